This design comes from an exercise in tuning for small area, a short achievable clock period and few clock cycles per item on the open sky130 flow, not from production work.
RTL that was checked went through simulation tests only; none was proved equivalent to the original.
Runs are listed by start time; runs that overlapped did not see each other's results, and the first one shown may already differ from the original design.
The series may have gaps, and a smaller design here may also do less where the tests do not look.
Only the layout flow was run in runs 4, 7 to 10, 12, 14 and 15; the RTL was not checked for function there.
Power and IR drop assume default switching activity.

$ cat flow/config.mk
export PLATFORM = sky130hd
export DESIGN_NAME = pwm_timing_param_calc
export DESIGN_NICKNAME = pwm_timing_param_calc
export VERILOG_FILES = /design/flow/design.v
export SDC_FILE = /design/flow/constraint.sdc
export NUM_CORES = 4
export LEC_CHECK = 0
export CAP_MARGIN = 20
export CORE_MARGIN = 2
export CORE_UTILIZATION = 40
export SLEW_MARGIN = 20
$ cat flow/constraint.sdc
create_clock -name core_clock -period 8.0 [get_ports {clock}]
set_input_delay 1.6000 -clock core_clock [delete_from_list [all_inputs] [get_ports {clock}]]
set_output_delay 1.6000 -clock core_clock [all_outputs]
set_load 0.01 [all_outputs]
$ cat flow/design.v
package ptpc_pkg;
   localparam int MUL_W  = 32;             
   localparam int PROD_W = 2 * MUL_W;      
   localparam int DIVD_W = 64;             
   localparam int DIVR_W = 33;             
   localparam int CYC_W  = 35;             
   localparam int CSR_IDX_W = 1;
   localparam int PERIOD_BITS_DEF  = 16;
   localparam int MAX_DIV_CODE_DEF = 7;
   localparam logic [DIVR_W-1:0] NS_PER_SEC  = 33'd1000000000;
   localparam logic [DIVR_W-1:0] PCT_DIVISOR = 33'd100;
   localparam logic [6:0]        PCT_FULL    = 7'd100;
   localparam logic [63:0]       PRESCALE_LIMIT = 64'd256;
   localparam logic [15:0]       FIELD16_MAX = 16'hffff;
   localparam logic [31:0] CLK_HZ_RESET = 32'd200000000;
   localparam logic [31:0] PERIOD_RESET = 32'd50000;
   localparam logic [CSR_IDX_W-1:0] CSR_CLK_HZ = 1'b0;
   localparam logic [CSR_IDX_W-1:0] CSR_PERIOD = 1'b1;
   localparam logic [1:0] STATUS_OK      = 2'd0;
   localparam logic [1:0] STATUS_BAD_PCT = 2'd1;
   localparam logic [1:0] STATUS_RANGE   = 2'd2;
   typedef struct packed {
      logic busy;
      logic done;
   } unit_status_type;
   typedef enum logic [3:0] {
      ST_IDLE,
      ST_CYC_MUL,
      ST_CYC_DIV,
      ST_FIT,
      ST_PRE_DIV,
      ST_PRD_DIV,
      ST_DNS_MUL,
      ST_DNS_DIV,
      ST_DCY_MUL,
      ST_DCY_DIV,
      ST_DUTY_DIV
   } state_type;
endpackage
import ptpc_pkg::*;
module ptpc_mul (
   input  logic                            clock,
   input  logic                            reset,
   input  logic                            go,
   input  logic [ptpc_pkg::MUL_W-1:0]      mcand,
   input  logic [ptpc_pkg::MUL_W-1:0]      mplier,
   output logic [ptpc_pkg::PROD_W-1:0]     prod,
   output ptpc_pkg::unit_status_type       st
);
   localparam int CNT_W = $clog2(MUL_W + 1);
   logic [MUL_W-1:0]  mcand_ff, mcand_in;
   logic [PROD_W-1:0] prod_ff, prod_in;
   logic [CNT_W-1:0]  cnt_ff, cnt_in;
   logic              done_ff, done_in;
   logic [MUL_W:0]    sum;
   always_comb begin
      sum = {1'b0, prod_ff[PROD_W-1:MUL_W]}
            + (prod_ff[0] ? {1'b0, mcand_ff} : {(MUL_W + 1){1'b0}});
      mcand_in = mcand_ff;
      prod_in  = prod_ff;
      cnt_in   = cnt_ff;
      done_in  = 1'b0;
      if (go) begin
         mcand_in = mcand;
         prod_in  = {{MUL_W{1'b0}}, mplier};
         cnt_in   = CNT_W'(MUL_W);
      end else if (cnt_ff != '0) begin
         prod_in = {sum, prod_ff[MUL_W-1:1]};
         cnt_in  = cnt_ff - CNT_W'(1);
         done_in = (cnt_ff == CNT_W'(1));
      end
   end
   always_ff @(posedge clock) begin
      if (reset) begin
         cnt_ff  <= '0;
         done_ff <= 1'b0;
      end else begin
         cnt_ff  <= cnt_in;
         done_ff <= done_in;
      end
      mcand_ff <= mcand_in;
      prod_ff  <= prod_in;
   end
   assign prod    = prod_ff;
   assign st.busy = (cnt_ff != '0);
   assign st.done = done_ff;
endmodule
import ptpc_pkg::*;
module ptpc_div (
   input  logic                            clock,
   input  logic                            reset,
   input  logic                            go,
   input  logic [ptpc_pkg::DIVD_W-1:0]     dividend,
   input  logic [ptpc_pkg::DIVR_W-1:0]     divisor,
   output logic [ptpc_pkg::DIVD_W-1:0]     quo,
   output logic [ptpc_pkg::DIVR_W-1:0]     rem,
   output ptpc_pkg::unit_status_type       st
);
   localparam int CNT_W = $clog2(DIVD_W + 1);
   logic [DIVD_W-1:0] q_ff, q_in;
   logic [DIVR_W-1:0] rem_ff, rem_in;
   logic [DIVR_W-1:0] dsor_ff, dsor_in;
   logic [CNT_W-1:0]  cnt_ff, cnt_in;
   logic              done_ff, done_in;
   logic [DIVR_W:0]   shifted;
   logic [DIVR_W:0]   diff;
   logic              fits;
   always_comb begin
      shifted = {rem_ff, q_ff[DIVD_W-1]};
      diff    = shifted - {1'b0, dsor_ff};
      fits    = (shifted >= {1'b0, dsor_ff});
      q_in    = q_ff;
      rem_in  = rem_ff;
      dsor_in = dsor_ff;
      cnt_in  = cnt_ff;
      done_in = 1'b0;
      if (go) begin
         q_in    = dividend;
         rem_in  = '0;
         dsor_in = divisor;
         cnt_in  = CNT_W'(DIVD_W);
      end else if (cnt_ff != '0) begin
         rem_in  = fits ? diff[DIVR_W-1:0] : shifted[DIVR_W-1:0];
         q_in    = {q_ff[DIVD_W-2:0], fits};
         cnt_in  = cnt_ff - CNT_W'(1);
         done_in = (cnt_ff == CNT_W'(1));
      end
   end
   always_ff @(posedge clock) begin
      if (reset) begin
         cnt_ff  <= '0;
         done_ff <= 1'b0;
      end else begin
         cnt_ff  <= cnt_in;
         done_ff <= done_in;
      end
      q_ff    <= q_in;
      rem_ff  <= rem_in;
      dsor_ff <= dsor_in;
   end
   assign quo     = q_ff;
   assign rem     = rem_ff;
   assign st.busy = (cnt_ff != '0);
   assign st.done = done_ff;
endmodule
import ptpc_pkg::*;
module pwm_timing_param_calc #(
   parameter int PERIOD_BITS  = ptpc_pkg::PERIOD_BITS_DEF,
   parameter int MAX_DIV_CODE = ptpc_pkg::MAX_DIV_CODE_DEF
) (
   input  logic                               clock,
   input  logic                               reset,
   input  logic                               req_start,
   output logic                               busy,
   input  logic [6:0]                         req_percent,
   output logic                               rsp_valid,
   output logic [2:0]                         rsp_div_code,
   output logic [7:0]                         rsp_prescale_code,
   output logic [15:0]                        rsp_period_code,
   output logic [15:0]                        rsp_duty_code,
   output logic                               rsp_duty_zero,
   output logic [1:0]                         rsp_status,
   input  logic                               csr_valid,
   output logic                               csr_ready,
   input  logic [ptpc_pkg::CSR_IDX_W-1:0]     csr_index,
   input  logic [31:0]                        csr_wdata
);
   localparam int DIV_W = (MAX_DIV_CODE < 1) ? 1 : $clog2(MAX_DIV_CODE + 1);
   localparam logic [DIV_W-1:0] DIV_MAX = DIV_W'(MAX_DIV_CODE);
   localparam logic [63:0] PMAX  = (64'd1 << PERIOD_BITS) - 64'd1;
   localparam logic [63:0] LIMIT = PMAX << 8;
   ptpc_pkg::state_type state_ff;
   ptpc_pkg::state_type state_in;
   logic [31:0]      clk_hz_ff, clk_hz_in;
   logic [31:0]      period_ff, period_in;
   logic [6:0]       pct_ff, pct_in;
   logic [CYC_W-1:0] cycles_ff, cycles_in;
   logic [DIV_W-1:0] divc_ff, divc_in;
   logic [8:0]       pre_ff, pre_in;
   logic [15:0]      prd_ff, prd_in;
   logic [31:0]      dns_ff, dns_in;
   logic [CYC_W-1:0] dcyc_ff, dcyc_in;
   logic [1:0]       status_ff, status_in;
   logic             rsp_valid_ff, rsp_valid_in;
   logic [2:0]       rsp_div_code_ff, rsp_div_code_in;
   logic [7:0]       rsp_prescale_ff, rsp_prescale_in;
   logic [15:0]      rsp_period_ff, rsp_period_in;
   logic [15:0]      rsp_duty_ff, rsp_duty_in;
   logic             rsp_zero_ff, rsp_zero_in;
   logic [1:0]       rsp_status_ff, rsp_status_in;
   logic              mul_go;
   logic [MUL_W-1:0]  mul_a, mul_b;
   logic [PROD_W-1:0] mul_prod;
   ptpc_pkg::unit_status_type   mul_st;
   logic              div_go;
   logic [DIVD_W-1:0] div_n;
   logic [DIVR_W-1:0] div_d;
   logic [DIVD_W-1:0] div_quo;
   logic [DIVR_W-1:0] div_rem;
   ptpc_pkg::unit_status_type   div_st;
   logic [5:0]        shamt;
   logic [63:0]       scaled;
   logic [63:0]       pre_raw, pre_clip;
   logic [63:0]       prd_raw, prd_clip;
   logic [15:0]       divc_wide;
   logic [8:0]        pre_m1;
   ptpc_mul u_mul (
      .clock  (clock),
      .reset  (reset),
      .go     (mul_go),
      .mcand  (mul_a),
      .mplier (mul_b),
      .prod   (mul_prod),
      .st     (mul_st)
   );
   ptpc_div u_div (
      .clock    (clock),
      .reset    (reset),
      .go       (div_go),
      .dividend (div_n),
      .divisor  (div_d),
      .quo      (div_quo),
      .rem      (div_rem),
      .st       (div_st)
   );
   assign shamt     = 6'(divc_ff) + 6'd1;
   assign scaled    = 64'(cycles_ff) >> shamt;
   assign divc_wide = 16'(divc_ff);
   assign pre_m1    = pre_ff - 9'd1;
   assign pre_raw  = div_quo + 64'(div_rem != '0);
   assign pre_clip = (pre_raw > PRESCALE_LIMIT) ? PRESCALE_LIMIT : pre_raw;
   assign prd_raw  = (div_quo == 64'd0) ? 64'd0 : div_quo - 64'd1;
   assign prd_clip = (prd_raw > PMAX) ? PMAX : prd_raw;
   always_comb begin
      state_in  = state_ff;
      clk_hz_in = clk_hz_ff;
      period_in = period_ff;
      pct_in    = pct_ff;
      cycles_in = cycles_ff;
      divc_in   = divc_ff;
      pre_in    = pre_ff;
      prd_in    = prd_ff;
      dns_in    = dns_ff;
      dcyc_in   = dcyc_ff;
      status_in = status_ff;
      rsp_valid_in    = 1'b0;
      rsp_div_code_in = rsp_div_code_ff;
      rsp_prescale_in = rsp_prescale_ff;
      rsp_period_in   = rsp_period_ff;
      rsp_duty_in     = rsp_duty_ff;
      rsp_zero_in     = rsp_zero_ff;
      rsp_status_in   = rsp_status_ff;
      mul_go = 1'b0;
      mul_a  = clk_hz_ff;
      mul_b  = period_ff;
      div_go = 1'b0;
      div_n  = '0;
      div_d  = NS_PER_SEC;
      if (csr_valid && csr_ready) begin
         case (csr_index)
            CSR_CLK_HZ: clk_hz_in = csr_wdata;
            CSR_PERIOD: period_in = csr_wdata;
            default: ;
         endcase
      end
      case (state_ff)
         ST_IDLE: begin
            if (req_start) begin
               pct_in    = req_percent;
               divc_in   = '0;
               status_in = STATUS_OK;
               if (req_percent > PCT_FULL) begin
                  rsp_valid_in    = 1'b1;
                  rsp_div_code_in = 3'd0;
                  rsp_prescale_in = 8'd0;
                  rsp_period_in   = 16'd0;
                  rsp_duty_in     = 16'd0;
                  rsp_zero_in     = 1'b0;
                  rsp_status_in   = STATUS_BAD_PCT;
               end else begin
                  mul_go   = 1'b1;
                  state_in = ST_CYC_MUL;
               end
            end
         end
         ST_CYC_MUL: begin
            if (mul_st.done) begin
               div_go   = 1'b1;
               div_n    = mul_prod;
               div_d    = NS_PER_SEC;
               state_in = ST_CYC_DIV;
            end
         end
         ST_CYC_DIV: begin
            if (div_st.done) begin
               cycles_in = div_quo[CYC_W-1:0];
               state_in  = ST_FIT;
            end
         end
         ST_FIT: begin
            if (scaled <= LIMIT || divc_ff == DIV_MAX) begin
               if (scaled > LIMIT) begin
                  status_in = STATUS_RANGE;
               end
               div_go   = 1'b1;
               div_n    = scaled;
               div_d    = DIVR_W'(PMAX);
               state_in = ST_PRE_DIV;
            end else begin
               divc_in = divc_ff + DIV_W'(1);
            end
         end
         ST_PRE_DIV: begin
            if (div_st.done) begin
               if (pre_raw == 64'd0) begin
                  pre_in    = 9'd1;
                  prd_in    = 16'd0;
                  status_in = STATUS_RANGE;
                  mul_go    = 1'b1;
                  mul_a     = period_ff;
                  mul_b     = 32'(pct_ff);
                  state_in  = ST_DNS_MUL;
               end else begin
                  pre_in   = pre_clip[8:0];
                  div_go   = 1'b1;
                  div_n    = scaled;
                  div_d    = DIVR_W'(pre_clip[8:0]);
                  state_in = ST_PRD_DIV;
               end
            end
         end
         ST_PRD_DIV: begin
            if (div_st.done) begin
               prd_in   = prd_clip[15:0];
               mul_go   = 1'b1;
               mul_a    = period_ff;
               mul_b    = 32'(pct_ff);
               state_in = ST_DNS_MUL;
            end
         end
         ST_DNS_MUL: begin
            if (mul_st.done) begin
               div_go   = 1'b1;
               div_n    = mul_prod;
               div_d    = PCT_DIVISOR;
               state_in = ST_DNS_DIV;
            end
         end
         ST_DNS_DIV: begin
            if (div_st.done) begin
               dns_in   = div_quo[31:0];
               mul_go   = 1'b1;
               mul_a    = clk_hz_ff;
               mul_b    = div_quo[31:0];
               state_in = ST_DCY_MUL;
            end
         end
         ST_DCY_MUL: begin
            if (mul_st.done) begin
               div_go   = 1'b1;
               div_n    = mul_prod;
               div_d    = NS_PER_SEC;
               state_in = ST_DCY_DIV;
            end
         end
         ST_DCY_DIV: begin
            if (div_st.done) begin
               dcyc_in  = div_quo[CYC_W-1:0];
               div_go   = 1'b1;
               div_n    = 64'(div_quo[CYC_W-1:0]) >> shamt;
               div_d    = DIVR_W'(pre_ff);
               state_in = ST_DUTY_DIV;
            end
         end
         ST_DUTY_DIV: begin
            if (div_st.done) begin
               rsp_valid_in    = 1'b1;
               rsp_div_code_in = divc_wide[2:0];
               rsp_prescale_in = pre_m1[7:0];
               rsp_period_in   = prd_ff;
               rsp_duty_in     = (div_quo > 64'(FIELD16_MAX)) ? FIELD16_MAX
                                                             : div_quo[15:0];
               rsp_zero_in     = (div_quo == 64'd0);
               rsp_status_in   = status_ff;
               state_in        = ST_IDLE;
            end
         end
         default: begin
            state_in = ST_IDLE;
         end
      endcase
   end
   always_ff @(posedge clock) begin
      if (reset) begin
         state_ff     <= ST_IDLE;
         clk_hz_ff    <= CLK_HZ_RESET;
         period_ff    <= PERIOD_RESET;
         rsp_valid_ff <= 1'b0;
      end else begin
         state_ff     <= state_in;
         clk_hz_ff    <= clk_hz_in;
         period_ff    <= period_in;
         rsp_valid_ff <= rsp_valid_in;
      end
      pct_ff          <= pct_in;
      cycles_ff       <= cycles_in;
      divc_ff         <= divc_in;
      pre_ff          <= pre_in;
      prd_ff          <= prd_in;
      dns_ff          <= dns_in;
      dcyc_ff         <= dcyc_in;
      status_ff       <= status_in;
      rsp_div_code_ff <= rsp_div_code_in;
      rsp_prescale_ff <= rsp_prescale_in;
      rsp_period_ff   <= rsp_period_in;
      rsp_duty_ff     <= rsp_duty_in;
      rsp_zero_ff     <= rsp_zero_in;
      rsp_status_ff   <= rsp_status_in;
   end
   assign busy              = (state_ff != ST_IDLE);
   assign csr_ready         = (state_ff == ST_IDLE);
   assign rsp_valid         = rsp_valid_ff;
   assign rsp_div_code      = rsp_div_code_ff;
   assign rsp_prescale_code = rsp_prescale_ff;
   assign rsp_period_code   = rsp_period_ff;
   assign rsp_duty_code     = rsp_duty_ff;
   assign rsp_duty_zero     = rsp_zero_ff;
   assign rsp_status        = rsp_status_ff;
endmodule
$ cat flow/run.sh
#!/bin/bash
# synth_recipe.tcl (not shown) runs the flow's synth.tcl, then flattens the netlist and writes it again
# the make line also repeats each setting of config.mk as NAME=value (left out here)
make -C /OpenROAD-flow-scripts/flow DESIGN_CONFIG=/design/flow/config.mk WORK_HOME=/design/flow/orfs CLKGATE_MAP_FILE= SYNTH_SCRIPT=/design/flow/synth_recipe.tcl finish
==> results of run 1 <==
## cells in the final DEF, fill, tap and decap left out, types with 9 or more instances in the layout
| master | synthesis | routed |
|---|---|---|
| sky130_fd_sc_hd__mux2_2 | 43 | 43 |
| sky130_fd_sc_hd__a21o_1 | 19 | 19 |
| sky130_fd_sc_hd__nand4_1 | 55 | 55 |
| sky130_fd_sc_hd__or3_1 | 20 | 20 |
| sky130_fd_sc_hd__nor2b_1 | 11 | 11 |
| sky130_fd_sc_hd__clkdlybuf4s50_1 | 0 | 91 |
| sky130_fd_sc_hd__nand3_1 | 90 | 90 |
| sky130_fd_sc_hd__mux2i_1 | 84 | 84 |
| sky130_fd_sc_hd__nor4_1 | 45 | 44 |
| sky130_fd_sc_hd__and2_1 | 61 | 61 |
| sky130_fd_sc_hd__a31oi_1 | 17 | 17 |
| sky130_fd_sc_hd__a2111oi_0 | 9 | 9 |
| sky130_fd_sc_hd__o211ai_1 | 54 | 54 |
| sky130_fd_sc_hd__o21ai_0 | 122 | 122 |
| sky130_fd_sc_hd__o31ai_1 | 11 | 11 |
| sky130_fd_sc_hd__buf_4 | 2 | 28 |
| sky130_fd_sc_hd__nor2_1 | 254 | 251 |
| sky130_fd_sc_hd__or4_1 | 12 | 12 |
| sky130_fd_sc_hd__and3_1 | 21 | 19 |
| sky130_fd_sc_hd__ha_1 | 68 | 68 |
| sky130_fd_sc_hd__nand2b_1 | 16 | 16 |
| sky130_fd_sc_hd__edfxtp_1 | 256 | 256 |
| sky130_fd_sc_hd__dfxtp_1 | 149 | 149 |
| sky130_fd_sc_hd__a211oi_1 | 40 | 40 |
| sky130_fd_sc_hd__nand3b_1 | 25 | 25 |
| sky130_fd_sc_hd__a22oi_1 | 32 | 32 |
| sky130_fd_sc_hd__xor2_1 | 40 | 40 |
| sky130_fd_sc_hd__inv_1 | 91 | 90 |
| sky130_fd_sc_hd__a22o_1 | 25 | 24 |
| sky130_fd_sc_hd__clkbuf_16 | 0 | 48 |
| sky130_fd_sc_hd__mux4_2 | 45 | 45 |
| sky130_fd_sc_hd__nand2_1 | 304 | 302 |
| sky130_fd_sc_hd__a21oi_1 | 228 | 228 |
| sky130_fd_sc_hd__clkbuf_1 | 163 | 9 |
| sky130_fd_sc_hd__xnor2_1 | 56 | 56 |
| sky130_fd_sc_hd__o21a_1 | 15 | 14 |
| sky130_fd_sc_hd__nor3_1 | 73 | 72 |
## per-layer routing
metal | vias up | part of all wire, % | global-route usage, %
li1 | 10050 | - | -
met1 | 10520 | 43 | 32.17
met2 | 894 | 47 | 38.84
met3 | 151 | 6.6 | 3.062
met4 | 0 | 3.1 | 8.370
met5 | - | 0 | 0
## cell type report
cell class              count  area (sq um)
clock inverters            24         269.0
inverters                  95         356.6
multi-input cells        2022         13350
well taps                 837          1047
flip-flops and latches    405         10670
clock buffers              62          1304
fillers                  5831         33600
repair buffers            125          1229
## stage by stage
step	total power, uW	area (sq um)	setup WS, ns	std cells	utilization [%]
after floorplan	6961	25100	1.985	2722	-
after global placement	8308	26590	1.676	3482	43.01
after detailed placement	8396	26590	1.456	3482	43.01
after CTS	10620	28160	1.429	3568	45.55
after global routing	11310	28230	1.034	3570	45.66
final	10670	28230	1.585	3570	45.66
## state kept, by name, indices dropped and copies added, names as in the netlist, 7 cells and up
signal           count
pre_ff               9
rsp_period_ff       16
u_div.q_ff          64
u_div.cnt_ff         7
u_div.rem_ff        33
cycles_ff           34
u_mul.prod_ff       64
prd_ff              16
clk_hz_ff           32
rsp_prescale_ff      8
u_div.dsor_ff       12
pct_ff               7
rsp_duty_ff         16
u_mul.mcand_ff      32
period_ff           32
## power by group
group,internal [uW],switching (uW)
sequential,3010,1090
combinational,1780,2600
clock,1310,881
## path summary, 6_finish.rpt
| path | end | depth (start not counted) |
|---|---|---|
| worst max-delay path | u_mul.prod_ff[21] | 18 |
| worst min-delay path | clk_hz_ff[10] | 2 |
| worst max register to register | u_mul.prod_ff[21] | 18 |
| worst min register to register | clk_hz_ff[10] | 2 |
## cells by family (layout without fill, tap and decap cells)
| kind of cell | count (synthesis) | count (layout) |
|---|---|---|
| AOI/OAI and AO/OA | 656 | 656 |
| xor gates and xnor gates | 96 | 96 |
| adders and majority gates | 70 | 70 |
| buffers and inverters | 295 | 306 |
| DFF | 405 | 405 |
| muxes | 175 | 175 |
| and+or+nand+nor | 1025 | 1025 |
## worst register-to-register path, cell delays in order, from the launching register on
cell and delay [ns]:
sky130_fd_sc_hd__dfxtp_1 0.50, sky130_fd_sc_hd__nor4_1 0.08, sky130_fd_sc_hd__nand4_1 0.10, sky130_fd_sc_hd__nor4_1 0.05
sky130_fd_sc_hd__nand4_1 0.16, sky130_fd_sc_hd__ha_1 0.32, sky130_fd_sc_hd__ha_1 0.37, sky130_fd_sc_hd__nand4_1 0.25
sky130_fd_sc_hd__nor4_1 0.73, sky130_fd_sc_hd__nand4_1 0.21, sky130_fd_sc_hd__nand4bb_1 0.24, sky130_fd_sc_hd__a2111oi_0 0.53
sky130_fd_sc_hd__nand4_1 0.18, sky130_fd_sc_hd__or4_4 0.66, sky130_fd_sc_hd__nor2_2 0.51, sky130_fd_sc_hd__a21oi_1 0.28
sky130_fd_sc_hd__inv_2 0.32, sky130_fd_sc_hd__buf_12 0.37, sky130_fd_sc_hd__o21ai_0 0.25
==> run notes, run 1 <==
run status=finished clean; leakage power figure=0.01030 uW; Root Buffer=sky130_fd_sc_hd__clkbuf_16; clock latency on the worst-skew pair=0.60 ns; ports placed on the boundary=93; sequential-to-total area share from yosys stat=42.51%; pin count of the biggest net entering global routing=90; setup slack, reg-to-reg=1.59 ns; die height=254.5 um; global router's overall resource usage=23.68%; clock slew at the register clock pins of the worst setup and hold paths=0.06 ns; fin crit share=80.19%; master of the slowest instance on the critical path=sky130_fd_sc_hd__nor4_1; power per cell area=377.9 nW/um^2; maximum level of the CTS H-tree=2; count of port buffers added during placement=92; Worst-Margin Slew=1.050 ns; Sinks on Clock Net=405; Largest stage delay, worst path=0.73 ns; number of antenna cells inserted=0; final setup TNS=0 ns; combined buffer and inverter count along the critical path=2; Max rail drop VDD=0.0001779 V; number of buffers created by CTS=47; total core area=61830 sq um; class of the tightest hold or removal check=register to register; number of hold buffers added after CTS=0; HPWL after DPL=55620 um; die outline area=64770 sq um; fraction of final layout cells sized beyond drive strength 1=8.525%; DRC=0; number of library cell types mapped by synthesis=84; cell taking the most area after synthesis=sky130_fd_sc_hd__edfxtp_1; Setup Crit Path Kind=register to register; last weighted congestion value of the routability-driven placer=0.9338; placement row count=91; via count=21610; post-synthesis adder-cell area fraction=3.549%; cells along the critical path=nor4_1 > nand4_1 > nor4_1 > nand4_1 > ha_1 > ha_1 > nand4_1 > nor4_1 > nand4_1 > nand4bb_1 > a2111oi_0 > nand4_1 > or4_4 > nor2_2 > a21oi_1 > inv_2 > buf_12 > o21ai_0; via count of the first global-routing pass=20490; kind of start point of the critical path=register; FF+latch count, synth=405; number of routed nets with antenna violations=0; multiplexer area fraction after synthesis=9.452%; final period demand of the worst path=6.415 ns; leading post-synthesis cells by instance count=304 x sky130_fd_sc_hd__nand2_1, 256 x sky130_fd_sc_hd__edfxtp_1, 254 x sky130_fd_sc_hd__nor2_1; Crit Reg-Reg Startpoint=u_div.rem_ff[15]; Hold Violations, Final=0; mean instance size in the synthesized netlist=9.221 sq um; number of detailed-routing iterations run before antenna repair=7; DR vias/cell=6.054; most frequent cell after synthesis=sky130_fd_sc_hd__nand2_1; drt wl/cell=21.76 um; top area cells in the synthesized netlist=sky130_fd_sc_hd__edfxtp_1 31%, sky130_fd_sc_hd__dfxtp_1 12%, sky130_fd_sc_hd__a21oi_1 4.5%, sky130_fd_sc_hd__nand2_1 4.5%, sky130_fd_sc_hd__mux4_2 4.0%; buffer count from post-CTS setup fixing=0; global route total overflow=0; Post-Route Skew=0.03718 ns; cell repeated most along the worst path=sky130_fd_sc_hd__nand4_1; count of routing violations after the opening detailed-route iteration=2307; area fraction in compound gates after synthesis=16.68%; first-pass GRT wire length=119500 um; fmax=155.9 MHz; die width=254.5 um; number of enable-type register cells in the synthesized netlist=256; clk buf depth=3; final net count=2810; instance count of the mapped netlist=2722; number of antenna violations at the first check in global routing=0; Async S/R FF share, synth=0%; max-capacitance violation count=0; post-synthesis xor/xnor area fraction=3.350%; number of nets in the synthesized netlist=2836; count of synthesis-stage warnings from yosys=3; largest fanout of any net on the critical path=89; Hold Path Origin=clk_hz_ff[10]; post-synthesis share of cell area spent on and, or, nand and nor gates=19.87%; Final Max Tran Viols=0; combinational family with the most area after synthesis=simple AND/OR/NAND/NOR gates; arrival time at the worst endpoint=6.72 ns; most used flip-flop cell after synthesis=sky130_fd_sc_hd__edfxtp_1; Detailed Route WL=77680 um; RSZ-0062 raised after global routing=false; post-synthesis cell area=25100 sq um; kind of cell adding the most delay to the critical path=simple AND/OR/NAND/NOR gates; setup violation total in the final timing report=0; proportion of netlist area held by the largest area contributor=30.63%; Final Hold Slack=0.4547 ns; worst relative slew slack=29.77%; synthesis-to-finish area growth=12.47%; CTS tree=done; Initial Utilization=40.60%; startpoint of the most critical setup path=u_div.rem_ff[15]; Critical Path RT=8.30 ns; element type at the critical path end=register; post-cts sizing count=0
Testbench counts, summed over its fixed seeds: cycles 1,180,199, items 2,400.
==> run 2: changes to the inputs <==
==> flow/design.v (replaced) <==
module pwm_timing_param_calc #(
   parameter int PERIOD_BITS  = 16,
   parameter int MAX_DIV_CODE = 7
) (
   input  logic        clock,
   input  logic        reset,
   input  logic        req_start,
   output logic        busy,
   input  logic [6:0]  req_percent,
   output logic        rsp_valid,
   output logic [2:0]  rsp_div_code,
   output logic [7:0]  rsp_prescale_code,
   output logic [15:0] rsp_period_code,
   output logic [15:0] rsp_duty_code,
   output logic        rsp_duty_zero,
   output logic [1:0]  rsp_status,
   input  logic        csr_valid,
   output logic        csr_ready,
   input  logic [0:0]  csr_index,
   input  logic [31:0] csr_wdata
);
   localparam logic [30:0] G1 = 31'd1000000000;
   localparam logic [34:0] FIT_LIMIT = 35'd16776960;    
   localparam logic [7:0]  PCT100 = 8'd100;
   localparam logic [3:0] CF_DONE  = 4'd0;
   localparam logic [3:0] CF_CLK   = 4'd1;    
   localparam logic [3:0] CF_CLKR  = 4'd2;    
   localparam logic [3:0] CF_CLKS  = 4'd3;    
   localparam logic [3:0] CF_CQ    = 4'd4;    
   localparam logic [3:0] CF_CQF   = 4'd5;    
   localparam logic [3:0] CF_CYC   = 4'd6;    
   localparam logic [3:0] CF_CYF   = 4'd7;    
   localparam logic [3:0] CF_FIT   = 4'd8;    
   localparam logic [3:0] CF_PRE   = 4'd9;    
   localparam logic [3:0] CF_DP3   = 4'd10;   
   localparam logic [3:0] CF_PRD   = 4'd11;   
   localparam logic [3:0] CF_WAIT  = 4'd12;   
   localparam logic [3:0] CF_PDEC  = 4'd13;   
   localparam logic [1:0] A_EMPTY = 2'd0;
   localparam logic [1:0] A_WAIT  = 2'd1;    
   localparam logic [1:0] A_RUN   = 2'd2;
   localparam logic [1:0] A_DONE  = 2'd3;
   logic [31:0] per_r;
   logic [2:0]  kq;          
   logic [30:0] kr;          
   logic        k_raw;
   logic [27:0] cqq;
   logic [30:0] cqr;
   logic [6:0]  rr;
   logic [2:0]  divc;
   logic [7:0]  prem1;
   logic [16:0] dp;          
   logic [18:0] dp3;         
   logic [15:0] period;
   logic        psat;
   logic        st2;
   logic        nofit;
   logic        szero;
   logic        cfg_ok;
   logic        cfg_dp;      
   logic [3:0]  cf_st;
   logic [1:0]  a_st;
   logic [6:0]  a_pct;
   logic        a_bad;
   logic [4:0]  cnt;
   logic        a_p;         
   logic        a_pn;        
   logic [6:0]  a_t;         
   logic [1:0]  a_u;         
   logic [2:0]  a_d;         
   logic        raw0;        
   logic [32:0] xs, xc;
   logic [34:0] a_y;
   logic        c_busy;
   logic        c_prd;       
   logic        c_bad;
   logic        c_first;
   logic        c_sat;
   logic [2:0]  c_cnt;
   logic [18:0] c_r;
   logic [15:0] c_yq;
   logic        o_valid;
   logic        o_bad;
   logic [15:0] o_duty;
   logic        o_zero;
   logic        m_clk, m_cq, m_cyc, a_step;
   logic        p_next;
   logic [8:0]  t2, t_n;
   logic [1:0]  u_n;
   logic [32:0] r1, r2, r3, r4;
   logic [32:0] s1, c1, s2, c2, ndg, xs_n, xc_n;
   logic [5:0]  est;
   logic [2:0]  d;
   logic [34:0] y_n;
   logic [32:0] x_bin;
   logic        x_ge;
   logic [34:0] y_res0, y_res1, y_fin;
   assign m_clk  = (cf_st == CF_CLKR);
   assign m_cq   = (cf_st == CF_CQ);
   assign m_cyc  = (cf_st == CF_CYC);
   assign a_step = m_clk || m_cq || m_cyc || (a_st == A_RUN);
   assign p_next = m_cyc ? PCT100[cnt[2:0] - 3'd1] : (!m_cq && a_pct[5]);
   assign t2 = {1'b0, a_t, 1'b0} + (m_cq ? 9'(a_pn) : (p_next ? 9'(rr) : 9'd0));
   always_comb begin
      if (t2 >= 9'd200)      u_n = 2'd2;
      else if (t2 >= 9'd100) u_n = 2'd1;
      else                   u_n = 2'd0;
   end
   assign t_n = t2 - 9'(u_n) * 9'd100;
   assign r1 = {xs[31:0], m_clk & raw0};
   assign r2 = {xc[31:0], 1'b0};
   assign r3 = a_p ? {2'b0, cqr} : 33'd0;
   always_comb begin
      case (a_u)
         2'd1:    r4 = {2'b0, kr};
         2'd2:    r4 = {1'b0, kr, 1'b0};
         default: r4 = 33'd0;
      endcase
   end
   assign est = r1[32:27] + r2[32:27] + r3[32:27] + r4[32:27];
   always_comb begin
      if (est >= 6'd61)      d = 3'd0;    
      else if (est >= 6'd53) d = 3'd7;
      else if (est >= 6'd45) d = 3'd6;
      else if (est >= 6'd38) d = 3'd5;
      else if (est >= 6'd30) d = 3'd4;
      else if (est >= 6'd23) d = 3'd3;
      else if (est >= 6'd15) d = 3'd2;
      else if (est >= 6'd8)  d = 3'd1;
      else                   d = 3'd0;
      case (d)
         3'd1:    ndg = 33'h1c4653600;
         3'd2:    ndg = 33'h188ca6c00;
         3'd3:    ndg = 33'h14d2fa200;
         3'd4:    ndg = 33'h11194d800;
         3'd5:    ndg = 33'h0d5fa0e00;
         3'd6:    ndg = 33'h09a5f4400;
         3'd7:    ndg = 33'h05ec47a00;
         default: ndg = 33'h000000000;
      endcase
   end
   assign s1   = r1 ^ r2 ^ r3;
   assign c1   = {((r1 & r2) | (r1 & r3) | (r2 & r3)), 1'b0};
   assign s2   = s1 ^ c1 ^ r4;
   assign c2   = {((s1 & c1) | (s1 & r4) | (c1 & r4)), 1'b0};
   assign xs_n = s2 ^ c2 ^ ndg;
   assign xc_n = {((s2 & c2) | (s2 & ndg) | (c2 & ndg)), 1'b0};
   assign y_n = {a_y[33:0], 1'b0} + (a_p ? {7'b0, cqq} : 35'd0)
              + {30'd0, 5'(a_u) * 5'(kq) + {1'b0, a_d, 1'b0}};
   assign x_bin  = xs + xc;
   assign x_ge   = (x_bin[30:0] >= G1);
   assign y_res0 = a_y + 35'(a_d);
   assign y_res1 = a_y + 35'(a_d) + 35'd1;
   assign y_fin  = x_ge ? y_res1 : y_res0;
   logic [16:0] hl;
   logic [7:0]  pm1;
   assign hl  = {9'b0, xs[23:16]} + {1'b0, xs[15:0]} + 17'd1;
   assign pm1 = xs[23:16] + 8'(hl[16]);
   logic [18:0] q4;
   logic [18:0] dp1, dp2;
   logic [1:0]  qd;
   logic [18:0] q4_n;
   logic [15:0] yq_n;
   logic        sat_n;
   logic        c_last;
   assign dp1 = {2'b0, dp};
   assign dp2 = {1'b0, dp, 1'b0};
   assign q4  = {c_r[16:0], c_yq[15:14]};
   always_comb begin
      if (q4 >= dp3)      begin qd = 2'd3; q4_n = q4 - dp3; end
      else if (q4 >= dp2) begin qd = 2'd2; q4_n = q4 - dp2; end
      else if (q4 >= dp1) begin qd = 2'd1; q4_n = q4 - dp1; end
      else                begin qd = 2'd0; q4_n = q4;       end
   end
   assign yq_n   = {c_yq[13:0], qd};
   assign sat_n  = c_sat || (c_first && (c_r >= dp1));
   assign c_last = c_busy && (c_cnt == 3'd0);
   logic c_free, a_to_c, acc_item, acc_write;
   assign c_free    = !c_busy || c_last;
   assign a_to_c    = (a_st == A_DONE) && c_free;
   assign busy      = !((a_st == A_EMPTY) || a_to_c);
   assign csr_ready = (a_st == A_EMPTY) && !(c_busy && !c_prd);
   assign acc_item  = !reset && req_start && !busy;
   assign acc_write = !reset && csr_valid && csr_ready;
   always_ff @(posedge clock) begin
      if (reset) begin
         per_r   <= 32'd50000;
         kq      <= 3'd0;
         kr      <= 31'd200000000;
         k_raw   <= 1'b0;
         cfg_ok  <= 1'b0;
         cf_st   <= CF_CLK;
         a_st    <= A_EMPTY;
         c_busy  <= 1'b0;
         o_valid <= 1'b0;
      end else begin
         o_valid <= 1'b0;
         if (a_step) begin
            a_t  <= t_n[6:0];
            a_u  <= u_n;
            a_p  <= p_next;
            a_pn <= per_r[cnt - 5'd2];
            a_d  <= d;
            xs   <= xs_n;
            xc   <= xc_n;
            a_y  <= y_n;
            cnt  <= cnt - 5'd1;
         end
         case (cf_st)
            CF_CLK, CF_CLKS: begin
               if (cf_st == CF_CLK && k_raw) begin
                  xs    <= {2'b0, kq[0], kr[30:1]};
                  xc    <= '0;
                  raw0  <= kr[0];
                  a_p   <= 1'b0;
                  a_u   <= 2'd0;
                  a_d   <= '0;
                  cf_st <= CF_CLKR;
               end else begin
                  if (cf_st == CF_CLKS) begin
                     kq    <= a_d;
                     kr    <= x_bin[30:0];
                     k_raw <= 1'b0;
                  end
                  if (per_r[31:25] >= 7'd100) begin
                     a_u <= 2'd1;
                     a_t <= per_r[31:25] - 7'd100;
                  end else begin
                     a_u <= 2'd0;
                     a_t <= per_r[31:25];
                  end
                  a_pn  <= per_r[24];
                  a_p   <= 1'b0;
                  a_d   <= '0;
                  xs    <= '0;
                  xc    <= '0;
                  a_y   <= '0;
                  cnt   <= 5'd25;
                  cf_st <= CF_CQ;
               end
            end
            CF_CLKR: begin
               cf_st <= CF_CLKS;
            end
            CF_CQ: begin
               if (cnt == 5'd0) begin
                  rr    <= a_t;
                  cf_st <= CF_CQF;
               end
            end
            CF_CQF: begin
               cqr   <= x_bin[30:0];
               cqq   <= y_res0[27:0];
               a_t   <= rr;
               a_u   <= 2'd0;
               a_p   <= 1'b1;
               a_d   <= '0;
               xs    <= '0;
               xc    <= '0;
               a_y   <= '0;
               cnt   <= 5'd6;
               cf_st <= CF_CYC;
            end
            CF_CYC: begin
               if (cnt == 5'd0) cf_st <= CF_CYF;
            end
            CF_CYF: begin
               a_y   <= y_fin >> 1;
               divc  <= 3'd0;
               cf_st <= CF_FIT;
            end
            CF_FIT: begin
               if (a_y <= FIT_LIMIT || divc == 3'd7) begin
                  nofit <= (a_y > FIT_LIMIT);
                  szero <= (a_y == 35'd0);
                  xs    <= 33'(a_y[23:0] - 24'd1);
                  cf_st <= CF_PRE;
               end else begin
                  a_y  <= a_y >> 1;
                  divc <= divc + 3'd1;
               end
            end
            CF_PRE: begin
               if (nofit) begin
                  prem1 <= 8'd255;
                  dp    <= 17'd256;
               end else if (szero) begin
                  prem1 <= 8'd0;
                  dp    <= 17'd1;
               end else begin
                  prem1 <= pm1;
                  dp    <= 17'(pm1) + 17'd1;
               end
               st2   <= nofit || szero;
               cf_st <= CF_DP3;
            end
            CF_DP3: begin
               dp3   <= dp1 + dp2;
               cf_st <= cfg_dp ? CF_DONE : CF_PRD;
               if (cfg_dp) cfg_ok <= 1'b1;
            end
            CF_PRD: begin
               cf_st <= CF_WAIT;
            end
            CF_WAIT: begin
               if (c_last) begin
                  period <= yq_n;
                  psat   <= sat_n;
                  cf_st  <= CF_PDEC;
               end
            end
            CF_PDEC: begin
               if (psat)                  period <= 16'hffff;
               else if (period != 16'd0)  period <= period - 16'd1;
               dp     <= dp << ({1'b0, divc} + 4'd1);
               cfg_dp <= 1'b1;
               cf_st  <= CF_DP3;
            end
            default: ;
         endcase
         if (cf_st == CF_CLK) cfg_dp <= 1'b0;
         case (a_st)
            A_WAIT: begin
               if (cfg_ok) begin
                  a_st <= A_RUN;
                  a_p  <= a_pct[6];
                  a_t  <= a_pct[6] ? rr : 7'd0;
                  a_u  <= 2'd0;
                  a_d  <= '0;
                  xs   <= '0;
                  xc   <= '0;
                  a_y  <= '0;
                  cnt  <= 5'd6;
               end
            end
            A_RUN: begin
               a_pct <= {a_pct[5:0], 1'b0};
               if (cnt == 5'd0) a_st <= A_DONE;
            end
            A_DONE: begin
               if (a_to_c) a_st <= A_EMPTY;
            end
            default: ;
         endcase
         if (acc_item) begin
            a_pct <= req_percent;
            a_bad <= (req_percent > 7'd100);
            if (cfg_ok) begin
               a_st <= A_RUN;
               a_p  <= req_percent[6];
               a_t  <= req_percent[6] ? rr : 7'd0;
               a_u  <= 2'd0;
               a_d  <= '0;
               xs   <= '0;
               xc   <= '0;
               a_y  <= '0;
               cnt  <= 5'd6;
            end else begin
               a_st <= A_WAIT;
            end
         end
         if (c_busy) begin
            c_r     <= q4_n;
            c_yq    <= yq_n;
            c_sat   <= sat_n;
            c_first <= 1'b0;
            c_cnt   <= c_cnt - 3'd1;
            if (c_last) begin
               c_busy <= 1'b0;
               if (!c_prd) begin
                  o_valid <= 1'b1;
                  o_bad   <= c_bad;
                  o_duty  <= c_bad ? 16'd0 : (sat_n ? 16'hffff : yq_n);
                  o_zero  <= !c_bad && !sat_n && (yq_n == 16'd0);
               end
            end
         end
         if (a_to_c) begin
            c_busy  <= 1'b1;
            c_prd   <= 1'b0;
            c_bad   <= a_bad;
            c_first <= 1'b1;
            c_sat   <= 1'b0;
            c_cnt   <= 3'd7;
            c_r     <= y_fin[34:16];
            c_yq    <= y_fin[15:0];
         end
         if (cf_st == CF_PRD) begin
            c_busy  <= 1'b1;
            c_prd   <= 1'b1;
            c_first <= 1'b1;
            c_sat   <= 1'b0;
            c_cnt   <= 3'd7;
            c_r     <= a_y[34:16];
            c_yq    <= a_y[15:0];
         end
         if (acc_write) begin
            if (csr_index == 1'b0) begin
               kq    <= {2'b0, csr_wdata[31]};
               kr    <= csr_wdata[30:0];
               k_raw <= 1'b1;
            end else begin
               per_r <= csr_wdata;
            end
            cfg_ok <= 1'b0;
            cf_st  <= CF_CLK;
            c_busy <= 1'b0;
         end
      end
   end
   assign rsp_valid         = o_valid;
   assign rsp_div_code      = o_bad ? 3'd0 : divc;
   assign rsp_prescale_code = o_bad ? 8'd0 : prem1;
   assign rsp_period_code   = o_bad ? 16'd0 : period;
   assign rsp_duty_code     = o_duty;
   assign rsp_duty_zero     = o_zero;
   assign rsp_status        = o_bad ? 2'd1 : (st2 ? 2'd2 : 2'd0);
endmodule
==> run notes, run 2 <==
clk buf depth=3 (unchanged); DRC=0 (unchanged); global route total overflow=0 (unchanged); count of synthesis-stage warnings from yosys=1 (was 3); most frequent cell after synthesis=sky130_fd_sc_hd__nand2_1 (unchanged); proportion of netlist area held by the largest area contributor=28.99% (was 30.63%); pin count of the biggest net entering global routing=136 (was 90); fraction of final layout cells sized beyond drive strength 1=5.374% (was 8.525%); Setup Crit Path Kind=register to register (unchanged); ports placed on the boundary=93 (unchanged); internal portion of total power=4480 uW (was 6098 uW); number of antenna cells inserted=0 (unchanged); Finished Core Util=44.72% (was 45.66%); smallest setup slack after layout=1.382 ns (was 1.585 ns); switching power summed over all nets=2474 uW (was 4569 uW); number of enable-type register cells in the synthesized netlist=321 (was 256); number of antenna violations at the first check in global routing=0 (unchanged); Critical Path RT=8.36 ns (was 8.30 ns); Cell Count Post-Placement=4828 (was 3482); global router's overall resource usage=25.53% (was 23.68%); CTS tree=done (unchanged); Sw Share=35.58% (was 42.83%); number of routed nets with antenna violations=0 (unchanged); Worst-Margin Slew=1.199 ns (was 1.050 ns); max-capacitance violation count=0 (unchanged); number of nets in the synthesized netlist=4200 (was 2836); count of routing violations after the opening detailed-route iteration=2846 (was 2307); fmax=151.1 MHz (was 155.9 MHz); leakage power figure=0.01440 uW (was 0.01030 uW); Detailed Route WL=110300 um (was 77680 um); number of hold buffers added after CTS=0 (unchanged); leading post-synthesis cells by instance count=553 x sky130_fd_sc_hd__nand2_1, 324 x sky130_fd_sc_hd__nor2_1, 321 x sky130_fd_sc_hd__edfxtp_1 (was 304 x sky130_fd_sc_hd__nand2_1, 256 x sky130_fd_sc_hd__edfxtp_1, 254 x sky130_fd_sc_hd__nor2_1); share of power burned in the clock network=32.7% (was 20.6%); via count of the first global-routing pass=27930 (was 20490); clock latency on the worst-skew pair=0.62 ns (was 0.60 ns); total core area=82240 sq um (was 61830 sq um); arrival time at the worst endpoint=6.97 ns (was 6.72 ns); fin crit share=82.72% (was 80.19%); number of detailed-routing iterations run before antenna repair=8 (was 7); flip-flop count of the largest register, all copies and words added=35; power per cell area=189.1 nW/um^2 (was 377.9 nW/um^2); most frequent cells in the layout=552 x sky130_fd_sc_hd__nand2_1, 321 x sky130_fd_sc_hd__nor2_1, 321 x sky130_fd_sc_hd__edfxtp_1, 272 x sky130_fd_sc_hd__a21oi_1, 250 x sky130_fd_sc_hd__inv_1 (was 302 x sky130_fd_sc_hd__nand2_1, 256 x sky130_fd_sc_hd__edfxtp_1, 251 x sky130_fd_sc_hd__nor2_1, 228 x sky130_fd_sc_hd__a21oi_1, 149 x sky130_fd_sc_hd__dfxtp_1); first-pass GRT wire length=170400 um (was 119500 um); cell taking the most area after synthesis=sky130_fd_sc_hd__edfxtp_1 (unchanged); post-synthesis cell area=33250 sq um (was 25100 sq um); HPWL after DPL=82840 um (was 55620 um); final period demand of the worst path=6.618 ns (was 6.415 ns); mean instance size in the synthesized netlist=8.693 sq um (was 9.221 sq um); portion of total power attributed to combinational logic=30.8% (was 41.0%); element type at the critical path end=register (unchanged); final standard cell count with taps included and fillers excluded=4922 (was 3570); Final Max Tran Viols=0 (unchanged); kind of start point of the critical path=register (unchanged); buffer count from post-CTS setup fixing=0 (unchanged); sequential share of power=36.5% (was 38.5%); clock slew at the register clock pins of the worst setup and hold paths=0.06 ns (about the same); most used flip-flop cell after synthesis=sky130_fd_sc_hd__edfxtp_1 (unchanged); final net count=4185 (was 2810); largest fanout of any net on the critical path=17 (was 89); setup violation total in the final timing report=0 (unchanged); final setup TNS=0 ns (unchanged); register name with the most flops=a_y; FF+latch count, synth=397 (was 405); DR vias/cell=5.903 (was 6.054); RSZ-0062 raised after global routing=false (unchanged); drt wl/cell=22.40 um (was 21.76 um); Initial Utilization=40.43% (was 40.60%); Post-Route Skew=0.03618 ns (was 0.03718 ns); Root Buffer=sky130_fd_sc_hd__clkbuf_16 (unchanged); most frequent standard cell in the layout excluding fill and tap cells=sky130_fd_sc_hd__nand2_1 (unchanged); top area cells in the synthesized netlist=sky130_fd_sc_hd__edfxtp_1 29%, sky130_fd_sc_hd__ha_1 8.7%, sky130_fd_sc_hd__nand2_1 6.2%, sky130_fd_sc_hd__fa_1 6.1%, sky130_fd_sc_hd__dfxtp_1 4.6% (was sky130_fd_sc_hd__edfxtp_1 31%, sky130_fd_sc_hd__dfxtp_1 12%, sky130_fd_sc_hd__a21oi_1 4.5%, sky130_fd_sc_hd__nand2_1 4.5%, sky130_fd_sc_hd__mux4_2 4.0%); die width=292.3 um (was 254.5 um); maximum level of the CTS H-tree=2 (unchanged); worst setup slack after placement=1.532 ns (was 1.456 ns); worst relative slew slack=19.45% (was 29.77%); Async S/R FF share, synth=0% (unchanged); Hold Violations, Final=0 (unchanged); die outline area=85450 sq um (was 64770 sq um); post-cts sizing count=0 (unchanged); placement row count=105 (was 91); Sinks on Clock Net=397 (was 405); number of buffers created by CTS=50 (was 47); synthesis-to-finish area growth=10.61% (was 12.47%); last weighted congestion value of the routability-driven placer=0.9335 (was 0.9338); via count=29050 (was 21610); number of library cell types mapped by synthesis=90 (was 84); run status=finished clean (unchanged); sequential-to-total area share from yosys stat=33.56% (was 42.51%); Max rail drop VDD=0.0001823 V (was 0.0001779 V); die height=292.3 um (was 254.5 um); class of the tightest hold or removal check=register to register (unchanged); count of port buffers added during placement=92 (unchanged); instance count of the mapped netlist=3825 (was 2722)
run 2: changes by cell type in the layout (fill, tap and decap cells not counted), moves of 46 or more:
cell	change
sky130_fd_sc_hd__nand2_1	+250
sky130_fd_sc_hd__ha_1	+162
sky130_fd_sc_hd__inv_1	+160
sky130_fd_sc_hd__o21ai_0	+100
sky130_fd_sc_hd__fa_1	+99
sky130_fd_sc_hd__xnor2_1	+96
sky130_fd_sc_hd__dfxtp_1	-73
sky130_fd_sc_hd__nor2_1	+70
sky130_fd_sc_hd__edfxtp_1	+65
sky130_fd_sc_hd__mux2i_1	-46
run 2: path summary, 6_finish.rpt:
path         endpoint  slack (ns)  cells past startpoint  startpoint
max reg2reg    xs[11]        1.38                     23      a_u[0]
max            xs[11]        1.38                     23      a_u[0]
min reg2reg  per_r[0]        0.46                      2    per_r[0]
min          per_r[0]        0.46                      2    per_r[0]
run 2: routing by layer:
layer / GRT usage, % / up-vias / part of all wire [%] / wire length, um
li1: - / 13660 / - / -
met3: 4.090 / 187 / 7.5 / 8295
met1: 34.86 / 14080 / 43 / 47630
met2: 41.32 / 1133 / 46 / 50580
met5: 0 / - / 0 / 0
met4: 8.393 / 0 / 3.4 / 3752
run 2: critical path: stages, from the launching register on:
cell,delay [ns]
sky130_fd_sc_hd__edfxtp_1,0.45
sky130_fd_sc_hd__inv_1,0.07
sky130_fd_sc_hd__ha_1,0.33
sky130_fd_sc_hd__nor2b_2,0.57
sky130_fd_sc_hd__buf_4,0.36
sky130_fd_sc_hd__a22o_1,0.25
sky130_fd_sc_hd__fa_1,0.48
sky130_fd_sc_hd__fa_1,0.51
sky130_fd_sc_hd__a21o_1,0.18
sky130_fd_sc_hd__a21oi_1,0.18
sky130_fd_sc_hd__xnor2_1,0.38
sky130_fd_sc_hd__nor2_1,0.15
sky130_fd_sc_hd__o21ai_0,0.18
sky130_fd_sc_hd__a21oi_1,0.08
sky130_fd_sc_hd__nor2_1,0.20
sky130_fd_sc_hd__inv_1,0.12
sky130_fd_sc_hd__ha_1,0.23
sky130_fd_sc_hd__o21ai_0,0.45
sky130_fd_sc_hd__nand2_1,0.22
sky130_fd_sc_hd__fa_1,0.50
sky130_fd_sc_hd__nand2_1,0.07
sky130_fd_sc_hd__a21oi_1,0.08
sky130_fd_sc_hd__a221oi_1,0.24
sky130_fd_sc_hd__nor2_1,0.06
run 2: metrics by stage:
step / power [uW] / area (sq um) / hold slack [ns]
final: 6954 / 36780 / 0.4582
after global routing: 7339 / 36780 / 0.4943
after CTS: 6971 / 36770 / 0.4593
after detailed placement: 4683 / 35150 / 0.4486
after global placement: 4670 / 35150 / 0.4446
after floorplan: 4063 / 33250 / 0.4003
run 2: power groups by stage:
stage	combinational, uW	sequential (uW)	clock (uW)
global placement	2100	2570	0
finish	2140	2530	2280
detailed placement	2110	2570	0
global route	2400	2550	2390
floorplan	1600	2470	0
CTS	2120	2530	2320
run 2: cell families (layout without fill, tap and decap cells):
logic type      after synthesis  count (layout)  share of synthesized area [%]
compound gates              970             970                          18.79
mux                          59              59                          2.397
simple gates               1377            1377                          19.06
xor+xnor                    233             233                          6.160
buf+inv                     457             484                          5.264
fa+ha+maj                   332             332                          14.77
flops                       397             397                          33.56
run 2: cell type report:
cell class              count  area, sq um
inverters                 255        962.2
repair buffers            135         1251
well taps                1070         1339
clock buffers              70         1461
multi-input cells        2971        20440
fillers                  8065        45460
clock inverters            24        163.9
flip-flops and latches    397        11160
Testbench counts for the RTL of run 2, summed over its fixed seeds: cycles 26,749, items 2,400.
==> run 3: changes to the inputs <==
--- a/flow/config.mk
+++ b/flow/config.mk
@@ -5,7 +5,9 @@
 export SDC_FILE = /design/flow/constraint.sdc
 export NUM_CORES = 4
 export LEC_CHECK = 0
+export ABC_CLOCK_PERIOD_IN_PS = 4500
 export CAP_MARGIN = 20
 export CORE_MARGIN = 2
 export CORE_UTILIZATION = 40
+export SETUP_SLACK_MARGIN = 3.0
 export SLEW_MARGIN = 20
==> run notes, run 3 <==
area fraction in compound gates after synthesis=18.79% (unchanged); FF+latch count, synth=397 (unchanged); most frequent cell after synthesis=sky130_fd_sc_hd__nand2_1 (unchanged); final period demand of the worst path=5.205 ns (was 6.618 ns); sequential-to-total area share from yosys stat=33.56% (unchanged); maximum level of the CTS H-tree=2 (unchanged); total core area=82240 sq um (unchanged); pin count of the biggest net entering global routing=73 (was 136); Async S/R FF share, synth=0% (unchanged); number of antenna violations at the first check in global routing=1 (was 0); setup slack, reg-to-reg=2.79 ns (was 1.38 ns); number of enable-type register cells in the synthesized netlist=321 (unchanged); worst relative slew slack=12.70% (was 19.45%); count of port buffers added during placement=92 (unchanged); internal portion of total power=4886 uW (was 4480 uW); number of antenna cells inserted=0 (unchanged); top area cells in the synthesized netlist=sky130_fd_sc_hd__edfxtp_1 29%, sky130_fd_sc_hd__ha_1 8.7%, sky130_fd_sc_hd__nand2_1 6.2%, sky130_fd_sc_hd__fa_1 6.1%, sky130_fd_sc_hd__dfxtp_1 4.6% (unchanged); die height=292.3 um (unchanged); Root Buffer=sky130_fd_sc_hd__clkbuf_16 (unchanged); Critical Path RT=8.37 ns (was 8.36 ns); most used flip-flop cell after synthesis=sky130_fd_sc_hd__edfxtp_1 (unchanged); DRC=0 (unchanged); drt wl/cell=22.54 um (was 22.40 um); clk buf depth=3 (unchanged); synthesis-to-finish area growth=15.56% (was 10.61%); cell taking the most area after synthesis=sky130_fd_sc_hd__edfxtp_1 (unchanged); die width=292.3 um (unchanged); Initial Utilization=40.43% (unchanged); proportion of netlist area held by the largest area contributor=28.99% (unchanged); largest fanout of any net on the critical path=5 (was 17); end of the worst register-to-register path=xs[12] (was xs[11]); RSZ-0062 raised after global routing=true (was false); max-capacitance violation count=0 (unchanged); Worst-Margin Slew=1.310 ns (was 1.199 ns); global router's overall resource usage=25.71% (was 25.53%); count of routing violations after the opening detailed-route iteration=3060 (was 2846); final net count=4258 (was 4185); combinational family with the most area after synthesis=simple AND/OR/NAND/NOR gates (unchanged); Crit Reg-Reg Startpoint=a_u[1] (was a_u[0]); element type at the critical path end=register (unchanged); clock latency on the worst-skew pair=0.63 ns (was 0.62 ns); register name with the most flops=a_y (unchanged); fraction of final layout cells sized beyond drive strength 1=11.16% (was 5.374%); most frequent cells in the layout=537 x sky130_fd_sc_hd__nand2_1, 321 x sky130_fd_sc_hd__edfxtp_1, 312 x sky130_fd_sc_hd__nor2_1, 246 x sky130_fd_sc_hd__a21oi_1, 242 x sky130_fd_sc_hd__inv_1 (was 552 x sky130_fd_sc_hd__nand2_1, 321 x sky130_fd_sc_hd__nor2_1, 321 x sky130_fd_sc_hd__edfxtp_1, 272 x sky130_fd_sc_hd__a21oi_1, 250 x sky130_fd_sc_hd__inv_1); run status=finished clean (unchanged); global route total overflow=0 (unchanged); Sw Share=35.87% (was 35.58%); DR vias/cell=5.914 (was 5.903); ports placed on the boundary=93 (unchanged); HPWL after DPL=82470 um (was 82840 um); number of detailed-routing iterations run before antenna repair=5 (was 8); number of nets in the synthesized netlist=4200 (unchanged); destination of the worst hold path=per_r[0] (unchanged); clock slew at the register clock pins of the worst setup and hold paths=0.06 ns (about the same); fmax=192.1 MHz (was 151.1 MHz); Hold Violations, Final=0 (unchanged); post-synthesis cell area=33250 sq um (unchanged); Detailed Route WL=112500 um (was 110300 um); count of synthesis-stage warnings from yosys=1 (unchanged); power per cell area=198.3 nW/um^2 (was 189.1 nW/um^2); count of filler cells inserted in the layout=7968 (was 8065); post-synthesis share of cell area spent on and, or, nand and nor gates=19.06% (unchanged); multiplexer area fraction after synthesis=2.397% (unchanged); die outline area=85450 sq um (unchanged); final setup TNS=0 ns (unchanged); Hold Path Cell Cnt=2 (unchanged); Cell Count Post-Placement=4830 (was 4828); count of cells along the worst register-to-register path=27 (was 23); via count=29530 (was 29050); number of routed nets with antenna violations=0 (unchanged); Final Max Tran Viols=0 (unchanged); final standard cell count with taps included and fillers excluded=4993 (was 4922); Setup Crit Path Kind=register to register (unchanged); portion of total power attributed to combinational logic=36.3% (was 30.8%); via count of the first global-routing pass=27960 (was 27930); number of library cell types mapped by synthesis=90 (unchanged); most frequent standard cell in the layout excluding fill and tap cells=sky130_fd_sc_hd__nand2_1 (unchanged); mean instance size in the synthesized netlist=8.693 sq um (unchanged); Post-Route Skew=0.05403 ns (was 0.03618 ns); leading post-synthesis cells by instance count=553 x sky130_fd_sc_hd__nand2_1, 324 x sky130_fd_sc_hd__nor2_1, 321 x sky130_fd_sc_hd__edfxtp_1 (unchanged); CTS tree=done (unchanged); number of buffers created by CTS=50 (unchanged); post-synthesis adder-cell area fraction=14.77% (unchanged); placement row count=105 (unchanged); setup violation total in the final timing report=0 (unchanged); class of the tightest hold or removal check=register to register (unchanged); share of power burned in the clock network=30.6% (was 32.7%); Sinks on Clock Net=397 (unchanged); leakage power figure=0.01503 uW (was 0.01440 uW); instance count of the mapped netlist=3825 (unchanged); arrival time at the worst endpoint=5.57 ns (was 6.97 ns); last weighted congestion value of the routability-driven placer=0.9260 (was 0.9335); Max rail drop VDD=0.0001880 V (was 0.0001823 V); flip-flop count of the largest register, all copies and words added=35 (unchanged); post-synthesis xor/xnor area fraction=6.160% (unchanged); number of hold buffers added after CTS=0 (unchanged); Hold Path Origin=per_r[0] (unchanged); switching power summed over all nets=2733 uW (was 2474 uW); sequential share of power=33.1% (was 36.5%); fin crit share=65.06% (was 82.72%); kind of start point of the critical path=register (unchanged); first-pass GRT wire length=171100 um (was 170400 um)
-- run 3: area by class of cell --
cell class                      count  area (sq um)  share of cell area, %
Timing Repair Buffer              208          1904                  4.956
Tap cell                         1070          1339                  3.484
Inverter                          255         962.2                  2.504
Sequential cell                   397         11160                  29.05
Clock buffer                       65          1423                  3.702
Clock inverter                     27         232.7                 0.6056
Multi-Input combinational cell   2971         21400                  55.70
-- run 3: power by group through the flow --
stage	Sequential, uW	Clock, uW	Combinational, uW
2_1_floorplan	2460	0	1620
3_3_place_gp	2570	0	2140
3_5_place_dp	2580	0	2150
4_1_cts	2520	2350	2420
5_1_grt	2530	2440	3050
6_report	2520	2330	2760
-- run 3: worst max-delay path by stage --
stage,from,end,cells after the start
6_report,a_u[1],xs[12],27
4_1_cts,a_u[1],xs[22],24
5_1_grt,a_u[1],xs[18],27
3_5_place_dp,cnt[0],a_t[6],27
2_1_floorplan,a_u[1],xs[28],25
3_3_place_gp,cnt[0],a_t[6],27
-- run 3: logic make-up after synthesis --
logic type / Yosys count
AND/OR/NAND/NOR: 1377
XOR/XNOR: 233
AO/OA/AOI/OAI: 970
buffers and inverters: 457
adder cells (fa/ha/maj): 332
flip-flops: 397
multiplexers: 59
-- run 3: timing repair --
item	4_1_cts	5_1_grt
setup buffers	27	42
pin swaps	59	121
endpoints found under the setup margin	85	77
cloned	2	0
resized for setup	94	137
-- run 3: critical path, cell delays in order, from the launching register on --
cell and delay, ns:
sky130_fd_sc_hd__edfxtp_1 0.48, sky130_fd_sc_hd__ha_4 0.34, sky130_fd_sc_hd__nor2b_4 0.05, sky130_fd_sc_hd__buf_12 0.12
sky130_fd_sc_hd__a22oi_2 0.16, sky130_fd_sc_hd__inv_1 0.07, sky130_fd_sc_hd__fa_1 0.44, sky130_fd_sc_hd__ha_2 0.20
sky130_fd_sc_hd__fa_2 0.37, sky130_fd_sc_hd__a21o_1 0.20, sky130_fd_sc_hd__a21oi_4 0.19, sky130_fd_sc_hd__xnor2_4 0.12
sky130_fd_sc_hd__a21oi_2 0.19, sky130_fd_sc_hd__buf_4 0.14, sky130_fd_sc_hd__nor2_2 0.03, sky130_fd_sc_hd__nor2_1 0.11
sky130_fd_sc_hd__nor2_2 0.07, sky130_fd_sc_hd__buf_4 0.14, sky130_fd_sc_hd__ha_4 0.18, sky130_fd_sc_hd__buf_6 0.13
sky130_fd_sc_hd__o21ai_4 0.16, sky130_fd_sc_hd__buf_6 0.14, sky130_fd_sc_hd__nand2_4 0.05, sky130_fd_sc_hd__fa_2 0.43
sky130_fd_sc_hd__nand2_1 0.08, sky130_fd_sc_hd__a21oi_2 0.07, sky130_fd_sc_hd__a221oi_2 0.21, sky130_fd_sc_hd__nor2_1 0.08
-- run 3: layer usage --
layer / vias up / global-route usage, % / share of wire, %
met5: - / 0 / 0
met4: 0 / 9.443 / 4.1
met3: 227 / 3.726 / 7.2
met2: 1228 / 41.58 / 46
met1: 14280 / 34.98 / 43
li1: 13800 / - / -
-- run 3: through the flow --
step | cell area (sq um) | hold WS, ns | setup slack, ns | total power, uW | util (%)
after floorplan | 33360 | 0.4003 | 2.927 | 4086 | -
after global placement | 35210 | 0.4440 | 2.175 | 4711 | 42.82
after detailed placement | 35210 | 0.4543 | 1.964 | 4722 | 42.82
after CTS | 37530 | 0.4626 | 2.815 | 7300 | 45.63
after global routing | 38430 | 0.4989 | 2.602 | 8019 | 46.72
final | 38430 | 0.4654 | 2.795 | 7618 | 46.72
==> run 4: changes to the inputs <==
==> flow/design.v (replaced) <==
module pwm_timing_param_calc #(
   parameter int PERIOD_BITS  = 16,
   parameter int MAX_DIV_CODE = 7
) (
   input  logic        clock,
   input  logic        reset,
   input  logic        req_start,
   output logic        busy,
   input  logic [6:0]  req_percent,
   output logic        rsp_valid,
   output logic [2:0]  rsp_div_code,
   output logic [7:0]  rsp_prescale_code,
   output logic [15:0] rsp_period_code,
   output logic [15:0] rsp_duty_code,
   output logic        rsp_duty_zero,
   output logic [1:0]  rsp_status,
   input  logic        csr_valid,
   output logic        csr_ready,
   input  logic [0:0]  csr_index,
   input  logic [31:0] csr_wdata
);
   localparam logic [30:0] G1 = 31'd1000000000;
   localparam logic [34:0] FIT_LIMIT = 35'd16776960;    
   localparam logic [7:0]  PCT100 = 8'd100;
   localparam logic [3:0] CF_DONE  = 4'd0;
   localparam logic [3:0] CF_CLK   = 4'd1;    
   localparam logic [3:0] CF_CLKR  = 4'd2;    
   localparam logic [3:0] CF_CLKS  = 4'd3;    
   localparam logic [3:0] CF_CQ    = 4'd4;    
   localparam logic [3:0] CF_CQF   = 4'd5;    
   localparam logic [3:0] CF_CYC   = 4'd6;    
   localparam logic [3:0] CF_CYF   = 4'd7;    
   localparam logic [3:0] CF_FIT   = 4'd8;    
   localparam logic [3:0] CF_PRE   = 4'd9;    
   localparam logic [3:0] CF_DP3   = 4'd10;   
   localparam logic [3:0] CF_WAIT  = 4'd11;   
   localparam logic [3:0] CF_PDEC  = 4'd12;   
   localparam logic [1:0] A_EMPTY = 2'd0;
   localparam logic [1:0] A_WAIT  = 2'd1;    
   localparam logic [1:0] A_RUN   = 2'd2;
   localparam logic [1:0] A_DONE  = 2'd3;
   logic [31:0] per_r;
   logic [2:0]  kq;          
   logic [30:0] kr;          
   logic        k_raw;
   logic [27:0] cqq;
   logic [30:0] cqr;
   logic [6:0]  rr;
   logic [2:0]  divc;
   logic [7:0]  prem1;
   logic [16:0] dp;          
   logic [18:0] dp3;         
   logic [15:0] period;
   logic        psat;
   logic        st2;
   logic        nofit;
   logic        szero;
   logic        cfg_a_ok;    
   logic        cfg_ok;      
   logic [3:0]  cf_st;
   logic [1:0]  a_st;
   logic [6:0]  a_pct;
   logic        a_bad;
   logic [4:0]  cnt;
   logic        a_p;         
   logic        a_pn;        
   logic [6:0]  a_t;         
   logic [1:0]  a_u;         
   logic [5:0]  a_e34;       
   logic [2:0]  a_d;         
   logic        raw0;        
   logic [32:0] xs, xc;
   logic [34:0] ys, yc;
   logic        c_busy;
   logic        c_prd;       
   logic        c_bad;
   logic        c_first;
   logic        c_sat;
   logic [2:0]  c_cnt;
   logic [18:0] c_r;
   logic [15:0] c_yq;
   logic        o_valid;
   logic        o_bad;
   logic [15:0] o_duty;
   logic        o_zero;
   logic        busy_r;
   logic        ready_r;
   logic        m_clk, m_cq, m_cyc, a_step;
   logic        p_next;
   logic [8:0]  ta;
   logic [7:0]  tb;
   logic [6:0]  ta_n, tb_n, t_n;
   logic [1:0]  ua, ub, u_n;
   logic [5:0]  e34_n;
   logic [32:0] r1, r2, r3, r4;
   logic [32:0] s1, c1, s2, c2, ndg, xs_n, xc_n;
   logic [5:0]  est;
   logic [2:0]  d;
   logic [34:0] q1, q2, q3, qs, qc, ys_n, yc_n;
   logic [4:0]  ysm;
   logic [34:0] ps, pc;
   logic [32:0] x_bin;
   logic        x_ge;
   logic [34:0] y_res0, y_fin;
   assign m_clk  = (cf_st == CF_CLKR);
   assign m_cq   = (cf_st == CF_CQ);
   assign m_cyc  = (cf_st == CF_CYC);
   assign a_step = m_clk || m_cq || m_cyc || (a_st == A_RUN);
   assign p_next = m_cyc ? PCT100[cnt[2:0] - 3'd1] : (!m_cq && a_pct[5]);
   assign ta = {1'b0, a_t, 1'b0} + {2'b0, rr};       
   assign tb = {a_t, m_cq & a_pn};                   
   always_comb begin
      if (ta >= 9'd200)      begin ua = 2'd2; ta_n = 7'(ta - 9'd200); end
      else if (ta >= 9'd100) begin ua = 2'd1; ta_n = 7'(ta - 9'd100); end
      else                   begin ua = 2'd0; ta_n = ta[6:0];         end
      if (tb >= 8'd100)      begin ub = 2'd1; tb_n = 7'(tb - 8'd100); end
      else                   begin ub = 2'd0; tb_n = tb[6:0];         end
      if (p_next) begin u_n = ua; t_n = ta_n; end
      else        begin u_n = ub; t_n = tb_n; end
   end
   assign e34_n = (p_next ? {2'b0, cqr[30:27]} : 6'd0)
                + ((u_n == 2'd2) ? {1'b0, kr[30:26]} : (u_n == 2'd1) ? {2'b0, kr[30:27]} : 6'd0);
   assign r1 = {xs[31:0], m_clk & raw0};
   assign r2 = {xc[31:0], 1'b0};
   assign r3 = a_p ? {2'b0, cqr} : 33'd0;
   always_comb begin
      case (a_u)
         2'd1:    r4 = {2'b0, kr};
         2'd2:    r4 = {1'b0, kr, 1'b0};
         default: r4 = 33'd0;
      endcase
   end
   assign est = r1[32:27] + r2[32:27] + a_e34;
   always_comb begin
      if (est >= 6'd61)      d = 3'd0;    
      else if (est >= 6'd53) d = 3'd7;
      else if (est >= 6'd45) d = 3'd6;
      else if (est >= 6'd38) d = 3'd5;
      else if (est >= 6'd30) d = 3'd4;
      else if (est >= 6'd23) d = 3'd3;
      else if (est >= 6'd15) d = 3'd2;
      else if (est >= 6'd8)  d = 3'd1;
      else                   d = 3'd0;
      case (d)
         3'd1:    ndg = 33'h1c4653600;
         3'd2:    ndg = 33'h188ca6c00;
         3'd3:    ndg = 33'h14d2fa200;
         3'd4:    ndg = 33'h11194d800;
         3'd5:    ndg = 33'h0d5fa0e00;
         3'd6:    ndg = 33'h09a5f4400;
         3'd7:    ndg = 33'h05ec47a00;
         default: ndg = 33'h000000000;
      endcase
   end
   assign s1   = r1 ^ r2 ^ r3;
   assign c1   = {((r1 & r2) | (r1 & r3) | (r2 & r3)), 1'b0};
   assign s2   = s1 ^ c1 ^ r4;
   assign c2   = {((s1 & c1) | (s1 & r4) | (c1 & r4)), 1'b0};
   assign xs_n = s2 ^ c2 ^ ndg;
   assign xc_n = {((s2 & c2) | (s2 & ndg) | (c2 & ndg)), 1'b0};
   assign ysm  = 5'(a_u) * 5'(kq) + {1'b0, a_d, 1'b0};
   assign q1   = {ys[33:0], 1'b0};
   assign q2   = {yc[33:0], 1'b0};
   assign q3   = a_p ? {7'b0, cqq} : 35'd0;
   assign qs   = q1 ^ q2 ^ q3;
   assign qc   = {((q1 & q2) | (q1 & q3) | (q2 & q3)), 1'b0};
   assign ys_n = qs ^ qc ^ {30'd0, ysm};
   assign yc_n = {((qs & qc) | (qs & {30'd0, ysm}) | (qc & {30'd0, ysm})), 1'b0};
   assign x_bin  = xs + xc;
   assign x_ge   = (x_bin[30:0] >= G1);
   assign ps     = ys ^ yc ^ {32'd0, a_d};
   assign pc     = {((ys & yc) | (ys & {32'd0, a_d}) | (yc & {32'd0, a_d})), 1'b0};
   logic [34:0] yp, yp_all;
   assign y_res0 = ps + pc;
   assign yp     = ps ^ pc;
   always_comb begin
      yp_all[0] = 1'b1;
      for (int i = 1; i < 35; i++) yp_all[i] = yp_all[i-1] & yp[i-1];
   end
   assign y_fin  = y_res0 ^ (yp_all & {35{x_ge}});
   logic [4:0] cq_start;
   logic [6:0] cq_top;
   logic       cq_pn;
   always_comb begin
      if (per_r[31:8] == '0)       begin cq_start = 5'd1;  cq_top = per_r[7:1];   cq_pn = per_r[0];  end
      else if (per_r[31:12] == '0) begin cq_start = 5'd5;  cq_top = per_r[11:5];  cq_pn = per_r[4];  end
      else if (per_r[31:16] == '0) begin cq_start = 5'd9;  cq_top = per_r[15:9];  cq_pn = per_r[8];  end
      else if (per_r[31:20] == '0) begin cq_start = 5'd13; cq_top = per_r[19:13]; cq_pn = per_r[12]; end
      else if (per_r[31:24] == '0) begin cq_start = 5'd17; cq_top = per_r[23:17]; cq_pn = per_r[16]; end
      else if (per_r[31:28] == '0) begin cq_start = 5'd21; cq_top = per_r[27:21]; cq_pn = per_r[20]; end
      else                         begin cq_start = 5'd25; cq_top = per_r[31:25]; cq_pn = per_r[24]; end
   end
   logic [34:0] scaled;
   logic [16:0] hl;
   logic [7:0]  pm1;
   assign scaled = {c_r[18:0], c_yq};
   assign hl     = {9'b0, scaled[23:16]} + {1'b0, scaled[15:0]};
   assign pm1    = scaled[23:16] + 8'(hl[16]);
   logic [18:0] q4;
   logic [19:0] df1, df2, df3;
   logic [1:0]  qd;
   logic [18:0] q4_n;
   logic [15:0] yq_n;
   logic        sat_n;
   logic        c_last;
   assign q4  = {c_r[16:0], c_yq[15:14]};
   assign df1 = {1'b0, q4} - {3'b0, dp};
   assign df2 = {1'b0, q4} - {2'b0, dp, 1'b0};
   assign df3 = {1'b0, q4} - {1'b0, dp3};
   always_comb begin
      if (!df3[19])      begin qd = 2'd3; q4_n = df3[18:0]; end
      else if (!df2[19]) begin qd = 2'd2; q4_n = df2[18:0]; end
      else if (!df1[19]) begin qd = 2'd1; q4_n = df1[18:0]; end
      else               begin qd = 2'd0; q4_n = q4;        end
   end
   assign yq_n   = {c_yq[13:0], qd};
   assign sat_n  = c_sat || (c_first && (c_r >= {2'b0, dp}));
   assign c_last = c_busy && (c_cnt == 3'd0);
   logic       a_to_c, acc_item, acc_write, prd_go;
   logic [1:0] a_st_n;
   logic       c_busy_n;
   logic [2:0] c_cnt_n;
   logic       cfg_ok_n;
   assign busy      = busy_r;
   assign csr_ready = ready_r;
   assign acc_item  = !reset && req_start && !busy_r;
   assign acc_write = !reset && csr_valid && ready_r;
   assign a_to_c    = (a_st == A_DONE) && (!c_busy || c_last) && cfg_ok;
   assign prd_go    = (cf_st == CF_DP3);
   always_comb begin
      a_st_n = a_st;
      case (a_st)
         A_WAIT:  if (cfg_a_ok) a_st_n = A_RUN;
         A_RUN:   if (cnt == 5'd0) a_st_n = A_DONE;
         A_DONE:  if (a_to_c) a_st_n = A_EMPTY;
         default: ;
      endcase
      if (acc_item) a_st_n = cfg_a_ok ? A_RUN : A_WAIT;
      if (reset) a_st_n = A_EMPTY;
      c_busy_n = c_busy;
      c_cnt_n  = c_cnt - 3'd1;
      if (c_last) c_busy_n = 1'b0;
      if (a_to_c || prd_go) begin
         c_busy_n = 1'b1;
         c_cnt_n  = 3'd7;
      end
      if (acc_write && (c_prd || prd_go)) c_busy_n = 1'b0;
      if (reset) c_busy_n = 1'b0;
      cfg_ok_n = cfg_ok;
      if (cf_st == CF_PDEC) cfg_ok_n = 1'b1;
      if (acc_write || reset) cfg_ok_n = 1'b0;
   end
   always_ff @(posedge clock) begin
      a_st    <= a_st_n;
      c_busy  <= c_busy_n;
      c_cnt   <= c_cnt_n;
      cfg_ok  <= cfg_ok_n;
      busy_r  <= !((a_st_n == A_EMPTY) ||
                   ((a_st_n == A_DONE) && (!c_busy_n || c_cnt_n == 3'd0) && cfg_ok_n));
      ready_r <= (a_st_n == A_EMPTY);
      if (reset) begin
         per_r    <= 32'd50000;
         kq       <= 3'd0;
         kr       <= 31'd200000000;
         k_raw    <= 1'b0;
         cfg_a_ok <= 1'b0;
         cf_st    <= CF_CLK;
         o_valid  <= 1'b0;
      end else begin
         o_valid <= 1'b0;
         if (a_step) begin
            a_t   <= t_n;
            a_u   <= u_n;
            a_p   <= p_next;
            a_e34 <= e34_n;
            a_pn  <= per_r[cnt - 5'd2];
            a_d   <= d;
            xs    <= xs_n;
            xc    <= xc_n;
            ys    <= ys_n;
            yc    <= yc_n;
            cnt   <= cnt - 5'd1;
         end
         case (cf_st)
            CF_CLK, CF_CLKS: begin
               if (cf_st == CF_CLK && k_raw) begin
                  xs    <= {2'b0, kq[0], kr[30:1]};
                  xc    <= '0;
                  raw0  <= kr[0];
                  a_p   <= 1'b0;
                  a_u   <= 2'd0;
                  a_e34 <= 6'd0;
                  a_d   <= '0;
                  cf_st <= CF_CLKR;
               end else begin
                  if (cf_st == CF_CLKS) begin
                     kq    <= a_d;
                     kr    <= x_bin[30:0];
                     k_raw <= 1'b0;
                  end
                  if (cq_top >= 7'd100) begin
                     a_u   <= 2'd1;
                     a_t   <= cq_top - 7'd100;
                     a_e34 <= {2'b0, (cf_st == CF_CLKS) ? x_bin[30:27] : kr[30:27]};
                  end else begin
                     a_u   <= 2'd0;
                     a_t   <= cq_top;
                     a_e34 <= 6'd0;
                  end
                  a_pn  <= cq_pn;
                  a_p   <= 1'b0;
                  a_d   <= '0;
                  xs    <= '0;
                  xc    <= '0;
                  ys    <= '0;
                  yc    <= '0;
                  cnt   <= cq_start;
                  cf_st <= CF_CQ;
               end
            end
            CF_CLKR: begin
               cf_st <= CF_CLKS;
            end
            CF_CQ: begin
               if (cnt == 5'd0) begin
                  rr    <= a_t;
                  cf_st <= CF_CQF;
               end
            end
            CF_CQF: begin
               cqr   <= x_bin[30:0];
               cqq   <= y_res0[27:0];
               a_t   <= rr;
               a_u   <= 2'd0;
               a_p   <= 1'b1;
               a_e34 <= {2'b0, x_bin[30:27]};
               a_d   <= '0;
               xs    <= '0;
               xc    <= '0;
               ys    <= '0;
               yc    <= '0;
               cnt   <= 5'd6;
               cf_st <= CF_CYC;
            end
            CF_CYC: begin
               if (cnt == 5'd0) cf_st <= CF_CYF;
            end
            CF_CYF: begin
               {c_r, c_yq} <= y_fin >> 1;
               divc     <= 3'd0;
               cfg_a_ok <= 1'b1;
               cf_st    <= CF_FIT;
            end
            CF_FIT: begin
               if (scaled <= FIT_LIMIT || divc == 3'd7) begin
                  nofit <= (scaled > FIT_LIMIT);
                  szero <= (scaled == 35'd0);
                  cf_st <= CF_PRE;
               end else begin
                  {c_r, c_yq} <= scaled >> 1;
                  divc <= divc + 3'd1;
               end
            end
            CF_PRE: begin
               if (nofit) begin
                  prem1 <= 8'd255;
                  dp    <= 17'd256;
               end else if (szero) begin
                  prem1 <= 8'd0;
                  dp    <= 17'd1;
               end else begin
                  prem1 <= pm1;
                  dp    <= 17'(pm1) + 17'd1;
               end
               st2    <= nofit || szero;
               cf_st  <= CF_DP3;
            end
            CF_DP3: begin
               dp3   <= {2'b0, dp} + {1'b0, dp, 1'b0};
               cf_st <= CF_WAIT;
            end
            CF_WAIT: begin
               if (c_last) begin
                  period <= yq_n;
                  psat   <= sat_n;
                  cf_st  <= CF_PDEC;
               end
            end
            CF_PDEC: begin
               if (psat)                  period <= 16'hffff;
               else if (period != 16'd0)  period <= period - 16'd1;
               dp     <= dp << ({1'b0, divc} + 4'd1);
               dp3    <= dp3 << ({1'b0, divc} + 4'd1);
               cf_st  <= CF_DONE;
            end
            default: ;
         endcase
         if (a_st == A_WAIT && cfg_a_ok) begin
            a_p   <= a_pct[6];
            a_t   <= a_pct[6] ? rr : 7'd0;
            a_u   <= 2'd0;
            a_e34 <= a_pct[6] ? {2'b0, cqr[30:27]} : 6'd0;
            a_d   <= '0;
            xs    <= '0;
            xc    <= '0;
            ys    <= '0;
            yc    <= '0;
            cnt   <= 5'd6;
         end
         if (a_st == A_RUN) a_pct <= {a_pct[5:0], 1'b0};
         if (acc_item) begin
            a_pct <= req_percent;
            a_bad <= (req_percent > 7'd100);
            if (cfg_a_ok) begin
               a_p   <= req_percent[6];
               a_t   <= req_percent[6] ? rr : 7'd0;
               a_u   <= 2'd0;
               a_e34 <= req_percent[6] ? {2'b0, cqr[30:27]} : 6'd0;
               a_d   <= '0;
               xs    <= '0;
               xc    <= '0;
               ys    <= '0;
               yc    <= '0;
               cnt   <= 5'd6;
            end
         end
         if (c_busy) begin
            c_r     <= q4_n;
            c_yq    <= yq_n;
            c_sat   <= sat_n;
            c_first <= 1'b0;
            if (c_last && !c_prd) begin
               o_valid <= 1'b1;
               o_bad   <= c_bad;
               o_duty  <= c_bad ? 16'd0 : (sat_n ? 16'hffff : yq_n);
               o_zero  <= !c_bad && !sat_n && (yq_n == 16'd0);
            end
         end
         if (a_to_c) begin
            c_prd   <= 1'b0;
            c_bad   <= a_bad;
            c_first <= 1'b1;
            c_sat   <= 1'b0;
            c_r     <= y_fin[34:16];
            c_yq    <= y_fin[15:0];
         end
         if (prd_go) begin
            c_prd   <= 1'b1;
            c_first <= 1'b1;
            c_sat   <= 1'b0;
         end
         if (acc_write) begin
            if (csr_index == 1'b0) begin
               kq    <= {2'b0, csr_wdata[31]};
               kr    <= csr_wdata[30:0];
               k_raw <= 1'b1;
            end else begin
               per_r <= csr_wdata;
            end
            cfg_a_ok <= 1'b0;
            cf_st    <= CF_CLK;
         end
      end
   end
   assign rsp_valid         = o_valid;
   assign rsp_div_code      = o_bad ? 3'd0 : divc;
   assign rsp_prescale_code = o_bad ? 8'd0 : prem1;
   assign rsp_period_code   = o_bad ? 16'd0 : period;
   assign rsp_duty_code     = o_duty;
   assign rsp_duty_zero     = o_zero;
   assign rsp_status        = o_bad ? 2'd1 : (st2 ? 2'd2 : 2'd0);
endmodule
--- a/flow/config.mk
+++ b/flow/config.mk
@@ -5,7 +5,6 @@
 export SDC_FILE = /design/flow/constraint.sdc
 export NUM_CORES = 4
 export LEC_CHECK = 0
-export ABC_CLOCK_PERIOD_IN_PS = 4500
 export CAP_MARGIN = 20
 export CORE_MARGIN = 2
 export CORE_UTILIZATION = 40
==> run notes, run 4 <==
run status=finished clean (unchanged); global route total overflow=0 (unchanged); count of routing violations after the opening detailed-route iteration=2982 (was 3060); CTS tree=done (unchanged); element type at the critical path end=register (unchanged); number of hold buffers added after CTS=0 (unchanged); first-pass GRT wire length=179200 um (was 171100 um); max-capacitance violation count=0 (unchanged); FF+latch count, synth=440 (was 397); fmax=203.3 MHz (was 192.1 MHz); cell taking the most area after synthesis=sky130_fd_sc_hd__edfxtp_1 (unchanged); worst relative slew slack=27.95% (was 12.70%); most frequent standard cell in the layout excluding fill and tap cells=sky130_fd_sc_hd__nand2_1 (unchanged); DR vias/cell=5.867 (was 5.914); HPWL after DPL=84740 um (was 82470 um); final period demand of the worst path=4.920 ns (was 5.205 ns); master of the slowest instance on the critical path=sky130_fd_sc_hd__fa_1 (was sky130_fd_sc_hd__edfxtp_1); Hold Violations, Final=0 (unchanged); cells along the critical path=fa_1 > ha_1 > fa_1 > a21o_1 > a21oi_2 > xnor2_2 > o21ai_0 > a2111oi_1 > a21oi_1 > ha_2 > or2_4 > mux2_2 > a21o_1 > fa_1 > nand2_1 > a311oi_1; die height=306.4 um (was 292.3 um); number of nets in the synthesized netlist=4557 (was 4200); total core area=90290 sq um (was 82240 sq um); most used flip-flop cell after synthesis=sky130_fd_sc_hd__edfxtp_1 (unchanged); share of power burned in the clock network=28.8% (was 30.6%); sequential share of power=31.7% (was 33.1%); Largest stage delay, worst path=0.48 ns (about the same); count of port buffers added during placement=92 (unchanged); number of routed nets with antenna violations=0 (unchanged); most frequent cell after synthesis=sky130_fd_sc_hd__nand2_1 (unchanged); Critical Path RT=8.47 ns (was 8.37 ns); via count of the first global-routing pass=29730 (was 27960); via count=31390 (was 29530); leading post-synthesis cells by instance count=609 x sky130_fd_sc_hd__nand2_1, 358 x sky130_fd_sc_hd__edfxtp_1, 329 x sky130_fd_sc_hd__a21oi_1 (was 553 x sky130_fd_sc_hd__nand2_1, 324 x sky130_fd_sc_hd__nor2_1, 321 x sky130_fd_sc_hd__edfxtp_1); top area cells in the synthesized netlist=sky130_fd_sc_hd__edfxtp_1 29%, sky130_fd_sc_hd__ha_1 9.2%, sky130_fd_sc_hd__fa_1 7.2%, sky130_fd_sc_hd__nand2_1 6.3%, sky130_fd_sc_hd__a21oi_1 4.5% (was sky130_fd_sc_hd__edfxtp_1 29%, sky130_fd_sc_hd__ha_1 8.7%, sky130_fd_sc_hd__nand2_1 6.2%, sky130_fd_sc_hd__fa_1 6.1%, sky130_fd_sc_hd__dfxtp_1 4.6%); final standard cell area without fillers=41030 sq um (was 38430 sq um); kind of start point of the critical path=register (unchanged); number of detailed-routing iterations run before antenna repair=6 (was 5); combined buffer and inverter count along the critical path=0 (was 6); DRC=0 (unchanged); class of the tightest hold or removal check=register to register (unchanged); registers with the most flip-flops=yc x35, ys x35; pin count of the biggest net entering global routing=84 (was 73); smallest setup slack after layout=3.080 ns (was 2.795 ns); Root Buffer=sky130_fd_sc_hd__clkbuf_16 (unchanged); Final Max Tran Viols=0 (unchanged); proportion of netlist area held by the largest area contributor=29.40% (was 28.99%); RSZ-0062 raised after global routing=true (unchanged); Sw Share=38.26% (was 35.87%); Finished Core Util=45.45% (was 46.72%); power per cell area=223.3 nW/um^2 (was 198.3 nW/um^2); portion of total power attributed to combinational logic=39.5% (was 36.3%); Post-Route Skew=0.02092 ns (was 0.05403 ns); count of synthesis-stage warnings from yosys=1 (unchanged); final standard cell count with taps included and fillers excluded=5351 (was 4993); maximum level of the CTS H-tree=2 (unchanged); placement-stage cell area=38700 sq um (was 35210 sq um); clock latency on the worst-skew pair=0.65 ns (was 0.63 ns); instance count of the mapped netlist=4112 (was 3825); sequential-to-total area share from yosys stat=33.89% (was 33.56%); switching power summed over all nets=3506 uW (was 2733 uW); clock slew at the register clock pins of the worst setup and hold paths=0.06 ns (about the same); synthesis-to-finish area growth=12.20% (was 15.56%); number of enable-type register cells in the synthesized netlist=358 (was 321); number of antenna violations at the first check in global routing=3 (was 1); final setup TNS=0 ns (unchanged); final net count=4572 (was 4258); leakage power figure=0.01625 uW (was 0.01503 uW); fraction of final layout cells sized beyond drive strength 1=7.643% (was 11.16%); placement row count=110 (was 105); setup violation total in the final timing report=0 (unchanged); most frequent cells in the layout=608 x sky130_fd_sc_hd__nand2_1, 358 x sky130_fd_sc_hd__edfxtp_1, 321 x sky130_fd_sc_hd__a21oi_1, 319 x sky130_fd_sc_hd__nor2_1, 280 x sky130_fd_sc_hd__inv_1 (was 537 x sky130_fd_sc_hd__nand2_1, 321 x sky130_fd_sc_hd__edfxtp_1, 312 x sky130_fd_sc_hd__nor2_1, 246 x sky130_fd_sc_hd__a21oi_1, 242 x sky130_fd_sc_hd__inv_1); die outline area=93860 sq um (was 85450 sq um); Setup Crit Path Kind=register to register (unchanged); largest fanout of any net on the critical path=7 (was 5); drt wl/cell=21.79 um (was 22.54 um); Cell Count Post-Placement=5222 (was 4830); post-synthesis cell area=36570 sq um (was 33250 sq um); global router's overall resource usage=24.36% (was 25.71%); worst setup slack after placement=2.597 ns (was 1.964 ns); mean instance size in the synthesized netlist=8.893 sq um (was 8.693 sq um); Detailed Route WL=116600 um (was 112500 um); number of buffers created by CTS=55 (was 50); Initial Utilization=40.50% (was 40.43%); ports placed on the boundary=93 (unchanged); cell repeated most along the worst path=sky130_fd_sc_hd__fa_1; Async S/R FF share, synth=0% (unchanged); arrival time at the worst endpoint=5.39 ns (was 5.57 ns); internal portion of total power=5657 uW (was 4886 uW); fin crit share=61.50% (was 65.06%); clk buf depth=3 (unchanged); die width=306.4 um (was 292.3 um); number of library cell types mapped by synthesis=98 (was 90); Max rail drop VDD=0.0001831 V (was 0.0001880 V); Worst-Margin Slew=1.081 ns (was 1.310 ns); Sinks on Clock Net=440 (was 397); kind of cell adding the most delay to the critical path=adder cells (unchanged); last weighted congestion value of the routability-driven placer=0.9373 (was 0.9260)
==> run 4: cell types whose count changed in the layout (fill, tap and decap cells not counted), sizes merged, moves of 30 or more <==
cell,before,now
inv,253,283
fa,101,131
a211oi,56,90
ha,230,270
edfxtp,321,358
nand2,555,611
a21oi,277,331
xnor2,153,123
==> run 4: per-stage QoR <==
| stage | hold WS (ns) | power, uW |
|---|---|---|
| after detailed placement | 0.3866 | 6371 |
| after floorplan | 0.3710 | 5349 |
| after global routing | 0.4176 | 9709 |
| final | 0.4000 | 9163 |
| after global placement | 0.3825 | 6350 |
| after CTS | 0.3991 | 9075 |
==> run 4: repair_timing <==
action | CTS | global route
cloned | 0 | 0
endpoints found under the hold margin | 0 | 0
setup endpoints to repair | 22 | 54
gates resized for setup | 9 | 44
setup buffers | 1 | 23
pin swaps | 1 | 7
==> run 4: cell type report <==
type / instances / area [sq um]
inverters: 284 / 1074
clock inverters: 29 / 336.6
well taps: 1176 / 1471
clock buffers: 75 / 1543
diodes: 1 / 2.502
flip-flops and latches: 440 / 12390
repair buffers: 178 / 1582
fillers: 8804 / 49250
multi-input cells: 3168 / 22630
==> run 4: layer usage <==
metal  GRT usage (%)  vias to the layer above  share of wire, %
li1                -                    14800                 -
met1           34.33                    15230                45
met2           38.21                     1172                45
met3           3.892                      181               7.5
met4           7.820                        4               3.2
met5               0                        -             0.024
==> run 4: worst paths after layout <==
kind,from,to,slack (ns),cells after the start
worst min register to register,c_cnt[0],c_cnt[0],0.40,1
worst max-delay path,xs[27],xs[18],3.08,16
worst min-delay path,c_cnt[0],c_cnt[0],0.40,1
worst max register to register,xs[27],xs[18],3.08,16
==> run 4: cell families after synthesis <==
family / share of synthesized area, %
simple gates: 17.54
compound gates: 19.86
buf+inv: 5.259
fa+ha+maj: 16.44
mux: 2.614
flops: 33.89
xor+xnor: 4.407
==> run 4: worst register-to-register path, cell delays in order (launching register included) <==
cell and delay, ns:
sky130_fd_sc_hd__edfxtp_1 0.45, sky130_fd_sc_hd__fa_1 0.48, sky130_fd_sc_hd__ha_1 0.24, sky130_fd_sc_hd__fa_1 0.41
sky130_fd_sc_hd__a21o_1 0.18, sky130_fd_sc_hd__a21oi_2 0.17, sky130_fd_sc_hd__xnor2_2 0.19, sky130_fd_sc_hd__o21ai_0 0.13
sky130_fd_sc_hd__a2111oi_1 0.43, sky130_fd_sc_hd__a21oi_1 0.17, sky130_fd_sc_hd__ha_2 0.28, sky130_fd_sc_hd__or2_4 0.33
sky130_fd_sc_hd__mux2_2 0.31, sky130_fd_sc_hd__a21o_1 0.18, sky130_fd_sc_hd__fa_1 0.47, sky130_fd_sc_hd__nand2_1 0.05
sky130_fd_sc_hd__a311oi_1 0.28
==> run 4: power groups by stage <==
stage | Clock [uW] | Combinational (uW) | Sequential [uW]
6_report | 2640 | 3620 | 2910
5_1_grt | 2760 | 4020 | 2930
4_1_cts | 2680 | 3480 | 2910
3_5_place_dp | 0 | 3420 | 2960
3_3_place_gp | 0 | 3400 | 2950
2_1_floorplan | 0 | 2460 | 2890
==> run 5: changes to the inputs <==
--- a/flow/design.v
+++ b/flow/design.v
@@ -35,6 +35,7 @@
    localparam logic [3:0] CF_DP3   = 4'd10;   
    localparam logic [3:0] CF_WAIT  = 4'd11;   
    localparam logic [3:0] CF_PDEC  = 4'd12;   
+   localparam logic [3:0] CF_CYS   = 4'd13;   
    localparam logic [1:0] A_EMPTY = 2'd0;
    localparam logic [1:0] A_WAIT  = 2'd1;    
    localparam logic [1:0] A_RUN   = 2'd2;
@@ -79,6 +80,10 @@
    logic [2:0]  c_cnt;
    logic [18:0] c_r;
    logic [15:0] c_yq;
+   logic        s_v;
+   logic        s_bad;
+   logic        s_inc;       
+   logic [34:0] s_y;
    logic        o_valid;
    logic        o_bad;
    logic [15:0] o_duty;
@@ -170,14 +175,13 @@
    assign x_ge   = (x_bin[30:0] >= G1);
    assign ps     = ys ^ yc ^ {32'd0, a_d};
    assign pc     = {((ys & yc) | (ys & {32'd0, a_d}) | (yc & {32'd0, a_d})), 1'b0};
-   logic [34:0] yp, yp_all;
    assign y_res0 = ps + pc;
-   assign yp     = ps ^ pc;
+   logic [34:0] s_ones;
    always_comb begin
-      yp_all[0] = 1'b1;
-      for (int i = 1; i < 35; i++) yp_all[i] = yp_all[i-1] & yp[i-1];
+      s_ones[0] = 1'b1;
+      for (int i = 1; i < 35; i++) s_ones[i] = s_ones[i-1] & s_y[i-1];
    end
-   assign y_fin  = y_res0 ^ (yp_all & {35{x_ge}});
+   assign y_fin  = s_y ^ (s_ones & {35{s_inc}});
    logic [4:0] cq_start;
    logic [6:0] cq_top;
    logic       cq_pn;
@@ -216,7 +220,8 @@
    assign yq_n   = {c_yq[13:0], qd};
    assign sat_n  = c_sat || (c_first && (c_r >= {2'b0, dp}));
    assign c_last = c_busy && (c_cnt == 3'd0);
-   logic       a_to_c, acc_item, acc_write, prd_go;
+   logic       a_to_s, s_to_c, acc_item, acc_write, prd_go;
+   logic       s_v_n;
    logic [1:0] a_st_n;
    logic       c_busy_n;
    logic [2:0] c_cnt_n;
@@ -225,14 +230,15 @@
    assign csr_ready = ready_r;
    assign acc_item  = !reset && req_start && !busy_r;
    assign acc_write = !reset && csr_valid && ready_r;
-   assign a_to_c    = (a_st == A_DONE) && (!c_busy || c_last) && cfg_ok;
+   assign s_to_c    = s_v && (!c_busy || c_last) && cfg_ok;
+   assign a_to_s    = (a_st == A_DONE) && (!s_v || s_to_c);
    assign prd_go    = (cf_st == CF_DP3);
    always_comb begin
       a_st_n = a_st;
       case (a_st)
          A_WAIT:  if (cfg_a_ok) a_st_n = A_RUN;
          A_RUN:   if (cnt == 5'd0) a_st_n = A_DONE;
-         A_DONE:  if (a_to_c) a_st_n = A_EMPTY;
+         A_DONE:  if (a_to_s) a_st_n = A_EMPTY;
          default: ;
       endcase
       if (acc_item) a_st_n = cfg_a_ok ? A_RUN : A_WAIT;
@@ -240,12 +246,16 @@
       c_busy_n = c_busy;
       c_cnt_n  = c_cnt - 3'd1;
       if (c_last) c_busy_n = 1'b0;
-      if (a_to_c || prd_go) begin
+      if (s_to_c || prd_go) begin
          c_busy_n = 1'b1;
          c_cnt_n  = 3'd7;
       end
       if (acc_write && (c_prd || prd_go)) c_busy_n = 1'b0;
       if (reset) c_busy_n = 1'b0;
+      s_v_n = s_v;
+      if (s_to_c) s_v_n = 1'b0;
+      if (a_to_s) s_v_n = 1'b1;
+      if (reset) s_v_n = 1'b0;
       cfg_ok_n = cfg_ok;
       if (cf_st == CF_PDEC) cfg_ok_n = 1'b1;
       if (acc_write || reset) cfg_ok_n = 1'b0;
@@ -255,9 +265,11 @@
       c_busy  <= c_busy_n;
       c_cnt   <= c_cnt_n;
       cfg_ok  <= cfg_ok_n;
+      s_v     <= s_v_n;
       busy_r  <= !((a_st_n == A_EMPTY) ||
-                   ((a_st_n == A_DONE) && (!c_busy_n || c_cnt_n == 3'd0) && cfg_ok_n));
-      ready_r <= (a_st_n == A_EMPTY);
+                   ((a_st_n == A_DONE) &&
+                    (!s_v_n || ((!c_busy_n || c_cnt_n == 3'd0) && cfg_ok_n))));
+      ready_r <= (a_st_n == A_EMPTY) && !s_v_n;
       if (reset) begin
          per_r    <= 32'd50000;
          kq       <= 3'd0;
@@ -346,9 +358,14 @@
                if (cnt == 5'd0) cf_st <= CF_CYF;
             end
             CF_CYF: begin
+               s_y      <= y_res0;
+               s_inc    <= x_ge;
+               cfg_a_ok <= 1'b1;
+               cf_st    <= CF_CYS;
+            end
+            CF_CYS: begin
                {c_r, c_yq} <= y_fin >> 1;
                divc     <= 3'd0;
-               cfg_a_ok <= 1'b1;
                cf_st    <= CF_FIT;
             end
             CF_FIT: begin
@@ -436,9 +453,14 @@
                o_zero  <= !c_bad && !sat_n && (yq_n == 16'd0);
             end
          end
-         if (a_to_c) begin
+         if (a_to_s) begin
+            s_bad <= a_bad;
+            s_inc <= x_ge;
+            s_y   <= y_res0;
+         end
+         if (s_to_c) begin
             c_prd   <= 1'b0;
-            c_bad   <= a_bad;
+            c_bad   <= s_bad;
             c_first <= 1'b1;
             c_sat   <= 1'b0;
             c_r     <= y_fin[34:16];
==> run notes, run 5 <==
setup violation total in the final timing report=0 (unchanged); most frequent standard cell in the layout excluding fill and tap cells=sky130_fd_sc_hd__nand2_1 (unchanged); area fraction in compound gates after synthesis=17.57% (was 19.85%); count of filler cells inserted in the layout=8771 (was 8804); cells along the critical path=fa_1 > ha_1 > inv_1 > fa_2 > inv_1 > a21o_1 > a21oi_1 > xnor2_2 > o21a_1 > nor2_1 > o31ai_2 > o31ai_4 > buf_4 > ha_2 > or2_4 > mux2i_4 > a21boi_2 > fa_1 > a211oi_1 > a21oi_1 > nor2_1 (was fa_1 > ha_1 > fa_1 > a21o_1 > a21oi_2 > xnor2_2 > o21ai_0 > a2111oi_1 > a21oi_1 > ha_2 > or2_4 > mux2_2 > a21o_1 > fa_1 > nand2_1 > a311oi_1); post-synthesis adder-cell area fraction=16.30% (was 16.44%); die height=307.7 um (was 306.4 um); FF+latch count, synth=478 (was 440); mean instance size in the synthesized netlist=9.116 sq um (was 8.893 sq um); Sinks on Clock Net=478 (was 440); Async S/R FF share, synth=0% (unchanged); leakage power figure=0.01638 uW (was 0.01625 uW); Finished Core Util=45.10% (was 45.45%); post-synthesis xor/xnor area fraction=4.698% (was 4.407%); class of the tightest hold or removal check=register to register (unchanged); largest fanout of any net on the critical path=9 (was 7); run status=finished clean (unchanged); via count=29830 (was 31390); count of routing violations after the opening detailed-route iteration=2456 (was 2982); busiest layer in global routing=met2 (unchanged); worst relative slew slack=28.21% (was 27.95%); clk buf depth=3 (unchanged); drt wl/cell=20.15 um (was 21.79 um); instance count of the mapped netlist=4046 (was 4112); number of antenna violations at the first check in global routing=0 (was 3); post-synthesis cell area=36880 sq um (was 36570 sq um); HPWL after DPL=75800 um (was 84740 um); Post-Route Skew=0.03602 ns (was 0.02092 ns); number of library cell types mapped by synthesis=91 (was 98); Max rail drop VDD=0.0002514 V (was 0.0001831 V); Root Buffer=sky130_fd_sc_hd__clkbuf_16 (unchanged); global-route track usage on met3=2.794% (was 3.892%); element type at the critical path end=register (unchanged); number of buffers created by CTS=60 (was 55); Critical Path RT=8.52 ns (was 8.47 ns); CTS tree=done (unchanged); met2 layer usage reported by global route=36.49% (was 38.21%); maximum level of the CTS H-tree=2 (unchanged); number of routed nets with antenna violations=0 (unchanged); multiplexer area fraction after synthesis=2.843% (was 2.614%); number of detailed-routing iterations run before antenna repair=5 (was 6); fmax=208.0 MHz (was 203.3 MHz); post-synthesis share of cell area spent on and, or, nand and nor gates=17.13% (was 17.54%); final net count=4500 (was 4572); ports placed on the boundary=93 (unchanged); combinational family with the most area after synthesis=compound AO/OA/AOI/OAI gates (unchanged); arrival time at the worst endpoint=5.33 ns (was 5.39 ns); fin crit share=60.10% (was 61.50%); total core area=91520 sq um (was 90290 sq um); Final Max Tran Viols=0 (unchanged); die outline area=94650 sq um (was 93860 sq um); sequential-to-total area share from yosys stat=36.66% (was 33.89%); top area cells in the synthesized netlist=sky130_fd_sc_hd__edfxtp_1 32%, sky130_fd_sc_hd__ha_1 9.2%, sky130_fd_sc_hd__fa_1 7.1%, sky130_fd_sc_hd__nand2_1 5.8%, sky130_fd_sc_hd__a21oi_1 4.7% (was sky130_fd_sc_hd__edfxtp_1 29%, sky130_fd_sc_hd__ha_1 9.2%, sky130_fd_sc_hd__fa_1 7.2%, sky130_fd_sc_hd__nand2_1 6.3%, sky130_fd_sc_hd__a21oi_1 4.5%); combined buffer and inverter count along the critical path=3 (was 0); Worst-Margin Slew=1.074 ns (was 1.081 ns); placement row count=111 (was 110); Hold Violations, Final=0 (unchanged); RSZ-0062 raised after global routing=false (was true); most frequent cells in the layout=572 x sky130_fd_sc_hd__nand2_1, 395 x sky130_fd_sc_hd__edfxtp_1, 373 x sky130_fd_sc_hd__nor2_1, 339 x sky130_fd_sc_hd__a21oi_1, 273 x sky130_fd_sc_hd__inv_1 (was 608 x sky130_fd_sc_hd__nand2_1, 358 x sky130_fd_sc_hd__edfxtp_1, 321 x sky130_fd_sc_hd__a21oi_1, 319 x sky130_fd_sc_hd__nor2_1, 280 x sky130_fd_sc_hd__inv_1); kind of start point of the critical path=register (unchanged); kind of cell adding the most delay to the critical path=adder cells (unchanged); number of antenna cells inserted=0 (was 1); via count of the first global-routing pass=28840 (was 29730); smallest setup slack after layout=3.192 ns (was 3.080 ns); pin count of the biggest net entering global routing=184 (was 84); global route total overflow=0 (unchanged); last weighted congestion value of the routability-driven placer=0.9060 (was 0.9373); proportion of netlist area held by the largest area contributor=32.16% (was 29.40%); power per cell area=220.6 nW/um^2 (was 223.3 nW/um^2); clock latency on the worst-skew pair=0.68 ns (was 0.65 ns); DRC=0 (unchanged); final setup TNS=0 ns (unchanged); DR vias/cell=5.640 (was 5.867); first-pass GRT wire length=168000 um (was 179200 um); Setup Crit Path Kind=register to register (unchanged); max-capacitance violation count=0 (unchanged); sequential cell area=13520 sq um (was 12390 sq um); final period demand of the worst path=4.808 ns (was 4.920 ns); die width=307.7 um (was 306.4 um); most frequent cell after synthesis=sky130_fd_sc_hd__nand2_1 (unchanged); clock slew at the register clock pins of the worst setup and hold paths=0.06 ns (about the same); synthesis-to-finish area growth=11.92% (was 12.20%); master of the slowest instance on the critical path=sky130_fd_sc_hd__fa_1 (unchanged); count of synthesis-stage warnings from yosys=1 (unchanged); area occupied by multi-input gates=21790 sq um (was 22630 sq um); count of port buffers added during placement=92 (unchanged); worst setup slack after placement=2.649 ns (was 2.597 ns); number of nets in the synthesized netlist=4491 (was 4557); Initial Utilization=40.30% (was 40.50%); Detailed Route WL=106600 um (was 116600 um); cell taking the most area after synthesis=sky130_fd_sc_hd__edfxtp_1 (unchanged); leading post-synthesis cells by instance count=574 x sky130_fd_sc_hd__nand2_1, 395 x sky130_fd_sc_hd__edfxtp_1, 376 x sky130_fd_sc_hd__nor2_1 (was 609 x sky130_fd_sc_hd__nand2_1, 358 x sky130_fd_sc_hd__edfxtp_1, 329 x sky130_fd_sc_hd__a21oi_1); fraction of final layout cells sized beyond drive strength 1=6.459% (was 7.643%); Largest stage delay, worst path=0.58 ns (was 0.48 ns); registers with the most flip-flops=s_y x35, yc x35, ys x35 (was yc x35, ys x35); most used flip-flop cell after synthesis=sky130_fd_sc_hd__edfxtp_1 (unchanged); fraction of met1 tracks used by global routing=30.85% (was 34.33%); global router's overall resource usage=22.39% (was 24.36%); number of enable-type register cells in the synthesized netlist=395 (was 358)
## run 5: cell types whose count changed in the layout (fill, tap and decap cells not counted), sizes merged, moves of 15 or more
| cell | delta |
|---|---|
| buf | -37 |
| nand3 | +15 |
| nand2 | -36 |
| a311oi | -27 |
| nor2 | +52 |
| edfxtp | +37 |
## run 5: routing by layer
metal	share of wire, %	vias to the layer above	wire, um
met3	5.6	189	5950
met5	0	-	0
met1	45	14280	48200
met2	46	924	48970
met4	3.2	0	3438
li1	-	14440	-
## run 5: kinds of logic after synthesis
logic type,after synthesis
buffers and inverters,468
and+or+nand+nor,1400
muxes,76
xor gates and xnor gates,197
AOI/OAI and AO/OA,1025
adders and majority gates,402
DFF,478
## run 5: area by class of cell
class                   instances  area share [%]
clock buffers                  85           4.310
multi-input cells            3100           52.80
clock inverters                25          0.8911
flip-flops and latches        478           32.76
well taps                    1186           3.595
inverters                     274           2.510
repair buffers                141           3.140
## run 5: path summary, 6_finish.rpt
check                           startpoint        to  slack (ns)  cells after the start
worst min-delay path              c_cnt[0]  c_cnt[0]        0.40                      1
worst min register to register    c_cnt[0]  c_cnt[0]        0.40                      1
worst max-delay path              a_e34[1]    xs[18]        3.19                     21
worst max register to register    a_e34[1]    xs[18]        3.19                     21
## run 5: metrics by stage
step | cells | total power [uW] | instance area (sq um) | hold slack, ns
floorplan | 4046 | 5217 | 36890 | 0.3710
detailed placement | 5171 | 6033 | 38960 | 0.3895
CTS | 5282 | 9032 | 41140 | 0.4031
global placement | 5171 | 6008 | 38960 | 0.3841
global route | 5289 | 9685 | 41280 | 0.4186
finish | 5289 | 9108 | 41280 | 0.4027
## run 5: what timing repair did
action                     in CTS  in global routing
hold buffers                    0                  0
resized for setup               6                 18
setup buffers                   1                  7
setup endpoints to repair      19                 20
pin swaps                       1                  4
## run 5: power by group
group | switching, uW | internal (uW)
Clock | 1170 | 1780
Sequential | 190 | 2940
Combinational | 1840 | 1200
Total | 3200 | 5910
Testbench counts for the RTL of run 5, summed over its fixed seeds: cycles 23,656, items 2,400.
==> run 6: changes to the inputs <==
--- a/flow/config.mk
+++ b/flow/config.mk
@@ -7,6 +7,7 @@
 export LEC_CHECK = 0
 export CAP_MARGIN = 20
 export CORE_MARGIN = 2
-export CORE_UTILIZATION = 40
+export CORE_UTILIZATION = 60
+export PLACE_DENSITY = 0.72
 export SETUP_SLACK_MARGIN = 3.0
 export SLEW_MARGIN = 20
==> run notes, run 6 <==
synthesis-to-finish area growth=9.712% (was 11.92%); power per cell area=218.7 nW/um^2 (was 220.6 nW/um^2); global route total overflow=0 (unchanged); kind of start point of the critical path=register (unchanged); final net count=4491 (was 4500); FF+latch count, synth=478 (unchanged); RSZ-0062 raised after global routing=false (unchanged); Setup Crit Path Kind=register to register (unchanged); end of the worst register-to-register path=xs[28] (was xs[18]); die width=251.9 um (was 307.7 um); number of routed nets with antenna violations=0 (unchanged); Detailed Route WL=104900 um (was 106600 um); most frequent cells in the layout=572 x sky130_fd_sc_hd__nand2_1, 395 x sky130_fd_sc_hd__edfxtp_1, 372 x sky130_fd_sc_hd__nor2_1, 339 x sky130_fd_sc_hd__a21oi_1, 273 x sky130_fd_sc_hd__inv_1 (was 572 x sky130_fd_sc_hd__nand2_1, 395 x sky130_fd_sc_hd__edfxtp_1, 373 x sky130_fd_sc_hd__nor2_1, 339 x sky130_fd_sc_hd__a21oi_1, 273 x sky130_fd_sc_hd__inv_1); number of nets in the synthesized netlist=4491 (unchanged); post-synthesis cell area=36880 sq um (unchanged); clk buf depth=3 (unchanged); cell taking the most area after synthesis=sky130_fd_sc_hd__edfxtp_1 (unchanged); run status=finished clean (unchanged); fin crit share=59.73% (was 60.10%); number of enable-type register cells in the synthesized netlist=395 (unchanged); first-pass GRT wire length=166700 um (was 168000 um); count of filler cells inserted in the layout=4995 (was 8771); number of detailed-routing iterations run before antenna repair=6 (was 5); mean instance size in the synthesized netlist=9.116 sq um (unchanged); Sinks on Clock Net=478 (unchanged); final period demand of the worst path=4.778 ns (was 4.808 ns); count of cells along the worst register-to-register path=20 (was 21); met3 WL post-DR=9124 um (was 5950 um); sequential-to-total area share from yosys stat=36.66% (unchanged); Crit Reg-Reg Startpoint=xs[27] (was a_e34[1]); most used flip-flop cell after synthesis=sky130_fd_sc_hd__edfxtp_1 (unchanged); top area cells in the synthesized netlist=sky130_fd_sc_hd__edfxtp_1 32%, sky130_fd_sc_hd__ha_1 9.2%, sky130_fd_sc_hd__fa_1 7.1%, sky130_fd_sc_hd__nand2_1 5.8%, sky130_fd_sc_hd__a21oi_1 4.7% (unchanged); HPWL after DPL=74710 um (was 75800 um); CTS tree=done (unchanged); most frequent cell after synthesis=sky130_fd_sc_hd__nand2_1 (unchanged); number of antenna cells inserted=0 (unchanged); final standard cell area without fillers=40470 sq um (was 41280 sq um); instance count of the mapped netlist=4046 (unchanged); final standard cell count with taps included and fillers excluded=4874 (was 5289); max-capacitance violation count=0 (unchanged); most frequent standard cell in the layout excluding fill and tap cells=sky130_fd_sc_hd__nand2_1 (unchanged); setup slack, reg-to-reg=3.22 ns (was 3.19 ns); largest fanout of any net on the critical path=6 (was 9); leakage power figure=0.01626 uW (was 0.01638 uW); placement-stage cell area=38430 sq um (was 38960 sq um); arrival time at the worst endpoint=5.24 ns (was 5.33 ns); CP Capture Point=xs[28] (was xs[18]); uppermost metal layer occupied by signal nets=met4 (unchanged); drt wl/cell=21.52 um (was 20.15 um); final setup TNS=0 ns (unchanged); worst relative slew slack=23.53% (was 28.21%); global router's overall resource usage=33.31% (was 22.39%); clock slew at the register clock pins of the worst setup and hold paths=0.06 ns (about the same); total core area=60580 sq um (was 91520 sq um); worst setup slack after placement=2.658 ns (was 2.649 ns); number of library cell types mapped by synthesis=91 (unchanged); Initial Utilization=60.88% (was 40.30%); count of synthesis-stage warnings from yosys=1 (unchanged); last weighted congestion value of the routability-driven placer=0.9334 (was 0.9060); fmax=209.3 MHz (was 208.0 MHz); Root Buffer=sky130_fd_sc_hd__clkbuf_16 (unchanged); Hold Path Cell Cnt=1 (unchanged); DRC=0 (unchanged); Critical Path RT=8.46 ns (was 8.52 ns); number of antenna violations at the first check in global routing=2 (was 0); Async S/R FF share, synth=0% (unchanged); number of hold buffers added after CTS=0 (unchanged); placement row count=90 (was 111); clock latency on the worst-skew pair=0.65 ns (was 0.68 ns); Final Max Tran Viols=0 (unchanged); smallest setup slack after layout=3.222 ns (was 3.192 ns); ports placed on the boundary=93 (unchanged); element type at the critical path end=register (unchanged); fraction of final layout cells sized beyond drive strength 1=6.036% (was 6.459%); proportion of netlist area held by the largest area contributor=32.16% (unchanged); pin count of the biggest net entering global routing=184 (unchanged); Max rail drop VDD=0.0001790 V (was 0.0002514 V); routed length on met2=45720 um (was 48970 um); leading post-synthesis cells by instance count=574 x sky130_fd_sc_hd__nand2_1, 395 x sky130_fd_sc_hd__edfxtp_1, 376 x sky130_fd_sc_hd__nor2_1 (unchanged); via count=30530 (was 29830); class of the tightest hold or removal check=register to register (unchanged); Metal-1 WL=46250 um (was 48200 um); registers with the most flip-flops=s_y x35, yc x35, ys x35 (unchanged); DR vias/cell=6.264 (was 5.640); maximum level of the CTS H-tree=2 (unchanged); Worst-Margin Slew=1.147 ns (was 1.074 ns); Cell Count Post-Placement=4764 (was 5171); setup violation total in the final timing report=0 (unchanged); count of routing violations after the opening detailed-route iteration=3483 (was 2456); number of buffers created by CTS=55 (was 60); die height=251.9 um (was 307.7 um); die outline area=63470 sq um (was 94650 sq um); Hold Violations, Final=0 (unchanged); Post-Route Skew=0.03884 ns (was 0.03602 ns); count of port buffers added during placement=92 (unchanged); Finished Core Util=66.79% (was 45.10%); startpoint of the most critical setup path=xs[27] (was a_e34[1]); via count of the first global-routing pass=29280 (was 28840)
run 6: cell counts after synthesis:
No cell type changed its count.
run 6: where the power goes:
group	leakage, uW	internal (uW)	switching (uW)	total, uW
registers	0.00445	2940	188	3130
logic	0.0109	1160	1860	3020
clock network	0.000934	1600	1110	2710
total	0.0163	5700	3150	8850
run 6: cell families (layout without fill, tap and decap cells):
logic type | Yosys count | in the layout | synth area share (%)
compound gates | 1025 | 1025 | 17.57
flops | 478 | 478 | 36.66
fa+ha+maj | 402 | 402 | 16.30
buf+inv | 468 | 514 | 4.804
mux | 76 | 76 | 2.843
xor+xnor | 197 | 197 | 4.698
simple gates | 1400 | 1400 | 17.13
run 6: how the worst min path moves through the flow:
stage	startpoint	to	slack, ns
after floorplan	c_cnt[0]	c_cnt[0]	0.37
after global placement	c_cnt[0]	c_cnt[0]	0.38
after detailed placement	c_cnt[0]	c_cnt[0]	0.41
after CTS	c_cnt[0]	c_cnt[0]	0.42
after global routing	c_cnt[0]	c_cnt[0]	0.42
final	c_cnt[0]	c_cnt[0]	0.42
run 6: area by class of cell:
cell class | instances | area (sq um) | share of cell area, %
clock buffers | 69 | 1479 | 3.655
repair buffers | 137 | 1266 | 3.129
clock inverters | 34 | 414.1 | 1.023
well taps | 782 | 978.4 | 2.418
flip-flops and latches | 478 | 13520 | 33.42
multi-input cells | 3100 | 21770 | 53.80
inverters | 274 | 1036 | 2.560
run 6: critical path, stage by stage (launching register included):
cell	delay [ns]
sky130_fd_sc_hd__edfxtp_1	0.48
sky130_fd_sc_hd__fa_1	0.54
sky130_fd_sc_hd__ha_1	0.18
sky130_fd_sc_hd__inv_1	0.06
sky130_fd_sc_hd__fa_1	0.39
sky130_fd_sc_hd__inv_1	0.07
sky130_fd_sc_hd__a21o_1	0.10
sky130_fd_sc_hd__a21oi_1	0.09
sky130_fd_sc_hd__xnor2_2	0.19
sky130_fd_sc_hd__buf_4	0.16
sky130_fd_sc_hd__nor2_2	0.05
sky130_fd_sc_hd__nor2_1	0.11
sky130_fd_sc_hd__a21oi_1	0.07
sky130_fd_sc_hd__o31ai_4	0.29
sky130_fd_sc_hd__inv_1	0.12
sky130_fd_sc_hd__ha_1	0.30
sky130_fd_sc_hd__o41ai_2	0.54
sky130_fd_sc_hd__fa_1	0.48
sky130_fd_sc_hd__a211oi_1	0.21
sky130_fd_sc_hd__a21oi_1	0.06
sky130_fd_sc_hd__nor2_1	0.11
run 6: through the flow:
stage	hold WS (ns)	power, uW
6_report	0.4163	8850
3_3_place_gp	0.3808	5959
4_1_cts	0.4189	8765
2_1_floorplan	0.3710	5217
3_5_place_dp	0.4058	6030
5_1_grt	0.4237	9331
run 6: timing repair:
| item | CTS | global route |
|---|---|---|
| resized for setup | 7 | 12 |
| setup buffers | 1 | 6 |
| pin swaps | 1 | 2 |
| endpoints found under the setup margin | 16 | 20 |
run 6: layer usage:
metal | vias up | track usage, %
met5 | - | 0
met4 | 0 | 11.90
met3 | 215 | 5.241
met2 | 1332 | 50.37
met1 | 14580 | 48.69
li1 | 14410 | -
==> run 7: changes to the inputs <==
--- a/flow/design.v
+++ b/flow/design.v
@@ -36,6 +36,7 @@
    localparam logic [3:0] CF_WAIT  = 4'd11;   
    localparam logic [3:0] CF_PDEC  = 4'd12;   
    localparam logic [3:0] CF_CYS   = 4'd13;   
+   localparam logic [3:0] CF_CQS   = 4'd14;   
    localparam logic [1:0] A_EMPTY = 2'd0;
    localparam logic [1:0] A_WAIT  = 2'd1;    
    localparam logic [1:0] A_RUN   = 2'd2;
@@ -48,6 +49,7 @@
    logic [30:0] cqr;
    logic [6:0]  rr;
    logic [2:0]  divc;
+   logic [2:0]  divc_o;      
    logic [7:0]  prem1;
    logic [16:0] dp;          
    logic [18:0] dp3;         
@@ -69,7 +71,6 @@
    logic [1:0]  a_u;         
    logic [5:0]  a_e34;       
    logic [2:0]  a_d;         
-   logic        raw0;        
    logic [32:0] xs, xc;
    logic [34:0] ys, yc;
    logic        c_busy;
@@ -82,7 +83,7 @@
    logic [15:0] c_yq;
    logic        s_v;
    logic        s_bad;
-   logic        s_inc;       
+   logic [3:0]  s_d;         
    logic [34:0] s_y;
    logic        o_valid;
    logic        o_bad;
@@ -103,7 +104,7 @@
    logic [2:0]  d;
    logic [34:0] q1, q2, q3, qs, qc, ys_n, yc_n;
    logic [4:0]  ysm;
-   logic [34:0] ps, pc;
+   logic [3:0]  s_dn;
    logic [32:0] x_bin;
    logic        x_ge;
    logic [34:0] y_res0, y_fin;
@@ -123,37 +124,55 @@
       if (p_next) begin u_n = ua; t_n = ta_n; end
       else        begin u_n = ub; t_n = tb_n; end
    end
-   assign e34_n = (p_next ? {2'b0, cqr[30:27]} : 6'd0)
-                + ((u_n == 2'd2) ? {1'b0, kr[30:26]} : (u_n == 2'd1) ? {2'b0, kr[30:27]} : 6'd0);
-   assign r1 = {xs[31:0], m_clk & raw0};
+   logic [5:0] e_c1, e_c2;
+   assign e_c1 = {2'b0, cqr[30:27]} + {2'b0, kr[30:27]};
+   assign e_c2 = {2'b0, cqr[30:27]} + {1'b0, kr[30:26]};
+   always_comb begin
+      case ({p_next, u_n})
+         3'b001:  e34_n = {2'b0, kr[30:27]};
+         3'b010:  e34_n = {1'b0, kr[30:26]};
+         3'b100:  e34_n = {2'b0, cqr[30:27]};
+         3'b101:  e34_n = e_c1;
+         3'b110:  e34_n = e_c2;
+         default: e34_n = 6'd0;
+      endcase
+   end
+   assign r1 = {xs[31:0], 1'b0};
    assign r2 = {xc[31:0], 1'b0};
    assign r3 = a_p ? {2'b0, cqr} : 33'd0;
    always_comb begin
       case (a_u)
-         2'd1:    r4 = {2'b0, kr};
+         2'd1:    r4 = {1'b0, m_clk & kq[0], kr};    
          2'd2:    r4 = {1'b0, kr, 1'b0};
          default: r4 = 33'd0;
       endcase
    end
-   assign est = r1[32:27] + r2[32:27] + a_e34;
+   logic [5:0] ea, eb, es, ek;
+   logic [5:3] ep, eg;
+   logic       g1, p1, g2, p2, ci3, ci4, ci5;
+   assign ea  = r1[32:27];
+   assign eb  = r2[32:27];
+   assign es  = ea ^ eb ^ a_e34;
+   assign ek  = (ea & eb) | (ea & a_e34) | (eb & a_e34);
+   assign g1  = es[1] & ek[0];
+   assign p1  = es[1] ^ ek[0];
+   assign g2  = es[2] & ek[1];
+   assign p2  = es[2] ^ ek[1];
+   assign ci3 = g2 | (p2 & g1);
+   assign ep  = es[5:3] ^ ek[4:2];
+   assign eg  = es[5:3] & ek[4:2];
+   assign ci4 = eg[3] | (ep[3] & ci3);
+   assign ci5 = eg[4] | (ep[4] & eg[3]) | (ep[4] & ep[3] & ci3);
+   assign est = {ep[5] ^ ci5, ep[4] ^ ci4, ep[3] ^ ci3, 3'b0};
+   assign d   = (est[5:3] == 3'd7) ? 3'd0 : est[5:3];
    always_comb begin
-      if (est >= 6'd61)      d = 3'd0;    
-      else if (est >= 6'd53) d = 3'd7;
-      else if (est >= 6'd45) d = 3'd6;
-      else if (est >= 6'd38) d = 3'd5;
-      else if (est >= 6'd30) d = 3'd4;
-      else if (est >= 6'd23) d = 3'd3;
-      else if (est >= 6'd15) d = 3'd2;
-      else if (est >= 6'd8)  d = 3'd1;
-      else                   d = 3'd0;
-      case (d)
+      case (est[5:3])
          3'd1:    ndg = 33'h1c4653600;
          3'd2:    ndg = 33'h188ca6c00;
          3'd3:    ndg = 33'h14d2fa200;
          3'd4:    ndg = 33'h11194d800;
          3'd5:    ndg = 33'h0d5fa0e00;
          3'd6:    ndg = 33'h09a5f4400;
-         3'd7:    ndg = 33'h05ec47a00;
          default: ndg = 33'h000000000;
       endcase
    end
@@ -171,17 +190,14 @@
    assign qc   = {((q1 & q2) | (q1 & q3) | (q2 & q3)), 1'b0};
    assign ys_n = qs ^ qc ^ {30'd0, ysm};
    assign yc_n = {((qs & qc) | (qs & {30'd0, ysm}) | (qc & {30'd0, ysm})), 1'b0};
+   logic [32:0] x_red, x_sel;
    assign x_bin  = xs + xc;
-   assign x_ge   = (x_bin[30:0] >= G1);
-   assign ps     = ys ^ yc ^ {32'd0, a_d};
-   assign pc     = {((ys & yc) | (ys & {32'd0, a_d}) | (yc & {32'd0, a_d})), 1'b0};
-   assign y_res0 = ps + pc;
-   logic [34:0] s_ones;
-   always_comb begin
-      s_ones[0] = 1'b1;
-      for (int i = 1; i < 35; i++) s_ones[i] = s_ones[i-1] & s_y[i-1];
-   end
-   assign y_fin  = s_y ^ (s_ones & {35{s_inc}});
+   assign x_red  = xs + xc + 33'h1c4653600;            
+   assign x_ge   = !x_red[32];
+   assign x_sel  = x_ge ? x_red : x_bin;                 
+   assign y_res0 = ys + yc;
+   assign s_dn   = {1'b0, a_d} + {3'b0, x_ge};           
+   assign y_fin  = s_y + {31'd0, s_d};
    logic [4:0] cq_start;
    logic [6:0] cq_top;
    logic       cq_pn;
@@ -211,12 +227,11 @@
    assign df1 = {1'b0, q4} - {3'b0, dp};
    assign df2 = {1'b0, q4} - {2'b0, dp, 1'b0};
    assign df3 = {1'b0, q4} - {1'b0, dp3};
-   always_comb begin
-      if (!df3[19])      begin qd = 2'd3; q4_n = df3[18:0]; end
-      else if (!df2[19]) begin qd = 2'd2; q4_n = df2[18:0]; end
-      else if (!df1[19]) begin qd = 2'd1; q4_n = df1[18:0]; end
-      else               begin qd = 2'd0; q4_n = q4;        end
-   end
+   logic [18:0] q4_lo, q4_hi;
+   assign q4_lo = df1[19] ? q4 : df1[18:0];
+   assign q4_hi = df3[19] ? df2[18:0] : df3[18:0];
+   assign q4_n  = df2[19] ? q4_lo : q4_hi;
+   assign qd    = {!df2[19], df2[19] ? !df1[19] : !df3[19]};
    assign yq_n   = {c_yq[13:0], qd};
    assign sat_n  = c_sat || (c_first && (c_r >= {2'b0, dp}));
    assign c_last = c_busy && (c_cnt == 3'd0);
@@ -296,24 +311,23 @@
          case (cf_st)
             CF_CLK, CF_CLKS: begin
                if (cf_st == CF_CLK && k_raw) begin
-                  xs    <= {2'b0, kq[0], kr[30:1]};
+                  xs    <= '0;
                   xc    <= '0;
-                  raw0  <= kr[0];
                   a_p   <= 1'b0;
-                  a_u   <= 2'd0;
-                  a_e34 <= 6'd0;
+                  a_u   <= 2'd1;
+                  a_e34 <= {1'b0, kq[0], kr[30:27]};
                   a_d   <= '0;
                   cf_st <= CF_CLKR;
                end else begin
                   if (cf_st == CF_CLKS) begin
-                     kq    <= a_d;
-                     kr    <= x_bin[30:0];
+                     kq    <= s_dn[2:0];
+                     kr    <= x_sel[30:0];
                      k_raw <= 1'b0;
                   end
                   if (cq_top >= 7'd100) begin
                      a_u   <= 2'd1;
                      a_t   <= cq_top - 7'd100;
-                     a_e34 <= {2'b0, (cf_st == CF_CLKS) ? x_bin[30:27] : kr[30:27]};
+                     a_e34 <= {2'b0, (cf_st == CF_CLKS) ? x_sel[30:27] : kr[30:27]};
                   end else begin
                      a_u   <= 2'd0;
                      a_t   <= cq_top;
@@ -340,12 +354,17 @@
                end
             end
             CF_CQF: begin
-               cqr   <= x_bin[30:0];
-               cqq   <= y_res0[27:0];
+               cqr   <= x_sel[30:0];
+               s_y   <= y_res0;
+               s_d   <= s_dn;
+               cf_st <= CF_CQS;
+            end
+            CF_CQS: begin
+               cqq   <= y_fin[27:0];
                a_t   <= rr;
                a_u   <= 2'd0;
                a_p   <= 1'b1;
-               a_e34 <= {2'b0, x_bin[30:27]};
+               a_e34 <= {2'b0, cqr[30:27]};
                a_d   <= '0;
                xs    <= '0;
                xc    <= '0;
@@ -359,7 +378,7 @@
             end
             CF_CYF: begin
                s_y      <= y_res0;
-               s_inc    <= x_ge;
+               s_d      <= s_dn;
                cfg_a_ok <= 1'b1;
                cf_st    <= CF_CYS;
             end
@@ -379,6 +398,7 @@
                end
             end
             CF_PRE: begin
+               divc_o <= divc;
                if (nofit) begin
                   prem1 <= 8'd255;
                   dp    <= 17'd256;
@@ -455,7 +475,7 @@
          end
          if (a_to_s) begin
             s_bad <= a_bad;
-            s_inc <= x_ge;
+            s_d   <= s_dn;
             s_y   <= y_res0;
          end
          if (s_to_c) begin
@@ -485,7 +505,7 @@
       end
    end
    assign rsp_valid         = o_valid;
-   assign rsp_div_code      = o_bad ? 3'd0 : divc;
+   assign rsp_div_code      = o_bad ? 3'd0 : divc_o;
    assign rsp_prescale_code = o_bad ? 8'd0 : prem1;
    assign rsp_period_code   = o_bad ? 16'd0 : period;
    assign rsp_duty_code     = o_duty;
==> run notes, run 7 <==
run status=finished clean (unchanged); HPWL after DPL=79220 um (was 74710 um); number of enable-type register cells in the synthesized netlist=402 (was 395); uppermost metal layer occupied by signal nets=met4 (unchanged); die width=256.5 um (was 251.9 um); fin crit share=59.82% (was 59.73%); die height=256.5 um (was 251.9 um); post-synthesis cell area=38260 sq um (was 36880 sq um); mean instance size in the synthesized netlist=9.148 sq um (was 9.116 sq um); number of antenna violations at the first check in global routing=0 (was 2); DRC=0 (unchanged); Hold Path Cell Cnt=1 (unchanged); Root Buffer=sky130_fd_sc_hd__clkbuf_16 (unchanged); count of port buffers added during placement=92 (unchanged); count of routing violations after the opening detailed-route iteration=2946 (was 3483); class of the tightest hold or removal check=register to register (unchanged); power per cell area=252.2 nW/um^2 (was 218.7 nW/um^2); final setup TNS=0 ns (unchanged); Sw Share=39.28% (was 35.61%); portion of total power attributed to combinational logic=41.4% (was 34.1%); maximum level of the CTS H-tree=2 (unchanged); global router's overall resource usage=32.64% (was 33.31%); ports placed on the boundary=93 (unchanged); Cell Count Post-Placement=4968 (was 4764); worst relative slew slack=29.71% (was 23.53%); leading post-synthesis cells by instance count=573 x sky130_fd_sc_hd__nand2_1, 402 x sky130_fd_sc_hd__edfxtp_1, 372 x sky130_fd_sc_hd__a21oi_1 (was 574 x sky130_fd_sc_hd__nand2_1, 395 x sky130_fd_sc_hd__edfxtp_1, 376 x sky130_fd_sc_hd__nor2_1); largest fanout of any net on the critical path=5 (was 6); final standard cell count with taps included and fillers excluded=5079 (was 4874); number of nets in the synthesized netlist=4615 (was 4491); Initial Utilization=60.65% (was 60.88%); worst setup slack after placement=2.863 ns (was 2.658 ns); via count of the first global-routing pass=30290 (was 29280); number of library cell types mapped by synthesis=101 (was 91); clk buf depth=3 (unchanged); most frequent cells in the layout=571 x sky130_fd_sc_hd__nand2_1, 402 x sky130_fd_sc_hd__edfxtp_1, 369 x sky130_fd_sc_hd__a21oi_1, 295 x sky130_fd_sc_hd__inv_1, 292 x sky130_fd_sc_hd__nor2_1 (was 572 x sky130_fd_sc_hd__nand2_1, 395 x sky130_fd_sc_hd__edfxtp_1, 372 x sky130_fd_sc_hd__nor2_1, 339 x sky130_fd_sc_hd__a21oi_1, 273 x sky130_fd_sc_hd__inv_1); number of antenna cells inserted=0 (unchanged); number of routed nets with antenna violations=0 (unchanged); placement row count=92 (was 90); most frequent standard cell in the layout excluding fill and tap cells=sky130_fd_sc_hd__nand2_1 (unchanged); RSZ-0062 raised after global routing=true (was false); via count=31820 (was 30530); fmax=208.9 MHz (was 209.3 MHz); FF+latch count, synth=485 (was 478); share of power burned in the clock network=26.2% (was 30.6%); met3 WL post-DR=7540 um (was 9124 um); Async S/R FF share, synth=0% (unchanged); pin count of the biggest net entering global routing=83 (was 184); setup violation total in the final timing report=0 (unchanged); switching power summed over all nets=4162 uW (was 3152 uW); Critical Path RT=8.40 ns (was 8.46 ns); internal portion of total power=6432 uW (was 5698 uW); arrival time at the worst endpoint=5.18 ns (was 5.24 ns); count of cells along the worst register-to-register path=18 (was 20); drt wl/cell=21.39 um (was 21.52 um); Detailed Route WL=108700 um (was 104900 um); setup slack, reg-to-reg=3.21 ns (was 3.22 ns); CTS tree=done (unchanged); total core area=63080 sq um (was 60580 sq um); max-capacitance violation count=0 (unchanged); Setup Crit Path Kind=register to register (unchanged); DR vias/cell=6.264 (about the same); last weighted congestion value of the routability-driven placer=0.9714 (was 0.9334); Final Max Tran Viols=0 (unchanged); registers with the most flip-flops=s_y x35, yc x35, ys x35 (unchanged); end of the worst register-to-register path=a_e34[2] (was xs[28]); most frequent cell after synthesis=sky130_fd_sc_hd__nand2_1 (unchanged); number of detailed-routing iterations run before antenna repair=9 (was 6); kind of start point of the critical path=register (unchanged); Worst-Margin Slew=1.054 ns (was 1.147 ns); clock slew at the register clock pins of the worst setup and hold paths=0.06 ns (about the same); top area cells in the synthesized netlist=sky130_fd_sc_hd__edfxtp_1 32%, sky130_fd_sc_hd__ha_1 8.2%, sky130_fd_sc_hd__fa_1 7.2%, sky130_fd_sc_hd__nand2_1 5.6%, sky130_fd_sc_hd__a21oi_1 4.9% (was sky130_fd_sc_hd__edfxtp_1 32%, sky130_fd_sc_hd__ha_1 9.2%, sky130_fd_sc_hd__fa_1 7.1%, sky130_fd_sc_hd__nand2_1 5.8%, sky130_fd_sc_hd__a21oi_1 4.7%); synthesis-to-finish area growth=9.815% (was 9.712%); fraction of final layout cells sized beyond drive strength 1=6.331% (was 6.036%); Sinks on Clock Net=485 (was 478); destination of the worst hold path=c_cnt[0] (unchanged); count of filler cells inserted in the layout=5319 (was 4995); sequential share of power=32.4% (was 35.3%); element type at the critical path end=register (unchanged); proportion of netlist area held by the largest area contributor=31.56% (was 32.16%); Hold Path Origin=c_cnt[0] (unchanged); count of synthesis-stage warnings from yosys=1 (unchanged); global route total overflow=0 (unchanged); clock latency on the worst-skew pair=0.66 ns (was 0.65 ns); number of buffers created by CTS=56 (was 55); leakage power figure=0.01662 uW (was 0.01626 uW); cell taking the most area after synthesis=sky130_fd_sc_hd__edfxtp_1 (unchanged); Metal-1 WL=46240 um (was 46250 um); final standard cell area without fillers=42010 sq um (was 40470 sq um); first-pass GRT wire length=171400 um (was 166700 um); final net count=4618 (was 4491); routed length on met2=51280 um (was 45720 um); Max rail drop VDD=0.0002216 V (was 0.0001790 V); instance count of the mapped netlist=4182 (was 4046); placement-stage cell area=39930 sq um (was 38430 sq um); Crit Reg-Reg Startpoint=xs[0] (was xs[27]); smallest setup slack after layout=3.214 ns (was 3.222 ns); sequential-to-total area share from yosys stat=35.90% (was 36.66%); final period demand of the worst path=4.786 ns (was 4.778 ns); most used flip-flop cell after synthesis=sky130_fd_sc_hd__edfxtp_1 (unchanged); Post-Route Skew=0.04442 ns (was 0.03884 ns); Hold Violations, Final=0 (unchanged); die outline area=65790 sq um (was 63470 sq um)
==> run 7: cell count changes in the layout (fill, tap and decap cells not counted), sizes merged, moves of 11 or more <==
cell	before	now
mux2i	44	63
and3	32	21
a22oi	43	54
a211oi	78	67
ha	270	252
nor2	376	296
inv	276	299
nor2b	47	65
or4	11	23
xor2	66	83
or3	11	24
a21oi	344	376
==> run 7: power groups by stage <==
| stage | Sequential, uW | Clock [uW] | Combinational, uW |
|---|---|---|---|
| after floorplan | 3370 | 0 | 3190 |
| after global placement | 3470 | 0 | 4180 |
| after detailed placement | 3480 | 0 | 4250 |
| after CTS | 3430 | 2800 | 4300 |
| after global routing | 3470 | 2890 | 4870 |
| final | 3430 | 2770 | 4390 |
==> run 7: how the worst max path moves through the flow <==
stage               start  endpoint  slack (ns)  cells past startpoint
floorplan           reset    s_d[0]        3.26                      5
global placement    xs[0]     kq[2]        2.94                     17
detailed placement  xs[0]     kq[2]        2.86                     17
CTS                 xs[0]     kq[2]        3.03                     17
global route        xs[0]     kq[2]        2.92                     17
finish              xs[0]  a_e34[2]        3.21                     18
==> run 7: repair_timing <==
action,4_1_cts,5_1_grt
hold buffers,0,0
setup buffers,0,4
resized for setup,2,9
setup endpoints to repair,5,12
pin swaps,0,4
==> run 7: area by class of cell <==
class | count | area (sq um) | share of cell area, %
clock buffers | 77 | 1531 | 3.645
repair buffers | 140 | 1296 | 3.086
well taps | 846 | 1059 | 2.520
multi-input cells | 3206 | 22840 | 54.37
flip-flops and latches | 485 | 13730 | 32.69
clock inverters | 29 | 431.7 | 1.028
inverters | 296 | 1119 | 2.663
==> run 7: cells by family (layout without fill, tap and decap cells) <==
kind of cell	after synthesis	after routing	share of synthesized area, %
simple gates	1397	1397	17.04
compound gates	1110	1110	18.78
buf+inv	491	542	4.873
flops	485	485	35.90
fa+ha+maj	390	390	15.44
xor+xnor	217	217	4.968
mux	92	92	3.002
==> run 7: worst max-delay path, cell delays in order, from the launching register on <==
cell	delay, ns
sky130_fd_sc_hd__edfxtp_1	0.44
sky130_fd_sc_hd__ha_1	0.29
sky130_fd_sc_hd__fa_1	0.46
sky130_fd_sc_hd__a211oi_2	0.28
sky130_fd_sc_hd__o21a_1	0.28
sky130_fd_sc_hd__o22ai_1	0.14
sky130_fd_sc_hd__or2_2	0.33
sky130_fd_sc_hd__ha_1	0.27
sky130_fd_sc_hd__nor4_1	0.27
sky130_fd_sc_hd__a311oi_1	0.08
sky130_fd_sc_hd__nand3_1	0.16
sky130_fd_sc_hd__o311ai_1	0.13
sky130_fd_sc_hd__o21ai_1	0.29
sky130_fd_sc_hd__o2111ai_2	0.23
sky130_fd_sc_hd__a21boi_2	0.23
sky130_fd_sc_hd__inv_1	0.09
sky130_fd_sc_hd__a211oi_4	0.30
sky130_fd_sc_hd__o41a_1	0.22
sky130_fd_sc_hd__a21oi_1	0.06
==> run 7: metrics by stage <==
step	total power (uW)	utilization [%]	hold WS [ns]
global placement	7646	63.29	0.3804
floorplan	6559	-	0.3710
CTS	10520	66.42	0.4002
global route	11230	66.60	0.4091
finish	10590	66.60	0.3992
detailed placement	7722	63.29	0.3873
==> run 7: metal layers <==
| metal | track usage (%) | vias to the layer above |
|---|---|---|
| li1 | - | 15060 |
| met1 | 44.82 | 15310 |
| met2 | 53.83 | 1265 |
| met3 | 4.389 | 186 |
| met4 | 10.34 | 0 |
| met5 | 0 | - |
==> run 8: changes to the inputs <==
--- a/flow/design.v
+++ b/flow/design.v
@@ -37,6 +37,7 @@
    localparam logic [3:0] CF_PDEC  = 4'd12;   
    localparam logic [3:0] CF_CYS   = 4'd13;   
    localparam logic [3:0] CF_CQS   = 4'd14;   
+   localparam logic [3:0] CF_CLKT  = 4'd15;   
    localparam logic [1:0] A_EMPTY = 2'd0;
    localparam logic [1:0] A_WAIT  = 2'd1;    
    localparam logic [1:0] A_RUN   = 2'd2;
@@ -83,7 +84,8 @@
    logic [15:0] c_yq;
    logic        s_v;
    logic        s_bad;
-   logic [3:0]  s_d;         
+   logic [2:0]  s_d;         
+   logic        s_inc;       
    logic [34:0] s_y;
    logic        o_valid;
    logic        o_bad;
@@ -104,7 +106,7 @@
    logic [2:0]  d;
    logic [34:0] q1, q2, q3, qs, qc, ys_n, yc_n;
    logic [4:0]  ysm;
-   logic [3:0]  s_dn;
+   logic [30:0] xr_sel;
    logic [32:0] x_bin;
    logic        x_ge;
    logic [34:0] y_res0, y_fin;
@@ -190,14 +192,13 @@
    assign qc   = {((q1 & q2) | (q1 & q3) | (q2 & q3)), 1'b0};
    assign ys_n = qs ^ qc ^ {30'd0, ysm};
    assign yc_n = {((qs & qc) | (qs & {30'd0, ysm}) | (qc & {30'd0, ysm})), 1'b0};
-   logic [32:0] x_red, x_sel;
+   logic [32:0] x_red;
    assign x_bin  = xs + xc;
    assign x_red  = xs + xc + 33'h1c4653600;            
    assign x_ge   = !x_red[32];
-   assign x_sel  = x_ge ? x_red : x_bin;                 
    assign y_res0 = ys + yc;
-   assign s_dn   = {1'b0, a_d} + {3'b0, x_ge};           
-   assign y_fin  = s_y + {31'd0, s_d};
+   assign y_fin  = s_y + {31'd0, {1'b0, s_d} + {3'b0, s_inc}};
+   assign xr_sel = ys[32] ? yc[30:0] : ys[30:0];
    logic [4:0] cq_start;
    logic [6:0] cq_top;
    logic       cq_pn;
@@ -265,7 +266,7 @@
          c_busy_n = 1'b1;
          c_cnt_n  = 3'd7;
       end
-      if (acc_write && (c_prd || prd_go)) c_busy_n = 1'b0;
+      if (acc_write && ((c_busy && c_prd) || prd_go)) c_busy_n = 1'b0;
       if (reset) c_busy_n = 1'b0;
       s_v_n = s_v;
       if (s_to_c) s_v_n = 1'b0;
@@ -273,7 +274,7 @@
       if (reset) s_v_n = 1'b0;
       cfg_ok_n = cfg_ok;
       if (cf_st == CF_PDEC) cfg_ok_n = 1'b1;
-      if (acc_write || reset) cfg_ok_n = 1'b0;
+      if (cf_st == CF_CYF || reset) cfg_ok_n = 1'b0;
    end
    always_ff @(posedge clock) begin
       a_st    <= a_st_n;
@@ -284,7 +285,7 @@
       busy_r  <= !((a_st_n == A_EMPTY) ||
                    ((a_st_n == A_DONE) &&
                     (!s_v_n || ((!c_busy_n || c_cnt_n == 3'd0) && cfg_ok_n))));
-      ready_r <= (a_st_n == A_EMPTY) && !s_v_n;
+      ready_r <= (a_st_n == A_EMPTY) && (cfg_ok_n || !s_v_n);
       if (reset) begin
          per_r    <= 32'd50000;
          kq       <= 3'd0;
@@ -320,14 +321,14 @@
                   cf_st <= CF_CLKR;
                end else begin
                   if (cf_st == CF_CLKS) begin
-                     kq    <= s_dn[2:0];
-                     kr    <= x_sel[30:0];
+                     kq    <= a_d + {2'b0, !ys[32]};
+                     kr    <= xr_sel;
                      k_raw <= 1'b0;
                   end
                   if (cq_top >= 7'd100) begin
                      a_u   <= 2'd1;
                      a_t   <= cq_top - 7'd100;
-                     a_e34 <= {2'b0, (cf_st == CF_CLKS) ? x_sel[30:27] : kr[30:27]};
+                     a_e34 <= {2'b0, (cf_st == CF_CLKS) ? xr_sel[30:27] : kr[30:27]};
                   end else begin
                      a_u   <= 2'd0;
                      a_t   <= cq_top;
@@ -345,6 +346,11 @@
                end
             end
             CF_CLKR: begin
+               cf_st <= CF_CLKT;
+            end
+            CF_CLKT: begin
+               ys    <= {2'b0, x_red};
+               yc    <= {2'b0, x_bin};
                cf_st <= CF_CLKS;
             end
             CF_CQ: begin
@@ -354,17 +360,22 @@
                end
             end
             CF_CQF: begin
-               cqr   <= x_sel[30:0];
-               s_y   <= y_res0;
-               s_d   <= s_dn;
-               cf_st <= CF_CQS;
+               if (!s_v && !(c_busy && !c_prd)) begin
+                  s_y   <= y_res0;
+                  s_d   <= a_d;
+                  s_inc <= x_ge;
+                  ys    <= {2'b0, x_red};
+                  yc    <= {2'b0, x_bin};
+                  cf_st <= CF_CQS;
+               end
             end
             CF_CQS: begin
+               cqr   <= xr_sel;
                cqq   <= y_fin[27:0];
                a_t   <= rr;
                a_u   <= 2'd0;
                a_p   <= 1'b1;
-               a_e34 <= {2'b0, cqr[30:27]};
+               a_e34 <= {2'b0, xr_sel[30:27]};
                a_d   <= '0;
                xs    <= '0;
                xc    <= '0;
@@ -378,7 +389,8 @@
             end
             CF_CYF: begin
                s_y      <= y_res0;
-               s_d      <= s_dn;
+               s_d      <= a_d;
+               s_inc    <= x_ge;
                cfg_a_ok <= 1'b1;
                cf_st    <= CF_CYS;
             end
@@ -475,7 +487,8 @@
          end
          if (a_to_s) begin
             s_bad <= a_bad;
-            s_d   <= s_dn;
+            s_d   <= a_d;
+            s_inc <= x_ge;
             s_y   <= y_res0;
          end
          if (s_to_c) begin
--- a/flow/config.mk
+++ b/flow/config.mk
@@ -9,5 +9,5 @@
 export CORE_MARGIN = 2
 export CORE_UTILIZATION = 60
 export PLACE_DENSITY = 0.72
-export SETUP_SLACK_MARGIN = 3.0
+export SETUP_SLACK_MARGIN = 3.5
 export SLEW_MARGIN = 20
==> run notes, run 8 <==
run status=finished clean (unchanged); synthesis-to-finish area growth=9.131% (was 9.815%); Worst-Margin Slew=1.100 ns (was 1.054 ns); number of routed nets with antenna violations=0 (unchanged); die outline area=66060 sq um (was 65790 sq um); most frequent standard cell in the layout excluding fill and tap cells=sky130_fd_sc_hd__nand2_1 (unchanged); Final Hold Slack=0.4091 ns (was 0.3992 ns); fraction of final layout cells sized beyond drive strength 1=6.458% (was 6.331%); count of port buffers added during placement=92 (unchanged); FF+latch count, synth=485 (unchanged); Sinks on Clock Net=485 (unchanged); end of the worst register-to-register path=c_r[0] (was a_e34[2]); final period demand of the worst path=4.269 ns (was 4.786 ns); internal portion of total power=6475 uW (was 6432 uW); most frequent cell after synthesis=sky130_fd_sc_hd__nand2_1 (unchanged); number of buffers created by CTS=55 (was 56); ports placed on the boundary=93 (unchanged); power per cell area=254.8 nW/um^2 (was 252.2 nW/um^2); portion of total power attributed to combinational logic=42.6% (was 41.4%); max-capacitance violation count=0 (unchanged); CTS tree=done (unchanged); first-pass GRT wire length=172300 um (was 171400 um); share of power burned in the clock network=24.8% (was 26.2%); via count of the first global-routing pass=30680 (was 30290); Async S/R FF share, synth=0% (unchanged); buffer count from post-CTS setup fixing=0 (unchanged); number of hold buffers added after CTS=0 (unchanged); top area cells in the synthesized netlist=sky130_fd_sc_hd__edfxtp_1 31%, sky130_fd_sc_hd__ha_1 8.1%, sky130_fd_sc_hd__fa_1 7.2%, sky130_fd_sc_hd__nand2_1 4.8%, sky130_fd_sc_hd__a21oi_1 4.3% (was sky130_fd_sc_hd__edfxtp_1 32%, sky130_fd_sc_hd__ha_1 8.2%, sky130_fd_sc_hd__fa_1 7.2%, sky130_fd_sc_hd__nand2_1 5.6%, sky130_fd_sc_hd__a21oi_1 4.9%); Crit Reg-Reg Startpoint=dp[1] (was xs[0]); placement row count=92 (unchanged); most frequent cells in the layout=486 x sky130_fd_sc_hd__nand2_1, 402 x sky130_fd_sc_hd__edfxtp_1, 390 x sky130_fd_sc_hd__nor2_1, 328 x sky130_fd_sc_hd__a21oi_1, 249 x sky130_fd_sc_hd__ha_1 (was 571 x sky130_fd_sc_hd__nand2_1, 402 x sky130_fd_sc_hd__edfxtp_1, 369 x sky130_fd_sc_hd__a21oi_1, 295 x sky130_fd_sc_hd__inv_1, 292 x sky130_fd_sc_hd__nor2_1); clock latency on the worst-skew pair=0.63 ns (was 0.66 ns); worst relative slew slack=24.79% (was 29.71%); proportion of netlist area held by the largest area contributor=31.43% (was 31.56%); Sw Share=39.38% (was 39.28%); instance count of the mapped netlist=4141 (was 4182); count of synthesis-stage warnings from yosys=1 (unchanged); class of the tightest hold or removal check=register to register (unchanged); HPWL after DPL=80990 um (was 79220 um); sequential share of power=32.7% (was 32.4%); leakage power figure=0.01638 uW (was 0.01662 uW); number of nets in the synthesized netlist=4573 (was 4615); global route total overflow=0 (unchanged); final net count=4566 (was 4618); mean instance size in the synthesized netlist=9.276 sq um (was 9.148 sq um); DRC=0 (unchanged); count of routing violations after the opening detailed-route iteration=2972 (was 2946); die width=257.0 um (was 256.5 um); total core area=63200 sq um (was 63080 sq um); number of enable-type register cells in the synthesized netlist=402 (unchanged); clk buf depth=3 (unchanged); global router's overall resource usage=32.86% (was 32.64%); post-synthesis cell area=38410 sq um (was 38260 sq um); fin crit share=53.36% (was 59.82%); post-cts sizing count=0 (was 2); Initial Utilization=60.78% (was 60.65%); startpoint of the most critical setup path=dp[1] (was xs[0]); sequential-to-total area share from yosys stat=35.75% (was 35.90%); most used flip-flop cell after synthesis=sky130_fd_sc_hd__edfxtp_1 (unchanged); number of antenna violations at the first check in global routing=4 (was 0); power consumption=10680 uW (was 10590 uW); Setup Crit Path Kind=register to register (unchanged); leading post-synthesis cells by instance count=487 x sky130_fd_sc_hd__nand2_1, 402 x sky130_fd_sc_hd__edfxtp_1, 393 x sky130_fd_sc_hd__nor2_1 (was 573 x sky130_fd_sc_hd__nand2_1, 402 x sky130_fd_sc_hd__edfxtp_1, 372 x sky130_fd_sc_hd__a21oi_1); setup violation total in the final timing report=0 (unchanged); Post-Route Skew=0.02744 ns (was 0.04442 ns); pin count of the biggest net entering global routing=179 (was 83); Max rail drop VDD=0.0002513 V (was 0.0002216 V); last weighted congestion value of the routability-driven placer=0.9422 (was 0.9714); DR vias/cell=6.302 (was 6.264); Root Buffer=sky130_fd_sc_hd__clkbuf_16 (unchanged); drt wl/cell=21.71 um (was 21.39 um); clock slew at the register clock pins of the worst setup and hold paths=0.06 ns (about the same); kind of start point of the critical path=register (unchanged); largest fanout of any net on the critical path=31 (was 5); cell taking the most area after synthesis=sky130_fd_sc_hd__edfxtp_1 (unchanged); Hold Path Origin=c_cnt[0] (unchanged); die height=257.0 um (was 256.5 um); Hold Violations, Final=0 (unchanged); maximum level of the CTS H-tree=2 (unchanged); fmax=234.2 MHz (was 208.9 MHz); registers with the most flip-flops=s_y x35, yc x35, ys x35 (unchanged); destination of the worst hold path=c_cnt[0] (unchanged); element type at the critical path end=register (unchanged); arrival time at the worst endpoint=4.61 ns (was 5.18 ns); setup slack, reg-to-reg=3.73 ns (was 3.21 ns); Finished Core Util=66.33% (was 66.60%); Critical Path RT=8.34 ns (was 8.40 ns); count of cells along the worst register-to-register path=14 (was 18); RSZ-0062 raised after global routing=false (was true); number of detailed-routing iterations run before antenna repair=6 (was 9); switching power summed over all nets=4206 uW (was 4162 uW); number of library cell types mapped by synthesis=105 (was 101); final setup TNS=0 ns (unchanged); Detailed Route WL=109100 um (was 108700 um); Hold Path Cell Cnt=1 (unchanged); Final Max Tran Viols=0 (unchanged); via count=31680 (was 31820)
-- run 8: cell types whose count changed after synthesis, sizes merged, moves of 13 or more --
cell / before / now
nand3: 96 / 82
mux2i: 63 / 100
or4: 23 / 10
o21ai: 221 / 205
mux2: 12 / 38
nor2: 296 / 394
a22oi: 54 / 39
and2: 68 / 84
nand2: 574 / 487
a21oi: 376 / 332
o22ai: 29 / 43
inv: 296 / 246
-- run 8: worst max-delay path by stage --
stage / cells past startpoint / endpoint
2_1_floorplan: 3 / s_d[0]
3_3_place_gp: 9 / ys[28]
3_5_place_dp: 8 / a_t[6]
4_1_cts: 14 / c_r[0]
5_1_grt: 14 / c_r[0]
6_report: 14 / c_r[0]
-- run 8: final cells by class --
| class | count | area (sq um) |
|---|---|---|
| flip-flops and latches | 485 | 13730 |
| clock inverters | 33 | 354.1 |
| fillers | 5181 | 21280 |
| multi-input cells | 3210 | 23080 |
| diodes | 1 | 2.502 |
| repair buffers | 135 | 1251 |
| clock buffers | 71 | 1499 |
| well taps | 846 | 1059 |
| inverters | 247 | 934.6 |
-- run 8: worst max-delay path, cell delays in order (launching register included) --
cell                       delay, ns
sky130_fd_sc_hd__edfxtp_1       0.60
sky130_fd_sc_hd__inv_1          0.25
sky130_fd_sc_hd__ha_1           0.34
sky130_fd_sc_hd__nor2b_1        0.13
sky130_fd_sc_hd__o21a_1         0.17
sky130_fd_sc_hd__o21ai_0        0.26
sky130_fd_sc_hd__a31oi_1        0.25
sky130_fd_sc_hd__a41oi_1        0.42
sky130_fd_sc_hd__o21ai_0        0.26
sky130_fd_sc_hd__a31oi_2        0.23
sky130_fd_sc_hd__buf_4          0.32
sky130_fd_sc_hd__mux2_2         0.27
sky130_fd_sc_hd__nand2_1        0.08
sky130_fd_sc_hd__a311oi_1       0.32
sky130_fd_sc_hd__a21oi_1        0.07
-- run 8: metal layers --
| metal | share of wire [%] | global-route usage (%) | routed length [um] | up-vias |
|---|---|---|---|---|
| li1 | - | - | - | 14900 |
| met2 | 47 | 54.27 | 51520 | 1375 |
| met4 | 3.5 | 11.40 | 3828 | 2 |
| met1 | 41 | 44.21 | 44960 | 15210 |
| met3 | 8.1 | 4.984 | 8819 | 197 |
| met5 | 0.012 | 0 | 13 | - |
-- run 8: cells by family (layout without fill, tap and decap cells) --
group / Yosys count / after routing / share of synthesized area (%)
xor gates and xnor gates: 217 / 217 / 4.968
AOI/OAI and AO/OA: 1072 / 1072 / 18.03
buffers and inverters: 446 / 486 / 4.466
and+or+nand+nor: 1375 / 1375 / 16.58
muxes: 157 / 157 / 4.844
DFF: 485 / 485 / 35.75
adders and majority gates: 389 / 389 / 15.36
other: 0 / 1 / 0
-- run 8: through the flow --
step / cell area [sq um] / setup slack, ns / instances
after global routing: 41920 / 3.540 / 5027
after CTS: 41910 / 3.812 / 5027
after floorplan: 38420 / 3.617 / 4141
final: 41920 / 3.731 / 5028
after global placement: 40050 / 3.326 / 4923
after detailed placement: 40050 / 3.284 / 4923
-- run 8: power groups by stage --
stage | combinational [uW] | clock [uW] | sequential [uW]
3_5_place_dp | 4450 | 0 | 3540
4_1_cts | 4490 | 2660 | 3480
2_1_floorplan | 3310 | 0 | 3400
6_report | 4550 | 2640 | 3490
5_1_grt | 5040 | 2750 | 3530
3_3_place_gp | 4380 | 0 | 3530
==> run 9: changes to the inputs <==
--- a/flow/design.v
+++ b/flow/design.v
@@ -199,24 +199,28 @@
    assign y_res0 = ys + yc;
    assign y_fin  = s_y + {31'd0, {1'b0, s_d} + {3'b0, s_inc}};
    assign xr_sel = ys[32] ? yc[30:0] : ys[30:0];
-   logic [4:0] cq_start;
-   logic [6:0] cq_top;
+   logic [4:0] cq_cnt;
+   logic [5:0] cq_top;
    logic       cq_pn;
    always_comb begin
-      if (per_r[31:8] == '0)       begin cq_start = 5'd1;  cq_top = per_r[7:1];   cq_pn = per_r[0];  end
-      else if (per_r[31:12] == '0) begin cq_start = 5'd5;  cq_top = per_r[11:5];  cq_pn = per_r[4];  end
-      else if (per_r[31:16] == '0) begin cq_start = 5'd9;  cq_top = per_r[15:9];  cq_pn = per_r[8];  end
-      else if (per_r[31:20] == '0) begin cq_start = 5'd13; cq_top = per_r[19:13]; cq_pn = per_r[12]; end
-      else if (per_r[31:24] == '0) begin cq_start = 5'd17; cq_top = per_r[23:17]; cq_pn = per_r[16]; end
-      else if (per_r[31:28] == '0) begin cq_start = 5'd21; cq_top = per_r[27:21]; cq_pn = per_r[20]; end
-      else                         begin cq_start = 5'd25; cq_top = per_r[31:25]; cq_pn = per_r[24]; end
+      if (per_r[31:8] == '0)       begin cq_cnt = 5'd2;  cq_top = per_r[7:2];   cq_pn = per_r[1];  end
+      else if (per_r[31:12] == '0) begin cq_cnt = 5'd6;  cq_top = per_r[11:6];  cq_pn = per_r[5];  end
+      else if (per_r[31:16] == '0) begin cq_cnt = 5'd10; cq_top = per_r[15:10]; cq_pn = per_r[9];  end
+      else if (per_r[31:20] == '0) begin cq_cnt = 5'd14; cq_top = per_r[19:14]; cq_pn = per_r[13]; end
+      else if (per_r[31:24] == '0) begin cq_cnt = 5'd18; cq_top = per_r[23:18]; cq_pn = per_r[17]; end
+      else if (per_r[31:28] == '0) begin cq_cnt = 5'd22; cq_top = per_r[27:22]; cq_pn = per_r[21]; end
+      else                         begin cq_cnt = 5'd26; cq_top = per_r[31:26]; cq_pn = per_r[25]; end
    end
    logic [34:0] scaled;
    logic [16:0] hl;
    logic [7:0]  pm1;
    assign scaled = {c_r[18:0], c_yq};
+   logic [8:0]  h1, h2, pre_v;
    assign hl     = {9'b0, scaled[23:16]} + {1'b0, scaled[15:0]};
-   assign pm1    = scaled[23:16] + 8'(hl[16]);
+   assign h1     = {1'b0, scaled[23:16]} + 9'd1;
+   assign h2     = {1'b0, scaled[23:16]} + 9'd2;
+   assign pm1    = hl[16] ? h1[7:0] : scaled[23:16];
+   assign pre_v  = hl[16] ? h2 : h1;
    logic [18:0] q4;
    logic [19:0] df1, df2, df3;
    logic [1:0]  qd;
@@ -325,15 +329,9 @@
                      kr    <= xr_sel;
                      k_raw <= 1'b0;
                   end
-                  if (cq_top >= 7'd100) begin
-                     a_u   <= 2'd1;
-                     a_t   <= cq_top - 7'd100;
-                     a_e34 <= {2'b0, (cf_st == CF_CLKS) ? xr_sel[30:27] : kr[30:27]};
-                  end else begin
-                     a_u   <= 2'd0;
-                     a_t   <= cq_top;
-                     a_e34 <= 6'd0;
-                  end
+                  a_u   <= 2'd0;
+                  a_t   <= {1'b0, cq_top};
+                  a_e34 <= 6'd0;
                   a_pn  <= cq_pn;
                   a_p   <= 1'b0;
                   a_d   <= '0;
@@ -341,7 +339,7 @@
                   xc    <= '0;
                   ys    <= '0;
                   yc    <= '0;
-                  cnt   <= cq_start;
+                  cnt   <= cq_cnt;
                   cf_st <= CF_CQ;
                end
             end
@@ -395,17 +393,17 @@
                cf_st    <= CF_CYS;
             end
             CF_CYS: begin
-               {c_r, c_yq} <= y_fin >> 1;
+               {c_r, c_yq} <= y_fin;
                divc     <= 3'd0;
                cf_st    <= CF_FIT;
             end
             CF_FIT: begin
-               if (scaled <= FIT_LIMIT || divc == 3'd7) begin
-                  nofit <= (scaled > FIT_LIMIT);
-                  szero <= (scaled == 35'd0);
+               {c_r, c_yq} <= scaled >> 1;
+               if ((scaled >> 1) <= FIT_LIMIT || divc == 3'd7) begin
+                  nofit <= ((scaled >> 1) > FIT_LIMIT);
+                  szero <= ((scaled >> 1) == 35'd0);
                   cf_st <= CF_PRE;
                end else begin
-                  {c_r, c_yq} <= scaled >> 1;
                   divc <= divc + 3'd1;
                end
             end
@@ -419,7 +417,7 @@
                   dp    <= 17'd1;
                end else begin
                   prem1 <= pm1;
-                  dp    <= 17'(pm1) + 17'd1;
+                  dp    <= 17'(pre_v);
                end
                st2    <= nofit || szero;
                cf_st  <= CF_DP3;
==> run notes, run 9 <==
count of cells along the worst register-to-register path=15 (was 14); pin count of the biggest net entering global routing=96 (was 179); Final Hold Slack=0.4023 ns (was 0.4091 ns); Root Buffer=sky130_fd_sc_hd__clkbuf_16 (unchanged); number of library cell types mapped by synthesis=93 (was 105); registers with the most flip-flops=s_y x35, yc x35, ys x35 (unchanged); Final Max Tran Viols=0 (unchanged); number of buffers created by CTS=54 (was 55); multiplexer area fraction after synthesis=5.201% (was 4.844%); number of routed nets with antenna violations=0 (unchanged); DR vias/cell=6.382 (was 6.302); Worst-Margin Slew=1.150 ns (was 1.100 ns); worst relative slew slack=22.30% (was 24.79%); last weighted congestion value of the routability-driven placer=0.9517 (was 0.9422); die width=255.7 um (was 257.0 um); post-synthesis adder-cell area fraction=15.43% (was 15.36%); post-synthesis xor/xnor area fraction=5.227% (was 4.968%); power per cell area=251.0 nW/um^2 (was 254.8 nW/um^2); maximum level of the CTS H-tree=2 (unchanged); fraction of final layout cells sized beyond drive strength 1=6.619% (was 6.458%); cell taking the most area after synthesis=sky130_fd_sc_hd__edfxtp_1 (unchanged); sequential-to-total area share from yosys stat=36.13% (was 35.75%); most frequent cell after synthesis=sky130_fd_sc_hd__nand2_1 (unchanged); total core area=62850 sq um (was 63200 sq um); Initial Utilization=60.48% (was 60.78%); proportion of netlist area held by the largest area contributor=31.76% (was 31.43%); number of antenna violations at the first check in global routing=3 (was 4); fin crit share=53.50% (was 53.36%); area fraction in compound gates after synthesis=18.65% (was 18.03%); leakage power figure=0.01611 uW (was 0.01638 uW); global route total overflow=0 (unchanged); final setup TNS=0 ns (unchanged); drt wl/cell=22.30 um (was 21.71 um); Max rail drop VDD=0.0002154 V (was 0.0002513 V); count of port buffers added during placement=92 (unchanged); count of routing violations after the opening detailed-route iteration=3236 (was 2972); element type at the critical path end=register (unchanged); RSZ-0062 raised after global routing=true (was false); max-capacitance violation count=0 (unchanged); final period demand of the worst path=4.280 ns (was 4.269 ns); arrival time at the worst endpoint=4.60 ns (was 4.61 ns); number of hold buffers added after CTS=0 (unchanged); kind of start point of the critical path=register (unchanged); largest fanout of any net on the critical path=11 (was 31); top area cells in the synthesized netlist=sky130_fd_sc_hd__edfxtp_1 32%, sky130_fd_sc_hd__ha_1 8.2%, sky130_fd_sc_hd__fa_1 7.3%, sky130_fd_sc_hd__nand2_1 4.5%, sky130_fd_sc_hd__dfxtp_1 4.4% (was sky130_fd_sc_hd__edfxtp_1 31%, sky130_fd_sc_hd__ha_1 8.1%, sky130_fd_sc_hd__fa_1 7.2%, sky130_fd_sc_hd__nand2_1 4.8%, sky130_fd_sc_hd__a21oi_1 4.3%); Async S/R FF share, synth=0% (unchanged); first-pass GRT wire length=172300 um (about the same); CTS tree=done (unchanged); final net count=4478 (was 4566); setup violation total in the final timing report=0 (unchanged); global router's overall resource usage=33.28% (was 32.86%); post-synthesis cell area=38010 sq um (was 38410 sq um); Post-Route Skew=0.02783 ns (was 0.02744 ns); Hold Path Cell Cnt=1 (unchanged); via count of the first global-routing pass=30010 (was 30680); post-synthesis share of cell area spent on and, or, nand and nor gates=15.09% (was 16.58%); class of the tightest hold or removal check=register to register (unchanged); synthesis-to-finish area growth=9.378% (was 9.131%); DRC=0 (unchanged); most frequent cells in the layout=449 x sky130_fd_sc_hd__nand2_1, 402 x sky130_fd_sc_hd__edfxtp_1, 333 x sky130_fd_sc_hd__nor2_1, 296 x sky130_fd_sc_hd__a21oi_1, 247 x sky130_fd_sc_hd__ha_1 (was 486 x sky130_fd_sc_hd__nand2_1, 402 x sky130_fd_sc_hd__edfxtp_1, 390 x sky130_fd_sc_hd__nor2_1, 328 x sky130_fd_sc_hd__a21oi_1, 249 x sky130_fd_sc_hd__ha_1); mean instance size in the synthesized netlist=9.404 sq um (was 9.276 sq um); area occupied by multi-input gates=22770 sq um (was 23080 sq um); Detailed Route WL=110200 um (was 109100 um); Hold Violations, Final=0 (unchanged); run status=finished clean (unchanged); Critical Path RT=8.32 ns (was 8.34 ns); placement row count=92 (unchanged); combinational family with the most area after synthesis=compound AO/OA/AOI/OAI gates (unchanged); HPWL after DPL=81910 um (was 80990 um); number of antenna cells inserted=0 (was 1); FF+latch count, synth=485 (unchanged); clock latency on the worst-skew pair=0.63 ns (about the same); ports placed on the boundary=93 (unchanged); Setup Crit Path Kind=register to register (unchanged); die outline area=65390 sq um (was 66060 sq um); count of filler cells inserted in the layout=5194 (was 5181); most used flip-flop cell after synthesis=sky130_fd_sc_hd__edfxtp_1 (unchanged); via count=31530 (was 31680); count of synthesis-stage warnings from yosys=1 (unchanged); sequential cell area=13730 sq um (unchanged); fmax=233.6 MHz (was 234.2 MHz); number of enable-type register cells in the synthesized netlist=402 (unchanged); Sinks on Clock Net=485 (unchanged); clock slew at the register clock pins of the worst setup and hold paths=0.06 ns (about the same); die height=255.7 um (was 257.0 um); most frequent standard cell in the layout excluding fill and tap cells=sky130_fd_sc_hd__nand2_1 (unchanged); clk buf depth=3 (unchanged); leading post-synthesis cells by instance count=451 x sky130_fd_sc_hd__nand2_1, 402 x sky130_fd_sc_hd__edfxtp_1, 334 x sky130_fd_sc_hd__nor2_1 (was 487 x sky130_fd_sc_hd__nand2_1, 402 x sky130_fd_sc_hd__edfxtp_1, 393 x sky130_fd_sc_hd__nor2_1); number of nets in the synthesized netlist=4472 (was 4573); instance count of the mapped netlist=4042 (was 4141); number of detailed-routing iterations run before antenna repair=6 (unchanged)
## run 9: changes by cell type in the layout (fill, tap and decap cells not counted), sizes merged, moves of 22 or more
cell   change
a21oi     -30
nor2      -59
nand2     -36
a22oi     +42
xnor2     +31
xor2      -22
o21ai     +29
## run 9: worst paths after layout
check | from | end | slack, ns
setup reg to reg | c_yq[15] | c_r[18] | 3.72
setup / recovery | c_yq[15] | c_r[18] | 3.72
hold reg to reg | c_cnt[0] | c_cnt[0] | 0.40
hold / removal | c_cnt[0] | c_cnt[0] | 0.40
## run 9: cell families after synthesis
kind of cell,Yosys count
DFF,485
AOI/OAI and AO/OA,1096
buffers and inverters,430
adders and majority gates,386
and+or+nand+nor,1248
muxes,171
xor gates and xnor gates,226
## run 9: critical path, stage by stage (launching register included)
cell,delay [ns]
sky130_fd_sc_hd__edfxtp_1,0.61
sky130_fd_sc_hd__inv_1,0.27
sky130_fd_sc_hd__ha_1,0.28
sky130_fd_sc_hd__fa_1,0.40
sky130_fd_sc_hd__nor2b_1,0.13
sky130_fd_sc_hd__o21a_1,0.14
sky130_fd_sc_hd__o21ai_0,0.11
sky130_fd_sc_hd__a21oi_1,0.31
sky130_fd_sc_hd__o211ai_1,0.24
sky130_fd_sc_hd__a21oi_1,0.23
sky130_fd_sc_hd__nor3_1,0.06
sky130_fd_sc_hd__buf_4,0.20
sky130_fd_sc_hd__a211oi_1,0.19
sky130_fd_sc_hd__o21ai_0,0.15
sky130_fd_sc_hd__a211oi_1,0.47
sky130_fd_sc_hd__o22ai_1,0.18
## run 9: what timing repair did
action,in CTS,in global routing
setup buffers,0,3
endpoints found under the setup margin,0,8
gates resized for setup,0,4
hold endpoints to repair,0,0
## run 9: per-layer routing
layer / GRT usage [%] / part of all wire (%) / vias up
met1: 45.12 / 41 / 15210
met5: 0 / 0.012 / -
met3: 4.684 / 7.8 / 221
li1: - / - / 14660
met4: 12.25 / 3.8 / 2
met2: 54.64 / 47 / 1433
## run 9: where the power goes
part	internal [uW]	switching [uW]	leakage [uW]	total, uW
clock	1490	1070	0.000879	2560
combinational	1740	2680	0.0107	4420
sequential	3140	326	0.00450	3460
total	6360	4080	0.0161	10400
## run 9: stage by stage
step | utilization [%] | setup WS [ns] | instance area [sq um] | cells | total power, uW
finish | 66.15 | 3.720 | 41580 | 4940 | 10440
global route | 66.15 | 3.474 | 41580 | 4940 | 11080
CTS | 66.08 | 3.612 | 41530 | 4937 | 10380
detailed placement | 63.23 | 3.180 | 39740 | 4835 | 7815
global placement | 63.23 | 3.247 | 39740 | 4835 | 7742
floorplan | - | 3.581 | 38030 | 4042 | 6582
## run 9: area by class of cell
type / instances / share of cell area [%]
clock buffers: 83 / 3.906
repair buffers: 149 / 3.232
multi-input cells: 3127 / 54.78
flip-flops and latches: 485 / 33.03
inverters: 231 / 2.104
well taps: 846 / 2.546
clock inverters: 19 / 0.4063
==> run 10: changes to the inputs <==
--- a/flow/design.v
+++ b/flow/design.v
@@ -1,3 +1,36 @@
+module ptpc_ks_add #(
+   parameter int W = 8
+) (
+   input  logic [W-1:0] a,
+   input  logic [W-1:0] b,
+   input  logic         cin,
+   output logic [W-1:0] s,
+   output logic         cout
+);
+   localparam int L = $clog2(W);
+   logic [(L+1)*W-1:0] g, p;
+   logic [W-1:0] hs;
+   always_comb begin
+      hs = a ^ b;
+      g[W-1:0] = a & b;
+      p[W-1:0] = hs;
+      g[0] = (a[0] & b[0]) | (hs[0] & cin);
+      for (int l = 0; l < L; l++) begin
+         for (int i = 0; i < W; i++) begin
+            if (i >= (1 << l)) begin
+               g[(l+1)*W+i] = g[l*W+i] | (p[l*W+i] & g[l*W+i-(1<<l)]);
+               p[(l+1)*W+i] = p[l*W+i] & p[l*W+i-(1<<l)];
+            end else begin
+               g[(l+1)*W+i] = g[l*W+i];
+               p[(l+1)*W+i] = p[l*W+i];
+            end
+         end
+      end
+      s[0] = hs[0] ^ cin;
+      for (int i = 1; i < W; i++) s[i] = hs[i] ^ g[L*W+i-1];
+      cout = g[L*W+W-1];
+   end
+endmodule
 module pwm_timing_param_calc #(
    parameter int PERIOD_BITS  = 16,
    parameter int MAX_DIV_CODE = 7
@@ -192,13 +225,16 @@
    assign qc   = {((q1 & q2) | (q1 & q3) | (q2 & q3)), 1'b0};
    assign ys_n = qs ^ qc ^ {30'd0, ysm};
    assign yc_n = {((qs & qc) | (qs & {30'd0, ysm}) | (qc & {30'd0, ysm})), 1'b0};
-   logic [32:0] x_red;
-   assign x_bin  = xs + xc;
-   assign x_red  = xs + xc + 33'h1c4653600;            
-   assign x_ge   = !x_red[32];
-   assign y_res0 = ys + yc;
+   logic [30:0] y_sub;
+   logic        y_ge;
+   logic x_co, y_co;
+   ptpc_ks_add #(.W(33)) u_xbin (.a(xs), .b(xc), .cin(1'b0), .s(x_bin), .cout(x_co));
+   assign x_ge   = (x_bin[30:0] >= G1);
+   ptpc_ks_add #(.W(35)) u_yres (.a(ys), .b(yc), .cin(1'b0), .s(y_res0), .cout(y_co));
    assign y_fin  = s_y + {31'd0, {1'b0, s_d} + {3'b0, s_inc}};
-   assign xr_sel = ys[32] ? yc[30:0] : ys[30:0];
+   assign y_ge   = (ys[30:0] >= G1);
+   assign y_sub  = ys[30:0] - G1;
+   assign xr_sel = y_ge ? y_sub : ys[30:0];
    logic [4:0] cq_cnt;
    logic [5:0] cq_top;
    logic       cq_pn;
@@ -229,9 +265,13 @@
    logic        sat_n;
    logic        c_last;
    assign q4  = {c_r[16:0], c_yq[15:14]};
-   assign df1 = {1'b0, q4} - {3'b0, dp};
-   assign df2 = {1'b0, q4} - {2'b0, dp, 1'b0};
-   assign df3 = {1'b0, q4} - {1'b0, dp3};
+   logic nb1, nb2, nb3;
+   ptpc_ks_add #(.W(19)) u_df1 (.a(q4), .b(~{2'b0, dp}), .cin(1'b1), .s(df1[18:0]), .cout(nb1));
+   ptpc_ks_add #(.W(19)) u_df2 (.a(q4), .b(~{1'b0, dp, 1'b0}), .cin(1'b1), .s(df2[18:0]), .cout(nb2));
+   ptpc_ks_add #(.W(19)) u_df3 (.a(q4), .b(~dp3), .cin(1'b1), .s(df3[18:0]), .cout(nb3));
+   assign df1[19] = !nb1;
+   assign df2[19] = !nb2;
+   assign df3[19] = !nb3;
    logic [18:0] q4_lo, q4_hi;
    assign q4_lo = df1[19] ? q4 : df1[18:0];
    assign q4_hi = df3[19] ? df2[18:0] : df3[18:0];
@@ -325,7 +365,7 @@
                   cf_st <= CF_CLKR;
                end else begin
                   if (cf_st == CF_CLKS) begin
-                     kq    <= a_d + {2'b0, !ys[32]};
+                     kq    <= a_d + {2'b0, y_ge};
                      kr    <= xr_sel;
                      k_raw <= 1'b0;
                   end
@@ -347,8 +387,7 @@
                cf_st <= CF_CLKT;
             end
             CF_CLKT: begin
-               ys    <= {2'b0, x_red};
-               yc    <= {2'b0, x_bin};
+               ys    <= {2'b0, x_bin};
                cf_st <= CF_CLKS;
             end
             CF_CQ: begin
@@ -362,8 +401,7 @@
                   s_y   <= y_res0;
                   s_d   <= a_d;
                   s_inc <= x_ge;
-                  ys    <= {2'b0, x_red};
-                  yc    <= {2'b0, x_bin};
+                  ys    <= {2'b0, x_bin};
                   cf_st <= CF_CQS;
                end
             end
--- a/flow/config.mk
+++ b/flow/config.mk
@@ -9,5 +9,5 @@
 export CORE_MARGIN = 2
 export CORE_UTILIZATION = 60
 export PLACE_DENSITY = 0.72
-export SETUP_SLACK_MARGIN = 3.5
+export SETUP_SLACK_MARGIN = 4.0
 export SLEW_MARGIN = 20
==> run notes, run 10 <==
run status=finished clean (unchanged); final setup TNS=0 ns (unchanged); synthesis-to-finish area growth=10.19% (was 9.378%); proportion of netlist area held by the largest area contributor=32.52% (was 31.76%); DR vias/cell=6.405 (was 6.382); global route total overflow=0 (unchanged); power per cell area=254.9 nW/um^2 (was 251.0 nW/um^2); number of routed nets with antenna violations=0 (unchanged); fraction of final layout cells sized beyond drive strength 1=6.607% (was 6.619%); count of routing violations after the opening detailed-route iteration=3252 (was 3236); first-pass GRT wire length=172300 um (about the same); Largest stage delay, worst path=0.45 ns (was 0.61 ns); FF+latch count, synth=485 (unchanged); Worst-Margin Slew=1.078 ns (was 1.150 ns); master of the slowest instance on the critical path=sky130_fd_sc_hd__a2111oi_2 (was sky130_fd_sc_hd__edfxtp_1); most used flip-flop cell after synthesis=sky130_fd_sc_hd__edfxtp_1 (unchanged); final period demand of the worst path=3.910 ns (was 4.280 ns); count of cells along the worst register-to-register path=12 (was 15); Crit Reg-Reg Startpoint=xs[0] (was c_yq[15]); pin count of the biggest net entering global routing=159 (was 96); die height=252.8 um (was 255.7 um); CTS tree=done (unchanged); DRC=0 (unchanged); HPWL after DPL=81320 um (was 81910 um); number of stages on the worst setup path=12 (was 15); die outline area=63880 sq um (was 65390 sq um); global router's overall resource usage=34.79% (was 33.28%); Hold Violations, Final=0 (unchanged); number of antenna violations at the first check in global routing=0 (was 3); Setup Crit Path Kind=register to register (unchanged); registers with the most flip-flops=s_y x35, yc x35, ys x35 (unchanged); Root Buffer=sky130_fd_sc_hd__clkbuf_16 (unchanged); post-synthesis share of cell area spent on and, or, nand and nor gates=15.44% (was 15.09%); clk buf depth=3 (unchanged); worst relative slew slack=28.11% (was 22.30%); number of buffers created by CTS=55 (was 54); fmax=255.7 MHz (was 233.6 MHz); startpoint of the most critical setup path=xs[0] (was c_yq[15]); mean instance size in the synthesized netlist=9.340 sq um (was 9.404 sq um); sequential-to-total area share from yosys stat=36.99% (was 36.13%); multiplexer area fraction after synthesis=3.323% (was 5.201%); placement row count=91 (was 92); die width=252.8 um (was 255.7 um); RSZ-0062 raised after global routing=true (unchanged); via count of the first global-routing pass=29520 (was 30010); element type at the critical path end=register (unchanged); post-synthesis adder-cell area fraction=15.78% (was 15.43%); drt wl/cell=22.97 um (was 22.30 um); setup violation total in the final timing report=0 (unchanged); number of nets in the synthesized netlist=4405 (was 4472); count of port buffers added during placement=92 (unchanged); Max rail drop VDD=0.0002336 V (was 0.0002154 V); smallest setup slack after layout=4.090 ns (was 3.720 ns); Post-Route Skew=0.01351 ns (was 0.02783 ns); fin crit share=48.88% (was 53.50%); setup slack, reg-to-reg=4.09 ns (was 3.72 ns); worst setup slack after placement=3.290 ns (was 3.180 ns); area fraction in compound gates after synthesis=18.82% (was 18.65%); arrival time at the worst endpoint=4.27 ns (was 4.60 ns); Detailed Route WL=111300 um (was 110200 um); post-synthesis cell area=37130 sq um (was 38010 sq um); kind of cell adding the most delay to the critical path=compound AO/OA/AOI/OAI gates (unchanged); post-synthesis xor/xnor area fraction=5.402% (was 5.227%); Critical Path RT=8.36 ns (was 8.32 ns); count of synthesis-stage warnings from yosys=4 (was 1); via count=31050 (was 31530); number of library cell types mapped by synthesis=94 (was 93); clock latency on the worst-skew pair=0.62 ns (was 0.63 ns); leading post-synthesis cells by instance count=482 x sky130_fd_sc_hd__nand2_1, 402 x sky130_fd_sc_hd__edfxtp_1, 357 x sky130_fd_sc_hd__a21oi_1 (was 451 x sky130_fd_sc_hd__nand2_1, 402 x sky130_fd_sc_hd__edfxtp_1, 334 x sky130_fd_sc_hd__nor2_1); maximum level of the CTS H-tree=2 (unchanged); last weighted congestion value of the routability-driven placer=0.9441 (was 0.9517); number of enable-type register cells in the synthesized netlist=402 (unchanged); ports placed on the boundary=93 (unchanged); class of the tightest hold or removal check=register to register (unchanged); instance count of the mapped netlist=3975 (was 4042); most frequent standard cell in the layout excluding fill and tap cells=sky130_fd_sc_hd__nand2_1 (unchanged); combined buffer and inverter count along the critical path=0 (was 2); top area cells in the synthesized netlist=sky130_fd_sc_hd__edfxtp_1 33%, sky130_fd_sc_hd__ha_1 8.4%, sky130_fd_sc_hd__fa_1 7.4%, sky130_fd_sc_hd__nand2_1 4.9%, sky130_fd_sc_hd__a21oi_1 4.8% (was sky130_fd_sc_hd__edfxtp_1 32%, sky130_fd_sc_hd__ha_1 8.2%, sky130_fd_sc_hd__fa_1 7.3%, sky130_fd_sc_hd__nand2_1 4.5%, sky130_fd_sc_hd__dfxtp_1 4.4%); number of detailed-routing iterations run before antenna repair=7 (was 6); Initial Utilization=60.38% (was 60.48%); combinational family with the most area after synthesis=compound AO/OA/AOI/OAI gates (unchanged); Async S/R FF share, synth=0% (unchanged); number of hold buffers added after CTS=0 (unchanged); max-capacitance violation count=0 (unchanged); end of the worst register-to-register path=s_inc (was c_r[18]); cells along the critical path=ha_1 > fa_1 > a211oi_1 > o211ai_1 > and2_1 > a21o_1 > a21oi_1 > xor2_1 > nor2_1 > a211o_1 > a2111oi_2 > o31ai_1 (was inv_1 > ha_1 > fa_1 > nor2b_1 > o21a_1 > o21ai_0 > a21oi_1 > o211ai_1 > a21oi_1 > nor3_1 > buf_4 > a211oi_1 > o21ai_0 > a211oi_1 > o22ai_1); largest fanout of any net on the critical path=5 (was 11); Finished Core Util=66.53% (was 66.15%); total core area=61480 sq um (was 62850 sq um); Final Max Tran Viols=0 (unchanged); final net count=4439 (was 4478); CP Capture Point=s_inc (was c_r[18]); most frequent cell after synthesis=sky130_fd_sc_hd__nand2_1 (unchanged); kind of start point of the critical path=register (unchanged); Sinks on Clock Net=485 (unchanged); clock slew at the register clock pins of the worst setup and hold paths=0.06 ns (about the same); leakage power figure=0.01609 uW (was 0.01611 uW); cell taking the most area after synthesis=sky130_fd_sc_hd__edfxtp_1 (unchanged); most frequent cells in the layout=478 x sky130_fd_sc_hd__nand2_1, 402 x sky130_fd_sc_hd__edfxtp_1, 353 x sky130_fd_sc_hd__a21oi_1, 330 x sky130_fd_sc_hd__nor2_1, 247 x sky130_fd_sc_hd__ha_1 (was 449 x sky130_fd_sc_hd__nand2_1, 402 x sky130_fd_sc_hd__edfxtp_1, 333 x sky130_fd_sc_hd__nor2_1, 296 x sky130_fd_sc_hd__a21oi_1, 247 x sky130_fd_sc_hd__ha_1)
[run 10: cell types whose count changed after synthesis, moves of 12 or more]
cell,before,now
sky130_fd_sc_hd__a21oi_1,300,357
sky130_fd_sc_hd__mux2i_1,112,76
sky130_fd_sc_hd__mux2_2,42,10
sky130_fd_sc_hd__nand2_1,451,482
sky130_fd_sc_hd__o22ai_1,62,38
sky130_fd_sc_hd__a22oi_1,81,97
sky130_fd_sc_hd__xor2_1,72,88
sky130_fd_sc_hd__o22a_1,17,4
sky130_fd_sc_hd__buf_1,35,23
sky130_fd_sc_hd__xnor2_1,153,141
[run 10: routing by layer]
| layer | wire, um | vias up | GRT usage (%) | share of wire (%) |
|---|---|---|---|---|
| met3 | 9037 | 257 | 5.520 | 8.1 |
| met4 | 5524 | 0 | 15.72 | 5.0 |
| met1 | 45660 | 14970 | 47.10 | 41 |
| met2 | 51110 | 1408 | 55.26 | 46 |
| met5 | 0 | - | 0 | 0 |
| li1 | - | 14420 | - | - |
[run 10: how the worst min path moves through the flow]
| stage | startpoint | endpoint | slack, ns | cells after the start |
|---|---|---|---|---|
| 2_1_floorplan | c_cnt[0] | c_cnt[0] | 0.37 | 1 |
| 5_1_grt | c_cnt[0] | c_cnt[0] | 0.43 | 1 |
| 4_1_cts | c_cnt[0] | c_cnt[0] | 0.41 | 1 |
| 3_5_place_dp | c_cnt[0] | c_cnt[0] | 0.39 | 1 |
| 3_3_place_gp | c_cnt[0] | c_cnt[0] | 0.38 | 1 |
| 6_report | c_cnt[0] | c_cnt[0] | 0.40 | 1 |
[run 10: what timing repair did]
item,CTS,global route
cloned,0,1
setup endpoints to repair,26,65
pin swaps,0,2
gates resized for setup,9,18
setup buffers,8,13
hold endpoints to repair,0,0
[run 10: kinds of logic after synthesis]
| family | Yosys count |
|---|---|
| and+or+nand+nor | 1256 |
| AOI/OAI and AO/OA | 1103 |
| xor gates and xnor gates | 229 |
| muxes | 102 |
| buffers and inverters | 414 |
| DFF | 485 |
| adders and majority gates | 386 |
[run 10: cell type report]
class	instances	area (sq um)
multi-input cells	3076	22040
fillers	5096	20580
flip-flops and latches	485	13730
clock buffers	73	1558
repair buffers	160	1455
well taps	790	988.4
inverters	230	874.6
clock inverters	31	246.5
repair inverters	1	5.005
diodes	1	2.502
[run 10: per-stage QoR]
stage | hold slack, ns | power (uW) | std cells | instance area [sq um]
finish | 0.4018 | 10430 | 4847 | 40910
global route | 0.4319 | 11070 | 4846 | 40910
detailed placement | 0.3928 | 7720 | 4720 | 38780
global placement | 0.3820 | 7652 | 4720 | 38770
floorplan | 0.3712 | 6445 | 3975 | 37150
CTS | 0.4056 | 10310 | 4832 | 40670
[run 10: report_power, final]
| group | leakage (uW) | internal, uW | switching [uW] | total, uW |
|---|---|---|---|---|
| combinational | 0.0107 | 1670 | 2670 | 4340 |
| sequential | 0.00451 | 3150 | 382 | 3530 |
| clock | 0.000878 | 1460 | 1100 | 2560 |
| total | 0.0161 | 6280 | 4150 | 10400 |
==> run 11: changes to the inputs <==
--- a/flow/design.v
+++ b/flow/design.v
@@ -1,36 +1,3 @@
-module ptpc_ks_add #(
-   parameter int W = 8
-) (
-   input  logic [W-1:0] a,
-   input  logic [W-1:0] b,
-   input  logic         cin,
-   output logic [W-1:0] s,
-   output logic         cout
-);
-   localparam int L = $clog2(W);
-   logic [(L+1)*W-1:0] g, p;
-   logic [W-1:0] hs;
-   always_comb begin
-      hs = a ^ b;
-      g[W-1:0] = a & b;
-      p[W-1:0] = hs;
-      g[0] = (a[0] & b[0]) | (hs[0] & cin);
-      for (int l = 0; l < L; l++) begin
-         for (int i = 0; i < W; i++) begin
-            if (i >= (1 << l)) begin
-               g[(l+1)*W+i] = g[l*W+i] | (p[l*W+i] & g[l*W+i-(1<<l)]);
-               p[(l+1)*W+i] = p[l*W+i] & p[l*W+i-(1<<l)];
-            end else begin
-               g[(l+1)*W+i] = g[l*W+i];
-               p[(l+1)*W+i] = p[l*W+i];
-            end
-         end
-      end
-      s[0] = hs[0] ^ cin;
-      for (int i = 1; i < W; i++) s[i] = hs[i] ^ g[L*W+i-1];
-      cout = g[L*W+W-1];
-   end
-endmodule
 module pwm_timing_param_calc #(
    parameter int PERIOD_BITS  = 16,
    parameter int MAX_DIV_CODE = 7
@@ -227,10 +194,9 @@
    assign yc_n = {((qs & qc) | (qs & {30'd0, ysm}) | (qc & {30'd0, ysm})), 1'b0};
    logic [30:0] y_sub;
    logic        y_ge;
-   logic x_co, y_co;
-   ptpc_ks_add #(.W(33)) u_xbin (.a(xs), .b(xc), .cin(1'b0), .s(x_bin), .cout(x_co));
+   assign x_bin  = xs + xc;
    assign x_ge   = (x_bin[30:0] >= G1);
-   ptpc_ks_add #(.W(35)) u_yres (.a(ys), .b(yc), .cin(1'b0), .s(y_res0), .cout(y_co));
+   assign y_res0 = ys + yc;
    assign y_fin  = s_y + {31'd0, {1'b0, s_d} + {3'b0, s_inc}};
    assign y_ge   = (ys[30:0] >= G1);
    assign y_sub  = ys[30:0] - G1;
@@ -265,13 +231,9 @@
    logic        sat_n;
    logic        c_last;
    assign q4  = {c_r[16:0], c_yq[15:14]};
-   logic nb1, nb2, nb3;
-   ptpc_ks_add #(.W(19)) u_df1 (.a(q4), .b(~{2'b0, dp}), .cin(1'b1), .s(df1[18:0]), .cout(nb1));
-   ptpc_ks_add #(.W(19)) u_df2 (.a(q4), .b(~{1'b0, dp, 1'b0}), .cin(1'b1), .s(df2[18:0]), .cout(nb2));
-   ptpc_ks_add #(.W(19)) u_df3 (.a(q4), .b(~dp3), .cin(1'b1), .s(df3[18:0]), .cout(nb3));
-   assign df1[19] = !nb1;
-   assign df2[19] = !nb2;
-   assign df3[19] = !nb3;
+   assign df1 = {1'b0, q4} - {3'b0, dp};
+   assign df2 = {1'b0, q4} - {2'b0, dp, 1'b0};
+   assign df3 = {1'b0, q4} - {1'b0, dp3};
    logic [18:0] q4_lo, q4_hi;
    assign q4_lo = df1[19] ? q4 : df1[18:0];
    assign q4_hi = df3[19] ? df2[18:0] : df3[18:0];
==> run notes, run 11 <==
Critical Path RT=8.36 ns (about the same); maximum level of the CTS H-tree=2 (unchanged); leading post-synthesis cells by instance count=473 x sky130_fd_sc_hd__nand2_1, 402 x sky130_fd_sc_hd__edfxtp_1, 322 x sky130_fd_sc_hd__a21oi_1 (was 482 x sky130_fd_sc_hd__nand2_1, 402 x sky130_fd_sc_hd__edfxtp_1, 357 x sky130_fd_sc_hd__a21oi_1); Root Buffer=sky130_fd_sc_hd__clkbuf_16 (unchanged); setup slack, reg-to-reg=4.14 ns (was 4.09 ns); synthesis-to-finish area growth=10.11% (was 10.19%); die width=254.4 um (was 252.8 um); total core area=61830 sq um (was 61480 sq um); setup violation total in the final timing report=0 (unchanged); element type at the critical path end=register (unchanged); Detailed Route WL=110200 um (was 111300 um); power per cell area=224.7 nW/um^2 (was 254.9 nW/um^2); sequential-to-total area share from yosys stat=36.49% (was 36.99%); largest fanout of any net on the critical path=12 (was 5); most frequent cell after synthesis=sky130_fd_sc_hd__nand2_1 (unchanged); Max rail drop VDD=0.0002461 V (was 0.0002336 V); via count=31200 (was 31050); placement row count=91 (unchanged); count of port buffers added during placement=92 (unchanged); registers with the most flip-flops=s_y x35, yc x35, ys x35 (unchanged); class of the tightest hold or removal check=register to register (unchanged); Setup Crit Path Kind=register to register (unchanged); kind of cell adding the most delay to the critical path=adder cells (was compound AO/OA/AOI/OAI gates); Worst-Margin Slew=1.083 ns (was 1.078 ns); Hold Violations, Final=0 (unchanged); DRC=0 (unchanged); worst setup slack after placement=3.344 ns (was 3.290 ns); number of antenna cells inserted=0 (was 1); drt wl/cell=22.45 um (was 22.97 um); pin count of the biggest net entering global routing=172 (was 159); fin crit share=48.30% (was 48.88%); final net count=4453 (was 4439); count of synthesis-stage warnings from yosys=1 (was 4); number of buffers created by CTS=56 (was 55); via count of the first global-routing pass=29440 (was 29520); arrival time at the worst endpoint=4.23 ns (was 4.27 ns); global route total overflow=0 (unchanged); kind of start point of the critical path=register (unchanged); clock latency on the worst-skew pair=0.65 ns (was 0.62 ns); number of routed nets with antenna violations=0 (unchanged); fraction of final layout cells sized beyond drive strength 1=7.002% (was 6.607%); cells along the critical path=fa_1 > ha_1 > a31o_2 > a21o_1 > a21oi_1 > xnor2_2 > nor2_1 > inv_1 > o21ai_0 > fa_1 > nand2_1 > a21oi_1 (was ha_1 > fa_1 > a211oi_1 > o211ai_1 > and2_1 > a21o_1 > a21oi_1 > xor2_1 > nor2_1 > a211o_1 > a2111oi_2 > o31ai_1); most frequent standard cell in the layout excluding fill and tap cells=sky130_fd_sc_hd__nand2_1 (unchanged); combined buffer and inverter count along the critical path=1 (was 0); worst relative slew slack=27.83% (was 28.11%); top area cells in the synthesized netlist=sky130_fd_sc_hd__edfxtp_1 32%, sky130_fd_sc_hd__ha_1 8.2%, sky130_fd_sc_hd__fa_1 7.3%, sky130_fd_sc_hd__nand2_1 4.7%, sky130_fd_sc_hd__dfxtp_1 4.4% (was sky130_fd_sc_hd__edfxtp_1 33%, sky130_fd_sc_hd__ha_1 8.4%, sky130_fd_sc_hd__fa_1 7.4%, sky130_fd_sc_hd__nand2_1 4.9%, sky130_fd_sc_hd__a21oi_1 4.8%); number of hold buffers added after CTS=0 (unchanged); final setup TNS=0 ns (unchanged); most frequent cells in the layout=471 x sky130_fd_sc_hd__nand2_1, 402 x sky130_fd_sc_hd__edfxtp_1, 318 x sky130_fd_sc_hd__a21oi_1, 292 x sky130_fd_sc_hd__nor2_1, 246 x sky130_fd_sc_hd__ha_1 (was 478 x sky130_fd_sc_hd__nand2_1, 402 x sky130_fd_sc_hd__edfxtp_1, 353 x sky130_fd_sc_hd__a21oi_1, 330 x sky130_fd_sc_hd__nor2_1, 247 x sky130_fd_sc_hd__ha_1); die height=254.4 um (was 252.8 um); ports placed on the boundary=93 (unchanged); Async S/R FF share, synth=0% (unchanged); last weighted congestion value of the routability-driven placer=0.9841 (was 0.9441); post-synthesis cell area=37630 sq um (was 37130 sq um); number of detailed-routing iterations run before antenna repair=6 (was 7); Initial Utilization=60.87% (was 60.38%); cell taking the most area after synthesis=sky130_fd_sc_hd__edfxtp_1 (unchanged); first-pass GRT wire length=171600 um (was 172300 um); final period demand of the worst path=3.864 ns (was 3.910 ns); Largest stage delay, worst path=0.51 ns (was 0.45 ns); CTS tree=done (unchanged); run status=finished clean (unchanged); most used flip-flop cell after synthesis=sky130_fd_sc_hd__edfxtp_1 (unchanged); HPWL after DPL=81380 um (was 81320 um); die outline area=64740 sq um (was 63880 sq um); Sinks on Clock Net=485 (unchanged); Cell Count Post-Placement=4788 (was 4720); leakage power figure=0.01620 uW (was 0.01609 uW); smallest setup slack after layout=4.136 ns (was 4.090 ns); RSZ-0062 raised after global routing=false (was true); Final Hold Slack=0.4063 ns (was 0.4018 ns); max-capacitance violation count=0 (unchanged); count of routing violations after the opening detailed-route iteration=2882 (was 3252); number of library cell types mapped by synthesis=100 (was 94); DR vias/cell=6.359 (was 6.405); FF+latch count, synth=485 (unchanged); number of nets in the synthesized netlist=4436 (was 4405); Post-Route Skew=0.02819 ns (was 0.01351 ns); number of enable-type register cells in the synthesized netlist=402 (unchanged); Final Max Tran Viols=0 (unchanged); instance count of the mapped netlist=4006 (was 3975); clk buf depth=3 (unchanged); proportion of netlist area held by the largest area contributor=32.08% (was 32.52%); global router's overall resource usage=34.25% (was 34.79%); number of antenna violations at the first check in global routing=1 (was 0); fmax=258.8 MHz (was 255.7 MHz); master of the slowest instance on the critical path=sky130_fd_sc_hd__fa_1 (was sky130_fd_sc_hd__a2111oi_2); final standard cell count with taps included and fillers excluded=4907 (was 4847); clock slew at the register clock pins of the worst setup and hold paths=0.06 ns (about the same); mean instance size in the synthesized netlist=9.394 sq um (was 9.340 sq um)
[run 11: cells by family after synthesis]
group | synth area share (%)
flip-flops | 36.49
multiplexers | 3.468
adder cells (fa/ha/maj) | 15.59
buffers and inverters | 4.266
AND/OR/NAND/NOR | 15.81
AO/OA/AOI/OAI | 19.33
XOR/XNOR | 5.047
[run 11: what timing repair did]
item                                   CTS  global route
pin swaps                                1             1
setup endpoints to repair               27            60
endpoints found under the hold margin    0             0
resized for setup                       11            18
setup buffers                            7             7
[run 11: report_power, final]
| group | internal, uW | total (uW) | switching [uW] |
|---|---|---|---|
| clock network | 1510 | 2660 | 1150 |
| registers | 3030 | 3360 | 321 |
| logic | 1320 | 3290 | 1970 |
[run 11: per-layer routing]
metal,vias up,track usage [%],wire (um)
li1,14650,-,-
met1,15020,47.48,46160
met2,1298,54.28,50740
met3,232,3.909,7823
met4,0,15.63,5446
met5,-,0,0
[run 11: path summary, 6_finish.rpt]
kind              depth (start not counted)     start       end
hold reg to reg                           1  c_cnt[0]  c_cnt[0]
setup reg to reg                         12  a_e34[2]    xs[15]
hold / removal                            1  c_cnt[0]  c_cnt[0]
setup / recovery                         12  a_e34[2]    xs[15]
[run 11: cell type report]
type	instances	area, sq um
well taps	837	1047
clock buffers	64	1461
fillers	5114	20390
multi-input cells	3102	22550
clock inverters	41	414.1
flip-flops and latches	485	13730
repair buffers	150	1364
inverters	228	864.6
[run 11: stage by stage]
step / utilization (%) / power (uW) / instance area [sq um]
detailed placement: 63.57 / 6531 / 39300
finish: 67.02 / 9310 / 41440
global route: 67.02 / 9806 / 41440
CTS: 66.76 / 9228 / 41280
floorplan: - / 5596 / 37650
global placement: 63.57 / 6461 / 39300
Testbench counts for the RTL of run 11, summed over its fixed seeds: cycles 23,369, items 2,400.
==> run 12: changes to the inputs <==
--- a/flow/design.v
+++ b/flow/design.v
@@ -1,3 +1,36 @@
+module ptpc_ks_add #(
+   parameter int W = 8
+) (
+   input  logic [W-1:0] a,
+   input  logic [W-1:0] b,
+   input  logic         cin,
+   output logic [W-1:0] s,
+   output logic         cout
+);
+   localparam int L = $clog2(W);
+   logic [(L+1)*W-1:0] g, p;
+   logic [W-1:0] hs;
+   always_comb begin
+      hs = a ^ b;
+      g[W-1:0] = a & b;
+      p[W-1:0] = hs;
+      g[0] = (a[0] & b[0]) | (hs[0] & cin);
+      for (int l = 0; l < L; l++) begin
+         for (int i = 0; i < W; i++) begin
+            if (i >= (1 << l)) begin
+               g[(l+1)*W+i] = g[l*W+i] | (p[l*W+i] & g[l*W+i-(1<<l)]);
+               p[(l+1)*W+i] = p[l*W+i] & p[l*W+i-(1<<l)];
+            end else begin
+               g[(l+1)*W+i] = g[l*W+i];
+               p[(l+1)*W+i] = p[l*W+i];
+            end
+         end
+      end
+      s[0] = hs[0] ^ cin;
+      for (int i = 1; i < W; i++) s[i] = hs[i] ^ g[L*W+i-1];
+      cout = g[L*W+W-1];
+   end
+endmodule
 module pwm_timing_param_calc #(
    parameter int PERIOD_BITS  = 16,
    parameter int MAX_DIV_CODE = 7
@@ -49,8 +82,9 @@
    logic [27:0] cqq;
    logic [30:0] cqr;
    logic [6:0]  rr;
+   logic [6:0]  rr100;       
+   logic [7:0]  rr200;       
    logic [2:0]  divc;
-   logic [2:0]  divc_o;      
    logic [7:0]  prem1;
    logic [16:0] dp;          
    logic [18:0] dp3;         
@@ -70,7 +104,7 @@
    logic        a_pn;        
    logic [6:0]  a_t;         
    logic [1:0]  a_u;         
-   logic [5:0]  a_e34;       
+   logic [2:0]  a_est;       
    logic [2:0]  a_d;         
    logic [32:0] xs, xc;
    logic [34:0] ys, yc;
@@ -88,7 +122,10 @@
    logic        s_inc;       
    logic [34:0] s_y;
    logic        o_valid;
-   logic        o_bad;
+   logic [2:0]  o_divc;
+   logic [7:0]  o_prem1;
+   logic [15:0] o_period;
+   logic [1:0]  o_status;
    logic [15:0] o_duty;
    logic        o_zero;
    logic        busy_r;
@@ -102,7 +139,7 @@
    logic [5:0]  e34_n;
    logic [32:0] r1, r2, r3, r4;
    logic [32:0] s1, c1, s2, c2, ndg, xs_n, xc_n;
-   logic [5:0]  est;
+   logic [2:0]  est_n;
    logic [2:0]  d;
    logic [34:0] q1, q2, q3, qs, qc, ys_n, yc_n;
    logic [4:0]  ysm;
@@ -115,12 +152,14 @@
    assign m_cyc  = (cf_st == CF_CYC);
    assign a_step = m_clk || m_cq || m_cyc || (a_st == A_RUN);
    assign p_next = m_cyc ? PCT100[cnt[2:0] - 3'd1] : (!m_cq && a_pct[5]);
-   assign ta = {1'b0, a_t, 1'b0} + {2'b0, rr};       
+   logic [7:0] tt;
+   assign tt = {a_t, 1'b0};
+   assign ta = {1'b0, tt} + {2'b0, rr};              
    assign tb = {a_t, m_cq & a_pn};                   
    always_comb begin
-      if (ta >= 9'd200)      begin ua = 2'd2; ta_n = 7'(ta - 9'd200); end
-      else if (ta >= 9'd100) begin ua = 2'd1; ta_n = 7'(ta - 9'd100); end
-      else                   begin ua = 2'd0; ta_n = ta[6:0];         end
+      if (tt >= rr200)             begin ua = 2'd2; ta_n = 7'(tt - rr200);        end
+      else if (tt >= {1'b0, rr100}) begin ua = 2'd1; ta_n = 7'(tt - {1'b0, rr100}); end
+      else                         begin ua = 2'd0; ta_n = ta[6:0];              end
       if (tb >= 8'd100)      begin ub = 2'd1; tb_n = 7'(tb - 8'd100); end
       else                   begin ub = 2'd0; tb_n = tb[6:0];         end
       if (p_next) begin u_n = ua; t_n = ta_n; end
@@ -152,10 +191,10 @@
    logic [5:0] ea, eb, es, ek;
    logic [5:3] ep, eg;
    logic       g1, p1, g2, p2, ci3, ci4, ci5;
-   assign ea  = r1[32:27];
-   assign eb  = r2[32:27];
-   assign es  = ea ^ eb ^ a_e34;
-   assign ek  = (ea & eb) | (ea & a_e34) | (eb & a_e34);
+   assign ea  = xs_n[31:26];
+   assign eb  = xc_n[31:26];
+   assign es  = ea ^ eb ^ e34_n;
+   assign ek  = (ea & eb) | (ea & e34_n) | (eb & e34_n);
    assign g1  = es[1] & ek[0];
    assign p1  = es[1] ^ ek[0];
    assign g2  = es[2] & ek[1];
@@ -165,10 +204,10 @@
    assign eg  = es[5:3] & ek[4:2];
    assign ci4 = eg[3] | (ep[3] & ci3);
    assign ci5 = eg[4] | (ep[4] & eg[3]) | (ep[4] & ep[3] & ci3);
-   assign est = {ep[5] ^ ci5, ep[4] ^ ci4, ep[3] ^ ci3, 3'b0};
-   assign d   = (est[5:3] == 3'd7) ? 3'd0 : est[5:3];
+   assign est_n = {ep[5] ^ ci5, ep[4] ^ ci4, ep[3] ^ ci3};
+   assign d     = (a_est == 3'd7) ? 3'd0 : a_est;
    always_comb begin
-      case (est[5:3])
+      case (a_est)
          3'd1:    ndg = 33'h1c4653600;
          3'd2:    ndg = 33'h188ca6c00;
          3'd3:    ndg = 33'h14d2fa200;
@@ -194,9 +233,10 @@
    assign yc_n = {((qs & qc) | (qs & {30'd0, ysm}) | (qc & {30'd0, ysm})), 1'b0};
    logic [30:0] y_sub;
    logic        y_ge;
-   assign x_bin  = xs + xc;
+   logic x_co, y_co;
+   ptpc_ks_add #(.W(33)) u_xbin (.a(xs), .b(xc), .cin(1'b0), .s(x_bin), .cout(x_co));
    assign x_ge   = (x_bin[30:0] >= G1);
-   assign y_res0 = ys + yc;
+   ptpc_ks_add #(.W(35)) u_yres (.a(ys), .b(yc), .cin(1'b0), .s(y_res0), .cout(y_co));
    assign y_fin  = s_y + {31'd0, {1'b0, s_d} + {3'b0, s_inc}};
    assign y_ge   = (ys[30:0] >= G1);
    assign y_sub  = ys[30:0] - G1;
@@ -231,9 +271,13 @@
    logic        sat_n;
    logic        c_last;
    assign q4  = {c_r[16:0], c_yq[15:14]};
-   assign df1 = {1'b0, q4} - {3'b0, dp};
-   assign df2 = {1'b0, q4} - {2'b0, dp, 1'b0};
-   assign df3 = {1'b0, q4} - {1'b0, dp3};
+   logic nb1, nb2, nb3;
+   ptpc_ks_add #(.W(19)) u_df1 (.a(q4), .b(~{2'b0, dp}), .cin(1'b1), .s(df1[18:0]), .cout(nb1));
+   ptpc_ks_add #(.W(19)) u_df2 (.a(q4), .b(~{1'b0, dp, 1'b0}), .cin(1'b1), .s(df2[18:0]), .cout(nb2));
+   ptpc_ks_add #(.W(19)) u_df3 (.a(q4), .b(~dp3), .cin(1'b1), .s(df3[18:0]), .cout(nb3));
+   assign df1[19] = !nb1;
+   assign df2[19] = !nb2;
+   assign df3[19] = !nb3;
    logic [18:0] q4_lo, q4_hi;
    assign q4_lo = df1[19] ? q4 : df1[18:0];
    assign q4_hi = df3[19] ? df2[18:0] : df3[18:0];
@@ -306,7 +350,7 @@
             a_t   <= t_n;
             a_u   <= u_n;
             a_p   <= p_next;
-            a_e34 <= e34_n;
+            a_est <= est_n;
             a_pn  <= per_r[cnt - 5'd2];
             a_d   <= d;
             xs    <= xs_n;
@@ -322,7 +366,7 @@
                   xc    <= '0;
                   a_p   <= 1'b0;
                   a_u   <= 2'd1;
-                  a_e34 <= {1'b0, kq[0], kr[30:27]};
+                  a_est <= {1'b0, kq[0], kr[30]};
                   a_d   <= '0;
                   cf_st <= CF_CLKR;
                end else begin
@@ -333,7 +377,7 @@
                   end
                   a_u   <= 2'd0;
                   a_t   <= {1'b0, cq_top};
-                  a_e34 <= 6'd0;
+                  a_est <= 3'd0;
                   a_pn  <= cq_pn;
                   a_p   <= 1'b0;
                   a_d   <= '0;
@@ -355,6 +399,8 @@
             CF_CQ: begin
                if (cnt == 5'd0) begin
                   rr    <= a_t;
+                  rr100 <= 7'd100 - a_t;
+                  rr200 <= 8'd200 - {1'b0, a_t};
                   cf_st <= CF_CQF;
                end
             end
@@ -373,7 +419,7 @@
                a_t   <= rr;
                a_u   <= 2'd0;
                a_p   <= 1'b1;
-               a_e34 <= {2'b0, xr_sel[30:27]};
+               a_est <= {2'b0, xr_sel[30]};
                a_d   <= '0;
                xs    <= '0;
                xc    <= '0;
@@ -408,7 +454,6 @@
                end
             end
             CF_PRE: begin
-               divc_o <= divc;
                if (nofit) begin
                   prem1 <= 8'd255;
                   dp    <= 17'd256;
@@ -446,7 +491,7 @@
             a_p   <= a_pct[6];
             a_t   <= a_pct[6] ? rr : 7'd0;
             a_u   <= 2'd0;
-            a_e34 <= a_pct[6] ? {2'b0, cqr[30:27]} : 6'd0;
+            a_est <= {2'b0, a_pct[6] & cqr[30]};
             a_d   <= '0;
             xs    <= '0;
             xc    <= '0;
@@ -462,7 +507,7 @@
                a_p   <= req_percent[6];
                a_t   <= req_percent[6] ? rr : 7'd0;
                a_u   <= 2'd0;
-               a_e34 <= req_percent[6] ? {2'b0, cqr[30:27]} : 6'd0;
+               a_est <= {2'b0, req_percent[6] & cqr[30]};
                a_d   <= '0;
                xs    <= '0;
                xc    <= '0;
@@ -478,7 +523,10 @@
             c_first <= 1'b0;
             if (c_last && !c_prd) begin
                o_valid <= 1'b1;
-               o_bad   <= c_bad;
+               o_divc   <= c_bad ? 3'd0 : divc;
+               o_prem1  <= c_bad ? 8'd0 : prem1;
+               o_period <= c_bad ? 16'd0 : period;
+               o_status <= c_bad ? 2'd1 : (st2 ? 2'd2 : 2'd0);
                o_duty  <= c_bad ? 16'd0 : (sat_n ? 16'hffff : yq_n);
                o_zero  <= !c_bad && !sat_n && (yq_n == 16'd0);
             end
@@ -516,10 +564,10 @@
       end
    end
    assign rsp_valid         = o_valid;
-   assign rsp_div_code      = o_bad ? 3'd0 : divc_o;
-   assign rsp_prescale_code = o_bad ? 8'd0 : prem1;
-   assign rsp_period_code   = o_bad ? 16'd0 : period;
+   assign rsp_div_code      = o_divc;
+   assign rsp_prescale_code = o_prem1;
+   assign rsp_period_code   = o_period;
    assign rsp_duty_code     = o_duty;
    assign rsp_duty_zero     = o_zero;
-   assign rsp_status        = o_bad ? 2'd1 : (st2 ? 2'd2 : 2'd0);
+   assign rsp_status        = o_status;
 endmodule
--- a/flow/config.mk
+++ b/flow/config.mk
@@ -9,5 +9,5 @@
 export CORE_MARGIN = 2
 export CORE_UTILIZATION = 60
 export PLACE_DENSITY = 0.72
-export SETUP_SLACK_MARGIN = 4.0
+export SETUP_SLACK_MARGIN = 4.5
 export SLEW_MARGIN = 20
==> run notes, run 12 <==
run status=finished clean (unchanged); DR vias/cell=6.446 (was 6.359); Hold Violations, Final=0 (unchanged); count of routing violations after the opening detailed-route iteration=3659 (was 2882); total core area=63200 sq um (was 61830 sq um); final period demand of the worst path=4.665 ns (was 3.864 ns); maximum level of the CTS H-tree=2 (unchanged); combined buffer and inverter count along the critical path=2 (was 1); global route total overflow=0 (unchanged); most used flip-flop cell after synthesis=sky130_fd_sc_hd__edfxtp_1 (unchanged); number of nets in the synthesized netlist=4535 (was 4436); setup slack, reg-to-reg=3.33 ns (was 4.14 ns); mean instance size in the synthesized netlist=9.396 sq um (was 9.394 sq um); number of stages on the worst setup path=23 (was 12); max-capacitance violation count=0 (unchanged); FF+latch count, synth=519 (was 485); largest fanout of any net on the critical path=4 (was 12); global router's overall resource usage=37.19% (was 34.25%); Max rail drop VDD=0.0002116 V (was 0.0002461 V); die height=257.2 um (was 254.4 um); number of antenna violations at the first check in global routing=4 (was 1); final standard cell count with taps included and fillers excluded=5182 (was 4907); number of buffers created by CTS=59 (was 56); count of synthesis-stage warnings from yosys=4 (was 1); last weighted congestion value of the routability-driven placer=0.9911 (was 0.9841); leading post-synthesis cells by instance count=510 x sky130_fd_sc_hd__nand2_1, 436 x sky130_fd_sc_hd__edfxtp_1, 374 x sky130_fd_sc_hd__a21oi_1 (was 473 x sky130_fd_sc_hd__nand2_1, 402 x sky130_fd_sc_hd__edfxtp_1, 322 x sky130_fd_sc_hd__a21oi_1); setup violation total in the final timing report=0 (unchanged); Final Max Tran Viols=0 (unchanged); instance count of the mapped netlist=4094 (was 4006); top area cells in the synthesized netlist=sky130_fd_sc_hd__edfxtp_1 34%, sky130_fd_sc_hd__ha_1 8.4%, sky130_fd_sc_hd__fa_1 7.2%, sky130_fd_sc_hd__nand2_1 5.0%, sky130_fd_sc_hd__a21oi_1 4.9% (was sky130_fd_sc_hd__edfxtp_1 32%, sky130_fd_sc_hd__ha_1 8.2%, sky130_fd_sc_hd__fa_1 7.3%, sky130_fd_sc_hd__nand2_1 4.7%, sky130_fd_sc_hd__dfxtp_1 4.4%); end of the worst register-to-register path=a_est[0] (was xs[15]); Worst-Margin Slew=1.088 ns (was 1.083 ns); fin crit share=58.32% (was 48.30%); cells along the critical path=buf_6 > ha_4 > nor2b_4 > o21ai_2 > a21boi_2 > o21a_2 > o31ai_4 > nand2_4 > nand2_2 > o211ai_1 > o21ai_1 > a22oi_2 > fa_1 > inv_1 > ha_1 > nor3b_2 > nor2_1 > a21oi_2 > fa_2 > mux2i_1 > o21ai_1 > a31oi_1 > o22ai_1 (was fa_1 > ha_1 > a31o_2 > a21o_1 > a21oi_1 > xnor2_2 > nor2_1 > inv_1 > o21ai_0 > fa_1 > nand2_1 > a21oi_1); sequential-to-total area share from yosys stat=38.35% (was 36.49%); HPWL after DPL=87860 um (was 81380 um); fraction of final layout cells sized beyond drive strength 1=13.91% (was 7.002%); Initial Utilization=60.87% (about the same); Critical Path RT=8.39 ns (was 8.36 ns); kind of cell adding the most delay to the critical path=compound AO/OA/AOI/OAI gates (was adder cells); fmax=214.4 MHz (was 258.8 MHz); die outline area=66150 sq um (was 64740 sq um); Post-Route Skew=0.03471 ns (was 0.02819 ns); worst relative slew slack=27.20% (was 27.83%); final setup TNS=0 ns (unchanged); cell repeated most along the worst path=sky130_fd_sc_hd__o21ai_1; number of library cell types mapped by synthesis=90 (was 100); kind of start point of the critical path=register (unchanged); Sinks on Clock Net=519 (was 485); master of the slowest instance on the critical path=sky130_fd_sc_hd__fa_1 (unchanged); RSZ-0062 raised after global routing=true (was false); cell taking the most area after synthesis=sky130_fd_sc_hd__edfxtp_1 (unchanged); proportion of netlist area held by the largest area contributor=34.03% (was 32.08%); die width=257.2 um (was 254.4 um); count of cells along the worst register-to-register path=23 (was 12); synthesis-to-finish area growth=17.11% (was 10.11%); placement row count=92 (was 91); final net count=4732 (was 4453); clk buf depth=3 (unchanged); Detailed Route WL=126000 um (was 110200 um); most frequent cells in the layout=502 x sky130_fd_sc_hd__nand2_1, 436 x sky130_fd_sc_hd__edfxtp_1, 358 x sky130_fd_sc_hd__a21oi_1, 357 x sky130_fd_sc_hd__nor2_1, 236 x sky130_fd_sc_hd__ha_1 (was 471 x sky130_fd_sc_hd__nand2_1, 402 x sky130_fd_sc_hd__edfxtp_1, 318 x sky130_fd_sc_hd__a21oi_1, 292 x sky130_fd_sc_hd__nor2_1, 246 x sky130_fd_sc_hd__ha_1); startpoint of the most critical setup path=a_t[1] (was a_e34[2]); clock latency on the worst-skew pair=0.67 ns (was 0.65 ns); arrival time at the worst endpoint=5.05 ns (was 4.23 ns); count of port buffers added during placement=92 (unchanged); first-pass GRT wire length=189900 um (was 171600 um); CP Capture Point=a_est[0] (was xs[15]); CTS tree=done (unchanged); number of enable-type register cells in the synthesized netlist=436 (was 402); Root Buffer=sky130_fd_sc_hd__clkbuf_16 (unchanged); pin count of the biggest net entering global routing=89 (was 172); number of hold buffers added after CTS=0 (unchanged); class of the tightest hold or removal check=register to register (unchanged); DRC=0 (unchanged); final standard cell area without fillers=45050 sq um (was 41440 sq um); Crit Reg-Reg Startpoint=a_t[1] (was a_e34[2]); Setup Crit Path Kind=register to register (unchanged); via count of the first global-routing pass=31730 (was 29440); Cell Count Post-Placement=4888 (was 4788); via count=33410 (was 31200); Async S/R FF share, synth=0% (unchanged); element type at the critical path end=register (unchanged); ports placed on the boundary=93 (unchanged); power per cell area=225.7 nW/um^2 (was 224.7 nW/um^2); post-synthesis cell area=38470 sq um (was 37630 sq um); number of routed nets with antenna violations=0 (unchanged); Largest stage delay, worst path=0.53 ns (was 0.51 ns); registers with the most flip-flops=s_y x35, yc x35, ys x35 (unchanged); Hold Path Origin=c_cnt[0] (unchanged); number of detailed-routing iterations run before antenna repair=6 (unchanged); placement-stage cell area=40280 sq um (was 39300 sq um); leakage power figure=0.01783 uW (was 0.01620 uW); clock slew at the register clock pins of the worst setup and hold paths=0.06 ns (about the same); drt wl/cell=24.31 um (was 22.45 um); most frequent cell after synthesis=sky130_fd_sc_hd__nand2_1 (unchanged); most frequent standard cell in the layout excluding fill and tap cells=sky130_fd_sc_hd__nand2_1 (unchanged)
-- run 12: cell types whose count changed in the layout (fill, tap and decap cells not counted), sizes merged, moves of 25 or more --
| cell | before | now |
|---|---|---|
| nand2 | 473 | 511 |
| nor2 | 296 | 367 |
| edfxtp | 402 | 436 |
| nand3 | 69 | 94 |
| buf | 59 | 233 |
| nor3 | 74 | 49 |
| a21oi | 327 | 375 |
-- run 12: worst register-to-register path, cell delays in order, from the launching register on --
cell,delay (ns)
sky130_fd_sc_hd__edfxtp_1,0.47
sky130_fd_sc_hd__buf_6,0.16
sky130_fd_sc_hd__ha_4,0.21
sky130_fd_sc_hd__nor2b_4,0.12
sky130_fd_sc_hd__o21ai_2,0.16
sky130_fd_sc_hd__a21boi_2,0.08
sky130_fd_sc_hd__o21a_2,0.24
sky130_fd_sc_hd__o31ai_4,0.32
sky130_fd_sc_hd__nand2_4,0.10
sky130_fd_sc_hd__nand2_2,0.08
sky130_fd_sc_hd__o211ai_1,0.10
sky130_fd_sc_hd__o21ai_1,0.13
sky130_fd_sc_hd__a22oi_2,0.08
sky130_fd_sc_hd__fa_1,0.53
sky130_fd_sc_hd__inv_1,0.04
sky130_fd_sc_hd__ha_1,0.26
sky130_fd_sc_hd__nor3b_2,0.14
sky130_fd_sc_hd__nor2_1,0.07
sky130_fd_sc_hd__a21oi_2,0.16
sky130_fd_sc_hd__fa_2,0.46
sky130_fd_sc_hd__mux2i_1,0.14
sky130_fd_sc_hd__o21ai_1,0.09
sky130_fd_sc_hd__a31oi_1,0.15
sky130_fd_sc_hd__o22ai_1,0.09
-- run 12: what timing repair did --
| action | CTS | global route |
|---|---|---|
| gates resized for setup | 160 | 125 |
| setup buffers | 109 | 74 |
| endpoints found under the setup margin | 179 | 119 |
| cloned | 5 | 0 |
| pin swaps | 50 | 77 |
-- run 12: layer usage --
metal  track usage (%)  wire (um)
met3             7.486      11650
met2             60.49      57920
met1             47.56      48680
met5                 0         42
met4             18.18       7704
-- run 12: worst min-delay path by stage --
stage          endpoint  slack [ns]  depth (start not counted)
6_report       c_cnt[0]        0.42                          1
5_1_grt        c_cnt[0]        0.43                          1
4_1_cts        c_cnt[0]        0.42                          1
3_5_place_dp   c_cnt[0]        0.40                          1
3_3_place_gp   c_cnt[0]        0.39                          1
2_1_floorplan  c_cnt[0]        0.37                          1
-- run 12: final cells by class --
cell class              instances  area [sq um]
well taps                     846          1059
inverters                     240         940.9
flip-flops and latches        519         14760
clock buffers                  81          1704
multi-input cells            3142         23380
repair buffers                329          2960
diodes                          1         2.502
clock inverters                24         242.7
fillers                      4694         18150
-- run 12: cells by family (layout without fill, tap and decap cells) --
| group | Yosys count | in the layout | synth area share (%) |
|---|---|---|---|
| compound gates | 1086 | 1087 | 17.66 |
| xor+xnor | 232 | 232 | 5.282 |
| fa+ha+maj | 397 | 397 | 15.61 |
| buf+inv | 434 | 674 | 4.284 |
| flops | 519 | 519 | 38.35 |
| mux | 91 | 91 | 3.044 |
| other cells | 0 | 1 | 0 |
| simple gates | 1335 | 1335 | 15.77 |
-- run 12: power breakdown --
group / switching [uW] / total, uW / internal [uW]
clock network: 1210 / 2800 / 1590
registers: 293 / 3560 / 3270
logic: 2220 / 3810 / 1590
-- run 12: stage by stage --
step	total power (uW)	utilization (%)	hold slack, ns	worst slack, ns
2_1_floorplan	5906	-	0.3710	3.503
3_3_place_gp	6805	63.74	0.3860	2.909
3_5_place_dp	6872	63.74	0.4005	2.789
4_1_cts	9929	69.49	0.4150	3.404
5_1_grt	10650	71.28	0.4254	3.066
6_report	10170	71.28	0.4183	3.335
==> run 13: changes to the inputs <==
--- a/flow/design.v
+++ b/flow/design.v
@@ -85,6 +85,7 @@
    logic [6:0]  rr100;       
    logic [7:0]  rr200;       
    logic [2:0]  divc;
+   logic [2:0]  divc_o;      
    logic [7:0]  prem1;
    logic [16:0] dp;          
    logic [18:0] dp3;         
@@ -104,7 +105,7 @@
    logic        a_pn;        
    logic [6:0]  a_t;         
    logic [1:0]  a_u;         
-   logic [2:0]  a_est;       
+   logic [5:0]  a_e34;       
    logic [2:0]  a_d;         
    logic [32:0] xs, xc;
    logic [34:0] ys, yc;
@@ -122,10 +123,7 @@
    logic        s_inc;       
    logic [34:0] s_y;
    logic        o_valid;
-   logic [2:0]  o_divc;
-   logic [7:0]  o_prem1;
-   logic [15:0] o_period;
-   logic [1:0]  o_status;
+   logic        o_bad;
    logic [15:0] o_duty;
    logic        o_zero;
    logic        busy_r;
@@ -139,7 +137,7 @@
    logic [5:0]  e34_n;
    logic [32:0] r1, r2, r3, r4;
    logic [32:0] s1, c1, s2, c2, ndg, xs_n, xc_n;
-   logic [2:0]  est_n;
+   logic [5:0]  est;
    logic [2:0]  d;
    logic [34:0] q1, q2, q3, qs, qc, ys_n, yc_n;
    logic [4:0]  ysm;
@@ -191,10 +189,10 @@
    logic [5:0] ea, eb, es, ek;
    logic [5:3] ep, eg;
    logic       g1, p1, g2, p2, ci3, ci4, ci5;
-   assign ea  = xs_n[31:26];
-   assign eb  = xc_n[31:26];
-   assign es  = ea ^ eb ^ e34_n;
-   assign ek  = (ea & eb) | (ea & e34_n) | (eb & e34_n);
+   assign ea  = r1[32:27];
+   assign eb  = r2[32:27];
+   assign es  = ea ^ eb ^ a_e34;
+   assign ek  = (ea & eb) | (ea & a_e34) | (eb & a_e34);
    assign g1  = es[1] & ek[0];
    assign p1  = es[1] ^ ek[0];
    assign g2  = es[2] & ek[1];
@@ -204,10 +202,10 @@
    assign eg  = es[5:3] & ek[4:2];
    assign ci4 = eg[3] | (ep[3] & ci3);
    assign ci5 = eg[4] | (ep[4] & eg[3]) | (ep[4] & ep[3] & ci3);
-   assign est_n = {ep[5] ^ ci5, ep[4] ^ ci4, ep[3] ^ ci3};
-   assign d     = (a_est == 3'd7) ? 3'd0 : a_est;
+   assign est = {ep[5] ^ ci5, ep[4] ^ ci4, ep[3] ^ ci3, 3'b0};
+   assign d   = (est[5:3] == 3'd7) ? 3'd0 : est[5:3];
    always_comb begin
-      case (a_est)
+      case (est[5:3])
          3'd1:    ndg = 33'h1c4653600;
          3'd2:    ndg = 33'h188ca6c00;
          3'd3:    ndg = 33'h14d2fa200;
@@ -350,7 +348,7 @@
             a_t   <= t_n;
             a_u   <= u_n;
             a_p   <= p_next;
-            a_est <= est_n;
+            a_e34 <= e34_n;
             a_pn  <= per_r[cnt - 5'd2];
             a_d   <= d;
             xs    <= xs_n;
@@ -366,7 +364,7 @@
                   xc    <= '0;
                   a_p   <= 1'b0;
                   a_u   <= 2'd1;
-                  a_est <= {1'b0, kq[0], kr[30]};
+                  a_e34 <= {1'b0, kq[0], kr[30:27]};
                   a_d   <= '0;
                   cf_st <= CF_CLKR;
                end else begin
@@ -377,7 +375,7 @@
                   end
                   a_u   <= 2'd0;
                   a_t   <= {1'b0, cq_top};
-                  a_est <= 3'd0;
+                  a_e34 <= 6'd0;
                   a_pn  <= cq_pn;
                   a_p   <= 1'b0;
                   a_d   <= '0;
@@ -419,7 +417,7 @@
                a_t   <= rr;
                a_u   <= 2'd0;
                a_p   <= 1'b1;
-               a_est <= {2'b0, xr_sel[30]};
+               a_e34 <= {2'b0, xr_sel[30:27]};
                a_d   <= '0;
                xs    <= '0;
                xc    <= '0;
@@ -454,6 +452,7 @@
                end
             end
             CF_PRE: begin
+               divc_o <= divc;
                if (nofit) begin
                   prem1 <= 8'd255;
                   dp    <= 17'd256;
@@ -491,7 +490,7 @@
             a_p   <= a_pct[6];
             a_t   <= a_pct[6] ? rr : 7'd0;
             a_u   <= 2'd0;
-            a_est <= {2'b0, a_pct[6] & cqr[30]};
+            a_e34 <= a_pct[6] ? {2'b0, cqr[30:27]} : 6'd0;
             a_d   <= '0;
             xs    <= '0;
             xc    <= '0;
@@ -507,7 +506,7 @@
                a_p   <= req_percent[6];
                a_t   <= req_percent[6] ? rr : 7'd0;
                a_u   <= 2'd0;
-               a_est <= {2'b0, req_percent[6] & cqr[30]};
+               a_e34 <= req_percent[6] ? {2'b0, cqr[30:27]} : 6'd0;
                a_d   <= '0;
                xs    <= '0;
                xc    <= '0;
@@ -523,10 +522,7 @@
             c_first <= 1'b0;
             if (c_last && !c_prd) begin
                o_valid <= 1'b1;
-               o_divc   <= c_bad ? 3'd0 : divc;
-               o_prem1  <= c_bad ? 8'd0 : prem1;
-               o_period <= c_bad ? 16'd0 : period;
-               o_status <= c_bad ? 2'd1 : (st2 ? 2'd2 : 2'd0);
+               o_bad   <= c_bad;
                o_duty  <= c_bad ? 16'd0 : (sat_n ? 16'hffff : yq_n);
                o_zero  <= !c_bad && !sat_n && (yq_n == 16'd0);
             end
@@ -564,10 +560,10 @@
       end
    end
    assign rsp_valid         = o_valid;
-   assign rsp_div_code      = o_divc;
-   assign rsp_prescale_code = o_prem1;
-   assign rsp_period_code   = o_period;
+   assign rsp_div_code      = o_bad ? 3'd0 : divc_o;
+   assign rsp_prescale_code = o_bad ? 8'd0 : prem1;
+   assign rsp_period_code   = o_bad ? 16'd0 : period;
    assign rsp_duty_code     = o_duty;
    assign rsp_duty_zero     = o_zero;
-   assign rsp_status        = o_status;
+   assign rsp_status        = o_bad ? 2'd1 : (st2 ? 2'd2 : 2'd0);
 endmodule
--- a/flow/config.mk
+++ b/flow/config.mk
@@ -9,5 +9,5 @@
 export CORE_MARGIN = 2
 export CORE_UTILIZATION = 60
 export PLACE_DENSITY = 0.72
-export SETUP_SLACK_MARGIN = 4.5
+export SETUP_SLACK_MARGIN = 4.0
 export SLEW_MARGIN = 20
==> run notes, run 13 <==
run status=finished clean (unchanged); cell repeated most along the worst path=sky130_fd_sc_hd__o31ai_4 (was sky130_fd_sc_hd__o21ai_1); RSZ-0062 raised after global routing=false (was true); total core area=62740 sq um (was 63200 sq um); max-capacitance violation count=0 (unchanged); pin count of the biggest net entering global routing=166 (was 89); cell taking the most area after synthesis=sky130_fd_sc_hd__edfxtp_1 (unchanged); sequential-to-total area share from yosys stat=37.16% (was 38.35%); global router's overall resource usage=32.73% (was 37.19%); number of buffers created by CTS=56 (was 59); final period demand of the worst path=3.865 ns (was 4.665 ns); via count of the first global-routing pass=29300 (was 31730); Sw Share=36.71% (was 36.61%); arrival time at the worst endpoint=4.24 ns (was 5.05 ns); Max rail drop VDD=0.0001776 V (was 0.0002116 V); number of enable-type register cells in the synthesized netlist=414 (was 436); Detailed Route WL=108200 um (was 126000 um); number of detailed-routing iterations run before antenna repair=8 (was 6); count of port buffers added during placement=92 (unchanged); cells along the critical path=ha_1 > inv_1 > fa_1 > and2b_1 > o2111ai_1 > and3_1 > o31ai_4 > and2b_1 > o31ai_4 > o31a_1 > o31ai_4 > a31oi_1 > xnor2_1 (was buf_6 > ha_4 > nor2b_4 > o21ai_2 > a21boi_2 > o21a_2 > o31ai_4 > nand2_4 > nand2_2 > o211ai_1 > o21ai_1 > a22oi_2 > fa_1 > inv_1 > ha_1 > nor3b_2 > nor2_1 > a21oi_2 > fa_2 > mux2i_1 > o21ai_1 > a31oi_1 > o22ai_1); clk buf depth=3 (unchanged); kind of start point of the critical path=register (unchanged); Final Max Tran Viols=0 (unchanged); end of the worst register-to-register path=s_y[34] (was a_est[0]); internal portion of total power=5881 uW (was 6446 uW); setup violation total in the final timing report=0 (unchanged); most frequent cells in the layout=454 x sky130_fd_sc_hd__nand2_1, 414 x sky130_fd_sc_hd__edfxtp_1, 330 x sky130_fd_sc_hd__a21oi_1, 291 x sky130_fd_sc_hd__nor2_1, 260 x sky130_fd_sc_hd__ha_1 (was 502 x sky130_fd_sc_hd__nand2_1, 436 x sky130_fd_sc_hd__edfxtp_1, 358 x sky130_fd_sc_hd__a21oi_1, 357 x sky130_fd_sc_hd__nor2_1, 236 x sky130_fd_sc_hd__ha_1); instance count of the mapped netlist=4020 (was 4094); global route total overflow=0 (unchanged); mean instance size in the synthesized netlist=9.434 sq um (was 9.396 sq um); final setup TNS=0 ns (unchanged); Post-Route Skew=0.02088 ns (was 0.03471 ns); master of the slowest instance on the critical path=sky130_fd_sc_hd__edfxtp_1 (was sky130_fd_sc_hd__fa_1); post-synthesis cell area=37920 sq um (was 38470 sq um); Initial Utilization=60.45% (was 60.87%); number of routed nets with antenna violations=0 (unchanged); first-pass GRT wire length=168900 um (was 189900 um); DR vias/cell=6.282 (was 6.446); global-route track usage on met3=3.819% (was 7.486%); FF+latch count, synth=497 (was 519); number of antenna violations at the first check in global routing=0 (was 4); maximum level of the CTS H-tree=2 (unchanged); leakage power figure=0.01637 uW (was 0.01783 uW); fmax=258.7 MHz (was 214.4 MHz); portion of total power attributed to combinational logic=35.3% (was 37.5%); count of routing violations after the opening detailed-route iteration=3060 (was 3659); Sinks on Clock Net=497 (was 519); most frequent standard cell in the layout excluding fill and tap cells=sky130_fd_sc_hd__nand2_1 (unchanged); HPWL after DPL=80910 um (was 87860 um); number of nets in the synthesized netlist=4461 (was 4535); Setup Crit Path Kind=register to register (unchanged); die outline area=65230 sq um (was 66150 sq um); Crit Reg-Reg Startpoint=yc[0] (was a_t[1]); setup slack, reg-to-reg=4.13 ns (was 3.33 ns); final net count=4473 (was 4732); count of cells along the worst register-to-register path=13 (was 23); leading post-synthesis cells by instance count=456 x sky130_fd_sc_hd__nand2_1, 414 x sky130_fd_sc_hd__edfxtp_1, 334 x sky130_fd_sc_hd__a21oi_1 (was 510 x sky130_fd_sc_hd__nand2_1, 436 x sky130_fd_sc_hd__edfxtp_1, 374 x sky130_fd_sc_hd__a21oi_1); number of hold buffers added after CTS=0 (unchanged); top area cells in the synthesized netlist=sky130_fd_sc_hd__edfxtp_1 33%, sky130_fd_sc_hd__ha_1 8.6%, sky130_fd_sc_hd__fa_1 7.2%, sky130_fd_sc_hd__nand2_1 4.5%, sky130_fd_sc_hd__a21oi_1 4.4% (was sky130_fd_sc_hd__edfxtp_1 34%, sky130_fd_sc_hd__ha_1 8.4%, sky130_fd_sc_hd__fa_1 7.2%, sky130_fd_sc_hd__nand2_1 5.0%, sky130_fd_sc_hd__a21oi_1 4.9%); number of antenna cells inserted=0 (was 1); placement row count=92 (unchanged); class of the tightest hold or removal check=register to register (unchanged); sequential share of power=37.2% (was 35.0%); element type at the critical path end=register (unchanged); last weighted congestion value of the routability-driven placer=0.9701 (was 0.9911); synthesis-to-finish area growth=9.607% (was 17.11%); busiest layer in global routing=met2 (unchanged); worst relative slew slack=22.94% (was 27.20%); switching power summed over all nets=3410 uW (was 3722 uW); Root Buffer=sky130_fd_sc_hd__clkbuf_16 (unchanged); share of power burned in the clock network=27.4% (was 27.5%); number of library cell types mapped by synthesis=94 (was 90); drt wl/cell=21.97 um (was 24.31 um); DRC=0 (unchanged); most used flip-flop cell after synthesis=sky130_fd_sc_hd__edfxtp_1 (unchanged); fraction of final layout cells sized beyond drive strength 1=6.225% (was 13.91%); CP Capture Point=s_y[34] (was a_est[0]); placement-stage cell area=39610 sq um (was 40280 sq um); fin crit share=48.32% (was 58.32%); Worst-Margin Slew=1.147 ns (was 1.088 ns); fraction of met1 tracks used by global routing=45.00% (was 47.56%); die width=255.4 um (was 257.2 um); proportion of netlist area held by the largest area contributor=32.78% (was 34.03%); count of filler cells inserted in the layout=5110 (was 4694); die height=255.4 um (was 257.2 um); clock slew at the register clock pins of the worst setup and hold paths=0.06 ns (about the same); Largest stage delay, worst path=0.61 ns (was 0.53 ns); CTS tree=done (unchanged); Hold Violations, Final=0 (unchanged); registers with the most flip-flops=s_y x35, yc x35, ys x35 (unchanged); met2 layer usage reported by global route=52.54% (was 60.49%); largest fanout of any net on the critical path=5 (was 4); count of synthesis-stage warnings from yosys=4 (unchanged); Critical Path RT=8.37 ns (was 8.39 ns); startpoint of the most critical setup path=yc[0] (was a_t[1]); via count=30940 (was 33410); power per cell area=223.5 nW/um^2 (was 225.7 nW/um^2); final standard cell area without fillers=41570 sq um (was 45050 sq um); ports placed on the boundary=93 (unchanged); clock latency on the worst-skew pair=0.64 ns (was 0.67 ns); most frequent cell after synthesis=sky130_fd_sc_hd__nand2_1 (unchanged); Async S/R FF share, synth=0% (unchanged)
## run 13: changes by cell type in the layout (fill, tap and decap cells not counted), sizes merged, moves of 13 or more
| cell | previous run | this run |
|---|---|---|
| inv | 234 | 255 |
| a22oi | 39 | 57 |
| a21oi | 375 | 335 |
| nor2 | 367 | 298 |
| edfxtp | 436 | 414 |
| buf | 233 | 55 |
| nand2 | 511 | 456 |
| nor3 | 49 | 73 |
| mux2i | 63 | 76 |
| a211oi | 55 | 75 |
| o21a | 39 | 25 |
| nand3 | 94 | 74 |
## run 13: how the worst min path moves through the flow
| stage | end | from | depth (start not counted) | slack (ns) |
|---|---|---|---|---|
| 2_1_floorplan | c_cnt[0] | c_cnt[0] | 1 | 0.37 |
| 3_3_place_gp | c_cnt[0] | c_cnt[0] | 1 | 0.38 |
| 3_5_place_dp | c_cnt[0] | c_cnt[0] | 1 | 0.39 |
| 4_1_cts | c_cnt[0] | c_cnt[0] | 1 | 0.40 |
| 5_1_grt | c_cnt[0] | c_cnt[0] | 1 | 0.43 |
| 6_report | c_cnt[0] | c_cnt[0] | 1 | 0.40 |
## run 13: timing repair
action / CTS / global route
setup buffers: 1 / 9
resized for setup: 1 / 11
endpoints found under the setup margin: 2 / 35
## run 13: stage by stage
step           utilization, %  instances  power [uW]  worst slack (ns)  hold slack [ns]
6_report                66.26       4926        9291             4.135           0.3995
5_1_grt                 66.26       4926        9832             4.022           0.4319
4_1_cts                 66.04       4916        9271             4.041           0.4014
3_5_place_dp            63.14       4809        6707             3.274           0.3889
3_3_place_gp            63.14       4809        6649             3.359           0.3790
2_1_floorplan               -       4020        5771             3.594           0.3710
## run 13: power by group through the flow
stage	Combinational (uW)	Clock [uW]	Sequential (uW)
2_1_floorplan	2420	0	3350
3_3_place_gp	3150	0	3500
3_5_place_dp	3200	0	3510
4_1_cts	3230	2580	3460
5_1_grt	3670	2670	3490
6_report	3280	2550	3460
## run 13: kinds of logic after synthesis
logic type | synth area share, %
adder cells (fa/ha/maj) | 15.79
buffers and inverters | 4.470
multiplexers | 3.312
AND/OR/NAND/NOR | 15.32
XOR/XNOR | 5.473
AO/OA/AOI/OAI | 18.48
flip-flops | 37.16
## run 13: cell type report
type | count | area (sq um) | share of cell area [%]
clock buffer | 77 | 1582 | 3.805
clock inverter | 29 | 219.0 | 0.5268
inverter | 255 | 964.7 | 2.321
multi-input combinational | 3076 | 22280 | 53.61
sequential | 497 | 14090 | 33.91
tap | 846 | 1059 | 2.547
timing repair buffer | 146 | 1366 | 3.287
## run 13: per-layer routing
metal,share of wire (%),vias to the layer above
li1,-,14580
met1,42,14790
met2,46,1345
met3,7.5,226
met4,4.6,0
met5,0,-
## run 13: critical path, delay by kind of cell, from the launching register on
family	cells	cell delay [ns]
adders and majority gates	2	0.70
xor gates and xnor gates	1	0.13
and+or+nand+nor	3	0.73
buffers and inverters	1	0.06
AOI/OAI and AO/OA	6	1.36
DFF	1	0.61
Testbench counts for the RTL of run 13, summed over its fixed seeds: cycles 23,369, items 2,400.
==> run 14: changes to the inputs <==
--- a/flow/design.v
+++ b/flow/design.v
@@ -85,7 +85,6 @@
    logic [6:0]  rr100;       
    logic [7:0]  rr200;       
    logic [2:0]  divc;
-   logic [2:0]  divc_o;      
    logic [7:0]  prem1;
    logic [16:0] dp;          
    logic [18:0] dp3;         
@@ -123,7 +122,10 @@
    logic        s_inc;       
    logic [34:0] s_y;
    logic        o_valid;
-   logic        o_bad;
+   logic [2:0]  o_divc;
+   logic [7:0]  o_prem1;
+   logic [15:0] o_period;
+   logic [1:0]  o_status;
    logic [15:0] o_duty;
    logic        o_zero;
    logic        busy_r;
@@ -452,7 +454,6 @@
                end
             end
             CF_PRE: begin
-               divc_o <= divc;
                if (nofit) begin
                   prem1 <= 8'd255;
                   dp    <= 17'd256;
@@ -522,7 +523,10 @@
             c_first <= 1'b0;
             if (c_last && !c_prd) begin
                o_valid <= 1'b1;
-               o_bad   <= c_bad;
+               o_divc   <= c_bad ? 3'd0 : divc;
+               o_prem1  <= c_bad ? 8'd0 : prem1;
+               o_period <= c_bad ? 16'd0 : period;
+               o_status <= c_bad ? 2'd1 : (st2 ? 2'd2 : 2'd0);
                o_duty  <= c_bad ? 16'd0 : (sat_n ? 16'hffff : yq_n);
                o_zero  <= !c_bad && !sat_n && (yq_n == 16'd0);
             end
@@ -560,10 +564,10 @@
       end
    end
    assign rsp_valid         = o_valid;
-   assign rsp_div_code      = o_bad ? 3'd0 : divc_o;
-   assign rsp_prescale_code = o_bad ? 8'd0 : prem1;
-   assign rsp_period_code   = o_bad ? 16'd0 : period;
+   assign rsp_div_code      = o_divc;
+   assign rsp_prescale_code = o_prem1;
+   assign rsp_period_code   = o_period;
    assign rsp_duty_code     = o_duty;
    assign rsp_duty_zero     = o_zero;
-   assign rsp_status        = o_bad ? 2'd1 : (st2 ? 2'd2 : 2'd0);
+   assign rsp_status        = o_status;
 endmodule
--- a/flow/config.mk
+++ b/flow/config.mk
@@ -9,5 +9,5 @@
 export CORE_MARGIN = 2
 export CORE_UTILIZATION = 60
 export PLACE_DENSITY = 0.72
-export SETUP_SLACK_MARGIN = 4.0
+export SETUP_SLACK_MARGIN = 4.25
 export SLEW_MARGIN = 20
==> run notes, run 14 <==
global router's overall resource usage=34.46% (was 32.73%); Setup Crit Path Kind=register to register (unchanged); count of routing violations after the opening detailed-route iteration=3567 (was 3060); number of antenna cells inserted=0 (unchanged); DRC=0 (unchanged); clock slew at the register clock pins of the worst setup and hold paths=0.06 ns (about the same); mean instance size in the synthesized netlist=9.478 sq um (was 9.434 sq um); leakage power figure=0.01689 uW (was 0.01637 uW); CTS tree=done (unchanged); final net count=4578 (was 4473); Worst-Margin Slew=1.128 ns (was 1.147 ns); die outline area=66770 sq um (was 65230 sq um); fraction of final layout cells sized beyond drive strength 1=7.740% (was 6.225%); element type at the critical path end=register (unchanged); cell taking the most area after synthesis=sky130_fd_sc_hd__edfxtp_1 (unchanged); most frequent standard cell in the layout excluding fill and tap cells=sky130_fd_sc_hd__nand2_1 (unchanged); maximum level of the CTS H-tree=2 (unchanged); kind of start point of the critical path=register (unchanged); proportion of netlist area held by the largest area contributor=33.95% (was 32.78%); most frequent cells in the layout=494 x sky130_fd_sc_hd__nand2_1, 439 x sky130_fd_sc_hd__edfxtp_1, 316 x sky130_fd_sc_hd__a21oi_1, 306 x sky130_fd_sc_hd__nor2_1, 257 x sky130_fd_sc_hd__ha_1 (was 454 x sky130_fd_sc_hd__nand2_1, 414 x sky130_fd_sc_hd__edfxtp_1, 330 x sky130_fd_sc_hd__a21oi_1, 291 x sky130_fd_sc_hd__nor2_1, 260 x sky130_fd_sc_hd__ha_1); total core area=64230 sq um (was 62740 sq um); pin count of the biggest net entering global routing=81 (was 166); power per cell area=265.2 nW/um^2 (was 223.5 nW/um^2); first-pass GRT wire length=178900 um (was 168900 um); run status=finished clean (unchanged); count of port buffers added during placement=92 (unchanged); Sinks on Clock Net=522 (was 497); Detailed Route WL=116300 um (was 108200 um); count of synthesis-stage warnings from yosys=4 (unchanged); number of antenna violations at the first check in global routing=0 (unchanged); Final Hold Slack=0.4123 ns (was 0.3995 ns); Post-Route Skew=0.04169 ns (was 0.02088 ns); via count of the first global-routing pass=30370 (was 29300); RSZ-0062 raised after global routing=true (was false); die height=258.4 um (was 255.4 um); top area cells in the synthesized netlist=sky130_fd_sc_hd__edfxtp_1 34%, sky130_fd_sc_hd__ha_1 8.4%, sky130_fd_sc_hd__fa_1 7.0%, sky130_fd_sc_hd__nand2_1 4.8%, sky130_fd_sc_hd__dfxtp_1 4.3% (was sky130_fd_sc_hd__edfxtp_1 33%, sky130_fd_sc_hd__ha_1 8.6%, sky130_fd_sc_hd__fa_1 7.2%, sky130_fd_sc_hd__nand2_1 4.5%, sky130_fd_sc_hd__a21oi_1 4.4%); number of library cell types mapped by synthesis=91 (was 94); Critical Path RT=8.34 ns (was 8.37 ns); number of nets in the synthesized netlist=4538 (was 4461); FF+latch count, synth=522 (was 497); clock latency on the worst-skew pair=0.66 ns (was 0.64 ns); sequential-to-total area share from yosys stat=38.23% (was 37.16%); synthesis-to-finish area growth=11.01% (was 9.607%); number of enable-type register cells in the synthesized netlist=439 (was 414); Async S/R FF share, synth=0% (unchanged); max-capacitance violation count=0 (unchanged); number of hold buffers added after CTS=0 (unchanged); Final Max Tran Viols=0 (unchanged); fin crit share=47.18% (was 48.32%); setup violation total in the final timing report=0 (unchanged); final setup TNS=0 ns (unchanged); final period demand of the worst path=3.774 ns (was 3.865 ns); number of buffers created by CTS=59 (was 56); arrival time at the worst endpoint=4.12 ns (was 4.24 ns); die width=258.4 um (was 255.4 um); ports placed on the boundary=93 (unchanged); most frequent cell after synthesis=sky130_fd_sc_hd__nand2_1 (unchanged); clk buf depth=3 (unchanged); last weighted congestion value of the routability-driven placer=0.9776 (was 0.9701); registers with the most flip-flops=s_y x35, yc x35, ys x35 (unchanged); fmax=264.9 MHz (was 258.7 MHz); HPWL after DPL=84970 um (was 80910 um); number of routed nets with antenna violations=0 (unchanged); Max rail drop VDD=0.0002459 V (was 0.0001776 V); Hold Violations, Final=0 (unchanged); most used flip-flop cell after synthesis=sky130_fd_sc_hd__edfxtp_1 (unchanged); post-synthesis cell area=38830 sq um (was 37920 sq um); largest fanout of any net on the critical path=5 (unchanged); Initial Utilization=60.45% (about the same); placement row count=93 (was 92); Root Buffer=sky130_fd_sc_hd__clkbuf_16 (unchanged); drt wl/cell=23.06 um (was 21.97 um); class of the tightest hold or removal check=register to register (unchanged); instance count of the mapped netlist=4097 (was 4020); via count=32310 (was 30940); number of detailed-routing iterations run before antenna repair=8 (unchanged); leading post-synthesis cells by instance count=499 x sky130_fd_sc_hd__nand2_1, 439 x sky130_fd_sc_hd__edfxtp_1, 323 x sky130_fd_sc_hd__a21oi_1 (was 456 x sky130_fd_sc_hd__nand2_1, 414 x sky130_fd_sc_hd__edfxtp_1, 334 x sky130_fd_sc_hd__a21oi_1); DR vias/cell=6.410 (was 6.282); worst relative slew slack=24.62% (was 22.94%); global route total overflow=0 (unchanged)
run 14: changes by cell type after synthesis, sizes merged, moves of 9 or more:
cell	previous run	this run
a211oi	75	90
xor2	86	75
edfxtp	414	439
mux2i	76	60
nor4	19	29
clkbuf	146	163
a21oi	335	326
a31oi	33	20
buf	46	30
nor3	73	84
nor2	298	313
nand2	456	499
run 14: worst max-delay path, cell delays in order, from the launching register on:
cell                       delay, ns
sky130_fd_sc_hd__edfxtp_1       0.46
sky130_fd_sc_hd__fa_1           0.52
sky130_fd_sc_hd__ha_1           0.30
sky130_fd_sc_hd__nand2_1        0.06
sky130_fd_sc_hd__a21oi_2        0.13
sky130_fd_sc_hd__nor2_1         0.09
sky130_fd_sc_hd__fa_2           0.48
sky130_fd_sc_hd__xor2_4         0.21
sky130_fd_sc_hd__buf_4          0.16
sky130_fd_sc_hd__a21boi_0       0.39
sky130_fd_sc_hd__fa_1           0.49
sky130_fd_sc_hd__nand2_1        0.08
sky130_fd_sc_hd__a21oi_1        0.08
run 14: through the flow:
| stage | setup slack, ns | power, uW | area (sq um) | utilization, % | std cells |
|---|---|---|---|---|---|
| finish | 4.226 | 11430 | 43110 | 67.11 | 5041 |
| global route | 4.074 | 12070 | 43110 | 67.11 | 5041 |
| CTS | 4.252 | 11190 | 42650 | 66.40 | 5013 |
| detailed placement | 3.321 | 8313 | 40520 | 63.08 | 4894 |
| global placement | 3.316 | 8242 | 40520 | 63.08 | 4894 |
| floorplan | 3.764 | 6949 | 38900 | - | 4097 |
run 14: cell families after synthesis:
logic type / after synthesis / share of synthesized area [%]
simple gates: 1296 / 15.35
compound gates: 1108 / 18.24
flops: 522 / 38.23
buf+inv: 450 / 4.401
fa+ha+maj: 397 / 15.42
xor+xnor: 230 / 5.188
mux: 94 / 3.171
run 14: worst paths after layout:
kind,from,end,slack (ns),cells past startpoint
worst max-delay path,a_e34[2],xs[14],4.23,12
worst min-delay path,c_cnt[0],c_cnt[0],0.41,1
worst max register to register,a_e34[2],xs[14],4.23,12
worst min register to register,c_cnt[0],c_cnt[0],0.41,1
run 14: report_power, final:
part	internal (uW)	leakage, uW	switching [uW]	total, uW
clock network	1580	0.000965	1220	2800
logic	1870	0.0111	2900	4770
registers	3410	0.00484	453	3860
run 14: what timing repair did:
action	4_1_cts	5_1_grt
setup buffers	9	27
pin swaps	2	11
gates cloned	0	1
endpoints found under the hold margin	0	0
resized for setup	21	54
setup endpoints to repair	78	89
run 14: metal layers:
layer	share of wire (%)	vias to the layer above	track usage, %
met2	47	1434	55.99
met4	5.2	0	16.01
met1	41	15660	46.71
met5	0	-	0
li1	-	14940	-
met3	7.0	281	3.697
run 14: area by class of cell:
type	count	area (sq um)
repair buffers	171	1529
clock buffers	79	1675
clock inverters	31	307.8
well taps	855	1070
inverters	257	972.2
flip-flops and latches	522	14840
multi-input cells	3126	22710
fillers	5267	21130
==> run 15: changes to the inputs <==
--- a/flow/design.v
+++ b/flow/design.v
@@ -85,6 +85,7 @@
    logic [6:0]  rr100;       
    logic [7:0]  rr200;       
    logic [2:0]  divc;
+   logic [2:0]  divc_o;      
    logic [7:0]  prem1;
    logic [16:0] dp;          
    logic [18:0] dp3;         
@@ -105,6 +106,7 @@
    logic [6:0]  a_t;         
    logic [1:0]  a_u;         
    logic [5:0]  a_e34;       
+   logic [5:0]  a_xt;        
    logic [2:0]  a_d;         
    logic [32:0] xs, xc;
    logic [34:0] ys, yc;
@@ -122,10 +124,7 @@
    logic        s_inc;       
    logic [34:0] s_y;
    logic        o_valid;
-   logic [2:0]  o_divc;
-   logic [7:0]  o_prem1;
-   logic [15:0] o_period;
-   logic [1:0]  o_status;
+   logic        o_bad;
    logic [15:0] o_duty;
    logic        o_zero;
    logic        busy_r;
@@ -188,23 +187,16 @@
          default: r4 = 33'd0;
       endcase
    end
-   logic [5:0] ea, eb, es, ek;
-   logic [5:3] ep, eg;
-   logic       g1, p1, g2, p2, ci3, ci4, ci5;
-   assign ea  = r1[32:27];
-   assign eb  = r2[32:27];
-   assign es  = ea ^ eb ^ a_e34;
-   assign ek  = (ea & eb) | (ea & a_e34) | (eb & a_e34);
-   assign g1  = es[1] & ek[0];
-   assign p1  = es[1] ^ ek[0];
-   assign g2  = es[2] & ek[1];
-   assign p2  = es[2] ^ ek[1];
-   assign ci3 = g2 | (p2 & g1);
-   assign ep  = es[5:3] ^ ek[4:2];
-   assign eg  = es[5:3] & ek[4:2];
-   assign ci4 = eg[3] | (ep[3] & ci3);
-   assign ci5 = eg[4] | (ep[4] & eg[3]) | (ep[4] & ep[3] & ci3);
-   assign est = {ep[5] ^ ci5, ep[4] ^ ci4, ep[3] ^ ci3, 3'b0};
+   logic [5:0] xt_n;
+   logic [5:0] eg0, ep0;
+   logic       ci3, ci4, ci5;
+   assign xt_n = xs_n[31:26] + xc_n[31:26];
+   assign eg0  = a_xt & a_e34;
+   assign ep0  = a_xt ^ a_e34;
+   assign ci3  = eg0[2] | (ep0[2] & eg0[1]) | (ep0[2] & ep0[1] & eg0[0]);
+   assign ci4  = eg0[3] | (ep0[3] & ci3);
+   assign ci5  = eg0[4] | (ep0[4] & eg0[3]) | (ep0[4] & ep0[3] & ci3);
+   assign est  = {ep0[5] ^ ci5, ep0[4] ^ ci4, ep0[3] ^ ci3, 3'b0};
    assign d   = (est[5:3] == 3'd7) ? 3'd0 : est[5:3];
    always_comb begin
       case (est[5:3])
@@ -354,6 +346,7 @@
             a_pn  <= per_r[cnt - 5'd2];
             a_d   <= d;
             xs    <= xs_n;
+            a_xt  <= xt_n;
             xc    <= xc_n;
             ys    <= ys_n;
             yc    <= yc_n;
@@ -363,6 +356,7 @@
             CF_CLK, CF_CLKS: begin
                if (cf_st == CF_CLK && k_raw) begin
                   xs    <= '0;
+                  a_xt  <= 6'd0;
                   xc    <= '0;
                   a_p   <= 1'b0;
                   a_u   <= 2'd1;
@@ -382,6 +376,7 @@
                   a_p   <= 1'b0;
                   a_d   <= '0;
                   xs    <= '0;
+                  a_xt  <= 6'd0;
                   xc    <= '0;
                   ys    <= '0;
                   yc    <= '0;
@@ -422,6 +417,7 @@
                a_e34 <= {2'b0, xr_sel[30:27]};
                a_d   <= '0;
                xs    <= '0;
+               a_xt  <= 6'd0;
                xc    <= '0;
                ys    <= '0;
                yc    <= '0;
@@ -454,6 +450,7 @@
                end
             end
             CF_PRE: begin
+               divc_o <= divc;
                if (nofit) begin
                   prem1 <= 8'd255;
                   dp    <= 17'd256;
@@ -494,6 +491,7 @@
             a_e34 <= a_pct[6] ? {2'b0, cqr[30:27]} : 6'd0;
             a_d   <= '0;
             xs    <= '0;
+            a_xt  <= 6'd0;
             xc    <= '0;
             ys    <= '0;
             yc    <= '0;
@@ -510,6 +508,7 @@
                a_e34 <= req_percent[6] ? {2'b0, cqr[30:27]} : 6'd0;
                a_d   <= '0;
                xs    <= '0;
+               a_xt  <= 6'd0;
                xc    <= '0;
                ys    <= '0;
                yc    <= '0;
@@ -523,10 +522,7 @@
             c_first <= 1'b0;
             if (c_last && !c_prd) begin
                o_valid <= 1'b1;
-               o_divc   <= c_bad ? 3'd0 : divc;
-               o_prem1  <= c_bad ? 8'd0 : prem1;
-               o_period <= c_bad ? 16'd0 : period;
-               o_status <= c_bad ? 2'd1 : (st2 ? 2'd2 : 2'd0);
+               o_bad   <= c_bad;
                o_duty  <= c_bad ? 16'd0 : (sat_n ? 16'hffff : yq_n);
                o_zero  <= !c_bad && !sat_n && (yq_n == 16'd0);
             end
@@ -564,10 +560,10 @@
       end
    end
    assign rsp_valid         = o_valid;
-   assign rsp_div_code      = o_divc;
-   assign rsp_prescale_code = o_prem1;
-   assign rsp_period_code   = o_period;
+   assign rsp_div_code      = o_bad ? 3'd0 : divc_o;
+   assign rsp_prescale_code = o_bad ? 8'd0 : prem1;
+   assign rsp_period_code   = o_bad ? 16'd0 : period;
    assign rsp_duty_code     = o_duty;
    assign rsp_duty_zero     = o_zero;
-   assign rsp_status        = o_status;
+   assign rsp_status        = o_bad ? 2'd1 : (st2 ? 2'd2 : 2'd0);
 endmodule
--- a/flow/config.mk
+++ b/flow/config.mk
@@ -9,5 +9,5 @@
 export CORE_MARGIN = 2
 export CORE_UTILIZATION = 60
 export PLACE_DENSITY = 0.72
-export SETUP_SLACK_MARGIN = 4.25
+export SETUP_SLACK_MARGIN = 4.5
 export SLEW_MARGIN = 20
==> run notes, run 15 <==
run status=finished clean (unchanged); element type at the critical path end=register (unchanged); power consumption=11190 uW (was 11430 uW); count of synthesis-stage warnings from yosys=4 (unchanged); sequential cell area=14280 sq um (was 14840 sq um); Initial Utilization=60.64% (was 60.45%); DRC=0 (unchanged); number of hold buffers added after CTS=0 (unchanged); first-pass GRT wire length=175100 um (was 178900 um); HPWL after DPL=80480 um (was 84970 um); Hold Path Origin=c_cnt[0] (unchanged); maximum level of the CTS H-tree=2 (unchanged); max-capacitance violation count=0 (unchanged); via count of the first global-routing pass=30590 (was 30370); Detailed Route WL=114700 um (was 116300 um); number of detailed-routing iterations run before antenna repair=9 (was 8); master of the slowest instance on the critical path=sky130_fd_sc_hd__fa_2 (was sky130_fd_sc_hd__fa_1); setup violation total in the final timing report=0 (unchanged); most frequent cell after synthesis=sky130_fd_sc_hd__nand2_1 (unchanged); most used flip-flop cell after synthesis=sky130_fd_sc_hd__edfxtp_1 (unchanged); kind of cell adding the most delay to the critical path=adder cells (unchanged); Largest stage delay, worst path=0.52 ns (about the same); Final Max Tran Viols=0 (unchanged); Metal-1 WL=46560 um (was 47640 um); last weighted congestion value of the routability-driven placer=0.9619 (was 0.9776); number of buffers created by CTS=57 (was 59); leading post-synthesis cells by instance count=488 x sky130_fd_sc_hd__nand2_1, 420 x sky130_fd_sc_hd__edfxtp_1, 378 x sky130_fd_sc_hd__a21oi_1 (was 499 x sky130_fd_sc_hd__nand2_1, 439 x sky130_fd_sc_hd__edfxtp_1, 323 x sky130_fd_sc_hd__a21oi_1); most frequent cells in the layout=483 x sky130_fd_sc_hd__nand2_1, 420 x sky130_fd_sc_hd__edfxtp_1, 362 x sky130_fd_sc_hd__a21oi_1, 329 x sky130_fd_sc_hd__nor2_1, 253 x sky130_fd_sc_hd__ha_1 (was 494 x sky130_fd_sc_hd__nand2_1, 439 x sky130_fd_sc_hd__edfxtp_1, 316 x sky130_fd_sc_hd__a21oi_1, 306 x sky130_fd_sc_hd__nor2_1, 257 x sky130_fd_sc_hd__ha_1); Max rail drop VDD=0.0002050 V (was 0.0002459 V); destination of the worst hold path=c_cnt[0] (unchanged); combined buffer and inverter count along the critical path=4 (was 1); global route total overflow=0 (unchanged); clock latency on the worst-skew pair=0.65 ns (was 0.66 ns); die height=256.5 um (was 258.4 um); leakage power figure=0.01765 uW (was 0.01689 uW); class of the tightest hold or removal check=register to register (unchanged); count of cells along the worst register-to-register path=19 (was 12); clk buf depth=3 (unchanged); drt wl/cell=22.34 um (was 23.06 um); placement row count=92 (was 93); CTS tree=done (unchanged); ports placed on the boundary=93 (unchanged); RSZ-0062 raised after global routing=true (unchanged); met3 WL post-DR=10320 um (was 8140 um); global router's overall resource usage=33.81% (was 34.46%); instance count of the mapped netlist=4093 (was 4097); setup slack, reg-to-reg=3.90 ns (was 4.23 ns); clock slew at the register clock pins of the worst setup and hold paths=0.06 ns (about the same); end of the worst register-to-register path=a_xt[4] (was xs[14]); cells along the critical path=ha_1 > a31o_4 > a21oi_4 > fa_2 > inv_2 > ha_4 > nor2b_4 > nor2_4 > inv_4 > fa_1 > ha_2 > inv_2 > fa_2 > inv_1 > a21o_1 > a21oi_2 > xnor2_1 > nand2_1 > a21oi_2 (was fa_1 > ha_1 > nand2_1 > a21oi_2 > nor2_1 > fa_2 > xor2_4 > buf_4 > a21boi_0 > fa_1 > nand2_1 > a21oi_1); proportion of netlist area held by the largest area contributor=32.97% (was 33.95%); number of antenna cells inserted=0 (unchanged); fmax=243.9 MHz (was 264.9 MHz); fraction of final layout cells sized beyond drive strength 1=11.40% (was 7.740%); power per cell area=255.2 nW/um^2 (was 265.2 nW/um^2); sequential-to-total area share from yosys stat=37.32% (was 38.23%); Hold Path Cell Cnt=1 (unchanged); Hold Violations, Final=0 (unchanged); Crit Reg-Reg Startpoint=a_e34[1] (was a_e34[2]); final setup TNS=0 ns (unchanged); Async S/R FF share, synth=0% (unchanged); number of enable-type register cells in the synthesized netlist=420 (was 439); Critical Path RT=8.49 ns (was 8.34 ns); FF+latch count, synth=503 (was 522); final net count=4690 (was 4578); count of filler cells inserted in the layout=4994 (was 5267); worst relative slew slack=25.76% (was 24.62%); uppermost metal layer occupied by signal nets=met4 (unchanged); fin crit share=51.24% (was 47.18%); count of port buffers added during placement=92 (unchanged); top area cells in the synthesized netlist=sky130_fd_sc_hd__edfxtp_1 33%, sky130_fd_sc_hd__ha_1 8.8%, sky130_fd_sc_hd__fa_1 7.1%, sky130_fd_sc_hd__a21oi_1 4.9%, sky130_fd_sc_hd__nand2_1 4.8% (was sky130_fd_sc_hd__edfxtp_1 34%, sky130_fd_sc_hd__ha_1 8.4%, sky130_fd_sc_hd__fa_1 7.0%, sky130_fd_sc_hd__nand2_1 4.8%, sky130_fd_sc_hd__dfxtp_1 4.3%); via count=32340 (was 32310); count of routing violations after the opening detailed-route iteration=3543 (was 3567); mean instance size in the synthesized netlist=9.346 sq um (was 9.478 sq um); area occupied by multi-input gates=23120 sq um (was 22710 sq um); Worst-Margin Slew=1.110 ns (was 1.128 ns); Root Buffer=sky130_fd_sc_hd__clkbuf_16 (unchanged); number of stages on the worst setup path=19 (was 12); synthesis-to-finish area growth=14.63% (was 11.01%); number of antenna violations at the first check in global routing=0 (unchanged); DR vias/cell=6.298 (was 6.410); number of library cell types mapped by synthesis=89 (was 91); registers with the most flip-flops=s_y x35, yc x35, ys x35 (unchanged); Post-Route Skew=0.02878 ns (was 0.04169 ns); largest fanout of any net on the critical path=4 (was 5); post-synthesis cell area=38250 sq um (was 38830 sq um); number of routed nets with antenna violations=0 (unchanged); cell taking the most area after synthesis=sky130_fd_sc_hd__edfxtp_1 (unchanged); kind of start point of the critical path=register (unchanged); die outline area=65790 sq um (was 66770 sq um); total core area=63080 sq um (was 64230 sq um); most frequent standard cell in the layout excluding fill and tap cells=sky130_fd_sc_hd__nand2_1 (unchanged); Sinks on Clock Net=503 (was 522); arrival time at the worst endpoint=4.59 ns (was 4.12 ns); final period demand of the worst path=4.099 ns (was 3.774 ns); die width=256.5 um (was 258.4 um); Setup Crit Path Kind=register to register (unchanged); number of nets in the synthesized netlist=4541 (was 4538); pin count of the biggest net entering global routing=166 (was 81); routed length on met2=52240 um (was 54460 um)
-- run 15: cell count changes in the layout (fill, tap and decap cells not counted), sizes merged, moves of 22 or more --
cell           change
buf              +109
a21oi             +53
o22ai             -46
a22oi             +37
clkdlybuf4s50     -29
dlygate4sd2       +28
nor2              +26
a21o              +23
nor3              -22
-- run 15: area by class of cell --
| class | instances | area share, % |
|---|---|---|
| Clock buffer | 70 | 3.698 |
| Timing Repair Buffer | 281 | 5.521 |
| Sequential cell | 503 | 32.56 |
| Tap cell | 846 | 2.414 |
| Multi-Input combinational cell | 3137 | 52.73 |
| Clock inverter | 36 | 0.7733 |
| Inverter | 262 | 2.303 |
-- run 15: kinds of logic (layout without fill, tap and decap cells) --
logic type,after synthesis,in the layout,share of synthesized area (%)
AND/OR/NAND/NOR,1277,1278,15.26
AO/OA/AOI/OAI,1113,1114,18.38
flip-flops,503,503,37.32
buffers and inverters,455,649,4.481
adder cells (fa/ha/maj),404,404,15.86
XOR/XNOR,248,248,5.678
multiplexers,93,93,3.026
-- run 15: power breakdown --
group,internal (uW),switching [uW]
clock,1600,1160
combinational,2020,2760
sequential,3260,380
total,6890,4300
-- run 15: metal layers --
metal,vias to the layer above,global-route usage [%]
met4,0,15.26
met5,-,0
met3,248,5.249
met2,1613,53.36
met1,15470,46.26
li1,15010,-
-- run 15: worst reg2reg max path, delay by kind of cell, from the launching register on --
| family | cells | cell delay [ns] |
|---|---|---|
| AO/OA/AOI/OAI | 5 | 0.90 |
| XOR/XNOR | 1 | 0.16 |
| adder cells (fa/ha/maj) | 6 | 1.82 |
| buffers and inverters | 4 | 0.27 |
| flip-flops | 1 | 0.44 |
| AND/OR/NAND/NOR | 3 | 0.37 |
-- run 15: timing repair --
item | CTS | global route
setup buffers | 65 | 74
resized for setup | 111 | 76
pin swaps | 34 | 39
cloned | 2 | 2
hold endpoints to repair | 0 | 0
endpoints found under the setup margin | 202 | 93
-- run 15: through the flow --
step	utilization (%)	worst slack (ns)	cell area [sq um]	instances	hold slack, ns
global route	69.51	3.740	43850	5135	0.4124
global placement	63.46	3.218	40030	4885	0.3801
detailed placement	63.46	3.239	40030	4885	0.3840
floorplan	-	4.097	38370	4093	0.3710
CTS	67.94	3.945	42850	5058	0.3974
finish	69.51	3.901	43850	5135	0.3941
-- run 15: worst max path at each step --
stage	start	endpoint	slack [ns]
finish	a_e34[1]	a_xt[4]	3.90
global route	a_e34[1]	a_xt[4]	3.74
CTS	a_e34[1]	a_xt[5]	3.94
detailed placement	req_start	a_e34[1]	3.24
global placement	req_start	a_e34[1]	3.22
floorplan	a_e34[1]	a_xt[5]	4.10
==> run 16: changes to the inputs <==
==> flow/design.v: back to that of run 13 <==
==> run notes, run 16 <==
run status=finished clean (unchanged); Hold Path Cell Cnt=1 (unchanged); number of hold buffers added after CTS=0 (unchanged); Crit Reg-Reg Startpoint=a_e34[2] (was a_e34[1]); share of power burned in the clock network=27.2% (was 24.7%); DRC=0 (unchanged); leading post-synthesis cells by instance count=456 x sky130_fd_sc_hd__nand2_1, 414 x sky130_fd_sc_hd__edfxtp_1, 334 x sky130_fd_sc_hd__a21oi_1 (was 488 x sky130_fd_sc_hd__nand2_1, 420 x sky130_fd_sc_hd__edfxtp_1, 378 x sky130_fd_sc_hd__a21oi_1); clock latency on the worst-skew pair=0.64 ns (was 0.65 ns); placement row count=92 (unchanged); leakage power figure=0.01737 uW (was 0.01765 uW); Worst-Margin Slew=1.089 ns (was 1.110 ns); smallest setup slack after layout=4.512 ns (was 3.901 ns); clk buf depth=3 (unchanged); CTS tree=done (unchanged); fmax=286.7 MHz (was 243.9 MHz); fraction of met1 tracks used by global routing=45.69% (was 46.26%); count of port buffers added during placement=92 (unchanged); ports placed on the boundary=93 (unchanged); fraction of final layout cells sized beyond drive strength 1=10.91% (was 11.40%); Hold Path Origin=c_cnt[0] (unchanged); setup violation total in the final timing report=0 (unchanged); most used flip-flop cell after synthesis=sky130_fd_sc_hd__edfxtp_1 (unchanged); proportion of netlist area held by the largest area contributor=32.78% (was 32.97%); most frequent cells in the layout=452 x sky130_fd_sc_hd__nand2_1, 414 x sky130_fd_sc_hd__edfxtp_1, 323 x sky130_fd_sc_hd__a21oi_1, 285 x sky130_fd_sc_hd__nor2_1, 248 x sky130_fd_sc_hd__ha_1 (was 483 x sky130_fd_sc_hd__nand2_1, 420 x sky130_fd_sc_hd__edfxtp_1, 362 x sky130_fd_sc_hd__a21oi_1, 329 x sky130_fd_sc_hd__nor2_1, 253 x sky130_fd_sc_hd__ha_1); clock slew at the register clock pins of the worst setup and hold paths=0.06 ns (about the same); max-capacitance violation count=0 (unchanged); Max rail drop VDD=0.0002372 V (was 0.0002050 V); sequential share of power=34.4% (was 32.6%); number of routed nets with antenna violations=0 (unchanged); via count=32000 (was 32340); number of nets in the synthesized netlist=4461 (was 4541); switching power summed over all nets=3678 uW (was 4304 uW); arrival time at the worst endpoint=3.85 ns (was 4.59 ns); final standard cell count with taps included and fillers excluded=5026 (was 5135); class of the tightest hold or removal check=register to register (unchanged); HPWL after DPL=81260 um (was 80480 um); global router's overall resource usage=33.94% (was 33.81%); via count of the first global-routing pass=30160 (was 30590); final setup TNS=0 ns (unchanged); most frequent cell after synthesis=sky130_fd_sc_hd__nand2_1 (unchanged); post-synthesis cell area=37920 sq um (was 38250 sq um); final period demand of the worst path=3.488 ns (was 4.099 ns); Sw Share=36.78% (was 38.46%); most frequent standard cell in the layout excluding fill and tap cells=sky130_fd_sc_hd__nand2_1 (unchanged); Async S/R FF share, synth=0% (unchanged); number of buffers created by CTS=57 (unchanged); Critical Path RT=8.36 ns (was 8.49 ns); kind of start point of the critical path=register (unchanged); Initial Utilization=60.45% (was 60.64%); die width=255.4 um (was 256.5 um); portion of total power attributed to combinational logic=38.4% (was 42.7%); die outline area=65230 sq um (was 65790 sq um); setup slack, reg-to-reg=4.51 ns (was 3.90 ns); first-pass GRT wire length=174900 um (was 175100 um); worst setup slack after placement=2.925 ns (was 3.239 ns); count of cells along the worst register-to-register path=11 (was 19); Cell Count Post-Placement=4804 (was 4885); synthesis-to-finish area growth=14.16% (was 14.63%); number of library cell types mapped by synthesis=94 (was 89); Final Max Tran Viols=0 (unchanged); FF+latch count, synth=497 (was 503); power per cell area=231.0 nW/um^2 (was 255.2 nW/um^2); total core area=62740 sq um (was 63080 sq um); Detailed Route WL=115000 um (was 114700 um); fin crit share=43.61% (was 51.24%); pin count of the biggest net entering global routing=166 (unchanged); global-route track usage on met3=4.306% (was 5.249%); final net count=4572 (was 4690); last weighted congestion value of the routability-driven placer=0.9902 (was 0.9619); global route total overflow=0 (unchanged); worst relative slew slack=27.17% (was 25.76%); maximum level of the CTS H-tree=2 (unchanged); Setup Crit Path Kind=register to register (unchanged); mean instance size in the synthesized netlist=9.434 sq um (was 9.346 sq um); number of enable-type register cells in the synthesized netlist=414 (was 420); busiest layer in global routing=met2 (unchanged); number of detailed-routing iterations run before antenna repair=7 (was 9); count of routing violations after the opening detailed-route iteration=3217 (was 3543); instance count of the mapped netlist=4020 (was 4093); end of the worst register-to-register path=xs[26] (was a_xt[4]); RSZ-0062 raised after global routing=true (unchanged); registers with the most flip-flops=s_y x35, yc x35, ys x35 (unchanged); Hold Violations, Final=0 (unchanged); number of antenna cells inserted=0 (unchanged); largest fanout of any net on the critical path=4 (unchanged); internal portion of total power=6324 uW (was 6887 uW); Sinks on Clock Net=497 (was 503); met2 layer usage reported by global route=54.56% (was 53.36%); drt wl/cell=22.87 um (was 22.34 um); element type at the critical path end=register (unchanged); destination of the worst hold path=c_cnt[0] (unchanged); number of antenna violations at the first check in global routing=2 (was 0); Root Buffer=sky130_fd_sc_hd__clkbuf_16 (unchanged); sequential-to-total area share from yosys stat=37.16% (was 37.32%); top area cells in the synthesized netlist=sky130_fd_sc_hd__edfxtp_1 33%, sky130_fd_sc_hd__ha_1 8.6%, sky130_fd_sc_hd__fa_1 7.2%, sky130_fd_sc_hd__nand2_1 4.5%, sky130_fd_sc_hd__a21oi_1 4.4% (was sky130_fd_sc_hd__edfxtp_1 33%, sky130_fd_sc_hd__ha_1 8.8%, sky130_fd_sc_hd__fa_1 7.1%, sky130_fd_sc_hd__a21oi_1 4.9%, sky130_fd_sc_hd__nand2_1 4.8%); count of synthesis-stage warnings from yosys=4 (unchanged); cell taking the most area after synthesis=sky130_fd_sc_hd__edfxtp_1 (unchanged); die height=255.4 um (was 256.5 um); Post-Route Skew=0.03418 ns (was 0.02878 ns); DR vias/cell=6.367 (was 6.298)
run 16: repair_timing:
item,CTS,global route
cloned,0,5
endpoints found under the setup margin,266,185
setup buffers,43,66
resized for setup,83,112
pin swaps,12,48
run 16: per-layer routing:
layer	part of all wire [%]	wire (um)
met2	46	52920
met5	0	0
met1	40	46070
met4	5.8	6630
met3	8.1	9344
run 16: worst max path at each step:
stage | from | end | slack [ns]
finish | a_e34[2] | xs[26] | 4.51
global route | dp[1] | dp3[17] | 4.38
CTS | a_e34[2] | xs[27] | 4.42
detailed placement | req_start | a_e34[1] | 2.93
global placement | req_start | a_e34[1] | 2.96
floorplan | xs[28] | xs[9] | 4.50
run 16: critical path: stages (launching register included):
cell	delay (ns)
sky130_fd_sc_hd__edfxtp_1	0.45
sky130_fd_sc_hd__fa_1	0.50
sky130_fd_sc_hd__ha_1	0.34
sky130_fd_sc_hd__a31oi_4	0.22
sky130_fd_sc_hd__fa_2	0.34
sky130_fd_sc_hd__xor2_4	0.25
sky130_fd_sc_hd__buf_4	0.17
sky130_fd_sc_hd__nor2_4	0.04
sky130_fd_sc_hd__nor2_4	0.15
sky130_fd_sc_hd__inv_2	0.10
sky130_fd_sc_hd__fa_1	0.56
sky130_fd_sc_hd__a211oi_1	0.07
run 16: cell families (layout without fill, tap and decap cells):
| group | count (synthesis) | count (layout) | synth area share [%] |
|---|---|---|---|
| AO/OA/AOI/OAI | 1099 | 1099 | 18.48 |
| buffers and inverters | 447 | 605 | 4.470 |
| AND/OR/NAND/NOR | 1240 | 1241 | 15.32 |
| flip-flops | 497 | 497 | 37.16 |
| adder cells (fa/ha/maj) | 397 | 397 | 15.79 |
| XOR/XNOR | 237 | 238 | 5.473 |
| multiplexers | 103 | 103 | 3.312 |
run 16: final cells by class:
| class | instances | area [sq um] |
|---|---|---|
| inverter | 255 | 965.9 |
| clock buffer | 72 | 1575 |
| fill | 4964 | 19440 |
| multi-input combinational | 3078 | 23010 |
| clock inverter | 36 | 350.3 |
| timing repair buffer | 242 | 2237 |
| sequential | 497 | 14090 |
| tap | 846 | 1059 |
run 16: per-stage QoR:
stage	utilization, %	area [sq um]	hold slack, ns	power (uW)
after floorplan	-	38030	0.3710	5774
after global placement	63.09	39580	0.3800	6636
after detailed placement	63.09	39580	0.3914	6706
after CTS	67.18	42150	0.4049	9587
after global routing	69.01	43290	0.4335	10510
final	69.01	43290	0.4038	10000
run 16: power groups by stage:
stage                     clock network, uW  registers (uW)  logic [uW]
after floorplan                           0            3350        2420
after global placement                    0            3500        3130
after detailed placement                  0            3510        3200
after CTS                              2740            3440        3400
after global routing                   2830            3470        4220
final                                  2720            3440        3840
Testbench counts for the RTL of run 16, summed over its fixed seeds: cycles 23,369, items 2,400.
==> run 17: changes to the inputs <==
--- a/flow/config.mk
+++ b/flow/config.mk
@@ -7,7 +7,7 @@
 export LEC_CHECK = 0
 export CAP_MARGIN = 20
 export CORE_MARGIN = 2
-export CORE_UTILIZATION = 60
-export PLACE_DENSITY = 0.72
+export CORE_UTILIZATION = 55
+export PLACE_DENSITY = 0.66
 export SETUP_SLACK_MARGIN = 4.5
 export SLEW_MARGIN = 20
==> run notes, run 17 <==
Worst-Margin Slew=1.028 ns (was 1.089 ns); synthesis-to-finish area growth=13.46% (was 14.16%); Setup Crit Path Kind=register to register (unchanged); startpoint of the most critical setup path=xs[28] (was a_e34[2]); run status=finished clean (unchanged); most used flip-flop cell after synthesis=sky130_fd_sc_hd__edfxtp_1 (unchanged); master of the slowest instance on the critical path=sky130_fd_sc_hd__fa_1 (unchanged); count of cells along the worst register-to-register path=11 (unchanged); number of routed nets with antenna violations=0 (unchanged); final setup TNS=0 ns (unchanged); leakage power figure=0.01723 uW (was 0.01737 uW); pin count of the biggest net entering global routing=110 (was 166); placement row count=96 (was 92); count of filler cells inserted in the layout=5728 (was 4964); cell repeated most along the worst path=sky130_fd_sc_hd__fa_1; class of the tightest hold or removal check=register to register (unchanged); setup violation total in the final timing report=0 (unchanged); via count of the first global-routing pass=29770 (was 30160); most frequent cells in the layout=449 x sky130_fd_sc_hd__nand2_1, 414 x sky130_fd_sc_hd__edfxtp_1, 324 x sky130_fd_sc_hd__a21oi_1, 283 x sky130_fd_sc_hd__nor2_1, 248 x sky130_fd_sc_hd__ha_1 (was 452 x sky130_fd_sc_hd__nand2_1, 414 x sky130_fd_sc_hd__edfxtp_1, 323 x sky130_fd_sc_hd__a21oi_1, 285 x sky130_fd_sc_hd__nor2_1, 248 x sky130_fd_sc_hd__ha_1); number of antenna violations at the first check in global routing=0 (was 2); FF+latch count, synth=497 (unchanged); Final Hold Slack=0.4043 ns (was 0.4038 ns); element type at the critical path end=register (unchanged); Detailed Route WL=117900 um (was 115000 um); post-synthesis xor/xnor area fraction=5.473% (unchanged); setup slack, reg-to-reg=4.52 ns (was 4.51 ns); cells along the critical path=fa_1 > ha_4 > a31oi_4 > fa_2 > xor2_4 > buf_6 > buf_4 > a21boi_1 > fa_1 > nand2_1 > a21oi_1 (was fa_1 > ha_1 > a31oi_4 > fa_2 > xor2_4 > buf_4 > nor2_4 > nor2_4 > inv_2 > fa_1 > a211oi_1); final period demand of the worst path=3.479 ns (was 3.488 ns); count of routing violations after the opening detailed-route iteration=3119 (was 3217); Root Buffer=sky130_fd_sc_hd__clkbuf_16 (unchanged); Max rail drop VDD=0.0002380 V (was 0.0002372 V); final net count=4562 (was 4572); end of the worst register-to-register path=xs[14] (was xs[26]); Initial Utilization=55.39% (was 60.45%); maximum level of the CTS H-tree=2 (unchanged); Hold Path Cell Cnt=1 (unchanged); number of nets in the synthesized netlist=4461 (unchanged); Hold Violations, Final=0 (unchanged); HPWL after DPL=84860 um (was 81260 um); Async S/R FF share, synth=0% (unchanged); most frequent cell after synthesis=sky130_fd_sc_hd__nand2_1 (unchanged); fraction of final layout cells sized beyond drive strength 1=10.65% (was 10.91%); first-pass GRT wire length=179500 um (was 174900 um); area occupied by multi-input gates=22830 sq um (was 23010 sq um); count of port buffers added during placement=92 (unchanged); number of enable-type register cells in the synthesized netlist=414 (unchanged); total core area=68470 sq um (was 62740 sq um); worst relative slew slack=31.48% (was 27.17%); largest fanout of any net on the critical path=4 (unchanged); combinational family with the most area after synthesis=compound AO/OA/AOI/OAI gates (unchanged); Crit Reg-Reg Startpoint=xs[28] (was a_e34[2]); Post-Route Skew=0.03710 ns (was 0.03418 ns); proportion of netlist area held by the largest area contributor=32.78% (unchanged); DR vias/cell=6.267 (was 6.367); via count=31660 (was 32000); clock latency on the worst-skew pair=0.65 ns (was 0.64 ns); post-synthesis cell area=37920 sq um (unchanged); drt wl/cell=23.34 um (was 22.87 um); registers with the most flip-flops=s_y x35, yc x35, ys x35 (unchanged); global router's overall resource usage=32.73% (was 33.94%); instance count of the mapped netlist=4020 (unchanged); Critical Path RT=8.35 ns (was 8.36 ns); die height=266.6 um (was 255.4 um); CP Capture Point=xs[14] (was xs[26]); most frequent standard cell in the layout excluding fill and tap cells=sky130_fd_sc_hd__nand2_1 (unchanged); post-synthesis adder-cell area fraction=15.79% (unchanged); clock slew at the register clock pins of the worst setup and hold paths=0.06 ns (about the same); die width=266.6 um (was 255.4 um); die outline area=71070 sq um (was 65230 sq um); last weighted congestion value of the routability-driven placer=0.9613 (was 0.9902); RSZ-0062 raised after global routing=true (unchanged); Largest stage delay, worst path=0.55 ns (was 0.56 ns); kind of start point of the critical path=register (unchanged); Sinks on Clock Net=497 (unchanged); number of library cell types mapped by synthesis=94 (unchanged); number of detailed-routing iterations run before antenna repair=7 (unchanged); cell taking the most area after synthesis=sky130_fd_sc_hd__edfxtp_1 (unchanged); number of antenna cells inserted=0 (unchanged); multiplexer area fraction after synthesis=3.312% (unchanged); leading post-synthesis cells by instance count=456 x sky130_fd_sc_hd__nand2_1, 414 x sky130_fd_sc_hd__edfxtp_1, 334 x sky130_fd_sc_hd__a21oi_1 (unchanged); Finished Core Util=62.85% (was 69.01%); clk buf depth=3 (unchanged); CTS tree=done (unchanged); global route total overflow=0 (unchanged); arrival time at the worst endpoint=3.83 ns (was 3.85 ns); sequential cell area=14090 sq um (unchanged); count of synthesis-stage warnings from yosys=4 (unchanged); number of buffers created by CTS=59 (was 57); mean instance size in the synthesized netlist=9.434 sq um (unchanged); ports placed on the boundary=93 (unchanged); Final Max Tran Viols=0 (unchanged); fmax=287.4 MHz (was 286.7 MHz); DRC=0 (unchanged); top area cells in the synthesized netlist=sky130_fd_sc_hd__edfxtp_1 33%, sky130_fd_sc_hd__ha_1 8.6%, sky130_fd_sc_hd__fa_1 7.2%, sky130_fd_sc_hd__nand2_1 4.5%, sky130_fd_sc_hd__a21oi_1 4.4% (unchanged); max-capacitance violation count=0 (unchanged); number of hold buffers added after CTS=0 (unchanged); post-synthesis share of cell area spent on and, or, nand and nor gates=15.32% (unchanged); power per cell area=232.7 nW/um^2 (was 231.0 nW/um^2); area fraction in compound gates after synthesis=18.48% (unchanged); sequential-to-total area share from yosys stat=37.16% (unchanged); fin crit share=43.49% (was 43.61%)
==> run 17: cell counts after synthesis <==
Identical to the previous run, type by type.
==> run 17: power breakdown <==
| group | total [uW] | internal, uW | switching (uW) |
|---|---|---|---|
| clock network | 2750 | 1600 | 1150 |
| logic | 3810 | 1570 | 2240 |
| registers | 3450 | 3130 | 322 |
| total | 10000 | 6300 | 3710 |
==> run 17: worst min-delay path by stage <==
stage	from	endpoint	slack, ns
2_1_floorplan	c_cnt[0]	c_cnt[0]	0.37
3_3_place_gp	c_cnt[0]	c_cnt[0]	0.38
3_5_place_dp	c_cnt[0]	c_cnt[0]	0.39
4_1_cts	c_cnt[0]	c_cnt[0]	0.40
5_1_grt	c_cnt[0]	c_cnt[0]	0.43
6_report	c_cnt[0]	c_cnt[0]	0.40
==> run 17: worst max-delay path, delay by kind of cell, from the launching register on <==
family	cells	cell delay [ns]
xor gates and xnor gates	1	0.20
adders and majority gates	4	1.75
and+or+nand+nor	1	0.07
DFF	1	0.45
AOI/OAI and AO/OA	3	0.40
buffers and inverters	2	0.28
==> run 17: what timing repair did <==
| item | CTS | global route |
|---|---|---|
| resized for setup | 85 | 93 |
| setup endpoints to repair | 263 | 123 |
| setup buffers | 54 | 38 |
| pin swaps | 20 | 35 |
| hold endpoints to repair | 0 | 0 |
==> run 17: logic make-up (layout without fill, tap and decap cells) <==
group,count (synthesis),in the layout
and+or+nand+nor,1240,1240
buffers and inverters,447,597
DFF,497,497
AOI/OAI and AO/OA,1099,1099
adders and majority gates,397,397
xor gates and xnor gates,237,237
muxes,103,103
==> run 17: final cells by class <==
type | instances | area share, %
clock buffer | 81 | 3.914
inverter | 255 | 2.265
sequential | 497 | 32.76
multi-input combinational | 3076 | 53.05
timing repair buffer | 232 | 4.824
tap | 882 | 2.565
clock inverter | 29 | 0.6252
==> run 17: metal layers <==
metal	vias up	global-route usage (%)	routed length (um)
met3	268	3.810	7483
li1	14760	-	-
met5	-	0	0
met2	1277	52.84	54780
met1	15360	44.32	49540
met4	0	15.05	6104
==> run 17: through the flow <==
stage / area [sq um] / instances / setup WS [ns] / total power, uW
2_1_floorplan: 38030 / 4020 / 4.500 / 5774
3_5_place_dp: 39700 / 4849 / 2.878 / 6802
6_report: 43030 / 5052 / 4.521 / 10010
5_1_grt: 43030 / 5052 / 4.404 / 10530
4_1_cts: 42360 / 5013 / 4.391 / 9785
3_3_place_gp: 39690 / 4848 / 2.935 / 6774
==> run 18: changes to the inputs <==
--- a/flow/config.mk
+++ b/flow/config.mk
@@ -7,7 +7,7 @@
 export LEC_CHECK = 0
 export CAP_MARGIN = 20
 export CORE_MARGIN = 2
-export CORE_UTILIZATION = 55
-export PLACE_DENSITY = 0.66
+export CORE_UTILIZATION = 50
+export PLACE_DENSITY = 0.62
 export SETUP_SLACK_MARGIN = 4.5
 export SLEW_MARGIN = 20
==> run notes, run 18 <==
run status=finished clean (unchanged); clock slew at the register clock pins of the worst setup and hold paths=0.07 ns (was 0.06 ns); pin count of the biggest net entering global routing=89 (was 110); final net count=4582 (was 4562); Metal-1 WL=49980 um (was 49540 um); ports placed on the boundary=93 (unchanged); Hold Violations, Final=0 (unchanged); Setup Crit Path Kind=register to register (unchanged); final period demand of the worst path=3.531 ns (was 3.479 ns); power consumption=10020 uW (was 10010 uW); number of antenna violations at the first check in global routing=0 (unchanged); met3 WL post-DR=7152 um (was 7483 um); clk buf depth=3 (unchanged); worst relative slew slack=30.15% (was 31.48%); setup violation total in the final timing report=0 (unchanged); Largest stage delay, worst path=0.52 ns (was 0.55 ns); Sinks on Clock Net=497 (unchanged); master of the slowest instance on the critical path=sky130_fd_sc_hd__fa_1 (unchanged); max-capacitance violation count=0 (unchanged); fmax=283.2 MHz (was 287.4 MHz); post-synthesis cell area=37920 sq um (unchanged); most frequent standard cell in the layout excluding fill and tap cells=sky130_fd_sc_hd__nand2_1 (unchanged); Hold Path Origin=c_cnt[0] (unchanged); number of library cell types mapped by synthesis=94 (unchanged); count of synthesis-stage warnings from yosys=4 (unchanged); cell taking the most area after synthesis=sky130_fd_sc_hd__edfxtp_1 (unchanged); number of nets in the synthesized netlist=4461 (unchanged); kind of start point of the critical path=register (unchanged); number of antenna cells inserted=0 (unchanged); Max rail drop VDD=0.0001870 V (was 0.0002380 V); fin crit share=44.14% (was 43.49%); cell repeated most along the worst path=sky130_fd_sc_hd__fa_2 (was sky130_fd_sc_hd__fa_1); registers with the most flip-flops=s_y x35, yc x35, ys x35 (unchanged); class of the tightest hold or removal check=register to register (unchanged); global router's overall resource usage=28.80% (was 32.73%); sequential-to-total area share from yosys stat=37.16% (unchanged); Post-Route Skew=0.02282 ns (was 0.03710 ns); leakage power figure=0.01727 uW (was 0.01723 uW); number of hold buffers added after CTS=0 (unchanged); Critical Path RT=8.49 ns (was 8.35 ns); fraction of final layout cells sized beyond drive strength 1=11.34% (was 10.65%); arrival time at the worst endpoint=4.02 ns (was 3.83 ns); Initial Utilization=50.69% (was 55.39%); count of port buffers added during placement=92 (unchanged); via count of the first global-routing pass=29570 (was 29770); placement row count=100 (was 96); most frequent cell after synthesis=sky130_fd_sc_hd__nand2_1 (unchanged); drt wl/cell=22.37 um (was 23.34 um); uppermost metal layer occupied by signal nets=met4 (unchanged); largest fanout of any net on the critical path=4 (unchanged); via count=31350 (was 31660); proportion of netlist area held by the largest area contributor=32.78% (unchanged); die width=279.4 um (was 266.6 um); element type at the critical path end=register (unchanged); Crit Reg-Reg Startpoint=a_e34[2] (was xs[28]); maximum level of the CTS H-tree=2 (unchanged); Final Max Tran Viols=0 (unchanged); startpoint of the most critical setup path=a_e34[2] (was xs[28]); RSZ-0062 raised after global routing=true (unchanged); synthesis-to-finish area growth=14.49% (was 13.46%); number of detailed-routing iterations run before antenna repair=6 (was 7); HPWL after DPL=83660 um (was 84860 um); leading post-synthesis cells by instance count=456 x sky130_fd_sc_hd__nand2_1, 414 x sky130_fd_sc_hd__edfxtp_1, 334 x sky130_fd_sc_hd__a21oi_1 (unchanged); die height=279.4 um (was 266.6 um); total core area=74820 sq um (was 68470 sq um); FF+latch count, synth=497 (unchanged); clock latency on the worst-skew pair=0.64 ns (was 0.65 ns); count of routing violations after the opening detailed-route iteration=2680 (was 3119); Detailed Route WL=115400 um (was 117900 um); Worst-Margin Slew=1.038 ns (was 1.028 ns); last weighted congestion value of the routability-driven placer=0.8938 (was 0.9613); most frequent cells in the layout=450 x sky130_fd_sc_hd__nand2_1, 414 x sky130_fd_sc_hd__edfxtp_1, 317 x sky130_fd_sc_hd__a21oi_1, 285 x sky130_fd_sc_hd__nor2_1, 251 x sky130_fd_sc_hd__ha_1 (was 449 x sky130_fd_sc_hd__nand2_1, 414 x sky130_fd_sc_hd__edfxtp_1, 324 x sky130_fd_sc_hd__a21oi_1, 283 x sky130_fd_sc_hd__nor2_1, 248 x sky130_fd_sc_hd__ha_1); die outline area=78070 sq um (was 71070 sq um); number of enable-type register cells in the synthesized netlist=414 (unchanged); routed length on met2=52750 um (was 54780 um); most used flip-flop cell after synthesis=sky130_fd_sc_hd__edfxtp_1 (unchanged); CTS tree=done (unchanged); cells along the critical path=fa_1 > ha_1 > a31oi_4 > fa_2 > buf_6 > xor2_4 > nand2_2 > nor2b_4 > buf_12 > fa_2 > nand2_1 > a21oi_2 (was fa_1 > ha_4 > a31oi_4 > fa_2 > xor2_4 > buf_6 > buf_4 > a21boi_1 > fa_1 > nand2_1 > a21oi_1); Root Buffer=sky130_fd_sc_hd__clkbuf_16 (unchanged); Async S/R FF share, synth=0% (unchanged); number of buffers created by CTS=58 (was 59); DR vias/cell=6.077 (was 6.267); first-pass GRT wire length=175600 um (was 179500 um); DRC=0 (unchanged); top area cells in the synthesized netlist=sky130_fd_sc_hd__edfxtp_1 33%, sky130_fd_sc_hd__ha_1 8.6%, sky130_fd_sc_hd__fa_1 7.2%, sky130_fd_sc_hd__nand2_1 4.5%, sky130_fd_sc_hd__a21oi_1 4.4% (unchanged); number of routed nets with antenna violations=0 (unchanged); power per cell area=230.7 nW/um^2 (was 232.7 nW/um^2); mean instance size in the synthesized netlist=9.434 sq um (unchanged); global route total overflow=0 (unchanged); instance count of the mapped netlist=4020 (unchanged); final setup TNS=0 ns (unchanged)
-- run 18: stage by stage --
stage	cell area (sq um)	utilization [%]	worst slack, ns	cells	hold WS (ns)
floorplan	38030	-	4.500	4020	0.3710
global placement	39770	53.15	2.950	4933	0.3801
detailed placement	39770	53.15	2.903	4933	0.3978
CTS	42380	56.64	4.423	5091	0.4125
global route	43420	58.03	4.356	5159	0.4197
finish	43420	58.03	4.469	5159	0.4071
-- run 18: layout make-up --
cell class / instances / area [sq um]
Clock buffer: 72 / 1575
Clock inverter: 37 / 377.9
Fill cell: 6685 / 31400
Inverter: 255 / 967.2
Multi-Input combinational cell: 3076 / 22930
Sequential cell: 497 / 14100
Tap cell: 969 / 1212
Timing Repair Buffer: 253 / 2262
-- run 18: layer usage --
metal | up-vias | GRT usage [%]
met5 | - | 0
met4 | 0 | 11.45
met3 | 247 | 3.686
met2 | 1138 | 46.82
met1 | 15140 | 39.18
li1 | 14820 | -
-- run 18: what timing repair did --
action | in CTS | in global routing
resized for setup | 91 | 117
pin swaps | 14 | 55
cloned | 0 | 2
setup buffers | 49 | 65
setup endpoints to repair | 200 | 128
-- run 18: final timing paths --
check	end	slack [ns]	cells after the start
setup / recovery	xs[10]	4.47	12
hold reg to reg	c_cnt[0]	0.41	1
setup reg to reg	xs[10]	4.47	12
hold / removal	c_cnt[0]	0.41	1
-- run 18: cell families (layout without fill, tap and decap cells) --
logic type	count (synthesis)	in the layout	synth area share (%)
DFF	497	497	37.16
buffers and inverters	447	617	4.470
adders and majority gates	397	397	15.79
and+or+nand+nor	1240	1240	15.32
AOI/OAI and AO/OA	1099	1099	18.48
muxes	103	103	3.312
xor gates and xnor gates	237	237	5.473
-- run 18: where the power goes --
group / internal [uW] / switching [uW]
Combinational: 1610 / 2200
Clock: 1590 / 1180
Sequential: 3130 / 303
Total: 6330 / 3690
-- run 18: critical path: cells and delay by family, from the launching register on --
family                   cells  cell delay (ns)
adder cells (fa/ha/maj)      4             1.80
flip-flops                   1             0.48
AND/OR/NAND/NOR              3             0.34
buffers and inverters        2             0.28
XOR/XNOR                     1             0.25
AO/OA/AOI/OAI                2             0.23

==> static timing again, ports no longer ideal <==
How much do the figures lean on ideal ports? The routed layouts below were timed once more, with nothing changed but the port constraints. Step 1 assumes that a clkbuf_16 drives the clock port and a buf_2 every other input. Step 2 moves the port delays by t, midway between the first and last clock arrival at a register: inputs arrive t later, outputs are due t later. That takes back most of the time a late clock gives input paths. a / b / c = ideal / step 1 / step 2; a / b = the first two.
run	t (ns)	setup WS [ns]	worst hold slack (ns)
run 1	0.647	1.585 / 1.585 / 1.585	0.455 / 0.455 / 0.455
run 2	0.669	1.382 / 1.382 / 1.382	0.458 / 0.458 / 0.458
run 3	0.665	2.795 / 2.795 / 2.715	0.465 / 0.465 / 0.465
run 4	0.708	3.080 / 3.080 / 2.750	0.400 / 0.400 / 0.400
run 5	0.725	3.192 / 3.192 / 2.882	0.403 / 0.403 / 0.403
run 6	0.689	3.222 / 3.222 / 2.868	0.416 / 0.416 / 0.416
run 7	0.697	3.214 / 3.214 / 3.214	0.399 / 0.399 / 0.399
run 8	0.680	3.731 / 3.731 / 3.220	0.409 / 0.409 / 0.409
run 9	0.676	3.720 / 3.720 / 3.179	0.402 / 0.402 / 0.402
run 10	0.677	4.090 / 4.090 / 3.747	0.402 / 0.402 / 0.402
run 11	0.701	4.136 / 4.081 / 3.539	0.406 / 0.406 / 0.406
run 12	0.718	3.335 / 3.335 / 3.335	0.418 / 0.418 / 0.418
run 13	0.690	4.135 / 4.135 / 3.531	0.400 / 0.400 / 0.400
run 14	0.707	4.226 / 4.226 / 3.817	0.412 / 0.412 / 0.412
run 15	0.697	3.901 / 3.901 / 3.901	0.394 / 0.394 / 0.394
run 16	0.691	4.512 / 4.512 / 3.908	0.404 / 0.404 / 0.404
run 17	0.702	4.521 / 4.520 / 3.919	0.404 / 0.404 / 0.404
run 18	0.694	4.469 / 4.469 / 3.851	0.407 / 0.407 / 0.407
After both steps setup and hold are still met in every run listed. For run 18, which loses most, drivers alone change the setup slack by 0.000 ns; drivers and shift together by -0.618 ns.
